Source: an optimization exercise on an open RTL-to-GDS flow (aim: small area, a short achievable clock period and few clock cycles per item). Production flows keep margins and buffers that such runs may drop.
RTL that was checked went through simulation tests only; none was proved equivalent to the original.
Runs are listed by start time; runs that overlapped did not see each other's results, and the first one shown may already differ from the original design.
Not every run is shown, and edits may drop behaviour that the tests do not exercise.
For runs 2, 5 to 7, 9, 10, 13 to 27 and 36, only the layout was checked, not whether the RTL still works.

==> flow/design.v <==
module mult #(
  parameter int DATA_W = 16,
  parameter int Q_FRAC = 8
) (
  input  logic signed [DATA_W-1:0] a_i,
  input  logic signed [DATA_W-1:0] b_i,
  output logic signed [DATA_W-1:0] p_o
);
  logic signed [2*DATA_W-1:0] full;
  logic signed [2*DATA_W-1:0] shifted;
  assign full    = a_i * b_i;
  assign shifted = full >>> Q_FRAC;
  assign p_o     = shifted[DATA_W-1:0];
endmodule
module mac_stream_seq #(
  parameter int LEN   = 48,
  parameter int ACC_W = 24
) (
  input  logic        clk,
  input  logic        rst,
  input  logic        in_valid,
  output logic        in_ready,
  input  logic [15:0] in_data,
  input  logic [15:0] in_weight,
  input  logic [15:0] bias,
  output logic        out_valid,
  input  logic        out_ready,
  output logic [15:0] out_res
);
  localparam int               DATA_W  = 16;
  localparam logic [DATA_W-1:0] SAT_MAX = 16'h7FFF;
  localparam logic [DATA_W-1:0] SAT_MIN = 16'h8000;
  localparam logic [1:0] FILL  = 2'd0;
  localparam logic [1:0] DRAIN = 2'd1;
  localparam logic [1:0] OUT   = 2'd2;
  localparam int               CNT_W = (LEN > 1) ? $clog2(LEN) : 1;
  localparam logic [CNT_W-1:0] LAST  = CNT_W'(LEN - 1);
  logic [1:0]               state_q;
  logic [CNT_W-1:0]         cnt_q;
  logic [1:0]               idx_q;
  logic [1:0]               drain_q;
  logic signed [DATA_W-1:0] slot_a0_q, slot_a1_q;
  logic signed [DATA_W-1:0] slot_b0_q, slot_b1_q;
  logic signed [DATA_W-1:0] stage_a_q [0:2];
  logic signed [DATA_W-1:0] stage_b_q [0:2];
  logic signed [DATA_W-1:0] prod [0:2];
  logic signed [ACC_W-1:0]  sum_q;
  logic signed [ACC_W-1:0]  acc_q;
  logic signed [DATA_W-1:0] out_res_q;
  logic                     accept;
  logic                     last_pair;
  logic                     grp_done;
  logic signed [DATA_W-1:0] grp_a [0:2];
  logic signed [DATA_W-1:0] grp_b [0:2];
  logic [DATA_W-1:0]        sat_res;
  logic signed [ACC_W-1:0]  prod_x [0:2];
  logic signed [ACC_W-1:0]  bias_x;
  localparam logic signed [ACC_W-1:0] POS_LIM = 32767;
  localparam logic signed [ACC_W-1:0] NEG_LIM = -32768;
  assign prod_x[0] = prod[0];
  assign prod_x[1] = prod[1];
  assign prod_x[2] = prod[2];
  assign bias_x    = $signed(bias);
  assign accept    = in_valid && (state_q == FILL);
  assign last_pair = (cnt_q == LAST);
  assign grp_done  = accept && ((idx_q == 2'd2) || last_pair);
  always_comb begin
    grp_a[0] = (idx_q == 2'd0) ? in_data   : slot_a0_q;
    grp_b[0] = (idx_q == 2'd0) ? in_weight : slot_b0_q;
    grp_a[1] = '0;
    grp_b[1] = '0;
    if (idx_q == 2'd1) begin
      grp_a[1] = in_data;
      grp_b[1] = in_weight;
    end else if (idx_q == 2'd2) begin
      grp_a[1] = slot_a1_q;
      grp_b[1] = slot_b1_q;
    end
    grp_a[2] = (idx_q == 2'd2) ? in_data   : '0;
    grp_b[2] = (idx_q == 2'd2) ? in_weight : '0;
  end
  for (genvar g = 0; g < 3; g++) begin : g_mult
    mult u_mult (
      .a_i (stage_a_q[g]),
      .b_i (stage_b_q[g]),
      .p_o (prod[g])
    );
  end
  always_comb begin
    if (acc_q > POS_LIM) begin
      sat_res = SAT_MAX;
    end else if (acc_q < NEG_LIM) begin
      sat_res = SAT_MIN;
    end else begin
      sat_res = acc_q[DATA_W-1:0];
    end
  end
  always_ff @(posedge clk) begin
    if (rst) begin
      state_q   <= FILL;
      cnt_q     <= '0;
      idx_q     <= '0;
      drain_q   <= '0;
      slot_a0_q <= '0;
      slot_a1_q <= '0;
      slot_b0_q <= '0;
      slot_b1_q <= '0;
      for (int k = 0; k < 3; k++) begin
        stage_a_q[k] <= '0;
        stage_b_q[k] <= '0;
      end
      sum_q     <= '0;
      acc_q     <= '0;
      out_res_q <= '0;
    end else begin
      for (int k = 0; k < 3; k++) begin
        stage_a_q[k] <= grp_done ? grp_a[k] : '0;
        stage_b_q[k] <= grp_done ? grp_b[k] : '0;
      end
      sum_q <= prod_x[0] + prod_x[1] + prod_x[2];
      acc_q <= (accept && (cnt_q == '0)) ? bias_x : acc_q + sum_q;
      case (state_q)
        FILL: begin
          if (accept) begin
            if (!grp_done) begin
              if (idx_q[0]) begin
                slot_a1_q <= in_data;
                slot_b1_q <= in_weight;
              end else begin
                slot_a0_q <= in_data;
                slot_b0_q <= in_weight;
              end
            end
            idx_q <= grp_done ? 2'd0 : idx_q + 2'd1;
            if (last_pair) begin
              cnt_q   <= '0;
              state_q <= DRAIN;
            end else begin
              cnt_q <= cnt_q + 1'b1;
            end
          end
        end
        DRAIN: begin
          if (drain_q == 2'd2) begin
            drain_q   <= '0;
            out_res_q <= sat_res;
            state_q   <= OUT;
          end else begin
            drain_q <= drain_q + 2'd1;
          end
        end
        OUT: begin
          if (out_ready) begin
            state_q <= FILL;
          end
        end
        default: state_q <= FILL;
      endcase
    end
  end
  assign in_ready  = (state_q == FILL);
  assign out_valid = (state_q == OUT);
  assign out_res   = out_res_q;
endmodule
==> flow/run.sh <==
#!/bin/bash
# synth_recipe.tcl (not shown) runs the flow's synth.tcl, then flattens the netlist and writes it again
# the make line also repeats each setting of config.mk as NAME=value (left out here)
make -C /OpenROAD-flow-scripts/flow DESIGN_CONFIG=/design/flow/config.mk WORK_HOME=/design/flow/orfs CLKGATE_MAP_FILE= SYNTH_SCRIPT=/design/flow/synth_recipe.tcl finish
==> flow/config.mk <==
export PLATFORM = sky130hd
export DESIGN_NAME = mac_stream_seq
export DESIGN_NICKNAME = mac_stream_seq
export VERILOG_FILES = /design/flow/design.v
export SDC_FILE = /design/flow/constraint.sdc
export NUM_CORES = 4
export LEC_CHECK = 0
export CAP_MARGIN = 20
export CORE_MARGIN = 2
export CORE_UTILIZATION = 40
export SLEW_MARGIN = 20
==> flow/constraint.sdc <==
create_clock -name core_clock -period 10.0 [get_ports {clk}]
set_input_delay 2.0000 -clock core_clock [delete_from_list [all_inputs] [get_ports {clk}]]
set_output_delay 2.0000 -clock core_clock [all_outputs]
set_load 0.01 [all_outputs]
==> results of run 1 <==
[per-layer routing]
metal | global-route usage (%) | up-vias | part of all wire, %
li1 | - | 11100 | -
met1 | 29.7 | 11600 | 45
met2 | 33.7 | 605 | 46
met3 | 3.53 | 101 | 6.6
met4 | 4.25 | 0 | 2.2
met5 | 0 | - | 0
[cell families (layout without fill, tap and decap cells)]
group,Yosys count,in the layout,synth area share [%]
simple gates,1244,1244,18.4
fa+ha+maj,828,828,45.5
mux,33,33,1.02
flops,230,230,14.3
buf+inv,959,932,11.2
compound gates,332,332,6.15
xor+xnor,130,130,3.53
[per-stage QoR]
stage | util (%) | instances | area, um2
floorplan | - | 3756 | 32300
global placement | 42.2 | 4743 | 33800
detailed placement | 42.2 | 4744 | 33800
CTS | 43.3 | 4789 | 34700
global route | 43.3 | 4789 | 34700
finish | 43.3 | 4789 | 34700
[critical path, stage by stage, from the launching register on]
cell	delay, ns
dfxtp_1	0.70
nand2_1	0.16
fa_1	0.57
inv_1	0.06
fa_1	0.47
ha_1	0.21
fa_1	0.48
inv_1	0.05
fa_1	0.49
fa_1	0.49
inv_1	0.04
ha_1	0.30
and3_1	0.17
a211oi_2	0.52
a211oi_1	0.20
o21a_1	0.23
o21ai_1	0.19
or4b_1	0.46
o311a_1	0.19
fa_1	0.54
inv_1	0.04
ha_1	0.33
nand3_1	0.09
a221oi_1	0.36
nor3_1	0.16
o31ai_1	0.41
a21oi_1	0.07
o21ba_2	0.21
[cells in the mapped netlist (5+ instances only)]
master	n
and3_1	7
buf_1	12
nor4_1	8
fa_1	576
a211oi_1	12
nor3_1	26
or2_2	6
o21a_1	10
dfxtp_1	230
nand4_1	9
o211ai_1	21
o31ai_1	6
mux2i_1	33
nor2_1	169
a31oi_1	6
xnor2_1	95
inv_1	803
nor2b_1	16
clkbuf_1	138
nand2_1	559
a21oi_1	184
o21bai_1	5
a21o_1	16
or3_1	14
o21ai_0	34
buf_2	6
xor2_1	35
ha_1	252
and2_1	368
o21ai_1	8
nand3_1	21
nand2b_1	30
[state kept, by name, summed over array words and instances, names as in the netlist]
register   count
stage_b_q     48
acc_q         24
slot_b1_q     16
drain_q        2
state_q        2
slot_a1_q     16
idx_q          2
out_res_q     16
slot_a0_q     16
sum_q         18
slot_b0_q     16
cnt_q          6
stage_a_q     48
[layout make-up]
cell class	instances	area (um2)
inverter	803	3010
timing repair buffer	84	801
tap	1060	1330
multi-input combinational	2567	24100
clock buffer	33	727
fill	8085	45500
clock inverter	12	126
sequential	230	4600
[worst min-delay path by stage]
stage               endpoint  cells past startpoint
2_1_floorplan   slot_a0_q[0]                      2
3_3_place_gp    slot_b0_q[7]                      2
3_5_place_dp    out_res_q[3]                      2
4_1_cts         slot_b0_q[7]                      2
5_1_grt         slot_b1_q[1]                      2
6_report       slot_a0_q[14]                      2
==> results.json, run 1 <==
{
  "grtUsageTotal_pct": 20.9,
  "nets": 4592,
  "min_from": "slot_a0_q[14]",
  "ys.flop_type": "dfxtp_1",
  "drtIter0Drc": 1655,
  "grt_first_pass_wirelength_um": 137000,
  "slew_violations": 0,
  "cts_num_sinks": 230,
  "dp_hpwl_um": 66200,
  "synth_fp_nets": 4636,
  "drtPass1Iterations": 5,
  "portBuffers": 69,
  "ys_types": 58,
  "fin_crit_ns": 8.30,
  "crit_arrival_ns": 8.77,
  "reg2reg_depth": 27,
  "worstPathRequired_ns": 10.47,
  "startpoint": "stage_a_q[2][6]",
  "synth_area_leaders": "fa_1, dfxtp_1, ha_1",
  "yosysTopAreaCell": "fa_1",
  "cts_setup_buffers": 0,
  "vias_per_cell": 4.89,
  "syn-mean-instance-area_um2": 8.59,
  "cts-htree-levels": 1,
  "critPathKind": "flop to flop",
  "regToRegStartpoint": "stage_a_q[2][6]",
  "hold_viol": 0,
  "dr_total_vias": 23400,
  "critPathCapture": "sum_q[22]",
  "wl_um": 82800,
  "ioPinCount": 70,
  "rsz0062_at_grt": "no",
  "crit_path_start_kind": "flop",
  "setup_viol_count_final": 0,
  "cp_max_fo": 16,
  "rows": 104,
  "relSlewSlack_pct": 27.1,
  "synth_seq_area_share_pct": 14.3,
  "ys_ff_latch": 230,
  "netlist.area_leader.share_pct": 35.7,
  "die_w_um": 288,
  "cts_resized": 0,
  "die_h_um": 288,
  "num_antenna_cells": 0,
  "mappedNetlistArea_um2": 32300,
  "clk_latency_ns": 0.57,
  "initial_core_util_pct": 40.3,
  "drc": 0,
  "cts_tree": "built",
  "reg2reg_to": "sum_q[22]",
  "grt_max_degree": 75,
  "overflow": 0,
  "finalClockSkew_ns": 0.0314,
  "final_cell_mix": "inv_1, fa_1, nand2_1",
  "clock_path_buffers": 3,
  "tns_ns": 0,
  "drive_gt1_share_pct": 2.17,
  "yosys_warnings": 12,
  "gp_congestion": 0.867,
  "clk_pin_slew_worst_paths_ns": 0.06,
  "fmax_mhz": 120,
  "synthArstFlopShare_pct": 0,
  "layout-area-overhead-vs-synth_pct": 7.46,
  "cts_root_buf": "clkbuf_16",
  "worst_pin_slew_ns": 1.09,
  "antenna_found_initial": 3,
  "cts.hold.buffers_added": 0,
  "status": "no timing/DRC/antenna violations",
  "worstSetupEndpointType": "flop",
  "timing.hold.ws_ns": 0.451,
  "pre_cts_slack_ns": 1.72,
  "coreArea_um2": 80200,
  "cts_inserted_buffers": 26,
  "die_area_um2": 83000,
  "finalWorstSetupSlack_ns": 1.70,
  "drtAntennaViolNets": 0,
  "synth_edf_count": 0,
  "first_global_vias": 24700,
  "final_common_cell": "inv_1",
  "maxCapViolations": 0,
  "hold_class": "flop to flop",
  "rrSetupSlack_ns": 1.70,
  "wl_per_cell_um": 17.3,
  "postSynthCellCount": 3756,
  "fin_crit_sh_pct": 83.0
}
Testbench counts, summed over its fixed seeds: cycles 16,640, items 320.
Power of run 1 is not shown: the default activity estimate is doubtful for this run.
==> run 2: changes to the inputs <==
==> flow/design.v (replaced) <==
module mult (
  input  logic [15:0] a_i,
  input  logic [7:0]  one_i,
  input  logic [7:0]  two_i,
  input  logic [7:0]  neg_i,
  output logic [15:0] s_o,
  output logic [15:0] c_o,
  output logic        c_lo_o
);
  logic [16:0] ax;
  logic [16:0] x0, x1, x2, x3, x4, x5, x6, x7;
  assign ax = {a_i[15], a_i};
  logic [7:0] nx;   
  assign nx = ~{x7[16], x6[16], x5[16], x4[16], x3[16], x2[16], x1[16], x0[16]};
  for (genvar j = 0; j < 17; j++) begin : g_pp0
    assign x0[j] = ((one_i[0] & ax[j]) | (two_i[0] & (j == 0 ? 1'b0 : ax[j == 0 ? 0 : j-1]))) ^ neg_i[0];
  end
  for (genvar j = 0; j < 17; j++) begin : g_pp1
    assign x1[j] = ((one_i[1] & ax[j]) | (two_i[1] & (j == 0 ? 1'b0 : ax[j == 0 ? 0 : j-1]))) ^ neg_i[1];
  end
  for (genvar j = 0; j < 17; j++) begin : g_pp2
    assign x2[j] = ((one_i[2] & ax[j]) | (two_i[2] & (j == 0 ? 1'b0 : ax[j == 0 ? 0 : j-1]))) ^ neg_i[2];
  end
  for (genvar j = 0; j < 17; j++) begin : g_pp3
    assign x3[j] = ((one_i[3] & ax[j]) | (two_i[3] & (j == 0 ? 1'b0 : ax[j == 0 ? 0 : j-1]))) ^ neg_i[3];
  end
  for (genvar j = 0; j < 17; j++) begin : g_pp4
    assign x4[j] = ((one_i[4] & ax[j]) | (two_i[4] & (j == 0 ? 1'b0 : ax[j == 0 ? 0 : j-1]))) ^ neg_i[4];
  end
  for (genvar j = 0; j < 17; j++) begin : g_pp5
    assign x5[j] = ((one_i[5] & ax[j]) | (two_i[5] & (j == 0 ? 1'b0 : ax[j == 0 ? 0 : j-1]))) ^ neg_i[5];
  end
  for (genvar j = 0; j < 17; j++) begin : g_pp6
    assign x6[j] = ((one_i[6] & ax[j]) | (two_i[6] & (j == 0 ? 1'b0 : ax[j == 0 ? 0 : j-1]))) ^ neg_i[6];
  end
  for (genvar j = 0; j < 17; j++) begin : g_pp7
    assign x7[j] = ((one_i[7] & ax[j]) | (two_i[7] & (j == 0 ? 1'b0 : ax[j == 0 ? 0 : j-1]))) ^ neg_i[7];
  end
  logic s1;
  logic k2;
  logic s3;
  logic k4;
  logic s5;
  logic k6;
  logic s7;
  logic k8;
  logic s9;
  logic k10;
  logic s11;
  logic k12;
  logic s13;
  logic k14;
  logic s15;
  logic k16;
  logic s17;
  logic k18;
  logic s19;
  logic k20;
  logic s21;
  logic k22;
  logic s23;
  logic k24;
  logic s25;
  logic k26;
  logic s27;
  logic k28;
  logic s29;
  logic k30;
  logic s31;
  logic k32;
  logic s33;
  logic k34;
  logic s35;
  logic k36;
  logic s37;
  logic k38;
  logic s39;
  logic k40;
  logic s41;
  logic k42;
  logic s43;
  logic k44;
  logic s45;
  logic k46;
  logic s47;
  logic k48;
  logic s49;
  logic k50;
  logic s51;
  logic k52;
  logic s53;
  logic k54;
  logic s55;
  logic k56;
  logic s57;
  logic k58;
  logic s59;
  logic k60;
  logic s61;
  logic k62;
  logic s63;
  logic k64;
  logic s65;
  logic k66;
  logic s67;
  logic k68;
  logic s69;
  logic k70;
  logic s71;
  logic k72;
  logic s73;
  logic k74;
  logic s75;
  logic k76;
  logic s77;
  logic k78;
  logic s79;
  logic k80;
  logic s81;
  logic k82;
  logic s83;
  logic k84;
  logic s85;
  logic k86;
  logic s87;
  logic k88;
  logic s89;
  logic k90;
  logic s91;
  logic k92;
  logic s93;
  logic k94;
  logic s95;
  logic k96;
  logic s97;
  logic k98;
  logic s99;
  logic k100;
  logic s101;
  logic k102;
  logic s103;
  logic k104;
  logic s105;
  logic k106;
  logic s107;
  logic k108;
  logic s109;
  logic k110;
  logic s111;
  logic k112;
  logic s113;
  logic k114;
  logic s115;
  logic k116;
  logic s117;
  logic k118;
  logic s119;
  logic k120;
  logic s121;
  logic k122;
  logic s123;
  logic k124;
  logic s125;
  logic k126;
  logic s127;
  logic k128;
  logic s129;
  logic k130;
  logic s131;
  logic k132;
  logic s133;
  logic k134;
  logic s135;
  logic k136;
  logic s137;
  logic k138;
  logic s139;
  logic k140;
  logic s141;
  logic k142;
  logic s143;
  logic k144;
  logic s145;
  logic k146;
  logic s147;
  logic k148;
  logic s149;
  logic k150;
  logic s151;
  logic k152;
  logic s153;
  logic k154;
  logic s155;
  logic k156;
  logic s157;
  logic k158;
  logic s159;
  logic k160;
  logic s161;
  logic k162;
  logic s163;
  logic k164;
  logic s165;
  logic k166;
  logic s167;
  logic k168;
  logic s169;
  logic k170;
  logic s171;
  logic k172;
  logic s173;
  logic k174;
  logic s175;
  logic k176;
  logic s177;
  logic k178;
  logic s179;
  logic k180;
  logic s181;
  logic k182;
  logic s183;
  logic k184;
  logic s185;
  logic k186;
  logic s187;
  logic k188;
  logic s189;
  logic k190;
  logic s191;
  logic k192;
  logic s193;
  logic k194;
  logic s195;
  logic k196;
  logic s197;
  logic k198;
  logic s199;
  logic k200;
  logic s201;
  logic k202;
  assign {k2, s1} = x0[10] + x1[8];
  assign {k4, s3} = x0[11] + x1[9];
  assign {k6, s5} = x0[12] + x1[10] + x2[8];
  assign {k8, s7} = x3[6] + x4[4];
  assign {k10, s9} = x0[13] + x1[11] + x2[9];
  assign {k12, s11} = x3[7] + x4[5];
  assign {k14, s13} = x0[14] + x1[12] + x2[10];
  assign {k16, s15} = x3[8] + x4[6] + x5[4];
  assign {k18, s17} = x6[2] + x7[0];
  assign {k20, s19} = x0[15] + x1[13] + x2[11];
  assign {k22, s21} = x3[9] + x4[7] + x5[5];
  assign {k24, s23} = x6[3] + x7[1];
  assign {k26, s25} = x0[16] + x1[14] + x2[12];
  assign {k28, s27} = x3[10] + x4[8] + x5[6];
  assign {k30, s29} = x6[4] + x7[2];
  assign {k32, s31} = x0[16] + x1[15] + x2[13];
  assign {k34, s33} = x3[11] + x4[9] + x5[7];
  assign {k36, s35} = x6[5] + x7[3];
  assign {k38, s37} = nx[0] + nx[1] + x2[14];
  assign {k40, s39} = x3[12] + x4[10] + x5[8];
  assign {k42, s41} = x6[6] + x7[4];
  assign {k44, s43} = 1'b1 + x2[15] + x3[13];
  assign {k46, s45} = x4[11] + x5[9] + x6[7];
  assign {k48, s47} = nx[2] + x3[14] + x4[12];
  assign {k50, s49} = 1'b1 + x3[15];
  assign {k52, s51} = x0[6] + x1[4];
  assign {k54, s53} = x0[7] + x1[5];
  assign {k56, s55} = x0[8] + x1[6] + x2[4];
  assign {k58, s57} = x3[2] + x4[0];
  assign {k60, s59} = x0[9] + x1[7] + x2[5];
  assign {k62, s61} = x3[3] + x4[1];
  assign {k64, s63} = s1 + x2[6] + x3[4];
  assign {k66, s65} = x4[2] + x5[0] + neg_i[5];
  assign {k68, s67} = k2 + s3 + x2[7];
  assign {k70, s69} = x3[5] + x4[3] + x5[1];
  assign {k72, s71} = k4 + s5 + s7;
  assign {k74, s73} = x5[2] + x6[0] + neg_i[6];
  assign {k76, s75} = k6 + k8 + s9;
  assign {k78, s77} = s11 + x5[3] + x6[1];
  assign {k80, s79} = k10 + k12 + s13;
  assign {k82, s81} = s15 + s17 + neg_i[7];
  assign {k84, s83} = k14 + k16 + k18;
  assign {k86, s85} = s19 + s21 + s23;
  assign {k88, s87} = k20 + k22 + k24;
  assign {k90, s89} = s25 + s27 + s29;
  assign {k92, s91} = k26 + k28 + k30;
  assign {k94, s93} = s31 + s33 + s35;
  assign {k96, s95} = k32 + k34 + k36;
  assign {k98, s97} = s37 + s39 + s41;
  assign {k100, s99} = k38 + k40 + k42;
  assign {k102, s101} = s43 + s45 + x7[5];
  assign {k104, s103} = k44 + k46 + s47;
  assign {k106, s105} = x5[10] + x6[8] + x7[6];
  assign {k108, s107} = k48 + s49 + x4[13];
  assign {k110, s109} = x5[11] + x6[9] + x7[7];
  assign {k112, s111} = k50 + nx[3] + x4[14];
  assign {k114, s113} = x5[12] + x6[10] + x7[8];
  assign {k116, s115} = 1'b1 + x4[15] + x5[13];
  assign {k118, s117} = x6[11] + x7[9];
  assign {k120, s119} = x0[4] + x1[2];
  assign {k122, s121} = x0[5] + x1[3];
  assign {k124, s123} = s51 + x2[2] + x3[0];
  assign {k126, s125} = k52 + s53 + x2[3];
  assign {k128, s127} = k54 + s55 + s57;
  assign {k130, s129} = k56 + k58 + s59;
  assign {k132, s131} = k60 + k62 + s63;
  assign {k134, s133} = k64 + k66 + s67;
  assign {k136, s135} = k68 + k70 + s71;
  assign {k138, s137} = k72 + k74 + s75;
  assign {k140, s139} = k76 + k78 + s79;
  assign {k142, s141} = k80 + k82 + s83;
  assign {k144, s143} = k84 + k86 + s87;
  assign {k146, s145} = k88 + k90 + s91;
  assign {k148, s147} = k92 + k94 + s95;
  assign {k150, s149} = k96 + k98 + s99;
  assign {k152, s151} = k100 + k102 + s103;
  assign {k154, s153} = k104 + k106 + s107;
  assign {k156, s155} = k108 + k110 + s111;
  assign {k158, s157} = k112 + k114 + s115;
  assign {k160, s159} = x0[2] + x1[0];
  assign {k162, s161} = x0[3] + x1[1];
  assign {k164, s163} = s119 + x2[0] + neg_i[2];
  assign {k166, s165} = k120 + s121 + x2[1];
  assign {k168, s167} = k122 + s123 + neg_i[3];
  assign {k170, s169} = k124 + s125 + x3[1];
  assign {k172, s171} = k126 + s127 + neg_i[4];
  assign {k174, s173} = k128 + s129 + s61;
  assign {k176, s175} = k130 + s131 + s65;
  assign {k178, s177} = k132 + s133 + s69;
  assign {k180, s179} = k134 + s135 + s73;
  assign {k182, s181} = k136 + s137 + s77;
  assign {k184, s183} = k138 + s139 + s81;
  assign {k186, s185} = k140 + s141 + s85;
  assign {k188, s187} = k142 + s143 + s89;
  assign {k190, s189} = k144 + s145 + s93;
  assign {k192, s191} = k146 + s147 + s97;
  assign {k194, s193} = k148 + s149 + s101;
  assign {k196, s195} = k150 + s151 + s105;
  assign {k198, s197} = k152 + s153 + s109;
  assign {k200, s199} = k154 + s155 + s113;
  assign {k202, s201} = k156 + s157 + s117;
  logic [8:0] lo_sum;
  assign lo_sum = {1'b0, k168, k166, k164, k162, k160, s159, x0[1], x0[0]} + {1'b0, s169, s167, s165, s163, s161, neg_i[1], 1'b0, neg_i[0]};
  assign c_lo_o = lo_sum[8];
  assign s_o = {k200, k198, k196, k194, k192, k190, k188, k186, k184, k182, k180, k178, k176, k174, k172, k170};
  assign c_o = {s201, s199, s197, s195, s193, s191, s189, s187, s185, s183, s181, s179, s177, s175, s173, s171};
endmodule
module mac_stream_seq (
  input  logic        clk,
  input  logic        rst,
  input  logic        in_valid,
  output logic        in_ready,
  input  logic [15:0] in_data,
  input  logic [15:0] in_weight,
  input  logic [15:0] bias,
  output logic        out_valid,
  input  logic        out_ready,
  output logic [15:0] out_res
);
  localparam int LEN   = 48;
  localparam int ACC_W = 22;
  logic [5:0]         cnt_q;
  logic               rdy_q;
  logic [1:0]         pend_q;
  logic               v0_q, f0_q, l0_q;
  logic [15:0]        a0_q, b_q;
  logic [7:0]         one0_q, two0_q, neg0_q;
  logic               v1_q, f1_q, l1_q;
  logic [15:0]        s1_q, c1_q;
  logic               cl1_q;
  logic [15:0]        s_d, c_d;
  logic               cl_d;
  logic [ACC_W-1:0]   acc_q;
  logic               done_q;
  logic               ov_q;
  logic [15:0]        res_q;
  logic        accept, first_in, last_in, take, out_load;
  logic [1:0]  pend_d;
  logic [15:0] prod;
  logic [15:0] sat_res;
  logic [16:0] wx;
  logic [7:0]  one_d, two_d, neg_d;
  assign first_in = (cnt_q == 6'd0);
  assign last_in  = (cnt_q == 6'(LEN - 1));
  assign accept   = in_valid && rdy_q;
  assign take     = ov_q && out_ready;
  assign out_load = done_q && (!ov_q || out_ready);
  assign pend_d   = pend_q + {1'b0, accept && last_in} - {1'b0, take};
  assign wx = {in_weight, 1'b0};
  always_comb begin
    for (int i = 0; i < 8; i++) begin
      one_d[i] = wx[2*i+1] ^ wx[2*i];
      two_d[i] = (wx[2*i+2] & ~wx[2*i+1] & ~wx[2*i]) | (~wx[2*i+2] & wx[2*i+1] & wx[2*i]);
      neg_d[i] = wx[2*i+2];
    end
  end
  mult u_mult (
    .a_i    (a0_q),
    .one_i  (one0_q),
    .two_i  (two0_q),
    .neg_i  (neg0_q),
    .s_o    (s_d),
    .c_o    (c_d),
    .c_lo_o (cl_d)
  );
  assign prod = s1_q + c1_q + {15'd0, cl1_q};
  always_comb begin
    if (acc_q[ACC_W-1:15] != {(ACC_W-15){acc_q[ACC_W-1]}})
      sat_res = acc_q[ACC_W-1] ? 16'h8000 : 16'h7FFF;
    else
      sat_res = acc_q[15:0];
  end
  always_ff @(posedge clk) begin
    a0_q   <= in_data;
    one0_q <= one_d;
    two0_q <= two_d;
    neg0_q <= neg_d;
    if (accept && first_in) b_q <= bias;
    s1_q   <= s_d;
    c1_q   <= c_d;
    cl1_q  <= cl_d;
    if (v1_q) acc_q <= (f1_q ? {{(ACC_W-16){b_q[15]}}, b_q} : acc_q) + {{(ACC_W-16){prod[15]}}, prod};
    if (out_load) res_q <= sat_res;
  end
  always_ff @(posedge clk) begin
    if (rst) begin
      cnt_q  <= '0;
      rdy_q  <= 1'b1;
      pend_q <= '0;
      v0_q   <= 1'b0;
      f0_q   <= 1'b0;
      l0_q   <= 1'b0;
      v1_q   <= 1'b0;
      f1_q   <= 1'b0;
      l1_q   <= 1'b0;
      done_q <= 1'b0;
      ov_q   <= 1'b0;
    end else begin
      if (accept) cnt_q <= last_in ? 6'd0 : cnt_q + 6'd1;
      pend_q <= pend_d;
      rdy_q  <= (pend_d != 2'd2);
      v0_q   <= accept;
      f0_q   <= first_in;
      l0_q   <= last_in;
      v1_q   <= v0_q;
      f1_q   <= f0_q;
      l1_q   <= v0_q && l0_q;
      done_q <= (v1_q && l1_q) || (done_q && !out_load);
      ov_q   <= out_load || (ov_q && !out_ready);
    end
  end
  assign in_ready  = rdy_q;
  assign out_valid = ov_q;
  assign out_res   = res_q;
endmodule
==> run 2 against run 1 <==
Compared with the run above:
- still clean
- hold slack got worse by 0.023 ns
- wire length decreased by 74%
- non-clock buffer count is 12 lower
- critical endpoint is now acc_q[20]
==> results.json, run 2 <==
{
  "nets": 1218,
  "drtIter0Drc": 432,
  "hold_viol": 0,
  "ys_ff_latch": 144,
  "die_h_um": 165,
  "dr_total_vias": 7218,
  "synth_area_leaders": "dfxtp_1, edfxtp_1, fa_1",
  "clock_path_buffers": 2,
  "clk_latency_ns": 0.43,
  "grt_max_degree": 28,
  "top_register": "acc_q",
  "die_w_um": 165,
  "final_common_cell": "a22oi_1",
  "cts.hold.buffers_added": 0,
  "syn-mean-instance-area_um2": 10.4,
  "cts_inserted_buffers": 17,
  "drtAntennaViolNets": 0,
  "wl_per_cell_um": 15.7,
  "slew_violations": 0,
  "multiInputGateArea_um2": 6390,
  "fmax_mhz": 209,
  "synth_seq_area_share_pct": 32.8,
  "cts-htree-levels": 4,
  "gp_congestion": 0.851,
  "top_usage_layer": "met2",
  "synth.mux.area_fraction_pct": 2.02,
  "cts_setup_buffers": 0,
  "mappedNetlistArea_um2": 10400,
  "hold_class": "flop to flop",
  "synth_fp_nets": 1192,
  "portBuffers": 69,
  "vias_per_cell": 5.25,
  "yosysMostFrequentCell": "a22oi_1",
  "ys_types": 53,
  "grt.met3_usage_pct": 2.72,
  "num_antenna_cells": 0,
  "synth_compound_area_share_pct": 16.4,
  "finalClockSkew_ns": 0.00989,
  "worst_pin_slew_ns": 1.09,
  "relSlewSlack_pct": 27.4,
  "layout-area-overhead-vs-synth_pct": 14.0,
  "fin_crit_sh_pct": 48.0,
  "largest_reg_flops": 22,
  "yosys-top-cells-count": "a22oi_1, inv_1, dfxtp_1, xnor2_1, fa_1",
  "crit_arrival_ns": 4.98,
  "first_global_vias": 7221,
  "drtPass1Iterations": 5,
  "cts_tree": "built",
  "crit_path_start_kind": "flop",
  "synth_fa_ha_area_share_pct": 22.3,
  "synth_xor_xnor_area_share_pct": 14.2,
  "fillers": 2428,
  "drc": 0,
  "grt_first_pass_wirelength_um": 35700,
  "maxCapViolations": 0,
  "overflow": 0,
  "worstSetupEndpointType": "flop",
  "synth_comb_area_leader": "adder cells",
  "grtUsageMet1_pct": 21.3,
  "worstPathRequired_ns": 10.18,
  "cts_root_buf": "clkbuf_16",
  "synth_edf_count": 54,
  "setup_viol_count_final": 0,
  "postSynthCellCount": 1002,
  "initial_core_util_pct": 40.4,
  "netlist.area_leader.share_pct": 17.3,
  "grtUsageTotal_pct": 16.5,
  "status": "no timing/DRC/antenna violations",
  "critPathKind": "flop to flop",
  "cts_num_sinks": 144,
  "final_cell_mix": "a22oi_1, inv_1, xnor2_1, dfxtp_1, fa_1",
  "dp_hpwl_um": 15800,
  "synth_simple_gate_area_share_pct": 6.32,
  "ioPinCount": 70,
  "coreArea_um2": 25800,
  "met2_usage_pct": 28.2,
  "rsz0062_at_grt": "no",
  "regArea_um2": 3420,
  "fin_crit_ns": 4.80,
  "yosysTopAreaCell": "dfxtp_1",
  "yosys_warnings": 1,
  "drive_gt1_share_pct": 5.86,
  "clk_pin_slew_worst_paths_ns": 0.07,
  "synthArstFlopShare_pct": 0,
  "die_area_um2": 27400,
  "rows": 59,
  "tns_ns": 0,
  "cts_resized": 0,
  "wl_um": 21600,
  "ys.flop_type": "dfxtp_1",
  "antenna_found_initial": 0,
  "cp_max_fo": 3
}
[run 2: cell count changes after synthesis, moves of 108 or more]
| cell | previous run | this run |
|---|---|---|
| nand2_1 | 559 | 24 |
| ha_1 | 252 | 60 |
| dfxtp_1 | 230 | 90 |
| and2_1 | 368 | 5 |
| a21oi_1 | 184 | 20 |
| a22oi_1 | 1 | 109 |
| nor2_1 | 169 | 35 |
| fa_1 | 576 | 78 |
| inv_1 | 803 | 99 |
[run 2: area by class of cell]
cell class / instances / area share, %
flip-flops and latches: 144 / 28.8
inverters: 99 / 3.13
multi-input cells: 694 / 53.8
repair buffers: 72 / 6.00
well taps: 335 / 3.53
clock buffers: 17 / 3.58
clock inverters: 15 / 1.19
[run 2: layer usage]
layer,vias up,wire (um)
li1,3499,-
met1,3530,10200
met2,161,10200
met3,28,805
met4,0,351
met5,-,0
[run 2: stage by stage]
step | util, % | cells | instance area [um2] | hold slack, ns | worst slack, ns
finish | 46.0 | 1376 | 11900 | 0.428 | 5.20
global route | 46.0 | 1376 | 11900 | 0.457 | 4.56
CTS | 46.0 | 1376 | 11900 | 0.432 | 5.17
detailed placement | 43.8 | 1344 | 11300 | 0.415 | 5.19
global placement | 43.8 | 1344 | 11300 | 0.407 | 5.27
floorplan | - | 1002 | 10400 | 0.406 | 5.73
[run 2: worst paths after layout]
check         endpoint  slack, ns    start  depth (start not counted)
min reg2reg       l1_q       0.43     l0_q                          1
max reg2reg  acc_q[20]       5.20  c1_q[0]                         21
max          acc_q[20]       5.20  c1_q[0]                         21
min               l1_q       0.43     l0_q                          1
[run 2: logic make-up (layout without fill, tap and decap cells)]
logic type	count (synthesis)	after routing
mux	19	19
xor+xnor	168	168
fa+ha+maj	139	139
compound gates	238	238
flops	144	144
buf+inv	164	203
simple gates	130	130
[run 2: worst max-delay path, stage by stage, from the launching register on]
cell	delay, ns
dfxtp_1	0.34
fa_1	0.24
inv_1	0.07
fa_1	0.40
nor2b_1	0.13
o21ai_0	0.10
a21boi_0	0.24
o21ai_0	0.13
a21boi_0	0.37
o2111ai_1	0.19
a31oi_1	0.32
nand4_1	0.13
o311ai_0	0.11
ha_1	0.33
and3_1	0.18
a211oi_1	0.25
a21boi_0	0.28
o21ai_0	0.20
a31oi_1	0.21
nor3_1	0.06
a31oi_1	0.19
xnor2_1	0.09
Power of run 2 is not shown: the default activity estimate is doubtful for this run.
==> run 3: changes to the inputs <==
--- a/flow/design.v
+++ b/flow/design.v
@@ -361,7 +361,7 @@
   localparam int ACC_W = 22;
   logic [5:0]         cnt_q;
   logic               rdy_q;
-  logic [1:0]         pend_q;
+  logic               pnd1_q, pnd2_q;    
   logic               v0_q, f0_q, l0_q;
   logic [15:0]        a0_q, b_q;
   logic [7:0]         one0_q, two0_q, neg0_q;
@@ -370,12 +370,13 @@
   logic               cl1_q;
   logic [15:0]        s_d, c_d;
   logic               cl_d;
+  logic               f2_q, l2_q;
+  logic [15:0]        p2_q;
   logic [ACC_W-1:0]   acc_q;
   logic               done_q;
   logic               ov_q;
   logic [15:0]        res_q;
-  logic        accept, first_in, last_in, take, out_load;
-  logic [1:0]  pend_d;
+  logic        accept, first_in, last_in, inc, dec, out_load, pnd2_d;
   logic [15:0] prod;
   logic [15:0] sat_res;
   logic [16:0] wx;
@@ -383,9 +384,10 @@
   assign first_in = (cnt_q == 6'd0);
   assign last_in  = (cnt_q == 6'(LEN - 1));
   assign accept   = in_valid && rdy_q;
-  assign take     = ov_q && out_ready;
+  assign inc      = accept && last_in;
+  assign dec      = ov_q && out_ready;
   assign out_load = done_q && (!ov_q || out_ready);
-  assign pend_d   = pend_q + {1'b0, accept && last_in} - {1'b0, take};
+  assign pnd2_d   = !dec && (pnd2_q || (pnd1_q && inc));
   assign wx = {in_weight, 1'b0};
   always_comb begin
     for (int i = 0; i < 8; i++) begin
@@ -419,33 +421,40 @@
     s1_q   <= s_d;
     c1_q   <= c_d;
     cl1_q  <= cl_d;
-    if (v1_q) acc_q <= (f1_q ? {{(ACC_W-16){b_q[15]}}, b_q} : acc_q) + {{(ACC_W-16){prod[15]}}, prod};
+    p2_q   <= v1_q ? prod : 16'd0;
+    acc_q  <= (f2_q ? {{(ACC_W-16){b_q[15]}}, b_q} : acc_q) + {{(ACC_W-16){p2_q[15]}}, p2_q};
     if (out_load) res_q <= sat_res;
   end
   always_ff @(posedge clk) begin
     if (rst) begin
       cnt_q  <= '0;
       rdy_q  <= 1'b1;
-      pend_q <= '0;
+      pnd1_q <= 1'b0;
+      pnd2_q <= 1'b0;
       v0_q   <= 1'b0;
       f0_q   <= 1'b0;
       l0_q   <= 1'b0;
       v1_q   <= 1'b0;
       f1_q   <= 1'b0;
       l1_q   <= 1'b0;
+      f2_q   <= 1'b0;
+      l2_q   <= 1'b0;
       done_q <= 1'b0;
       ov_q   <= 1'b0;
     end else begin
       if (accept) cnt_q <= last_in ? 6'd0 : cnt_q + 6'd1;
-      pend_q <= pend_d;
-      rdy_q  <= (pend_d != 2'd2);
+      pnd2_q <= pnd2_d;
+      pnd1_q <= (pnd1_q && (inc == dec)) || (pnd2_q && dec) || (!pnd1_q && !pnd2_q && inc);
+      rdy_q  <= !pnd2_d;
       v0_q   <= accept;
-      f0_q   <= first_in;
-      l0_q   <= last_in;
+      f0_q   <= accept && first_in;
+      l0_q   <= inc;
       v1_q   <= v0_q;
       f1_q   <= f0_q;
-      l1_q   <= v0_q && l0_q;
-      done_q <= (v1_q && l1_q) || (done_q && !out_load);
+      l1_q   <= l0_q;
+      f2_q   <= f1_q;
+      l2_q   <= l1_q;
+      done_q <= l2_q || (done_q && !out_load);
       ov_q   <= out_load || (ov_q && !out_ready);
     end
   end
--- a/flow/config.mk
+++ b/flow/config.mk
@@ -7,5 +7,5 @@
 export LEC_CHECK = 0
 export CAP_MARGIN = 20
 export CORE_MARGIN = 2
-export CORE_UTILIZATION = 40
+export CORE_UTILIZATION = 65
 export SLEW_MARGIN = 20
==> run 3 against run 2 <==
Compared with the run above:
- global-route usage rose by 9.1 points
- critical path depth decreased by 14
- core utilization increased by 29 points
- still clean
- final cell count shrank 5.7%
- register-to-register slack gained 1.3 ns
- largest cell class unchanged
==> results.json, run 3 <==
{
  "status": "no timing/DRC/antenna violations",
  "cts-htree-levels": 4,
  "maxCapViolations": 0,
  "die_h_um": 132,
  "final_cell_mix": "dfxtp_1, a22oi_1, inv_1",
  "fillers": 1155,
  "rsz0062_at_grt": "no",
  "path_buf_inv": 2,
  "top_register": "acc_q",
  "max_stage_delay_ns": 0.57,
  "cts_inserted_buffers": 17,
  "coreArea_um2": 15900,
  "initial_core_util_pct": 66.6,
  "pre_cts_slack_ns": 6.44,
  "cpMostUsedCell": "fa_1",
  "postSynthCellCount": 1045,
  "cts_root_buf": "clkbuf_16",
  "cts.hold.buffers_added": 0,
  "synth_seq_area_share_pct": 33.7,
  "drc": 0,
  "dp_hpwl_um": 15400,
  "wl_um": 21000,
  "synth_edf_count": 32,
  "hold_class": "flop to flop",
  "synth_fp_nets": 1236,
  "rrSetupSlack_ns": 6.50,
  "cts_num_sinks": 162,
  "ys_ff_latch": 162,
  "fin_crit_ns": 3.50,
  "clk_latency_ns": 0.43,
  "portBuffers": 69,
  "cts_resized": 0,
  "min_from": "f0_q",
  "fin_area_um2": 11900,
  "slowest_stage": "fa_1",
  "cp_max_fo": 12,
  "critical_path.cell_chain": "inv_1 > xnor2_1 > fa_1 > fa_1 > inv_1 > fa_1 > fa_1",
  "postPlaceCellArea_um2": 11300,
  "die_w_um": 132,
  "worst_pin_slew_ns": 1.02,
  "die_area_um2": 17300,
  "grtUsageTotal_pct": 25.6,
  "grt_first_pass_wirelength_um": 36000,
  "relSlewSlack_pct": 32.1,
  "clock_path_buffers": 2,
  "worstPathRequired_ns": 10.30,
  "drtIter0Drc": 535,
  "dp.cells": 1266,
  "layout-area-overhead-vs-synth_pct": 12.4,
  "ioPinCount": 70,
  "finalClockSkew_ns": 0.0104,
  "regArea_um2": 3560,
  "antenna_found_initial": 0,
  "multiInputGateArea_um2": 6420,
  "drtAntennaViolNets": 0,
  "netlist.area_leader.share_pct": 24.6,
  "worstSetupEndpointType": "flop",
  "gp_congestion": 0.931,
  "cts_tree": "built",
  "yosys_warnings": 1,
  "grt_max_degree": 24,
  "worstHoldEndpoint": "f1_q",
  "nets": 1260,
  "dr_total_vias": 7437,
  "synth_area_leaders": "dfxtp_1, fa_1, edfxtp_1",
  "setup_viol_count_final": 0,
  "crit_arrival_ns": 3.80,
  "yosys-top-cells-count": "dfxtp_1, a22oi_1, inv_1",
  "largest_reg_flops": 22,
  "drive_gt1_share_pct": 5.08,
  "overflow": 0,
  "vias_per_cell": 5.73,
  "yosysMostFrequentCell": "dfxtp_1",
  "rows": 46,
  "wl_per_cell_um": 16.2,
  "fmax_mhz": 286,
  "fin_crit_sh_pct": 35.0,
  "final_common_cell": "dfxtp_1",
  "hold_viol": 0,
  "regToRegStartpoint": "neg0_q[3]",
  "final_cells": 1298,
  "tns_ns": 0,
  "ys.flop_type": "dfxtp_1",
  "num_antenna_cells": 0,
  "reg2reg_depth": 7,
  "critPathKind": "flop to flop",
  "finalWorstSetupSlack_ns": 6.50,
  "first_global_vias": 7435,
  "drtPass1Iterations": 6,
  "slew_violations": 0,
  "yosysTopAreaCell": "dfxtp_1",
  "ys_types": 55,
  "clk_pin_slew_worst_paths_ns": 0.06,
  "syn-mean-instance-area_um2": 10.1,
  "reg2reg_to": "c1_q[12]",
  "synthArstFlopShare_pct": 0,
  "mappedNetlistArea_um2": 10600,
  "crit_family": "adder cells",
  "crit_path_start_kind": "flop",
  "cts_setup_buffers": 0,
  "holdPathStages": 1
}
==> run 3: worst reg2reg max path, stage by stage (launching register included) <==
cell and delay, ns:
dfxtp_1 0.55, inv_1 0.43, xnor2_1 0.31, fa_1 0.50, fa_1 0.55, inv_1 0.06, fa_1 0.57, fa_1 0.41
==> run 3: area by class of cell <==
class | count | share of cell area [%]
clock buffers | 20 | 3.85
repair buffers | 71 | 5.93
flip-flops and latches | 162 | 30.0
inverters | 95 | 3.00
multi-input cells | 722 | 54.0
well taps | 216 | 2.27
clock inverters | 12 | 1.04
==> run 3: how the worst max path moves through the flow <==
stage | from | end | slack [ns] | depth (start not counted)
2_1_floorplan | in_valid | b_q[0] | 5.69 | 3
3_3_place_gp | in_valid | b_q[11] | 6.47 | 5
3_5_place_dp | in_valid | b_q[12] | 6.44 | 5
4_1_cts | neg0_q[1] | c1_q[6] | 6.52 | 8
5_1_grt | neg0_q[1] | c1_q[6] | 6.38 | 8
6_report | neg0_q[3] | c1_q[12] | 6.50 | 7
==> run 3: per-layer routing <==
metal  wire, um  vias up  global-route usage [%]
met5          0        -                       0
met4        402        0                    8.27
met3       1210       38                    5.21
met2      10500      246                    43.5
met1       8870     3555                    32.9
li1           -     3598                       -
==> run 3: metrics by stage <==
| stage | utilization (%) | hold WS (ns) |
|---|---|---|
| floorplan | - | 0.413 |
| global placement | 71.2 | 0.418 |
| detailed placement | 71.2 | 0.425 |
| CTS | 74.9 | 0.440 |
| global route | 74.9 | 0.451 |
| finish | 74.9 | 0.435 |
==> run 3: cells by family after synthesis <==
kind of cell,after synthesis,synth area share (%)
buf+inv,161,5.73
compound gates,244,15.9
simple gates,156,7.15
flops,162,33.7
mux,18,1.88
xor+xnor,165,13.7
fa+ha+maj,139,22.0
Testbench counts for the RTL of run 3, summed over its fixed seeds: cycles 15,400, items 320.
Power of run 3 is not shown: the default activity estimate is doubtful for this run.
==> run 4: changes to the inputs <==
==> flow/flow/run.sh (new file) <==
#!/bin/bash
# Standard synthesis, then the standard layout with repair_timing aiming below the clock period.
set -euo pipefail
bash standard.sh synth > synth.log 2>&1
bash standard.sh SETUP_SLACK_MARGIN=6.8 finish > layout.log 2>&1
==> flow/standard.sh (new file) <==
#!/bin/bash
# synth_recipe.tcl (not shown) runs the flow's synth.tcl, then flattens the netlist and writes it again
# the make line also repeats each setting of config.mk as NAME=value (left out here)
make -C /OpenROAD-flow-scripts/flow DESIGN_CONFIG=/design/flow/config.mk WORK_HOME=/design/flow/orfs CLKGATE_MAP_FILE= SYNTH_SCRIPT=/design/flow/synth_recipe.tcl "${@:-finish}"
--- a/flow/config.mk
+++ b/flow/config.mk
@@ -7,5 +7,5 @@
 export LEC_CHECK = 0
 export CAP_MARGIN = 20
 export CORE_MARGIN = 2
-export CORE_UTILIZATION = 65
+export CORE_UTILIZATION = 40
 export SLEW_MARGIN = 20
removed: flow/run.sh
==> run 4 against run 3 <==
Compared with the run above:
- clock skew is 0.0013 ns higher
- synthesized cell count unchanged
- wire length grew 2.7%
- sequential share of layout area down 0.10 points
- non-clock buffer count is 9 higher
- highest routed layer unchanged
==> results.json, run 4 <==
{
  "status": "no timing/DRC/antenna violations",
  "routed-wl-met2_um": 10200,
  "num_antenna_cells": 0,
  "critical_path.cell_chain": "clkdlybuf4s50_1 > and2_4 > nand3b_1 > nor4_4 > buf_12",
  "portBuffers": 69,
  "mappedNetlistArea_um2": 10600,
  "die_h_um": 167,
  "grtUsageTotal_pct": 16.2,
  "tns_ns": 0,
  "min_from": "l2_q",
  "fmax_mhz": 322,
  "rows": 59,
  "top_register": "acc_q",
  "fin_crit_sh_pct": 31.1,
  "rrSetupSlack_ns": 6.90,
  "dp_hpwl_um": 15900,
  "first_global_vias": 7534,
  "fin_crit_ns": 3.11,
  "layout-area-overhead-vs-synth_pct": 15.6,
  "initial_core_util_pct": 40.7,
  "setup_viol_count_final": 0,
  "reg2reg_depth": 7,
  "critPathKind": "input port to flop",
  "fillers": 2453,
  "synth_edf_count": 32,
  "drtAntennaViolNets": 0,
  "cts_root_buf": "clkbuf_16",
  "slew_violations": 0,
  "yosysMostFrequentCell": "dfxtp_1",
  "nets": 1269,
  "cts_tree": "built",
  "final_common_cell": "a22oi_1",
  "vias_per_cell": 5.16,
  "die_w_um": 167,
  "cts_num_sinks": 162,
  "antenna_found_initial": 0,
  "clk_pin_slew_worst_paths_ns": 0.07,
  "wl_per_cell_um": 15.1,
  "top_layer": "met4",
  "grt_max_degree": 24,
  "gp_congestion": 0.828,
  "grt_first_pass_wirelength_um": 36900,
  "finalClockSkew_ns": 0.0117,
  "cts-htree-levels": 4,
  "yosysTopAreaCell": "dfxtp_1",
  "die_area_um2": 27800,
  "rsz0062_at_grt": "yes",
  "coreArea_um2": 26000,
  "worstHoldEndpoint": "done_q",
  "worst_pin_slew_ns": 0.724,
  "syn-mean-instance-area_um2": 10.1,
  "final_cell_mix": "a22oi_1, dfxtp_1, inv_1",
  "regToRegStartpoint": "two0_q[6]",
  "crit_family": "buffers and inverters",
  "overflow": 0,
  "netlist.area_leader.share_pct": 24.6,
  "synthArstFlopShare_pct": 0,
  "path_buf_inv": 2,
  "hold_viol": 0,
  "ys.flop_type": "dfxtp_1",
  "drive_gt1_share_pct": 9.62,
  "synth_seq_area_share_pct": 33.7,
  "synth_area_leaders": "dfxtp_1, fa_1, edfxtp_1",
  "slowest_stage": "clkdlybuf4s50_1",
  "cts_inserted_buffers": 17,
  "reg2reg_to": "c1_q[12]",
  "dr_total_vias": 7352,
  "crit_path_start_kind": "input port",
  "yosys_warnings": 1,
  "drtIter0Drc": 450,
  "holdPathStages": 2,
  "ioPinCount": 70,
  "worstPathRequired_ns": 10.14,
  "relSlewSlack_pct": 51.7,
  "ys_ff_latch": 162,
  "wl_um": 21600,
  "crit_arrival_ns": 3.24,
  "clock_path_buffers": 2,
  "largest_reg_flops": 22,
  "synth_fp_nets": 1236,
  "cp_max_fo": 17,
  "wl_met1_um": 10100,
  "startpoint": "in_valid",
  "clk_latency_ns": 0.43,
  "wl_met3_um": 1100,
  "maxCapViolations": 0,
  "yosys-top-cells-count": "dfxtp_1, a22oi_1, inv_1",
  "drc": 0,
  "drtPass1Iterations": 7,
  "worstSetupEndpointType": "flop",
  "postSynthCellCount": 1045,
  "hold_class": "flop to flop",
  "ys_types": 55,
  "max_stage_delay_ns": 0.48
}
## run 4: cell counts after synthesis
Identical to the previous run, type by type.
## run 4: worst max-delay path by stage
stage / end / depth (start not counted)
2_1_floorplan: b_q[0] / 3
3_3_place_gp: b_q[13] / 4
3_5_place_dp: b_q[15] / 4
4_1_cts: c1_q[12] / 7
5_1_grt: c1_q[12] / 7
6_report: b_q[7] / 5
## run 4: kinds of logic after synthesis
family / synth area share, %
buf+inv: 5.73
simple gates: 7.15
flops: 33.7
mux: 1.88
fa+ha+maj: 22.0
xor+xnor: 13.7
compound gates: 15.9
## run 4: per-stage QoR
| stage | worst slack (ns) | std cells | area, um2 | hold slack [ns] | util (%) |
|---|---|---|---|---|---|
| finish | 6.89 | 1426 | 12200 | 0.437 | 47.1 |
| global route | 6.77 | 1426 | 12200 | 0.455 | 47.1 |
| CTS | 6.76 | 1420 | 12100 | 0.440 | 46.7 |
| detailed placement | 6.00 | 1385 | 11500 | 0.425 | 44.2 |
| global placement | 6.06 | 1385 | 11500 | 0.420 | 44.2 |
| floorplan | 6.76 | 1045 | 10600 | 0.413 | - |
## run 4: area by class of cell
cell class              instances  area (um2)  area share [%]
repair buffers                 80         763            6.24
clock inverters                14         165            1.35
flip-flops and latches        162        3650            29.8
multi-input cells             722        6450            52.7
well taps                     335         419            3.43
clock buffers                  18         429            3.51
inverters                      95         360            2.95
## run 4: per-layer routing
metal  GRT usage, %  vias up
li1               -     3622
met1           21.2     3505
met2           27.2      205
met3           2.69       20
met4           5.36        0
met5              0        -
## run 4: tightest hold or removal path: cells and delay by family, from the launching register on
kind             cells  cell delay (ns)
AO/OA/AOI/OAI        1             0.03
flip-flops           1             0.31
AND/OR/NAND/NOR      1             0.06
## run 4: what timing repair did
action / in CTS / in global routing
hold buffers: 0 / 0
pin swaps: 1 / 0
setup buffers: 3 / 6
endpoints found under the setup margin: 62 / 21
cloned: 0 / 0
gates resized for setup: 48 / 26
Power of run 4 is not shown: the default activity estimate is doubtful for this run.
==> run 5: changes to the inputs <==
--- a/flow/design.v
+++ b/flow/design.v
@@ -361,6 +361,7 @@
   localparam int ACC_W = 22;
   logic [5:0]         cnt_q;
   logic               rdy_q;
+  logic               arm_q;             
   logic               pnd1_q, pnd2_q;    
   logic               v0_q, f0_q, l0_q;
   logic [15:0]        a0_q, b_q;
@@ -386,7 +387,7 @@
   assign accept   = in_valid && rdy_q;
   assign inc      = accept && last_in;
   assign dec      = ov_q && out_ready;
-  assign out_load = done_q && (!ov_q || out_ready);
+  assign out_load = done_q && !ov_q;
   assign pnd2_d   = !dec && (pnd2_q || (pnd1_q && inc));
   assign wx = {in_weight, 1'b0};
   always_comb begin
@@ -417,7 +418,7 @@
     one0_q <= one_d;
     two0_q <= two_d;
     neg0_q <= neg_d;
-    if (accept && first_in) b_q <= bias;
+    if (arm_q) b_q <= bias;
     s1_q   <= s_d;
     c1_q   <= c_d;
     cl1_q  <= cl_d;
@@ -429,6 +430,7 @@
     if (rst) begin
       cnt_q  <= '0;
       rdy_q  <= 1'b1;
+      arm_q  <= 1'b1;
       pnd1_q <= 1'b0;
       pnd2_q <= 1'b0;
       v0_q   <= 1'b0;
@@ -446,6 +448,7 @@
       pnd2_q <= pnd2_d;
       pnd1_q <= (pnd1_q && (inc == dec)) || (pnd2_q && dec) || (!pnd1_q && !pnd2_q && inc);
       rdy_q  <= !pnd2_d;
+      arm_q  <= !pnd2_d && (accept ? last_in : first_in);
       v0_q   <= accept;
       f0_q   <= accept && first_in;
       l0_q   <= inc;
==> flow/run.sh (new file) <==
#!/bin/bash
# synth_recipe.tcl (not shown) runs the flow's synth.tcl, then flattens the netlist and writes it again
# the make line also repeats each setting of config.mk as NAME=value (left out here)
make -C /OpenROAD-flow-scripts/flow DESIGN_CONFIG=/design/flow/config.mk WORK_HOME=/design/flow/orfs CLKGATE_MAP_FILE= SYNTH_SCRIPT=/design/flow/synth_recipe.tcl finish
removed: flow/flow/run.sh
removed: flow/standard.sh
==> run 5 against run 4 <==
Compared with the run above:
- maximum frequency shrank 12%
- count of clock-buffer cells in the layout grew 3
- sequential cell count increased by 1
- first-iteration DRC count is 1.8% higher
- hold slack got worse by 0.0027 ns
- final cell count up 2.4%
- area after synthesis rose by 2.7%
- final area rose by 0.58%
- core utilization decreased by 1.2 points
- sequential share of layout area fell by 0.73 points
- die area grew 2.6%
- global-route usage up 0.53 points
==> results.json, run 5 <==
{
  "cpMostUsedCell": "fa_1",
  "yosysTopAreaCell": "dfxtp_1",
  "hold_class": "flop to flop",
  "worst_pin_slew_ns": 0.995,
  "tns_ns": 0,
  "crit_arrival_ns": 3.88,
  "antenna_found_initial": 0,
  "fin_crit_sh_pct": 35.5,
  "cts_root_buf": "clkbuf_16",
  "final_common_cell": "dfxtp_1",
  "layout-area-overhead-vs-synth_pct": 13.3,
  "clk_pin_slew_worst_paths_ns": 0.07,
  "gp_congestion": 0.828,
  "worstSetupEndpointType": "flop",
  "final_cell_mix": "dfxtp_1, a22oi_1, inv_1",
  "clk_latency_ns": 0.44,
  "ioPinCount": 70,
  "critPathKind": "flop to flop",
  "syn-mean-instance-area_um2": 9.96,
  "coreArea_um2": 26800,
  "nets": 1297,
  "top_register": "acc_q",
  "ys_types": 62,
  "die_w_um": 169,
  "cts_resized": 0,
  "maxCapViolations": 0,
  "startpoint": "one0_q[2]",
  "min_from": "f1_q",
  "hold_viol": 0,
  "fin_crit_ns": 3.55,
  "drtPass1Iterations": 5,
  "ys.flop_type": "dfxtp_1",
  "yosys-top-cells-count": "dfxtp_1, a22oi_1, inv_1",
  "cts_num_sinks": 163,
  "wl_per_cell_um": 15.6,
  "reg2reg_depth": 9,
  "wl_um": 22800,
  "mappedNetlistArea_um2": 10900,
  "cts_inserted_buffers": 17,
  "synthArstFlopShare_pct": 0,
  "finalClockSkew_ns": 0.0164,
  "slew_violations": 0,
  "largest_reg_flops": 22,
  "max_stage_delay_ns": 0.80,
  "rows": 60,
  "grt_first_pass_wirelength_um": 38400,
  "setup_viol_count_final": 0,
  "num_antenna_cells": 0,
  "synth_fp_nets": 1282,
  "cts-htree-levels": 4,
  "die_h_um": 169,
  "overflow": 0,
  "worstPathRequired_ns": 10.33,
  "relSlewSlack_pct": 33.6,
  "dp_hpwl_um": 17100,
  "synth_edf_count": 32,
  "cp_max_fo": 17,
  "regToRegStartpoint": "one0_q[2]",
  "initial_core_util_pct": 40.5,
  "synth_area_leaders": "dfxtp_1, fa_1, edfxtp_1",
  "clock_path_buffers": 2,
  "cts.hold.buffers_added": 0,
  "grt_max_degree": 24,
  "holdPathStages": 1,
  "drive_gt1_share_pct": 5.36,
  "ys_ff_latch": 163,
  "drtAntennaViolNets": 0,
  "yosys_warnings": 1,
  "grtUsageTotal_pct": 16.7,
  "dr_total_vias": 7611,
  "drtIter0Drc": 458,
  "portBuffers": 69,
  "critical_path.cell_chain": "a22oi_1 > xor2_1 > fa_1 > inv_1 > fa_1 > inv_1 > fa_1 > fa_1 > inv_1",
  "cts_setup_buffers": 0,
  "crit_path_start_kind": "flop",
  "first_global_vias": 7649,
  "postSynthCellCount": 1091,
  "netlist.area_leader.share_pct": 24.1,
  "rsz0062_at_grt": "no",
  "vias_per_cell": 5.21,
  "cts_tree": "built",
  "status": "no timing/DRC/antenna violations",
  "die_area_um2": 28500,
  "slowest_stage": "dfxtp_1",
  "yosysMostFrequentCell": "dfxtp_1",
  "synth_seq_area_share_pct": 33.0,
  "drc": 0,
  "fmax_mhz": 282
}
==> run 5: worst max-delay path: cells and delay by family, from the launching register on <==
family                     cells  cell delay, ns
AOI/OAI and AO/OA              1            0.21
xor gates and xnor gates       1            0.20
adders and majority gates      4            2.09
buffers and inverters          3            0.14
DFF                            1            0.80
==> run 5: worst paths after layout <==
kind              endpoint  slack [ns]
setup / recovery   c1_q[6]        6.45
hold / removal        f2_q        0.43
setup reg to reg   c1_q[6]        6.45
hold reg to reg       f2_q        0.43
==> run 5: final cells by class <==
type / instances / area (um2)
flip-flops and latches: 163 / 3580
inverters: 101 / 379
fillers: 2537 / 14500
multi-input cells: 752 / 6610
clock inverters: 11 / 103
repair buffers: 71 / 706
well taps: 341 / 427
clock buffers: 21 / 504
==> run 5: cells by family after synthesis <==
kind of cell             after synthesis  synth area share (%)
flip-flops                           163                  33.0
multiplexers                          25                  2.49
AO/OA/AOI/OAI                        251                  15.7
AND/OR/NAND/NOR                      179                  8.49
buffers and inverters                176                  6.23
adder cells (fa/ha/maj)              139                  21.4
XOR/XNOR                             158                  12.7
==> run 5: per-layer routing <==
layer / wire length (um) / vias up / part of all wire [%] / GRT usage, %
met3: 901 / 20 / 4.0 / 3.18
met1: 10600 / 3662 / 47 / 21.4
met5: 0 / - / 0 / 0
li1: - / 3759 / - / -
met4: 240 / 0 / 1.1 / 3.94
met2: 11000 / 170 / 48 / 29.2
==> run 5: through the flow <==
stage | worst slack, ns | hold WS, ns | cell area [um2] | util, % | std cells
final | 6.45 | 0.435 | 12300 | 45.9 | 1460
after global routing | 6.28 | 0.461 | 12300 | 45.9 | 1460
after CTS | 6.46 | 0.437 | 12300 | 45.9 | 1460
after detailed placement | 6.29 | 0.420 | 11700 | 43.7 | 1428
after global placement | 6.32 | 0.419 | 11700 | 43.7 | 1428
after floorplan | 6.56 | 0.413 | 10900 | - | 1091
Power of run 5 is not shown: the default activity estimate is doubtful for this run.
==> run 6: changes to the inputs <==
--- a/flow/config.mk
+++ b/flow/config.mk
@@ -8,4 +8,5 @@
 export CAP_MARGIN = 20
 export CORE_MARGIN = 2
 export CORE_UTILIZATION = 40
+export CTS_BUF_LIST = sky130_fd_sc_hd__clkbuf_4 sky130_fd_sc_hd__clkbuf_8
 export SLEW_MARGIN = 20
==> run 6 against run 5 <==
Compared with the run above:
- maximum frequency is 0.59% higher
- count of clock-buffer cells in the layout fell by 3
- register-to-register slack better by 0.02 ns
- global-route usage about the same
- critical path depth shrank 2
==> results.json, run 6 <==
{
  "grtUsageTotal_pct": 16.7,
  "drtIter0Drc": 436,
  "top_register": "acc_q",
  "grt_first_pass_wirelength_um": 38400,
  "crit_path_start_kind": "flop",
  "clk_latency_ns": 0.47,
  "dp.cells": 1428,
  "drtAntennaViolNets": 0,
  "worst_pin_slew_ns": 1.01,
  "rsz0062_at_grt": "no",
  "setup_viol_count_final": 0,
  "nets": 1297,
  "ys_ff_latch": 163,
  "cts_tree": "built",
  "dr_total_vias": 7639,
  "maxCapViolations": 0,
  "ys.flop_type": "dfxtp_1",
  "hold_class": "flop to flop",
  "die_area_um2": 28500,
  "worstSetupEndpointType": "flop",
  "synth_edf_count": 32,
  "tns_ns": 0,
  "final_cell_mix": "dfxtp_1, a22oi_1, inv_1",
  "worstPathRequired_ns": 10.35,
  "drive_gt1_share_pct": 5.45,
  "relSlewSlack_pct": 32.9,
  "synth_seq_area_share_pct": 33.0,
  "wl_per_cell_um": 15.7,
  "yosysTopAreaCell": "dfxtp_1",
  "overflow": 0,
  "coreArea_um2": 26800,
  "die_h_um": 169,
  "first_global_vias": 7663,
  "routed-wl-met2_um": 11200,
  "synth_comb_area_leader": "adder cells",
  "wl_met1_um": 10700,
  "top_layer": "met4",
  "antenna_found_initial": 0,
  "synth_area_leaders": "dfxtp_1, fa_1, edfxtp_1",
  "synth_simple_gate_area_share_pct": 8.49,
  "wl_met3_um": 822,
  "initial_core_util_pct": 40.5,
  "synth_fp_nets": 1282,
  "yosysMostFrequentCell": "dfxtp_1",
  "yosys_warnings": 1,
  "crit_arrival_ns": 3.88,
  "slowest_stage": "dfxtp_1",
  "synth_fa_ha_area_share_pct": 21.4,
  "fin_crit_ns": 3.53,
  "mappedNetlistArea_um2": 10900,
  "clk_pin_slew_worst_paths_ns": 0.10,
  "num_antenna_cells": 0,
  "fin_crit_sh_pct": 35.3,
  "cpMostUsedCell": "fa_1",
  "synth_xor_xnor_area_share_pct": 12.7,
  "final_cells": 1460,
  "vias_per_cell": 5.23,
  "postSynthCellCount": 1091,
  "cts_resized": 0,
  "final_common_cell": "dfxtp_1",
  "cts_num_sinks": 163,
  "hold_viol": 0,
  "syn-mean-instance-area_um2": 9.96,
  "finalClockSkew_ns": 0.0239,
  "dp_hpwl_um": 17100,
  "synthArstFlopShare_pct": 0,
  "cts_setup_buffers": 0,
  "synth_compound_area_share_pct": 15.7,
  "cts-htree-levels": 4,
  "status": "no timing/DRC/antenna violations",
  "ioPinCount": 70,
  "synth.mux.area_fraction_pct": 2.49,
  "cts_inserted_buffers": 17,
  "fin_area_um2": 12100,
  "clock_path_buffers": 2,
  "slew_violations": 0,
  "crit_family": "adder cells",
  "portBuffers": 69,
  "rows": 60,
  "drc": 0,
  "grt_max_degree": 24,
  "cp_max_fo": 12,
  "die_w_um": 169,
  "ys_types": 62,
  "gp_congestion": 0.828,
  "largest_reg_flops": 22,
  "fmax_mhz": 283,
  "drtPass1Iterations": 5,
  "layout-area-overhead-vs-synth_pct": 11.7,
  "cts_root_buf": "clkbuf_8",
  "netlist.area_leader.share_pct": 24.1,
  "cts.hold.buffers_added": 0,
  "wl_um": 22900,
  "yosys-top-cells-count": "dfxtp_1, a22oi_1, inv_1",
  "critical_path.cell_chain": "inv_1 > xnor2_1 > fa_1 > fa_1 > inv_1 > fa_1 > fa_1",
  "path_buf_inv": 2,
  "max_stage_delay_ns": 0.59,
  "fillers": 2562,
  "critPathKind": "flop to flop",
  "postPlaceCellArea_um2": 11700
}
## run 6: cell counts after synthesis
Identical to the previous run, type by type.
## run 6: worst paths after layout
path / start / to / slack, ns / cells past startpoint
max: neg0_q[3] / c1_q[12] / 6.47 / 7
min: f0_q / f1_q / 0.44 / 1
max reg2reg: neg0_q[3] / c1_q[12] / 6.47 / 7
min reg2reg: f0_q / f1_q / 0.44 / 1
## run 6: per-layer routing
metal  vias up  global-route usage, %
li1       3753                      -
met1      3708                   21.4
met2       158                   29.3
met3        20                   3.04
met4         0                   3.71
met5         -                      0
## run 6: per-stage QoR
stage	util [%]	setup slack [ns]	hold slack, ns
final	45.3	6.47	0.443
after detailed placement	43.7	6.29	0.420
after floorplan	-	6.56	0.413
after global placement	43.7	6.32	0.419
after global routing	45.3	6.27	0.467
after CTS	45.3	6.45	0.446
## run 6: final cells by class
| type | instances | area [um2] | share of cell area, % |
|---|---|---|---|
| sequential | 163 | 3580 | 29.5 |
| clock inverter | 14 | 193 | 1.59 |
| timing repair buffer | 71 | 706 | 5.82 |
| multi-input combinational | 752 | 6610 | 54.4 |
| inverter | 101 | 379 | 3.12 |
| clock buffer | 18 | 241 | 1.99 |
| tap | 341 | 427 | 3.52 |
## run 6: logic make-up (layout without fill, tap and decap cells)
family / count (synthesis) / in the layout
AOI/OAI and AO/OA: 251 / 251
buffers and inverters: 176 / 204
DFF: 163 / 163
muxes: 25 / 25
adders and majority gates: 139 / 139
xor gates and xnor gates: 158 / 158
and+or+nand+nor: 179 / 179
Power of run 6 is not shown: the default activity estimate is doubtful for this run.
==> run 7: changes to the inputs <==
==> flow/flow/run.sh (new file) <==
#!/bin/bash
# Standard synthesis, then the standard layout with: port buffers of a fixed small cell type,
# and repair_timing aiming below the clock period (a larger setup slack margin).
set -euo pipefail
bash standard.sh synth > synth.log 2>&1
bash standard.sh SETUP_SLACK_MARGIN=7.0 'BUFFER_PORTS_ARGS=-buffer_cell sky130_fd_sc_hd__buf_2' finish > layout.log 2>&1
==> flow/standard.sh (new file) <==
#!/bin/bash
# synth_recipe.tcl (not shown) runs the flow's synth.tcl, then flattens the netlist and writes it again
# the make line also repeats each setting of config.mk as NAME=value (left out here)
make -C /OpenROAD-flow-scripts/flow DESIGN_CONFIG=/design/flow/config.mk WORK_HOME=/design/flow/orfs CLKGATE_MAP_FILE= SYNTH_SCRIPT=/design/flow/synth_recipe.tcl "${@:-finish}"
removed: flow/run.sh
==> run 7 against run 6 <==
Compared with the run above:
- final area rose by 2.5%
- final cell count grew 2.8%
- sequential cell count did not move
- critical path type unchanged
- largest cell class unchanged
==> results.json, run 7 <==
{
  "yosys-top-cells-count": "dfxtp_1, a22oi_1, inv_1",
  "vias_per_cell": 5.25,
  "layout-area-overhead-vs-synth_pct": 14.5,
  "path_buf_inv": 2,
  "clk_latency_ns": 0.47,
  "dr_total_vias": 7878,
  "cpMostUsedCell": "fa_1",
  "largest_reg_flops": 22,
  "final_cell_mix": "inv_1, a22oi_1, dfxtp_1",
  "mappedNetlistArea_um2": 10900,
  "dp_hpwl_um": 17300,
  "cp_max_fo": 10,
  "worst_pin_slew_ns": 0.798,
  "antenna_found_initial": 0,
  "critPathCapture": "c1_q[10]",
  "routed-wl-met2_um": 11700,
  "worstSetupEndpointType": "flop",
  "yosysMostFrequentCell": "dfxtp_1",
  "crit_arrival_ns": 3.37,
  "die_w_um": 169,
  "yosys_warnings": 1,
  "grtUsageTotal_pct": 17.3,
  "synthArstFlopShare_pct": 0,
  "ys_ff_latch": 163,
  "path_depth": 8,
  "syn-mean-instance-area_um2": 9.96,
  "max_stage_delay_ns": 0.50,
  "netlist.area_leader.share_pct": 24.1,
  "overflow": 0,
  "rows": 60,
  "drtAntennaViolNets": 0,
  "final_common_cell": "inv_1",
  "grt_first_pass_wirelength_um": 39500,
  "coreArea_um2": 26800,
  "clock_path_buffers": 2,
  "drc": 0,
  "drtPass1Iterations": 5,
  "reg2reg_to": "c1_q[10]",
  "slew_violations": 0,
  "critPathKind": "flop to flop",
  "die_area_um2": 28500,
  "yosysTopAreaCell": "dfxtp_1",
  "finalClockSkew_ns": 0.0196,
  "first_global_vias": 7862,
  "initial_core_util_pct": 40.5,
  "cts_inserted_buffers": 17,
  "crit_family": "adder cells",
  "dp.cells": 1427,
  "num_antenna_cells": 0,
  "wl_met3_um": 1240,
  "fin_crit_sh_pct": 30.2,
  "maxCapViolations": 0,
  "drive_gt1_share_pct": 21.1,
  "cts_tree": "built",
  "setup_viol_count_final": 0,
  "hold_viol": 0,
  "ys_types": 62,
  "top_layer": "met4",
  "wl_met1_um": 10600,
  "reg2reg_depth": 8,
  "postSynthCellCount": 1091,
  "ioPinCount": 70,
  "drtIter0Drc": 446,
  "cts_num_sinks": 163,
  "fin_crit_ns": 3.02,
  "rsz0062_at_grt": "yes",
  "worstPathRequired_ns": 10.35,
  "cts-htree-levels": 4,
  "grt_max_degree": 24,
  "crit_path_start_kind": "flop",
  "cts.hold.buffers_added": 0,
  "relSlewSlack_pct": 46.7,
  "die_h_um": 169,
  "wl_um": 23900,
  "top_register": "acc_q",
  "final_cells": 1501,
  "fmax_mhz": 331,
  "wl_per_cell_um": 16.0,
  "synth_area_leaders": "dfxtp_1, fa_1, edfxtp_1",
  "holdPathStages": 1,
  "ys.flop_type": "dfxtp_1",
  "synth_fp_nets": 1282,
  "tns_ns": 0,
  "status": "no timing/DRC/antenna violations",
  "synth_seq_area_share_pct": 33.0,
  "rrSetupSlack_ns": 6.98,
  "synth_edf_count": 32,
  "fillers": 2523,
  "regToRegStartpoint": "one0_q[2]",
  "cts_root_buf": "clkbuf_8",
  "clk_pin_slew_worst_paths_ns": 0.10,
  "critical_path.cell_chain": "buf_4 > a22oi_1 > xor2_1 > fa_1 > fa_1 > inv_1 > fa_1 > fa_1",
  "nets": 1338,
  "hold_class": "flop to flop",
  "startpoint": "one0_q[2]",
  "slowest_stage": "fa_1",
  "gp_congestion": 0.857,
  "portBuffers": 69
}
==> run 7: changes by cell type in the layout (fill, tap and decap cells not counted), moves of 4 or more <==
cell	delta
dfxtp_1	-40
buf_2	+70
a22oi_2	+16
buf_4	+34
a22oi_1	-16
inv_2	+4
xor2_1	-6
dfxtp_4	+30
xor2_2	+6
inv_1	-5
clkdlybuf4s50_1	-69
dfxtp_2	+10
==> run 7: cell families after synthesis <==
logic type / count (synthesis) / share of synthesized area, %
adder cells (fa/ha/maj): 139 / 21.4
multiplexers: 25 / 2.49
AO/OA/AOI/OAI: 251 / 15.7
flip-flops: 163 / 33.0
AND/OR/NAND/NOR: 179 / 8.49
buffers and inverters: 176 / 6.23
XOR/XNOR: 158 / 12.7
==> run 7: cell type report <==
type / count / area [um2] / share of cell area, %
well taps: 341 / 427 / 3.43
flip-flops and latches: 163 / 3710 / 29.8
clock buffers: 19 / 255 / 2.05
inverters: 101 / 383 / 3.08
multi-input cells: 752 / 6780 / 54.5
repair buffers: 112 / 704 / 5.66
clock inverters: 13 / 183 / 1.47
==> run 7: metrics by stage <==
step | hold slack, ns | instance area (um2) | worst slack, ns | utilization (%)
detailed placement | 0.427 | 11400 | 6.50 | 42.5
global placement | 0.416 | 11400 | 6.56 | 42.5
finish | 0.447 | 12400 | 6.98 | 46.4
global route | 0.460 | 12400 | 6.88 | 46.4
CTS | 0.450 | 12100 | 6.96 | 45.2
floorplan | 0.413 | 11100 | 6.95 | -
==> run 7: repair_timing <==
item,4_1_cts,5_1_grt
setup buffers,18,24
pin swaps,0,18
endpoints found under the setup margin,52,43
resized for setup,66,30
==> run 7: worst min-delay path by stage <==
stage / startpoint / end / slack (ns)
after global routing: l1_q / l2_q / 0.46
after floorplan: l2_q / done_q / 0.41
after CTS: f1_q / f2_q / 0.45
after global placement: l2_q / done_q / 0.42
final: f0_q / f1_q / 0.45
after detailed placement: v0_q / v1_q / 0.43
==> run 7: metal layers <==
metal	vias up	GRT usage, %
li1	3832	-
met1	3774	22.2
met2	244	29.8
met3	28	3.09
met4	0	4.84
met5	-	0
Power of run 7 is not shown: the default activity estimate is doubtful for this run.
==> run 8: changes to the inputs <==
--- a/flow/design.v
+++ b/flow/design.v
@@ -361,7 +361,6 @@
   localparam int ACC_W = 22;
   logic [5:0]         cnt_q;
   logic               rdy_q;
-  logic               arm_q;             
   logic               pnd1_q, pnd2_q;    
   logic               v0_q, f0_q, l0_q;
   logic [15:0]        a0_q, b_q;
@@ -387,7 +386,7 @@
   assign accept   = in_valid && rdy_q;
   assign inc      = accept && last_in;
   assign dec      = ov_q && out_ready;
-  assign out_load = done_q && !ov_q;
+  assign out_load = done_q && (!ov_q || out_ready);
   assign pnd2_d   = !dec && (pnd2_q || (pnd1_q && inc));
   assign wx = {in_weight, 1'b0};
   always_comb begin
@@ -418,7 +417,7 @@
     one0_q <= one_d;
     two0_q <= two_d;
     neg0_q <= neg_d;
-    if (arm_q) b_q <= bias;
+    if (accept && first_in) b_q <= bias;
     s1_q   <= s_d;
     c1_q   <= c_d;
     cl1_q  <= cl_d;
@@ -430,7 +429,6 @@
     if (rst) begin
       cnt_q  <= '0;
       rdy_q  <= 1'b1;
-      arm_q  <= 1'b1;
       pnd1_q <= 1'b0;
       pnd2_q <= 1'b0;
       v0_q   <= 1'b0;
@@ -448,7 +446,6 @@
       pnd2_q <= pnd2_d;
       pnd1_q <= (pnd1_q && (inc == dec)) || (pnd2_q && dec) || (!pnd1_q && !pnd2_q && inc);
       rdy_q  <= !pnd2_d;
-      arm_q  <= !pnd2_d && (accept ? last_in : first_in);
       v0_q   <= accept;
       f0_q   <= accept && first_in;
       l0_q   <= inc;
==> flow/run.sh (new file) <==
#!/bin/bash
# synth_recipe.tcl (not shown) runs the flow's synth.tcl, then flattens the netlist and writes it again
# the make line also repeats each setting of config.mk as NAME=value (left out here)
make -C /OpenROAD-flow-scripts/flow DESIGN_CONFIG=/design/flow/config.mk WORK_HOME=/design/flow/orfs CLKGATE_MAP_FILE= SYNTH_SCRIPT=/design/flow/synth_recipe.tcl finish
--- a/flow/config.mk
+++ b/flow/config.mk
@@ -8,5 +8,4 @@
 export CAP_MARGIN = 20
 export CORE_MARGIN = 2
 export CORE_UTILIZATION = 40
-export CTS_BUF_LIST = sky130_fd_sc_hd__clkbuf_4 sky130_fd_sc_hd__clkbuf_8
 export SLEW_MARGIN = 20
removed: flow/flow/run.sh
removed: flow/standard.sh
==> run 8 against run 7 <==
Compared with the run above:
- sequential cell count fell by 1
- synthesized cell count fell by 4.2%
- wire length fell by 9.5%
- final cell count fell by 5.5%
- global-route usage fell by 0.64 points
- critical path depth rose by 1
- maximum frequency fell by 13%
- final area fell by 3.0%
- setup slack got worse by 0.45 ns
==> results.json, run 8 <==
{
  "wl_um": 21700,
  "rows": 59,
  "path_buf_inv": 3,
  "finalWorstSetupSlack_ns": 6.54,
  "finalClockSkew_ns": 0.0174,
  "yosys-top-cells-count": "dfxtp_1, a22oi_1, inv_1",
  "syn-mean-instance-area_um2": 10.1,
  "fin_crit_sh_pct": 34.6,
  "fmax_mhz": 289,
  "largest_reg_flops": 22,
  "crit_arrival_ns": 3.79,
  "startpoint": "a0_q[8]",
  "synth_edf_count": 32,
  "yosysTopAreaCell": "dfxtp_1",
  "max_stage_delay_ns": 0.76,
  "fin_util_pct": 46.4,
  "antenna_found_initial": 0,
  "die_h_um": 167,
  "reg2reg_to": "c1_q[6]",
  "critical_path.cell_chain": "a22oi_1 > xor2_1 > fa_1 > inv_1 > fa_1 > inv_1 > fa_1 > fa_1 > inv_1",
  "cts-htree-levels": 4,
  "status": "no timing/DRC/antenna violations",
  "die_w_um": 167,
  "ioPinCount": 70,
  "maxCapViolations": 0,
  "cp_max_fo": 16,
  "tns_ns": 0,
  "drtPass1Iterations": 5,
  "critPathCapture": "c1_q[6]",
  "portBuffers": 69,
  "cts_setup_buffers": 0,
  "overflow": 0,
  "rrSetupSlack_ns": 6.54,
  "die_area_um2": 27800,
  "nets": 1262,
  "cts_resized": 0,
  "clock_path_buffers": 2,
  "reg2reg_depth": 9,
  "grtUsageTotal_pct": 16.6,
  "cpMostUsedCell": "fa_1",
  "cts_tree": "built",
  "mappedNetlistArea_um2": 10600,
  "grt_max_degree": 24,
  "fin_crit_ns": 3.46,
  "clk_pin_slew_worst_paths_ns": 0.07,
  "hold_class": "flop to flop",
  "slew_violations": 0,
  "drtAntennaViolNets": 0,
  "first_global_vias": 7475,
  "cts_root_buf": "clkbuf_16",
  "worst_pin_slew_ns": 0.896,
  "postSynthCellCount": 1045,
  "layout-area-overhead-vs-synth_pct": 14.0,
  "num_antenna_cells": 0,
  "cts.hold.buffers_added": 0,
  "worstSetupEndpointType": "flop",
  "drc": 0,
  "vias_per_cell": 5.12,
  "setup_viol_count_final": 0,
  "coreArea_um2": 26000,
  "gp_congestion": 0.861,
  "ys_types": 55,
  "drtIter0Drc": 405,
  "cts_num_sinks": 162,
  "synth_area_leaders": "dfxtp_1, fa_1, edfxtp_1",
  "ys.flop_type": "dfxtp_1",
  "ys_ff_latch": 162,
  "drive_gt1_share_pct": 5.63,
  "yosys_warnings": 1,
  "path_depth": 9,
  "cts_inserted_buffers": 17,
  "synth_seq_area_share_pct": 33.7,
  "regToRegStartpoint": "a0_q[8]",
  "initial_core_util_pct": 40.7,
  "top_register": "acc_q",
  "slowest_stage": "dfxtp_1",
  "synthArstFlopShare_pct": 0,
  "grt_first_pass_wirelength_um": 37600,
  "wl_per_cell_um": 15.3,
  "dp_hpwl_um": 15900,
  "dr_total_vias": 7260,
  "final_common_cell": "dfxtp_1",
  "clk_latency_ns": 0.43,
  "crit_path_start_kind": "flop",
  "relSlewSlack_pct": 40.2,
  "fillers": 2468,
  "pre_cts_slack_ns": 6.43,
  "worstPathRequired_ns": 10.32,
  "netlist.area_leader.share_pct": 24.6,
  "final_cell_mix": "dfxtp_1, a22oi_1, inv_1",
  "hold_viol": 0,
  "yosysMostFrequentCell": "dfxtp_1",
  "crit_family": "adder cells",
  "synth_fp_nets": 1236,
  "critPathKind": "flop to flop",
  "rsz0062_at_grt": "no"
}
==> run 8: cell types whose count changed after synthesis, moves of 6 or more <==
cell and delta:
a21oi_1 -19, inv_1 -6, mux2i_1 -6, nand2_1 +7, nor2_1 -6, o21a_1 +8, o21ai_0 +7, o21ai_1 +6
o21bai_1 -6
==> run 8: stage by stage <==
stage	cells	hold WS [ns]	area (um2)
6_report	1419	0.440	12100
5_1_grt	1419	0.464	12100
4_1_cts	1419	0.447	12100
3_5_place_dp	1387	0.425	11500
3_3_place_gp	1387	0.418	11500
2_1_floorplan	1045	0.413	10600
==> run 8: kinds of logic (layout without fill, tap and decap cells) <==
family          count (synthesis)  in the layout  synth area share [%]
compound gates                244            244                  15.9
xor+xnor                      165            165                  13.7
flops                         162            162                  33.7
buf+inv                       161            200                  5.73
simple gates                  156            156                  7.15
fa+ha+maj                     139            139                  22.0
mux                            18             18                  1.88
==> run 8: layout make-up <==
type | count | area [um2] | area share, %
flip-flops and latches | 162 | 3560 | 29.5
multi-input cells | 722 | 6420 | 53.2
well taps | 335 | 419 | 3.47
clock buffers | 17 | 425 | 3.53
clock inverters | 15 | 158 | 1.31
inverters | 95 | 357 | 2.96
repair buffers | 73 | 721 | 5.97
==> run 8: how the worst min path moves through the flow <==
stage                     start     end  cells after the start
after detailed placement   f1_q    f2_q                      1
final                      l0_q    l1_q                      1
after CTS                  l0_q    l1_q                      1
after global placement     l0_q    l1_q                      1
after global routing       l0_q    l1_q                      1
after floorplan            l2_q  done_q                      2
==> run 8: worst register-to-register path, stage by stage, from the launching register on <==
cell     delay, ns
dfxtp_1       0.76
a22oi_1       0.17
xor2_1        0.20
fa_1          0.57
inv_1         0.05
fa_1          0.54
inv_1         0.06
fa_1          0.45
fa_1          0.54
inv_1         0.03
==> run 8: layer usage <==
metal	GRT usage, %	routed length [um]	vias to the layer above	share of wire, %
met5	0	0	-	0
met4	5.06	301	0	1.4
met3	2.97	1180	22	5.4
met2	26.8	10000	209	46
met1	22.8	10200	3431	47
li1	-	-	3598	-
Testbench counts for the RTL of run 8, summed over its fixed seeds: cycles 15,400, items 320.
Power of run 8 is not shown: the default activity estimate is doubtful for this run.
==> run 9: changes to the inputs <==
--- a/flow/design.v
+++ b/flow/design.v
@@ -361,6 +361,7 @@
   localparam int ACC_W = 22;
   logic [5:0]         cnt_q;
   logic               rdy_q;
+  logic               arm_q;             
   logic               pnd1_q, pnd2_q;    
   logic               v0_q, f0_q, l0_q;
   logic [15:0]        a0_q, b_q;
@@ -386,7 +387,7 @@
   assign accept   = in_valid && rdy_q;
   assign inc      = accept && last_in;
   assign dec      = ov_q && out_ready;
-  assign out_load = done_q && (!ov_q || out_ready);
+  assign out_load = done_q && !ov_q;
   assign pnd2_d   = !dec && (pnd2_q || (pnd1_q && inc));
   assign wx = {in_weight, 1'b0};
   always_comb begin
@@ -417,7 +418,7 @@
     one0_q <= one_d;
     two0_q <= two_d;
     neg0_q <= neg_d;
-    if (accept && first_in) b_q <= bias;
+    if (arm_q) b_q <= bias;
     s1_q   <= s_d;
     c1_q   <= c_d;
     cl1_q  <= cl_d;
@@ -429,6 +430,7 @@
     if (rst) begin
       cnt_q  <= '0;
       rdy_q  <= 1'b1;
+      arm_q  <= 1'b1;
       pnd1_q <= 1'b0;
       pnd2_q <= 1'b0;
       v0_q   <= 1'b0;
@@ -446,6 +448,7 @@
       pnd2_q <= pnd2_d;
       pnd1_q <= (pnd1_q && (inc == dec)) || (pnd2_q && dec) || (!pnd1_q && !pnd2_q && inc);
       rdy_q  <= !pnd2_d;
+      arm_q  <= !pnd2_d && (accept ? last_in : first_in);
       v0_q   <= accept;
       f0_q   <= accept && first_in;
       l0_q   <= inc;
==> flow/flow/run.sh (new file) <==
#!/bin/bash
# Standard synthesis, then the standard layout with: port buffers of a fixed small cell type,
# and repair_timing aiming below the clock period (a larger setup slack margin).
set -euo pipefail
bash standard.sh synth > synth.log 2>&1
bash standard.sh SETUP_SLACK_MARGIN=6.6 'BUFFER_PORTS_ARGS=-buffer_cell sky130_fd_sc_hd__buf_2' finish > layout.log 2>&1
==> flow/standard.sh (new file) <==
#!/bin/bash
# synth_recipe.tcl (not shown) runs the flow's synth.tcl, then flattens the netlist and writes it again
# the make line also repeats each setting of config.mk as NAME=value (left out here)
make -C /OpenROAD-flow-scripts/flow DESIGN_CONFIG=/design/flow/config.mk WORK_HOME=/design/flow/orfs CLKGATE_MAP_FILE= SYNTH_SCRIPT=/design/flow/synth_recipe.tcl "${@:-finish}"
--- a/flow/config.mk
+++ b/flow/config.mk
@@ -8,4 +8,5 @@
 export CAP_MARGIN = 20
 export CORE_MARGIN = 2
 export CORE_UTILIZATION = 40
+export CTS_BUF_LIST = sky130_fd_sc_hd__clkbuf_4 sky130_fd_sc_hd__clkbuf_8
 export SLEW_MARGIN = 20
removed: flow/run.sh
==> run 9 against run 8 <==
Compared with the run above:
- critical path type unchanged
- highest routed layer unchanged
- critical endpoint is now c1_q[9]
- largest cell class unchanged
- die area increased by 2.6%
- hold slack got worse by 0.0047 ns
- critical path depth decreased by 2
- still clean
==> results.json, run 9 <==
{
  "status": "no timing/DRC/antenna violations",
  "cp_max_fo": 14,
  "fin_crit_sh_pct": 32.0,
  "finalClockSkew_ns": 0.0251,
  "nets": 1299,
  "vias_per_cell": 5.22,
  "overflow": 0,
  "hold_viol": 0,
  "first_global_vias": 7794,
  "ys_types": 62,
  "postSynthCellCount": 1091,
  "initial_core_util_pct": 40.5,
  "coreArea_um2": 26800,
  "crit_arrival_ns": 3.53,
  "cts-htree-levels": 4,
  "yosysMostFrequentCell": "dfxtp_1",
  "portBuffers": 69,
  "fmax_mhz": 312,
  "synth_edf_count": 32,
  "drc": 0,
  "grtUsageTotal_pct": 16.9,
  "ioPinCount": 70,
  "clk_latency_ns": 0.46,
  "yosys_warnings": 1,
  "worstPathRequired_ns": 10.33,
  "syn-mean-instance-area_um2": 9.96,
  "multiInputGateArea_um2": 6610,
  "ys.flop_type": "dfxtp_1",
  "grt_first_pass_wirelength_um": 38700,
  "dp_hpwl_um": 17100,
  "largest_reg_flops": 22,
  "synthArstFlopShare_pct": 0,
  "clk_pin_slew_worst_paths_ns": 0.10,
  "num_antenna_cells": 0,
  "cts_root_buf": "clkbuf_8",
  "gp_congestion": 0.862,
  "critPathKind": "flop to flop",
  "die_w_um": 169,
  "drive_gt1_share_pct": 14.4,
  "layout-area-overhead-vs-synth_pct": 9.05,
  "drtIter0Drc": 542,
  "rsz0062_at_grt": "no",
  "yosysTopAreaCell": "dfxtp_1",
  "reg2reg_depth": 7,
  "rows": 60,
  "mappedNetlistArea_um2": 10900,
  "die_h_um": 169,
  "crit_path_start_kind": "flop",
  "worst_pin_slew_ns": 0.825,
  "hold_class": "flop to flop",
  "ys_ff_latch": 163,
  "clock_path_buffers": 2,
  "cts_num_sinks": 163,
  "wl_um": 22800,
  "synth_fp_nets": 1282,
  "dr_total_vias": 7637,
  "cts.hold.buffers_added": 0,
  "slew_violations": 0,
  "cts_tree": "built",
  "relSlewSlack_pct": 45.0,
  "fin_crit_ns": 3.20,
  "synth_area_leaders": "dfxtp_1, fa_1, edfxtp_1",
  "top_register": "acc_q",
  "grt_max_degree": 24,
  "fillers": 2551,
  "wl_per_cell_um": 15.6,
  "yosys-top-cells-count": "dfxtp_1, a22oi_1, inv_1",
  "drtAntennaViolNets": 0,
  "setup_viol_count_final": 0,
  "holdPathStages": 1,
  "drtPass1Iterations": 6,
  "final_common_cell": "a22oi_1",
  "final_cell_mix": "a22oi_1, dfxtp_1, inv_1",
  "netlist.area_leader.share_pct": 24.1,
  "maxCapViolations": 0,
  "antenna_found_initial": 0,
  "cts_inserted_buffers": 17,
  "tns_ns": 0,
  "die_area_um2": 28500,
  "worstSetupEndpointType": "flop",
  "synth_seq_area_share_pct": 33.0,
  "regArea_um2": 3620
}
## run 9: changes by cell type after synthesis, moves of 6 or more
cell / previous run / this run
mux2i_1: 3 / 9
o21ai_0: 38 / 31
nand2_1: 44 / 37
a21oi_1: 34 / 53
o21bai_1: 1 / 7
o21a_1: 12 / 4
o21ai_1: 6 / 0
inv_1: 95 / 101
nor2_1: 47 / 53
## run 9: worst paths after layout
| check | from | end | slack (ns) |
|---|---|---|---|
| max reg2reg | one0_q[5] | c1_q[9] | 6.80 |
| min reg2reg | f0_q | f1_q | 0.44 |
| max | one0_q[5] | c1_q[9] | 6.80 |
| min | f0_q | f1_q | 0.44 |
## run 9: layout make-up
class,instances,share of cell area [%]
multi-input combinational,752,55.8
sequential,163,30.5
tap,341,3.60
inverter,101,3.23
timing repair buffer,73,3.17
clock buffer,18,2.04
clock inverter,14,1.63
## run 9: per-stage QoR
| stage | setup WS (ns) | instance area [um2] | util, % | cells | hold WS [ns] |
|---|---|---|---|---|---|
| after floorplan | 6.61 | 10900 | - | 1091 | 0.413 |
| after global placement | 6.46 | 11300 | 42.3 | 1427 | 0.420 |
| after detailed placement | 6.44 | 11300 | 42.3 | 1427 | 0.422 |
| after CTS | 6.60 | 11800 | 44.1 | 1462 | 0.443 |
| after global routing | 6.62 | 11800 | 44.2 | 1462 | 0.456 |
| final | 6.80 | 11800 | 44.2 | 1462 | 0.435 |
## run 9: timing repair
item,4_1_cts,5_1_grt
endpoints found under the setup margin,8,29
gates resized for setup,7,22
pin swaps,0,0
setup buffers,3,0
cloned,0,0
## run 9: cells by family after synthesis
logic type               after synthesis  share of synthesized area (%)
AO/OA/AOI/OAI                        251                           15.7
XOR/XNOR                             158                           12.7
adder cells (fa/ha/maj)              139                           21.4
buffers and inverters                176                           6.23
flip-flops                           163                           33.0
multiplexers                          25                           2.49
AND/OR/NAND/NOR                      179                           8.49
## run 9: critical path, stage by stage, from the launching register on
cell	delay, ns
dfxtp_1	0.71
a22oi_1	0.20
xor2_1	0.20
fa_1	0.45
inv_1	0.08
fa_1	0.45
fa_1	0.58
fa_1	0.41
## run 9: per-layer routing
layer | track usage [%] | wire [um]
met3 | 3.09 | 1060
met1 | 21.8 | 10500
met4 | 5.17 | 321
met2 | 28.7 | 10900
met5 | 0 | 0
Power of run 9 is not shown: the default activity estimate is doubtful for this run.
==> run 10: changes to the inputs <==
==> flow/flow/run.sh (replaced) <==
#!/bin/bash
# Standard synthesis, then the standard layout with: port buffers of a fixed small cell type,
# and repair_timing aiming below the clock period (a larger setup slack margin).
set -euo pipefail
bash standard.sh synth > synth.log 2>&1
bash standard.sh SETUP_SLACK_MARGIN=7.3 'BUFFER_PORTS_ARGS=-buffer_cell sky130_fd_sc_hd__buf_2' finish > layout.log 2>&1
==> run 10 against run 9 <==
Compared with the run above:
- core utilization is 5.6 points higher
- hold slack lost 0.0034 ns
- via count rose by 8.2%
- setup slack better by 0.12 ns
- non-clock buffer count grew 89
- sequential share of layout area decreased by 2.6 points
- clock skew decreased by 0.0044 ns
- final area is 13% higher
- synthesized cell count unchanged
- still clean
- wire length increased by 13%
- largest cell class unchanged
==> results.json, run 10 <==
{
  "status": "no timing/DRC/antenna violations",
  "dr_total_vias": 8267,
  "yosysTopAreaCell": "dfxtp_1",
  "ys_ff_latch": 163,
  "dp_hpwl_um": 17000,
  "initial_core_util_pct": 40.5,
  "hold_class": "flop to flop",
  "max_stage_delay_ns": 0.52,
  "die_h_um": 169,
  "worstPathRequired_ns": 10.38,
  "mappedNetlistArea_um2": 10900,
  "grt_max_degree": 19,
  "cts_tree": "built",
  "regArea_um2": 3720,
  "critical_path.cell_chain": "buf_6 > a22oi_2 > xor2_1 > fa_2 > inv_2 > fa_2 > fa_2 > inv_1 > fa_1 > inv_1",
  "overflow": 0,
  "vias_per_cell": 5.33,
  "cp_max_fo": 4,
  "setup_viol_count_final": 0,
  "gp_congestion": 0.848,
  "critPathKind": "flop to flop",
  "crit_path_start_kind": "flop",
  "crit_arrival_ns": 3.47,
  "drtPass1Iterations": 5,
  "grtUsageTotal_pct": 18.3,
  "yosysMostFrequentCell": "dfxtp_1",
  "drtIter0Drc": 518,
  "drtAntennaViolNets": 0,
  "wl_um": 25700,
  "fillers": 2367,
  "maxCapViolations": 0,
  "multiInputGateArea_um2": 7200,
  "antenna_found_initial": 0,
  "largest_reg_flops": 22,
  "cts_inserted_buffers": 17,
  "min_from": "f1_q",
  "final_common_cell": "dfxtp_1",
  "cts-htree-levels": 4,
  "rows": 60,
  "wl_per_cell_um": 16.5,
  "relSlewSlack_pct": 50.1,
  "top_register": "acc_q",
  "final_cells": 1551,
  "fin_crit_ns": 3.09,
  "yosys-top-cells-count": "dfxtp_1, a22oi_1, inv_1",
  "num_antenna_cells": 0,
  "die_w_um": 169,
  "grt_first_pass_wirelength_um": 41600,
  "slew_violations": 0,
  "slowest_stage": "fa_2",
  "netlist.area_leader.share_pct": 24.1,
  "coreArea_um2": 26800,
  "die_area_um2": 28500,
  "cts_root_buf": "clkbuf_8",
  "first_global_vias": 8335,
  "nets": 1388,
  "worstSetupEndpointType": "flop",
  "fin_area_um2": 13400,
  "ys.flop_type": "dfxtp_1",
  "portBuffers": 69,
  "ys_types": 62,
  "pre_cts_slack_ns": 6.54,
  "rsz0062_at_grt": "yes",
  "regToRegStartpoint": "one0_q[1]",
  "ioPinCount": 70,
  "clk_pin_slew_worst_paths_ns": 0.10,
  "yosys_warnings": 1,
  "dp.cells": 1427,
  "postPlaceCellArea_um2": 11500,
  "syn-mean-instance-area_um2": 9.96,
  "fmax_mhz": 324,
  "tns_ns": 0,
  "final_cell_mix": "dfxtp_1, inv_1, xnor2_1",
  "rrSetupSlack_ns": 6.91,
  "worst_pin_slew_ns": 0.748,
  "layout-area-overhead-vs-synth_pct": 22.9,
  "finalClockSkew_ns": 0.0207,
  "cts_num_sinks": 163,
  "clk_latency_ns": 0.49,
  "postSynthCellCount": 1091,
  "clock_path_buffers": 2,
  "fin_crit_sh_pct": 30.9,
  "synthArstFlopShare_pct": 0,
  "synth_seq_area_share_pct": 33.0,
  "synth_area_leaders": "dfxtp_1, fa_1, edfxtp_1",
  "hold_viol": 0,
  "drc": 0,
  "synth_fp_nets": 1282,
  "startpoint": "one0_q[1]",
  "finalWorstSetupSlack_ns": 6.91,
  "drive_gt1_share_pct": 34.0,
  "cpMostUsedCell": "fa_2",
  "synth_edf_count": 32
}
## run 10: cell types whose count changed in the layout (fill, tap and decap cells not counted), sizes merged
cell / delta
buf: +89
clkinv: +3
bufinv: -2
clkbuf: -1
## run 10: metrics by stage
stage | util [%] | hold WS, ns
global route | 49.8 | 0.452
global placement | 42.9 | 0.418
detailed placement | 42.9 | 0.428
CTS | 48.5 | 0.441
floorplan | - | 0.413
finish | 49.8 | 0.432
## run 10: critical path, delay by kind of cell (launching register included)
family	cells	cell delay [ns]
flip-flops	1	0.39
XOR/XNOR	1	0.23
AO/OA/AOI/OAI	1	0.18
adder cells (fa/ha/maj)	4	1.89
buffers and inverters	4	0.27
## run 10: logic make-up after synthesis
kind of cell	count (synthesis)	synth area share [%]
fa+ha+maj	139	21.4
xor+xnor	158	12.7
buf+inv	176	6.23
simple gates	179	8.49
flops	163	33.0
mux	25	2.49
compound gates	251	15.7
## run 10: worst paths after layout
check,cells after the start,endpoint
worst max register to register,10,c1_q[6]
worst min-delay path,1,f2_q
worst min register to register,1,f2_q
worst max-delay path,10,c1_q[6]
## run 10: layout make-up
type | count | area share [%]
multi-input cells | 752 | 53.9
flip-flops and latches | 163 | 27.9
repair buffers | 162 | 9.05
well taps | 341 | 3.19
inverters | 101 | 2.87
clock buffers | 17 | 1.75
clock inverters | 15 | 1.38
## run 10: metal layers
metal / share of wire [%] / up-vias / global-route usage, %
met5: 0 / - / 0
met4: 2.7 / 0 / 6.90
met3: 5.7 / 61 / 3.27
met2: 49 / 306 / 31.1
met1: 43 / 3969 / 23.2
li1: - / 3931 / -
## run 10: repair_timing
item	CTS	global route
cloned	0	0
pin swaps	67	40
hold buffers	0	0
setup buffers	76	16
gates resized for setup	180	53
setup endpoints to repair	65	57
Power of run 10 is not shown: the default activity estimate is doubtful for this run.
==> run 11: changes to the inputs <==
--- a/flow/design.v
+++ b/flow/design.v
@@ -362,11 +362,11 @@
   logic [5:0]         cnt_q;
   logic               rdy_q;
   logic               arm_q;             
-  logic               pnd1_q, pnd2_q;    
-  logic               v0_q, f0_q, l0_q;
+  logic               owe_q;             
+  logic               f0_q, l0_q;
   logic [15:0]        a0_q, b_q;
   logic [7:0]         one0_q, two0_q, neg0_q;
-  logic               v1_q, f1_q, l1_q;
+  logic               f1_q, l1_q;
   logic [15:0]        s1_q, c1_q;
   logic               cl1_q;
   logic [15:0]        s_d, c_d;
@@ -374,10 +374,10 @@
   logic               f2_q, l2_q;
   logic [15:0]        p2_q;
   logic [ACC_W-1:0]   acc_q;
-  logic               done_q;
+  logic               l3_q;
   logic               ov_q;
   logic [15:0]        res_q;
-  logic        accept, first_in, last_in, inc, dec, out_load, pnd2_d;
+  logic        accept, first_in, last_in, inc, owe_d, last_d;
   logic [15:0] prod;
   logic [15:0] sat_res;
   logic [16:0] wx;
@@ -386,9 +386,8 @@
   assign last_in  = (cnt_q == 6'(LEN - 1));
   assign accept   = in_valid && rdy_q;
   assign inc      = accept && last_in;
-  assign dec      = ov_q && out_ready;
-  assign out_load = done_q && !ov_q;
-  assign pnd2_d   = !dec && (pnd2_q || (pnd1_q && inc));
+  assign owe_d    = inc || (owe_q && !(ov_q && out_ready));
+  assign last_d   = accept ? (cnt_q == 6'(LEN - 2)) : last_in;
   assign wx = {in_weight, 1'b0};
   always_comb begin
     for (int i = 0; i < 8; i++) begin
@@ -414,7 +413,7 @@
       sat_res = acc_q[15:0];
   end
   always_ff @(posedge clk) begin
-    a0_q   <= in_data;
+    a0_q   <= accept ? in_data : 16'd0;    
     one0_q <= one_d;
     two0_q <= two_d;
     neg0_q <= neg_d;
@@ -422,43 +421,37 @@
     s1_q   <= s_d;
     c1_q   <= c_d;
     cl1_q  <= cl_d;
-    p2_q   <= v1_q ? prod : 16'd0;
+    p2_q   <= prod;
     acc_q  <= (f2_q ? {{(ACC_W-16){b_q[15]}}, b_q} : acc_q) + {{(ACC_W-16){p2_q[15]}}, p2_q};
-    if (out_load) res_q <= sat_res;
+    if (l3_q) res_q <= sat_res;
   end
   always_ff @(posedge clk) begin
     if (rst) begin
-      cnt_q  <= '0;
-      rdy_q  <= 1'b1;
-      arm_q  <= 1'b1;
-      pnd1_q <= 1'b0;
-      pnd2_q <= 1'b0;
-      v0_q   <= 1'b0;
-      f0_q   <= 1'b0;
-      l0_q   <= 1'b0;
-      v1_q   <= 1'b0;
-      f1_q   <= 1'b0;
-      l1_q   <= 1'b0;
-      f2_q   <= 1'b0;
-      l2_q   <= 1'b0;
-      done_q <= 1'b0;
-      ov_q   <= 1'b0;
+      cnt_q <= '0;
+      rdy_q <= 1'b1;
+      arm_q <= 1'b1;
+      owe_q <= 1'b0;
+      f0_q  <= 1'b0;
+      l0_q  <= 1'b0;
+      f1_q  <= 1'b0;
+      l1_q  <= 1'b0;
+      f2_q  <= 1'b0;
+      l2_q  <= 1'b0;
+      l3_q  <= 1'b0;
+      ov_q  <= 1'b0;
     end else begin
       if (accept) cnt_q <= last_in ? 6'd0 : cnt_q + 6'd1;
-      pnd2_q <= pnd2_d;
-      pnd1_q <= (pnd1_q && (inc == dec)) || (pnd2_q && dec) || (!pnd1_q && !pnd2_q && inc);
-      rdy_q  <= !pnd2_d;
-      arm_q  <= !pnd2_d && (accept ? last_in : first_in);
-      v0_q   <= accept;
-      f0_q   <= accept && first_in;
-      l0_q   <= inc;
-      v1_q   <= v0_q;
-      f1_q   <= f0_q;
-      l1_q   <= l0_q;
-      f2_q   <= f1_q;
-      l2_q   <= l1_q;
-      done_q <= l2_q || (done_q && !out_load);
-      ov_q   <= out_load || (ov_q && !out_ready);
+      owe_q <= owe_d;
+      rdy_q <= !(owe_d && last_d);
+      arm_q <= accept ? last_in : first_in;
+      f0_q  <= accept && first_in;
+      l0_q  <= inc;
+      f1_q  <= f0_q;
+      l1_q  <= l0_q;
+      f2_q  <= f1_q;
+      l2_q  <= l1_q;
+      l3_q  <= l2_q;
+      ov_q  <= l3_q || (ov_q && !out_ready);
     end
   end
   assign in_ready  = rdy_q;
==> flow/flow/run.sh (replaced) <==
#!/bin/bash
# Standard synthesis, then the standard layout with: port buffers of a fixed small cell type,
# and repair_timing aiming below the clock period (a larger setup slack margin).
set -euo pipefail
bash standard.sh synth > synth.log 2>&1
bash standard.sh SETUP_SLACK_MARGIN=7.0 'BUFFER_PORTS_ARGS=-buffer_cell sky130_fd_sc_hd__buf_2' finish > layout.log 2>&1
==> run 11 against run 10 <==
Compared with the run above:
- still clean on timing, DRC and antenna
- hold slack improved by 0.0021 ns
- global-route usage shrank 0.71 points
- via count down 11%
- area after synthesis is 3.1% lower
- critical path depth fell by 8
==> results.json, run 11 <==
{
  "status": "no timing/DRC/antenna violations",
  "cts_root_buf": "clkbuf_8",
  "wl_um": 24000,
  "drive_gt1_share_pct": 24.5,
  "slew_violations": 0,
  "hold_class": "flop to flop",
  "final_common_cell": "inv_1",
  "critPathKind": "flop to output port",
  "yosys-top-cells-count": "dfxtp_1, a22oi_1, inv_1",
  "die_h_um": 166,
  "dr_total_vias": 7394,
  "synthArstFlopShare_pct": 0,
  "cp_max_fo": 2,
  "ys.flop_type": "dfxtp_1",
  "crit_path_start_kind": "flop",
  "initial_core_util_pct": 40.5,
  "grt_first_pass_wirelength_um": 39200,
  "tns_ns": 0,
  "relSlewSlack_pct": 47.4,
  "synth_edf_count": 32,
  "num_antenna_cells": 0,
  "nets": 1283,
  "clk_pin_slew_worst_paths_ns": 0.11,
  "drc": 0,
  "drtIter0Drc": 462,
  "portBuffers": 69,
  "cts.hold.buffers_added": 0,
  "cts_tree": "built",
  "synth_area_leaders": "dfxtp_1, fa_1, edfxtp_1",
  "holdPathStages": 1,
  "ys_ff_latch": 160,
  "layout-area-overhead-vs-synth_pct": 15.8,
  "ys_types": 56,
  "rsz0062_at_grt": "yes",
  "mappedNetlistArea_um2": 10500,
  "fmax_mhz": 330,
  "drtPass1Iterations": 7,
  "synth_seq_area_share_pct": 33.5,
  "fin_crit_sh_pct": 30.3,
  "largest_reg_flops": 22,
  "synth_fp_nets": 1215,
  "yosysTopAreaCell": "dfxtp_1",
  "yosys_warnings": 1,
  "hold_viol": 0,
  "rows": 59,
  "setup_viol_count_final": 0,
  "worst_pin_slew_ns": 0.788,
  "grtUsageTotal_pct": 17.6,
  "met2_usage_pct": 29.6,
  "grt.met3_usage_pct": 3.53,
  "grtUsageMet1_pct": 23.3,
  "drtAntennaViolNets": 0,
  "first_global_vias": 7434,
  "die_w_um": 166,
  "top_register": "acc_q",
  "worstSetupEndpointType": "output port",
  "cts-htree-levels": 4,
  "maxCapViolations": 0,
  "gp_congestion": 0.883,
  "grt_max_degree": 25,
  "yosysMostFrequentCell": "dfxtp_1",
  "fin_crit_ns": 3.03,
  "postSynthCellCount": 1023,
  "top_usage_layer": "met2",
  "ioPinCount": 70,
  "antenna_found_initial": 0,
  "wl_per_cell_um": 16.7,
  "coreArea_um2": 26000,
  "clk_latency_ns": 0.47,
  "final_cell_mix": "inv_1, dfxtp_1, xnor2_1",
  "regArea_um2": 3650,
  "reg2reg_depth": 8,
  "multiInputGateArea_um2": 6570,
  "netlist.area_leader.share_pct": 24.3,
  "cts_num_sinks": 160,
  "fillers": 2434,
  "clock_path_buffers": 2,
  "cts_inserted_buffers": 17,
  "die_area_um2": 27600,
  "dp_hpwl_um": 16800,
  "crit_arrival_ns": 1.03,
  "finalClockSkew_ns": 0.0165,
  "syn-mean-instance-area_um2": 10.3,
  "worstPathRequired_ns": 8.00,
  "vias_per_cell": 5.14,
  "overflow": 0
}
run 11: cell count changes after synthesis, sizes merged, moves of 6 or more:
cell	previous run	this run
and3	5	17
nand3	12	4
o21ai	31	39
nand2b	14	8
a21oi	54	32
o21a	4	22
and2	8	2
nor2	53	23
xnor2	80	87
run 11: through the flow:
stage	instances	hold slack, ns	util [%]	worst slack, ns	cell area (um2)
floorplan	1023	0.414	-	6.95	10800
global placement	1361	0.418	42.7	6.53	11100
detailed placement	1361	0.425	42.7	6.50	11100
CTS	1425	0.437	45.7	6.92	11900
global route	1439	0.451	46.9	6.90	12200
finish	1439	0.434	46.9	6.97	12200
run 11: worst max-delay path, stage by stage (launching register included):
cell     delay, ns
dfxtp_2       0.33
buf_6         0.12
buf_6         0.11
run 11: what timing repair did:
item / CTS / global route
endpoints found under the setup margin: 49 / 42
pin swaps: 7 / 31
setup buffers: 32 / 14
resized for setup: 67 / 50
run 11: path summary, 6_finish.rpt:
path,start,end,slack (ns)
worst max-delay path,rdy_q,in_ready,6.97
worst min-delay path,f1_q,f2_q,0.43
worst max register to register,two0_q[1],c1_q[9],7.00
worst min register to register,f1_q,f2_q,0.43
run 11: final cells by class:
class                   count  area share [%]
multi-input cells         690            53.9
well taps                 335            3.44
repair buffers            119            6.22
inverters                 103            3.20
flip-flops and latches    160            30.0
clock buffers              17            1.92
clock inverters            15            1.33
run 11: cells by family (layout without fill, tap and decap cells):
logic type / count (synthesis) / count (layout) / synth area share (%)
AO/OA/AOI/OAI: 235 / 235 / 15.8
buffers and inverters: 173 / 254 / 6.27
XOR/XNOR: 168 / 168 / 14.0
flip-flops: 160 / 160 / 33.5
adder cells (fa/ha/maj): 140 / 140 / 22.2
AND/OR/NAND/NOR: 129 / 129 / 6.40
multiplexers: 18 / 18 / 1.88
run 11: per-layer routing:
metal / wire (um) / vias up
li1: - / 3603
met4: 335 / 0
met5: 0 / -
met1: 11000 / 3543
met3: 1170 / 30
met2: 11600 / 218
Testbench counts for the RTL of run 11, summed over its fixed seeds: cycles 15,400, items 320.
Power of run 11 is not shown: the default activity estimate is doubtful for this run.
==> run 12: changes to the inputs <==
==> flow/flow/run.sh (replaced) <==
#!/bin/bash
# Standard synthesis, then the standard layout with: port buffers of a fixed small cell type,
# and repair_timing aiming below the clock period (a larger setup slack margin).
set -euo pipefail
bash standard.sh synth > synth.log 2>&1
bash standard.sh SETUP_SLACK_MARGIN=6.8 'BUFFER_PORTS_ARGS=-buffer_cell sky130_fd_sc_hd__buf_2' finish > layout.log 2>&1
==> run 12 against run 11 <==
Compared with the run above:
- count of clock-buffer cells in the layout stayed put
- global-route usage is 1.2 points lower
- clock skew increased by 0.0039 ns
- largest cell class unchanged
- critical endpoint unchanged
- hold slack improved by 0.012 ns
- sequential share of layout area grew 1.1 points
==> results.json, run 12 <==
{
  "status": "no timing/DRC/antenna violations",
  "mappedNetlistArea_um2": 10500,
  "first_global_vias": 7314,
  "maxCapViolations": 0,
  "worstPathRequired_ns": 8.00,
  "num_antenna_cells": 0,
  "grt_first_pass_wirelength_um": 37100,
  "nets": 1246,
  "slew_violations": 0,
  "fin_crit_ns": 3.11,
  "critPathKind": "flop to output port",
  "yosysMostFrequentCell": "dfxtp_1",
  "worstSetupEndpointType": "output port",
  "synthArstFlopShare_pct": 0,
  "finalClockSkew_ns": 0.0204,
  "fin_area_um2": 11700,
  "synth_edf_count": 32,
  "drtAntennaViolNets": 0,
  "rsz0062_at_grt": "no",
  "min_from": "l0_q",
  "dr_total_vias": 7170,
  "crit_arrival_ns": 1.11,
  "antenna_found_initial": 0,
  "ys_types": 56,
  "fin_crit_sh_pct": 31.1,
  "wl_per_cell_um": 15.5,
  "synth_fp_nets": 1215,
  "syn-mean-instance-area_um2": 10.3,
  "fillers": 2469,
  "ys.flop_type": "dfxtp_1",
  "yosys_warnings": 1,
  "crit_path_start_kind": "flop",
  "drtIter0Drc": 520,
  "relSlewSlack_pct": 41.9,
  "clk_pin_slew_worst_paths_ns": 0.10,
  "vias_per_cell": 5.11,
  "tns_ns": 0,
  "synth_area_leaders": "dfxtp_1, fa_1, edfxtp_1",
  "hold_viol": 0,
  "drive_gt1_share_pct": 17.2,
  "drtPass1Iterations": 5,
  "gp_congestion": 0.892,
  "fmax_mhz": 322,
  "wl_um": 21700,
  "postPlaceCellArea_um2": 11000,
  "layout-area-overhead-vs-synth_pct": 10.8,
  "clk_latency_ns": 0.48,
  "setup_viol_count_final": 0,
  "cts_num_sinks": 160,
  "finalWorstSetupSlack_ns": 6.89,
  "reg2reg_to": "c1_q[12]",
  "final_cell_mix": "a22oi_1, inv_1, dfxtp_1",
  "overflow": 0,
  "pre_cts_slack_ns": 6.51,
  "worst_pin_slew_ns": 0.870,
  "netlist.area_leader.share_pct": 24.3,
  "die_h_um": 166,
  "yosysTopAreaCell": "dfxtp_1",
  "clock_path_buffers": 2,
  "grt_max_degree": 25,
  "cts_root_buf": "clkbuf_8",
  "coreArea_um2": 26000,
  "rows": 59,
  "final_common_cell": "a22oi_1",
  "largest_reg_flops": 22,
  "regToRegStartpoint": "two0_q[3]",
  "die_w_um": 166,
  "portBuffers": 69,
  "fin_util_pct": 44.9,
  "yosys-top-cells-count": "dfxtp_1, a22oi_1, inv_1",
  "dp_hpwl_um": 16100,
  "die_area_um2": 27600,
  "hold_class": "flop to flop",
  "top_register": "acc_q",
  "rrSetupSlack_ns": 6.92,
  "reg2reg_depth": 7,
  "grtUsageTotal_pct": 16.4,
  "synth_seq_area_share_pct": 33.5,
  "drc": 0,
  "holdPathStages": 1,
  "worstHoldEndpoint": "l1_q",
  "cts_inserted_buffers": 17,
  "cp_max_fo": 10,
  "ys_ff_latch": 160,
  "initial_core_util_pct": 40.5,
  "ioPinCount": 70,
  "cts-htree-levels": 4,
  "postSynthCellCount": 1023,
  "cts.hold.buffers_added": 0,
  "cts_tree": "built"
}
[run 12: cell count changes in the layout (fill, tap and decap cells not counted), moves of 5 or more]
| cell | before | now |
|---|---|---|
| fa_2 | 10 | 0 |
| a22oi_2 | 26 | 4 |
| xor2_1 | 73 | 80 |
| buf_4 | 43 | 11 |
| dfxtp_2 | 6 | 14 |
| fa_1 | 68 | 78 |
| dfxtp_4 | 32 | 21 |
| xor2_2 | 8 | 1 |
| inv_1 | 97 | 102 |
| a22oi_1 | 81 | 103 |
| inv_2 | 5 | 0 |
[run 12: worst max path at each step]
stage	startpoint	end	slack [ns]	cells after the start
after floorplan	a0_q[10]	c1_q[6]	6.79	10
after global placement	one0_q[1]	c1_q[6]	6.58	9
after detailed placement	neg0_q[1]	c1_q[6]	6.51	8
after CTS	a0_q[15]	c1_q[12]	6.79	7
after global routing	one0_q[2]	c1_q[6]	6.80	9
final	rdy_q	in_ready	6.89	2
[run 12: area by class of cell]
class	count	area [um2]	share of cell area, %
multi-input cells	690	6370	54.7
flip-flops and latches	160	3620	31.0
repair buffers	82	444	3.81
well taps	335	419	3.59
inverters	103	390	3.35
clock buffers	17	234	2.01
clock inverters	15	181	1.56
[run 12: timing repair]
action	4_1_cts	5_1_grt
setup buffers	2	9
setup endpoints to repair	28	22
resized for setup	28	35
[run 12: routing by layer]
| metal | up-vias | share of wire, % | track usage, % |
|---|---|---|---|
| li1 | 3535 | - | - |
| met1 | 3436 | 48 | 22.5 |
| met4 | 0 | 1.6 | 4.42 |
| met3 | 23 | 4.3 | 3.27 |
| met5 | - | 0 | 0 |
| met2 | 176 | 46 | 26.6 |
[run 12: cell families after synthesis]
| kind of cell | Yosys count | share of synthesized area, % |
|---|---|---|
| and+or+nand+nor | 129 | 6.40 |
| muxes | 18 | 1.88 |
| AOI/OAI and AO/OA | 235 | 15.8 |
| adders and majority gates | 140 | 22.2 |
| DFF | 160 | 33.5 |
| xor gates and xnor gates | 168 | 14.0 |
| buffers and inverters | 173 | 6.27 |
[run 12: through the flow]
step | std cells | hold WS (ns)
detailed placement | 1359 | 0.425
finish | 1402 | 0.447
global route | 1402 | 0.472
CTS | 1393 | 0.450
global placement | 1359 | 0.421
floorplan | 1023 | 0.414
[run 12: worst max-delay path, stage by stage (launching register included)]
cell	delay, ns
dfxtp_1	0.34
buf_6	0.15
buf_2	0.14
Power of run 12 is not shown: the default activity estimate is doubtful for this run.
==> run 13: changes to the inputs <==
--- a/flow/design.v
+++ b/flow/design.v
@@ -371,14 +371,15 @@
   logic               cl1_q;
   logic [15:0]        s_d, c_d;
   logic               cl_d;
-  logic               f2_q, l2_q;
-  logic [15:0]        p2_q;
   logic [ACC_W-1:0]   acc_q;
-  logic               l3_q;
+  logic               l2_q;
   logic               ov_q;
   logic [15:0]        res_q;
   logic        accept, first_in, last_in, inc, owe_d, last_d;
-  logic [15:0] prod;
+  logic [ACC_W-1:0] base;
+  logic [17:0] lo_sum;
+  logic [16:0] pr_sum;
+  logic [5:0]  hi_sum;
   logic [15:0] sat_res;
   logic [16:0] wx;
   logic [7:0]  one_d, two_d, neg_d;
@@ -405,7 +406,10 @@
     .c_o    (c_d),
     .c_lo_o (cl_d)
   );
-  assign prod = s1_q + c1_q + {15'd0, cl1_q};
+  assign base   = f1_q ? {{(ACC_W-16){b_q[15]}}, b_q} : acc_q;
+  assign lo_sum = {2'b00, base[15:0]} + {2'b00, s1_q} + {2'b00, c1_q} + {17'd0, cl1_q};
+  assign pr_sum = {1'b0, s1_q} + {1'b0, c1_q} + {16'd0, cl1_q};
+  assign hi_sum = base[ACC_W-1:16] + {4'd0, lo_sum[17:16]} - {5'd0, pr_sum[16]} - {5'd0, pr_sum[15]};
   always_comb begin
     if (acc_q[ACC_W-1:15] != {(ACC_W-15){acc_q[ACC_W-1]}})
       sat_res = acc_q[ACC_W-1] ? 16'h8000 : 16'h7FFF;
@@ -421,9 +425,8 @@
     s1_q   <= s_d;
     c1_q   <= c_d;
     cl1_q  <= cl_d;
-    p2_q   <= prod;
-    acc_q  <= (f2_q ? {{(ACC_W-16){b_q[15]}}, b_q} : acc_q) + {{(ACC_W-16){p2_q[15]}}, p2_q};
-    if (l3_q) res_q <= sat_res;
+    acc_q  <= {hi_sum, lo_sum[15:0]};
+    if (l2_q) res_q <= sat_res;
   end
   always_ff @(posedge clk) begin
     if (rst) begin
@@ -435,9 +438,7 @@
       l0_q  <= 1'b0;
       f1_q  <= 1'b0;
       l1_q  <= 1'b0;
-      f2_q  <= 1'b0;
       l2_q  <= 1'b0;
-      l3_q  <= 1'b0;
       ov_q  <= 1'b0;
     end else begin
       if (accept) cnt_q <= last_in ? 6'd0 : cnt_q + 6'd1;
@@ -448,10 +449,8 @@
       l0_q  <= inc;
       f1_q  <= f0_q;
       l1_q  <= l0_q;
-      f2_q  <= f1_q;
       l2_q  <= l1_q;
-      l3_q  <= l2_q;
-      ov_q  <= l3_q || (ov_q && !out_ready);
+      ov_q  <= l2_q || (ov_q && !out_ready);
     end
   end
   assign in_ready  = rdy_q;
==> run 13 against run 12 <==
Compared with the run above:
- final cell count shrank 0.57%
- critical path type is now flop to flop
- maximum frequency shrank 25%
- global-route usage up 0.71 points
- highest routed layer unchanged
- sequential cell count is 18 lower
- clock skew is 0.016 ns higher
- wire length up 4.0%
==> results.json, run 13 <==
{
  "hold_viol": 0,
  "critical_path.cell_chain": "buf_4 > mux2_2 > fa_1 > ha_2 > nand3_1 > nor3_1 > a211o_1 > a31oi_4 > xnor2_2 > fa_2 > ha_4 > fa_2 > a21oi_1 > nor2_1 > nor2_1 > xnor2_1",
  "fmax_mhz": 240,
  "cts.hold.buffers_added": 0,
  "grt_first_pass_wirelength_um": 36700,
  "wl_um": 22500,
  "hold_class": "flop to flop",
  "synth_area_leaders": "dfxtp_1, fa_1, edfxtp_1",
  "cts_inserted_buffers": 17,
  "worstPathRequired_ns": 10.40,
  "cts_root_buf": "clkbuf_8",
  "first_global_vias": 7204,
  "worst_pin_slew_ns": 0.742,
  "clk_pin_slew_worst_paths_ns": 0.10,
  "fillers": 2344,
  "gp_congestion": 0.868,
  "fin_crit_ns": 4.16,
  "nets": 1263,
  "crit_path_start_kind": "flop",
  "yosys-top-cells-count": "dfxtp_1, a22oi_1, inv_1",
  "setup_viol_count_final": 0,
  "drive_gt1_share_pct": 21.4,
  "die_h_um": 165,
  "tns_ns": 0,
  "cts_num_sinks": 142,
  "relSlewSlack_pct": 50.5,
  "dr_total_vias": 7244,
  "wl_per_cell_um": 16.2,
  "yosysTopAreaCell": "dfxtp_1",
  "drtAntennaViolNets": 0,
  "clk_latency_ns": 0.48,
  "ioPinCount": 70,
  "overflow": 0,
  "worstSetupEndpointType": "flop",
  "drtPass1Iterations": 5,
  "drc": 0,
  "crit_arrival_ns": 4.56,
  "synth_fp_nets": 1206,
  "dp_hpwl_um": 16300,
  "netlist.area_leader.share_pct": 21.3,
  "layout-area-overhead-vs-synth_pct": 14.0,
  "max_stage_delay_ns": 0.50,
  "slowest_stage": "fa_1",
  "top_register": "acc_q",
  "yosys_warnings": 1,
  "ys_ff_latch": 142,
  "status": "no timing/DRC/antenna violations",
  "ys.flop_type": "dfxtp_1",
  "antenna_found_initial": 0,
  "cts_tree": "built",
  "slew_violations": 0,
  "initial_core_util_pct": 40.9,
  "maxCapViolations": 0,
  "grt_max_degree": 20,
  "syn-mean-instance-area_um2": 10.4,
  "portBuffers": 69,
  "grtUsageTotal_pct": 17.1,
  "rsz0062_at_grt": "yes",
  "synth_seq_area_share_pct": 30.6,
  "die_area_um2": 27200,
  "rows": 58,
  "drtIter0Drc": 408,
  "yosysMostFrequentCell": "dfxtp_1",
  "die_w_um": 165,
  "num_antenna_cells": 0,
  "clock_path_buffers": 2,
  "coreArea_um2": 25300,
  "fin_crit_sh_pct": 41.6,
  "ys_types": 55,
  "finalWorstSetupSlack_ns": 5.84,
  "postSynthCellCount": 994,
  "cp_max_fo": 12,
  "pre_cts_slack_ns": 5.04,
  "mappedNetlistArea_um2": 10300,
  "synthArstFlopShare_pct": 0,
  "final_cell_mix": "a22oi_1, inv_1, fa_1",
  "synth_edf_count": 32,
  "largest_reg_flops": 22,
  "critPathKind": "flop to flop",
  "cts-htree-levels": 4,
  "vias_per_cell": 5.20,
  "finalClockSkew_ns": 0.0362
}
==> run 13: changes by cell type in the layout (fill, tap and decap cells not counted), sizes merged, moves of 5 or more <==
cell,delta
xnor2,-12
buf,+28
nor2b,-9
o21ai,-9
dfxtp,-18
clkinv,-5
fa,+17
o21a,-6
xor2,-6
==> run 13: cell families (layout without fill, tap and decap cells) <==
kind of cell / count (synthesis) / in the layout / share of synthesized area, %
muxes: 22 / 22 / 2.30
DFF: 142 / 142 / 30.6
and+or+nand+nor: 125 / 125 / 6.52
xor gates and xnor gates: 150 / 150 / 12.7
buffers and inverters: 175 / 245 / 6.53
adders and majority gates: 160 / 160 / 26.3
AOI/OAI and AO/OA: 220 / 220 / 15.1
==> run 13: worst paths after layout <==
kind / slack, ns / to / cells past startpoint / from
setup / recovery: 5.84 / acc_q[20] / 16 / f1_q
setup reg to reg: 5.84 / acc_q[20] / 16 / f1_q
hold reg to reg: 0.45 / f1_q / 1 / f0_q
hold / removal: 0.45 / f1_q / 1 / f0_q
==> run 13: routing by layer <==
layer	GRT usage, %	wire, um	vias to the layer above	share of wire (%)
met5	0	0	-	0
met3	3.01	1200	17	5.3
met1	23.7	10700	3519	47
met2	28.1	10400	207	46
li1	-	-	3501	-
met4	3.83	236	0	1.0
==> run 13: worst max-delay path, delay by kind of cell (launching register included) <==
family	cells	cell delay, ns
muxes	1	0.39
buffers and inverters	1	0.22
and+or+nand+nor	4	0.38
DFF	1	0.41
AOI/OAI and AO/OA	3	0.65
xor gates and xnor gates	2	0.25
adders and majority gates	5	1.80
==> run 13: final cells by class <==
cell class	instances	area (um2)	share of cell area, %
clock buffer	17	234	1.98
multi-input combinational	677	6640	56.4
timing repair buffer	110	671	5.69
inverter	103	390	3.31
sequential	142	3270	27.7
clock inverter	15	169	1.43
tap	330	413	3.50
==> run 13: what timing repair did <==
action,in CTS,in global routing
endpoints found under the setup margin,38,22
setup buffers,10,30
cloned,0,0
gates resized for setup,51,37
pin swaps,8,7
==> run 13: per-stage QoR <==
| step | instance area [um2] | util, % | hold WS (ns) | cells |
|---|---|---|---|---|
| floorplan | 10400 | - | 0.414 | 994 |
| global placement | 10800 | 42.9 | 0.417 | 1322 |
| detailed placement | 10800 | 42.9 | 0.436 | 1322 |
| CTS | 11400 | 45.3 | 0.449 | 1364 |
| global route | 11800 | 46.7 | 0.462 | 1394 |
| finish | 11800 | 46.7 | 0.448 | 1394 |
Power of run 13 is not shown: the default activity estimate is doubtful for this run.
==> run 14: changes to the inputs <==
==> flow/flow/run.sh (replaced) <==
#!/bin/bash
# Standard synthesis, then the standard layout with: port buffers of a fixed small cell type,
# and repair_timing aiming below the clock period (a larger setup slack margin).
set -euo pipefail
bash standard.sh synth > synth.log 2>&1
bash standard.sh SETUP_SLACK_MARGIN=7.0 'BUFFER_PORTS_ARGS=-buffer_cell sky130_fd_sc_hd__buf_2' finish > layout.log 2>&1
==> run 14 against run 13 <==
Compared with the run above:
- non-clock buffer count is 29 higher
- largest cell class unchanged
- setup slack worse by 0.024 ns
- maximum frequency is 0.57% lower
- via count is 0.94% higher
- hold slack worse by 0.0051 ns
- area after synthesis stayed put
- still clean on timing, DRC and antenna
- core utilization is 2.2 points higher
==> results.json, run 14 <==
{
  "status": "no timing/DRC/antenna violations",
  "worst_pin_slew_ns": 0.742,
  "clk_latency_ns": 0.47,
  "vias_per_cell": 5.14,
  "top_register": "acc_q",
  "rows": 58,
  "wl_um": 23000,
  "startpoint": "f1_q",
  "slowest_stage": "fa_2",
  "cpMostUsedCell": "fa_2",
  "cts_inserted_buffers": 17,
  "drc": 0,
  "rrSetupSlack_ns": 5.82,
  "ys_ff_latch": 142,
  "critical_path.cell_chain": "mux2_4 > fa_1 > ha_2 > fa_2 > a21o_1 > a221oi_4 > a21oi_4 > a31oi_4 > xnor2_2 > fa_2 > ha_4 > fa_2 > buf_4 > buf_4 > xor2_1",
  "coreArea_um2": 25300,
  "critPathKind": "flop to flop",
  "grtUsageTotal_pct": 17.5,
  "regToRegStartpoint": "f1_q",
  "fmax_mhz": 239,
  "synthArstFlopShare_pct": 0,
  "syn-mean-instance-area_um2": 10.4,
  "cp_max_fo": 8,
  "fillers": 2313,
  "worstSetupEndpointType": "flop",
  "fin_crit_sh_pct": 41.8,
  "cts_tree": "built",
  "hold_viol": 0,
  "final_cell_mix": "inv_1, a22oi_1, fa_1",
  "synth_fp_nets": 1206,
  "setup_viol_count_final": 0,
  "cts-htree-levels": 4,
  "fin_crit_ns": 4.18,
  "relSlewSlack_pct": 50.5,
  "grt_max_degree": 19,
  "synth_edf_count": 32,
  "worstPathRequired_ns": 10.35,
  "die_area_um2": 27200,
  "yosysMostFrequentCell": "dfxtp_1",
  "critPathCapture": "acc_q[18]",
  "die_h_um": 165,
  "cts_num_sinks": 142,
  "synth_area_leaders": "dfxtp_1, fa_1, edfxtp_1",
  "ys_types": 55,
  "initial_core_util_pct": 40.9,
  "nets": 1292,
  "yosysTopAreaCell": "dfxtp_1",
  "drtAntennaViolNets": 0,
  "first_global_vias": 7271,
  "netlist.area_leader.share_pct": 21.3,
  "maxCapViolations": 0,
  "crit_path_start_kind": "flop",
  "final_common_cell": "inv_1",
  "postSynthCellCount": 994,
  "dr_total_vias": 7312,
  "cts_root_buf": "clkbuf_8",
  "hold_class": "flop to flop",
  "ioPinCount": 70,
  "drtIter0Drc": 406,
  "largest_reg_flops": 22,
  "yosys-top-cells-count": "dfxtp_1, a22oi_1, inv_1",
  "clk_pin_slew_worst_paths_ns": 0.09,
  "finalClockSkew_ns": 0.0283,
  "drive_gt1_share_pct": 28.2,
  "antenna_found_initial": 0,
  "cts.hold.buffers_added": 0,
  "gp_congestion": 0.874,
  "grt_first_pass_wirelength_um": 37400,
  "layout-area-overhead-vs-synth_pct": 19.5,
  "yosys_warnings": 1,
  "reg2reg_to": "acc_q[18]",
  "num_antenna_cells": 0,
  "synth_seq_area_share_pct": 30.6,
  "max_stage_delay_ns": 0.48,
  "rsz0062_at_grt": "yes",
  "ys.flop_type": "dfxtp_1",
  "tns_ns": 0,
  "slew_violations": 0,
  "reg2reg_depth": 15,
  "crit_arrival_ns": 4.54,
  "dp_hpwl_um": 16300,
  "die_w_um": 165,
  "overflow": 0,
  "drtPass1Iterations": 6,
  "mappedNetlistArea_um2": 10300,
  "wl_per_cell_um": 16.2,
  "clock_path_buffers": 2,
  "portBuffers": 69
}
## run 14: cell counts after synthesis
No cell type changed its count.
## run 14: cells by family (layout without fill, tap and decap cells)
logic type                 after synthesis  count (layout)  synth area share (%)
buffers and inverters                  175             274                  6.53
adders and majority gates              160             160                  26.3
and+or+nand+nor                        125             125                  6.52
xor gates and xnor gates               150             150                  12.7
DFF                                    142             142                  30.6
AOI/OAI and AO/OA                      220             220                  15.1
muxes                                   22              22                  2.30
## run 14: worst min path at each step
stage,endpoint,cells after the start,start
floorplan,f1_q,1,f0_q
global placement,l1_q,1,l0_q
detailed placement,l2_q,1,l1_q
CTS,l2_q,1,l1_q
global route,l2_q,1,l1_q
finish,l2_q,1,l1_q
## run 14: final cells by class
class / count / area (um2) / area share (%)
clock buffers: 18 / 248 / 2.01
flip-flops and latches: 142 / 3290 / 26.6
well taps: 330 / 413 / 3.34
multi-input cells: 677 / 6830 / 55.3
repair buffers: 139 / 987 / 7.99
clock inverters: 14 / 196 / 1.59
inverters: 103 / 390 / 3.16
## run 14: critical path, delay by kind of cell, from the launching register on
kind                       cells  cell delay (ns)
xor gates and xnor gates       2             0.27
buffers and inverters          2             0.26
adders and majority gates      6             1.97
AOI/OAI and AO/OA              4             0.87
DFF                            1             0.40
muxes                          1             0.31
## run 14: per-stage QoR
step / instance area (um2) / utilization, % / worst slack [ns] / instances / hold WS (ns)
floorplan: 10600 / - / 5.71 / 994 / 0.414
global placement: 10900 / 43.1 / 5.08 / 1322 / 0.419
detailed placement: 10900 / 43.1 / 5.08 / 1322 / 0.427
CTS: 11800 / 46.8 / 5.73 / 1393 / 0.455
global route: 12400 / 48.9 / 5.66 / 1423 / 0.461
finish: 12400 / 48.9 / 5.82 / 1423 / 0.443
## run 14: timing repair
action	CTS	global route
setup endpoints to repair	49	50
resized for setup	68	79
setup buffers	39	30
pin swaps	11	37
## run 14: layer usage
metal	up-vias	routed length (um)	global-route usage, %
li1	3561	-	-
met1	3523	10900	24.2
met2	205	10600	28.1
met3	23	1120	3.21
met4	0	334	4.98
met5	-	0	0
Power of run 14 is not shown: the default activity estimate is doubtful for this run.
==> run 15: changes to the inputs <==
--- a/flow/design.v
+++ b/flow/design.v
@@ -339,12 +339,43 @@
   assign {k198, s197} = k152 + s153 + s109;
   assign {k200, s199} = k154 + s155 + s113;
   assign {k202, s201} = k156 + s157 + s117;
-  logic [8:0] lo_sum;
-  assign lo_sum = {1'b0, k168, k166, k164, k162, k160, s159, x0[1], x0[0]} + {1'b0, s169, s167, s165, s163, s161, neg_i[1], 1'b0, neg_i[0]};
-  assign c_lo_o = lo_sum[8];
+  logic [7:0] lo_s, lo_co;
+  bk_add #(.W(8)) u_lo (.a({k168, k166, k164, k162, k160, s159, x0[1], x0[0]}), .b({s169, s167, s165, s163, s161, neg_i[1], 1'b0, neg_i[0]}), .ci(1'b0), .s(lo_s), .co(lo_co));
+  assign c_lo_o = lo_co[7];
   assign s_o = {k200, k198, k196, k194, k192, k190, k188, k186, k184, k182, k180, k178, k176, k174, k172, k170};
   assign c_o = {s201, s199, s197, s195, s193, s191, s189, s187, s185, s183, s181, s179, s177, s175, s173, s171};
 endmodule
+module bk_add #(
+  parameter int W = 16
+) (
+  input  logic [W-1:0] a,
+  input  logic [W-1:0] b,
+  input  logic         ci,
+  output logic [W-1:0] s,
+  output logic [W-1:0] co
+);
+  logic [W-1:0] p0, g, p;
+  always_comb begin
+    p0 = a ^ b;
+    g  = a & b;
+    p  = p0;
+    g[0] = g[0] | (p[0] & ci);
+    for (int i = 1; (1 << i) <= W; i++) begin
+      for (int j = (1 << i) - 1; j < W; j += (1 << i)) begin
+        g[j] = g[j] | (p[j] & g[j - (1 << (i - 1))]);
+        p[j] = p[j] & p[j - (1 << (i - 1))];
+      end
+    end
+    for (int i = $clog2(W); i > 0; i--) begin
+      for (int j = (1 << i) + (1 << (i - 1)) - 1; j < W; j += (1 << i)) begin
+        g[j] = g[j] | (p[j] & g[j - (1 << (i - 1))]);
+        p[j] = p[j] & p[j - (1 << (i - 1))];
+      end
+    end
+  end
+  assign co = g;
+  assign s  = p0 ^ {g[W-2:0], ci};
+endmodule
 module mac_stream_seq (
   input  logic        clk,
   input  logic        rst,
@@ -407,9 +438,18 @@
     .c_lo_o (cl_d)
   );
   assign base   = f1_q ? {{(ACC_W-16){b_q[15]}}, b_q} : acc_q;
-  assign lo_sum = {2'b00, base[15:0]} + {2'b00, s1_q} + {2'b00, c1_q} + {17'd0, cl1_q};
-  assign pr_sum = {1'b0, s1_q} + {1'b0, c1_q} + {16'd0, cl1_q};
-  assign hi_sum = base[ACC_W-1:16] + {4'd0, lo_sum[17:16]} - {5'd0, pr_sum[16]} - {5'd0, pr_sum[15]};
+  logic [15:0] cs_s, cs_c, lo_s, lo_co, pr_s, pr_co;
+  assign cs_s = base[15:0] ^ s1_q ^ c1_q;
+  assign cs_c = (base[15:0] & s1_q) | (base[15:0] & c1_q) | (s1_q & c1_q);
+  bk_add #(.W(16)) u_lo (.a(cs_s), .b({cs_c[14:0], 1'b0}), .ci(cl1_q), .s(lo_s), .co(lo_co));
+  bk_add #(.W(16)) u_pr (.a(s1_q), .b(c1_q), .ci(cl1_q), .s(pr_s), .co(pr_co));
+  assign lo_sum = {1'b0, lo_co[15], lo_s} + {1'b0, cs_c[15], 16'd0};
+  assign pr_sum = {pr_co[15], pr_s};
+  logic [5:0] hi_off, hi0, hi1;
+  assign hi_off = {5'd0, cs_c[15]} - {5'd0, pr_sum[16]} - {5'd0, pr_sum[15]};
+  assign hi0    = base[ACC_W-1:16] + hi_off;
+  assign hi1    = base[ACC_W-1:16] + hi_off + 6'd1;
+  assign hi_sum = lo_co[15] ? hi1 : hi0;
   always_comb begin
     if (acc_q[ACC_W-1:15] != {(ACC_W-15){acc_q[ACC_W-1]}})
       sat_res = acc_q[ACC_W-1] ? 16'h8000 : 16'h7FFF;
==> flow/flow/run.sh (replaced) <==
#!/bin/bash
# Standard synthesis, then the standard layout with: port buffers of a fixed small cell type,
# and repair_timing aiming below the clock period (a larger setup slack margin).
set -euo pipefail
bash standard.sh synth > synth.log 2>&1
bash standard.sh SETUP_SLACK_MARGIN=6.8 'BUFFER_PORTS_ARGS=-buffer_cell sky130_fd_sc_hd__buf_2' finish > layout.log 2>&1
==> run 15 against run 14 <==
Compared with the run above:
- synthesized cell count fell by 4.6%
- first-iteration DRC count rose by 9.6%
- final area fell by 3.5%
- critical path type unchanged
- global-route usage rose by 1.2 points
- still clean on timing, DRC and antenna
- critical endpoint is now acc_q[21]
- hold slack got worse by 0.013 ns
- sequential cell count did not move
==> results.json, run 15 <==
{
  "cts_num_sinks": 142,
  "clk_pin_slew_worst_paths_ns": 0.10,
  "finalClockSkew_ns": 0.0157,
  "cts-htree-levels": 4,
  "worstHoldEndpoint": "f1_q",
  "dp_hpwl_um": 16800,
  "grt_max_degree": 20,
  "regArea_um2": 3280,
  "fin_crit_ns": 3.52,
  "vias_per_cell": 5.12,
  "yosys_warnings": 3,
  "wl_um": 24300,
  "portBuffers": 69,
  "min_from": "f0_q",
  "antenna_found_initial": 0,
  "crit_path_start_kind": "flop",
  "cts.hold.buffers_added": 0,
  "reg2reg_depth": 16,
  "setup_viol_count_final": 0,
  "num_antenna_cells": 0,
  "synth_edf_count": 32,
  "clock_path_buffers": 2,
  "wl_met3_um": 1540,
  "cts_root_buf": "clkbuf_8",
  "synth_seq_area_share_pct": 31.1,
  "status": "no timing/DRC/antenna violations",
  "syn-mean-instance-area_um2": 10.7,
  "crit_arrival_ns": 3.89,
  "tns_ns": 0,
  "first_global_vias": 7050,
  "hold_class": "flop to flop",
  "rows": 58,
  "top_register": "acc_q",
  "yosysMostFrequentCell": "dfxtp_1",
  "nets": 1238,
  "fin_util_pct": 47.6,
  "relSlewSlack_pct": 46.9,
  "hold_viol": 0,
  "rsz0062_at_grt": "yes",
  "ys.flop_type": "dfxtp_1",
  "wl_per_cell_um": 17.8,
  "dr_total_vias": 6989,
  "drtAntennaViolNets": 0,
  "grt_first_pass_wirelength_um": 38200,
  "worst_pin_slew_ns": 0.796,
  "maxCapViolations": 0,
  "drtPass1Iterations": 6,
  "ioPinCount": 70,
  "cts_inserted_buffers": 17,
  "gp_congestion": 0.879,
  "cts_tree": "built",
  "clk_latency_ns": 0.46,
  "final_cell_mix": "a22oi_1, fa_1, inv_1",
  "netlist.area_leader.share_pct": 21.7,
  "routed-wl-met2_um": 11800,
  "multiInputGateArea_um2": 6640,
  "yosys-top-cells-count": "dfxtp_1, a22oi_1, fa_1",
  "drtIter0Drc": 445,
  "die_w_um": 163,
  "ys_ff_latch": 142,
  "reg2reg_to": "acc_q[21]",
  "drive_gt1_share_pct": 26.1,
  "die_h_um": 163,
  "layout-area-overhead-vs-synth_pct": 17.4,
  "synthArstFlopShare_pct": 0,
  "slew_violations": 0,
  "fin_crit_sh_pct": 35.2,
  "cp_max_fo": 2,
  "fmax_mhz": 284,
  "dp.cells": 1280,
  "overflow": 0,
  "yosysTopAreaCell": "dfxtp_1",
  "top_layer": "met4",
  "worstPathRequired_ns": 10.36,
  "postSynthCellCount": 948,
  "coreArea_um2": 25000,
  "holdPathStages": 1,
  "drc": 0,
  "final_cells": 1364,
  "grtUsageTotal_pct": 18.7,
  "synth_area_leaders": "dfxtp_1, fa_1, edfxtp_1",
  "largest_reg_flops": 22,
  "regToRegStartpoint": "s1_q[0]",
  "wl_met1_um": 10400,
  "synth_fp_nets": 1165,
  "rrSetupSlack_ns": 6.48,
  "die_area_um2": 26700,
  "fillers": 2301,
  "initial_core_util_pct": 40.6,
  "final_common_cell": "a22oi_1",
  "critPathKind": "flop to flop",
  "mappedNetlistArea_um2": 10200,
  "worstSetupEndpointType": "flop",
  "ys_types": 48
}
[run 15: cells by family after synthesis]
kind of cell / synth area share (%)
AOI/OAI and AO/OA: 13.6
xor gates and xnor gates: 13.1
adders and majority gates: 27.8
buffers and inverters: 6.59
DFF: 31.1
muxes: 2.04
and+or+nand+nor: 5.77
[run 15: final cells by class]
type | count | area share [%]
Sequential cell | 142 | 27.5
Multi-Input combinational cell | 636 | 55.7
Clock inverter | 15 | 1.45
Tap cell | 330 | 3.46
Timing Repair Buffer | 124 | 6.78
Inverter | 100 | 3.18
Clock buffer | 17 | 1.96
[run 15: timing repair]
item,in CTS,in global routing
setup endpoints to repair,45,31
resized for setup,63,72
setup buffers,19,33
pin swaps,13,25
cloned,0,0
[run 15: how the worst max path moves through the flow]
| stage | start | slack [ns] | depth (start not counted) | end |
|---|---|---|---|---|
| after detailed placement | f1_q | 6.15 | 11 | acc_q[15] |
| after CTS | s1_q[11] | 6.46 | 15 | acc_q[21] |
| after global placement | f1_q | 6.21 | 11 | acc_q[15] |
| after floorplan | s1_q[11] | 6.66 | 16 | acc_q[21] |
| after global routing | s1_q[0] | 6.29 | 16 | acc_q[21] |
| final | s1_q[0] | 6.48 | 16 | acc_q[21] |
[run 15: through the flow]
| stage | hold slack [ns] | instance area (um2) | worst slack (ns) |
|---|---|---|---|
| floorplan | 0.414 | 10200 | 6.66 |
| global placement | 0.421 | 10700 | 6.21 |
| detailed placement | 0.421 | 10700 | 6.15 |
| CTS | 0.435 | 11400 | 6.46 |
| global route | 0.435 | 11900 | 6.29 |
| finish | 0.430 | 11900 | 6.48 |
[run 15: critical path, cell delays in order (launching register included)]
cell,delay [ns]
dfxtp_4,0.37
ha_4,0.25
a211oi_1,0.06
o21bai_1,0.22
a21oi_2,0.08
o2111a_1,0.28
a211oi_4,0.24
a21oi_2,0.10
fa_1,0.52
ha_2,0.18
inv_2,0.04
fa_2,0.34
buf_6,0.14
xnor2_4,0.16
and3_4,0.20
nand4_1,0.11
xnor2_1,0.15
[run 15: metal layers]
layer | vias to the layer above | GRT usage (%)
li1 | 3341 | -
met1 | 3390 | 24.8
met2 | 223 | 31.2
met3 | 35 | 2.84
met4 | 0 | 6.56
met5 | - | 0
Power of run 15 is not shown: the default activity estimate is doubtful for this run.
==> run 16: changes to the inputs <==
--- a/flow/design.v
+++ b/flow/design.v
@@ -402,15 +402,14 @@
   logic               cl1_q;
   logic [15:0]        s_d, c_d;
   logic               cl_d;
+  logic               f2_q, l2_q;
+  logic [15:0]        p2_q;
   logic [ACC_W-1:0]   acc_q;
-  logic               l2_q;
+  logic               l3_q;
   logic               ov_q;
   logic [15:0]        res_q;
   logic        accept, first_in, last_in, inc, owe_d, last_d;
-  logic [ACC_W-1:0] base;
-  logic [17:0] lo_sum;
-  logic [16:0] pr_sum;
-  logic [5:0]  hi_sum;
+  logic [15:0] prod;
   logic [15:0] sat_res;
   logic [16:0] wx;
   logic [7:0]  one_d, two_d, neg_d;
@@ -437,19 +436,11 @@
     .c_o    (c_d),
     .c_lo_o (cl_d)
   );
-  assign base   = f1_q ? {{(ACC_W-16){b_q[15]}}, b_q} : acc_q;
-  logic [15:0] cs_s, cs_c, lo_s, lo_co, pr_s, pr_co;
-  assign cs_s = base[15:0] ^ s1_q ^ c1_q;
-  assign cs_c = (base[15:0] & s1_q) | (base[15:0] & c1_q) | (s1_q & c1_q);
-  bk_add #(.W(16)) u_lo (.a(cs_s), .b({cs_c[14:0], 1'b0}), .ci(cl1_q), .s(lo_s), .co(lo_co));
-  bk_add #(.W(16)) u_pr (.a(s1_q), .b(c1_q), .ci(cl1_q), .s(pr_s), .co(pr_co));
-  assign lo_sum = {1'b0, lo_co[15], lo_s} + {1'b0, cs_c[15], 16'd0};
-  assign pr_sum = {pr_co[15], pr_s};
-  logic [5:0] hi_off, hi0, hi1;
-  assign hi_off = {5'd0, cs_c[15]} - {5'd0, pr_sum[16]} - {5'd0, pr_sum[15]};
-  assign hi0    = base[ACC_W-1:16] + hi_off;
-  assign hi1    = base[ACC_W-1:16] + hi_off + 6'd1;
-  assign hi_sum = lo_co[15] ? hi1 : hi0;
+  logic [15:0] prod_co;
+  logic [ACC_W-1:0] acc_in, acc_s, acc_co;
+  bk_add #(.W(16)) u_prod (.a(s1_q), .b(c1_q), .ci(cl1_q), .s(prod), .co(prod_co));
+  assign acc_in = f2_q ? {{(ACC_W-16){b_q[15]}}, b_q} : acc_q;
+  bk_add #(.W(ACC_W)) u_acc (.a(acc_in), .b({{(ACC_W-16){p2_q[15]}}, p2_q}), .ci(1'b0), .s(acc_s), .co(acc_co));
   always_comb begin
     if (acc_q[ACC_W-1:15] != {(ACC_W-15){acc_q[ACC_W-1]}})
       sat_res = acc_q[ACC_W-1] ? 16'h8000 : 16'h7FFF;
@@ -465,8 +456,9 @@
     s1_q   <= s_d;
     c1_q   <= c_d;
     cl1_q  <= cl_d;
-    acc_q  <= {hi_sum, lo_sum[15:0]};
-    if (l2_q) res_q <= sat_res;
+    p2_q   <= prod;
+    acc_q  <= acc_s;
+    if (l3_q) res_q <= sat_res;
   end
   always_ff @(posedge clk) begin
     if (rst) begin
@@ -478,7 +470,9 @@
       l0_q  <= 1'b0;
       f1_q  <= 1'b0;
       l1_q  <= 1'b0;
+      f2_q  <= 1'b0;
       l2_q  <= 1'b0;
+      l3_q  <= 1'b0;
       ov_q  <= 1'b0;
     end else begin
       if (accept) cnt_q <= last_in ? 6'd0 : cnt_q + 6'd1;
@@ -489,8 +483,10 @@
       l0_q  <= inc;
       f1_q  <= f0_q;
       l1_q  <= l0_q;
+      f2_q  <= f1_q;
       l2_q  <= l1_q;
-      ov_q  <= l2_q || (ov_q && !out_ready);
+      l3_q  <= l2_q;
+      ov_q  <= l3_q || (ov_q && !out_ready);
     end
   end
   assign in_ready  = rdy_q;
==> run 16 against run 15 <==
Compared with the run above:
- largest cell class unchanged
- hold slack improved by 0.016 ns
- core utilization decreased by 2.4 points
- synthesized cell count increased by 3.1%
- critical path depth decreased by 7
==> results.json, run 16 <==
{
  "status": "no timing/DRC/antenna violations",
  "drtIter0Drc": 490,
  "slowest_stage": "fa_1",
  "path_depth": 9,
  "dr_total_vias": 6810,
  "worst_pin_slew_ns": 0.781,
  "critical_path.cell_chain": "a22oi_1 > xor2_1 > fa_1 > inv_1 > fa_1 > fa_1 > inv_1 > fa_1 > inv_1",
  "crit_family": "adder cells",
  "synthArstFlopShare_pct": 0,
  "synth_edf_count": 32,
  "num_antenna_cells": 0,
  "hold_viol": 0,
  "synth_seq_area_share_pct": 34.1,
  "drtPass1Iterations": 6,
  "hold_class": "flop to flop",
  "ioPinCount": 70,
  "yosysTopAreaCell": "dfxtp_1",
  "portBuffers": 69,
  "wl_met3_um": 1090,
  "syn-mean-instance-area_um2": 10.6,
  "drtAntennaViolNets": 0,
  "mappedNetlistArea_um2": 10300,
  "min_from": "l0_q",
  "ys_types": 46,
  "relSlewSlack_pct": 47.8,
  "finalClockSkew_ns": 0.0392,
  "top_layer": "met4",
  "fmax_mhz": 321,
  "worstSetupEndpointType": "flop",
  "largest_reg_flops": 22,
  "cts_num_sinks": 160,
  "fin_area_um2": 11400,
  "rows": 58,
  "cpMostUsedCell": "fa_1",
  "postSynthCellCount": 977,
  "cts_tree": "built",
  "wl_per_cell_um": 15.5,
  "cts_root_buf": "clkbuf_8",
  "drive_gt1_share_pct": 16.3,
  "fin_crit_ns": 3.12,
  "regToRegStartpoint": "a0_q[13]",
  "clk_latency_ns": 0.48,
  "holdPathStages": 1,
  "ys.flop_type": "dfxtp_1",
  "startpoint": "a0_q[13]",
  "coreArea_um2": 25300,
  "cts.hold.buffers_added": 0,
  "first_global_vias": 6864,
  "fin_crit_sh_pct": 31.2,
  "netlist.area_leader.share_pct": 24.8,
  "grtUsageTotal_pct": 16.3,
  "clk_pin_slew_worst_paths_ns": 0.11,
  "synth_fp_nets": 1182,
  "rsz0062_at_grt": "yes",
  "die_area_um2": 27100,
  "maxCapViolations": 0,
  "worstHoldEndpoint": "l1_q",
  "grt_max_degree": 24,
  "tns_ns": 0,
  "ys_ff_latch": 160,
  "top_register": "acc_q",
  "postPlaceCellArea_um2": 10800,
  "final_cell_mix": "a22oi_1, inv_1, fa_1, dfxtp_1, xor2_1",
  "dp_hpwl_um": 15200,
  "cts-htree-levels": 4,
  "reg2reg_depth": 9,
  "wl_um": 20900,
  "die_h_um": 165,
  "crit_path_start_kind": "flop",
  "yosysMostFrequentCell": "dfxtp_1",
  "yosys_warnings": 4,
  "slew_violations": 0,
  "routed-wl-met2_um": 9630,
  "vias_per_cell": 5.05,
  "overflow": 0,
  "critPathKind": "flop to flop",
  "nets": 1211,
  "worstPathRequired_ns": 10.36,
  "initial_core_util_pct": 40.9,
  "clock_path_buffers": 2,
  "grt_first_pass_wirelength_um": 34900,
  "layout-area-overhead-vs-synth_pct": 10.7,
  "cp_max_fo": 11,
  "gp_congestion": 0.789,
  "max_stage_delay_ns": 0.55,
  "wl_met1_um": 9890,
  "setup_viol_count_final": 0,
  "antenna_found_initial": 0,
  "yosys-top-cells-count": "dfxtp_1, a22oi_1, inv_1",
  "cts_inserted_buffers": 17,
  "reg2reg_to": "c1_q[6]",
  "crit_arrival_ns": 3.47,
  "synth_area_leaders": "dfxtp_1, fa_1, edfxtp_1",
  "path_buf_inv": 3,
  "die_w_um": 165,
  "rrSetupSlack_ns": 6.88,
  "drc": 0
}
-- run 16: cell types whose count changed after synthesis, moves of 6 or more --
cell / before / now
o21a_1: 15 / 4
nor2_1: 11 / 18
inv_1: 100 / 106
dfxtp_1: 110 / 128
fa_1: 101 / 95
o21ai_0: 26 / 42
ha_1: 64 / 58
buf_2: 15 / 6
nand2_1: 30 / 43
-- run 16: area by class of cell --
class                           count  area (um2)
Fill cell                        2424       13800
Multi-Input combinational cell    640        6140
Sequential cell                   160        3620
Timing Repair Buffer               81         455
Tap cell                          330         413
Inverter                          106         402
Clock buffer                       17         234
Clock inverter                     15         166
-- run 16: through the flow --
stage	setup WS, ns	hold WS (ns)	cells	util (%)
5_1_grt	6.75	0.469	1349	45.3
6_report	6.88	0.446	1349	45.3
2_1_floorplan	6.78	0.414	977	-
3_3_place_gp	6.27	0.420	1308	42.8
3_5_place_dp	6.20	0.425	1308	42.8
4_1_cts	6.76	0.449	1342	44.8
-- run 16: kinds of logic after synthesis --
kind of cell    after synthesis  synth area share, %
mux                          19                 2.00
buf+inv                     177                 6.75
compound gates              195                 12.8
flops                       160                 34.1
simple gates                120                 5.99
fa+ha+maj                   153                 25.4
xor+xnor                    153                 13.0
-- run 16: worst max-delay path by stage --
stage / endpoint / slack [ns]
after global routing: c1_q[6] / 6.75
final: c1_q[6] / 6.88
after detailed placement: acc_q[21] / 6.20
after floorplan: c1_q[6] / 6.78
after CTS: acc_q[21] / 6.76
after global placement: acc_q[21] / 6.27
-- run 16: repair_timing --
action,CTS,global route
setup buffers,2,7
endpoints found under the setup margin,38,21
resized for setup,37,27
pin swaps,0,1
-- run 16: metal layers --
layer	track usage (%)	vias up
met4	4.23	0
li1	-	3329
met2	26.8	168
met3	3.37	18
met5	0	-
met1	22.1	3295
Power of run 16 is not shown: the default activity estimate is doubtful for this run.
==> run 17: changes to the inputs <==
--- a/flow/design.v
+++ b/flow/design.v
@@ -388,8 +388,8 @@
   input  logic        out_ready,
   output logic [15:0] out_res
 );
-  localparam int LEN   = 48;
-  localparam int ACC_W = 22;
+  localparam int LEN  = 48;
+  localparam int HI_W = 6;     
   logic [5:0]         cnt_q;
   logic               rdy_q;
   logic               arm_q;             
@@ -403,13 +403,12 @@
   logic [15:0]        s_d, c_d;
   logic               cl_d;
   logic               f2_q, l2_q;
-  logic [15:0]        p2_q;
-  logic [ACC_W-1:0]   acc_q;
-  logic               l3_q;
+  logic [15:0]        lo_q;
+  logic [2:0]         dlt_q;             
+  logic [HI_W-1:0]    hi_q;
   logic               ov_q;
   logic [15:0]        res_q;
   logic        accept, first_in, last_in, inc, owe_d, last_d;
-  logic [15:0] prod;
   logic [15:0] sat_res;
   logic [16:0] wx;
   logic [7:0]  one_d, two_d, neg_d;
@@ -436,16 +435,23 @@
     .c_o    (c_d),
     .c_lo_o (cl_d)
   );
-  logic [15:0] prod_co;
-  logic [ACC_W-1:0] acc_in, acc_s, acc_co;
-  bk_add #(.W(16)) u_prod (.a(s1_q), .b(c1_q), .ci(cl1_q), .s(prod), .co(prod_co));
-  assign acc_in = f2_q ? {{(ACC_W-16){b_q[15]}}, b_q} : acc_q;
-  bk_add #(.W(ACC_W)) u_acc (.a(acc_in), .b({{(ACC_W-16){p2_q[15]}}, p2_q}), .ci(1'b0), .s(acc_s), .co(acc_co));
+  logic [15:0] lo_base, cs_s, cs_c, lo_s, lo_co, t_s, t_co;
+  logic [1:0]  up, dn;
+  assign lo_base = f1_q ? b_q : lo_q;
+  assign cs_s    = lo_base ^ s1_q ^ c1_q;
+  assign cs_c    = (lo_base & s1_q) | (lo_base & c1_q) | (s1_q & c1_q);
+  bk_add #(.W(16)) u_lo (.a(cs_s), .b({cs_c[14:0], 1'b0}), .ci(cl1_q), .s(lo_s), .co(lo_co));
+  bk_add #(.W(16)) u_t (.a(s1_q), .b(c1_q), .ci(cl1_q), .s(t_s), .co(t_co));
+  assign up = {1'b0, cs_c[15]} + {1'b0, lo_co[15]};
+  assign dn = {1'b0, t_co[15]} + {1'b0, t_s[15]};
+  logic [HI_W-1:0] hi_base, hi_d;
+  assign hi_base = f2_q ? {HI_W{b_q[15]}} : hi_q;
+  assign hi_d    = hi_base + {{(HI_W-3){dlt_q[2]}}, dlt_q};
   always_comb begin
-    if (acc_q[ACC_W-1:15] != {(ACC_W-15){acc_q[ACC_W-1]}})
-      sat_res = acc_q[ACC_W-1] ? 16'h8000 : 16'h7FFF;
+    if ({hi_d, lo_q[15]} != {(HI_W+1){hi_d[HI_W-1]}})
+      sat_res = hi_d[HI_W-1] ? 16'h8000 : 16'h7FFF;
     else
-      sat_res = acc_q[15:0];
+      sat_res = lo_q;
   end
   always_ff @(posedge clk) begin
     a0_q   <= accept ? in_data : 16'd0;    
@@ -456,9 +462,10 @@
     s1_q   <= s_d;
     c1_q   <= c_d;
     cl1_q  <= cl_d;
-    p2_q   <= prod;
-    acc_q  <= acc_s;
-    if (l3_q) res_q <= sat_res;
+    lo_q   <= lo_s;
+    dlt_q  <= {1'b0, up} - {1'b0, dn};
+    hi_q   <= hi_d;
+    if (l2_q) res_q <= sat_res;
   end
   always_ff @(posedge clk) begin
     if (rst) begin
@@ -472,7 +479,6 @@
       l1_q  <= 1'b0;
       f2_q  <= 1'b0;
       l2_q  <= 1'b0;
-      l3_q  <= 1'b0;
       ov_q  <= 1'b0;
     end else begin
       if (accept) cnt_q <= last_in ? 6'd0 : cnt_q + 6'd1;
@@ -485,8 +491,7 @@
       l1_q  <= l0_q;
       f2_q  <= f1_q;
       l2_q  <= l1_q;
-      l3_q  <= l2_q;
-      ov_q  <= l3_q || (ov_q && !out_ready);
+      ov_q  <= l2_q || (ov_q && !out_ready);
     end
   end
   assign in_ready  = rdy_q;
==> run 17 against run 16 <==
Compared with the run above:
- setup slack lost 0.28 ns
- register-to-register slack lost 0.28 ns
- critical endpoint is now lo_q[13]
- highest routed layer unchanged
- global-route usage grew 0.27 points
- still clean on timing, DRC and antenna
- wire length grew 3.2%
- final cell count shrank 1.4%
- sequential cell count shrank 14
==> results.json, run 17 <==
{
  "status": "no timing/DRC/antenna violations",
  "ys.flop_type": "dfxtp_1",
  "hold_class": "flop to flop",
  "critical_path.cell_chain": "mux2_4 > fa_1 > ha_2 > fa_2 > a21o_1 > a21o_1 > a2111o_1 > a211oi_2 > inv_1 > fa_2 > xor2_1",
  "syn-mean-instance-area_um2": 10.8,
  "cts_tree": "built",
  "setup_viol_count_final": 0,
  "finalClockSkew_ns": 0.0253,
  "netlist.area_leader.share_pct": 22.3,
  "worst_pin_slew_ns": 0.737,
  "cts-htree-levels": 4,
  "clock_path_buffers": 2,
  "cp_max_fo": 4,
  "cts_inserted_buffers": 17,
  "postSynthCellCount": 943,
  "rsz0062_at_grt": "yes",
  "rows": 58,
  "finalWorstSetupSlack_ns": 6.60,
  "critPathKind": "flop to flop",
  "antenna_found_initial": 0,
  "dr_total_vias": 6731,
  "worstPathRequired_ns": 10.35,
  "postPlaceCellArea_um2": 10700,
  "grtUsageTotal_pct": 16.6,
  "cts.hold.buffers_added": 0,
  "tns_ns": 0,
  "die_w_um": 164,
  "crit_family": "adder cells",
  "fmax_mhz": 295,
  "layout-area-overhead-vs-synth_pct": 12.4,
  "clk_latency_ns": 0.48,
  "initial_core_util_pct": 40.7,
  "drtAntennaViolNets": 0,
  "pre_cts_slack_ns": 6.09,
  "mappedNetlistArea_um2": 10200,
  "fin_crit_ns": 3.40,
  "maxCapViolations": 0,
  "drive_gt1_share_pct": 21.7,
  "wl_per_cell_um": 16.2,
  "drtIter0Drc": 373,
  "drtPass1Iterations": 7,
  "first_global_vias": 6813,
  "fin_area_um2": 11500,
  "overflow": 0,
  "synthArstFlopShare_pct": 0,
  "path_buf_inv": 1,
  "nets": 1205,
  "portBuffers": 69,
  "final_common_cell": "a22oi_1",
  "hold_viol": 0,
  "coreArea_um2": 25100,
  "drc": 0,
  "yosys_warnings": 3,
  "cts_root_buf": "clkbuf_8",
  "die_h_um": 164,
  "max_stage_delay_ns": 0.45,
  "yosys-top-cells-count": "dfxtp_1, a22oi_1, inv_1",
  "yosysTopAreaCell": "dfxtp_1",
  "yosysMostFrequentCell": "dfxtp_1",
  "ys_ff_latch": 146,
  "ioPinCount": 70,
  "cts_num_sinks": 146,
  "wl_um": 21500,
  "crit_arrival_ns": 3.74,
  "num_antenna_cells": 0,
  "synth_fp_nets": 1161,
  "slowest_stage": "a2111o_1",
  "vias_per_cell": 5.06,
  "crit_path_start_kind": "flop",
  "synth_edf_count": 32,
  "fin_crit_sh_pct": 34.0,
  "slew_violations": 0,
  "relSlewSlack_pct": 50.8,
  "clk_pin_slew_worst_paths_ns": 0.09,
  "worstSetupEndpointType": "flop",
  "synth_area_leaders": "dfxtp_1, fa_1, edfxtp_1",
  "grt_first_pass_wirelength_um": 35100,
  "grt_max_degree": 20,
  "fillers": 2382,
  "final_cell_mix": "a22oi_1, inv_1, fa_1",
  "dp_hpwl_um": 15700,
  "ys_types": 51,
  "synth_seq_area_share_pct": 31.7,
  "gp_congestion": 0.814,
  "die_area_um2": 26800
}
-- run 17: kinds of logic after synthesis --
kind of cell / synth area share, %
fa+ha+maj: 27.8
compound gates: 13.9
simple gates: 5.37
xor+xnor: 12.5
mux: 2.25
buf+inv: 6.52
flops: 31.7
-- run 17: path summary, 6_finish.rpt --
| kind | depth (start not counted) | slack, ns | to | from |
|---|---|---|---|---|
| max | 11 | 6.60 | lo_q[13] | f1_q |
| min | 1 | 0.45 | f1_q | f0_q |
| max reg2reg | 11 | 6.60 | lo_q[13] | f1_q |
| min reg2reg | 1 | 0.45 | f1_q | f0_q |
-- run 17: per-layer routing --
metal  up-vias  GRT usage, %  wire [um]
met5         -             0          0
met4         0          3.71        300
met2       159          27.1       9760
li1       3279             -          -
met1      3271          22.8      10600
met3        22          3.31        835
-- run 17: final cells by class --
cell class	instances	area, um2	share of cell area, %
Timing Repair Buffer	92	526	4.58
Clock inverter	15	145	1.26
Inverter	103	390	3.40
Clock buffer	17	234	2.04
Tap cell	330	413	3.59
Sequential cell	146	3340	29.1
Multi-Input combinational cell	627	6440	56.0
-- run 17: metrics by stage --
| step | util [%] | cells | hold WS, ns |
|---|---|---|---|
| floorplan | - | 943 | 0.414 |
| global route | 45.7 | 1330 | 0.466 |
| finish | 45.7 | 1330 | 0.446 |
| CTS | 44.7 | 1313 | 0.450 |
| detailed placement | 42.7 | 1276 | 0.428 |
| global placement | 42.7 | 1276 | 0.415 |
-- run 17: what timing repair did --
item	in CTS	in global routing
setup endpoints to repair	39	27
setup buffers	5	17
resized for setup	39	37
pin swaps	3	7
Power of run 17 is not shown: the default activity estimate is doubtful for this run.
==> run 18: changes to the inputs <==
==> flow/design.v: back to that of run 16 <==
--- a/flow/config.mk
+++ b/flow/config.mk
@@ -8,5 +8,5 @@
 export CAP_MARGIN = 20
 export CORE_MARGIN = 2
 export CORE_UTILIZATION = 40
-export CTS_BUF_LIST = sky130_fd_sc_hd__clkbuf_4 sky130_fd_sc_hd__clkbuf_8
+export CTS_BUF_LIST = sky130_fd_sc_hd__clkbuf_8
 export SLEW_MARGIN = 20
==> run 18 against run 17 <==
Compared with the run above:
- still clean
- area after synthesis rose by 1.1%
- wire length fell by 3.1%
- final area fell by 0.47%
- via count rose by 1.2%
- non-clock buffer count fell by 11
- die area rose by 1.1%
- core utilization fell by 0.48 points
- sequential share of layout area rose by 2.6 points
- final cell count rose by 1.4%
- largest cell class unchanged
==> results.json, run 18 <==
{
  "cts-htree-levels": 4,
  "first_global_vias": 6864,
  "postPlaceCellArea_um2": 10800,
  "fin_crit_sh_pct": 31.2,
  "synth_seq_area_share_pct": 34.1,
  "drtIter0Drc": 490,
  "drc": 0,
  "ioPinCount": 70,
  "die_h_um": 165,
  "wl_per_cell_um": 15.5,
  "drtAntennaViolNets": 0,
  "crit_arrival_ns": 3.47,
  "synth_area_leaders": "dfxtp_1, fa_1, edfxtp_1",
  "grtUsageTotal_pct": 16.3,
  "crit_path_start_kind": "flop",
  "grt_first_pass_wirelength_um": 34900,
  "num_antenna_cells": 0,
  "yosys-top-cells-count": "dfxtp_1, a22oi_1, inv_1",
  "mappedNetlistArea_um2": 10300,
  "yosys_warnings": 4,
  "crit_family": "adder cells",
  "nets": 1211,
  "cts_tree": "built",
  "path_buf_inv": 3,
  "drtPass1Iterations": 6,
  "slew_violations": 0,
  "cts.hold.buffers_added": 0,
  "fin_crit_ns": 3.12,
  "critPathKind": "flop to flop",
  "initial_core_util_pct": 40.9,
  "rows": 58,
  "cpMostUsedCell": "fa_1",
  "ys.flop_type": "dfxtp_1",
  "finalClockSkew_ns": 0.0392,
  "maxCapViolations": 0,
  "synth_edf_count": 32,
  "cts_root_buf": "clkbuf_8",
  "ys_types": 46,
  "yosysTopAreaCell": "dfxtp_1",
  "worst_pin_slew_ns": 0.781,
  "rrSetupSlack_ns": 6.88,
  "gp_congestion": 0.789,
  "clk_pin_slew_worst_paths_ns": 0.11,
  "drive_gt1_share_pct": 16.3,
  "dr_total_vias": 6810,
  "max_stage_delay_ns": 0.55,
  "rsz0062_at_grt": "yes",
  "overflow": 0,
  "netlist.area_leader.share_pct": 24.8,
  "postSynthCellCount": 977,
  "wl_um": 20900,
  "die_area_um2": 27100,
  "status": "no timing/DRC/antenna violations",
  "coreArea_um2": 25300,
  "synth_fp_nets": 1182,
  "die_w_um": 165,
  "final_cell_mix": "a22oi_1, inv_1, fa_1, dfxtp_1, xor2_1",
  "top_register": "acc_q",
  "critical_path.cell_chain": "a22oi_1 > xor2_1 > fa_1 > inv_1 > fa_1 > fa_1 > inv_1 > fa_1 > inv_1",
  "syn-mean-instance-area_um2": 10.6,
  "hold_class": "flop to flop",
  "slowest_stage": "fa_1",
  "cts_inserted_buffers": 17,
  "synthArstFlopShare_pct": 0,
  "fin_area_um2": 11400,
  "relSlewSlack_pct": 47.8,
  "dp_hpwl_um": 15200,
  "cp_max_fo": 11,
  "setup_viol_count_final": 0,
  "portBuffers": 69,
  "yosysMostFrequentCell": "dfxtp_1",
  "grt_max_degree": 24,
  "clk_latency_ns": 0.48,
  "vias_per_cell": 5.05,
  "ys_ff_latch": 160,
  "layout-area-overhead-vs-synth_pct": 10.7,
  "hold_viol": 0,
  "clock_path_buffers": 2,
  "worstPathRequired_ns": 10.36,
  "antenna_found_initial": 0,
  "largest_reg_flops": 22,
  "fmax_mhz": 321,
  "tns_ns": 0,
  "worstSetupEndpointType": "flop",
  "cts_num_sinks": 160
}
[run 18: cell types whose count changed after synthesis, moves of 4 or more]
| cell | delta |
|---|---|
| nand2_1 | +23 |
| a21o_1 | -14 |
| dfxtp_1 | +14 |
| o21ai_0 | +12 |
| ha_1 | -7 |
| a21o_2 | -6 |
| fa_1 | -6 |
| xor2_1 | +6 |
| a21oi_1 | +5 |
| clkbuf_1 | +4 |
| nor2_1 | +4 |
[run 18: cell type report]
class / instances / area [um2]
Clock buffer: 17 / 234
Clock inverter: 15 / 166
Fill cell: 2424 / 13800
Inverter: 106 / 402
Multi-Input combinational cell: 640 / 6140
Sequential cell: 160 / 3620
Tap cell: 330 / 413
Timing Repair Buffer: 81 / 455
[run 18: per-layer routing]
| metal | global-route usage [%] | part of all wire, % | up-vias |
|---|---|---|---|
| met5 | 0 | 0 | - |
| met4 | 4.23 | 1.2 | 0 |
| met3 | 3.37 | 5.2 | 18 |
| met2 | 26.8 | 46 | 168 |
| met1 | 22.1 | 47 | 3295 |
| li1 | - | - | 3329 |
[run 18: what timing repair did]
action	4_1_cts	5_1_grt
pin swaps	0	1
resized for setup	37	27
endpoints found under the setup margin	38	21
setup buffers	2	7
[run 18: kinds of logic after synthesis]
kind of cell    after synthesis  share of synthesized area (%)
fa+ha+maj                   153                           25.4
simple gates                120                           5.99
buf+inv                     177                           6.75
compound gates              195                           12.8
xor+xnor                    153                           13.0
flops                       160                           34.1
mux                          19                           2.00
[run 18: worst paths after layout]
check                 from       to  cells past startpoint
hold / removal        l0_q     l1_q                      1
setup reg to reg  a0_q[13]  c1_q[6]                      9
hold reg to reg       l0_q     l1_q                      1
setup / recovery  a0_q[13]  c1_q[6]                      9
[run 18: stage by stage]
step | hold slack (ns) | setup slack (ns) | instances | utilization (%)
floorplan | 0.414 | 6.78 | 977 | -
global placement | 0.420 | 6.27 | 1308 | 42.8
detailed placement | 0.425 | 6.20 | 1308 | 42.8
CTS | 0.449 | 6.76 | 1342 | 44.8
global route | 0.469 | 6.75 | 1349 | 45.3
finish | 0.446 | 6.88 | 1349 | 45.3
[run 18: worst reg2reg max path: stages, from the launching register on]
cell and delay (ns):
dfxtp_2 0.48, a22oi_1 0.15, xor2_1 0.19, fa_1 0.52, inv_1 0.06, fa_1 0.50
fa_1 0.55, inv_1 0.05, fa_1 0.47, inv_1 0.04
Power of run 18 is not shown: the default activity estimate is doubtful for this run.
==> run 19: changes to the inputs <==
--- a/flow/config.mk
+++ b/flow/config.mk
@@ -8,5 +8,6 @@
 export CAP_MARGIN = 20
 export CORE_MARGIN = 2
 export CORE_UTILIZATION = 40
-export CTS_BUF_LIST = sky130_fd_sc_hd__clkbuf_8
+export CTS_BUF_LIST = sky130_fd_sc_hd__clkbuf_4 sky130_fd_sc_hd__clkbuf_8
+export CTS_CLUSTER_SIZE = 10
 export SLEW_MARGIN = 20
==> run 19 against run 18 <==
Compared with the run above:
- still clean
- clock skew stayed put
- die area unchanged
- synthesized cell count unchanged
- sequential share of layout area stayed put
- critical path depth unchanged
- maximum frequency stayed put
- count of clock-buffer cells in the layout is the same
- final area did not move
- critical endpoint unchanged
- highest routed layer unchanged
==> results.json, run 19 <==
{
  "gp_congestion": 0.789,
  "synth_simple_gate_area_share_pct": 5.99,
  "setup_viol_count_final": 0,
  "rows": 58,
  "grt_first_pass_wirelength_um": 34900,
  "status": "no timing/DRC/antenna violations",
  "slew_violations": 0,
  "synth.mux.area_fraction_pct": 2.00,
  "portBuffers": 69,
  "fin_crit_ns": 3.12,
  "netlist.area_leader.share_pct": 24.8,
  "cts_root_buf": "clkbuf_8",
  "cts-htree-levels": 4,
  "ys_ff_latch": 160,
  "ys_types": 46,
  "cts_tree": "built",
  "nets": 1211,
  "yosysTopAreaCell": "dfxtp_1",
  "num_antenna_cells": 0,
  "final_cell_mix": "a22oi_1, inv_1, fa_1, dfxtp_1, xor2_1",
  "antenna_found_initial": 0,
  "drc": 0,
  "die_w_um": 165,
  "synth_xor_xnor_area_share_pct": 13.0,
  "critical_path.cell_chain": "a22oi_1 > xor2_1 > fa_1 > inv_1 > fa_1 > fa_1 > inv_1 > fa_1 > inv_1",
  "worst_pin_slew_ns": 0.781,
  "initial_core_util_pct": 40.9,
  "cp_max_fo": 11,
  "hold_viol": 0,
  "crit_path_start_kind": "flop",
  "yosys_warnings": 4,
  "first_global_vias": 6864,
  "syn-mean-instance-area_um2": 10.6,
  "cts_inserted_buffers": 17,
  "worstSetupEndpointType": "flop",
  "layout-area-overhead-vs-synth_pct": 10.7,
  "cts.hold.buffers_added": 0,
  "vias_per_cell": 5.05,
  "hold_class": "flop to flop",
  "dr_total_vias": 6810,
  "largest_reg_flops": 22,
  "overflow": 0,
  "cts_num_sinks": 160,
  "clk_latency_ns": 0.48,
  "synth_seq_area_share_pct": 34.1,
  "cpMostUsedCell": "fa_1",
  "dp.cells": 1308,
  "yosysMostFrequentCell": "dfxtp_1",
  "coreArea_um2": 25300,
  "tns_ns": 0,
  "synth_fa_ha_area_share_pct": 25.4,
  "dp_hpwl_um": 15200,
  "ys.flop_type": "dfxtp_1",
  "fin_crit_sh_pct": 31.2,
  "drive_gt1_share_pct": 16.3,
  "fmax_mhz": 321,
  "finalClockSkew_ns": 0.0392,
  "drtAntennaViolNets": 0,
  "worstPathRequired_ns": 10.36,
  "clk_pin_slew_worst_paths_ns": 0.11,
  "die_area_um2": 27100,
  "final_cells": 1349,
  "yosys-top-cells-count": "dfxtp_1, a22oi_1, inv_1",
  "grtUsageTotal_pct": 16.3,
  "synth_area_leaders": "dfxtp_1, fa_1, edfxtp_1",
  "synth_edf_count": 32,
  "synth_compound_area_share_pct": 12.8,
  "slowest_stage": "fa_1",
  "mappedNetlistArea_um2": 10300,
  "grt_max_degree": 24,
  "wl_per_cell_um": 15.5,
  "synth_fp_nets": 1182,
  "maxCapViolations": 0,
  "top_register": "acc_q",
  "rsz0062_at_grt": "yes",
  "drtIter0Drc": 490,
  "relSlewSlack_pct": 47.8,
  "postSynthCellCount": 977,
  "synth_comb_area_leader": "adder cells",
  "crit_arrival_ns": 3.47,
  "ioPinCount": 70,
  "synthArstFlopShare_pct": 0,
  "critPathKind": "flop to flop",
  "wl_um": 20900,
  "max_stage_delay_ns": 0.55,
  "clock_path_buffers": 2,
  "die_h_um": 165,
  "drtPass1Iterations": 6
}
[run 19: worst paths after layout]
path	slack, ns	cells past startpoint	from	endpoint
worst max-delay path	6.88	9	a0_q[13]	c1_q[6]
worst min-delay path	0.45	1	l0_q	l1_q
worst max register to register	6.88	9	a0_q[13]	c1_q[6]
worst min register to register	0.45	1	l0_q	l1_q
[run 19: area by class of cell]
cell class              instances  area, um2
clock buffers                  17        234
inverters                     106        402
flip-flops and latches        160       3620
repair buffers                 81        455
well taps                     330        413
multi-input cells             640       6140
fillers                      2424      13800
clock inverters                15        166
[run 19: through the flow]
step / util [%] / setup WS [ns] / hold WS (ns) / instance area, um2
2_1_floorplan: - / 6.78 / 0.414 / 10400
3_3_place_gp: 42.8 / 6.27 / 0.420 / 10800
3_5_place_dp: 42.8 / 6.20 / 0.425 / 10800
4_1_cts: 44.8 / 6.76 / 0.449 / 11300
5_1_grt: 45.3 / 6.75 / 0.469 / 11400
6_report: 45.3 / 6.88 / 0.446 / 11400
[run 19: cells by family after synthesis]
| group | Yosys count |
|---|---|
| xor gates and xnor gates | 153 |
| DFF | 160 |
| and+or+nand+nor | 120 |
| adders and majority gates | 153 |
| buffers and inverters | 177 |
| AOI/OAI and AO/OA | 195 |
| muxes | 19 |
[run 19: per-layer routing]
layer  vias up  part of all wire [%]  GRT usage (%)
li1       3329                     -              -
met1      3295                    47           22.1
met2       168                    46           26.8
met3        18                   5.2           3.37
met4         0                   1.2           4.23
met5         -                     0              0
[run 19: worst max-delay path, delay by kind of cell (launching register included)]
kind                       cells  cell delay (ns)
adders and majority gates      4             2.04
DFF                            1             0.48
xor gates and xnor gates       1             0.19
AOI/OAI and AO/OA              1             0.15
buffers and inverters          3             0.15
[run 19: timing repair]
action	4_1_cts	5_1_grt
cloned	0	0
pin swaps	0	1
endpoints found under the setup margin	38	21
gates resized for setup	37	27
setup buffers	2	7
Power of run 19 is not shown: the default activity estimate is doubtful for this run.
==> run 20: changes to the inputs <==
--- a/flow/config.mk
+++ b/flow/config.mk
@@ -8,6 +8,5 @@
 export CAP_MARGIN = 20
 export CORE_MARGIN = 2
 export CORE_UTILIZATION = 40
-export CTS_BUF_LIST = sky130_fd_sc_hd__clkbuf_4 sky130_fd_sc_hd__clkbuf_8
-export CTS_CLUSTER_SIZE = 10
+export CTS_BUF_LIST = sky130_fd_sc_hd__clkbuf_8 sky130_fd_sc_hd__clkbuf_16
 export SLEW_MARGIN = 20
==> run 20 against run 19 <==
Compared with the run above:
- final cell count is 0.15% lower
- register-to-register slack about the same
- sequential share of layout area is 0.51 points lower
- core utilization rose by 0.67 points
- die area stayed put
- count of clock-buffer cells in the layout is the same
- final area increased by 1.5%
- hold slack got worse by 0.0073 ns
- via count is the same
- global-route usage hardly changed
- wire length grew 0.56%
- sequential cell count is the same
- critical path type unchanged
- largest cell class unchanged
==> results.json, run 20 <==
{
  "cpMostUsedCell": "fa_1",
  "top_usage_layer": "met2",
  "mappedNetlistArea_um2": 10300,
  "cts_num_sinks": 160,
  "synth_xor_xnor_area_share_pct": 13.0,
  "critical_path.cell_chain": "a22oi_1 > xor2_1 > fa_1 > inv_1 > fa_1 > fa_1 > fa_1",
  "setup_viol_count_final": 0,
  "fin_crit_sh_pct": 31.1,
  "max_stage_delay_ns": 0.65,
  "initial_core_util_pct": 40.9,
  "synth.mux.area_fraction_pct": 2.00,
  "fillers": 2391,
  "yosys_warnings": 4,
  "wl_um": 21000,
  "hold_class": "flop to flop",
  "ioPinCount": 70,
  "worst_pin_slew_ns": 0.790,
  "grtUsageTotal_pct": 16.4,
  "synth_comb_area_leader": "adder cells",
  "grt_max_degree": 24,
  "cts-htree-levels": 4,
  "die_w_um": 165,
  "synthArstFlopShare_pct": 0,
  "clk_latency_ns": 0.44,
  "ys.flop_type": "dfxtp_1",
  "final_cells": 1347,
  "drtIter0Drc": 506,
  "synth_area_leaders": "dfxtp_1, fa_1, edfxtp_1",
  "clk_pin_slew_worst_paths_ns": 0.08,
  "maxCapViolations": 0,
  "hold_viol": 0,
  "dr_total_vias": 6810,
  "final_common_cell": "inv_1",
  "multiInputGateArea_um2": 6150,
  "yosysMostFrequentCell": "dfxtp_1",
  "final_cell_mix": "inv_1, a22oi_1, dfxtp_1",
  "regArea_um2": 3610,
  "netlist.area_leader.share_pct": 24.8,
  "drtPass1Iterations": 6,
  "clock_path_buffers": 2,
  "largest_reg_flops": 22,
  "postPlaceCellArea_um2": 10800,
  "num_antenna_cells": 0,
  "fmax_mhz": 322,
  "first_global_vias": 6856,
  "synth_compound_area_share_pct": 12.8,
  "vias_per_cell": 5.06,
  "cts_tree": "built",
  "cts_inserted_buffers": 17,
  "crit_arrival_ns": 3.41,
  "slowest_stage": "dfxtp_1",
  "overflow": 0,
  "path_buf_inv": 1,
  "crit_path_start_kind": "flop",
  "rows": 58,
  "drtAntennaViolNets": 0,
  "fin_area_um2": 11600,
  "fin_crit_ns": 3.11,
  "pre_cts_slack_ns": 6.20,
  "antenna_found_initial": 0,
  "nets": 1209,
  "slew_violations": 0,
  "crit_family": "adder cells",
  "yosysTopAreaCell": "dfxtp_1",
  "relSlewSlack_pct": 47.3,
  "wl_per_cell_um": 15.6,
  "synth_fa_ha_area_share_pct": 25.4,
  "grt_first_pass_wirelength_um": 34900,
  "dp_hpwl_um": 15200,
  "synth_simple_gate_area_share_pct": 5.99,
  "finalClockSkew_ns": 0.0273,
  "synth_edf_count": 32,
  "rrSetupSlack_ns": 6.89,
  "tns_ns": 0,
  "yosys-top-cells-count": "dfxtp_1, a22oi_1, inv_1",
  "drive_gt1_share_pct": 16.2,
  "gp_congestion": 0.789,
  "coreArea_um2": 25300,
  "top_register": "acc_q",
  "postSynthCellCount": 977,
  "synth_seq_area_share_pct": 34.1,
  "rsz0062_at_grt": "yes",
  "die_area_um2": 27100,
  "grtUsageMet1_pct": 22.0,
  "status": "no timing/DRC/antenna violations",
  "finalWorstSetupSlack_ns": 6.89,
  "layout-area-overhead-vs-synth_pct": 12.3,
  "cts_root_buf": "clkbuf_16",
  "ys_types": 46,
  "syn-mean-instance-area_um2": 10.6,
  "critPathKind": "flop to flop",
  "die_h_um": 165,
  "cp_max_fo": 13,
  "worstSetupEndpointType": "flop",
  "ys_ff_latch": 160,
  "synth_fp_nets": 1182,
  "dp.cells": 1308,
  "met2_usage_pct": 26.8,
  "worstPathRequired_ns": 10.30,
  "grt.met3_usage_pct": 3.09,
  "drc": 0,
  "portBuffers": 69
}
## run 20: final timing paths
check	start	endpoint	cells after the start
max	two0_q[5]	c1_q[10]	7
min	l0_q	l1_q	1
max reg2reg	two0_q[5]	c1_q[10]	7
min reg2reg	l0_q	l1_q	1
## run 20: cells by family after synthesis
| logic type | Yosys count |
|---|---|
| compound gates | 195 |
| buf+inv | 177 |
| flops | 160 |
| xor+xnor | 153 |
| fa+ha+maj | 153 |
| simple gates | 120 |
| mux | 19 |
## run 20: routing by layer
layer	vias up	wire, um
met2	168	9820
li1	3324	-
met1	3297	9930
met4	0	261
met3	21	958
met5	-	0
## run 20: per-stage QoR
stage	hold slack [ns]	util, %
after floorplan	0.414	-
after global placement	0.420	42.8
after detailed placement	0.425	42.8
after CTS	0.443	45.5
after global routing	0.463	45.9
final	0.439	45.9
## run 20: timing repair
| item | 4_1_cts | 5_1_grt |
|---|---|---|
| setup buffers | 2 | 5 |
| hold buffers | 0 | 0 |
| pin swaps | 0 | 1 |
| resized for setup | 35 | 26 |
| endpoints found under the setup margin | 36 | 15 |
## run 20: worst reg2reg max path: cells and delay by family, from the launching register on
kind                       cells  cell delay (ns)
adders and majority gates      4             1.87
DFF                            1             0.65
AOI/OAI and AO/OA              1             0.19
xor gates and xnor gates       1             0.19
buffers and inverters          1             0.08
## run 20: area by class of cell
class,count,area share (%)
multi-input cells,640,53.0
repair buffers,79,3.73
flip-flops and latches,160,31.1
clock buffers,17,3.67
well taps,330,3.56
inverters,106,3.46
clock inverters,15,1.43
Power of run 20 is not shown: the default activity estimate is doubtful for this run.
==> run 21: changes to the inputs <==
--- a/flow/design.v
+++ b/flow/design.v
@@ -238,6 +238,7 @@
   logic k200;
   logic s201;
   logic k202;
+  logic s203;
   assign {k2, s1} = x0[10] + x1[8];
   assign {k4, s3} = x0[11] + x1[9];
   assign {k6, s5} = x0[12] + x1[10] + x2[8];
@@ -339,11 +340,12 @@
   assign {k198, s197} = k152 + s153 + s109;
   assign {k200, s199} = k154 + s155 + s113;
   assign {k202, s201} = k156 + s157 + s117;
+  assign s203 = k200 ^ s201;
   logic [7:0] lo_s, lo_co;
   bk_add #(.W(8)) u_lo (.a({k168, k166, k164, k162, k160, s159, x0[1], x0[0]}), .b({s169, s167, s165, s163, s161, neg_i[1], 1'b0, neg_i[0]}), .ci(1'b0), .s(lo_s), .co(lo_co));
   assign c_lo_o = lo_co[7];
-  assign s_o = {k200, k198, k196, k194, k192, k190, k188, k186, k184, k182, k180, k178, k176, k174, k172, k170};
-  assign c_o = {s201, s199, s197, s195, s193, s191, s189, s187, s185, s183, s181, s179, s177, s175, s173, s171};
+  assign s_o = {s203, k198, k196, k194, k192, k190, k188, k186, k184, k182, k180, k178, k176, k174, k172, k170};
+  assign c_o = {1'b0, s199, s197, s195, s193, s191, s189, s187, s185, s183, s181, s179, s177, s175, s173, s171};
 endmodule
 module bk_add #(
   parameter int W = 16
--- a/flow/config.mk
+++ b/flow/config.mk
@@ -8,5 +8,6 @@
 export CAP_MARGIN = 20
 export CORE_MARGIN = 2
 export CORE_UTILIZATION = 40
-export CTS_BUF_LIST = sky130_fd_sc_hd__clkbuf_8 sky130_fd_sc_hd__clkbuf_16
+export CTS_BUF_LIST = sky130_fd_sc_hd__clkbuf_4 sky130_fd_sc_hd__clkbuf_8
+export CTS_CLUSTER_DIAMETER = 25
 export SLEW_MARGIN = 20
==> run 21 against run 20 <==
Compared with the run above:
- still clean on timing, DRC and antenna
- register-to-register slack gained 0.04 ns
- area after synthesis shrank 0.36%
- first-iteration DRC count shrank 17%
- non-clock buffer count grew 30
- sequential cell count shrank 1
- via count grew 1.4%
- maximum frequency grew 1.2%
- critical path depth grew 2
- final cell count grew 1.0%
- largest cell class unchanged
==> results.json, run 21 <==
{
  "hold_viol": 0,
  "crit_arrival_ns": 3.44,
  "initial_core_util_pct": 40.8,
  "coreArea_um2": 25300,
  "syn-mean-instance-area_um2": 10.7,
  "cp_max_fo": 14,
  "yosysTopAreaCell": "dfxtp_1",
  "layout-area-overhead-vs-synth_pct": 13.1,
  "drtPass1Iterations": 6,
  "hold_class": "flop to flop",
  "die_h_um": 164,
  "first_global_vias": 6855,
  "regArea_um2": 3620,
  "clk_latency_ns": 0.47,
  "die_w_um": 164,
  "critPathKind": "flop to flop",
  "drtIter0Drc": 421,
  "cts_root_buf": "clkbuf_8",
  "gp_congestion": 0.828,
  "grt_first_pass_wirelength_um": 35200,
  "wl_um": 21800,
  "postSynthCellCount": 960,
  "top_register": "acc_q",
  "maxCapViolations": 0,
  "yosys-top-cells-count": "dfxtp_1, a22oi_1, fa_1, inv_1, xor2_1",
  "mappedNetlistArea_um2": 10300,
  "ys_types": 49,
  "fmax_mhz": 325,
  "fin_crit_ns": 3.07,
  "rsz0062_at_grt": "yes",
  "fillers": 2360,
  "portBuffers": 69,
  "worstSetupEndpointType": "flop",
  "grtUsageTotal_pct": 16.8,
  "vias_per_cell": 5.07,
  "finalClockSkew_ns": 0.0163,
  "drc": 0,
  "synth_edf_count": 32,
  "num_antenna_cells": 0,
  "ys.flop_type": "dfxtp_1",
  "drtAntennaViolNets": 0,
  "relSlewSlack_pct": 49.7,
  "synth_fp_nets": 1165,
  "netlist.area_leader.share_pct": 24.7,
  "rows": 58,
  "max_stage_delay_ns": 0.55,
  "overflow": 0,
  "final_cell_mix": "a22oi_1, inv_1, fa_1",
  "synth_seq_area_share_pct": 34.0,
  "multiInputGateArea_um2": 6220,
  "clock_path_buffers": 2,
  "synthArstFlopShare_pct": 0,
  "crit_path_start_kind": "flop",
  "cts_num_sinks": 159,
  "nets": 1223,
  "drive_gt1_share_pct": 21.0,
  "cts_tree": "built",
  "finalWorstSetupSlack_ns": 6.93,
  "yosysMostFrequentCell": "dfxtp_1",
  "cts-htree-levels": 4,
  "antenna_found_initial": 0,
  "synth_area_leaders": "dfxtp_1, fa_1, edfxtp_1",
  "cpMostUsedCell": "fa_1",
  "ys_ff_latch": 159,
  "fin_crit_sh_pct": 30.7,
  "wl_per_cell_um": 16.0,
  "critical_path.cell_chain": "a22oi_1 > xor2_1 > fa_1 > inv_1 > fa_1 > fa_1 > inv_1 > fa_1 > inv_1",
  "largest_reg_flops": 22,
  "worstPathRequired_ns": 10.37,
  "pre_cts_slack_ns": 6.33,
  "setup_viol_count_final": 0,
  "die_area_um2": 27000,
  "status": "no timing/DRC/antenna violations",
  "final_common_cell": "a22oi_1",
  "slowest_stage": "fa_1",
  "cts_inserted_buffers": 17,
  "dp_hpwl_um": 16100,
  "worst_pin_slew_ns": 0.753,
  "slew_violations": 0,
  "yosys_warnings": 4,
  "grt_max_degree": 24,
  "ioPinCount": 70,
  "tns_ns": 0,
  "clk_pin_slew_worst_paths_ns": 0.09,
  "dr_total_vias": 6904
}
## run 21: through the flow
stage               cells  instance area [um2]  hold slack [ns]  util, %
finish               1361                11600            0.440     46.1
global route         1361                11600            0.458     46.1
CTS                  1325                11300            0.446     44.6
detailed placement   1291                10800            0.424     42.7
global placement     1291                10800            0.416     42.7
floorplan             960                10300            0.404        -
## run 21: what timing repair did
action,in CTS,in global routing
resized for setup,44,33
hold buffers,0,0
pin swaps,0,7
endpoints found under the setup margin,37,23
setup buffers,2,36
## run 21: path summary, 6_finish.rpt
check	start	endpoint	slack, ns	depth (start not counted)
worst max register to register	two0_q[0]	c1_q[6]	6.93	9
worst max-delay path	two0_q[0]	c1_q[6]	6.93	9
worst min register to register	f0_q	f1_q	0.44	1
worst min-delay path	f0_q	f1_q	0.44	1
## run 21: area by class of cell
cell class                 instances  area share [%]
clock buffer                      19            2.25
clock inverter                    13            1.09
inverter                          96            3.13
multi-input combinational        635            53.4
sequential                       159            31.1
tap                              330            3.55
timing repair buffer             109            5.52
## run 21: cell families after synthesis
family	synth area share, %
AO/OA/AOI/OAI	13.4
buffers and inverters	6.31
flip-flops	34.0
adder cells (fa/ha/maj)	25.5
XOR/XNOR	12.9
AND/OR/NAND/NOR	5.74
multiplexers	2.04
## run 21: metal layers
layer,wire [um],share of wire [%],track usage (%)
met4,283,1.3,4.23
met3,1000,4.6,3.39
met1,9820,45,21.9
met5,0,0,0
met2,10700,49,28.7
## run 21: critical path, delay by kind of cell, from the launching register on
kind	cells	cell delay, ns
adder cells (fa/ha/maj)	4	2.05
flip-flops	1	0.41
AO/OA/AOI/OAI	1	0.25
buffers and inverters	3	0.14
XOR/XNOR	1	0.13
Power of run 21 is not shown: the default activity estimate is doubtful for this run.
==> run 22: changes to the inputs <==
--- a/flow/config.mk
+++ b/flow/config.mk
@@ -9,5 +9,5 @@
 export CORE_MARGIN = 2
 export CORE_UTILIZATION = 40
 export CTS_BUF_LIST = sky130_fd_sc_hd__clkbuf_4 sky130_fd_sc_hd__clkbuf_8
-export CTS_CLUSTER_DIAMETER = 25
+export CTS_CLUSTER_DIAMETER = 50
 export SLEW_MARGIN = 20
==> run 22 against run 21 <==
Compared with the run above:
- still clean on timing, DRC and antenna
- final cell count unchanged
- die area unchanged
- synthesized cell count unchanged
- critical path type unchanged
==> results.json, run 22 <==
{
  "status": "no timing/DRC/antenna violations",
  "critPathKind": "flop to flop",
  "synthArstFlopShare_pct": 0,
  "grt.met3_usage_pct": 3.39,
  "finalClockSkew_ns": 0.0163,
  "cts_root_buf": "clkbuf_8",
  "worstPathRequired_ns": 10.37,
  "timing.hold.ws_ns": 0.440,
  "drtAntennaViolNets": 0,
  "netlist.area_leader.share_pct": 24.7,
  "max_stage_delay_ns": 0.55,
  "relSlewSlack_pct": 49.7,
  "dr_total_vias": 6904,
  "die_h_um": 164,
  "synth_xor_xnor_area_share_pct": 12.9,
  "slowest_stage": "fa_1",
  "drtIter0Drc": 421,
  "crit_arrival_ns": 3.44,
  "num_antenna_cells": 0,
  "rows": 58,
  "die_area_um2": 27000,
  "maxCapViolations": 0,
  "wl_per_cell_um": 16.0,
  "yosys-top-cells-count": "dfxtp_1, a22oi_1, fa_1, inv_1, xor2_1",
  "drc": 0,
  "overflow": 0,
  "synth_seq_area_share_pct": 34.0,
  "largest_reg_flops": 22,
  "cp_max_fo": 14,
  "slew_violations": 0,
  "rsz0062_at_grt": "yes",
  "gp_congestion": 0.828,
  "cts_tree": "built",
  "hold_viol": 0,
  "clock_path_buffers": 2,
  "ys.flop_type": "dfxtp_1",
  "met2_usage_pct": 28.7,
  "fmax_mhz": 325,
  "mappedNetlistArea_um2": 10300,
  "synth_fa_ha_area_share_pct": 25.5,
  "ioPinCount": 70,
  "final_common_cell": "a22oi_1",
  "final_cell_mix": "a22oi_1, inv_1, fa_1",
  "cpMostUsedCell": "fa_1",
  "drive_gt1_share_pct": 21.0,
  "grtUsageTotal_pct": 16.8,
  "synth.mux.area_fraction_pct": 2.04,
  "coreArea_um2": 25300,
  "synth_area_leaders": "dfxtp_1, fa_1, edfxtp_1",
  "synth_fp_nets": 1165,
  "clk_pin_slew_worst_paths_ns": 0.09,
  "cts_inserted_buffers": 17,
  "syn-mean-instance-area_um2": 10.7,
  "wl_um": 21800,
  "ys_ff_latch": 159,
  "grt_first_pass_wirelength_um": 35200,
  "cts.hold.buffers_added": 0,
  "ys_types": 49,
  "grtUsageMet1_pct": 21.9,
  "yosysMostFrequentCell": "dfxtp_1",
  "synth_compound_area_share_pct": 13.4,
  "vias_per_cell": 5.07,
  "antenna_found_initial": 0,
  "first_global_vias": 6855,
  "postSynthCellCount": 960,
  "synth_edf_count": 32,
  "clk_latency_ns": 0.47,
  "crit_path_start_kind": "flop",
  "cts_num_sinks": 159,
  "tns_ns": 0,
  "reg2reg_depth": 9,
  "initial_core_util_pct": 40.8,
  "layout-area-overhead-vs-synth_pct": 13.1,
  "critical_path.cell_chain": "a22oi_1 > xor2_1 > fa_1 > inv_1 > fa_1 > fa_1 > inv_1 > fa_1 > inv_1",
  "worst_pin_slew_ns": 0.753,
  "hold_class": "flop to flop",
  "worstSetupEndpointType": "flop",
  "portBuffers": 69,
  "fin_util_pct": 46.1,
  "yosys_warnings": 4,
  "setup_viol_count_final": 0,
  "drtPass1Iterations": 6,
  "fin_crit_ns": 3.07,
  "fin_crit_sh_pct": 30.7,
  "synth_simple_gate_area_share_pct": 5.74,
  "top_register": "acc_q",
  "grt_max_degree": 24,
  "nets": 1223,
  "die_w_um": 164,
  "holdPathStages": 1,
  "dp_hpwl_um": 16100,
  "yosysTopAreaCell": "dfxtp_1",
  "top_usage_layer": "met2",
  "cts-htree-levels": 4,
  "synth_comb_area_leader": "adder cells"
}
-- run 22: worst paths after layout --
check,start,endpoint,slack [ns]
worst max-delay path,two0_q[0],c1_q[6],6.93
worst min-delay path,f0_q,f1_q,0.44
worst max register to register,two0_q[0],c1_q[6],6.93
worst min register to register,f0_q,f1_q,0.44
-- run 22: layer usage --
metal | vias up | wire length, um
met1 | 3338 | 9820
met4 | 0 | 283
li1 | 3345 | -
met3 | 22 | 1000
met2 | 199 | 10700
met5 | - | 0
-- run 22: final cells by class --
| cell class | count | area (um2) |
|---|---|---|
| Fill cell | 2360 | 13600 |
| Multi-Input combinational cell | 635 | 6220 |
| Sequential cell | 159 | 3620 |
| Timing Repair Buffer | 109 | 643 |
| Tap cell | 330 | 413 |
| Inverter | 96 | 364 |
| Clock buffer | 19 | 262 |
| Clock inverter | 13 | 126 |
-- run 22: through the flow --
step | cell area [um2] | setup slack [ns] | instances
after floorplan | 10300 | 6.81 | 960
after global placement | 10800 | 6.38 | 1291
after detailed placement | 10800 | 6.33 | 1291
after CTS | 11300 | 6.68 | 1325
after global routing | 11600 | 6.78 | 1361
final | 11600 | 6.93 | 1361
-- run 22: worst max-delay path: cells and delay by family, from the launching register on --
family	cells	cell delay, ns
AOI/OAI and AO/OA	1	0.25
xor gates and xnor gates	1	0.13
adders and majority gates	4	2.05
buffers and inverters	3	0.14
DFF	1	0.41
-- run 22: kinds of logic after synthesis --
| group | after synthesis |
|---|---|
| compound gates | 202 |
| buf+inv | 166 |
| flops | 159 |
| fa+ha+maj | 153 |
| xor+xnor | 152 |
| simple gates | 109 |
| mux | 19 |
-- run 22: repair_timing --
item,in CTS,in global routing
resized for setup,44,33
pin swaps,0,7
hold endpoints to repair,0,0
setup endpoints to repair,37,23
setup buffers,2,36
Power of run 22 is not shown: the default activity estimate is doubtful for this run.
==> run 23: changes to the inputs <==
==> flow/flow/run.sh (replaced) <==
#!/bin/bash
# Standard synthesis, then the standard layout with: port buffers of a fixed small cell type,
# and repair_timing aiming below the clock period (a larger setup slack margin).
set -euo pipefail
bash standard.sh synth > synth.log 2>&1
bash standard.sh SETUP_SLACK_MARGIN=6.8 'BUFFER_PORTS_ARGS=-buffer_cell sky130_fd_sc_hd__buf_1' finish > layout.log 2>&1
--- a/flow/config.mk
+++ b/flow/config.mk
@@ -9,5 +9,5 @@
 export CORE_MARGIN = 2
 export CORE_UTILIZATION = 40
 export CTS_BUF_LIST = sky130_fd_sc_hd__clkbuf_4 sky130_fd_sc_hd__clkbuf_8
-export CTS_CLUSTER_DIAMETER = 50
+export CTS_CLUSTER_DIAMETER = 25
 export SLEW_MARGIN = 20
==> run 23 against run 22 <==
Compared with the run above:
- first-iteration DRC count decreased by 17%
- wire length decreased by 1.7%
- count of clock-buffer cells in the layout down 1
- via count fell by 1.8%
==> results.json, run 23 <==
{
  "status": "no timing/DRC/antenna violations",
  "synth_seq_area_share_pct": 34.0,
  "netlist.area_leader.share_pct": 24.7,
  "critPathKind": "flop to flop",
  "yosys-top-cells-count": "dfxtp_1, a22oi_1, fa_1, inv_1, xor2_1",
  "rows": 58,
  "wl_per_cell_um": 16.0,
  "portBuffers": 69,
  "cts_num_sinks": 159,
  "top_register": "acc_q",
  "rsz0062_at_grt": "yes",
  "cts_inserted_buffers": 17,
  "cts_tree": "built",
  "synth.mux.area_fraction_pct": 2.04,
  "initial_core_util_pct": 40.8,
  "drtPass1Iterations": 5,
  "hold_viol": 0,
  "fin_crit_sh_pct": 31.4,
  "drtIter0Drc": 348,
  "fmax_mhz": 319,
  "slew_violations": 0,
  "grtUsageTotal_pct": 16.8,
  "drtAntennaViolNets": 0,
  "mappedNetlistArea_um2": 10300,
  "num_antenna_cells": 0,
  "nets": 1203,
  "cp_max_fo": 13,
  "die_h_um": 164,
  "clk_pin_slew_worst_paths_ns": 0.08,
  "worstPathRequired_ns": 10.39,
  "synth_fp_nets": 1165,
  "worst_pin_slew_ns": 0.766,
  "finalClockSkew_ns": 0.0164,
  "multiInputGateArea_um2": 6170,
  "crit_path_start_kind": "flop",
  "grt_first_pass_wirelength_um": 35200,
  "synth_comb_area_leader": "adder cells",
  "synth_simple_gate_area_share_pct": 5.74,
  "yosysTopAreaCell": "dfxtp_1",
  "syn-mean-instance-area_um2": 10.7,
  "relSlewSlack_pct": 48.8,
  "overflow": 0,
  "synth_fa_ha_area_share_pct": 25.5,
  "hold_class": "flop to flop",
  "synth_area_leaders": "dfxtp_1, fa_1, edfxtp_1",
  "synth_xor_xnor_area_share_pct": 12.9,
  "yosysMostFrequentCell": "dfxtp_1",
  "maxCapViolations": 0,
  "largest_reg_flops": 22,
  "yosys_warnings": 4,
  "clock_path_buffers": 2,
  "fillers": 2447,
  "regArea_um2": 3600,
  "synth_edf_count": 32,
  "dp_hpwl_um": 15800,
  "first_global_vias": 6918,
  "cts-htree-levels": 4,
  "postSynthCellCount": 960,
  "layout-area-overhead-vs-synth_pct": 9.82,
  "dr_total_vias": 6778,
  "cts_root_buf": "clkbuf_8",
  "wl_um": 21400,
  "worstSetupEndpointType": "flop",
  "ys_types": 49,
  "synthArstFlopShare_pct": 0,
  "final_common_cell": "a22oi_1",
  "synth_compound_area_share_pct": 13.4,
  "vias_per_cell": 5.05,
  "drc": 0,
  "clk_latency_ns": 0.47,
  "ys_ff_latch": 159,
  "die_area_um2": 27000,
  "ioPinCount": 70,
  "ys.flop_type": "dfxtp_1",
  "antenna_found_initial": 0,
  "gp_congestion": 0.820,
  "setup_viol_count_final": 0,
  "final_cell_mix": "a22oi_1, inv_1, dfxtp_1",
  "grt_max_degree": 20,
  "fin_crit_ns": 3.14,
  "die_w_um": 164,
  "coreArea_um2": 25300,
  "drive_gt1_share_pct": 11.6,
  "crit_arrival_ns": 3.53,
  "tns_ns": 0
}
==> run 23: timing repair <==
| item | in CTS | in global routing |
|---|---|---|
| hold buffers | 0 | 0 |
| endpoints found under the setup margin | 37 | 24 |
| setup buffers | 4 | 12 |
| gates resized for setup | 45 | 16 |
| pin swaps | 0 | 3 |
==> run 23: worst max-delay path, cell delays in order (launching register included) <==
cell and delay [ns]:
dfxtp_4 0.41, a22oi_1 0.22, xor2_1 0.12, fa_2 0.39
fa_1 0.41, inv_1 0.08, fa_1 0.43, fa_1 0.39
xnor2_1 0.18, xnor2_1 0.16, xnor2_1 0.16, xnor2_1 0.13
==> run 23: metrics by stage <==
stage	hold slack, ns	cell area, um2	worst slack, ns	utilization [%]	cells
floorplan	0.404	10300	6.81	-	960
global placement	0.415	10700	6.37	42.4	1292
detailed placement	0.423	10700	6.31	42.4	1293
CTS	0.441	11200	6.78	44.2	1329
finish	0.441	11300	6.86	44.8	1341
global route	0.457	11300	6.68	44.8	1341
==> run 23: layout make-up <==
type	count	share of cell area, %
inverter	96	3.22
multi-input combinational	635	54.6
tap	330	3.65
sequential	159	31.8
clock buffer	18	2.14
timing repair buffer	89	3.61
clock inverter	14	0.996
==> run 23: logic make-up after synthesis <==
group,count (synthesis)
compound gates,202
xor+xnor,152
fa+ha+maj,153
buf+inv,166
flops,159
mux,19
simple gates,109
==> run 23: layer usage <==
layer  global-route usage, %  vias to the layer above  share of wire (%)
li1                        -                     3297                  -
met1                    21.4                     3296                 46
met2                    28.7                      165                 49
met3                    2.91                       20                3.8
met4                    5.97                        0                1.7
met5                       0                        -                  0
==> run 23: worst paths after layout <==
path,startpoint,end,slack [ns],cells after the start
worst max-delay path,a0_q[11],s1_q[15],6.86,11
worst min register to register,l0_q,l1_q,0.44,1
worst max register to register,a0_q[11],s1_q[15],6.86,11
worst min-delay path,l0_q,l1_q,0.44,1
Power of run 23 is not shown: the default activity estimate is doubtful for this run.
==> run 24: changes to the inputs <==
==> flow/flow/run.sh (replaced) <==
#!/bin/bash
# Standard synthesis, then the standard layout with: port buffers of a fixed small cell type,
# and repair_timing aiming below the clock period (a larger setup slack margin).
set -euo pipefail
bash standard.sh synth > synth.log 2>&1
bash standard.sh SETUP_SLACK_MARGIN=7.0 'BUFFER_PORTS_ARGS=-buffer_cell sky130_fd_sc_hd__buf_2' finish > layout.log 2>&1
==> run 24 against run 23 <==
Compared with the run above:
- critical path depth fell by 1
- setup slack improved by 0.10 ns
- maximum frequency rose by 3.3%
- final cell count rose by 4.7%
- wire length rose by 11%
- first-iteration DRC count rose by 68%
- global-route usage rose by 1.0 points
- register-to-register slack improved by 0.10 ns
- synthesized cell count did not move
- via count rose by 6.1%
- core utilization rose by 4.4 points
- non-clock buffer count rose by 63
- critical endpoint is now c1_q[5]
==> results.json, run 24 <==
{
  "fmax_mhz": 329,
  "die_w_um": 164,
  "ys_ff_latch": 159,
  "drtAntennaViolNets": 0,
  "drive_gt1_share_pct": 31.0,
  "die_area_um2": 27000,
  "drc": 0,
  "rrSetupSlack_ns": 6.96,
  "synth_area_leaders": "dfxtp_1, fa_1, edfxtp_1",
  "antenna_found_initial": 0,
  "hold_class": "flop to flop",
  "initial_core_util_pct": 40.8,
  "relSlewSlack_pct": 51.8,
  "fin_util_pct": 49.1,
  "crit_path_start_kind": "flop",
  "top_register": "acc_q",
  "status": "no timing/DRC/antenna violations",
  "drtIter0Drc": 584,
  "wl_per_cell_um": 16.9,
  "synth_edf_count": 32,
  "yosys-top-cells-count": "dfxtp_1, a22oi_1, fa_1, inv_1, xor2_1",
  "layout-area-overhead-vs-synth_pct": 20.6,
  "holdPathStages": 1,
  "netlist.area_leader.share_pct": 24.7,
  "grt_first_pass_wirelength_um": 37200,
  "synth_fp_nets": 1165,
  "nets": 1266,
  "min_from": "l0_q",
  "yosysMostFrequentCell": "dfxtp_1",
  "mappedNetlistArea_um2": 10300,
  "reg2reg_depth": 10,
  "fillers": 2298,
  "regToRegStartpoint": "two0_q[0]",
  "crit_arrival_ns": 3.44,
  "cts_tree": "built",
  "slew_violations": 0,
  "setup_viol_count_final": 0,
  "overflow": 0,
  "cts_root_buf": "clkbuf_8",
  "dp_hpwl_um": 16300,
  "ys_types": 49,
  "final_cell_mix": "dfxtp_1, inv_1, fa_1",
  "wl_um": 23700,
  "multiInputGateArea_um2": 6580,
  "cp_max_fo": 5,
  "ys.flop_type": "dfxtp_1",
  "regArea_um2": 3630,
  "reg2reg_to": "c1_q[5]",
  "fin_crit_ns": 3.04,
  "maxCapViolations": 0,
  "grt_max_degree": 19,
  "num_antenna_cells": 0,
  "cts_inserted_buffers": 17,
  "clk_latency_ns": 0.47,
  "finalWorstSetupSlack_ns": 6.96,
  "postSynthCellCount": 960,
  "coreArea_um2": 25300,
  "grtUsageTotal_pct": 17.8,
  "finalClockSkew_ns": 0.0214,
  "rsz0062_at_grt": "yes",
  "yosysTopAreaCell": "dfxtp_1",
  "largest_reg_flops": 22,
  "fin_crit_sh_pct": 30.4,
  "worstPathRequired_ns": 10.40,
  "rows": 58,
  "drtPass1Iterations": 5,
  "gp_congestion": 0.824,
  "worst_pin_slew_ns": 0.718,
  "final_common_cell": "dfxtp_1",
  "die_h_um": 164,
  "tns_ns": 0,
  "clock_path_buffers": 2,
  "synthArstFlopShare_pct": 0,
  "critPathKind": "flop to flop",
  "hold_viol": 0,
  "syn-mean-instance-area_um2": 10.7,
  "worstHoldEndpoint": "l1_q",
  "synth_seq_area_share_pct": 34.0,
  "ioPinCount": 70,
  "portBuffers": 69,
  "clk_pin_slew_worst_paths_ns": 0.09,
  "vias_per_cell": 5.12,
  "cts-htree-levels": 4,
  "worstSetupEndpointType": "flop",
  "first_global_vias": 7028,
  "pre_cts_slack_ns": 6.42,
  "dr_total_vias": 7191,
  "yosys_warnings": 4,
  "cts_num_sinks": 159
}
-- run 24: repair_timing --
item,4_1_cts,5_1_grt
resized for setup,75,88
setup buffers,40,39
hold buffers,0,0
pin swaps,8,62
endpoints found under the setup margin,48,52
-- run 24: final cells by class --
type                            instances  share of cell area, %
Multi-Input combinational cell        635                   53.0
Sequential cell                       159                   29.2
Timing Repair Buffer                  152                   8.21
Tap cell                              330                   3.33
Inverter                               96                   2.93
Clock buffer                           21                   2.23
Clock inverter                         11                   1.06
-- run 24: worst max path at each step --
stage | slack, ns | to | startpoint | cells past startpoint
after floorplan | 6.96 | s1_q[15] | one0_q[2] | 13
after global placement | 6.50 | acc_q[21] | f2_q | 11
after detailed placement | 6.42 | acc_q[21] | f2_q | 11
after CTS | 6.92 | acc_q[21] | f2_q | 11
after global routing | 6.84 | acc_q[21] | f2_q | 11
final | 6.96 | c1_q[5] | two0_q[0] | 10
-- run 24: worst max-delay path, cell delays in order (launching register included) --
cell and delay, ns:
dfxtp_4 0.39, buf_4 0.15, a22oi_2 0.20, xor2_1 0.11, fa_1 0.49, inv_1 0.05, fa_1 0.49, inv_2 0.04
fa_2 0.51, inv_1 0.05, fa_2 0.51
-- run 24: layer usage --
layer | global-route usage [%] | vias up | part of all wire [%]
li1 | - | 3418 | -
met1 | 23.2 | 3512 | 43
met2 | 30.0 | 222 | 50
met3 | 3.84 | 39 | 5.1
met4 | 4.86 | 0 | 1.9
met5 | 0 | - | 0
-- run 24: cell families (layout without fill, tap and decap cells) --
family	count (synthesis)	count (layout)	synth area share, %
compound gates	202	202	13.4
xor+xnor	152	152	12.9
fa+ha+maj	153	153	25.5
buf+inv	166	280	6.31
flops	159	159	34.0
mux	19	19	2.04
simple gates	109	109	5.74
-- run 24: stage by stage --
step	cell area [um2]	instances	hold WS, ns
5_1_grt	12400	1404	0.454
3_5_place_dp	10800	1293	0.422
4_1_cts	11700	1365	0.441
2_1_floorplan	10500	960	0.404
3_3_place_gp	10800	1293	0.417
6_report	12400	1404	0.437
Power of run 24 is not shown: the default activity estimate is doubtful for this run.
==> run 25: changes to the inputs <==
==> flow/flow/run.sh (replaced) <==
#!/bin/bash
# Standard synthesis, then the standard layout with: port buffers of a fixed small cell type,
# and repair_timing aiming below the clock period (a larger setup slack margin).
set -euo pipefail
bash standard.sh synth > synth.log 2>&1
bash standard.sh SETUP_SLACK_MARGIN=6.8 'BUFFER_PORTS_ARGS=-buffer_cell sky130_fd_sc_hd__buf_1' finish > layout.log 2>&1
--- a/flow/config.mk
+++ b/flow/config.mk
@@ -10,4 +10,5 @@
 export CORE_UTILIZATION = 40
 export CTS_BUF_LIST = sky130_fd_sc_hd__clkbuf_4 sky130_fd_sc_hd__clkbuf_8
 export CTS_CLUSTER_DIAMETER = 25
+export PLACE_DENSITY = 0.8
 export SLEW_MARGIN = 20
==> run 25 against run 24 <==
Compared with the run above:
- non-clock buffer count shrank 51
- maximum frequency shrank 5.8%
- still clean on timing, DRC and antenna
- wire length fell by 6.6%
- highest routed layer unchanged
- final cell count fell by 3.6%
- count of clock-buffer cells in the layout down 4
- sequential share of layout area increased by 2.0 points
- first-iteration DRC count down 0.51%
- sequential cell count is the same
- critical path depth up 1
- final area decreased by 6.9%
==> results.json, run 25 <==
{
  "status": "no timing/DRC/antenna violations",
  "fin_crit_sh_pct": 32.3,
  "die_w_um": 164,
  "overflow": 0,
  "ys.flop_type": "dfxtp_1",
  "drtPass1Iterations": 7,
  "fillers": 2321,
  "cpMostUsedCell": "xnor2_1",
  "yosys-top-cells-count": "dfxtp_1, a22oi_1, fa_1, inv_1, xor2_1",
  "finalClockSkew_ns": 0.0198,
  "die_h_um": 164,
  "grt_max_degree": 24,
  "portBuffers": 69,
  "synth_fp_nets": 1165,
  "wl_per_cell_um": 16.4,
  "routed-wl-met2_um": 10800,
  "nets": 1215,
  "largest_reg_flops": 22,
  "setup_viol_count_final": 0,
  "postSynthCellCount": 960,
  "fin_crit_ns": 3.23,
  "antenna_found_initial": 0,
  "wl_met1_um": 9500,
  "slew_violations": 0,
  "syn-mean-instance-area_um2": 10.7,
  "final_common_cell": "a22oi_1",
  "top_layer": "met4",
  "hold_viol": 0,
  "synthArstFlopShare_pct": 0,
  "finalWorstSetupSlack_ns": 6.77,
  "cts_inserted_buffers": 17,
  "drive_gt1_share_pct": 13.7,
  "synth_area_leaders": "dfxtp_1, fa_1, edfxtp_1",
  "clock_path_buffers": 2,
  "drtIter0Drc": 581,
  "netlist.area_leader.share_pct": 24.7,
  "gp_congestion": 0.910,
  "clk_pin_slew_worst_paths_ns": 0.09,
  "synth_edf_count": 32,
  "rsz0062_at_grt": "yes",
  "yosysTopAreaCell": "dfxtp_1",
  "cp_max_fo": 13,
  "slowest_stage": "fa_1",
  "yosys_warnings": 4,
  "pre_cts_slack_ns": 6.26,
  "first_global_vias": 7051,
  "wl_met3_um": 1530,
  "crit_arrival_ns": 3.61,
  "crit_family": "adder cells",
  "ioPinCount": 70,
  "die_area_um2": 27000,
  "mappedNetlistArea_um2": 10300,
  "worstPathRequired_ns": 10.38,
  "layout-area-overhead-vs-synth_pct": 12.2,
  "coreArea_um2": 25300,
  "drtAntennaViolNets": 0,
  "rows": 58,
  "critPathKind": "flop to flop",
  "crit_path_start_kind": "flop",
  "cts_tree": "built",
  "cts_root_buf": "clkbuf_8",
  "grtUsageTotal_pct": 16.8,
  "cts-htree-levels": 4,
  "worst_pin_slew_ns": 0.870,
  "tns_ns": 0,
  "timing.hold.ws_ns": 0.435,
  "worstSetupEndpointType": "flop",
  "cts_num_sinks": 159,
  "ys_ff_latch": 159,
  "hold_class": "flop to flop",
  "critical_path.cell_chain": "a22oi_1 > xor2_1 > fa_2 > fa_1 > inv_1 > fa_1 > fa_2 > xnor2_2 > xnor2_1 > xnor2_1 > xnor2_1",
  "vias_per_cell": 5.17,
  "fmax_mhz": 310,
  "final_cell_mix": "a22oi_1, inv_1, fa_1",
  "drc": 0,
  "top_register": "acc_q",
  "initial_core_util_pct": 40.8,
  "grt_first_pass_wirelength_um": 35400,
  "regArea_um2": 3610,
  "multiInputGateArea_um2": 6220,
  "num_antenna_cells": 0,
  "yosysMostFrequentCell": "dfxtp_1",
  "maxCapViolations": 0,
  "rrSetupSlack_ns": 6.77,
  "cts.hold.buffers_added": 0,
  "dr_total_vias": 6989,
  "max_stage_delay_ns": 0.44,
  "relSlewSlack_pct": 41.9,
  "ys_types": 49,
  "clk_latency_ns": 0.47,
  "path_buf_inv": 1,
  "dp_hpwl_um": 15800,
  "wl_um": 22100,
  "synth_seq_area_share_pct": 34.0
}
-- run 25: cell counts after synthesis --
Identical to the previous run, type by type.
-- run 25: area by class of cell --
class	count	area share, %
inverters	96	3.15
clock buffers	17	2.03
flip-flops and latches	159	31.3
well taps	330	3.57
multi-input cells	635	53.9
clock inverters	15	1.28
repair buffers	101	4.85
-- run 25: final timing paths --
path            start       end  cells past startpoint
max          a0_q[11]  s1_q[15]                     11
min              l2_q      l3_q                      1
max reg2reg  a0_q[11]  s1_q[15]                     11
min reg2reg      l2_q      l3_q                      1
-- run 25: layer usage --
metal | track usage, % | vias up
met5 | 0 | -
met4 | 5.30 | 0
met3 | 3.52 | 26
met2 | 28.1 | 261
met1 | 21.8 | 3373
li1 | - | 3329
-- run 25: logic make-up after synthesis --
group	count (synthesis)	share of synthesized area, %
AO/OA/AOI/OAI	202	13.4
buffers and inverters	166	6.31
flip-flops	159	34.0
adder cells (fa/ha/maj)	153	25.5
XOR/XNOR	152	12.9
AND/OR/NAND/NOR	109	5.74
multiplexers	19	2.04
-- run 25: timing repair --
action,in CTS,in global routing
cloned,0,2
gates resized for setup,43,38
setup buffers,6,22
setup endpoints to repair,35,31
pin swaps,3,11
-- run 25: worst reg2reg max path, cell delays in order (launching register included) --
cell and delay (ns):
dfxtp_4 0.40, a22oi_1 0.22, xor2_1 0.13, fa_2 0.42, fa_1 0.43, inv_1 0.08, fa_1 0.44, fa_2 0.38
xnor2_2 0.15, xnor2_1 0.21, xnor2_1 0.16, xnor2_1 0.14
-- run 25: per-stage QoR --
step / area (um2) / utilization, % / std cells
after floorplan: 10300 / - / 960
after global placement: 10700 / 42.3 / 1291
after detailed placement: 10700 / 42.3 / 1291
after CTS: 11200 / 44.4 / 1329
after global routing: 11500 / 45.7 / 1353
final: 11500 / 45.7 / 1353
Power of run 25 is not shown: the default activity estimate is doubtful for this run.
==> run 26: changes to the inputs <==
--- a/flow/config.mk
+++ b/flow/config.mk
@@ -7,7 +7,7 @@
 export LEC_CHECK = 0
 export CAP_MARGIN = 20
 export CORE_MARGIN = 2
-export CORE_UTILIZATION = 40
+export CORE_UTILIZATION = 60
 export CTS_BUF_LIST = sky130_fd_sc_hd__clkbuf_4 sky130_fd_sc_hd__clkbuf_8
 export CTS_CLUSTER_DIAMETER = 25
 export PLACE_DENSITY = 0.8
==> run 26 against run 25 <==
Compared with the run above:
- sequential cell count unchanged
- register-to-register slack improved by 0.08 ns
- clock skew decreased by 0.0064 ns
- global-route usage increased by 7.1 points
- count of clock-buffer cells in the layout unchanged
- largest cell class unchanged
- sequential share of layout area increased by 0.39 points
- non-clock buffer count increased by 5
==> results.json, run 26 <==
{
  "grt_max_degree": 20,
  "status": "no timing/DRC/antenna violations",
  "mappedNetlistArea_um2": 10300,
  "path_buf_inv": 1,
  "min_from": "l2_q",
  "ioPinCount": 70,
  "cts_tree": "built",
  "top_register": "acc_q",
  "fin_area_um2": 11400,
  "crit_family": "adder cells",
  "die_w_um": 135,
  "num_antenna_cells": 0,
  "reg2reg_depth": 11,
  "first_global_vias": 7063,
  "cts_root_buf": "clkbuf_8",
  "holdPathStages": 1,
  "ys_ff_latch": 159,
  "hold_viol": 0,
  "tns_ns": 0,
  "reg2reg_to": "s1_q[15]",
  "crit_arrival_ns": 3.51,
  "worstPathRequired_ns": 10.36,
  "hold_class": "flop to flop",
  "netlist.area_leader.share_pct": 24.7,
  "drc": 0,
  "finalClockSkew_ns": 0.0133,
  "cp_max_fo": 3,
  "slew_violations": 0,
  "yosysMostFrequentCell": "dfxtp_1",
  "synth_seq_area_share_pct": 34.0,
  "largest_reg_flops": 22,
  "final_common_cell": "a22oi_1",
  "setup_viol_count_final": 0,
  "overflow": 0,
  "yosys-top-cells-count": "dfxtp_1, a22oi_1, fa_1, inv_1, xor2_1",
  "postSynthCellCount": 960,
  "die_h_um": 135,
  "worst_pin_slew_ns": 0.797,
  "synth_fp_nets": 1165,
  "max_stage_delay_ns": 0.43,
  "synth_edf_count": 32,
  "worstSetupEndpointType": "flop",
  "initial_core_util_pct": 61.6,
  "wl_per_cell_um": 16.8,
  "clk_latency_ns": 0.47,
  "fillers": 1211,
  "wl_um": 21000,
  "regToRegStartpoint": "two0_q[4]",
  "syn-mean-instance-area_um2": 10.7,
  "worstHoldEndpoint": "l3_q",
  "dr_total_vias": 7157,
  "grtUsageTotal_pct": 23.8,
  "yosys_warnings": 4,
  "crit_path_start_kind": "flop",
  "nets": 1220,
  "cts.hold.buffers_added": 0,
  "drive_gt1_share_pct": 13.8,
  "drtIter0Drc": 669,
  "antenna_found_initial": 0,
  "rows": 47,
  "dp_hpwl_um": 14500,
  "cts-htree-levels": 4,
  "synth_area_leaders": "dfxtp_1, fa_1, edfxtp_1",
  "critical_path.cell_chain": "a22oi_2 > xor2_2 > fa_2 > fa_2 > inv_1 > fa_1 > fa_2 > xnor2_1 > xnor2_1 > xnor2_1 > xnor2_1",
  "drtPass1Iterations": 6,
  "maxCapViolations": 0,
  "vias_per_cell": 5.73,
  "critPathKind": "flop to flop",
  "cts_inserted_buffers": 17,
  "portBuffers": 69,
  "gp_congestion": 0.865,
  "fmax_mhz": 318,
  "ys.flop_type": "dfxtp_1",
  "startpoint": "two0_q[4]",
  "slowest_stage": "fa_1",
  "synthArstFlopShare_pct": 0,
  "cpMostUsedCell": "xnor2_1",
  "clk_pin_slew_worst_paths_ns": 0.09,
  "ys_types": 49,
  "timing.hold.ws_ns": 0.448,
  "fin_crit_ns": 3.14,
  "rsz0062_at_grt": "yes",
  "final_cell_mix": "a22oi_1, inv_1, fa_1, dfxtp_1, xor2_1",
  "relSlewSlack_pct": 46.8,
  "fin_crit_sh_pct": 31.4,
  "cts_num_sinks": 159,
  "yosysTopAreaCell": "dfxtp_1",
  "die_area_um2": 18200,
  "clock_path_buffers": 2,
  "rrSetupSlack_ns": 6.86,
  "postPlaceCellArea_um2": 10500,
  "grt_first_pass_wirelength_um": 34200,
  "coreArea_um2": 16700,
  "drtAntennaViolNets": 0,
  "layout-area-overhead-vs-synth_pct": 10.9
}
==> run 26: worst max path at each step <==
stage / endpoint / slack [ns] / cells after the start
6_report: s1_q[15] / 6.86 / 11
5_1_grt: s1_q[15] / 6.73 / 11
4_1_cts: acc_q[21] / 6.73 / 11
3_5_place_dp: acc_q[21] / 6.29 / 11
3_3_place_gp: acc_q[21] / 6.36 / 11
2_1_floorplan: c1_q[4] / 6.81 / 10
==> run 26: cell families after synthesis <==
group / synth area share, %
AOI/OAI and AO/OA: 13.4
buffers and inverters: 6.31
xor gates and xnor gates: 12.9
adders and majority gates: 25.5
muxes: 2.04
DFF: 34.0
and+or+nand+nor: 5.74
==> run 26: metrics by stage <==
step	instances	utilization, %	setup WS [ns]
6_report	1248	68.4	6.86
5_1_grt	1248	68.4	6.73
4_1_cts	1215	66.1	6.73
3_5_place_dp	1180	63.2	6.29
3_3_place_gp	1180	63.2	6.36
2_1_floorplan	960	-	6.81
==> run 26: timing repair <==
item,in CTS,in global routing
setup buffers,3,33
pin swaps,0,11
hold endpoints to repair,0,0
setup endpoints to repair,39,25
resized for setup,47,28
==> run 26: area by class of cell <==
| cell class | instances | area [um2] | share of cell area [%] |
|---|---|---|---|
| Timing Repair Buffer | 106 | 576 | 5.04 |
| Sequential cell | 159 | 3610 | 31.6 |
| Clock inverter | 15 | 153 | 1.34 |
| Multi-Input combinational cell | 635 | 6200 | 54.3 |
| Inverter | 96 | 364 | 3.19 |
| Clock buffer | 17 | 234 | 2.05 |
| Tap cell | 220 | 275 | 2.41 |
==> run 26: per-layer routing <==
| layer | vias up | routed length [um] | GRT usage (%) | share of wire, % |
|---|---|---|---|---|
| li1 | 3340 | - | - | - |
| met1 | 3461 | 8700 | 30.4 | 42 |
| met2 | 313 | 10400 | 39.7 | 50 |
| met3 | 43 | 1350 | 4.77 | 6.5 |
| met4 | 0 | 518 | 10.2 | 2.5 |
| met5 | - | 0 | 0 | 0 |
Power of run 26 is not shown: the default activity estimate is doubtful for this run.
==> run 27: changes to the inputs <==
--- a/flow/design.v
+++ b/flow/design.v
@@ -231,14 +231,7 @@
   logic s193;
   logic k194;
   logic s195;
-  logic k196;
-  logic s197;
-  logic k198;
-  logic s199;
-  logic k200;
-  logic s201;
-  logic k202;
-  logic s203;
+  logic s196;
   assign {k2, s1} = x0[10] + x1[8];
   assign {k4, s3} = x0[11] + x1[9];
   assign {k6, s5} = x0[12] + x1[10] + x2[8];
@@ -296,56 +289,53 @@
   assign {k110, s109} = x5[11] + x6[9] + x7[7];
   assign {k112, s111} = k50 + nx[3] + x4[14];
   assign {k114, s113} = x5[12] + x6[10] + x7[8];
-  assign {k116, s115} = 1'b1 + x4[15] + x5[13];
-  assign {k118, s117} = x6[11] + x7[9];
-  assign {k120, s119} = x0[4] + x1[2];
-  assign {k122, s121} = x0[5] + x1[3];
-  assign {k124, s123} = s51 + x2[2] + x3[0];
-  assign {k126, s125} = k52 + s53 + x2[3];
-  assign {k128, s127} = k54 + s55 + s57;
-  assign {k130, s129} = k56 + k58 + s59;
-  assign {k132, s131} = k60 + k62 + s63;
-  assign {k134, s133} = k64 + k66 + s67;
-  assign {k136, s135} = k68 + k70 + s71;
-  assign {k138, s137} = k72 + k74 + s75;
-  assign {k140, s139} = k76 + k78 + s79;
-  assign {k142, s141} = k80 + k82 + s83;
-  assign {k144, s143} = k84 + k86 + s87;
-  assign {k146, s145} = k88 + k90 + s91;
-  assign {k148, s147} = k92 + k94 + s95;
-  assign {k150, s149} = k96 + k98 + s99;
-  assign {k152, s151} = k100 + k102 + s103;
-  assign {k154, s153} = k104 + k106 + s107;
-  assign {k156, s155} = k108 + k110 + s111;
-  assign {k158, s157} = k112 + k114 + s115;
-  assign {k160, s159} = x0[2] + x1[0];
-  assign {k162, s161} = x0[3] + x1[1];
-  assign {k164, s163} = s119 + x2[0] + neg_i[2];
-  assign {k166, s165} = k120 + s121 + x2[1];
-  assign {k168, s167} = k122 + s123 + neg_i[3];
-  assign {k170, s169} = k124 + s125 + x3[1];
-  assign {k172, s171} = k126 + s127 + neg_i[4];
-  assign {k174, s173} = k128 + s129 + s61;
-  assign {k176, s175} = k130 + s131 + s65;
-  assign {k178, s177} = k132 + s133 + s69;
-  assign {k180, s179} = k134 + s135 + s73;
-  assign {k182, s181} = k136 + s137 + s77;
-  assign {k184, s183} = k138 + s139 + s81;
-  assign {k186, s185} = k140 + s141 + s85;
-  assign {k188, s187} = k142 + s143 + s89;
-  assign {k190, s189} = k144 + s145 + s93;
-  assign {k192, s191} = k146 + s147 + s97;
-  assign {k194, s193} = k148 + s149 + s101;
-  assign {k196, s195} = k150 + s151 + s105;
-  assign {k198, s197} = k152 + s153 + s109;
-  assign {k200, s199} = k154 + s155 + s113;
-  assign {k202, s201} = k156 + s157 + s117;
-  assign s203 = k200 ^ s201;
+  assign {k116, s115} = x0[4] + x1[2];
+  assign {k118, s117} = x0[5] + x1[3];
+  assign {k120, s119} = s51 + x2[2] + x3[0];
+  assign {k122, s121} = k52 + s53 + x2[3];
+  assign {k124, s123} = k54 + s55 + s57;
+  assign {k126, s125} = k56 + k58 + s59;
+  assign {k128, s127} = k60 + k62 + s63;
+  assign {k130, s129} = k64 + k66 + s67;
+  assign {k132, s131} = k68 + k70 + s71;
+  assign {k134, s133} = k72 + k74 + s75;
+  assign {k136, s135} = k76 + k78 + s79;
+  assign {k138, s137} = k80 + k82 + s83;
+  assign {k140, s139} = k84 + k86 + s87;
+  assign {k142, s141} = k88 + k90 + s91;
+  assign {k144, s143} = k92 + k94 + s95;
+  assign {k146, s145} = k96 + k98 + s99;
+  assign {k148, s147} = k100 + k102 + s103;
+  assign {k150, s149} = k104 + k106 + s107;
+  assign {k152, s151} = k108 + k110 + s111;
+  assign {k154, s153} = x0[2] + x1[0];
+  assign {k156, s155} = x0[3] + x1[1];
+  assign {k158, s157} = s115 + x2[0] + neg_i[2];
+  assign {k160, s159} = k116 + s117 + x2[1];
+  assign {k162, s161} = k118 + s119 + neg_i[3];
+  assign {k164, s163} = k120 + s121 + x3[1];
+  assign {k166, s165} = k122 + s123 + neg_i[4];
+  assign {k168, s167} = k124 + s125 + s61;
+  assign {k170, s169} = k126 + s127 + s65;
+  assign {k172, s171} = k128 + s129 + s69;
+  assign {k174, s173} = k130 + s131 + s73;
+  assign {k176, s175} = k132 + s133 + s77;
+  assign {k178, s177} = k134 + s135 + s81;
+  assign {k180, s179} = k136 + s137 + s85;
+  assign {k182, s181} = k138 + s139 + s89;
+  assign {k184, s183} = k140 + s141 + s93;
+  assign {k186, s185} = k142 + s143 + s97;
+  assign {k188, s187} = k144 + s145 + s101;
+  assign {k190, s189} = k146 + s147 + s105;
+  assign {k192, s191} = k148 + s149 + s109;
+  assign {k194, s193} = k150 + s151 + s113;
+  assign s195 = 1'b1 ^ x4[15] ^ x5[13] ^ x6[11] ^ x7[9] ^ k112 ^ k114 ^ k152;
+  assign s196 = k194;
   logic [7:0] lo_s, lo_co;
-  bk_add #(.W(8)) u_lo (.a({k168, k166, k164, k162, k160, s159, x0[1], x0[0]}), .b({s169, s167, s165, s163, s161, neg_i[1], 1'b0, neg_i[0]}), .ci(1'b0), .s(lo_s), .co(lo_co));
+  bk_add #(.W(8)) u_lo (.a({k162, k160, k158, k156, k154, s153, x0[1], x0[0]}), .b({s163, s161, s159, s157, s155, neg_i[1], 1'b0, neg_i[0]}), .ci(1'b0), .s(lo_s), .co(lo_co));
   assign c_lo_o = lo_co[7];
-  assign s_o = {s203, k198, k196, k194, k192, k190, k188, k186, k184, k182, k180, k178, k176, k174, k172, k170};
-  assign c_o = {1'b0, s199, s197, s195, s193, s191, s189, s187, s185, s183, s181, s179, s177, s175, s173, s171};
+  assign s_o = {s195, k192, k190, k188, k186, k184, k182, k180, k178, k176, k174, k172, k170, k168, k166, k164};
+  assign c_o = {s196, s193, s191, s189, s187, s185, s183, s181, s179, s177, s175, s173, s171, s169, s167, s165};
 endmodule
 module bk_add #(
   parameter int W = 16
--- a/flow/config.mk
+++ b/flow/config.mk
@@ -7,8 +7,7 @@
 export LEC_CHECK = 0
 export CAP_MARGIN = 20
 export CORE_MARGIN = 2
-export CORE_UTILIZATION = 60
+export CORE_UTILIZATION = 40
 export CTS_BUF_LIST = sky130_fd_sc_hd__clkbuf_4 sky130_fd_sc_hd__clkbuf_8
 export CTS_CLUSTER_DIAMETER = 25
-export PLACE_DENSITY = 0.8
 export SLEW_MARGIN = 20
==> run 27 against run 26 <==
Compared with the run above:
- count of clock-buffer cells in the layout stayed put
- still clean on timing, DRC and antenna
- highest routed layer unchanged
- core utilization down 23 points
- sequential cell count rose by 1
- register-to-register slack improved by 0.05 ns
==> results.json, run 27 <==
{
  "crit_arrival_ns": 3.44,
  "syn-mean-instance-area_um2": 10.6,
  "final_cells": 1356,
  "drive_gt1_share_pct": 10.2,
  "tns_ns": 0,
  "drtAntennaViolNets": 0,
  "cp_max_fo": 17,
  "netlist.area_leader.share_pct": 24.7,
  "vias_per_cell": 5.02,
  "final_common_cell": "inv_1",
  "crit_family": "adder cells",
  "max_stage_delay_ns": 0.55,
  "path_depth": 9,
  "die_area_um2": 27300,
  "ys_ff_latch": 160,
  "fin_util_pct": 45.4,
  "min_from": "l1_q",
  "cts_inserted_buffers": 17,
  "slew_violations": 0,
  "holdPathStages": 1,
  "fin_crit_ns": 3.09,
  "cts_root_buf": "clkbuf_8",
  "hold_class": "flop to flop",
  "worstSetupEndpointType": "flop",
  "cpMostUsedCell": "fa_1",
  "synthArstFlopShare_pct": 0,
  "synth_seq_area_share_pct": 33.9,
  "hold_viol": 0,
  "ys_types": 45,
  "num_antenna_cells": 0,
  "rrSetupSlack_ns": 6.91,
  "regToRegStartpoint": "one0_q[2]",
  "setup_viol_count_final": 0,
  "dp_hpwl_um": 15000,
  "cts.hold.buffers_added": 0,
  "dp.cells": 1312,
  "worst_pin_slew_ns": 0.828,
  "critPathKind": "flop to flop",
  "crit_path_start_kind": "flop",
  "fin_crit_sh_pct": 30.9,
  "grtUsageTotal_pct": 16.4,
  "top_register": "acc_q",
  "drtIter0Drc": 437,
  "gp_congestion": 0.808,
  "drc": 0,
  "status": "no timing/DRC/antenna violations",
  "worstHoldEndpoint": "l2_q",
  "wl_um": 20500,
  "postSynthCellCount": 977,
  "cts-htree-levels": 4,
  "mappedNetlistArea_um2": 10400,
  "portBuffers": 69,
  "die_w_um": 165,
  "coreArea_um2": 25300,
  "critical_path.cell_chain": "a22oi_1 > xor2_1 > fa_1 > inv_1 > fa_1 > inv_1 > fa_1 > inv_1 > fa_1",
  "first_global_vias": 7028,
  "nets": 1218,
  "layout-area-overhead-vs-synth_pct": 10.6,
  "maxCapViolations": 0,
  "worstPathRequired_ns": 10.35,
  "synth_edf_count": 32,
  "dr_total_vias": 6808,
  "finalClockSkew_ns": 0.0281,
  "largest_reg_flops": 22,
  "clk_latency_ns": 0.48,
  "rsz0062_at_grt": "no",
  "cts_tree": "built",
  "slowest_stage": "fa_1",
  "cts_num_sinks": 160,
  "yosys-top-cells-count": "dfxtp_1, inv_1, a22oi_1",
  "synth_fp_nets": 1182,
  "clk_pin_slew_worst_paths_ns": 0.10,
  "drtPass1Iterations": 5,
  "rows": 58,
  "initial_core_util_pct": 41.0,
  "reg2reg_to": "c1_q[6]",
  "ys.flop_type": "dfxtp_1",
  "fmax_mhz": 323,
  "yosys_warnings": 4,
  "startpoint": "one0_q[2]",
  "final_cell_mix": "inv_1, a22oi_1, dfxtp_1",
  "relSlewSlack_pct": 44.6,
  "overflow": 0,
  "ioPinCount": 70,
  "path_buf_inv": 3,
  "die_h_um": 165,
  "reg2reg_depth": 9,
  "yosysTopAreaCell": "dfxtp_1",
  "grt_max_degree": 20,
  "grt_first_pass_wirelength_um": 35200,
  "clock_path_buffers": 2,
  "wl_per_cell_um": 15.1,
  "antenna_found_initial": 0,
  "synth_area_leaders": "dfxtp_1, fa_1, edfxtp_1"
}
## run 27: cell type report
type | instances | area [um2]
well taps | 330 | 413
clock inverters | 15 | 201
flip-flops and latches | 160 | 3610
inverters | 129 | 488
fillers | 2360 | 13800
repair buffers | 85 | 423
clock buffers | 17 | 234
multi-input cells | 620 | 6120
## run 27: worst max path at each step
stage	to	slack, ns
global route	c1_q[12]	6.80
global placement	cnt_q[5]	6.33
finish	c1_q[6]	6.91
floorplan	c1_q[6]	6.78
CTS	c1_q[6]	6.80
detailed placement	cnt_q[5]	6.26
## run 27: repair_timing
action	4_1_cts	5_1_grt
pin swaps	1	2
setup buffers	4	8
setup endpoints to repair	37	22
gates resized for setup	34	26
## run 27: metrics by stage
| stage | setup slack [ns] | instance area [um2] | hold WS (ns) |
|---|---|---|---|
| final | 6.91 | 11500 | 0.443 |
| after CTS | 6.80 | 11300 | 0.450 |
| after detailed placement | 6.26 | 10800 | 0.426 |
| after global placement | 6.33 | 10800 | 0.420 |
| after floorplan | 6.78 | 10400 | 0.414 |
| after global routing | 6.80 | 11500 | 0.470 |
## run 27: worst register-to-register path, stage by stage, from the launching register on
cell     delay (ns)
dfxtp_4        0.48
a22oi_1        0.14
xor2_1         0.17
fa_1           0.55
inv_1          0.06
fa_1           0.53
inv_1          0.06
fa_1           0.53
inv_1          0.05
fa_1           0.42
## run 27: kinds of logic after synthesis
group	count (synthesis)	synth area share [%]
AOI/OAI and AO/OA	200	13.6
muxes	19	2.00
buffers and inverters	197	7.33
and+or+nand+nor	96	5.03
DFF	160	33.9
adders and majority gates	153	25.3
xor gates and xnor gates	152	12.8
## run 27: metal layers
metal	vias up	wire (um)	part of all wire, %	GRT usage (%)
li1	3323	-	-	-
met1	3269	9670	47	22.3
met2	187	9450	46	26.6
met3	29	1060	5.2	2.67
met4	0	352	1.7	5.34
met5	-	0	0	0
Power of run 27 is not shown: the default activity estimate is doubtful for this run.
==> run 28: changes to the inputs <==
--- a/flow/design.v
+++ b/flow/design.v
@@ -384,6 +384,7 @@
   localparam int ACC_W = 22;
   logic [5:0]         cnt_q;
   logic               rdy_q;
+  logic               nrdy_o_q, nov_o_q;   
   logic               arm_q;             
   logic               owe_q;             
   logic               f0_q, l0_q;
@@ -456,6 +457,8 @@
     if (rst) begin
       cnt_q <= '0;
       rdy_q <= 1'b1;
+      nrdy_o_q <= 1'b0;
+      nov_o_q  <= 1'b1;
       arm_q <= 1'b1;
       owe_q <= 1'b0;
       f0_q  <= 1'b0;
@@ -470,6 +473,7 @@
       if (accept) cnt_q <= last_in ? 6'd0 : cnt_q + 6'd1;
       owe_q <= owe_d;
       rdy_q <= !(owe_d && last_d);
+      nrdy_o_q <= owe_d && last_d;
       arm_q <= accept ? last_in : first_in;
       f0_q  <= accept && first_in;
       l0_q  <= inc;
@@ -479,9 +483,10 @@
       l2_q  <= l1_q;
       l3_q  <= l2_q;
       ov_q  <= l3_q || (ov_q && !out_ready);
+      nov_o_q  <= !(l3_q || (ov_q && !out_ready));
     end
   end
-  assign in_ready  = rdy_q;
-  assign out_valid = ov_q;
+  assign in_ready  = !nrdy_o_q;
+  assign out_valid = !nov_o_q;
   assign out_res   = res_q;
 endmodule
==> flow/flow/run.sh (replaced) <==
#!/bin/bash
# Standard synthesis, then the standard layout with: port buffers of a fixed small cell type,
# and repair_timing aiming below the clock period (a larger setup slack margin).
set -euo pipefail
bash standard.sh synth > synth.log 2>&1
bash standard.sh SETUP_SLACK_MARGIN=7.0 'BUFFER_PORTS_ARGS=-buffer_cell sky130_fd_sc_hd__buf_1' finish > layout.log 2>&1
==> run 28 against run 27 <==
Compared with the run above:
- still clean
- first-iteration DRC count increased by 10%
- hold slack lost 0.0010 ns
- final area up 6.5%
- via count up 4.5%
- core utilization is 2.0 points higher
- clock skew down 0.0060 ns
- count of clock-buffer cells in the layout is the same
==> results.json, run 28 <==
{
  "ys_types": 51,
  "top_register": "acc_q",
  "final_cell_mix": "inv_1, dfxtp_1, a22oi_1",
  "hold_class": "flop to flop",
  "dr_total_vias": 7111,
  "relSlewSlack_pct": 42.2,
  "yosysMostFrequentCell": "dfxtp_1",
  "clk_latency_ns": 0.46,
  "slew_violations": 0,
  "synthArstFlopShare_pct": 0,
  "cts.hold.buffers_added": 0,
  "die_h_um": 166,
  "yosysTopAreaCell": "dfxtp_1",
  "status": "no timing/DRC/antenna violations",
  "synth_area_leaders": "dfxtp_1, fa_1, edfxtp_1",
  "grtUsageTotal_pct": 16.8,
  "synth_fp_nets": 1185,
  "first_global_vias": 7171,
  "wl_um": 21900,
  "worstHoldEndpoint": "l1_q",
  "rsz0062_at_grt": "yes",
  "synth_edf_count": 32,
  "drtPass1Iterations": 7,
  "yosys-top-cells-count": "dfxtp_1, inv_1, a22oi_1",
  "fin_crit_ns": 3.00,
  "ys.flop_type": "dfxtp_1",
  "rows": 59,
  "portBuffers": 69,
  "initial_core_util_pct": 40.4,
  "postSynthCellCount": 980,
  "layout-area-overhead-vs-synth_pct": 17.1,
  "drc": 0,
  "drtAntennaViolNets": 0,
  "drive_gt1_share_pct": 21.1,
  "worst_pin_slew_ns": 0.864,
  "grt_first_pass_wirelength_um": 36100,
  "crit_path_start_kind": "flop",
  "reg2reg_depth": 8,
  "reg2reg_to": "c1_q[5]",
  "syn-mean-instance-area_um2": 10.7,
  "cts-htree-levels": 4,
  "crit_arrival_ns": 3.33,
  "fmax_mhz": 333,
  "fillers": 2371,
  "vias_per_cell": 5.04,
  "worstSetupEndpointType": "flop",
  "netlist.area_leader.share_pct": 24.9,
  "min_from": "l0_q",
  "cts_inserted_buffers": 17,
  "tns_ns": 0,
  "critPathKind": "flop to flop",
  "nets": 1269,
  "clock_path_buffers": 2,
  "grt_max_degree": 20,
  "die_w_um": 166,
  "gp_congestion": 0.811,
  "cp_max_fo": 5,
  "regToRegStartpoint": "one0_q[0]",
  "coreArea_um2": 25800,
  "mappedNetlistArea_um2": 10400,
  "ys_ff_latch": 162,
  "die_area_um2": 27400,
  "clk_pin_slew_worst_paths_ns": 0.11,
  "fin_crit_sh_pct": 30.0,
  "wl_per_cell_um": 15.5,
  "cts_tree": "built",
  "synth_seq_area_share_pct": 34.1,
  "cts_root_buf": "clkbuf_8",
  "cts_num_sinks": 162,
  "worstPathRequired_ns": 10.33,
  "antenna_found_initial": 0,
  "rrSetupSlack_ns": 7.00,
  "num_antenna_cells": 0,
  "drtIter0Drc": 481,
  "hold_viol": 0,
  "yosys_warnings": 4,
  "finalClockSkew_ns": 0.0220,
  "holdPathStages": 1,
  "final_common_cell": "inv_1",
  "overflow": 0,
  "maxCapViolations": 0,
  "dp_hpwl_um": 15200,
  "setup_viol_count_final": 0,
  "largest_reg_flops": 22,
  "ioPinCount": 70
}
[run 28: routing by layer]
layer	vias to the layer above	GRT usage, %	wire (um)
li1	3433	-	-
met1	3432	22.5	10100
met2	207	27.5	10200
met3	39	3.35	1220
met4	0	5.09	475
met5	-	0	0
[run 28: cell families after synthesis]
family	Yosys count	share of synthesized area, %
AND/OR/NAND/NOR	98	5.13
adder cells (fa/ha/maj)	153	25.2
AO/OA/AOI/OAI	198	13.5
multiplexers	18	1.89
buffers and inverters	198	7.32
flip-flops	162	34.1
XOR/XNOR	153	12.8
[run 28: timing repair]
action                                  4_1_cts  5_1_grt
endpoints found under the setup margin       52       45
setup buffers                                42       20
gates resized for setup                      73       78
pin swaps                                    15       44
[run 28: critical path: stages (launching register included)]
cell and delay [ns]:
dfxtp_4 0.39, buf_6 0.13, a22oi_2 0.13, xor2_1 0.23, fa_1 0.51, fa_1 0.51, inv_1 0.05, fa_2 0.53
fa_1 0.40
[run 28: area by class of cell]
cell class	instances	area [um2]	area share (%)
clock inverter	15	208	1.70
sequential	162	3680	30.1
timing repair buffer	133	866	7.08
multi-input combinational	620	6330	51.7
tap	335	419	3.43
inverter	130	492	4.02
clock buffer	17	234	1.91
[run 28: how the worst max path moves through the flow]
| stage | start | to | depth (start not counted) |
|---|---|---|---|
| finish | one0_q[0] | c1_q[5] | 8 |
| global placement | f2_q | acc_q[21] | 11 |
| global route | two0_q[0] | c1_q[4] | 8 |
| floorplan | one0_q[2] | c1_q[6] | 11 |
| detailed placement | f2_q | acc_q[21] | 11 |
| CTS | res_q[1] | out_res[1] | 1 |
[run 28: metrics by stage]
stage,util [%],cells,area (um2),hold slack (ns),setup slack [ns]
finish,47.4,1412,12200,0.442,7.00
global route,47.4,1412,12200,0.463,6.93
CTS,45.8,1392,11800,0.453,6.95
detailed placement,42.1,1318,10900,0.426,6.32
global placement,42.1,1318,10900,0.417,6.37
floorplan,-,980,10600,0.414,6.96
Testbench counts for the RTL of run 28, summed over its fixed seeds: cycles 15,400, items 320.
Power of run 28 is not shown: the default activity estimate is doubtful for this run.
==> run 29: changes to the inputs <==
==> flow/flow/run.sh (replaced) <==
#!/bin/bash
# Standard synthesis, then the standard layout with: port buffers of a fixed small cell type,
# and repair_timing aiming below the clock period (a larger setup slack margin).
set -euo pipefail
bash standard.sh synth > synth.log 2>&1
bash standard.sh SETUP_SLACK_MARGIN=6.8 'BUFFER_PORTS_ARGS=-buffer_cell sky130_fd_sc_hd__buf_1' finish > layout.log 2>&1
==> run 29 against run 28 <==
Compared with the run above:
- still clean
- setup slack got worse by 0.083 ns
- non-clock buffer count down 45
- die area is the same
==> results.json, run 29 <==
{
  "synthArstFlopShare_pct": 0,
  "cts_root_buf": "clkbuf_8",
  "synth_compound_area_share_pct": 13.5,
  "startpoint": "two0_q[0]",
  "drtPass1Iterations": 5,
  "clk_latency_ns": 0.46,
  "netlist.area_leader.share_pct": 24.9,
  "largest_reg_flops": 22,
  "clk_pin_slew_worst_paths_ns": 0.11,
  "maxCapViolations": 0,
  "drtAntennaViolNets": 0,
  "cts.hold.buffers_added": 0,
  "critPathKind": "flop to flop",
  "status": "no timing/DRC/antenna violations",
  "grt_max_degree": 19,
  "dr_total_vias": 6806,
  "cts_tree": "built",
  "vias_per_cell": 4.98,
  "cts-htree-levels": 4,
  "reg2reg_depth": 8,
  "yosysMostFrequentCell": "dfxtp_1",
  "grt_first_pass_wirelength_um": 34200,
  "syn-mean-instance-area_um2": 10.7,
  "postSynthCellCount": 980,
  "slowest_stage": "fa_1",
  "critical_path.cell_chain": "o21ai_0 > xnor2_1 > inv_1 > fa_1 > fa_1 > inv_1 > fa_1 > fa_1",
  "ys_types": 51,
  "fin_crit_sh_pct": 30.8,
  "cts_inserted_buffers": 17,
  "layout-area-overhead-vs-synth_pct": 10.5,
  "clock_path_buffers": 2,
  "yosys-top-cells-count": "dfxtp_1, inv_1, a22oi_1",
  "ys_ff_latch": 162,
  "fmax_mhz": 324,
  "portBuffers": 69,
  "dp_hpwl_um": 15100,
  "max_stage_delay_ns": 0.54,
  "worstPathRequired_ns": 10.34,
  "crit_arrival_ns": 3.42,
  "overflow": 0,
  "first_global_vias": 6767,
  "synth_edf_count": 32,
  "num_antenna_cells": 0,
  "final_common_cell": "inv_1",
  "die_w_um": 166,
  "rows": 59,
  "synth_seq_area_share_pct": 34.1,
  "fin_crit_ns": 3.08,
  "drtIter0Drc": 447,
  "drive_gt1_share_pct": 10.9,
  "setup_viol_count_final": 0,
  "die_h_um": 166,
  "yosysTopAreaCell": "dfxtp_1",
  "synth_area_leaders": "dfxtp_1, fa_1, edfxtp_1",
  "grtUsageTotal_pct": 15.9,
  "yosys_warnings": 4,
  "synth_fa_ha_area_share_pct": 25.2,
  "hold_viol": 0,
  "synth.mux.area_fraction_pct": 1.89,
  "rsz0062_at_grt": "yes",
  "hold_class": "flop to flop",
  "die_area_um2": 27400,
  "gp_congestion": 0.824,
  "regToRegStartpoint": "two0_q[0]",
  "relSlewSlack_pct": 42.9,
  "ioPinCount": 70,
  "synth_simple_gate_area_share_pct": 5.13,
  "holdPathStages": 1,
  "tns_ns": 0,
  "antenna_found_initial": 0,
  "synth_xor_xnor_area_share_pct": 12.8,
  "worstHoldEndpoint": "l1_q",
  "synth_fp_nets": 1185,
  "worstSetupEndpointType": "flop",
  "final_cell_mix": "inv_1, a22oi_1, dfxtp_1",
  "initial_core_util_pct": 40.4,
  "wl_um": 20400,
  "top_register": "acc_q",
  "cp_max_fo": 11,
  "worst_pin_slew_ns": 0.854,
  "fillers": 2480,
  "rrSetupSlack_ns": 6.92,
  "cts_num_sinks": 162,
  "synth_comb_area_leader": "adder cells",
  "finalClockSkew_ns": 0.0221,
  "cpMostUsedCell": "fa_1",
  "min_from": "l0_q",
  "ys.flop_type": "dfxtp_1",
  "nets": 1224,
  "crit_path_start_kind": "flop",
  "mappedNetlistArea_um2": 10400,
  "wl_per_cell_um": 14.9,
  "reg2reg_to": "c1_q[9]",
  "slew_violations": 0,
  "drc": 0,
  "coreArea_um2": 25800
}
## run 29: cell counts after synthesis
No cell type changed its count.
## run 29: worst max-delay path by stage
stage,to,slack (ns),cells after the start
after CTS,acc_q[21],6.80,11
after detailed placement,acc_q[21],6.32,11
after global routing,c1_q[9],6.78,8
after floorplan,c1_q[6],6.78,10
final,c1_q[9],6.92,8
after global placement,cnt_q[5],6.39,5
## run 29: timing repair
| action | in CTS | in global routing |
|---|---|---|
| setup endpoints to repair | 39 | 20 |
| gates resized for setup | 34 | 26 |
| setup buffers | 4 | 13 |
| pin swaps | 1 | 1 |
## run 29: logic make-up (layout without fill, tap and decap cells)
logic type,Yosys count,in the layout
xor+xnor,153,153
simple gates,98,98
mux,18,18
fa+ha+maj,153,153
compound gates,198,198
flops,162,162
buf+inv,198,250
## run 29: layout make-up
type / count / area [um2] / share of cell area (%)
flip-flops and latches: 162 / 3660 / 31.7
inverters: 130 / 492 / 4.26
clock buffers: 19 / 249 / 2.16
multi-input cells: 620 / 6140 / 53.2
repair buffers: 88 / 403 / 3.49
well taps: 335 / 419 / 3.63
clock inverters: 13 / 185 / 1.60
## run 29: through the flow
step,hold slack [ns],setup WS (ns),instances,util [%],cell area (um2)
3_5_place_dp,0.425,6.32,1318,42.0,10900
6_report,0.443,6.92,1367,44.7,11500
4_1_cts,0.446,6.80,1354,44.0,11400
5_1_grt,0.451,6.78,1367,44.7,11500
2_1_floorplan,0.414,6.78,980,-,10500
3_3_place_gp,0.417,6.39,1318,42.0,10900
## run 29: worst max-delay path: cells and delay by family, from the launching register on
| kind | cells | cell delay [ns] |
|---|---|---|
| xor gates and xnor gates | 1 | 0.18 |
| DFF | 1 | 0.41 |
| AOI/OAI and AO/OA | 1 | 0.22 |
| buffers and inverters | 2 | 0.19 |
| adders and majority gates | 4 | 1.95 |
## run 29: per-layer routing
metal  global-route usage (%)  share of wire [%]
met1                     22.0                 48
met3                     2.52                4.5
met4                     4.51                1.1
met5                        0                  0
met2                     25.7                 46
Power of run 29 is not shown: the default activity estimate is doubtful for this run.
==> run 30: changes to the inputs <==
==> flow/flow/run.sh (replaced) <==
#!/bin/bash
# Standard synthesis, then the standard layout with: port buffers of a fixed small cell type,
# and repair_timing aiming below the clock period (a larger setup slack margin).
set -euo pipefail
bash standard.sh synth > synth.log 2>&1
bash standard.sh SETUP_SLACK_MARGIN=6.9 'BUFFER_PORTS_ARGS=-buffer_cell sky130_fd_sc_hd__buf_1' finish > layout.log 2>&1
==> run 30 against run 29 <==
Compared with the run above:
- setup slack better by 0.046 ns
- clock skew is 0.0011 ns lower
- wire length is 3.4% higher
- first-iteration DRC count is 10% higher
- hold slack worse by 0.0027 ns
- register-to-register slack better by 0.05 ns
- maximum frequency is 1.5% higher
- final cell count is 1.6% higher
- final area is 2.1% higher
- critical path type unchanged
- critical endpoint is now c1_q[6]
- highest routed layer unchanged
==> results.json, run 30 <==
{
  "coreArea_um2": 25800,
  "final_common_cell": "inv_1",
  "worst_pin_slew_ns": 0.849,
  "portBuffers": 69,
  "dp.cells": 1320,
  "top_usage_layer": "met2",
  "hold_viol": 0,
  "fmax_mhz": 329,
  "cts_tree": "built",
  "slowest_stage": "fa_1",
  "cts_root_buf": "clkbuf_8",
  "hold_class": "flop to flop",
  "cts_num_sinks": 162,
  "rows": 59,
  "synth_edf_count": 32,
  "yosys_warnings": 4,
  "drc": 0,
  "cpMostUsedCell": "fa_1",
  "wl_um": 21100,
  "drive_gt1_share_pct": 14.2,
  "netlist.area_leader.share_pct": 24.9,
  "initial_core_util_pct": 40.4,
  "die_w_um": 166,
  "crit_path_start_kind": "flop",
  "first_global_vias": 7087,
  "critPathKind": "flop to flop",
  "ys.flop_type": "dfxtp_1",
  "fin_area_um2": 11800,
  "drtPass1Iterations": 5,
  "cts_inserted_buffers": 17,
  "largest_reg_flops": 22,
  "clock_path_buffers": 2,
  "postSynthCellCount": 980,
  "critical_path.cell_chain": "a22oi_2 > xor2_1 > fa_1 > inv_1 > fa_1 > inv_1 > fa_1 > inv_1 > fa_1",
  "relSlewSlack_pct": 43.2,
  "num_antenna_cells": 0,
  "final_cell_mix": "inv_1, a22oi_1, dfxtp_1",
  "worstSetupEndpointType": "flop",
  "yosysTopAreaCell": "dfxtp_1",
  "drtAntennaViolNets": 0,
  "rsz0062_at_grt": "yes",
  "top_register": "acc_q",
  "yosysMostFrequentCell": "dfxtp_1",
  "dr_total_vias": 6998,
  "clk_pin_slew_worst_paths_ns": 0.11,
  "wl_per_cell_um": 15.2,
  "worstPathRequired_ns": 10.34,
  "grtUsageTotal_pct": 16.4,
  "cts.hold.buffers_added": 0,
  "finalClockSkew_ns": 0.0210,
  "fillers": 2447,
  "die_h_um": 166,
  "overflow": 0,
  "fin_crit_ns": 3.04,
  "setup_viol_count_final": 0,
  "vias_per_cell": 5.04,
  "cts-htree-levels": 4,
  "gp_congestion": 0.810,
  "nets": 1246,
  "drtIter0Drc": 492,
  "antenna_found_initial": 0,
  "syn-mean-instance-area_um2": 10.7,
  "ys_types": 51,
  "synthArstFlopShare_pct": 0,
  "final_cells": 1389,
  "pre_cts_slack_ns": 6.32,
  "crit_arrival_ns": 3.38,
  "die_area_um2": 27400,
  "synth_seq_area_share_pct": 34.1,
  "max_stage_delay_ns": 0.54,
  "met2_usage_pct": 26.9,
  "synth_fp_nets": 1185,
  "mappedNetlistArea_um2": 10400,
  "synth_area_leaders": "dfxtp_1, fa_1, edfxtp_1",
  "clk_latency_ns": 0.47,
  "status": "no timing/DRC/antenna violations",
  "maxCapViolations": 0,
  "grt_max_degree": 19,
  "yosys-top-cells-count": "dfxtp_1, inv_1, a22oi_1",
  "layout-area-overhead-vs-synth_pct": 12.9,
  "ys_ff_latch": 162,
  "postPlaceCellArea_um2": 10900,
  "slew_violations": 0,
  "finalWorstSetupSlack_ns": 6.96,
  "fin_crit_sh_pct": 30.4,
  "grtUsageMet1_pct": 22.6,
  "cp_max_fo": 13,
  "ioPinCount": 70,
  "grt.met3_usage_pct": 2.65,
  "crit_family": "adder cells",
  "grt_first_pass_wirelength_um": 35300,
  "dp_hpwl_um": 15000,
  "tns_ns": 0,
  "path_buf_inv": 3
}
run 30: worst reg2reg max path, stage by stage (launching register included):
cell	delay, ns
dfxtp_4	0.47
a22oi_2	0.09
xor2_1	0.17
fa_1	0.54
inv_1	0.05
fa_1	0.53
inv_1	0.06
fa_1	0.53
inv_1	0.05
fa_1	0.42
run 30: worst paths after layout:
path | from | slack (ns) | end | depth (start not counted)
worst max register to register | two0_q[2] | 6.96 | c1_q[6] | 9
worst min register to register | f1_q | 0.44 | f2_q | 1
worst max-delay path | two0_q[2] | 6.96 | c1_q[6] | 9
worst min-delay path | f1_q | 0.44 | f2_q | 1
run 30: per-stage QoR:
step                hold WS, ns  util, %
floorplan                 0.414        -
global placement          0.418     42.1
detailed placement        0.422     42.1
CTS                       0.450     44.5
global route              0.454     45.6
finish                    0.440     45.6
run 30: layout make-up:
class	instances	area, um2	area share [%]
Clock buffer	18	248	2.10
Inverter	130	492	4.17
Tap cell	335	419	3.56
Multi-Input combinational cell	620	6200	52.6
Sequential cell	162	3670	31.2
Timing Repair Buffer	110	596	5.05
Clock inverter	14	159	1.35
run 30: cells by family (layout without fill, tap and decap cells):
family / count (synthesis) / in the layout / share of synthesized area [%]
DFF: 162 / 162 / 34.1
xor gates and xnor gates: 153 / 153 / 12.8
muxes: 18 / 18 / 1.89
buffers and inverters: 198 / 272 / 7.32
AOI/OAI and AO/OA: 198 / 198 / 13.5
adders and majority gates: 153 / 153 / 25.2
and+or+nand+nor: 98 / 98 / 5.13
run 30: per-layer routing:
metal / routed length (um) / part of all wire, %
met4: 267 / 1.3
met2: 9820 / 46
met1: 9860 / 47
met3: 1170 / 5.5
met5: 0 / 0
run 30: repair_timing:
item	4_1_cts	5_1_grt
pin swaps	2	12
setup endpoints to repair	42	21
hold endpoints to repair	0	0
setup buffers	17	20
resized for setup	47	41
Power of run 30 is not shown: the default activity estimate is doubtful for this run.
==> run 31: changes to the inputs <==
--- a/flow/design.v
+++ b/flow/design.v
@@ -232,15 +232,15 @@
   logic k194;
   logic s195;
   logic s196;
-  assign {k2, s1} = x0[10] + x1[8];
+  assign {k2, s1} = neg_i[5] + x0[10];
   assign {k4, s3} = x0[11] + x1[9];
-  assign {k6, s5} = x0[12] + x1[10] + x2[8];
-  assign {k8, s7} = x3[6] + x4[4];
+  assign {k6, s5} = neg_i[6] + x0[12] + x1[10];
+  assign {k8, s7} = x2[8] + x3[6];
   assign {k10, s9} = x0[13] + x1[11] + x2[9];
   assign {k12, s11} = x3[7] + x4[5];
-  assign {k14, s13} = x0[14] + x1[12] + x2[10];
-  assign {k16, s15} = x3[8] + x4[6] + x5[4];
-  assign {k18, s17} = x6[2] + x7[0];
+  assign {k14, s13} = neg_i[7] + x0[14] + x1[12];
+  assign {k16, s15} = x2[10] + x3[8] + x4[6];
+  assign {k18, s17} = x5[4] + x6[2];
   assign {k20, s19} = x0[15] + x1[13] + x2[11];
   assign {k22, s21} = x3[9] + x4[7] + x5[5];
   assign {k24, s23} = x6[3] + x7[1];
@@ -257,82 +257,82 @@
   assign {k46, s45} = x4[11] + x5[9] + x6[7];
   assign {k48, s47} = nx[2] + x3[14] + x4[12];
   assign {k50, s49} = 1'b1 + x3[15];
-  assign {k52, s51} = x0[6] + x1[4];
+  assign {k52, s51} = neg_i[3] + x0[6];
   assign {k54, s53} = x0[7] + x1[5];
-  assign {k56, s55} = x0[8] + x1[6] + x2[4];
-  assign {k58, s57} = x3[2] + x4[0];
+  assign {k56, s55} = neg_i[4] + x0[8] + x1[6];
+  assign {k58, s57} = x2[4] + x3[2];
   assign {k60, s59} = x0[9] + x1[7] + x2[5];
   assign {k62, s61} = x3[3] + x4[1];
-  assign {k64, s63} = s1 + x2[6] + x3[4];
-  assign {k66, s65} = x4[2] + x5[0] + neg_i[5];
-  assign {k68, s67} = k2 + s3 + x2[7];
-  assign {k70, s69} = x3[5] + x4[3] + x5[1];
-  assign {k72, s71} = k4 + s5 + s7;
-  assign {k74, s73} = x5[2] + x6[0] + neg_i[6];
-  assign {k76, s75} = k6 + k8 + s9;
-  assign {k78, s77} = s11 + x5[3] + x6[1];
-  assign {k80, s79} = k10 + k12 + s13;
-  assign {k82, s81} = s15 + s17 + neg_i[7];
-  assign {k84, s83} = k14 + k16 + k18;
-  assign {k86, s85} = s19 + s21 + s23;
-  assign {k88, s87} = k20 + k22 + k24;
-  assign {k90, s89} = s25 + s27 + s29;
-  assign {k92, s91} = k26 + k28 + k30;
-  assign {k94, s93} = s31 + s33 + s35;
-  assign {k96, s95} = k32 + k34 + k36;
-  assign {k98, s97} = s37 + s39 + s41;
-  assign {k100, s99} = k38 + k40 + k42;
-  assign {k102, s101} = s43 + s45 + x7[5];
-  assign {k104, s103} = k44 + k46 + s47;
-  assign {k106, s105} = x5[10] + x6[8] + x7[6];
-  assign {k108, s107} = k48 + s49 + x4[13];
-  assign {k110, s109} = x5[11] + x6[9] + x7[7];
-  assign {k112, s111} = k50 + nx[3] + x4[14];
-  assign {k114, s113} = x5[12] + x6[10] + x7[8];
-  assign {k116, s115} = x0[4] + x1[2];
+  assign {k64, s63} = x1[8] + x2[6] + x3[4];
+  assign {k66, s65} = x4[2] + x5[0] + s1;
+  assign {k68, s67} = x2[7] + x3[5] + x4[3];
+  assign {k70, s69} = x5[1] + k2 + s3;
+  assign {k72, s71} = x4[4] + x5[2] + x6[0];
+  assign {k74, s73} = k4 + s7 + s5;
+  assign {k76, s75} = x5[3] + x6[1] + k8;
+  assign {k78, s77} = s11 + k6 + s9;
+  assign {k80, s79} = x7[0] + k12 + s17;
+  assign {k82, s81} = k10 + s13 + s15;
+  assign {k84, s83} = k18 + s23 + k14;
+  assign {k86, s85} = k16 + s19 + s21;
+  assign {k88, s87} = k24 + s29 + k20;
+  assign {k90, s89} = k22 + s25 + s27;
+  assign {k92, s91} = k30 + s35 + k26;
+  assign {k94, s93} = k28 + s31 + s33;
+  assign {k96, s95} = k36 + s41 + k32;
+  assign {k98, s97} = k34 + s37 + s39;
+  assign {k100, s99} = x7[5] + k42 + k38;
+  assign {k102, s101} = k40 + s43 + s45;
+  assign {k104, s103} = x5[10] + x6[8] + x7[6];
+  assign {k106, s105} = k44 + k46 + s47;
+  assign {k108, s107} = x4[13] + x5[11] + x6[9];
+  assign {k110, s109} = x7[7] + s49 + k48;
+  assign {k112, s111} = nx[3] + x4[14] + x5[12];
+  assign {k114, s113} = x6[10] + x7[8] + k50;
+  assign {k116, s115} = neg_i[2] + x0[4];
   assign {k118, s117} = x0[5] + x1[3];
-  assign {k120, s119} = s51 + x2[2] + x3[0];
-  assign {k122, s121} = k52 + s53 + x2[3];
-  assign {k124, s123} = k54 + s55 + s57;
-  assign {k126, s125} = k56 + k58 + s59;
-  assign {k128, s127} = k60 + k62 + s63;
-  assign {k130, s129} = k64 + k66 + s67;
-  assign {k132, s131} = k68 + k70 + s71;
-  assign {k134, s133} = k72 + k74 + s75;
-  assign {k136, s135} = k76 + k78 + s79;
+  assign {k120, s119} = x1[4] + x2[2] + x3[0];
+  assign {k122, s121} = x2[3] + x3[1] + k52;
+  assign {k124, s123} = x4[0] + k54 + s57;
+  assign {k126, s125} = k58 + s61 + k56;
+  assign {k128, s127} = k62 + k60 + s63;
+  assign {k130, s129} = k64 + s67 + k66;
+  assign {k132, s131} = k68 + s71 + k70;
+  assign {k134, s133} = k72 + s75 + k74;
+  assign {k136, s135} = k76 + s79 + k78;
   assign {k138, s137} = k80 + k82 + s83;
   assign {k140, s139} = k84 + k86 + s87;
   assign {k142, s141} = k88 + k90 + s91;
   assign {k144, s143} = k92 + k94 + s95;
   assign {k146, s145} = k96 + k98 + s99;
-  assign {k148, s147} = k100 + k102 + s103;
-  assign {k150, s149} = k104 + k106 + s107;
-  assign {k152, s151} = k108 + k110 + s111;
-  assign {k154, s153} = x0[2] + x1[0];
+  assign {k148, s147} = s103 + k100 + k102;
+  assign {k150, s149} = k104 + s107 + k106;
+  assign {k152, s151} = k108 + s111 + s113;
+  assign {k154, s153} = neg_i[1] + x0[2];
   assign {k156, s155} = x0[3] + x1[1];
-  assign {k158, s157} = s115 + x2[0] + neg_i[2];
-  assign {k160, s159} = k116 + s117 + x2[1];
-  assign {k162, s161} = k118 + s119 + neg_i[3];
-  assign {k164, s163} = k120 + s121 + x3[1];
-  assign {k166, s165} = k122 + s123 + neg_i[4];
-  assign {k168, s167} = k124 + s125 + s61;
-  assign {k170, s169} = k126 + s127 + s65;
-  assign {k172, s171} = k128 + s129 + s69;
-  assign {k174, s173} = k130 + s131 + s73;
-  assign {k176, s175} = k132 + s133 + s77;
-  assign {k178, s177} = k134 + s135 + s81;
-  assign {k180, s179} = k136 + s137 + s85;
-  assign {k182, s181} = k138 + s139 + s89;
-  assign {k184, s183} = k140 + s141 + s93;
-  assign {k186, s185} = k142 + s143 + s97;
-  assign {k188, s187} = k144 + s145 + s101;
-  assign {k190, s189} = k146 + s147 + s105;
-  assign {k192, s191} = k148 + s149 + s109;
-  assign {k194, s193} = k150 + s151 + s113;
+  assign {k158, s157} = x1[2] + x2[0] + s115;
+  assign {k160, s159} = x2[1] + k116 + s117;
+  assign {k162, s161} = k118 + s51 + s119;
+  assign {k164, s163} = s53 + k120 + s121;
+  assign {k166, s165} = s55 + k122 + s123;
+  assign {k168, s167} = s59 + k124 + s125;
+  assign {k170, s169} = s65 + k126 + s127;
+  assign {k172, s171} = s69 + k128 + s129;
+  assign {k174, s173} = s73 + k130 + s131;
+  assign {k176, s175} = s77 + k132 + s133;
+  assign {k178, s177} = s81 + k134 + s135;
+  assign {k180, s179} = s85 + k136 + s137;
+  assign {k182, s181} = s89 + k138 + s139;
+  assign {k184, s183} = s93 + k140 + s141;
+  assign {k186, s185} = s97 + k142 + s143;
+  assign {k188, s187} = s101 + k144 + s145;
+  assign {k190, s189} = s105 + k146 + s147;
+  assign {k192, s191} = s109 + k148 + s149;
+  assign {k194, s193} = k110 + s151 + k150;
   assign s195 = 1'b1 ^ x4[15] ^ x5[13] ^ x6[11] ^ x7[9] ^ k112 ^ k114 ^ k152;
   assign s196 = k194;
   logic [7:0] lo_s, lo_co;
-  bk_add #(.W(8)) u_lo (.a({k162, k160, k158, k156, k154, s153, x0[1], x0[0]}), .b({s163, s161, s159, s157, s155, neg_i[1], 1'b0, neg_i[0]}), .ci(1'b0), .s(lo_s), .co(lo_co));
+  bk_add #(.W(8)) u_lo (.a({k162, k160, k158, k156, k154, s153, x0[1], neg_i[0]}), .b({s163, s161, s159, s157, s155, x1[0], 1'b0, x0[0]}), .ci(1'b0), .s(lo_s), .co(lo_co));
   assign c_lo_o = lo_co[7];
   assign s_o = {s195, k192, k190, k188, k186, k184, k182, k180, k178, k176, k174, k172, k170, k168, k166, k164};
   assign c_o = {s196, s193, s191, s189, s187, s185, s183, s181, s179, s177, s175, s173, s171, s169, s167, s165};
==> flow/flow/run.sh (replaced) <==
#!/bin/bash
# Standard synthesis, then the standard layout with: port buffers of a fixed small cell type,
# and repair_timing aiming below the clock period (a larger setup slack margin).
set -euo pipefail
bash standard.sh synth > synth.log 2>&1
bash standard.sh SETUP_SLACK_MARGIN=7.0 'BUFFER_PORTS_ARGS=-buffer_cell sky130_fd_sc_hd__buf_1' finish > layout.log 2>&1
==> run 31 against run 30 <==
Compared with the run above:
- global-route usage decreased by 0.29 points
- maximum frequency increased by 1.5%
- sequential cell count stayed put
- hold slack improved by 0.0064 ns
- clock skew down 0.0043 ns
- largest cell class unchanged
- final cell count is 0.43% lower
- final area rose by 0.38%
- register-to-register slack better by 0.09 ns
- non-clock buffer count shrank 16
- core utilization is essentially flat
==> results.json, run 31 <==
{
  "worstPathRequired_ns": 8.00,
  "postSynthCellCount": 994,
  "die_w_um": 166,
  "relSlewSlack_pct": 44.8,
  "crit_arrival_ns": 0.99,
  "initial_core_util_pct": 40.5,
  "drtPass1Iterations": 5,
  "vias_per_cell": 5.07,
  "final_cell_mix": "inv_1, fa_1, dfxtp_1",
  "status": "no timing/DRC/antenna violations",
  "yosys-top-cells-count": "dfxtp_1, inv_1, a22oi_1",
  "synthArstFlopShare_pct": 0,
  "num_antenna_cells": 0,
  "hold_viol": 0,
  "grt_max_degree": 19,
  "regToRegStartpoint": "two0_q[2]",
  "regArea_um2": 3680,
  "mappedNetlistArea_um2": 10500,
  "fillers": 2447,
  "dp_hpwl_um": 15400,
  "antenna_found_initial": 0,
  "crit_path_start_kind": "flop",
  "portBuffers": 69,
  "synth_seq_area_share_pct": 33.9,
  "die_area_um2": 27600,
  "overflow": 0,
  "reg2reg_to": "c1_q[13]",
  "wl_met3_um": 987,
  "rsz0062_at_grt": "yes",
  "die_h_um": 166,
  "drtAntennaViolNets": 0,
  "routed-wl-met2_um": 10200,
  "setup_viol_count_final": 0,
  "cts_inserted_buffers": 17,
  "worstHoldEndpoint": "l1_q",
  "worst_pin_slew_ns": 0.827,
  "grtUsageTotal_pct": 16.1,
  "synth_fp_nets": 1202,
  "crit_family": "flip-flops",
  "yosys_warnings": 4,
  "layout-area-overhead-vs-synth_pct": 12.6,
  "wl_um": 21800,
  "rows": 59,
  "clk_pin_slew_worst_paths_ns": 0.10,
  "path_buf_inv": 1,
  "multiInputGateArea_um2": 6380,
  "nets": 1243,
  "fin_crit_ns": 2.99,
  "reg2reg_depth": 7,
  "rrSetupSlack_ns": 7.05,
  "cp_max_fo": 1,
  "wl_met1_um": 10300,
  "drtIter0Drc": 415,
  "cts-htree-levels": 4,
  "top_layer": "met4",
  "synth_area_leaders": "dfxtp_1, fa_1, edfxtp_1",
  "max_stage_delay_ns": 0.39,
  "fmax_mhz": 334,
  "finalClockSkew_ns": 0.0167,
  "coreArea_um2": 25900,
  "grt_first_pass_wirelength_um": 36100,
  "final_common_cell": "inv_1",
  "ys_types": 50,
  "cts_root_buf": "clkbuf_8",
  "timing.hold.ws_ns": 0.447,
  "min_from": "l0_q",
  "ys.flop_type": "dfxtp_1",
  "hold_class": "flop to flop",
  "first_global_vias": 7129,
  "holdPathStages": 1,
  "syn-mean-instance-area_um2": 10.6,
  "tns_ns": 0,
  "wl_per_cell_um": 15.8,
  "clock_path_buffers": 2,
  "critPathKind": "flop to output port",
  "yosysMostFrequentCell": "dfxtp_1",
  "top_register": "acc_q",
  "clk_latency_ns": 0.47,
  "worstSetupEndpointType": "output port",
  "dr_total_vias": 7008,
  "yosysTopAreaCell": "dfxtp_1",
  "synth_edf_count": 32,
  "path_depth": 1,
  "gp_congestion": 0.823,
  "cts_tree": "built",
  "drc": 0,
  "critical_path.cell_chain": "clkbuf_2",
  "ioPinCount": 70,
  "ys_ff_latch": 162,
  "cts_num_sinks": 162,
  "netlist.area_leader.share_pct": 24.8,
  "slowest_stage": "edfxtp_1",
  "drive_gt1_share_pct": 14.9,
  "cts.hold.buffers_added": 0,
  "fin_crit_sh_pct": 29.9,
  "largest_reg_flops": 22,
  "maxCapViolations": 0,
  "slew_violations": 0
}
-- run 31: changes by cell type in the layout (fill, tap and decap cells not counted), sizes merged, moves of 7 or more --
cell and change:
nand2 +15, a21o -15, o21ai +14, xnor2 -7, clkbuf +12, buf -29
-- run 31: worst max-delay path by stage --
stage                   start    endpoint  slack (ns)
global route             f2_q   acc_q[21]        6.93
floorplan           one0_q[4]    c1_q[13]        6.94
finish               res_q[1]  out_res[1]        7.01
global placement         f2_q   acc_q[21]        6.36
detailed placement       f2_q   acc_q[19]        6.34
CTS                  res_q[1]  out_res[1]        6.97
-- run 31: per-layer routing --
layer  GRT usage, %  vias to the layer above
li1               -                     3372
met4           5.41                        0
met5              0                        -
met3           3.19                       26
met1           21.9                     3433
met2           25.7                      177
-- run 31: what timing repair did --
item | CTS | global route
endpoints found under the setup margin | 47 | 43
endpoints found under the hold margin | 0 | 0
gates resized for setup | 53 | 63
setup buffers | 5 | 14
pin swaps | 0 | 11
-- run 31: cell families (layout without fill, tap and decap cells) --
kind of cell             after synthesis  in the layout  synth area share, %
AO/OA/AOI/OAI                        199            199                 13.1
XOR/XNOR                             152            152                 12.7
adder cells (fa/ha/maj)              156            156                 25.6
buffers and inverters                199            253                 7.37
flip-flops                           162            162                 33.9
multiplexers                          16             16                 1.66
AND/OR/NAND/NOR                      110            110                 5.70
-- run 31: final cells by class --
class | instances | share of cell area (%)
Timing Repair Buffer | 94 | 4.02
Tap cell | 335 | 3.54
Inverter | 127 | 4.03
Clock buffer | 17 | 1.98
Multi-Input combinational cell | 633 | 53.9
Clock inverter | 15 | 1.42
Sequential cell | 162 | 31.1
-- run 31: stage by stage --
step                worst slack (ns)  cell area (um2)  instances  utilization, %
finish                          7.01            11800       1383            45.7
global route                    6.93            11800       1383            45.7
CTS                             6.97            11500       1369            44.2
detailed placement              6.34            10900       1332            42.2
global placement                6.36            10900       1332            42.2
floorplan                       6.94            10500        994               -
Testbench counts for the RTL of run 31, summed over its fixed seeds: cycles 15,400, items 320.
Power of run 31 is not shown: the default activity estimate is doubtful for this run.
==> run 32: changes to the inputs <==
==> flow/flow/run.sh (replaced) <==
#!/bin/bash
# Standard synthesis, then the standard layout with: port buffers of a fixed small cell type,
# and repair_timing aiming below the clock period (a larger setup slack margin).
set -euo pipefail
bash standard.sh synth > synth.log 2>&1
bash standard.sh SETUP_SLACK_MARGIN=6.8 'BUFFER_PORTS_ARGS=-buffer_cell sky130_fd_sc_hd__buf_1' finish > layout.log 2>&1
==> run 32 against run 31 <==
Compared with the run above:
- still clean on timing, DRC and antenna
- hold slack got worse by 0.013 ns
- clock skew increased by 0.0065 ns
- via count decreased by 2.8%
- final cell count is 1.2% lower
- largest cell class unchanged
==> results.json, run 32 <==
{
  "mappedNetlistArea_um2": 10500,
  "rows": 59,
  "first_global_vias": 7039,
  "ys.flop_type": "dfxtp_1",
  "fillers": 2447,
  "rsz0062_at_grt": "no",
  "overflow": 0,
  "yosys-top-cells-count": "dfxtp_1, inv_1, a22oi_1",
  "status": "no timing/DRC/antenna violations",
  "synth_seq_area_share_pct": 33.9,
  "antenna_found_initial": 0,
  "die_h_um": 166,
  "drive_gt1_share_pct": 9.21,
  "netlist.area_leader.share_pct": 24.8,
  "grt_first_pass_wirelength_um": 35800,
  "cts_inserted_buffers": 17,
  "gp_congestion": 0.804,
  "fin_crit_sh_pct": 30.7,
  "largest_reg_flops": 22,
  "ioPinCount": 70,
  "final_cell_mix": "inv_1, a22oi_1, fa_1, dfxtp_1, xor2_1",
  "cp_max_fo": 11,
  "drtIter0Drc": 399,
  "worstSetupEndpointType": "flop",
  "clk_latency_ns": 0.47,
  "syn-mean-instance-area_um2": 10.6,
  "wl_per_cell_um": 15.3,
  "tns_ns": 0,
  "vias_per_cell": 4.99,
  "nets": 1227,
  "slew_violations": 0,
  "die_w_um": 166,
  "coreArea_um2": 25900,
  "ys_ff_latch": 162,
  "worst_pin_slew_ns": 0.762,
  "wl_um": 20900,
  "synth_area_leaders": "dfxtp_1, fa_1, edfxtp_1",
  "drc": 0,
  "crit_arrival_ns": 3.41,
  "synth_edf_count": 32,
  "drtPass1Iterations": 7,
  "cts-htree-levels": 4,
  "fin_crit_ns": 3.07,
  "worstPathRequired_ns": 10.34,
  "hold_viol": 0,
  "fmax_mhz": 326,
  "clock_path_buffers": 2,
  "top_register": "acc_q",
  "yosys_warnings": 4,
  "critPathKind": "flop to flop",
  "num_antenna_cells": 0,
  "crit_path_start_kind": "flop",
  "dr_total_vias": 6815,
  "finalClockSkew_ns": 0.0233,
  "portBuffers": 69,
  "final_common_cell": "inv_1",
  "relSlewSlack_pct": 49.1,
  "drtAntennaViolNets": 0,
  "die_area_um2": 27600,
  "cts_num_sinks": 162,
  "dp_hpwl_um": 15400,
  "yosysTopAreaCell": "dfxtp_1",
  "hold_class": "flop to flop",
  "synth_fp_nets": 1202,
  "cts_root_buf": "clkbuf_8",
  "postSynthCellCount": 994,
  "maxCapViolations": 0,
  "reg2reg_depth": 7,
  "holdPathStages": 1,
  "cts_tree": "built",
  "ys_types": 50,
  "timing.hold.ws_ns": 0.434,
  "layout-area-overhead-vs-synth_pct": 8.85,
  "yosysMostFrequentCell": "dfxtp_1",
  "clk_pin_slew_worst_paths_ns": 0.10,
  "setup_viol_count_final": 0,
  "synthArstFlopShare_pct": 0,
  "initial_core_util_pct": 40.5,
  "grtUsageTotal_pct": 15.9,
  "rrSetupSlack_ns": 6.93,
  "grt_max_degree": 19
}
-- run 32: cell counts after synthesis --
Identical to the previous run, type by type.
-- run 32: cells by family after synthesis --
| logic type | count (synthesis) | synth area share (%) |
|---|---|---|
| AOI/OAI and AO/OA | 199 | 13.1 |
| buffers and inverters | 199 | 7.37 |
| DFF | 162 | 33.9 |
| adders and majority gates | 156 | 25.6 |
| xor gates and xnor gates | 152 | 12.7 |
| and+or+nand+nor | 110 | 5.70 |
| muxes | 16 | 1.66 |
-- run 32: critical path, cell delays in order, from the launching register on --
cell,delay [ns]
dfxtp_1,0.65
a22oi_1,0.15
xnor2_1,0.18
fa_1,0.51
fa_1,0.44
inv_1,0.09
fa_1,0.44
fa_1,0.49
-- run 32: cell type report --
class | instances | area [um2] | share of cell area, %
Clock inverter | 14 | 174 | 1.52
Clock buffer | 18 | 241 | 2.11
Tap cell | 335 | 419 | 3.67
Multi-Input combinational cell | 633 | 6180 | 54.0
Inverter | 127 | 477 | 4.17
Timing Repair Buffer | 78 | 327 | 2.86
Sequential cell | 162 | 3620 | 31.7
-- run 32: path summary, 6_finish.rpt --
| check | startpoint | end |
|---|---|---|
| max | two0_q[6] | c1_q[12] |
| min | f0_q | f1_q |
| max reg2reg | two0_q[6] | c1_q[12] |
| min reg2reg | f0_q | f1_q |
-- run 32: stage by stage --
stage                     instance area [um2]  util [%]  setup WS (ns)  std cells
final                                   11400      44.1           6.93       1367
after global routing                    11400      44.1           6.81       1367
after CTS                               11400      44.0           6.79       1366
after detailed placement                10900      42.2           6.34       1333
after global placement                  10900      42.2           6.38       1333
after floorplan                         10500         -           6.83        994
-- run 32: what timing repair did --
| action | 4_1_cts | 5_1_grt |
|---|---|---|
| endpoints found under the setup margin | 31 | 24 |
| hold buffers | 0 | 0 |
| setup buffers | 1 | 1 |
| resized for setup | 20 | 21 |
-- run 32: routing by layer --
layer | global-route usage (%) | wire (um) | vias to the layer above
met5 | 0 | 0 | -
met4 | 4.76 | 232 | 0
met3 | 2.60 | 899 | 17
met2 | 25.9 | 9730 | 162
met1 | 22.0 | 10100 | 3293
li1 | - | - | 3343
Power of run 32 is not shown: the default activity estimate is doubtful for this run.
==> run 33: changes to the inputs <==
==> flow/flow/run.sh (replaced) <==
#!/bin/bash
# Standard synthesis, then the standard layout with: port buffers of a fixed small cell type,
# and repair_timing aiming below the clock period (a larger setup slack margin).
set -euo pipefail
bash standard.sh synth > synth.log 2>&1
bash standard.sh SETUP_SLACK_MARGIN=6.9 'BUFFER_PORTS_ARGS=-buffer_cell sky130_fd_sc_hd__buf_1' finish > layout.log 2>&1
==> run 33 against run 32 <==
Compared with the run above:
- die area did not move
- hold slack improved by 0.012 ns
- global-route usage rose by 0.19 points
- final cell count barely moved
- synthesized cell count did not move
- core utilization rose by 0.18 points
- critical endpoint is now out_res[0]
- highest routed layer unchanged
==> results.json, run 33 <==
{
  "status": "no timing/DRC/antenna violations",
  "cts-htree-levels": 4,
  "holdPathStages": 1,
  "drc": 0,
  "grtUsageTotal_pct": 16.1,
  "setup_viol_count_final": 0,
  "num_antenna_cells": 0,
  "grt_first_pass_wirelength_um": 36100,
  "clock_path_buffers": 2,
  "worstPathRequired_ns": 8.00,
  "maxCapViolations": 0,
  "crit_family": "flip-flops",
  "rows": 59,
  "fmax_mhz": 335,
  "yosysMostFrequentCell": "dfxtp_1",
  "crit_arrival_ns": 0.98,
  "hold_viol": 0,
  "portBuffers": 69,
  "drtAntennaViolNets": 0,
  "netlist.area_leader.share_pct": 24.8,
  "largest_reg_flops": 22,
  "cts_root_buf": "clkbuf_8",
  "postSynthCellCount": 994,
  "cts_inserted_buffers": 17,
  "wl_met3_um": 946,
  "wl_met1_um": 9990,
  "yosysTopAreaCell": "dfxtp_1",
  "worstHoldEndpoint": "l1_q",
  "hold_class": "flop to flop",
  "layout-area-overhead-vs-synth_pct": 9.30,
  "worstSetupEndpointType": "output port",
  "critical_path.cell_chain": "buf_1",
  "ys_types": 50,
  "wl_um": 20900,
  "finalClockSkew_ns": 0.0198,
  "top_register": "acc_q",
  "slew_violations": 0,
  "synth_fp_nets": 1202,
  "die_h_um": 166,
  "clk_pin_slew_worst_paths_ns": 0.10,
  "reg2reg_to": "acc_q[19]",
  "synth_edf_count": 32,
  "reg2reg_depth": 10,
  "gp_congestion": 0.801,
  "slowest_stage": "edfxtp_1",
  "ys.flop_type": "dfxtp_1",
  "synthArstFlopShare_pct": 0,
  "die_area_um2": 27600,
  "yosys_warnings": 4,
  "critPathKind": "flop to output port",
  "crit_path_start_kind": "flop",
  "cts.hold.buffers_added": 0,
  "cts_tree": "built",
  "first_global_vias": 7093,
  "drive_gt1_share_pct": 9.58,
  "yosys-top-cells-count": "dfxtp_1, inv_1, a22oi_1",
  "wl_per_cell_um": 15.3,
  "fin_crit_ns": 2.98,
  "mappedNetlistArea_um2": 10500,
  "nets": 1228,
  "synth_area_leaders": "dfxtp_1, fa_1, edfxtp_1",
  "die_w_um": 166,
  "rsz0062_at_grt": "yes",
  "min_from": "l0_q",
  "rrSetupSlack_ns": 7.02,
  "pre_cts_slack_ns": 6.35,
  "final_common_cell": "inv_1",
  "initial_core_util_pct": 40.5,
  "drtIter0Drc": 455,
  "cts_num_sinks": 162,
  "grt_max_degree": 19,
  "coreArea_um2": 25900,
  "finalWorstSetupSlack_ns": 7.02,
  "overflow": 0,
  "tns_ns": 0,
  "dr_total_vias": 6916,
  "syn-mean-instance-area_um2": 10.6,
  "relSlewSlack_pct": 46.1,
  "dp_hpwl_um": 15400,
  "worst_pin_slew_ns": 0.809,
  "path_buf_inv": 1,
  "fin_crit_sh_pct": 29.8,
  "ys_ff_latch": 162,
  "cp_max_fo": 1,
  "antenna_found_initial": 0,
  "max_stage_delay_ns": 0.38,
  "drtPass1Iterations": 6,
  "ioPinCount": 70,
  "routed-wl-met2_um": 9690,
  "final_cell_mix": "inv_1, a22oi_1, fa_1",
  "regToRegStartpoint": "f2_q",
  "clk_latency_ns": 0.47,
  "top_layer": "met4",
  "vias_per_cell": 5.06,
  "synth_seq_area_share_pct": 33.9
}
[run 33: metal layers]
metal  global-route usage (%)  vias to the layer above
met1                     22.3                     3361
li1                         -                     3349
met4                     4.20                        0
met2                     26.2                      186
met5                        0                        -
met3                     2.98                       20
[run 33: worst max-delay path by stage]
stage | start | endpoint | cells after the start
global placement | f2_q | acc_q[21] | 11
CTS | neg0_q[0] | c1_q[9] | 6
finish | res_q[0] | out_res[0] | 1
floorplan | two0_q[2] | c1_q[13] | 9
detailed placement | f2_q | acc_q[21] | 11
global route | f2_q | acc_q[21] | 11
[run 33: final cells by class]
class | instances | area, um2
well taps | 335 | 419
repair buffers | 79 | 342
fillers | 2477 | 14400
inverters | 127 | 477
clock inverters | 15 | 163
flip-flops and latches | 162 | 3660
multi-input cells | 633 | 6190
clock buffers | 17 | 234
[run 33: cells by family after synthesis]
kind of cell / count (synthesis) / share of synthesized area (%)
AO/OA/AOI/OAI: 199 / 13.1
buffers and inverters: 199 / 7.37
flip-flops: 162 / 33.9
adder cells (fa/ha/maj): 156 / 25.6
XOR/XNOR: 152 / 12.7
AND/OR/NAND/NOR: 110 / 5.70
multiplexers: 16 / 1.66
[run 33: what timing repair did]
action | 4_1_cts | 5_1_grt
gates resized for setup | 38 | 25
setup endpoints to repair | 38 | 22
hold endpoints to repair | 0 | 0
pin swaps | 0 | 1
setup buffers | 1 | 3
[run 33: stage by stage]
| step | instances | hold WS (ns) | area, um2 | util (%) |
|---|---|---|---|---|
| finish | 1368 | 0.446 | 11500 | 44.3 |
| global route | 1368 | 0.459 | 11500 | 44.3 |
| CTS | 1365 | 0.446 | 11400 | 44.0 |
| detailed placement | 1332 | 0.427 | 10900 | 42.2 |
| global placement | 1332 | 0.419 | 10900 | 42.2 |
| floorplan | 994 | 0.414 | 10500 | - |
Power of run 33 is not shown: the default activity estimate is doubtful for this run.
==> run 34: changes to the inputs <==
--- a/flow/config.mk
+++ b/flow/config.mk
@@ -10,4 +10,5 @@
 export CORE_UTILIZATION = 40
 export CTS_BUF_LIST = sky130_fd_sc_hd__clkbuf_4 sky130_fd_sc_hd__clkbuf_8
 export CTS_CLUSTER_DIAMETER = 25
+export PLACE_DENSITY = 0.5
 export SLEW_MARGIN = 20
==> run 34 against run 33 <==
Compared with the run above:
- register-to-register slack got worse by 0.02 ns
- clock skew fell by 0.0023 ns
- sequential cell count unchanged
- largest cell class unchanged
==> results.json, run 34 <==
{
  "status": "no timing/DRC/antenna violations",
  "worstPathRequired_ns": 10.35,
  "holdPathStages": 1,
  "synthArstFlopShare_pct": 0,
  "layout-area-overhead-vs-synth_pct": 10.4,
  "cts_root_buf": "clkbuf_8",
  "wl_per_cell_um": 16.2,
  "fin_crit_ns": 3.01,
  "worst_pin_slew_ns": 0.839,
  "yosysTopAreaCell": "dfxtp_1",
  "yosysMostFrequentCell": "dfxtp_1",
  "dp_hpwl_um": 16000,
  "yosys-top-cells-count": "dfxtp_1, inv_1, a22oi_1",
  "num_antenna_cells": 0,
  "slowest_stage": "dfxtp_2",
  "nets": 1232,
  "fmax_mhz": 333,
  "cpMostUsedCell": "fa_1",
  "portBuffers": 69,
  "grtUsageTotal_pct": 17.0,
  "timing.hold.ws_ns": 0.444,
  "path_buf_inv": 1,
  "ioPinCount": 70,
  "max_stage_delay_ns": 0.58,
  "critical_path.cell_chain": "a22oi_1 > xor2_1 > fa_1 > fa_1 > inv_1 > fa_1 > fa_1",
  "crit_path_start_kind": "flop",
  "reg2reg_depth": 7,
  "maxCapViolations": 0,
  "postSynthCellCount": 994,
  "finalClockSkew_ns": 0.0175,
  "relSlewSlack_pct": 44.0,
  "syn-mean-instance-area_um2": 10.6,
  "drtAntennaViolNets": 0,
  "netlist.area_leader.share_pct": 24.8,
  "first_global_vias": 7273,
  "antenna_found_initial": 0,
  "grt_first_pass_wirelength_um": 37900,
  "grt_max_degree": 19,
  "top_register": "acc_q",
  "ys.flop_type": "dfxtp_1",
  "synth_seq_area_share_pct": 33.9,
  "dr_total_vias": 6813,
  "fin_crit_sh_pct": 30.1,
  "hold_class": "flop to flop",
  "rsz0062_at_grt": "yes",
  "die_w_um": 166,
  "cp_max_fo": 16,
  "setup_viol_count_final": 0,
  "synth_edf_count": 32,
  "overflow": 0,
  "crit_arrival_ns": 3.35,
  "slew_violations": 0,
  "hold_viol": 0,
  "clk_latency_ns": 0.47,
  "cts_tree": "built",
  "die_h_um": 166,
  "largest_reg_flops": 22,
  "initial_core_util_pct": 40.5,
  "gp_congestion": 0.794,
  "critPathKind": "flop to flop",
  "vias_per_cell": 4.97,
  "tns_ns": 0,
  "dp.cells": 1331,
  "drtIter0Drc": 470,
  "die_area_um2": 27600,
  "cts_inserted_buffers": 17,
  "synth_fp_nets": 1202,
  "clk_pin_slew_worst_paths_ns": 0.10,
  "drc": 0,
  "coreArea_um2": 25900,
  "final_common_cell": "inv_1",
  "final_cell_mix": "inv_1, a22oi_1, fa_1",
  "rows": 59,
  "drtPass1Iterations": 5,
  "worstSetupEndpointType": "flop",
  "synth_area_leaders": "dfxtp_1, fa_1, edfxtp_1",
  "cts_num_sinks": 162,
  "ys_ff_latch": 162,
  "path_depth": 7,
  "mappedNetlistArea_um2": 10500,
  "ys_types": 50,
  "cts-htree-levels": 4,
  "cts.hold.buffers_added": 0,
  "crit_family": "adder cells",
  "final_cells": 1372,
  "wl_um": 22200,
  "yosys_warnings": 4,
  "drive_gt1_share_pct": 10.7,
  "clock_path_buffers": 2
}
## run 34: cell types whose count changed in the layout (fill, tap and decap cells not counted), sizes merged
cell | before | now
inv | 134 | 131
clkinv | 7 | 8
bufinv | 0 | 3
clkbuf | 17 | 18
clkinvlp | 1 | 0
buf | 79 | 82
## run 34: cells by family after synthesis
logic type / share of synthesized area (%)
flip-flops: 33.9
AO/OA/AOI/OAI: 13.1
multiplexers: 1.66
XOR/XNOR: 12.7
buffers and inverters: 7.37
AND/OR/NAND/NOR: 5.70
adder cells (fa/ha/maj): 25.6
## run 34: repair_timing
| item | CTS | global route |
|---|---|---|
| pin swaps | 0 | 4 |
| setup buffers | 2 | 7 |
| endpoints found under the setup margin | 44 | 21 |
| resized for setup | 39 | 34 |
## run 34: per-stage QoR
stage                     util, %  setup WS, ns  area, um2
after floorplan                 -          6.89      10500
after global placement       42.2          6.30      10900
after detailed placement     42.2          6.24      10900
after CTS                    44.1          6.90      11400
after global routing         44.8          6.86      11600
final                        44.8          6.99      11600
## run 34: final timing paths
kind / start / slack (ns) / to
worst max-delay path: a0_q[4] / 6.99 / c1_q[8]
worst min-delay path: l0_q / 0.44 / l1_q
worst max register to register: a0_q[4] / 6.99 / c1_q[8]
worst min register to register: l0_q / 0.44 / l1_q
## run 34: layer usage
metal  global-route usage [%]  routed length, um
met2                     28.7              10600
met5                        0                  0
met3                     3.24                819
met1                     22.7              10500
met4                     4.39                237
## run 34: layout make-up
type	count	area, um2
clock inverters	15	201
well taps	335	419
multi-input cells	633	6230
flip-flops and latches	162	3660
inverters	127	477
clock buffers	17	234
fillers	2494	14300
repair buffers	83	377
Power of run 34 is not shown: the default activity estimate is doubtful for this run.
==> run 35: changes to the inputs <==
--- a/flow/config.mk
+++ b/flow/config.mk
@@ -10,5 +10,5 @@
 export CORE_UTILIZATION = 40
 export CTS_BUF_LIST = sky130_fd_sc_hd__clkbuf_4 sky130_fd_sc_hd__clkbuf_8
 export CTS_CLUSTER_DIAMETER = 25
-export PLACE_DENSITY = 0.5
+export GPL_ROUTABILITY_DRIVEN = 0
 export SLEW_MARGIN = 20
==> run 35 against run 34 <==
Compared with the run above:
- still clean
- area after synthesis is the same
- count of clock-buffer cells in the layout stayed put
- first-iteration DRC count decreased by 3.2%
- die area did not move
- hold slack improved by 0.0022 ns
- final cell count shrank 0.29%
- clock skew grew 0.0023 ns
- sequential share of layout area increased by 0.28 points
- setup slack gained 0.024 ns
- synthesized cell count is the same
- final area decreased by 0.98%
- critical endpoint is now out_res[0]
- highest routed layer unchanged
==> results.json, run 35 <==
{
  "min_from": "l0_q",
  "dp.cells": 1332,
  "coreArea_um2": 25900,
  "crit_arrival_ns": 0.98,
  "rsz0062_at_grt": "yes",
  "die_h_um": 166,
  "slew_violations": 0,
  "worstSetupEndpointType": "output port",
  "wl_um": 20900,
  "crit_family": "flip-flops",
  "cts.hold.buffers_added": 0,
  "finalClockSkew_ns": 0.0198,
  "cp_max_fo": 1,
  "worstPathRequired_ns": 8.00,
  "clock_path_buffers": 2,
  "portBuffers": 69,
  "synth_area_leaders": "dfxtp_1, fa_1, edfxtp_1",
  "overflow": 0,
  "critical_path.cell_chain": "buf_1",
  "path_buf_inv": 1,
  "regToRegStartpoint": "f2_q",
  "relSlewSlack_pct": 46.1,
  "drive_gt1_share_pct": 9.58,
  "setup_viol_count_final": 0,
  "die_area_um2": 27600,
  "dp_hpwl_um": 15400,
  "rrSetupSlack_ns": 7.02,
  "drc": 0,
  "wl_per_cell_um": 15.3,
  "final_cell_mix": "inv_1, a22oi_1, fa_1",
  "status": "no timing/DRC/antenna violations",
  "largest_reg_flops": 22,
  "cts_root_buf": "clkbuf_8",
  "synth_fp_nets": 1202,
  "cts-htree-levels": 4,
  "syn-mean-instance-area_um2": 10.6,
  "vias_per_cell": 5.06,
  "grt_first_pass_wirelength_um": 36100,
  "startpoint": "res_q[0]",
  "clk_pin_slew_worst_paths_ns": 0.10,
  "cts_tree": "built",
  "postSynthCellCount": 994,
  "worst_pin_slew_ns": 0.809,
  "critPathKind": "flop to output port",
  "fin_crit_ns": 2.98,
  "drtAntennaViolNets": 0,
  "drtIter0Drc": 455,
  "dr_total_vias": 6916,
  "yosys-top-cells-count": "dfxtp_1, inv_1, a22oi_1",
  "fin_util_pct": 44.3,
  "rows": 59,
  "grtUsageTotal_pct": 16.1,
  "ys_ff_latch": 162,
  "ys.flop_type": "dfxtp_1",
  "layout-area-overhead-vs-synth_pct": 9.30,
  "synth_seq_area_share_pct": 33.9,
  "yosysTopAreaCell": "dfxtp_1",
  "max_stage_delay_ns": 0.38,
  "cts_num_sinks": 162,
  "final_cells": 1368,
  "synthArstFlopShare_pct": 0,
  "fmax_mhz": 335,
  "tns_ns": 0,
  "fin_crit_sh_pct": 29.8,
  "mappedNetlistArea_um2": 10500,
  "cts_inserted_buffers": 17,
  "top_register": "acc_q",
  "die_w_um": 166,
  "num_antenna_cells": 0,
  "crit_path_start_kind": "flop",
  "final_common_cell": "inv_1",
  "grt_max_degree": 19,
  "clk_latency_ns": 0.47,
  "slowest_stage": "edfxtp_1",
  "initial_core_util_pct": 40.5,
  "ys_types": 50,
  "maxCapViolations": 0,
  "hold_class": "flop to flop",
  "ioPinCount": 70,
  "yosysMostFrequentCell": "dfxtp_1",
  "timing.hold.ws_ns": 0.446,
  "netlist.area_leader.share_pct": 24.8,
  "yosys_warnings": 4,
  "drtPass1Iterations": 6,
  "antenna_found_initial": 0,
  "first_global_vias": 7093,
  "hold_viol": 0,
  "nets": 1228,
  "synth_edf_count": 32
}
-- run 35: changes by cell type in the layout (fill, tap and decap cells not counted), sizes merged --
cell / change
clkinvlp: +1
clkinv: -1
buf: -3
clkbuf: -1
inv: +3
bufinv: -3
-- run 35: worst paths after layout --
kind                     end  cells after the start
setup / recovery  out_res[0]                      1
hold / removal          l1_q                      1
setup reg to reg   acc_q[19]                     10
hold reg to reg         l1_q                      1
-- run 35: cell families after synthesis --
kind of cell	Yosys count	synth area share, %
buffers and inverters	199	7.37
multiplexers	16	1.66
flip-flops	162	33.9
XOR/XNOR	152	12.7
AND/OR/NAND/NOR	110	5.70
adder cells (fa/ha/maj)	156	25.6
AO/OA/AOI/OAI	199	13.1
-- run 35: routing by layer --
layer | share of wire (%) | up-vias | global-route usage (%)
li1 | - | 3349 | -
met1 | 48 | 3361 | 22.3
met2 | 46 | 186 | 26.2
met3 | 4.5 | 20 | 2.98
met4 | 1.3 | 0 | 4.20
met5 | 0 | - | 0
-- run 35: area by class of cell --
class / count / area [um2]
Tap cell: 335 / 419
Clock buffer: 17 / 234
Sequential cell: 162 / 3660
Multi-Input combinational cell: 633 / 6190
Fill cell: 2477 / 14400
Inverter: 127 / 477
Timing Repair Buffer: 79 / 342
Clock inverter: 15 / 163
-- run 35: metrics by stage --
step	setup slack (ns)	instance area, um2
floorplan	6.89	10500
global placement	6.37	10900
detailed placement	6.35	10900
CTS	6.91	11400
global route	6.88	11500
finish	7.02	11500
-- run 35: repair_timing --
item | in CTS | in global routing
pin swaps | 0 | 1
setup buffers | 1 | 3
resized for setup | 38 | 25
endpoints found under the setup margin | 38 | 22
Power of run 35 is not shown: the default activity estimate is doubtful for this run.
==> run 36: changes to the inputs <==
--- a/flow/design.v
+++ b/flow/design.v
@@ -396,6 +396,7 @@
   logic [15:0]        s_d, c_d;
   logic               cl_d;
   logic               f2_q, l2_q;
+  logic               nf2_q;             
   logic [15:0]        p2_q;
   logic [ACC_W-1:0]   acc_q;
   logic               l3_q;
@@ -432,7 +433,8 @@
   logic [15:0] prod_co;
   logic [ACC_W-1:0] acc_in, acc_s, acc_co;
   bk_add #(.W(16)) u_prod (.a(s1_q), .b(c1_q), .ci(cl1_q), .s(prod), .co(prod_co));
-  assign acc_in = f2_q ? {{(ACC_W-16){b_q[15]}}, b_q} : acc_q;
+  assign acc_in[10:0]       = f2_q ? b_q[10:0] : acc_q[10:0];
+  assign acc_in[ACC_W-1:11] = nf2_q ? acc_q[ACC_W-1:11] : {{(ACC_W-16){b_q[15]}}, b_q[15:11]};
   bk_add #(.W(ACC_W)) u_acc (.a(acc_in), .b({{(ACC_W-16){p2_q[15]}}, p2_q}), .ci(1'b0), .s(acc_s), .co(acc_co));
   always_comb begin
     if (acc_q[ACC_W-1:15] != {(ACC_W-15){acc_q[ACC_W-1]}})
@@ -466,6 +468,7 @@
       f1_q  <= 1'b0;
       l1_q  <= 1'b0;
       f2_q  <= 1'b0;
+      nf2_q <= 1'b1;
       l2_q  <= 1'b0;
       l3_q  <= 1'b0;
       ov_q  <= 1'b0;
@@ -480,6 +483,7 @@
       f1_q  <= f0_q;
       l1_q  <= l0_q;
       f2_q  <= f1_q;
+      nf2_q <= !f1_q;
       l2_q  <= l1_q;
       l3_q  <= l2_q;
       ov_q  <= l3_q || (ov_q && !out_ready);
--- a/flow/config.mk
+++ b/flow/config.mk
@@ -10,5 +10,4 @@
 export CORE_UTILIZATION = 40
 export CTS_BUF_LIST = sky130_fd_sc_hd__clkbuf_4 sky130_fd_sc_hd__clkbuf_8
 export CTS_CLUSTER_DIAMETER = 25
-export GPL_ROUTABILITY_DRIVEN = 0
 export SLEW_MARGIN = 20
==> run 36 against run 35 <==
Compared with the run above:
- still clean on timing, DRC and antenna
- critical path depth is 6 higher
- sequential cell count up 1
- hold slack got worse by 0.0018 ns
- final area decreased by 0.20%
- core utilization is 0.087 points lower
- non-clock buffer count down 3
- sequential share of layout area increased by 0.29 points
- die area is 0.14% higher
- critical endpoint is now c1_q[13]
- largest cell class unchanged
- highest routed layer unchanged
==> results.json, run 36 <==
{
  "hold_viol": 0,
  "top_register": "acc_q",
  "grt_max_degree": 19,
  "rsz0062_at_grt": "no",
  "synth_edf_count": 32,
  "crit_path_start_kind": "flop",
  "ys.flop_type": "dfxtp_1",
  "overflow": 0,
  "portBuffers": 69,
  "gp_congestion": 0.834,
  "drive_gt1_share_pct": 9.55,
  "yosys_warnings": 4,
  "cts_tree": "built",
  "clk_latency_ns": 0.47,
  "critical_path.cell_chain": "a22oi_1 > xor2_1 > fa_1 > inv_1 > fa_1 > fa_1 > fa_1",
  "cts.hold.buffers_added": 0,
  "fin_crit_sh_pct": 29.9,
  "setup_viol_count_final": 0,
  "coreArea_um2": 25900,
  "ioPinCount": 70,
  "die_h_um": 166,
  "final_cell_mix": "inv_1, a22oi_1, fa_1",
  "drtAntennaViolNets": 0,
  "worst_pin_slew_ns": 0.812,
  "cp_max_fo": 13,
  "tns_ns": 0,
  "critPathKind": "flop to flop",
  "rows": 59,
  "grt_first_pass_wirelength_um": 36100,
  "yosysMostFrequentCell": "dfxtp_1",
  "largest_reg_flops": 22,
  "synth_fp_nets": 1209,
  "layout-area-overhead-vs-synth_pct": 8.93,
  "clk_pin_slew_worst_paths_ns": 0.10,
  "cts_root_buf": "clkbuf_8",
  "crit_arrival_ns": 3.40,
  "slowest_stage": "fa_1",
  "syn-mean-instance-area_um2": 10.5,
  "dp_hpwl_um": 15600,
  "ys_ff_latch": 163,
  "initial_core_util_pct": 40.6,
  "first_global_vias": 7040,
  "status": "no timing/DRC/antenna violations",
  "path_buf_inv": 1,
  "die_area_um2": 27600,
  "fin_crit_ns": 2.99,
  "clock_path_buffers": 2,
  "ys_types": 47,
  "grtUsageTotal_pct": 16.2,
  "die_w_um": 166,
  "drc": 0,
  "num_antenna_cells": 0,
  "drtPass1Iterations": 5,
  "synth_seq_area_share_pct": 34.1,
  "relSlewSlack_pct": 45.8,
  "dr_total_vias": 6899,
  "antenna_found_initial": 0,
  "drtIter0Drc": 575,
  "yosysTopAreaCell": "dfxtp_1",
  "worstPathRequired_ns": 10.41,
  "slew_violations": 0,
  "worstSetupEndpointType": "flop",
  "postSynthCellCount": 1001,
  "cts_inserted_buffers": 17,
  "cts-htree-levels": 4,
  "hold_class": "flop to flop",
  "wl_um": 21200,
  "yosys-top-cells-count": "dfxtp_1, inv_1, a22oi_1",
  "synth_area_leaders": "dfxtp_1, fa_1, edfxtp_1",
  "final_common_cell": "inv_1",
  "cpMostUsedCell": "fa_1",
  "mappedNetlistArea_um2": 10500,
  "max_stage_delay_ns": 0.54,
  "fmax_mhz": 334,
  "cts_num_sinks": 163,
  "vias_per_cell": 5.03,
  "wl_per_cell_um": 15.4,
  "maxCapViolations": 0,
  "crit_family": "adder cells",
  "nets": 1232,
  "netlist.area_leader.share_pct": 24.9,
  "synthArstFlopShare_pct": 0,
  "finalClockSkew_ns": 0.0160
}
## run 36: changes by cell type in the layout (fill, tap and decap cells not counted), moves of 3 or more
cell / delta
nand2_1: +15
inv_8: +3
inv_6: -3
o21ai_1: -25
o21ai_0: +21
## run 36: final cells by class
cell class / instances / area, um2
timing repair buffer: 76 / 312
fill: 2464 / 14500
sequential: 163 / 3680
multi-input combinational: 643 / 6190
tap: 335 / 419
inverter: 123 / 462
clock inverter: 15 / 163
clock buffer: 17 / 234
## run 36: final timing paths
| check | start | to | slack, ns | cells past startpoint |
|---|---|---|---|---|
| setup reg to reg | a0_q[11] | c1_q[13] | 7.01 | 7 |
| setup / recovery | a0_q[11] | c1_q[13] | 7.01 | 7 |
| hold reg to reg | l0_q | l1_q | 0.44 | 1 |
| hold / removal | l0_q | l1_q | 0.44 | 1 |
## run 36: metal layers
metal / vias to the layer above / global-route usage, % / routed length (um)
li1: 3351 / - / -
met1: 3328 / 21.5 / 9580
met2: 196 / 26.5 / 10000
met3: 24 / 3.36 / 1270
met4: 0 / 5.07 / 344
met5: - / 0 / 0
## run 36: cell families (layout without fill, tap and decap cells)
group / count (synthesis) / in the layout / synth area share (%)
fa+ha+maj: 156 / 156 / 25.5
mux: 16 / 16 / 1.65
xor+xnor: 152 / 152 / 12.7
flops: 163 / 163 / 34.1
buf+inv: 195 / 231 / 7.38
compound gates: 192 / 192 / 12.5
simple gates: 127 / 127 / 6.20
## run 36: repair_timing
action                     CTS  global route
setup endpoints to repair   35            22
gates resized for setup     37            29
pin swaps                    1             1
setup buffers                1             4
## run 36: metrics by stage
step | instances | setup slack, ns | hold WS, ns | util [%] | area [um2]
CTS | 1368 | 6.91 | 0.449 | 43.8 | 11400
floorplan | 1001 | 6.86 | 0.377 | - | 10500
global placement | 1335 | 6.58 | 0.418 | 42.1 | 10900
finish | 1372 | 7.01 | 0.444 | 44.2 | 11500
global route | 1372 | 6.88 | 0.476 | 44.2 | 11500
detailed placement | 1335 | 6.50 | 0.424 | 42.1 | 10900
Power of run 36 is not shown: the default activity estimate is doubtful for this run.
==> run 37: changes to the inputs <==
--- a/flow/design.v
+++ b/flow/design.v
@@ -443,10 +443,10 @@
       sat_res = acc_q[15:0];
   end
   always_ff @(posedge clk) begin
-    a0_q   <= accept ? in_data : 16'd0;    
-    one0_q <= one_d;
-    two0_q <= two_d;
-    neg0_q <= neg_d;
+    a0_q   <= in_data;
+    one0_q <= accept ? one_d : 8'd0;
+    two0_q <= accept ? two_d : 8'd0;
+    neg0_q <= accept ? neg_d : 8'd0;
     if (arm_q) b_q <= bias;
     s1_q   <= s_d;
     c1_q   <= c_d;
==> run 37 against run 36 <==
Compared with the run above:
- global-route usage grew 0.41 points
- hold slack gained 0.0074 ns
- setup slack lost 0.0087 ns
- maximum frequency shrank 0.29%
- wire length grew 3.7%
- clock skew grew 0.0087 ns
- critical endpoint is now out_res[14]
- largest cell class unchanged
==> results.json, run 37 <==
{
  "cp_max_fo": 1,
  "rows": 59,
  "maxCapViolations": 0,
  "mappedNetlistArea_um2": 10500,
  "slowest_stage": "edfxtp_1",
  "finalWorstSetupSlack_ns": 7.00,
  "overflow": 0,
  "wl_met3_um": 1140,
  "synth_area_leaders": "dfxtp_1, fa_1, edfxtp_1",
  "yosysMostFrequentCell": "dfxtp_1",
  "dr_total_vias": 6887,
  "multiInputGateArea_um2": 6190,
  "grt_first_pass_wirelength_um": 37100,
  "initial_core_util_pct": 40.5,
  "top_layer": "met4",
  "setup_viol_count_final": 0,
  "final_cell_mix": "inv_1, a22oi_1, fa_1",
  "crit_path_start_kind": "flop",
  "syn-mean-instance-area_um2": 10.6,
  "slew_violations": 0,
  "finalClockSkew_ns": 0.0247,
  "clk_latency_ns": 0.47,
  "nets": 1229,
  "synth_edf_count": 32,
  "ioPinCount": 70,
  "ys_ff_latch": 163,
  "top_register": "acc_q",
  "die_h_um": 166,
  "cts-htree-levels": 4,
  "antenna_found_initial": 0,
  "synthArstFlopShare_pct": 0,
  "max_stage_delay_ns": 0.40,
  "ys_types": 52,
  "netlist.area_leader.share_pct": 24.9,
  "fillers": 2537,
  "ys.flop_type": "dfxtp_1",
  "drtIter0Drc": 636,
  "grtUsageTotal_pct": 16.6,
  "wl_met1_um": 10400,
  "vias_per_cell": 5.03,
  "rsz0062_at_grt": "yes",
  "gp_congestion": 0.844,
  "cts_inserted_buffers": 17,
  "worstPathRequired_ns": 8.00,
  "path_buf_inv": 1,
  "critical_path.cell_chain": "buf_1",
  "status": "no timing/DRC/antenna violations",
  "tns_ns": 0,
  "yosys-top-cells-count": "dfxtp_1, inv_1, a22oi_1",
  "clk_pin_slew_worst_paths_ns": 0.11,
  "fin_util_pct": 44.2,
  "grt_max_degree": 19,
  "regArea_um2": 3680,
  "routed-wl-met2_um": 10000,
  "coreArea_um2": 26000,
  "cts_num_sinks": 163,
  "drive_gt1_share_pct": 10.3,
  "fmax_mhz": 333,
  "die_w_um": 166,
  "dp_hpwl_um": 15900,
  "cts_tree": "built",
  "pre_cts_slack_ns": 6.49,
  "worstSetupEndpointType": "output port",
  "yosysTopAreaCell": "dfxtp_1",
  "postSynthCellCount": 997,
  "cts_root_buf": "clkbuf_8",
  "yosys_warnings": 4,
  "critPathKind": "flop to output port",
  "final_common_cell": "inv_1",
  "wl_um": 22000,
  "hold_viol": 0,
  "layout-area-overhead-vs-synth_pct": 9.17,
  "hold_class": "flop to flop",
  "fin_crit_sh_pct": 30.0,
  "rrSetupSlack_ns": 7.01,
  "synth_fp_nets": 1205,
  "die_area_um2": 27600,
  "largest_reg_flops": 22,
  "first_global_vias": 7055,
  "synth_seq_area_share_pct": 34.0,
  "drc": 0,
  "relSlewSlack_pct": 43.5,
  "crit_family": "flip-flops",
  "drtAntennaViolNets": 0,
  "worst_pin_slew_ns": 0.846,
  "clock_path_buffers": 2,
  "drtPass1Iterations": 6,
  "crit_arrival_ns": 1.00,
  "portBuffers": 69,
  "num_antenna_cells": 0,
  "wl_per_cell_um": 16.1,
  "fin_crit_ns": 3.00
}
## run 37: cell types whose count changed in the layout (fill, tap and decap cells not counted), moves of 7 or more
cell	previous run	this run
and3_1	16	9
nor2_1	13	20
o21ai_0	38	26
or3b_2	0	7
xnor2_1	69	77
## run 37: path summary, 6_finish.rpt
kind / to / cells after the start / start
max: out_res[14] / 1 / res_q[14]
min: l1_q / 1 / l0_q
max reg2reg: acc_q[19] / 10 / f2_q
min reg2reg: l1_q / 1 / l0_q
## run 37: routing by layer
| metal | vias up | track usage [%] |
|---|---|---|
| met2 | 215 | 26.1 |
| met1 | 3305 | 23.3 |
| met5 | - | 0 |
| li1 | 3335 | - |
| met3 | 32 | 2.65 |
| met4 | 0 | 5.55 |
## run 37: layout make-up
class                           count  share of cell area [%]
Clock buffer                       17                    2.04
Clock inverter                     15                    1.69
Inverter                          120                    3.92
Multi-Input combinational cell    641                    53.9
Sequential cell                   163                    32.0
Tap cell                          335                    3.65
Timing Repair Buffer               78                    2.85
## run 37: through the flow
stage	hold slack (ns)	std cells	area, um2
2_1_floorplan	0.377	997	10500
3_3_place_gp	0.429	1332	10900
3_5_place_dp	0.425	1332	10900
4_1_cts	0.457	1364	11400
5_1_grt	0.476	1369	11500
6_report	0.451	1369	11500
## run 37: cell families after synthesis
logic type | Yosys count | share of synthesized area [%]
DFF | 163 | 34.0
buffers and inverters | 193 | 7.30
AOI/OAI and AO/OA | 188 | 12.4
and+or+nand+nor | 127 | 6.26
muxes | 16 | 1.65
adders and majority gates | 156 | 25.5
xor gates and xnor gates | 154 | 12.8
## run 37: repair_timing
| item | 4_1_cts | 5_1_grt |
|---|---|---|
| resized for setup | 37 | 24 |
| hold buffers | 0 | 0 |
| endpoints found under the setup margin | 36 | 25 |
| pin swaps | 1 | 1 |
| setup buffers | 0 | 5 |
## run 37: worst reg2reg max path, delay by kind of cell (launching register included)
family	cells	cell delay, ns
fa+ha+maj	3	1.01
compound gates	4	0.72
flops	1	0.40
mux	1	0.35
simple gates	1	0.27
xor+xnor	1	0.16
Testbench counts for the RTL of run 37, summed over its fixed seeds: cycles 15,400, items 320.
Power of run 37 is not shown: the default activity estimate is doubtful for this run.
==> run 38: changes to the inputs <==
--- a/flow/config.mk
+++ b/flow/config.mk
@@ -9,5 +9,6 @@
 export CORE_MARGIN = 2
 export CORE_UTILIZATION = 40
 export CTS_BUF_LIST = sky130_fd_sc_hd__clkbuf_4 sky130_fd_sc_hd__clkbuf_8
-export CTS_CLUSTER_DIAMETER = 25
+export CTS_CLUSTER_DIAMETER = 40
+export CTS_CLUSTER_SIZE = 20
 export SLEW_MARGIN = 20
==> run 38 against run 37 <==
Compared with the run above:
- setup slack stayed put
- still clean on timing, DRC and antenna
- via count unchanged
- final cell count did not move
- core utilization unchanged
- sequential cell count is the same
- count of clock-buffer cells in the layout is the same
- sequential share of layout area unchanged
- highest routed layer unchanged
- hold slack unchanged
- die area stayed put
- wire length stayed put
- critical path type unchanged
- non-clock buffer count unchanged
- critical path depth unchanged
==> results.json, run 38 <==
{
  "synth_comb_area_leader": "adder cells",
  "fin_area_um2": 11500,
  "synthArstFlopShare_pct": 0,
  "yosysMostFrequentCell": "dfxtp_1",
  "nets": 1229,
  "grtUsageTotal_pct": 16.6,
  "final_cell_mix": "inv_1, a22oi_1, fa_1",
  "hold_class": "flop to flop",
  "dp.cells": 1332,
  "synth_xor_xnor_area_share_pct": 12.8,
  "cts_root_buf": "clkbuf_8",
  "syn-mean-instance-area_um2": 10.6,
  "mappedNetlistArea_um2": 10500,
  "grt_first_pass_wirelength_um": 37100,
  "portBuffers": 69,
  "pre_cts_slack_ns": 6.49,
  "rsz0062_at_grt": "yes",
  "synth_fa_ha_area_share_pct": 25.5,
  "final_common_cell": "inv_1",
  "vias_per_cell": 5.03,
  "largest_reg_flops": 22,
  "fin_crit_sh_pct": 30.0,
  "drtIter0Drc": 636,
  "overflow": 0,
  "die_w_um": 166,
  "top_register": "acc_q",
  "critPathKind": "flop to output port",
  "worstPathRequired_ns": 8.00,
  "gp_congestion": 0.844,
  "path_depth": 1,
  "synth_fp_nets": 1205,
  "relSlewSlack_pct": 43.5,
  "holdPathStages": 1,
  "cts.hold.buffers_added": 0,
  "ys_ff_latch": 163,
  "hold_viol": 0,
  "rows": 59,
  "tns_ns": 0,
  "clk_latency_ns": 0.47,
  "fmax_mhz": 333,
  "path_buf_inv": 1,
  "dp_hpwl_um": 15900,
  "max_stage_delay_ns": 0.40,
  "setup_viol_count_final": 0,
  "ioPinCount": 70,
  "cp_max_fo": 1,
  "cts_inserted_buffers": 17,
  "cts_tree": "built",
  "drc": 0,
  "drtAntennaViolNets": 0,
  "clk_pin_slew_worst_paths_ns": 0.11,
  "first_global_vias": 7055,
  "synth_seq_area_share_pct": 34.0,
  "finalClockSkew_ns": 0.0247,
  "crit_path_start_kind": "flop",
  "worst_pin_slew_ns": 0.846,
  "slew_violations": 0,
  "ys_types": 52,
  "layout-area-overhead-vs-synth_pct": 9.17,
  "grt_max_degree": 19,
  "postPlaceCellArea_um2": 10900,
  "slowest_stage": "edfxtp_1",
  "worstSetupEndpointType": "output port",
  "postSynthCellCount": 997,
  "wl_per_cell_um": 16.1,
  "initial_core_util_pct": 40.5,
  "antenna_found_initial": 0,
  "die_h_um": 166,
  "yosys_warnings": 4,
  "finalWorstSetupSlack_ns": 7.00,
  "synth_simple_gate_area_share_pct": 6.26,
  "crit_arrival_ns": 1.00,
  "synth.mux.area_fraction_pct": 1.65,
  "die_area_um2": 27600,
  "drive_gt1_share_pct": 10.3,
  "drtPass1Iterations": 6,
  "crit_family": "flip-flops",
  "dr_total_vias": 6887,
  "synth_area_leaders": "dfxtp_1, fa_1, edfxtp_1",
  "yosys-top-cells-count": "dfxtp_1, inv_1, a22oi_1",
  "cts_num_sinks": 163,
  "wl_um": 22000,
  "reg2reg_depth": 10,
  "fin_crit_ns": 3.00,
  "final_cells": 1369,
  "critical_path.cell_chain": "buf_1",
  "synth_compound_area_share_pct": 12.4,
  "ys.flop_type": "dfxtp_1",
  "cts-htree-levels": 4,
  "status": "no timing/DRC/antenna violations",
  "yosysTopAreaCell": "dfxtp_1",
  "maxCapViolations": 0,
  "netlist.area_leader.share_pct": 24.9,
  "clock_path_buffers": 2,
  "coreArea_um2": 26000,
  "fillers": 2537,
  "synth_edf_count": 32,
  "num_antenna_cells": 0
}
[run 38: what timing repair did]
item,4_1_cts,5_1_grt
setup endpoints to repair,36,25
pin swaps,1,1
resized for setup,37,24
setup buffers,0,5
[run 38: per-stage QoR]
stage	hold slack, ns	utilization, %
after floorplan	0.377	-
after global placement	0.429	42.0
after detailed placement	0.425	42.0
after CTS	0.457	43.9
after global routing	0.476	44.2
final	0.451	44.2
[run 38: path summary, 6_finish.rpt]
check                           slack, ns       from           to
worst min register to register       0.45       l0_q         l1_q
worst max-delay path                 7.00  res_q[14]  out_res[14]
worst max register to register       7.01       f2_q    acc_q[19]
worst min-delay path                 0.45       l0_q         l1_q
[run 38: logic make-up after synthesis]
logic type,after synthesis
AO/OA/AOI/OAI,188
XOR/XNOR,154
adder cells (fa/ha/maj),156
buffers and inverters,193
flip-flops,163
multiplexers,16
AND/OR/NAND/NOR,127
[run 38: layer usage]
layer | vias up | global-route usage [%] | part of all wire [%]
met5 | - | 0 | 0
met4 | 0 | 5.55 | 1.8
met3 | 32 | 2.65 | 5.2
met2 | 215 | 26.1 | 46
met1 | 3305 | 23.3 | 47
li1 | 3335 | - | -
[run 38: layout make-up]
class                   instances  area, um2  share of cell area (%)
inverters                     120        450                    3.92
clock buffers                  17        234                    2.04
repair buffers                 78        328                    2.85
well taps                     335        419                    3.65
flip-flops and latches        163       3680                    32.0
multi-input cells             641       6190                    53.9
clock inverters                15        194                    1.69
Power of run 38 is not shown: the default activity estimate is doubtful for this run.
==> run 39: changes to the inputs <==
==> flow/flow/run.sh (replaced) <==
#!/bin/bash
# Standard synthesis, then the standard layout with: port buffers of a fixed small cell type,
# and repair_timing aiming below the clock period (a larger setup slack margin).
set -euo pipefail
bash standard.sh synth > synth.log 2>&1
bash standard.sh SETUP_SLACK_MARGIN=7.0 'BUFFER_PORTS_ARGS=-buffer_cell sky130_fd_sc_hd__buf_1' finish > layout.log 2>&1
--- a/flow/config.mk
+++ b/flow/config.mk
@@ -9,6 +9,5 @@
 export CORE_MARGIN = 2
 export CORE_UTILIZATION = 40
 export CTS_BUF_LIST = sky130_fd_sc_hd__clkbuf_4 sky130_fd_sc_hd__clkbuf_8
-export CTS_CLUSTER_DIAMETER = 40
-export CTS_CLUSTER_SIZE = 20
+export CTS_CLUSTER_DIAMETER = 25
 export SLEW_MARGIN = 20
==> run 39 against run 38 <==
Compared with the run above:
- still clean
- die area unchanged
- sequential share of layout area fell by 0.85 points
- core utilization increased by 1.5 points
- final area rose by 3.4%
- largest cell class unchanged
==> results.json, run 39 <==
{
  "tns_ns": 0,
  "critPathKind": "flop to output port",
  "crit_arrival_ns": 0.98,
  "status": "no timing/DRC/antenna violations",
  "coreArea_um2": 26000,
  "cts_inserted_buffers": 17,
  "synth_edf_count": 32,
  "initial_core_util_pct": 40.5,
  "slowest_stage": "edfxtp_1",
  "fin_crit_ns": 2.98,
  "worstPathRequired_ns": 8.00,
  "path_buf_inv": 1,
  "relSlewSlack_pct": 44.1,
  "ys_ff_latch": 163,
  "fin_crit_sh_pct": 29.8,
  "final_cell_mix": "inv_1, fa_1, a22oi_1, dfxtp_1, xnor2_1",
  "cts.hold.buffers_added": 0,
  "final_cells": 1397,
  "vias_per_cell": 5.08,
  "fillers": 2478,
  "clk_pin_slew_worst_paths_ns": 0.10,
  "dr_total_vias": 7091,
  "cts_root_buf": "clkbuf_8",
  "cts_tree": "built",
  "timing.hold.ws_ns": 0.451,
  "netlist.area_leader.share_pct": 24.9,
  "cp_max_fo": 1,
  "grt_first_pass_wirelength_um": 36100,
  "drtAntennaViolNets": 0,
  "crit_path_start_kind": "flop",
  "drive_gt1_share_pct": 16.4,
  "slew_violations": 0,
  "rsz0062_at_grt": "yes",
  "drc": 0,
  "layout-area-overhead-vs-synth_pct": 12.9,
  "maxCapViolations": 0,
  "cts-htree-levels": 4,
  "gp_congestion": 0.849,
  "first_global_vias": 6933,
  "max_stage_delay_ns": 0.38,
  "final_common_cell": "inv_1",
  "ys.flop_type": "dfxtp_1",
  "top_register": "acc_q",
  "overflow": 0,
  "die_area_um2": 27600,
  "grt_max_degree": 19,
  "syn-mean-instance-area_um2": 10.6,
  "fmax_mhz": 336,
  "setup_viol_count_final": 0,
  "yosys-top-cells-count": "dfxtp_1, inv_1, a22oi_1",
  "nets": 1257,
  "wl_um": 22600,
  "hold_viol": 0,
  "wl_per_cell_um": 16.2,
  "drtPass1Iterations": 6,
  "ioPinCount": 70,
  "synth_seq_area_share_pct": 34.0,
  "cts_num_sinks": 163,
  "drtIter0Drc": 527,
  "num_antenna_cells": 0,
  "grtUsageTotal_pct": 16.2,
  "ys_types": 52,
  "largest_reg_flops": 22,
  "yosys_warnings": 4,
  "rows": 59,
  "antenna_found_initial": 0,
  "die_w_um": 166,
  "critical_path.cell_chain": "clkbuf_2",
  "postSynthCellCount": 997,
  "clk_latency_ns": 0.47,
  "dp_hpwl_um": 15800,
  "yosysMostFrequentCell": "dfxtp_1",
  "worst_pin_slew_ns": 0.837,
  "worstSetupEndpointType": "output port",
  "die_h_um": 166,
  "mappedNetlistArea_um2": 10500,
  "synth_fp_nets": 1205,
  "hold_class": "flop to flop",
  "crit_family": "flip-flops",
  "synth_area_leaders": "dfxtp_1, fa_1, edfxtp_1",
  "yosysTopAreaCell": "dfxtp_1",
  "fin_util_pct": 45.7,
  "synthArstFlopShare_pct": 0,
  "finalClockSkew_ns": 0.0160,
  "clock_path_buffers": 2,
  "dp.cells": 1332,
  "portBuffers": 69
}
## run 39: cell count changes in the layout (fill, tap and decap cells not counted), sizes merged
cell    previous run  this run
clkinv             9         4
inv              124       128
clkbuf            18        31
buf               77        93
## run 39: per-stage QoR
step / setup slack [ns] / instance area (um2)
after floorplan: 6.98 / 10600
final: 7.02 / 11900
after global placement: 6.52 / 10900
after global routing: 6.91 / 11900
after detailed placement: 6.49 / 10900
after CTS: 6.98 / 11400
## run 39: cell families (layout without fill, tap and decap cells)
group,count (synthesis),after routing,share of synthesized area [%]
buffers and inverters,193,258,7.30
xor gates and xnor gates,154,154,12.8
and+or+nand+nor,127,127,6.26
muxes,16,16,1.65
DFF,163,163,34.0
AOI/OAI and AO/OA,188,188,12.4
adders and majority gates,156,156,25.5
## run 39: worst paths after layout
path	depth (start not counted)	slack, ns	to	from
worst min register to register	1	0.45	f1_q	f0_q
worst min-delay path	1	0.45	f1_q	f0_q
worst max-delay path	1	7.02	out_res[14]	res_q[14]
worst max register to register	9	7.03	c1_q[3]	a0_q[9]
## run 39: area by class of cell
| type | instances | area [um2] | area share (%) |
|---|---|---|---|
| Tap cell | 335 | 419 | 3.53 |
| Clock buffer | 18 | 241 | 2.03 |
| Sequential cell | 163 | 3700 | 31.2 |
| Clock inverter | 14 | 141 | 1.19 |
| Timing Repair Buffer | 106 | 589 | 4.96 |
| Multi-Input combinational cell | 641 | 6340 | 53.3 |
| Inverter | 120 | 450 | 3.79 |
## run 39: per-layer routing
metal | up-vias | GRT usage, % | wire length (um) | share of wire (%)
met5 | - | 0 | 0 | 0
met4 | 0 | 5.47 | 389 | 1.7
met3 | 34 | 2.72 | 1160 | 5.1
met2 | 228 | 25.0 | 10400 | 46
met1 | 3437 | 23.2 | 10700 | 47
li1 | 3392 | - | - | -
## run 39: timing repair
item | 4_1_cts | 5_1_grt
pin swaps | 1 | 10
setup endpoints to repair | 48 | 41
resized for setup | 58 | 64
setup buffers | 4 | 29
Power of run 39 is not shown: the default activity estimate is doubtful for this run.
==> run 40: changes to the inputs <==
==> flow/flow/run.sh (replaced) <==
#!/bin/bash
# Standard synthesis, then the standard layout with: port buffers of a fixed small cell type,
# and repair_timing aiming below the clock period (a larger setup slack margin).
set -euo pipefail
bash standard.sh synth > synth.log 2>&1
bash standard.sh SETUP_SLACK_MARGIN=6.8 'BUFFER_PORTS_ARGS=-buffer_cell sky130_fd_sc_hd__buf_1' finish > layout.log 2>&1
==> run 40 against run 39 <==
Compared with the run above:
- still clean
- register-to-register slack lost 0.12 ns
- hold slack lost 0.019 ns
- synthesized cell count is the same
- sequential cell count is the same
- final area shrank 3.7%
- setup slack lost 0.11 ns
- sequential share of layout area grew 0.68 points
- first-iteration DRC count shrank 13%
- critical path depth grew 6
- area after synthesis is the same
- largest cell class unchanged
- highest routed layer unchanged
==> results.json, run 40 <==
{
  "status": "no timing/DRC/antenna violations",
  "cts.hold.buffers_added": 0,
  "vias_per_cell": 5.10,
  "largest_reg_flops": 22,
  "fin_util_pct": 44.1,
  "setup_viol_count_final": 0,
  "postSynthCellCount": 997,
  "die_h_um": 166,
  "drtPass1Iterations": 5,
  "ys_ff_latch": 163,
  "overflow": 0,
  "coreArea_um2": 26000,
  "finalWorstSetupSlack_ns": 6.91,
  "fin_crit_ns": 3.09,
  "pre_cts_slack_ns": 6.49,
  "ys.flop_type": "dfxtp_1",
  "dp_hpwl_um": 15900,
  "cts_tree": "built",
  "netlist.area_leader.share_pct": 24.9,
  "timing.hold.ws_ns": 0.432,
  "yosysMostFrequentCell": "dfxtp_1",
  "rows": 59,
  "wl_um": 21900,
  "yosysTopAreaCell": "dfxtp_1",
  "worstPathRequired_ns": 10.36,
  "hold_viol": 0,
  "cp_max_fo": 16,
  "tns_ns": 0,
  "clock_path_buffers": 2,
  "finalClockSkew_ns": 0.0180,
  "num_antenna_cells": 0,
  "final_common_cell": "inv_1",
  "mappedNetlistArea_um2": 10500,
  "fin_crit_sh_pct": 30.9,
  "first_global_vias": 7049,
  "drtAntennaViolNets": 0,
  "hold_class": "flop to flop",
  "worst_pin_slew_ns": 0.853,
  "slowest_stage": "fa_1",
  "ys_types": 52,
  "drtIter0Drc": 456,
  "portBuffers": 69,
  "fmax_mhz": 323,
  "ioPinCount": 70,
  "grt_first_pass_wirelength_um": 36900,
  "crit_arrival_ns": 3.45,
  "grtUsageTotal_pct": 16.6,
  "synth_seq_area_share_pct": 34.0,
  "drive_gt1_share_pct": 9.70,
  "clk_latency_ns": 0.48,
  "clk_pin_slew_worst_paths_ns": 0.11,
  "top_register": "acc_q",
  "synth_area_leaders": "dfxtp_1, fa_1, edfxtp_1",
  "synthArstFlopShare_pct": 0,
  "synth_edf_count": 32,
  "worstSetupEndpointType": "flop",
  "relSlewSlack_pct": 43.1,
  "grt_max_degree": 19,
  "die_w_um": 166,
  "yosys-top-cells-count": "dfxtp_1, inv_1, a22oi_1",
  "layout-area-overhead-vs-synth_pct": 8.75,
  "nets": 1226,
  "slew_violations": 0,
  "critPathKind": "flop to flop",
  "cpMostUsedCell": "fa_1",
  "wl_per_cell_um": 16.1,
  "gp_congestion": 0.846,
  "drc": 0,
  "initial_core_util_pct": 40.5,
  "yosys_warnings": 4,
  "die_area_um2": 27600,
  "final_cell_mix": "inv_1, a22oi_1, fa_1, dfxtp_1, xnor2_1",
  "antenna_found_initial": 0,
  "crit_path_start_kind": "flop",
  "synth_fp_nets": 1205,
  "cts-htree-levels": 4,
  "syn-mean-instance-area_um2": 10.6,
  "rsz0062_at_grt": "yes",
  "cts_root_buf": "clkbuf_8",
  "cts_num_sinks": 163,
  "critical_path.cell_chain": "o21ai_0 > xor2_2 > fa_1 > fa_1 > inv_1 > fa_1 > fa_1",
  "max_stage_delay_ns": 0.52,
  "maxCapViolations": 0,
  "cts_inserted_buffers": 17,
  "dr_total_vias": 6963
}
==> run 40: layout make-up <==
| type | count | area [um2] |
|---|---|---|
| fillers | 2508 | 14500 |
| multi-input cells | 641 | 6190 |
| flip-flops and latches | 163 | 3640 |
| inverters | 120 | 450 |
| well taps | 335 | 419 |
| repair buffers | 75 | 304 |
| clock buffers | 17 | 234 |
| clock inverters | 15 | 206 |
==> run 40: cells by family (layout without fill, tap and decap cells) <==
group | count (synthesis) | in the layout | synth area share (%)
fa+ha+maj | 156 | 156 | 25.5
buf+inv | 193 | 227 | 7.30
mux | 16 | 16 | 1.65
flops | 163 | 163 | 34.0
compound gates | 188 | 188 | 12.4
simple gates | 127 | 127 | 6.26
xor+xnor | 154 | 154 | 12.8
==> run 40: routing by layer <==
layer | track usage (%) | vias to the layer above | share of wire (%)
met5 | 0 | - | 0
met4 | 6.56 | 0 | 1.9
met3 | 2.74 | 29 | 5.7
met2 | 25.7 | 209 | 46
met1 | 23.4 | 3391 | 47
li1 | - | 3334 | -
==> run 40: critical path, delay by kind of cell (launching register included) <==
family                   cells  cell delay (ns)
adder cells (fa/ha/maj)      4             1.99
flip-flops                   1             0.42
AO/OA/AOI/OAI                1             0.29
XOR/XNOR                     1             0.19
buffers and inverters        1             0.06
==> run 40: timing repair <==
item / in CTS / in global routing
pin swaps: 0 / 1
endpoints found under the setup margin: 28 / 21
setup buffers: 0 / 3
gates resized for setup: 26 / 18
==> run 40: worst paths after layout <==
kind	slack [ns]	depth (start not counted)	start	to
max	6.91	7	two0_q[0]	c1_q[9]
min	0.43	1	l1_q	l2_q
max reg2reg	6.91	7	two0_q[0]	c1_q[9]
min reg2reg	0.43	1	l1_q	l2_q
==> run 40: metrics by stage <==
step	cells	instance area, um2
2_1_floorplan	997	10500
4_1_cts	1363	11400
5_1_grt	1366	11400
6_report	1366	11400
3_3_place_gp	1331	10900
3_5_place_dp	1331	10900
Power of run 40 is not shown: the default activity estimate is doubtful for this run.

==> what the ideal ports hide <==
The flow's constraints put no driver on any port. The routed layouts listed below were extracted and timed again, unchanged, in two steps.
Step 1 assumes that a clkbuf_16 drives the clock port and a buf_2 every other input.
Step 2 adds t to the input delays and takes it off the output delays; t is the mean of the earliest and latest rising clock arrival at the registers after step 1. Input paths then give back, and output paths get back, about the clock's delay inside the block.
Three values: no drivers, after step 1, after step 2; two values: the first two.
| run | t (ns) | slack for setup (ns) | worst register clock-pin slew, ns |
|---|---|---|---|
| run 1 | 0.618 | 1.695 / 1.695 / 1.695 | 0.07 / 0.07 |
| run 2 | 0.473 | 5.204 / 5.204 / 5.204 | 0.07 / 0.07 |
| run 3 | 0.468 | 6.502 / 6.502 / 6.424 | 0.07 / 0.07 |
| run 4 | 0.469 | 6.892 / 6.867 / 6.444 | 0.07 / 0.07 |
| run 5 | 0.475 | 6.450 / 6.450 / 6.272 | 0.08 / 0.08 |
| run 6 | 0.498 | 6.471 / 6.459 / 6.274 | 0.11 / 0.11 |
| run 7 | 0.506 | 6.981 / 6.959 / 6.694 | 0.10 / 0.10 |
| run 8 | 0.471 | 6.535 / 6.535 / 6.454 | 0.08 / 0.08 |
| run 9 | 0.492 | 6.798 / 6.798 / 6.464 | 0.11 / 0.11 |
| run 10 | 0.526 | 6.915 / 6.915 / 6.915 | 0.11 / 0.11 |
| run 11 | 0.501 | 6.971 / 6.930 / 6.658 | 0.11 / 0.11 |
| run 12 | 0.514 | 6.895 / 6.850 / 6.562 | 0.11 / 0.11 |
| run 13 | 0.497 | 5.839 / 5.839 / 5.839 | 0.12 / 0.12 |
| run 14 | 0.500 | 5.815 / 5.815 / 5.815 | 0.11 / 0.11 |
| run 15 | 0.502 | 6.476 / 6.476 / 6.476 | 0.10 / 0.10 |
| run 16 | 0.499 | 6.883 / 6.849 / 6.643 | 0.13 / 0.13 |
| run 17 | 0.504 | 6.605 / 6.605 / 6.605 | 0.11 / 0.11 |
| run 18 | 0.499 | 6.883 / 6.849 / 6.643 | 0.13 / 0.13 |
| run 19 | 0.499 | 6.883 / 6.849 / 6.643 | 0.13 / 0.13 |
| run 20 | 0.478 | 6.891 / 6.851 / 6.633 | 0.09 / 0.09 |
| run 21 | 0.502 | 6.927 / 6.899 / 6.572 | 0.10 / 0.10 |
| run 22 | 0.502 | 6.927 / 6.899 / 6.572 | 0.10 / 0.10 |
| run 23 | 0.504 | 6.861 / 6.861 / 6.559 | 0.10 / 0.10 |
| run 24 | 0.500 | 6.963 / 6.963 / 6.682 | 0.10 / 0.10 |
| run 25 | 0.495 | 6.774 / 6.774 / 6.554 | 0.10 / 0.10 |
| run 26 | 0.502 | 6.855 / 6.855 / 6.553 | 0.09 / 0.09 |
| run 27 | 0.504 | 6.906 / 6.880 / 6.569 | 0.12 / 0.12 |
| run 28 | 0.487 | 7.000 / 6.965 / 6.686 | 0.11 / 0.11 |
| run 29 | 0.494 | 6.916 / 6.916 / 6.653 | 0.11 / 0.11 |
| run 30 | 0.500 | 6.963 / 6.963 / 6.682 | 0.11 / 0.11 |
| run 31 | 0.502 | 7.009 / 6.967 / 6.611 | 0.10 / 0.10 |
| run 32 | 0.500 | 6.932 / 6.932 / 6.579 | 0.11 / 0.11 |
| run 33 | 0.506 | 7.017 / 6.971 / 6.591 | 0.11 / 0.11 |
| run 34 | 0.507 | 6.993 / 6.955 / 6.536 | 0.10 / 0.10 |
| run 35 | 0.506 | 7.017 / 6.971 / 6.591 | 0.11 / 0.11 |
| run 36 | 0.506 | 7.006 / 6.967 / 6.575 | 0.11 / 0.11 |
| run 37 | 0.501 | 6.997 / 6.957 / 6.668 | 0.11 / 0.11 |
| run 38 | 0.501 | 6.997 / 6.957 / 6.668 | 0.11 / 0.11 |
| run 39 | 0.502 | 7.023 / 6.979 / 6.756 | 0.10 / 0.10 |
| run 40 | 0.515 | 6.908 / 6.908 / 6.490 | 0.11 / 0.11 |
After both steps setup and hold are still met in every run listed. The setup slack of run 34, which loses most, moves by -0.038 ns with the drivers and by -0.457 ns with both steps.
